This design comes from an exercise in tuning for small area, a short achievable clock period and few clock cycles on the open sky130 flow, not from production work.
At most, simulation tests tie the RTL to the original design; equivalence was not proved.
The runs stand in the order in which they began. Some may have run side by side, so a run need not build on the results above it, and the first need not be the original design.
Not every run is shown, and edits may drop behaviour that the tests do not exercise.
No functional check of the RTL was part of runs 2 to 11, 14 to 19, 22, 23, 28, 29, 35, 36, 39 and 40.
The flow treats the clock pin as an ideal source, which a real chip does not have.

==> flow/run.sh <==
#!/bin/bash
# synth_recipe.tcl (not shown) runs the flow's synth.tcl, then flattens the netlist and writes it again
# the make line also repeats each setting of config.mk as NAME=value (left out here)
make -C /OpenROAD-flow-scripts/flow DESIGN_CONFIG=/design/flow/config.mk WORK_HOME=/design/flow/orfs CLKGATE_MAP_FILE= SYNTH_SCRIPT=/design/flow/synth_recipe.tcl finish
==> flow/config.mk <==
export PLATFORM = sky130hd
export DESIGN_NAME = mean_and_median_of_set
export DESIGN_NICKNAME = mean_and_median_of_set
export VERILOG_FILES = /design/flow/design.v
export SDC_FILE = /design/flow/constraint.sdc
export NUM_CORES = 4
export LEC_CHECK = 0
export CAP_MARGIN = 20
export CORE_MARGIN = 2
export CORE_UTILIZATION = 40
export SLEW_MARGIN = 20
==> flow/constraint.sdc <==
create_clock -name core_clock -period 6.0 [get_ports {clk_i}]
set_input_delay 1.2000 -clock core_clock [delete_from_list [all_inputs] [get_ports {clk_i}]]
set_output_delay 1.2000 -clock core_clock [all_outputs]
set_load 0.01 [all_outputs]
==> flow/design.v <==
package mams_pkg;
  localparam int unsigned DefMaxResponses = 128;
  localparam int unsigned DefValueBits    = 4;
  localparam int unsigned ResponseW = 4;
  localparam int unsigned CountW    = 8;
  localparam int unsigned TotalW    = 11;
  localparam int unsigned MeanW     = 12;
  localparam int unsigned MedianW   = 4;
  localparam int unsigned FracBits  = 8;
  typedef enum logic [1:0] {
    ST_IDLE,
    ST_START,
    ST_CALC,
    ST_EMIT
  } state_e;
  typedef struct packed {
    logic ins;     
    logic shift;   
  } cell_ctrl_t;
endpackage
module mams_cell #(
  parameter int unsigned VW  = mams_pkg::DefValueBits,
  parameter int unsigned CW  = 8,
  parameter int unsigned IDX = 0
) (
  input  logic                 clk_i,
  input  mams_pkg::cell_ctrl_t ctrl_i,
  input  logic [VW-1:0]        din_i,
  input  logic [CW-1:0]        count_i,
  input  logic [VW-1:0]        prev_val_i,
  input  logic                 prev_gt_i,
  input  logic [VW-1:0]        next_val_i,
  output logic [VW-1:0]        val_o,
  output logic                 gt_o
);
  logic [VW-1:0] val_q, val_d;
  assign gt_o = (count_i <= CW'(IDX)) || (val_q > din_i);
  always_comb begin
    val_d = val_q;
    if (ctrl_i.shift) begin
      val_d = next_val_i;
    end else if (ctrl_i.ins && gt_o) begin
      val_d = prev_gt_i ? prev_val_i : din_i;
    end
  end
  always_ff @(posedge clk_i) begin
    val_q <= val_d;
  end
  assign val_o = val_q;
endmodule
module mams_div #(
  parameter int unsigned NW = 20,
  parameter int unsigned DW = 8
) (
  input  logic          clk_i,
  input  logic          rst_ni,
  input  logic          start_i,
  input  logic [NW-1:0] dividend_i,
  input  logic [DW-1:0] divisor_i,
  output logic          busy_o,
  output logic [NW-1:0] quot_o
);
  localparam int unsigned CntW = $clog2(NW + 1);
  logic [NW-1:0]   dvd_q, dvd_d;
  logic [NW-1:0]   quot_q, quot_d;
  logic [DW-1:0]   rem_q, rem_d;
  logic [CntW-1:0] cnt_q, cnt_d;
  logic            busy_q, busy_d;
  logic [DW:0]     trial;
  logic            fits;
  assign trial = {rem_q, dvd_q[NW-1]};
  assign fits  = trial >= {1'b0, divisor_i};
  always_comb begin
    dvd_d  = dvd_q;
    quot_d = quot_q;
    rem_d  = rem_q;
    cnt_d  = cnt_q;
    busy_d = busy_q;
    if (start_i) begin
      dvd_d  = dividend_i;
      rem_d  = '0;
      cnt_d  = CntW'(NW);
      busy_d = 1'b1;
    end else if (busy_q) begin
      dvd_d  = {dvd_q[NW-2:0], 1'b0};
      quot_d = {quot_q[NW-2:0], fits};
      rem_d  = fits ? DW'(trial - {1'b0, divisor_i}) : trial[DW-1:0];
      cnt_d  = cnt_q - CntW'(1);
      busy_d = cnt_q != CntW'(1);
    end
  end
  always_ff @(posedge clk_i or negedge rst_ni) begin
    if (!rst_ni) begin
      cnt_q  <= '0;
      busy_q <= 1'b0;
    end else begin
      cnt_q  <= cnt_d;
      busy_q <= busy_d;
    end
  end
  always_ff @(posedge clk_i) begin
    dvd_q  <= dvd_d;
    quot_q <= quot_d;
    rem_q  <= rem_d;
  end
  assign busy_o = busy_q;
  assign quot_o = quot_q;
endmodule
module mean_and_median_of_set #(
  parameter int unsigned MAX_RESPONSES = mams_pkg::DefMaxResponses,
  parameter int unsigned VALUE_BITS    = mams_pkg::DefValueBits
) (
  input  logic                           clk_i,
  input  logic                           rst_ni,
  input  logic                           start,
  output logic                           busy,
  input  logic [mams_pkg::ResponseW-1:0] response_i,
  input  logic                           last_i,
  output logic                           valid_o,
  output logic [mams_pkg::CountW-1:0]    count_o,
  output logic [mams_pkg::TotalW-1:0]    total_o,
  output logic [mams_pkg::MeanW-1:0]     mean_q8_o,
  output logic [mams_pkg::MedianW-1:0]   median_o,
  output logic                           overflow_o
);
  localparam int unsigned VW = VALUE_BITS;
  localparam int unsigned CW = $clog2(MAX_RESPONSES + 1);
  localparam int unsigned SW = CW + VW;
  localparam int unsigned QW = SW + mams_pkg::FracBits;
  mams_pkg::state_e     state_q, state_d;
  mams_pkg::cell_ctrl_t ctrl;
  logic [CW-1:0] count_q, count_d;
  logic [SW-1:0] sum_q, sum_d;
  logic          drop_q, drop_d;
  logic [CW-1:0] shcnt_q, shcnt_d;
  logic          accept;
  logic          full;
  logic          div_start;
  logic          div_busy;
  logic [QW-1:0] quot;
  logic [VW-1:0] din;
  logic [VW+mams_pkg::ResponseW-1:0] resp_ext;
  logic [VW-1:0] val_w [MAX_RESPONSES];
  logic          gt_w  [MAX_RESPONSES];
  assign resp_ext = {{VW{1'b0}}, response_i};
  assign din      = resp_ext[VW-1:0];
  assign accept = start && !busy;
  assign full   = count_q == CW'(MAX_RESPONSES);
  always_comb begin
    state_d = state_q;
    unique case (state_q)
      mams_pkg::ST_IDLE:  if (accept && last_i) state_d = mams_pkg::ST_START;
      mams_pkg::ST_START: state_d = mams_pkg::ST_CALC;
      mams_pkg::ST_CALC:  if (!div_busy && shcnt_q == '0) state_d = mams_pkg::ST_EMIT;
      mams_pkg::ST_EMIT:  state_d = mams_pkg::ST_IDLE;
      default:            state_d = mams_pkg::ST_IDLE;
    endcase
  end
  always_comb begin
    ctrl.ins   = 1'b0;
    ctrl.shift = 1'b0;
    div_start  = 1'b0;
    busy       = 1'b1;
    valid_o    = 1'b0;
    unique case (state_q)
      mams_pkg::ST_IDLE: begin
        busy     = 1'b0;
        ctrl.ins = start && !full;
      end
      mams_pkg::ST_START: div_start = 1'b1;
      mams_pkg::ST_CALC:  ctrl.shift = shcnt_q != '0;
      mams_pkg::ST_EMIT:  valid_o = 1'b1;
      default:            busy = 1'b1;
    endcase
  end
  always_comb begin
    count_d = count_q;
    sum_d   = sum_q;
    drop_d  = drop_q;
    shcnt_d = shcnt_q;
    if (accept) begin
      if (full) begin
        drop_d = 1'b1;
      end else begin
        count_d = count_q + CW'(1);
        sum_d   = sum_q + SW'(din);
      end
    end
    if (state_q == mams_pkg::ST_START) begin
      shcnt_d = count_q >> 1;
    end else if (ctrl.shift) begin
      shcnt_d = shcnt_q - CW'(1);
    end
    if (state_q == mams_pkg::ST_EMIT) begin
      count_d = '0;
      sum_d   = '0;
      drop_d  = 1'b0;
    end
  end
  always_ff @(posedge clk_i or negedge rst_ni) begin
    if (!rst_ni) begin
      state_q <= mams_pkg::ST_IDLE;
      count_q <= '0;
      sum_q   <= '0;
      drop_q  <= 1'b0;
      shcnt_q <= '0;
    end else begin
      state_q <= state_d;
      count_q <= count_d;
      sum_q   <= sum_d;
      drop_q  <= drop_d;
      shcnt_q <= shcnt_d;
    end
  end
  for (genvar i = 0; i < MAX_RESPONSES; i++) begin : g_cell
    mams_cell #(
      .VW (VW),
      .CW (CW),
      .IDX(i)
    ) u_cell (
      .clk_i     (clk_i),
      .ctrl_i    (ctrl),
      .din_i     (din),
      .count_i   (count_q),
      .prev_val_i((i == 0) ? '0 : val_w[(i == 0) ? 0 : i-1]),
      .prev_gt_i ((i == 0) ? 1'b0 : gt_w[(i == 0) ? 0 : i-1]),
      .next_val_i((i == MAX_RESPONSES-1) ? '0 : val_w[(i == MAX_RESPONSES-1) ? i : i+1]),
      .val_o     (val_w[i]),
      .gt_o      (gt_w[i])
    );
  end
  mams_div #(
    .NW(QW),
    .DW(CW)
  ) u_div (
    .clk_i     (clk_i),
    .rst_ni    (rst_ni),
    .start_i   (div_start),
    .dividend_i({sum_q, {mams_pkg::FracBits{1'b0}}}),
    .divisor_i (count_q),
    .busy_o    (div_busy),
    .quot_o    (quot)
  );
  logic [CW+mams_pkg::CountW-1:0]  cnt_ext;
  logic [SW+mams_pkg::TotalW-1:0]  sum_ext;
  logic [QW+mams_pkg::MeanW-1:0]   mean_ext;
  logic [VW+mams_pkg::MedianW-1:0] med_ext;
  assign cnt_ext    = {{mams_pkg::CountW{1'b0}}, count_q};
  assign sum_ext    = {{mams_pkg::TotalW{1'b0}}, sum_q};
  assign mean_ext   = {{mams_pkg::MeanW{1'b0}}, quot};
  assign med_ext    = {{mams_pkg::MedianW{1'b0}}, val_w[0]};
  assign count_o    = cnt_ext[mams_pkg::CountW-1:0];
  assign total_o    = sum_ext[mams_pkg::TotalW-1:0];
  assign mean_q8_o  = mean_ext[mams_pkg::MeanW-1:0];
  assign median_o   = med_ext[mams_pkg::MedianW-1:0];
  assign overflow_o = drop_q;
endmodule
==> notes.md, run 1 <==
status=timing/DRC/antenna clean; Final Hold Viols=0; vias in the first global route=~33000; Via-to-Cell Ratio=5.817; Final GP Congestion=approximately 0.85; data arrival time of the worst path=4.30 ns; core area=106800 um2; max-slew violations=0; Reg-to-Reg Start=count_q[1]$_DFFE_PN0P_; min cycle time layout=4.025 ns; worst endpoint required time=6.28 ns; Top Ports=46; number of synthesized flops with an enable pin=between 500 and 600; Clock transition at path regs=0.06 ns; Die ar.=110000 um2; Register Area=17140 um2; via count=34250; M2 GR Usage=36.59%; initial core utilization=40.22%; Hold Crit Class=reg2reg; Detail Placement HPWL=around 84000 um; GR Overflow Total=0; Seq cells post-synth=581; GRT busiest layer=met2; Synth cell types=71; M3 GR Usage=roughly 3.6%; M1 GR Usage=a little under a third; largest net degree at the start of global routing=260; Place WS=1.625 ns; Die X=331.6 um; R2R Path End=g_cell[96].u_cell.val_q[2]$_DFFE_PP_; CTS Hold Bufs=0; global-route wire length before repair=just under 200000 um; die height=331.6 um; Rows=120; Setup crit end kind=register; ANT nets after route=0; syn_area_per_cell=approximately 9.5 um2; setup TNS=0 ns; Async SR Flop Fraction=6.368%; clk root buf=clkbuf_16; worst skew pair latency=0.65 ns; worst rel slew slack=19.87%; drc violations=0; Post-synth top flop=edfxtp_1; Warnings, synthesis=132; Setup CP Type=reg2reg; final worst setup slack=between 1.5 and 2 ns; initial antenna violation count=3; Hold Startpoint=u_div.quot_q[10]$_DFFE_PP_; actual slew at the worst max-slew pin=1.193 ns; final hold slack=0.4488 ns; Pre-antenna DRT Iters=6; total CTS buffers=just over 70; clock skew=0.02855 ns; number of nets in the layout=4973; final WL=128000 um; area of the multi-input gates=23740 um2; Placed Area=44760 um2; Design Area, Final=47200 um2; Syn Inst Count=4504; clk sinks=581; layout cell share with drive strength beyond 1=~5.2%; hold path depth=0; fillers=10220; period utilization=67.08%; Seq/Total Area, Yosys=about two fifths; RSZ-0062 raised after global routing=false; initial DRC count=2959; Worst Setup Start Kind=register; Fmax=approximately 250 MHz; max_cap viols=0; CTS tree=done; Mapped Area=42940 um2; P&R area growth vs syn=9.913%; H-tree depth=3; Post-CTS Resized=0; FF-to-FF setup slack=1.98 ns; setup bufs post-CTS=0; Crit Path Max Fanout=13; Final setup viols=0; per-cell routed wire length=21.74 um; Mapped Nets=about 5100; Port-buffer cells=45; reg2reg path depth=6; CTS Buffer Depth=3; GRT Total Usage=22.71%; Endpoint, Worst Hold=u_div.quot_q[11]$_DFFE_PP_
==> worst max-delay path, cell delays in order (launching register included) <==
cell	delay, ns
dfrtp_1	0.38
inv_1	0.35
ha_1	0.76
nand2_1	0.69
a211oi_1	0.67
a21oi_1	0.24
o21ai_0	0.56
==> synthesized netlist by cell type, drive strengths merged (4+ instances only) <==
library cell	n	area share (%)
nor3	19	0.23
xnor2	21	0.43
or4	7	0.12
xor2	8	0.16
a211oi	19	0.39
o22ai	9	0.13
o21ai	763	8.9
o21a	15	0.26
ha	537	16
nor2b	40	0.58
o221ai	11	0.22
a21o	14	0.24
mux2	13	0.34
edfxtp	532	37
nor4b	4	0.082
dfrtp	37	2.2
o211ai	24	0.42
mux2i	485	11
a31oi	20	0.31
clkbuf	192	1.7
a221oi	14	0.39
a22o	8	0.16
a21oi	326	3.9
nand2	710	6.2
a2bb2oi	4	0.082
a22oi	12	0.21
or3	4	0.058
dfxtp	12	0.56
nand3	45	0.52
nand4	123	1.8
nand2b	25	0.36
and4	7	0.14
inv	254	2.2
buf	79	0.99
nor2	58	0.51
or2	4	0.058
and3	5	0.073
and2	6	0.087
==> per-layer routing <==
layer,up-vias,share of wire [%]
li1,16410,-
met1,16540,45
met2,1104,46
met3,204,6.2
met4,2,2.7
met5,-,0.0094
==> state kept, by name (all words and copies together), names as in the netlist <==
name	cells
u_div.busy_q	1
u_div.dvd_q	12
shcnt_q	8
sum_q	12
drop_q	1
count_q	8
u_div.cnt_q	5
g_cell.u_cell.val_q	512
u_div.rem_q	8
state_q	2
u_div.quot_q	12
==> how the worst max path moves through the flow <==
stage / startpoint / end / slack, ns / cells past startpoint
floorplan: response_i[1] / g_cell[78].u_cell.val_q[0]$_DFFE_PP_ / 0.18 / 8
global placement: response_i[1] / g_cell[122].u_cell.val_q[0]$_DFFE_PP_ / 1.63 / 8
detailed placement: response_i[1] / g_cell[122].u_cell.val_q[0]$_DFFE_PP_ / 1.62 / 8
CTS: count_q[1]$_DFFE_PN0P_ / g_cell[36].u_cell.val_q[2]$_DFFE_PP_ / 2.14 / 7
global route: count_q[1]$_DFFE_PN0P_ / g_cell[96].u_cell.val_q[0]$_DFFE_PP_ / 1.96 / 6
finish: count_q[1]$_DFFE_PN0P_ / g_cell[96].u_cell.val_q[2]$_DFFE_PP_ / 1.98 / 6
==> logic make-up (layout without fill, tap and decap cells) <==
logic type               count (synthesis)  in the layout  synth area share, %
XOR/XNOR                                29             29               0.5915
buffers and inverters                  527            506                4.907
adder cells (fa/ha/maj)                539            539                15.74
AND/OR/NAND/NOR                       1066           1066                11.03
flip-flops                             581            581                39.92
multiplexers                           498            498                11.65
AO/OA/AOI/OAI                         1264           1264                16.16
other                                    0              3                    0
==> placed cells by master (no fill, tap or decap), drive strengths merged, types with 19 or more instances in the layout <==
| master | n |
|---|---|
| clkdlybuf4s50 | 40 |
| inv | 254 |
| a31oi | 20 |
| buf | 79 |
| o21ai | 763 |
| clkbuf | 100 |
| o211ai | 24 |
| nand4 | 123 |
| nand2b | 25 |
| ha | 537 |
| nor3 | 19 |
| dfrtp | 37 |
| nor2 | 58 |
| nand2 | 710 |
| clkinv | 24 |
| nand3 | 45 |
| mux2i | 485 |
| edfxtp | 532 |
| nor2b | 40 |
| a211oi | 19 |
| a21oi | 326 |
| xnor2 | 21 |
==> through the flow <==
stage               utilization, %  instances
floorplan                        -       4504
global placement             41.92       5754
detailed placement           41.93       5755
CTS                          44.20       5886
global route                 44.20       5886
finish                       44.21       5889
==> final cells by class <==
class                           instances  area share [%]
Clock buffer                          100           4.353
Timing Repair Buffer                  119           2.426
Multi-Input combinational cell       3396           50.30
Clock inverter                         31          0.7980
Antenna cell                            3         0.01591
Inverter                              256           2.068
Sequential cell                       581           36.32
Tap cell                             1403           3.720
Testbench counts, summed over its fixed seeds: cycles 99,041.
Power of run 1 is not shown: the default activity estimate is doubtful for this run.
==> run 2: changes to the inputs <==
==> flow/design.v (replaced) <==
package mams_pkg;
  localparam int unsigned ResponseW = 4;
  localparam int unsigned CountW    = 8;
  localparam int unsigned TotalW    = 11;
  localparam int unsigned MeanW     = 12;
  localparam int unsigned MedianW   = 4;
  localparam int unsigned FracBits  = 8;
  typedef struct packed {
    logic [CountW-1:0]  cnt;
    logic [TotalW-1:0]  sum;
    logic [MedianW-1:0] med;
    logic               ovf;
  } rec_t;
endpackage
module mams_cell (
  input  logic       clk_i,
  input  logic       clr_i,
  input  logic       inc_i,
  input  logic [6:0] k_i,
  output logic       flag_o
);
  logic [6:0] c_q;
  assign flag_o = inc_i ? (c_q >= k_i) : (c_q > k_i);
  always_ff @(posedge clk_i) begin
    if (clr_i) begin
      c_q <= '0;
    end else if (inc_i && !(&c_q)) begin
      c_q <= c_q + 7'd1;
    end
  end
endmodule
module mams_div (
  input  logic                clk_i,
  input  logic                rst_ni,
  input  logic                load_i,
  input  mams_pkg::rec_t      rec_i,
  output logic                free_o,    
  output logic                valid_o,
  output logic [7:0]          count_o,
  output logic [10:0]         total_o,
  output logic [11:0]         mean_o,
  output logic [3:0]          median_o,
  output logic                overflow_o
);
  logic [3:0]  cnt_q;      
  logic        run_q;
  logic        valid_q;
  logic [7:0]  dn_q;
  logic [10:0] dt_q;
  logic [3:0]  dm_q;
  logic        do_q;
  logic [11:0] q_q;
  logic [6:0]  rem_q;
  logic [7:0] trial;
  logic       fits;
  logic [7:0] diff;
  assign trial = {rem_q, q_q[11]};
  assign diff  = trial - dn_q;
  assign fits  = trial >= dn_q;
  assign free_o = !run_q;
  always_ff @(posedge clk_i or negedge rst_ni) begin
    if (!rst_ni) begin
      run_q   <= 1'b0;
      valid_q <= 1'b0;
      cnt_q   <= '0;
    end else begin
      valid_q <= run_q && cnt_q == 4'd1;
      if (load_i) begin
        run_q <= 1'b1;
        cnt_q <= 4'd12;
      end else if (run_q) begin
        cnt_q <= cnt_q - 4'd1;
        if (cnt_q == 4'd1) run_q <= 1'b0;
      end
    end
  end
  always_ff @(posedge clk_i) begin
    if (load_i) begin
      dn_q  <= rec_i.cnt;
      dt_q  <= rec_i.sum;
      dm_q  <= rec_i.med;
      do_q  <= rec_i.ovf;
      rem_q <= rec_i.sum[10:4];
      q_q   <= {rec_i.sum[3:0], 8'd0};
    end else if (run_q) begin
      rem_q <= fits ? diff[6:0] : trial[6:0];
      q_q   <= {q_q[10:0], fits};
    end
  end
  assign valid_o    = valid_q;
  assign count_o    = dn_q;
  assign total_o    = dt_q;
  assign mean_o     = q_q;
  assign median_o   = dm_q;
  assign overflow_o = do_q;
endmodule
module mean_and_median_of_set (
  input  logic                           clk_i,
  input  logic                           rst_ni,
  input  logic                           start,
  output logic                           busy,
  input  logic [mams_pkg::ResponseW-1:0] response_i,
  input  logic                           last_i,
  output logic                           valid_o,
  output logic [mams_pkg::CountW-1:0]    count_o,
  output logic [mams_pkg::TotalW-1:0]    total_o,
  output logic [mams_pkg::MeanW-1:0]     mean_q8_o,
  output logic [mams_pkg::MedianW-1:0]   median_o,
  output logic                           overflow_o
);
  localparam int unsigned NSLOT = 2;
  logic       busy_q;
  logic       in_v;
  logic [3:0] in_x;
  logic       in_last;
  assign busy = busy_q;
  always_ff @(posedge clk_i or negedge rst_ni) begin
    if (!rst_ni) in_v <= 1'b0;
    else         in_v <= start && !busy_q;
  end
  always_ff @(posedge clk_i) begin
    in_x    <= response_i;
    in_last <= last_i;
  end
  logic       started_q;
  logic [7:0] n_q;
  logic [6:0] k_q;        
  logic [10:0] s_q;
  logic       ovf_q;
  logic       close, clr, full, keep;
  logic [14:0] flag;
  logic [3:0] med;
  mams_pkg::rec_t rec;
  assign close = in_v && in_last;
  assign clr   = close || !started_q;
  assign full  = n_q[7];
  assign keep  = in_v && !full;
  always_ff @(posedge clk_i or negedge rst_ni) begin
    if (!rst_ni) started_q <= 1'b0;
    else         started_q <= 1'b1;
  end
  always_ff @(posedge clk_i) begin
    if (clr) begin
      n_q   <= '0;
      k_q   <= '0;
      s_q   <= '0;
      ovf_q <= 1'b0;
    end else begin
      n_q   <= n_q + {7'd0, keep};
      k_q   <= k_q + {6'd0, keep && !n_q[0]};
      s_q   <= s_q + (keep ? {7'd0, in_x} : 11'd0);
      ovf_q <= ovf_q || (in_v && full);
    end
  end
  for (genvar v = 0; v < 15; v++) begin : g_cum
    mams_cell u_cell (
      .clk_i (clk_i),
      .clr_i (clr),
      .inc_i (keep && (in_x <= 4'(v))),
      .k_i   (k_q),
      .flag_o(flag[v])
    );
  end
  always_comb begin
    med = 4'd15;
    for (int v = 14; v >= 0; v--) begin
      if (flag[v]) med = 4'(v);
    end
  end
  assign rec.cnt = n_q + {7'd0, keep};
  assign rec.sum = s_q + (keep ? {7'd0, in_x} : 11'd0);
  assign rec.med = med;
  assign rec.ovf = ovf_q || (in_v && full);
  mams_pkg::rec_t slot_q [NSLOT];
  logic [1:0] fill_q, fill_d;
  logic       div_free, div_load;
  mams_pkg::rec_t div_rec;
  assign div_load = div_free && (fill_q != 2'd0 || close);
  assign div_rec  = (fill_q != 2'd0) ? slot_q[0] : rec;
  always_comb begin
    fill_d = fill_q;
    if (div_load && fill_q != 2'd0) fill_d = fill_d - 2'd1;
    if (close && !(div_load && fill_q == 2'd0)) fill_d = fill_d + 2'd1;
  end
  always_ff @(posedge clk_i or negedge rst_ni) begin
    if (!rst_ni) fill_q <= '0;
    else         fill_q <= fill_d;
  end
  always_ff @(posedge clk_i) begin
    for (int i = 0; i < NSLOT; i++) begin
      if (div_load && fill_q != 2'd0) begin
        if (close && 2'(i) == fill_q - 2'd1) slot_q[i] <= rec;
        else if (i < NSLOT - 1)              slot_q[i] <= slot_q[(i < NSLOT - 1) ? i + 1 : i];
      end else if (close && !div_load && 2'(i) == fill_q) begin
        slot_q[i] <= rec;
      end
    end
  end
  always_ff @(posedge clk_i or negedge rst_ni) begin
    if (!rst_ni) busy_q <= 1'b0;
    else         busy_q <= ({1'b0, fill_d} + {2'd0, start && !busy_q && last_i}) >= 3'(NSLOT);
  end
  mams_div u_div (
    .clk_i     (clk_i),
    .rst_ni    (rst_ni),
    .load_i    (div_load),
    .rec_i     (div_rec),
    .free_o    (div_free),
    .valid_o   (valid_o),
    .count_o   (count_o),
    .total_o   (total_o),
    .mean_o    (mean_q8_o),
    .median_o  (median_o),
    .overflow_o(overflow_o)
  );
endmodule
==> notes.md, run 2 <==
Final setup viols=0 (unchanged); fillers=2534 (-75%); core area=26730 um2 (-75%); Register Area=4289 um2 (-75%); Fmax=268.3 MHz (+8.0%); global-route wire length before repair=40700 um (-79%); most common cell after layout, fill and taps aside=nor2_1; P&R area growth vs syn=13.13%; Via-to-Cell Ratio=5.316 (-8.6%); final core occ=45.81% (+1.6 points); number of synthesized flops with an enable pin=37 (-93%); setup bufs post-CTS=0 (unchanged); Top Ports=46 (unchanged); data arrival time of the worst path=3.97 ns (-0.33 ns); top-count cell post-synth=nor2_1; total CTS buffers=17 (-76%); GR Overflow Total=0 (unchanged); GRT Total Usage=17.73% (-5.0 points); Async SR Flop Fraction=5.699% (-0.67 points); CTS Buffer Depth=2 (-1); status=timing/DRC/antenna clean; worst rel slew slack=27.97% (+8.1 points); Place WS=2.721 ns (+1.096 ns); Hold Crit Class=reg2reg; initial antenna violation count=0 (-3); Pre-antenna DRT Iters=5 (-1); area of the multi-input gates=6251 um2 (-74%); Die ar.=28390 um2 (-74%); Rows=60 (-50%); CTS Hold Bufs=0 (unchanged); setup TNS=0 ns (unchanged); Post-CTS Resized=0 (unchanged); layout cell share with drive strength beyond 1=4.575% (-0.64 points); Clock transition at path regs=0.07 ns (about the same); biggest regs=g_cum.u_cell.c_q: 105 flops, u_div.q_q: 12 flops; Detail Placement HPWL=17090 um (-80%); H-tree depth=4 (+1); Seq cells post-synth=193 (-67%); Warnings, synthesis=3 (-98%); worst skew pair latency=0.44 ns (-0.21 ns); number of flip-flops in the largest register=105 (-79%); Mapped Nets=1321 (-74%); RSZ-0062 raised after global routing=false; Setup crit end kind=register; Mapped Area=10820 um2 (-75%); via count=8319 (-76%); Port-buffer cells=45 (unchanged); Final Hold Viols=0 (unchanged); initial DRC count=602 (-80%); clk sinks=193 (-67%); most flop-heavy register=g_cum.u_cell.c_q; final worst setup slack=2.272 ns (+0.2969 ns); Commonest cells post-synth=195 x nor2_1, 145 x dfxtp_1, 142 x ha_1; actual slew at the worst max-slew pin=1.074 ns (-0.1189 ns); Synth cell types=69 (-2.8%); number of nets in the layout=1363 (-73%); Synth area leader=dfxtp_1; hold path depth=1 (+1); ANT nets after route=0 (unchanged); reg2reg path depth=6 (unchanged); top cell type's share of synthesized area=26.82% (-10 points); Post-synth top flop=dfxtp_1; drc violations=0 (unchanged); commonest non-fill, non-tap cells in the layout=195 x nor2_1, 145 x dfxtp_1, 142 x ha_1; max_cap viols=0 (unchanged); initial core utilization=40.49% (+0.27 points); period utilization=62.13% (-4.9 points); Final GP Congestion=0.7986 (-6.4%); Worst Setup Start Kind=register; final WL=24160 um (-81%); antenna cell count=0 (-3); Die X=168.5 um (-49%); clk root buf=clkbuf_16; CTS tree=done; die height=168.5 um (-49%); Seq/Total Area, Yosys=39.63% (-0.29 points); worst endpoint required time=6.24 ns (-0.04 ns); Setup CP Type=reg2reg; largest net degree at the start of global routing=98 (-62%); synth top area cells=dfxtp_1 27%, ha_1 16%, edfxtp_1 10%, nor2_1 6.8%, xor2_1 4.5%; vias in the first global route=7944 (-76%); Crit Path Max Fanout=29 (+16); final hold slack=0.4423 ns (-0.006507 ns); syn_area_per_cell=9.257 um2 (-2.9%); clock skew=0.01553 ns (-0.01302 ns); max-slew violations=0 (unchanged); min cycle time layout=3.728 ns (-0.2969 ns); per-cell routed wire length=15.44 um (-29%); Syn Inst Count=1169 (-74%)
-- run 2: cell types whose count changed after synthesis, moves of 49 or more --
cell,delta
mux2i_1,-466
clkbuf_1,-176
edfxtp_1,-495
nand2_1,-628
a21oi_1,-258
dfxtp_1,+133
buf_2,-49
o21ai_0,-723
ha_1,-395
inv_1,-204
nand4_1,-79
nor2_1,+137
-- run 2: kinds of logic (layout without fill, tap and decap cells) --
logic type               Yosys count  count (layout)  share of synthesized area [%]
adder cells (fa/ha/maj)          144             144                          16.79
other                              1               1                        0.03465
multiplexers                      20              20                          1.861
XOR/XNOR                          87              87                          7.041
AND/OR/NAND/NOR                  451             451                          19.44
flip-flops                       193             193                          39.63
buffers and inverters             74             129                          2.671
AO/OA/AOI/OAI                    199             199                          12.53
-- run 2: routing by layer --
metal	track usage [%]	wire (um)
met5	0	0
met4	4.198	241
met3	2.759	696
met2	28.45	10910
met1	25.17	12320
-- run 2: final timing paths --
kind	slack (ns)	end	start
setup reg to reg	2.27	u_div.rem_q[5]$_DFFE_PP_	fill_q[0]$_DFF_PN0_
hold / removal	0.44	in_v$_DFF_PN0_	busy_q$_DFF_PN0_
max in group asynchronous	4.52	busy_q$_DFF_PN0_	rst_ni
hold reg to reg	0.44	in_v$_DFF_PN0_	busy_q$_DFF_PN0_
min in group asynchronous	1.11	u_div.cnt_q[0]$_DFFE_PN0P_	rst_ni
setup / recovery	2.27	u_div.rem_q[5]$_DFFE_PP_	fill_q[0]$_DFF_PN0_
-- run 2: cell type report --
cell class,instances,area share (%)
Sequential cell,193,35.03
Multi-Input combinational cell,902,51.06
Tap cell,341,3.485
Timing Repair Buffer,47,3.802
Clock buffer,18,3.587
Inverter,50,1.533
Clock inverter,14,1.502
-- run 2: stage by stage --
stage / area [um2] / instances
after floorplan: 10820 / 1169
after global placement: 11620 / 1533
after detailed placement: 11620 / 1533
after CTS: 12240 / 1565
after global routing: 12240 / 1565
final: 12240 / 1565
-- run 2: worst max-delay path: stages, from the launching register on --
cell and delay, ns:
dfrtp_1 0.43, inv_1 0.13, ha_1 0.38, inv_1 0.38, o21ai_0 0.63, clkinv_1 1.04
o32ai_1 0.54
Power of run 2 is not shown: the default activity estimate is doubtful for this run.
==> run 3: changes to the inputs <==
--- a/flow/design.v
+++ b/flow/design.v
@@ -35,6 +35,7 @@
   input  logic                load_i,
   input  mams_pkg::rec_t      rec_i,
   output logic                free_o,    
+  output logic                soon_o,    
   output logic                valid_o,
   output logic [7:0]          count_o,
   output logic [10:0]         total_o,
@@ -58,6 +59,7 @@
   assign diff  = trial - dn_q;
   assign fits  = trial >= dn_q;
   assign free_o = !run_q;
+  assign soon_o = run_q && cnt_q <= 4'd2;
   always_ff @(posedge clk_i or negedge rst_ni) begin
     if (!rst_ni) begin
       run_q   <= 1'b0;
@@ -173,7 +175,7 @@
   assign rec.ovf = ovf_q || (in_v && full);
   mams_pkg::rec_t slot_q [NSLOT];
   logic [1:0] fill_q, fill_d;
-  logic       div_free, div_load;
+  logic       div_free, div_soon, div_load;
   mams_pkg::rec_t div_rec;
   assign div_load = div_free && (fill_q != 2'd0 || close);
   assign div_rec  = (fill_q != 2'd0) ? slot_q[0] : rec;
@@ -198,7 +200,8 @@
   end
   always_ff @(posedge clk_i or negedge rst_ni) begin
     if (!rst_ni) busy_q <= 1'b0;
-    else         busy_q <= ({1'b0, fill_d} + {2'd0, start && !busy_q && last_i}) >= 3'(NSLOT);
+    else         busy_q <= ({1'b0, fill_d} + {2'd0, start && !busy_q && last_i})
+                           >= 3'(NSLOT) + {2'd0, div_soon};
   end
   mams_div u_div (
     .clk_i     (clk_i),
@@ -206,6 +209,7 @@
     .load_i    (div_load),
     .rec_i     (div_rec),
     .free_o    (div_free),
+    .soon_o    (div_soon),
     .valid_o   (valid_o),
     .count_o   (count_o),
     .total_o   (total_o),
--- a/flow/config.mk
+++ b/flow/config.mk
@@ -5,7 +5,9 @@
 export SDC_FILE = /design/flow/constraint.sdc
 export NUM_CORES = 4
 export LEC_CHECK = 0
+export ABC_CLOCK_PERIOD_IN_PS = 2000
 export CAP_MARGIN = 20
 export CORE_MARGIN = 2
 export CORE_UTILIZATION = 40
+export SETUP_SLACK_MARGIN = 4
 export SLEW_MARGIN = 20
==> notes.md, run 3 <==
P&R area growth vs syn=39.56%; clk root buf=clkbuf_16; synth top area cells=dfxtp_1 27%, ha_1 17%, edfxtp_1 10%, nor2_1 6.3%, xor2_1 4.3%; total CTS buffers=17 (unchanged); core area=26880 um2 (+0.56%); Port-buffer cells=45 (unchanged); max-slew violations=0 (unchanged); Detail Placement HPWL=16620 um (-2.8%); Final GP Congestion=0.8121 (+1.7%); period utilization=44.23% (-18 points); antenna cell count=0 (unchanged); actual slew at the worst max-slew pin=0.5027 ns (-0.5711 ns); cell family with most CP delay=compound AO/OA/AOI/OAI gates; worst rel slew slack=66.38% (+38 points); top-count cell post-synth=nor2_1; Pre-antenna DRT Iters=5 (unchanged); largest net degree at the start of global routing=88 (-10%); GRT Total Usage=18.38% (+0.65 points); H-tree depth=4 (unchanged); final core occ=56.68% (+11 points); number of nets in the layout=1545 (+13%); Syn Inst Count=1172 (+0.26%); critical path's largest stage delay=0.45 ns (-0.59 ns); XOR/XNOR Fraction of Synth Area=6.981% (-0.061 points); Mapped Area=10920 um2 (+0.87%); status=timing/DRC/antenna clean; Final Hold Viols=0 (unchanged); Crit Path Max Fanout=4 (-86%); Adder-Cell Fraction of Synth Area=17.10% (+0.31 points); CTS Buffer Depth=2 (unchanged); worst endpoint required time=6.21 ns (-0.03 ns); most flop-heavy register=g_cum.u_cell.c_q; vias in the first global route=8389 (+5.6%); global-route wire length before repair=42420 um (+4.2%); Clock transition at path regs=0.09 ns (+0.02 ns); Compound-Gate Fraction of Synth Area=13.73% (+1.2 points); commonest non-fill, non-tap cells in the layout=172 x nor2_1, 125 x buf_4, 124 x dfxtp_1; Fmax=376.8 MHz (+40%); Worst Setup Start Kind=register; CTS Hold Bufs=0 (unchanged); ANT nets after route=0 (unchanged); data arrival time of the worst path=2.86 ns (-1.11 ns); per-cell routed wire length=16.40 um (+6.2%); most common cell after layout, fill and taps aside=nor2_1; die height=169.2 um (+0.42%); GR Overflow Total=0 (unchanged); CP max-delay cell=dfrtp_2; clk sinks=193 (unchanged); fillers=2217 (-13%); syn_area_per_cell=9.314 um2 (+0.61%); post-synthesis mux area share=2.029% (+0.17 points); Synth area leader=dfxtp_1; CTS tree=done; top cell type's share of synthesized area=26.59% (-0.23 points); final WL=28580 um (+18%); crit path cell chain=nand2b_4 -> inv_6 -> and2_4 -> ha_4 -> fa_2 -> a21o_1 -> a21oi_2 -> nor2_2 -> nand3_2 -> xor2_2 -> nor2_1 -> a311o_1; Post-synth top flop=dfxtp_1; Setup CP Type=reg2reg; Rows=60 (unchanged); worst skew pair latency=0.45 ns (about the same); Die X=169.2 um (+0.42%); setup TNS=0 ns (unchanged); biggest regs=g_cum.u_cell.c_q: 105 flops, u_div.q_q: 12 flops; initial core utilization=40.61% (+0.12 points); drc violations=0 (unchanged); min cycle time layout=2.654 ns (-1.074 ns); Synth cell types=66 (-4.3%); Mapped Nets=1328 (+0.53%); layout cell share with drive strength beyond 1=32.60% (+28 points); Via-to-Cell Ratio=5.282 (-0.63%); Top Ports=46 (unchanged); Simple-Gate Fraction of Synth Area=18.18% (-1.3 points); number of flip-flops in the largest register=105 (unchanged); Buffers & Inverters on Critical Path=1 (-2); clock skew=0.01484 ns (-0.0006836 ns); Die ar.=28630 um2 (+0.84%); number of synthesized flops with an enable pin=37 (unchanged); Setup crit end kind=register; Seq/Total Area, Yosys=39.29% (-0.34 points); via count=9207 (+11%); initial antenna violation count=0 (unchanged); max_cap viols=0 (unchanged); FF-to-FF setup slack=3.35 ns (+1.07 ns); Final setup viols=0 (unchanged); Warnings, synthesis=3 (unchanged); initial DRC count=609 (+1.2%); Commonest cells post-synth=183 x nor2_1, 146 x ha_1, 145 x dfxtp_1; Hold Crit Class=reg2reg; RSZ-0062 raised after global routing=true; Seq cells post-synth=193 (unchanged); Async SR Flop Fraction=5.699% (unchanged); largest family of logic cells by synthesized area=simple AND/OR/NAND/NOR gates
==> run 3: cell types whose count changed after synthesis, moves of 4 or more <==
| cell | before | now |
|---|---|---|
| nor2_1 | 195 | 183 |
| a21oi_1 | 59 | 65 |
| clkbuf_1 | 16 | 20 |
| o32a_1 | 6 | 2 |
| nand4_1 | 44 | 36 |
| a211o_1 | 5 | 1 |
| nor2b_1 | 11 | 5 |
| a211oi_1 | 13 | 9 |
| and2_1 | 8 | 12 |
| ha_1 | 142 | 146 |
| a21boi_1 | 4 | 0 |
| a21o_1 | 7 | 22 |
| and3_1 | 10 | 14 |
| o21ai_0 | 35 | 43 |
==> run 3: repair_timing <==
| item | 4_1_cts | 5_1_grt |
|---|---|---|
| cloned | 1 | 2 |
| endpoints found under the setup margin | 218 | 150 |
| pin swaps | 52 | 90 |
| gates resized for setup | 293 | 136 |
| setup buffers | 92 | 80 |
==> run 3: cell families after synthesis <==
group                    count (synthesis)
AO/OA/AOI/OAI                          220
other                                    1
flip-flops                             193
XOR/XNOR                                87
adder cells (fa/ha/maj)                148
buffers and inverters                   76
multiplexers                            22
AND/OR/NAND/NOR                        425
==> run 3: metrics by stage <==
step                      setup WS (ns)  hold slack (ns)  instances  cell area, um2
after CTS                         3.432           0.4990       1661           13810
after detailed placement          2.894           0.4739       1536           11880
final                             3.346           0.4921       1743           15230
after global placement            3.014           0.4682       1536           11880
after floorplan                   3.502           0.4501       1172           11080
after global routing              3.283           0.5365       1743           15230
==> run 3: cell type report <==
cell class / instances / area, um2 / area share (%)
clock inverter: 15 / 210.2 / 1.380
timing repair inverter: 1 / 7.507 / 0.04928
inverter: 52 / 241.5 / 1.585
timing repair buffer: 221 / 1994 / 13.09
clock buffer: 17 / 425.4 / 2.793
sequential: 193 / 4342 / 28.50
multi-input combinational: 903 / 7586 / 49.80
tap: 341 / 426.7 / 2.801
==> run 3: metal layers <==
metal / vias to the layer above / part of all wire [%] / global-route usage (%)
li1: 4609 / - / -
met1: 4423 / 47 / 25.05
met2: 138 / 48 / 30.51
met3: 37 / 2.8 / 2.169
met4: 0 / 1.9 / 5.909
met5: - / 0 / 0
==> run 3: final timing paths <==
check / start / to / cells past startpoint
max in group asynchronous: rst_ni / u_div.run_q$_DFF_PN0_ / 1
min in group asynchronous: rst_ni / u_div.valid_q$_DFF_PN0_ / 1
worst min-delay path: ovf_q$_SDFF_PP0_ / ovf_q$_SDFF_PP0_ / 2
worst min register to register: ovf_q$_SDFF_PP0_ / ovf_q$_SDFF_PP0_ / 2
worst max register to register: in_v$_DFF_PN0_ / u_div.rem_q[6]$_DFFE_PP_ / 12
worst max-delay path: in_v$_DFF_PN0_ / u_div.rem_q[6]$_DFFE_PP_ / 12
==> run 3: worst min-delay path, stage by stage, from the launching register on <==
cell     delay [ns]
dfxtp_1        0.31
a21oi_1        0.06
nor2_1         0.09
Power of run 3 is not shown: the default activity estimate is doubtful for this run.
==> run 4: changes to the inputs <==
--- a/flow/design.v
+++ b/flow/design.v
@@ -16,14 +16,14 @@
   input  logic       clk_i,
   input  logic       clr_i,
   input  logic       inc_i,
-  input  logic [6:0] k_i,
+  input  logic [6:0] r_i,
   output logic       flag_o
 );
   logic [6:0] c_q;
-  assign flag_o = inc_i ? (c_q >= k_i) : (c_q > k_i);
+  assign flag_o = c_q > r_i;
   always_ff @(posedge clk_i) begin
     if (clr_i) begin
-      c_q <= '0;
+      c_q <= {6'd0, inc_i};
     end else if (inc_i && !(&c_q)) begin
       c_q <= c_q + 7'd1;
     end
@@ -59,7 +59,7 @@
   assign diff  = trial - dn_q;
   assign fits  = trial >= dn_q;
   assign free_o = !run_q;
-  assign soon_o = run_q && cnt_q <= 4'd2;
+  assign soon_o = run_q ? cnt_q <= 4'd3 : !load_i;
   always_ff @(posedge clk_i or negedge rst_ni) begin
     if (!rst_ni) begin
       run_q   <= 1'b0;
@@ -115,41 +115,47 @@
   logic       in_v;
   logic [3:0] in_x;
   logic       in_last;
+  logic       take;
   assign busy = busy_q;
+  assign take = start && !busy_q;
   always_ff @(posedge clk_i or negedge rst_ni) begin
     if (!rst_ni) in_v <= 1'b0;
-    else         in_v <= start && !busy_q;
+    else         in_v <= take;
   end
   always_ff @(posedge clk_i) begin
     in_x    <= response_i;
     in_last <= last_i;
   end
-  logic       started_q;
-  logic [7:0] n_q;
-  logic [6:0] k_q;        
+  logic        fresh_q;    
+  logic        rec_v_q;    
+  logic [7:0]  n_q;
+  logic [6:0]  r_q;        
   logic [10:0] s_q;
-  logic       ovf_q;
-  logic       close, clr, full, keep;
+  logic        ovf_q;
+  logic        full, keep;
   logic [14:0] flag;
-  logic [3:0] med;
+  logic [3:0]  med;
   mams_pkg::rec_t rec;
-  assign close = in_v && in_last;
-  assign clr   = close || !started_q;
-  assign full  = n_q[7];
-  assign keep  = in_v && !full;
-  always_ff @(posedge clk_i or negedge rst_ni) begin
-    if (!rst_ni) started_q <= 1'b0;
-    else         started_q <= 1'b1;
-  end
-  always_ff @(posedge clk_i) begin
-    if (clr) begin
-      n_q   <= '0;
-      k_q   <= '0;
-      s_q   <= '0;
+  assign full = n_q[7] && !fresh_q;
+  assign keep = in_v && !full;
+  always_ff @(posedge clk_i or negedge rst_ni) begin
+    if (!rst_ni) begin
+      fresh_q <= 1'b1;
+      rec_v_q <= 1'b0;
+    end else begin
+      fresh_q <= in_v && in_last;
+      rec_v_q <= in_v && in_last;
+    end
+  end
+  always_ff @(posedge clk_i) begin
+    if (fresh_q) begin
+      n_q   <= {7'd0, keep};
+      r_q   <= '0;
+      s_q   <= keep ? {7'd0, in_x} : 11'd0;
       ovf_q <= 1'b0;
     end else begin
       n_q   <= n_q + {7'd0, keep};
-      k_q   <= k_q + {6'd0, keep && !n_q[0]};
+      r_q   <= r_q + {6'd0, keep && n_q[0]};
       s_q   <= s_q + (keep ? {7'd0, in_x} : 11'd0);
       ovf_q <= ovf_q || (in_v && full);
     end
@@ -157,9 +163,9 @@
   for (genvar v = 0; v < 15; v++) begin : g_cum
     mams_cell u_cell (
       .clk_i (clk_i),
-      .clr_i (clr),
+      .clr_i (fresh_q),
       .inc_i (keep && (in_x <= 4'(v))),
-      .k_i   (k_q),
+      .r_i   (r_q),
       .flag_o(flag[v])
     );
   end
@@ -169,20 +175,22 @@
       if (flag[v]) med = 4'(v);
     end
   end
-  assign rec.cnt = n_q + {7'd0, keep};
-  assign rec.sum = s_q + (keep ? {7'd0, in_x} : 11'd0);
+  assign rec.cnt = n_q;
+  assign rec.sum = s_q;
   assign rec.med = med;
-  assign rec.ovf = ovf_q || (in_v && full);
+  assign rec.ovf = ovf_q;
   mams_pkg::rec_t slot_q [NSLOT];
   logic [1:0] fill_q, fill_d;
   logic       div_free, div_soon, div_load;
+  logic       push;
   mams_pkg::rec_t div_rec;
-  assign div_load = div_free && (fill_q != 2'd0 || close);
+  assign div_load = div_free && (fill_q != 2'd0 || rec_v_q);
   assign div_rec  = (fill_q != 2'd0) ? slot_q[0] : rec;
+  assign push     = rec_v_q && !(div_load && fill_q == 2'd0);
   always_comb begin
     fill_d = fill_q;
     if (div_load && fill_q != 2'd0) fill_d = fill_d - 2'd1;
-    if (close && !(div_load && fill_q == 2'd0)) fill_d = fill_d + 2'd1;
+    if (push) fill_d = fill_d + 2'd1;
   end
   always_ff @(posedge clk_i or negedge rst_ni) begin
     if (!rst_ni) fill_q <= '0;
@@ -191,17 +199,18 @@
   always_ff @(posedge clk_i) begin
     for (int i = 0; i < NSLOT; i++) begin
       if (div_load && fill_q != 2'd0) begin
-        if (close && 2'(i) == fill_q - 2'd1) slot_q[i] <= rec;
-        else if (i < NSLOT - 1)              slot_q[i] <= slot_q[(i < NSLOT - 1) ? i + 1 : i];
-      end else if (close && !div_load && 2'(i) == fill_q) begin
+        if (push && 2'(i) == fill_q - 2'd1) slot_q[i] <= rec;
+        else if (i < NSLOT - 1)             slot_q[i] <= slot_q[(i < NSLOT - 1) ? i + 1 : i];
+      end else if (push && 2'(i) == fill_q) begin
         slot_q[i] <= rec;
       end
     end
   end
+  logic [2:0] due;
+  assign due = {1'b0, fill_d} + {2'd0, in_v && in_last} + {2'd0, take && last_i};
   always_ff @(posedge clk_i or negedge rst_ni) begin
     if (!rst_ni) busy_q <= 1'b0;
-    else         busy_q <= ({1'b0, fill_d} + {2'd0, start && !busy_q && last_i})
-                           >= 3'(NSLOT) + {2'd0, div_soon};
+    else         busy_q <= due >= 3'(NSLOT) + {2'd0, div_soon};
   end
   mams_div u_div (
     .clk_i     (clk_i),
==> notes.md, run 4 <==
H-tree depth=4 (unchanged); Final GP Congestion=0.7873 (-3.1%); Hold Crit Class=reg2reg; fillers=2412 (+8.8%); Mapped Nets=1313 (-1.1%); max_cap viols=0 (unchanged); total CTS buffers=17 (unchanged); FF-to-FF setup slack=3.45 ns (+0.10 ns); Die X=171.0 um (+1.1%); actual slew at the worst max-slew pin=0.7123 ns (+0.2096 ns); clock skew=0.01186 ns (-0.002987 ns); max-slew violations=0 (unchanged); number of nets in the layout=1480 (-4.2%); reg2reg path depth=9 (-3); Async SR Flop Fraction=6.186% (+0.49 points); Reg-to-Reg Start=u_div.dn_q[0]$_SDFFCE_PN0P_; Via-to-Cell Ratio=5.379 (+1.8%); met2 routed WL=14240 um (+3.8%); critical path's largest stage delay=0.44 ns (about the same); Final setup viols=0 (unchanged); final WL=29130 um (+1.9%); R2R Path End=u_div.rem_q[0]$_DFFE_PP_; top-count cell post-synth=ha_1; initial core utilization=40.37% (-0.24 points); CP max-delay cell=edfxtp_1; Seq/Total Area, Yosys=40.03% (+0.74 points); area of the multi-input gates=7392 um2 (-2.6%); Pre-antenna DRT Iters=5 (unchanged); initial DRC count=681 (+12%); Rows=61 (+1.7%); number of flip-flops in the largest register=105 (unchanged); met3 wire length=1061 um (+34%); worst rel slew slack=52.52% (-14 points); period utilization=42.54% (-1.7 points); Port-buffer cells=45 (unchanged); Synth area leader=dfxtp_1; CTS tree=done; Worst Setup SP=u_div.dn_q[0]$_SDFFCE_PN0P_; core area=27630 um2 (+2.8%); antenna cell count=0 (unchanged); Detail Placement HPWL=17310 um (+4.1%); final worst setup slack=3.448 ns (+0.1017 ns); met1 WL=13380 um (-1.1%); setup TNS=0 ns (unchanged); ANT nets after route=0 (unchanged); clk sinks=194 (+0.52%); Syn Inst Count=1159 (-1.1%); most common cell after layout, fill and taps aside=nor2_1; worst endpoint required time=6.20 ns (about the same); Register Area=4501 um2 (+3.7%); GRT Total Usage=19.78% (+1.4 points); worst skew pair latency=0.45 ns (about the same); Clock transition at path regs=0.08 ns (about the same); biggest regs=g_cum.u_cell.c_q: 105 flops, u_div.q_q: 12 flops; status=timing/DRC/antenna clean; Die ar.=29240 um2 (+2.1%); Post-synth top flop=dfxtp_1; Place WS=2.945 ns (+0.05045 ns); Max Used Layer=met4; synth top area cells=dfxtp_1 23%, ha_1 16%, edfxtp_1 14%, xor2_1 5.5%, nor2_1 4.6%; global-route wire length before repair=45860 um (+8.1%); clk root buf=clkbuf_16; Setup CP Type=reg2reg; P&R area growth vs syn=35.12%; CP endpoint=u_div.rem_q[0]$_DFFE_PP_; largest net degree at the start of global routing=74 (-16%); min cycle time layout=2.552 ns (-0.1017 ns); GR Overflow Total=0 (unchanged); data arrival time of the worst path=2.76 ns (-0.10 ns); Crit Path Max Fanout=6 (+2); via count=9236 (+0.31%); commonest non-fill, non-tap cells in the layout=135 x nor2_1, 112 x dfxtp_1, 105 x ha_1; RSZ-0062 raised after global routing=true; Top Ports=46 (unchanged); top cell type's share of synthesized area=23.33% (-3.3 points); drc violations=0 (unchanged); per-cell routed wire length=16.97 um (+3.5%); Fmax=391.8 MHz (+4.0%); Worst Setup Start Kind=register; Warnings, synthesis=3 (unchanged); crit path cell chain=ha_4 -> fa_2 -> and2b_1 -> o21ai_2 -> and4_4 -> o41ai_4 -> buf_6 -> mux2i_1 -> mux2_2; Commonest cells post-synth=143 x ha_1, 137 x nor2_1, 130 x dfxtp_1; vias in the first global route=8928 (+6.4%); initial antenna violation count=0 (unchanged); Mapped Area=11150 um2 (+2.2%); die height=171.0 um (+1.1%); most flop-heavy register=g_cum.u_cell.c_q; Synth cell types=66 (unchanged); CTS Buffer Depth=2 (unchanged); Setup crit end kind=register; number of synthesized flops with an enable pin=52 (+41%); Seq cells post-synth=194 (+0.52%); CTS Hold Bufs=0 (unchanged); Final Hold Viols=0 (unchanged); layout cell share with drive strength beyond 1=30.10% (-2.5 points); syn_area_per_cell=9.624 um2 (+3.3%)
run 4: cell types whose count changed after synthesis, sizes merged, moves of 16 or more:
cell / previous run / this run
and3: 14 / 36
a21o: 22 / 3
nand4: 36 / 61
xor2: 54 / 70
xnor2: 33 / 13
nand2: 79 / 53
nand3b: 0 / 16
nor2: 183 / 137
run 4: worst max-delay path: cells and delay by family, from the launching register on:
family,cells,cell delay [ns]
buf+inv,1,0.19
simple gates,2,0.39
fa+ha+maj,2,0.54
flops,1,0.44
compound gates,2,0.43
mux,2,0.32
run 4: worst min-delay path by stage:
| stage | slack, ns | from | end | cells past startpoint |
|---|---|---|---|---|
| finish | 0.48 | u_div.cnt_q[3]$_DFFE_PN0P_ | u_div.cnt_q[3]$_DFFE_PN0P_ | 1 |
| detailed placement | 0.46 | g_cum[13].u_cell.c_q[6]$_SDFFE_PP0P_ | g_cum[13].u_cell.c_q[6]$_SDFFE_PP0P_ | 2 |
| global route | 0.50 | u_div.cnt_q[3]$_DFFE_PN0P_ | u_div.cnt_q[3]$_DFFE_PN0P_ | 1 |
| CTS | 0.48 | u_div.cnt_q[3]$_DFFE_PN0P_ | u_div.cnt_q[3]$_DFFE_PN0P_ | 1 |
| global placement | 0.46 | g_cum[13].u_cell.c_q[6]$_SDFFE_PP0P_ | g_cum[13].u_cell.c_q[6]$_SDFFE_PP0P_ | 2 |
| floorplan | 0.43 | in_last$_DFF_P_ | fresh_q$_DFF_PN1_ | 2 |
run 4: repair_timing:
action	4_1_cts	5_1_grt
resized for setup	285	93
gates cloned	4	1
setup buffers	93	36
endpoints found under the hold margin	0	0
pin swaps	58	80
setup endpoints to repair	220	159
run 4: kinds of logic after synthesis:
logic type | after synthesis | synth area share (%)
AOI/OAI and AO/OA | 195 | 11.79
xor gates and xnor gates | 83 | 6.517
adders and majority gates | 146 | 16.58
buffers and inverters | 90 | 3.208
DFF | 194 | 40.03
muxes | 25 | 2.288
and+or+nand+nor | 426 | 19.59
run 4: layer usage:
metal / global-route usage [%] / vias to the layer above
li1: - / 4551
met1: 25.52 / 4467
met2: 33.87 / 178
met3: 3.678 / 40
met4: 5.343 / 0
met5: 0 / -
run 4: cell type report:
| cell class | instances | share of cell area (%) |
|---|---|---|
| flip-flops and latches | 194 | 29.86 |
| multi-input cells | 875 | 49.05 |
| inverters | 54 | 1.702 |
| well taps | 378 | 3.138 |
| clock inverters | 15 | 1.627 |
| clock buffers | 17 | 2.823 |
| repair buffers | 184 | 11.80 |
run 4: metrics by stage:
step | hold slack, ns | util [%] | instances | area, um2
2_1_floorplan | 0.4279 | - | 1159 | 11450
3_3_place_gp | 0.4588 | 44.33 | 1551 | 12250
3_5_place_dp | 0.4620 | 44.33 | 1551 | 12250
4_1_cts | 0.4821 | 51.59 | 1680 | 14250
5_1_grt | 0.5002 | 54.55 | 1717 | 15070
6_report | 0.4763 | 54.55 | 1717 | 15070
Power of run 4 is not shown: the default activity estimate is doubtful for this run.
==> run 5: changes to the inputs <==
--- a/flow/config.mk
+++ b/flow/config.mk
@@ -5,9 +5,9 @@
 export SDC_FILE = /design/flow/constraint.sdc
 export NUM_CORES = 4
 export LEC_CHECK = 0
-export ABC_CLOCK_PERIOD_IN_PS = 2000
+export ABC_CLOCK_PERIOD_IN_PS = 2500
 export CAP_MARGIN = 20
 export CORE_MARGIN = 2
 export CORE_UTILIZATION = 40
-export SETUP_SLACK_MARGIN = 4
+export SETUP_SLACK_MARGIN = 3.5
 export SLEW_MARGIN = 20
==> notes.md, run 5 <==
most flop-heavy register=g_cum.u_cell.c_q; ANT nets after route=0 (unchanged); global-route wire length before repair=41120 um (-10%); Placed Area=12010 um2 (-1.9%); clock skew=0.01555 ns (+0.003688 ns); worst rel slew slack=54.59% (+2.1 points); layout cell share with drive strength beyond 1=13.62% (-16 points); Final setup viols=0 (unchanged); Warnings, synthesis=3 (unchanged); CTS Hold Bufs=0 (unchanged); via count=8598 (-6.9%); Rows=61 (unchanged); syn_area_per_cell=9.624 um2 (unchanged); Die ar.=29240 um2 (unchanged); RSZ-0062 raised after global routing=true; Setup CP Type=reg2reg; Hold Crit Class=reg2reg; period utilization=42.97% (+0.43 points); Seq cells post-synth=194 (unchanged); total CTS buffers=17 (unchanged); number of synthesized flops with an enable pin=52 (unchanged); critical path's largest stage delay=0.40 ns (-0.04 ns); largest net degree at the start of global routing=89 (+20%); Commonest cells post-synth=143 x ha_1, 137 x nor2_1, 130 x dfxtp_1; initial DRC count=507 (-26%); top cell type's share of synthesized area=23.33% (unchanged); min cycle time layout=2.578 ns (+0.02585 ns); status=timing/DRC/antenna clean; Pre-antenna DRT Iters=4 (-1); Final GP Congestion=0.8157 (+3.6%); Port-buffer cells=45 (unchanged); Fmax=387.9 MHz (-1.0%); final WL=25290 um (-13%); Async SR Flop Fraction=6.186% (unchanged); H-tree depth=4 (unchanged); Top Ports=46 (unchanged); initial antenna violation count=0 (unchanged); GRT Total Usage=17.62% (-2.2 points); clk sinks=194 (unchanged); Seq/Total Area, Yosys=40.03% (unchanged); number of nets in the layout=1389 (-6.1%); worst skew pair latency=0.44 ns (about the same); Clock transition at path regs=0.08 ns (about the same); synth top area cells=dfxtp_1 23%, ha_1 16%, edfxtp_1 14%, xor2_1 5.5%, nor2_1 4.6%; CTS Buffer Depth=2 (unchanged); clk root buf=clkbuf_16; vias in the first global route=8041 (-9.9%); CP max-delay cell=edfxtp_1; GR Overflow Total=0 (unchanged); die height=171.0 um (unchanged); Die X=171.0 um (unchanged); biggest regs=g_cum.u_cell.c_q: 105 flops, u_div.q_q: 12 flops; Mapped Area=11150 um2 (unchanged); number of flip-flops in the largest register=105 (unchanged); initial core utilization=40.37% (unchanged); final hold slack=0.4650 ns (-0.01132 ns); data arrival time of the worst path=2.77 ns (about the same); drc violations=0 (unchanged); crit path cell chain=ha_2 -> fa_2 -> and2b_2 -> o21ai_2 -> and4_4 -> o41ai_4 -> buf_6 -> mux2i_1 -> mux2_4; commonest non-fill, non-tap cells in the layout=137 x nor2_1, 137 x ha_1, 121 x dfxtp_1; Final Hold Viols=0 (unchanged); placed cell count=1555 (+0.26%); top-count cell post-synth=ha_1; Setup crit end kind=register; max_cap viols=0 (unchanged); Crit Path Max Fanout=5 (-1); Synth area leader=dfxtp_1; Design Area, Final=13200 um2 (-12%); worst endpoint required time=6.19 ns (about the same); Via-to-Cell Ratio=5.288 (-1.7%); antenna cell count=0 (unchanged); Mapped Nets=1313 (unchanged); non-filler instance count after layout=1626 (-5.3%); Detail Placement HPWL=17490 um (+1.1%); setup TNS=0 ns (unchanged); Post-synth top flop=dfxtp_1; core area=27630 um2 (unchanged); max-slew violations=0 (unchanged); Synth cell types=66 (unchanged); Worst Setup Start Kind=register; P&R area growth vs syn=18.32%; per-cell routed wire length=15.55 um (-8.3%); actual slew at the worst max-slew pin=0.6802 ns (-0.03209 ns); CTS tree=done; Syn Inst Count=1159 (unchanged)
-- run 5: cell families (layout without fill, tap and decap cells) --
kind of cell	after synthesis	count (layout)	synth area share, %
adders and majority gates	146	146	16.58
muxes	25	25	2.288
and+or+nand+nor	426	426	19.59
buffers and inverters	90	179	3.208
xor gates and xnor gates	83	83	6.517
DFF	194	194	40.03
AOI/OAI and AO/OA	195	195	11.79
-- run 5: layout make-up --
type | instances | area [um2]
Tap cell | 378 | 473.0
Inverter | 54 | 215.2
Clock inverter | 15 | 187.7
Sequential cell | 194 | 4488
Timing Repair Buffer | 93 | 867.1
Fill cell | 2591 | 14430
Clock buffer | 17 | 425.4
Multi-Input combinational cell | 875 | 6541
-- run 5: worst max-delay path, delay by kind of cell, from the launching register on --
kind / cells / cell delay, ns
muxes: 2 / 0.33
AOI/OAI and AO/OA: 2 / 0.43
buffers and inverters: 1 / 0.18
and+or+nand+nor: 2 / 0.43
adders and majority gates: 2 / 0.55
DFF: 1 / 0.40
-- run 5: final timing paths --
kind / end / slack [ns] / from / cells after the start
min in group asynchronous: u_div.cnt_q[0]$_DFFE_PN0P_ / 1.11 / rst_ni / 1
hold / removal: fresh_q$_DFF_PN1_ / 0.46 / in_last$_DFF_P_ / 2
max in group asynchronous: in_v$_DFF_PN0_ / 4.48 / rst_ni / 1
setup reg to reg: u_div.rem_q[0]$_DFFE_PP_ / 3.42 / u_div.dn_q[0]$_SDFFCE_PN0P_ / 9
setup / recovery: u_div.rem_q[0]$_DFFE_PP_ / 3.42 / u_div.dn_q[0]$_SDFFCE_PN0P_ / 9
hold reg to reg: fresh_q$_DFF_PN1_ / 0.46 / in_last$_DFF_P_ / 2
-- run 5: metal layers --
metal  wire, um  vias to the layer above  track usage (%)
met5          0                        -                0
met4        463                        0            4.974
met3        886                       31            2.984
met2      11740                      146            29.03
met1      12200                     4058            23.79
li1           -                     4363                -
-- run 5: what timing repair did --
action	in CTS	in global routing
resized for setup	72	48
setup endpoints to repair	114	19
pin swaps	6	19
gates cloned	0	1
setup buffers	23	15
-- run 5: per-stage QoR --
step	utilization, %	worst slack [ns]
floorplan	-	3.494
global placement	43.48	2.987
detailed placement	43.48	2.926
CTS	46.55	3.458
global route	47.77	3.338
finish	47.77	3.422
Power of run 5 is not shown: the default activity estimate is doubtful for this run.
==> run 6: changes to the inputs <==
--- a/flow/design.v
+++ b/flow/design.v
@@ -5,12 +5,7 @@
   localparam int unsigned MeanW     = 12;
   localparam int unsigned MedianW   = 4;
   localparam int unsigned FracBits  = 8;
-  typedef struct packed {
-    logic [CountW-1:0]  cnt;
-    logic [TotalW-1:0]  sum;
-    logic [MedianW-1:0] med;
-    logic               ovf;
-  } rec_t;
+  localparam int unsigned RecW = CountW + TotalW + MedianW + 1;
 endpackage
 module mams_cell (
   input  logic       clk_i,
@@ -30,18 +25,18 @@
   end
 endmodule
 module mams_div (
-  input  logic                clk_i,
-  input  logic                rst_ni,
-  input  logic                load_i,
-  input  mams_pkg::rec_t      rec_i,
-  output logic                free_o,    
-  output logic                soon_o,    
-  output logic                valid_o,
-  output logic [7:0]          count_o,
-  output logic [10:0]         total_o,
-  output logic [11:0]         mean_o,
-  output logic [3:0]          median_o,
-  output logic                overflow_o
+  input  logic                      clk_i,
+  input  logic                      rst_ni,
+  input  logic                      load_i,
+  input  logic [mams_pkg::RecW-1:0] rec_i,
+  output logic                      free_o,    
+  output logic                      soon_o,    
+  output logic                      valid_o,
+  output logic [7:0]                count_o,
+  output logic [10:0]               total_o,
+  output logic [11:0]               mean_o,
+  output logic [3:0]                median_o,
+  output logic                      overflow_o
 );
   logic [3:0]  cnt_q;      
   logic        run_q;
@@ -51,13 +46,16 @@
   logic [3:0]  dm_q;
   logic        do_q;
   logic [11:0] q_q;
-  logic [6:0]  rem_q;
-  logic [7:0] trial;
-  logic       fits;
-  logic [7:0] diff;
+  logic [7:0]  rem_q;
+  logic [7:0]  rc;
+  logic [10:0] rs;
+  logic [8:0]  trial;
+  logic [8:0]  step;
+  logic        sub;
+  assign {rc, rs} = rec_i[mams_pkg::RecW-1:5];
+  assign sub   = !rem_q[7];
   assign trial = {rem_q, q_q[11]};
-  assign diff  = trial - dn_q;
-  assign fits  = trial >= dn_q;
+  assign step  = trial + ({1'b0, dn_q} ^ {9{sub}}) + {8'd0, sub};
   assign free_o = !run_q;
   assign soon_o = run_q ? cnt_q <= 4'd3 : !load_i;
   always_ff @(posedge clk_i or negedge rst_ni) begin
@@ -78,15 +76,16 @@
   end
   always_ff @(posedge clk_i) begin
     if (load_i) begin
-      dn_q  <= rec_i.cnt;
-      dt_q  <= rec_i.sum;
-      dm_q  <= rec_i.med;
-      do_q  <= rec_i.ovf;
-      rem_q <= rec_i.sum[10:4];
-      q_q   <= {rec_i.sum[3:0], 8'd0};
-    end else if (run_q) begin
-      rem_q <= fits ? diff[6:0] : trial[6:0];
-      q_q   <= {q_q[10:0], fits};
+      {dn_q, dt_q, dm_q, do_q} <= rec_i;
+    end
+  end
+  always_ff @(posedge clk_i) begin
+    if (load_i) begin
+      rem_q <= {1'b0, rs[10:4]};
+      q_q   <= {rs[3:0], 8'd0};
+    end else begin
+      rem_q <= step[7:0];
+      q_q   <= {q_q[10:0], !step[8]};
     end
   end
   assign valid_o    = valid_q;
@@ -135,7 +134,7 @@
   logic        full, keep;
   logic [14:0] flag;
   logic [3:0]  med;
-  mams_pkg::rec_t rec;
+  logic [mams_pkg::RecW-1:0] rec;
   assign full = n_q[7] && !fresh_q;
   assign keep = in_v && !full;
   always_ff @(posedge clk_i or negedge rst_ni) begin
@@ -175,21 +174,19 @@
       if (flag[v]) med = 4'(v);
     end
   end
-  assign rec.cnt = n_q;
-  assign rec.sum = s_q;
-  assign rec.med = med;
-  assign rec.ovf = ovf_q;
-  mams_pkg::rec_t slot_q [NSLOT];
+  assign rec = {n_q, s_q, med, ovf_q};
+  logic [mams_pkg::RecW-1:0] slot0_q, slot1_q;
   logic [1:0] fill_q, fill_d;
   logic       div_free, div_soon, div_load;
-  logic       push;
-  mams_pkg::rec_t div_rec;
+  logic       pop, push;
+  logic [mams_pkg::RecW-1:0] div_rec;
   assign div_load = div_free && (fill_q != 2'd0 || rec_v_q);
-  assign div_rec  = (fill_q != 2'd0) ? slot_q[0] : rec;
+  assign div_rec  = (fill_q != 2'd0) ? slot0_q : rec;
+  assign pop      = div_load && fill_q != 2'd0;
   assign push     = rec_v_q && !(div_load && fill_q == 2'd0);
   always_comb begin
     fill_d = fill_q;
-    if (div_load && fill_q != 2'd0) fill_d = fill_d - 2'd1;
+    if (pop)  fill_d = fill_d - 2'd1;
     if (push) fill_d = fill_d + 2'd1;
   end
   always_ff @(posedge clk_i or negedge rst_ni) begin
@@ -197,14 +194,8 @@
     else         fill_q <= fill_d;
   end
   always_ff @(posedge clk_i) begin
-    for (int i = 0; i < NSLOT; i++) begin
-      if (div_load && fill_q != 2'd0) begin
-        if (push && 2'(i) == fill_q - 2'd1) slot_q[i] <= rec;
-        else if (i < NSLOT - 1)             slot_q[i] <= slot_q[(i < NSLOT - 1) ? i + 1 : i];
-      end else if (push && 2'(i) == fill_q) begin
-        slot_q[i] <= rec;
-      end
-    end
+    if (fill_q == 2'd0 || pop) slot0_q <= fill_q[1] ? slot1_q : rec;
+    if (rec_v_q)               slot1_q <= rec;
   end
   logic [2:0] due;
   assign due = {1'b0, fill_d} + {2'd0, in_v && in_last} + {2'd0, take && last_i};
--- a/flow/config.mk
+++ b/flow/config.mk
@@ -5,9 +5,10 @@
 export SDC_FILE = /design/flow/constraint.sdc
 export NUM_CORES = 4
 export LEC_CHECK = 0
-export ABC_CLOCK_PERIOD_IN_PS = 2500
+export ABC_CLOCK_PERIOD_IN_PS = 2200
 export CAP_MARGIN = 20
 export CORE_MARGIN = 2
 export CORE_UTILIZATION = 40
-export SETUP_SLACK_MARGIN = 3.5
+export CTS_BUF_LIST = sky130_fd_sc_hd__clkbuf_4 sky130_fd_sc_hd__clkbuf_8
+export SETUP_SLACK_MARGIN = 3.8
 export SLEW_MARGIN = 20
==> notes.md, run 6 <==
die height=183.2 um (+7.2%); number of synthesized flops with an enable pin=87 (+67%); max_cap viols=0 (unchanged); Final setup viols=0 (unchanged); number of flip-flops in the largest register=105 (unchanged); Warnings, synthesis=3 (unchanged); layout cell share with drive strength beyond 1=32.05% (+18 points); most flop-heavy register=g_cum.u_cell.c_q; Register Area=5804 um2 (+29%); GR Overflow Total=0 (unchanged); Final GP Congestion=0.8070 (-1.1%); GRT busiest layer=met2; Place WS=2.450 ns (-0.4763 ns); Synth area leader=dfxtp_1; vias in the first global route=9756 (+21%); RSZ-0062 raised after global routing=true; Rows=65 (+6.6%); data arrival time of the worst path=3.24 ns (+0.47 ns); Mapped Area=12850 um2 (+15%); core area=31560 um2 (+14%); CTS Buffer Depth=3 (+1); P&R area growth vs syn=30.93%; clk root buf=clkbuf_8; period utilization=46.93% (+4.0 points); via count=9959 (+16%); ANT nets after route=0 (unchanged); Syn Inst Count=1261 (+8.8%); status=timing/DRC/antenna clean; CTS Hold Bufs=0 (unchanged); worst skew pair latency=0.56 ns (+0.12 ns); Die ar.=33580 um2 (+15%); Seq/Total Area, Yosys=44.80% (+4.8 points); initial antenna violation count=1 (+1); setup TNS=0 ns (unchanged); area of the multi-input gates=7582 um2 (+16%); Clock transition at path regs=0.06 ns (-0.02 ns); number of nets in the layout=1603 (+15%); global-route wire length before repair=51050 um (+24%); Async SR Flop Fraction=4.979% (-1.2 points); M3 GR Usage=3.018% (+0.034 points); Setup CP Type=reg2reg; Fmax=355.1 MHz (-8.4%); drc violations=0 (unchanged); final worst setup slack=3.184 ns (-0.2378 ns); worst endpoint required time=6.42 ns (+0.23 ns); CTS tree=done; biggest regs=g_cum.u_cell.c_q: 105 flops, slot0_q: 24 flops, slot1_q: 24 flops; top cell type's share of synthesized area=22.12% (-1.2 points); synth top area cells=dfxtp_1 22%, edfxtp_1 20%, ha_1 14%, xor2_1 4.5%, nor2_1 4.2%; Final Hold Viols=0 (unchanged); Setup crit end kind=register; total CTS buffers=43 (+26); clock skew=0.02723 ns (+0.01168 ns); top-count cell post-synth=nor2_1; final WL=32540 um (+29%); Synth cell types=67 (+1.5%); M1 GR Usage=24.36% (+0.57 points); syn_area_per_cell=10.19 um2 (+5.9%); Seq cells post-synth=241 (+24%); max-slew violations=0 (unchanged); commonest non-fill, non-tap cells in the layout=141 x nor2_1, 121 x dfxtp_1, 108 x ha_1; initial core utilization=40.72% (+0.35 points); Worst Setup Start Kind=register; per-cell routed wire length=17.23 um (+11%); most common cell after layout, fill and taps aside=nor2_1; Top Ports=46 (unchanged); Port-buffer cells=45 (unchanged); clk sinks=241 (+24%); actual slew at the worst max-slew pin=0.5528 ns (-0.1274 ns); Pre-antenna DRT Iters=5 (+1); worst rel slew slack=63.15% (+8.6 points); H-tree depth=2 (-2); M2 GR Usage=32.76% (+3.7 points); Die X=183.2 um (+7.2%); Post-synth top flop=dfxtp_1; Hold Crit Class=reg2reg; Commonest cells post-synth=144 x nor2_1, 142 x dfxtp_1, 140 x ha_1; fillers=2773 (+7.0%); Detail Placement HPWL=19460 um (+11%); GRT Total Usage=19.08% (+1.5 points); largest net degree at the start of global routing=55 (-38%); Crit Path Max Fanout=6 (+1); initial DRC count=590 (+16%); Via-to-Cell Ratio=5.275 (-0.24%); min cycle time layout=2.816 ns (+0.2378 ns); Mapped Nets=1412 (+7.5%)
-- run 6: changes by cell type after synthesis, moves of 10 or more --
cell	delta
mux2_2	+43
nand4_1	-16
a22o_1	-11
edfxtp_1	+35
and2_1	-20
and3_1	-17
nand3b_1	-12
nand2_1	+33
xnor2_1	+10
dfxtp_1	+12
nor2b_1	+23
-- run 6: through the flow --
stage          utilization (%)  area (um2)  cells  hold slack, ns
2_1_floorplan                -       12980   1261          0.4339
3_3_place_gp             43.88       13850   1680          0.4547
3_5_place_dp             43.88       13850   1680          0.4583
4_1_cts                  50.63       15980   1841          0.4648
5_1_grt                  53.31       16820   1887          0.4795
6_report                 53.32       16820   1888          0.4634
-- run 6: final cells by class --
cell class	instances	area share [%]
Inverter	62	1.599
Tap cell	402	2.990
Antenna cell	1	0.01487
Multi-Input combinational cell	924	45.07
Clock buffer	71	5.102
Timing Repair Buffer	180	10.49
Clock inverter	7	0.2454
Sequential cell	241	34.50
-- run 6: path summary, 6_finish.rpt --
check	start	endpoint	slack (ns)	cells after the start
hold reg to reg	u_div.q_q[6]$_SDFF_PP0_	u_div.q_q[7]$_SDFF_PP0_	0.46	1
hold / removal	u_div.q_q[6]$_SDFF_PP0_	u_div.q_q[7]$_SDFF_PP0_	0.46	1
setup reg to reg	r_q[1]$_SDFF_PP0_	u_div.dm_q[3]$_DFFE_PP_	3.18	13
max in group asynchronous	rst_ni	in_v$_DFF_PN0_	4.60	1
min in group asynchronous	rst_ni	u_div.cnt_q[1]$_DFFE_PN0P_	0.99	1
setup / recovery	r_q[1]$_SDFF_PP0_	u_div.dm_q[3]$_DFFE_PP_	3.18	13
-- run 6: worst max-delay path, stage by stage, from the launching register on --
cell and delay (ns):
dfxtp_2 0.35, clkinvlp_4 0.12, buf_6 0.14, buf_16 0.15, buf_12 0.12, ha_4 0.22
nor2b_4 0.12, o21ai_1 0.15, a21oi_1 0.10, o31ai_2 0.17, buf_4 0.15, nor4b_4 0.33
nor4b_4 0.35, mux2_4 0.21
-- run 6: cell families (layout without fill, tap and decap cells) --
kind of cell	Yosys count	after routing	share of synthesized area (%)
adder cells (fa/ha/maj)	143	143	14.10
other	0	1	0
buffers and inverters	97	320	2.911
XOR/XNOR	89	89	6.066
flip-flops	241	241	44.80
AO/OA/AOI/OAI	198	198	10.04
AND/OR/NAND/NOR	424	425	16.25
multiplexers	69	69	5.833
-- run 6: metal layers --
layer	vias to the layer above	wire [um]	part of all wire (%)
met4	0	1098	3.4
met2	196	15480	48
met5	-	0	0
li1	4908	-	-
met1	4777	14630	45
met3	78	1336	4.1
-- run 6: repair_timing --
action                     4_1_cts  5_1_grt
hold endpoints to repair         0        0
setup buffers                   79       45
setup endpoints to repair      268      123
pin swaps                       53       46
gates cloned                     4        1
resized for setup              297       93
Power of run 6 is not shown: the default activity estimate is doubtful for this run.
==> run 7: changes to the inputs <==
==> flow/config.mk (replaced) <==
export PLATFORM = sky130hd
export DESIGN_NAME = mean_and_median_of_set
export DESIGN_NICKNAME = mean_and_median_of_set
export VERILOG_FILES = /design/flow/design.v
export SDC_FILE = /design/flow/constraint.sdc
export NUM_CORES = 4
export LEC_CHECK = 0
export ABC_CLOCK_PERIOD_IN_PS = 2500
export CAP_MARGIN = 20
export CORE_MARGIN = 2
export CORE_UTILIZATION = 40
export SETUP_SLACK_MARGIN = 3.5
export SLEW_MARGIN = 20
==> notes.md, run 7 <==
status=timing/DRC/antenna clean; Port-buffer cells=45 (unchanged); GRT Total Usage=18.13% (-0.95 points); Setup CP Type=reg2reg; most flop-heavy register=g_cum.u_cell.c_q; die height=183.2 um (unchanged); initial DRC count=453 (-23%); Hold Startpoint=u_div.q_q[2]$_SDFF_PP0_; final WL=30570 um (-6.0%); Die ar.=33580 um2 (unchanged); setup TNS=0 ns (unchanged); top cell type's share of synthesized area=22.12% (unchanged); Top Ports=46 (unchanged); fillers=2830 (+2.1%); global-route wire length before repair=48820 um (-4.4%); number of flip-flops in the largest register=105 (unchanged); most common cell after layout, fill and taps aside=nor2_1; Async SR Flop Fraction=4.979% (unchanged); worst skew pair latency=0.56 ns (about the same); Via-to-Cell Ratio=5.299 (+0.46%); crit path cell chain=clkinvlp_4 -> buf_6 -> buf_4 -> ha_4 -> a211oi_2 -> o21bai_1 -> o22a_2 -> a21boi_2 -> a311o_1 -> a211oi_4 -> o221ai_2; final hold slack=0.4629 ns (-0.0005120 ns); actual slew at the worst max-slew pin=0.8280 ns (+0.2752 ns); reg2reg path depth=11 (-2); Warnings, synthesis=3 (unchanged); initial core utilization=40.72% (unchanged); CTS Hold Bufs=0 (unchanged); per-cell routed wire length=16.92 um (-1.8%); Final Hold Viols=0 (unchanged); max_cap viols=0 (unchanged); data arrival time of the worst path=3.04 ns (-0.20 ns); CP max-delay cell=dfxtp_4; number of nets in the layout=1534 (-4.3%); period utilization=45.61% (-1.3 points); biggest regs=g_cum.u_cell.c_q: 105 flops, slot0_q: 24 flops, slot1_q: 24 flops; Crit Path Max Fanout=4 (-2); H-tree depth=1 (-1); Endpoint, Worst Hold=u_div.q_q[3]$_SDFF_PP0_; RSZ-0062 raised after global routing=true; Seq cells post-synth=241 (unchanged); critical path's largest stage delay=0.36 ns (about the same); Seq/Total Area, Yosys=44.80% (unchanged); Synth area leader=dfxtp_1; clock skew=0.01636 ns (-0.01087 ns); GR Overflow Total=0 (unchanged); Reg-to-Reg Start=r_q[3]$_SDFF_PP0_; hold path depth=1 (unchanged); largest net degree at the start of global routing=80 (+45%); worst rel slew slack=44.80% (-18 points); Register Area=5783 um2 (-0.37%); R2R Path End=u_div.dm_q[0]$_DFFE_PP_; worst endpoint required time=6.30 ns (-0.12 ns); initial antenna violation count=0 (-1); vias in the first global route=9294 (-4.7%); FF-to-FF setup slack=3.26 ns (+0.08 ns); Detail Placement HPWL=18840 um (-3.2%); Clock transition at path regs=0.06 ns (about the same); Die X=183.2 um (unchanged); Post-synth top flop=dfxtp_1; number of synthesized flops with an enable pin=87 (unchanged); Rows=65 (unchanged); drc violations=0 (unchanged); Mapped Area=12850 um2 (unchanged); layout cell share with drive strength beyond 1=21.07% (-11 points); Setup crit end kind=register; Worst Setup Start Kind=register; Syn Inst Count=1261 (unchanged); commonest non-fill, non-tap cells in the layout=142 x nor2_1, 134 x dfxtp_1, 113 x ha_1; synth top area cells=dfxtp_1 22%, edfxtp_1 20%, ha_1 14%, xor2_1 4.5%, nor2_1 4.2%; core area=31560 um2 (unchanged); Hold Crit Class=reg2reg; Design Area, Final=16150 um2 (-4.0%); Mapped Nets=1412 (unchanged); antenna cell count=0 (-1); area of the multi-input gates=7343 um2 (-3.2%); Final setup viols=0 (unchanged); Fmax=365.4 MHz (+2.9%); ANT nets after route=0 (unchanged); Commonest cells post-synth=144 x nor2_1, 142 x dfxtp_1, 140 x ha_1; Placed Area=13820 um2 (-0.18%); P&R area growth vs syn=25.72%; clk sinks=241 (unchanged); via count=9576 (-3.8%); Synth cell types=67 (unchanged); top-count cell post-synth=nor2_1; CTS Buffer Depth=3 (unchanged); syn_area_per_cell=10.19 um2 (unchanged); Final GP Congestion=0.7897 (-2.1%); total CTS buffers=28 (-35%); min cycle time layout=2.737 ns (-0.07926 ns); Pre-antenna DRT Iters=4 (-1); CTS tree=done; max-slew violations=0 (unchanged); clk root buf=clkbuf_16
==> run 7: area by class of cell <==
type                       instances  share of cell area [%]
clock buffer                      38                   5.011
inverter                          62                   1.696
timing repair buffer             127                   7.978
tap                              402                   3.114
sequential                       241                   35.80
clock inverter                    14                  0.9449
multi-input combinational        923                   45.46
==> run 7: logic make-up (layout without fill, tap and decap cells) <==
family	after synthesis	after routing	share of synthesized area [%]
adder cells (fa/ha/maj)	143	143	14.10
AO/OA/AOI/OAI	198	198	10.04
XOR/XNOR	89	89	6.066
flip-flops	241	241	44.80
multiplexers	69	69	5.833
AND/OR/NAND/NOR	424	424	16.25
buffers and inverters	97	241	2.911
==> run 7: how the worst max path moves through the flow <==
stage | startpoint | endpoint | slack, ns | cells after the start
finish | r_q[3]$_SDFF_PP0_ | u_div.dm_q[0]$_DFFE_PP_ | 3.26 | 11
global route | fill_q[1]$_DFF_PN0_ | busy_q$_DFF_PN0_ | 3.13 | 12
CTS | r_q[3]$_SDFF_PP0_ | u_div.dm_q[0]$_DFFE_PP_ | 3.24 | 10
detailed placement | fill_q[1]$_DFF_PN0_ | busy_q$_DFF_PN0_ | 2.47 | 12
global placement | fill_q[1]$_DFF_PN0_ | busy_q$_DFF_PN0_ | 2.55 | 12
floorplan | r_q[4]$_SDFF_PP0_ | slot0_q[3]$_DFFE_PP_ | 3.42 | 9
==> run 7: through the flow <==
step | util [%] | worst slack (ns) | cells
final | 51.19 | 3.263 | 1807
after global routing | 51.19 | 3.126 | 1807
after CTS | 49.88 | 3.242 | 1795
after detailed placement | 43.80 | 2.467 | 1678
after global placement | 43.80 | 2.554 | 1678
after floorplan | - | 3.425 | 1261
==> run 7: critical path, delay by kind of cell, from the launching register on <==
| family | cells | cell delay, ns |
|---|---|---|
| flip-flops | 1 | 0.36 |
| adder cells (fa/ha/maj) | 1 | 0.15 |
| AO/OA/AOI/OAI | 7 | 1.54 |
| buffers and inverters | 3 | 0.42 |
==> run 7: repair_timing <==
action | in CTS | in global routing
gates resized for setup | 122 | 58
cloned | 3 | 0
pin swaps | 39 | 20
setup endpoints to repair | 242 | 42
setup buffers | 62 | 11
endpoints found under the hold margin | 0 | 0
==> run 7: per-layer routing <==
layer  track usage (%)  up-vias  wire [um]
met1             23.66     4584      14070
met5                 0        -          0
li1                  -     4773          -
met2             31.20      166      14510
met3             2.502       53       1131
met4             5.536        0        859
Power of run 7 is not shown: the default activity estimate is doubtful for this run.
==> run 8: changes to the inputs <==
--- a/flow/design.v
+++ b/flow/design.v
@@ -11,11 +11,15 @@
   input  logic       clk_i,
   input  logic       clr_i,
   input  logic       inc_i,
-  input  logic [6:0] r_i,
+  input  logic [6:0] k_i,
   output logic       flag_o
 );
   logic [6:0] c_q;
-  assign flag_o = c_q > r_i;
+  always_comb begin
+    if (clr_i)      flag_o = inc_i;
+    else if (inc_i) flag_o = c_q >= k_i;
+    else            flag_o = c_q > k_i;
+  end
   always_ff @(posedge clk_i) begin
     if (clr_i) begin
       c_q <= {6'd0, inc_i};
@@ -49,13 +53,16 @@
   logic [7:0]  rem_q;
   logic [7:0]  rc;
   logic [10:0] rs;
-  logic [8:0]  trial;
-  logic [8:0]  step;
-  logic        sub;
+  logic [8:0]  trial1, trial2;
+  logic [8:0]  step1, step2;
+  logic        sub1, sub2;
   assign {rc, rs} = rec_i[mams_pkg::RecW-1:5];
-  assign sub   = !rem_q[7];
-  assign trial = {rem_q, q_q[11]};
-  assign step  = trial + ({1'b0, dn_q} ^ {9{sub}}) + {8'd0, sub};
+  assign sub1   = !rem_q[7];
+  assign trial1 = {rem_q, q_q[11]};
+  assign step1  = trial1 + ({1'b0, dn_q} ^ {9{sub1}}) + {8'd0, sub1};
+  assign sub2   = !step1[8];
+  assign trial2 = {step1[7:0], q_q[10]};
+  assign step2  = trial2 + ({1'b0, dn_q} ^ {9{sub2}}) + {8'd0, sub2};
   assign free_o = !run_q;
   assign soon_o = run_q ? cnt_q <= 4'd3 : !load_i;
   always_ff @(posedge clk_i or negedge rst_ni) begin
@@ -67,7 +74,7 @@
       valid_q <= run_q && cnt_q == 4'd1;
       if (load_i) begin
         run_q <= 1'b1;
-        cnt_q <= 4'd12;
+        cnt_q <= 4'd6;
       end else if (run_q) begin
         cnt_q <= cnt_q - 4'd1;
         if (cnt_q == 4'd1) run_q <= 1'b0;
@@ -84,8 +91,8 @@
       rem_q <= {1'b0, rs[10:4]};
       q_q   <= {rs[3:0], 8'd0};
     end else begin
-      rem_q <= step[7:0];
-      q_q   <= {q_q[10:0], !step[8]};
+      rem_q <= step2[7:0];
+      q_q   <= {q_q[9:0], !step1[8], !step2[8]};
     end
   end
   assign valid_o    = valid_q;
@@ -109,7 +116,6 @@
   output logic [mams_pkg::MedianW-1:0]   median_o,
   output logic                           overflow_o
 );
-  localparam int unsigned NSLOT = 2;
   logic       busy_q;
   logic       in_v;
   logic [3:0] in_x;
@@ -128,7 +134,8 @@
   logic        fresh_q;    
   logic        rec_v_q;    
   logic [7:0]  n_q;
-  logic [6:0]  r_q;        
+  logic [6:0]  k_q;        
+  logic [3:0]  med_q;      
   logic [10:0] s_q;
   logic        ovf_q;
   logic        full, keep;
@@ -149,12 +156,12 @@
   always_ff @(posedge clk_i) begin
     if (fresh_q) begin
       n_q   <= {7'd0, keep};
-      r_q   <= '0;
+      k_q   <= {6'd0, keep};
       s_q   <= keep ? {7'd0, in_x} : 11'd0;
       ovf_q <= 1'b0;
     end else begin
       n_q   <= n_q + {7'd0, keep};
-      r_q   <= r_q + {6'd0, keep && n_q[0]};
+      k_q   <= k_q + {6'd0, keep && !n_q[0]};
       s_q   <= s_q + (keep ? {7'd0, in_x} : 11'd0);
       ovf_q <= ovf_q || (in_v && full);
     end
@@ -164,7 +171,7 @@
       .clk_i (clk_i),
       .clr_i (fresh_q),
       .inc_i (keep && (in_x <= 4'(v))),
-      .r_i   (r_q),
+      .k_i   (k_q),
       .flag_o(flag[v])
     );
   end
@@ -174,34 +181,29 @@
       if (flag[v]) med = 4'(v);
     end
   end
-  assign rec = {n_q, s_q, med, ovf_q};
-  logic [mams_pkg::RecW-1:0] slot0_q, slot1_q;
-  logic [1:0] fill_q, fill_d;
+  always_ff @(posedge clk_i) begin
+    med_q <= med;
+  end
+  assign rec = {n_q, s_q, med_q, ovf_q};
+  logic [mams_pkg::RecW-1:0] slot_q;
+  logic       fill_q, fill_d;
   logic       div_free, div_soon, div_load;
-  logic       pop, push;
   logic [mams_pkg::RecW-1:0] div_rec;
-  assign div_load = div_free && (fill_q != 2'd0 || rec_v_q);
-  assign div_rec  = (fill_q != 2'd0) ? slot0_q : rec;
-  assign pop      = div_load && fill_q != 2'd0;
-  assign push     = rec_v_q && !(div_load && fill_q == 2'd0);
-  always_comb begin
-    fill_d = fill_q;
-    if (pop)  fill_d = fill_d - 2'd1;
-    if (push) fill_d = fill_d + 2'd1;
-  end
-  always_ff @(posedge clk_i or negedge rst_ni) begin
-    if (!rst_ni) fill_q <= '0;
+  assign div_load = div_free && (fill_q || rec_v_q);
+  assign div_rec  = fill_q ? slot_q : rec;
+  assign fill_d   = rec_v_q ? !(div_load && !fill_q) : (fill_q && !div_load);
+  always_ff @(posedge clk_i or negedge rst_ni) begin
+    if (!rst_ni) fill_q <= 1'b0;
     else         fill_q <= fill_d;
   end
   always_ff @(posedge clk_i) begin
-    if (fill_q == 2'd0 || pop) slot0_q <= fill_q[1] ? slot1_q : rec;
-    if (rec_v_q)               slot1_q <= rec;
-  end
-  logic [2:0] due;
-  assign due = {1'b0, fill_d} + {2'd0, in_v && in_last} + {2'd0, take && last_i};
+    if (rec_v_q) slot_q <= rec;
+  end
+  logic [1:0] due;
+  assign due = {1'b0, fill_d} + {1'b0, in_v && in_last} + {1'b0, take && last_i};
   always_ff @(posedge clk_i or negedge rst_ni) begin
     if (!rst_ni) busy_q <= 1'b0;
-    else         busy_q <= due >= 3'(NSLOT) + {2'd0, div_soon};
+    else         busy_q <= due > {1'b0, div_soon};
   end
   mams_div u_div (
     .clk_i     (clk_i),
==> notes.md, run 8 <==
vias in the first global route=8923 (-4.0%); max-slew violations=0 (unchanged); H-tree depth=1 (unchanged); commonest non-fill, non-tap cells in the layout=165 x nor2_1, 137 x dfxtp_1, 136 x ha_1; P&R area growth vs syn=24.17%; final WL=28370 um (-7.2%); biggest regs=g_cum.u_cell.c_q: 105 flops, slot_q: 24 flops, u_div.q_q: 12 flops; Rows=64 (-1.5%); Syn Inst Count=1250 (-0.87%); setup TNS=0 ns (unchanged); layout cell share with drive strength beyond 1=20.79% (-0.28 points); Post-synth top flop=dfxtp_1; drc violations=0 (unchanged); CP max-delay cell=edfxtp_1; die height=179.1 um (-2.3%); Die X=179.1 um (-2.3%); actual slew at the worst max-slew pin=0.8841 ns (+0.05613 ns); per-cell routed wire length=15.79 um (-6.6%); most common cell after layout, fill and taps aside=nor2_1; period utilization=57.95% (+12 points); synth top area cells=dfxtp_1 24%, edfxtp_1 15%, ha_1 15%, nor2_1 5.1%, xor2_1 4.8%; initial core utilization=40.30% (-0.42 points); worst endpoint required time=6.39 ns (+0.09 ns); ANT nets after route=0 (unchanged); worst skew pair latency=0.53 ns (-0.03 ns); Via-to-Cell Ratio=5.267 (-0.61%); clk root buf=clkbuf_16; antenna cell count=0 (unchanged); Crit Path Max Fanout=5 (+1); Clock transition at path regs=0.06 ns (about the same); Seq/Total Area, Yosys=41.51% (-3.3 points); Mapped Area=12260 um2 (-4.6%); Final Hold Viols=0 (unchanged); Setup crit end kind=register; GR Overflow Total=0 (unchanged); Top Ports=46 (unchanged); Async SR Flop Fraction=5.000% (+0.021 points); initial DRC count=538 (+19%); total CTS buffers=24 (-14%); fillers=2785 (-1.6%); Synth area leader=dfxtp_1; CTS tree=done; data arrival time of the worst path=3.86 ns (+0.82 ns); Final setup viols=0 (unchanged); number of synthesized flops with an enable pin=63 (-28%); Warnings, synthesis=3 (unchanged); largest net degree at the start of global routing=71 (-11%); status=timing/DRC/antenna clean; GRT Total Usage=17.51% (-0.62 points); global-route wire length before repair=45360 um (-7.1%); Port-buffer cells=45 (unchanged); CTS Buffer Depth=3 (unchanged); crit path cell chain=nand2b_4 -> and2_4 -> fa_2 -> a211oi_4 -> o21ai_2 -> a31oi_1 -> buf_4 -> a21oi_4 -> fa_2 -> a21o_1 -> a21oi_2 -> o21ai_2 -> o41ai_2 -> xnor2_1 -> xnor2_1 -> nor2_1; min cycle time layout=3.477 ns (+0.7404 ns); worst rel slew slack=40.98% (-3.8 points); clk sinks=220 (-8.7%); top cell type's share of synthesized area=23.83% (+1.7 points); max_cap viols=0 (unchanged); reg2reg path depth=16 (+5); Seq cells post-synth=220 (-8.7%); number of nets in the layout=1540 (+0.39%); Detail Placement HPWL=17990 um (-4.5%); initial antenna violation count=0 (unchanged); Final GP Congestion=0.7908 (+0.14%); Commonest cells post-synth=166 x nor2_1, 146 x dfxtp_1, 146 x ha_1; most flop-heavy register=g_cum.u_cell.c_q; core area=30430 um2 (-3.6%); Synth cell types=62 (-7.5%); syn_area_per_cell=9.811 um2 (-3.7%); Mapped Nets=1408 (-0.28%); critical path's largest stage delay=0.44 ns (+0.08 ns); Place WS=2.233 ns (-0.2334 ns); top-count cell post-synth=nor2_1; Setup CP Type=reg2reg; number of flip-flops in the largest register=105 (unchanged); clock skew=0.02222 ns (+0.005867 ns); RSZ-0062 raised after global routing=true; hold path depth=1 (unchanged); Hold Crit Class=reg2reg; Pre-antenna DRT Iters=7 (+3); via count=9460 (-1.2%); Fmax=287.6 MHz (-21%); Worst Setup Start Kind=register; final worst setup slack=2.523 ns (-0.7404 ns); Die ar.=32080 um2 (-4.5%)
## run 8: cell types whose count changed after synthesis, sizes merged, moves of 9 or more
cell	delta
edfxtp	-24
inv	-22
nand2	-22
nor2	+22
mux2	-16
nor2b	-15
o21ai	+13
xnor2	+12
and2	+10
buf	+10
nand2b	+9
## run 8: layer usage
layer  vias to the layer above  share of wire [%]  GRT usage [%]
met5                         -                  0              0
met4                         0                2.7          5.444
met3                        49                3.2          2.163
met2                       143                 47          29.60
met1                      4510                 48          23.32
li1                       4758                  -              -
## run 8: cells by family (layout without fill, tap and decap cells)
logic type / Yosys count / count (layout) / synth area share (%)
multiplexers: 54 / 54 / 4.723
buffers and inverters: 77 / 227 / 2.540
AO/OA/AOI/OAI: 212 / 212 / 11.03
flip-flops: 220 / 220 / 41.51
XOR/XNOR: 102 / 102 / 7.284
AND/OR/NAND/NOR: 435 / 435 / 17.36
adder cells (fa/ha/maj): 150 / 150 / 15.55
## run 8: per-stage QoR
stage               cell area, um2  utilization, %  hold WS, ns  cells
finish                       15230           50.05       0.4465   1796
global route                 15230           50.05       0.4643   1796
CTS                          14800           48.63       0.4545   1771
detailed placement           13160           43.26       0.4378   1661
global placement             13160           43.26       0.4170   1661
floorplan                    12320               -       0.4044   1250
## run 8: path summary, 6_finish.rpt
| kind | startpoint | to | slack [ns] |
|---|---|---|---|
| worst max-delay path | u_div.dn_q[0]$_DFFE_PP_ | u_div.q_q[0]$_SDFF_PP0_ | 2.52 |
| worst min-delay path | u_div.q_q[2]$_SDFF_PP0_ | u_div.q_q[4]$_SDFF_PP0_ | 0.45 |
| worst max register to register | u_div.dn_q[0]$_DFFE_PP_ | u_div.q_q[0]$_SDFF_PP0_ | 2.52 |
| worst min register to register | u_div.q_q[2]$_SDFF_PP0_ | u_div.q_q[4]$_SDFF_PP0_ | 0.45 |
| max in group asynchronous | rst_ni | in_v$_DFF_PN0_ | 4.60 |
| min in group asynchronous | rst_ni | busy_q$_DFF_PN0_ | 1.03 |
## run 8: what timing repair did
action,4_1_cts,5_1_grt
resized for setup,145,54
setup buffers,66,25
pin swaps,31,27
hold buffers,0,0
setup endpoints to repair,170,43
## run 8: area by class of cell
class / instances / area, um2 / share of cell area [%]
multi-input combinational: 953 / 7320 / 48.06
sequential: 220 / 5112 / 33.57
timing repair buffer: 144 / 1316 / 8.643
clock buffer: 38 / 757.0 / 4.971
tap: 396 / 495.5 / 3.254
inverter: 39 / 168.9 / 1.109
clock inverter: 6 / 58.81 / 0.3862
## run 8: worst max-delay path, delay by kind of cell, from the launching register on
family,cells,cell delay (ns)
AO/OA/AOI/OAI,8,1.27
adder cells (fa/ha/maj),2,0.79
flip-flops,1,0.44
AND/OR/NAND/NOR,3,0.36
XOR/XNOR,2,0.31
buffers and inverters,1,0.19
Power of run 8 is not shown: the default activity estimate is doubtful for this run.
==> run 9: changes to the inputs <==
--- a/flow/design.v
+++ b/flow/design.v
@@ -11,15 +11,11 @@
   input  logic       clk_i,
   input  logic       clr_i,
   input  logic       inc_i,
-  input  logic [6:0] k_i,
+  input  logic [6:0] r_i,
   output logic       flag_o
 );
   logic [6:0] c_q;
-  always_comb begin
-    if (clr_i)      flag_o = inc_i;
-    else if (inc_i) flag_o = c_q >= k_i;
-    else            flag_o = c_q > k_i;
-  end
+  assign flag_o = c_q > r_i;
   always_ff @(posedge clk_i) begin
     if (clr_i) begin
       c_q <= {6'd0, inc_i};
@@ -134,8 +130,6 @@
   logic        fresh_q;    
   logic        rec_v_q;    
   logic [7:0]  n_q;
-  logic [6:0]  k_q;        
-  logic [3:0]  med_q;      
   logic [10:0] s_q;
   logic        ovf_q;
   logic        full, keep;
@@ -156,12 +150,10 @@
   always_ff @(posedge clk_i) begin
     if (fresh_q) begin
       n_q   <= {7'd0, keep};
-      k_q   <= {6'd0, keep};
       s_q   <= keep ? {7'd0, in_x} : 11'd0;
       ovf_q <= 1'b0;
     end else begin
       n_q   <= n_q + {7'd0, keep};
-      k_q   <= k_q + {6'd0, keep && !n_q[0]};
       s_q   <= s_q + (keep ? {7'd0, in_x} : 11'd0);
       ovf_q <= ovf_q || (in_v && full);
     end
@@ -171,7 +163,7 @@
       .clk_i (clk_i),
       .clr_i (fresh_q),
       .inc_i (keep && (in_x <= 4'(v))),
-      .k_i   (k_q),
+      .r_i   (n_q[7:1]),
       .flag_o(flag[v])
     );
   end
@@ -181,10 +173,7 @@
       if (flag[v]) med = 4'(v);
     end
   end
-  always_ff @(posedge clk_i) begin
-    med_q <= med;
-  end
-  assign rec = {n_q, s_q, med_q, ovf_q};
+  assign rec = {n_q, s_q, med, ovf_q};
   logic [mams_pkg::RecW-1:0] slot_q;
   logic       fill_q, fill_d;
   logic       div_free, div_soon, div_load;
==> notes.md, run 9 <==
status=timing/DRC/antenna clean; Register Area=4896 um2 (-4.2%); Seq/Total Area, Yosys=41.57% (+0.053 points); Die X=175.2 um (-2.2%); number of flip-flops in the largest register=105 (unchanged); antenna cell count=0 (unchanged); most flop-heavy register=g_cum.u_cell.c_q; P&R area growth vs syn=27.00%; clk sinks=209 (-5.0%); CP max-delay cell=edfxtp_1; crit path cell chain=xnor2_2 -> inv_1 -> fa_2 -> and2b_2 -> o2111ai_4 -> a31oi_4 -> xor2_1 -> inv_1 -> fa_2 -> nor2b_1 -> o21ai_1 -> a21oi_2 -> o21ai_2 -> a21oi_2 -> xnor2_1 -> xnor2_1 -> nor2_1; final WL=28090 um (-0.97%); worst rel slew slack=44.99% (+4.0 points); Async SR Flop Fraction=5.263% (+0.26 points); vias in the first global route=8746 (-2.0%); Post-synth top flop=dfxtp_1; clock skew=0.01676 ns (-0.005463 ns); synth top area cells=dfxtp_1 23%, edfxtp_1 16%, ha_1 15%, xor2_1 5.1%, nor2_1 4.7%; ANT nets after route=0 (unchanged); initial core utilization=40.72% (+0.41 points); biggest regs=g_cum.u_cell.c_q: 105 flops, slot_q: 24 flops, u_div.q_q: 12 flops; syn_area_per_cell=9.645 um2 (-1.7%); worst endpoint required time=6.41 ns (+0.02 ns); Mapped Area=11720 um2 (-4.4%); cell family with most CP delay=compound AO/OA/AOI/OAI gates; Final Hold Viols=0 (unchanged); actual slew at the worst max-slew pin=0.8251 ns (-0.05898 ns); drc violations=0 (unchanged); Setup crit end kind=register; Die ar.=30680 um2 (-4.3%); Rows=62 (-3.1%); max_cap viols=0 (unchanged); Commonest cells post-synth=148 x nor2_1, 143 x ha_1, 135 x dfxtp_1; area of the multi-input gates=7182 um2 (-1.9%); RSZ-0062 raised after global routing=true; most common cell after layout, fill and taps aside=nor2_1; commonest non-fill, non-tap cells in the layout=144 x nor2_1, 127 x dfxtp_1, 123 x ha_1; Setup CP Type=reg2reg; data arrival time of the worst path=3.91 ns (+0.05 ns); Port-buffer cells=45 (unchanged); total CTS buffers=25 (+4.2%); worst skew pair latency=0.53 ns (about the same); die height=175.2 um (-2.2%); Crit Path Max Fanout=4 (-1); GR Overflow Total=0 (unchanged); CTS Hold Bufs=0 (unchanged); number of nets in the layout=1498 (-2.7%); largest net degree at the start of global routing=84 (+18%); initial DRC count=499 (-7.2%); CTS tree=done; Detail Placement HPWL=17440 um (-3.1%); Buffers & Inverters on Critical Path=2 (+1); period utilization=58.44% (+0.49 points); H-tree depth=1 (unchanged); min cycle time layout=3.507 ns (+0.02963 ns); max-slew violations=0 (unchanged); Seq cells post-synth=209 (-5.0%); Worst Setup Start Kind=register; top-count cell post-synth=nor2_1; via count=9066 (-4.2%); number of synthesized flops with an enable pin=63 (unchanged); Warnings, synthesis=3 (unchanged); Pre-antenna DRT Iters=4 (-3); Syn Inst Count=1215 (-2.8%); per-cell routed wire length=16.09 um (+1.9%); Mapped Nets=1370 (-2.7%); CTS Buffer Depth=3 (unchanged); setup TNS=0 ns (unchanged); core area=28780 um2 (-5.4%); initial antenna violation count=0 (unchanged); fillers=2575 (-7.5%); global-route wire length before repair=44990 um (-0.82%); top cell type's share of synthesized area=23.06% (-0.77 points); critical path's largest stage delay=0.44 ns (about the same); Via-to-Cell Ratio=5.192 (-1.4%); Synth cell types=69 (+11%); Fmax=285.2 MHz (-0.84%); Final GP Congestion=0.7692 (-2.7%); Final setup viols=0 (unchanged); Clock transition at path regs=0.06 ns (about the same); clk root buf=clkbuf_16; Synth area leader=dfxtp_1; GRT Total Usage=17.90% (+0.39 points); Top Ports=46 (unchanged); Hold Crit Class=reg2reg; layout cell share with drive strength beyond 1=21.37% (+0.58 points)
-- run 9: cell types whose count changed in the layout (fill, tap and decap cells not counted), moves of 12 or more --
cell / change
nand2_1: +34
ha_4: +12
mux2_2: -14
ha_1: -13
a21oi_2: +13
nor2_1: -21
-- run 9: worst register-to-register path, delay by kind of cell, from the launching register on --
kind / cells / cell delay [ns]
compound gates: 6 / 0.94
fa+ha+maj: 2 / 0.71
xor+xnor: 4 / 0.69
flops: 1 / 0.44
simple gates: 3 / 0.44
buf+inv: 2 / 0.17
-- run 9: cell families after synthesis --
family	synth area share (%)
AO/OA/AOI/OAI	11.92
XOR/XNOR	6.951
adder cells (fa/ha/maj)	15.95
buffers and inverters	2.776
flip-flops	41.57
multiplexers	3.278
AND/OR/NAND/NOR	17.56
-- run 9: path summary, 6_finish.rpt --
| kind | endpoint | cells past startpoint | slack, ns | start |
|---|---|---|---|---|
| min in group asynchronous | u_div.run_q$_DFF_PN0_ | 1 | 1.01 | rst_ni |
| max | u_div.q_q[0]$_SDFF_PP0_ | 17 | 2.49 | u_div.dn_q[1]$_DFFE_PP_ |
| max reg2reg | u_div.q_q[0]$_SDFF_PP0_ | 17 | 2.49 | u_div.dn_q[1]$_DFFE_PP_ |
| min | in_v$_DFF_PN0_ | 1 | 0.46 | busy_q$_DFF_PN0_ |
| max in group asynchronous | in_v$_DFF_PN0_ | 1 | 4.62 | rst_ni |
| min reg2reg | in_v$_DFF_PN0_ | 1 | 0.46 | busy_q$_DFF_PN0_ |
-- run 9: per-layer routing --
metal  GRT usage [%]  vias to the layer above  wire (um)
li1                -                     4584          -
met1           24.26                     4310      13490
met2           30.00                      137      13080
met3           2.285                       35        898
met4           4.931                        0        621
met5               0                        -          0
-- run 9: layout make-up --
type / instances / area share (%)
Tap cell: 384 / 3.228
Clock inverter: 12 / 0.9668
Inverter: 49 / 1.429
Sequential cell: 209 / 32.90
Clock buffer: 34 / 4.708
Multi-Input combinational cell: 926 / 48.26
Timing Repair Buffer: 132 / 8.516
-- run 9: through the flow --
| stage | area [um2] | worst slack (ns) | utilization [%] | cells | hold WS (ns) |
|---|---|---|---|---|---|
| finish | 14880 | 2.493 | 51.71 | 1746 | 0.4585 |
| global route | 14880 | 2.336 | 51.71 | 1746 | 0.4715 |
| CTS | 14410 | 2.520 | 50.05 | 1722 | 0.4398 |
| detailed placement | 12620 | 2.051 | 43.84 | 1622 | 0.4210 |
| global placement | 12620 | 2.093 | 43.84 | 1622 | 0.4095 |
| floorplan | 11760 | 2.442 | - | 1215 | 0.4082 |
-- run 9: what timing repair did --
action | 4_1_cts | 5_1_grt
gates resized for setup | 175 | 61
setup endpoints to repair | 187 | 35
setup buffers | 54 | 22
gates cloned | 0 | 2
pin swaps | 48 | 39
hold endpoints to repair | 0 | 0
Power of run 9 is not shown: the default activity estimate is doubtful for this run.
==> run 10: changes to the inputs <==
--- a/flow/design.v
+++ b/flow/design.v
@@ -11,11 +11,15 @@
   input  logic       clk_i,
   input  logic       clr_i,
   input  logic       inc_i,
-  input  logic [6:0] r_i,
+  input  logic [6:0] k_i,
   output logic       flag_o
 );
   logic [6:0] c_q;
-  assign flag_o = c_q > r_i;
+  always_comb begin
+    if (clr_i)      flag_o = inc_i;
+    else if (inc_i) flag_o = c_q >= k_i;
+    else            flag_o = c_q > k_i;
+  end
   always_ff @(posedge clk_i) begin
     if (clr_i) begin
       c_q <= {6'd0, inc_i};
@@ -49,16 +53,13 @@
   logic [7:0]  rem_q;
   logic [7:0]  rc;
   logic [10:0] rs;
-  logic [8:0]  trial1, trial2;
-  logic [8:0]  step1, step2;
-  logic        sub1, sub2;
+  logic [8:0]  trial;
+  logic [8:0]  step;
+  logic        sub;
   assign {rc, rs} = rec_i[mams_pkg::RecW-1:5];
-  assign sub1   = !rem_q[7];
-  assign trial1 = {rem_q, q_q[11]};
-  assign step1  = trial1 + ({1'b0, dn_q} ^ {9{sub1}}) + {8'd0, sub1};
-  assign sub2   = !step1[8];
-  assign trial2 = {step1[7:0], q_q[10]};
-  assign step2  = trial2 + ({1'b0, dn_q} ^ {9{sub2}}) + {8'd0, sub2};
+  assign sub   = !rem_q[7];
+  assign trial = {rem_q, q_q[11]};
+  assign step  = trial + ({1'b0, dn_q} ^ {9{sub}}) + {8'd0, sub};
   assign free_o = !run_q;
   assign soon_o = run_q ? cnt_q <= 4'd3 : !load_i;
   always_ff @(posedge clk_i or negedge rst_ni) begin
@@ -70,7 +71,7 @@
       valid_q <= run_q && cnt_q == 4'd1;
       if (load_i) begin
         run_q <= 1'b1;
-        cnt_q <= 4'd6;
+        cnt_q <= 4'd12;
       end else if (run_q) begin
         cnt_q <= cnt_q - 4'd1;
         if (cnt_q == 4'd1) run_q <= 1'b0;
@@ -87,8 +88,8 @@
       rem_q <= {1'b0, rs[10:4]};
       q_q   <= {rs[3:0], 8'd0};
     end else begin
-      rem_q <= step2[7:0];
-      q_q   <= {q_q[9:0], !step1[8], !step2[8]};
+      rem_q <= step[7:0];
+      q_q   <= {q_q[10:0], !step[8]};
     end
   end
   assign valid_o    = valid_q;
@@ -112,6 +113,7 @@
   output logic [mams_pkg::MedianW-1:0]   median_o,
   output logic                           overflow_o
 );
+  localparam int unsigned NSLOT = 2;
   logic       busy_q;
   logic       in_v;
   logic [3:0] in_x;
@@ -130,6 +132,8 @@
   logic        fresh_q;    
   logic        rec_v_q;    
   logic [7:0]  n_q;
+  logic [6:0]  k_q;        
+  logic [3:0]  med_q;      
   logic [10:0] s_q;
   logic        ovf_q;
   logic        full, keep;
@@ -150,10 +154,12 @@
   always_ff @(posedge clk_i) begin
     if (fresh_q) begin
       n_q   <= {7'd0, keep};
+      k_q   <= {6'd0, keep};
       s_q   <= keep ? {7'd0, in_x} : 11'd0;
       ovf_q <= 1'b0;
     end else begin
       n_q   <= n_q + {7'd0, keep};
+      k_q   <= k_q + {6'd0, keep && !n_q[0]};
       s_q   <= s_q + (keep ? {7'd0, in_x} : 11'd0);
       ovf_q <= ovf_q || (in_v && full);
     end
@@ -163,7 +169,7 @@
       .clk_i (clk_i),
       .clr_i (fresh_q),
       .inc_i (keep && (in_x <= 4'(v))),
-      .r_i   (n_q[7:1]),
+      .k_i   (k_q),
       .flag_o(flag[v])
     );
   end
@@ -173,26 +179,37 @@
       if (flag[v]) med = 4'(v);
     end
   end
-  assign rec = {n_q, s_q, med, ovf_q};
-  logic [mams_pkg::RecW-1:0] slot_q;
-  logic       fill_q, fill_d;
+  always_ff @(posedge clk_i) begin
+    med_q <= med;
+  end
+  assign rec = {n_q, s_q, med_q, ovf_q};
+  logic [mams_pkg::RecW-1:0] slot0_q, slot1_q;
+  logic [1:0] fill_q, fill_d;
   logic       div_free, div_soon, div_load;
+  logic       pop, push;
   logic [mams_pkg::RecW-1:0] div_rec;
-  assign div_load = div_free && (fill_q || rec_v_q);
-  assign div_rec  = fill_q ? slot_q : rec;
-  assign fill_d   = rec_v_q ? !(div_load && !fill_q) : (fill_q && !div_load);
-  always_ff @(posedge clk_i or negedge rst_ni) begin
-    if (!rst_ni) fill_q <= 1'b0;
+  assign div_load = div_free && (fill_q != 2'd0 || rec_v_q);
+  assign div_rec  = (fill_q != 2'd0) ? slot0_q : rec;
+  assign pop      = div_load && fill_q != 2'd0;
+  assign push     = rec_v_q && !(div_load && fill_q == 2'd0);
+  always_comb begin
+    fill_d = fill_q;
+    if (pop)  fill_d = fill_d - 2'd1;
+    if (push) fill_d = fill_d + 2'd1;
+  end
+  always_ff @(posedge clk_i or negedge rst_ni) begin
+    if (!rst_ni) fill_q <= '0;
     else         fill_q <= fill_d;
   end
   always_ff @(posedge clk_i) begin
-    if (rec_v_q) slot_q <= rec;
-  end
-  logic [1:0] due;
-  assign due = {1'b0, fill_d} + {1'b0, in_v && in_last} + {1'b0, take && last_i};
+    if (fill_q == 2'd0 || pop) slot0_q <= fill_q[1] ? slot1_q : rec;
+    if (rec_v_q)               slot1_q <= rec;
+  end
+  logic [2:0] due;
+  assign due = {1'b0, fill_d} + {2'd0, in_v && in_last} + {2'd0, take && last_i};
   always_ff @(posedge clk_i or negedge rst_ni) begin
     if (!rst_ni) busy_q <= 1'b0;
-    else         busy_q <= due > {1'b0, div_soon};
+    else         busy_q <= due >= 3'(NSLOT) + {2'd0, div_soon};
   end
   mams_div u_div (
     .clk_i     (clk_i),
--- a/flow/config.mk
+++ b/flow/config.mk
@@ -8,6 +8,9 @@
 export ABC_CLOCK_PERIOD_IN_PS = 2500
 export CAP_MARGIN = 20
 export CORE_MARGIN = 2
-export CORE_UTILIZATION = 40
-export SETUP_SLACK_MARGIN = 3.5
+export CORE_UTILIZATION = 65
+export CTS_CLUSTER_DIAMETER = 100
+export CTS_CLUSTER_SIZE = 30
+export PLACE_DENSITY = 0.75
+export SETUP_SLACK_MARGIN = 3.7
 export SLEW_MARGIN = 20
==> notes.md, run 10 <==
Setup crit end kind=register; most common cell after layout, fill and taps aside=nor2_1; top-count cell post-synth=nor2_1; Via-to-Cell Ratio=5.894 (+14%); synth top area cells=dfxtp_1 23%, edfxtp_1 20%, ha_1 14%, mux2_2 4.6%, xor2_1 4.6%; setup TNS=0 ns (unchanged); global-route wire length before repair=46630 um (+3.6%); RSZ-0062 raised after global routing=true; number of flip-flops in the largest register=105 (unchanged); worst endpoint required time=6.34 ns (-0.07 ns); Fmax=395.2 MHz (+39%); die height=145.3 um (-17%); min cycle time layout=2.530 ns (-0.9761 ns); Synth area leader=dfxtp_1; Die ar.=21110 um2 (-31%); Pre-antenna DRT Iters=5 (+1); Mapped Nets=1424 (+3.9%); Crit Path Max Fanout=9 (+5); number of synthesized flops with an enable pin=87 (+38%); top cell type's share of synthesized area=22.52% (-0.54 points); max-slew violations=0 (unchanged); Worst Setup Start Kind=register; Post-synth top flop=dfxtp_1; Top Ports=46 (unchanged); CTS Buffer Depth=3 (unchanged); Warnings, synthesis=3 (unchanged); CTS Hold Bufs=0 (unchanged); vias in the first global route=9436 (+7.9%); data arrival time of the worst path=2.87 ns (-1.04 ns); GRT Total Usage=26.76% (+8.9 points); worst rel slew slack=53.92% (+8.9 points); commonest non-fill, non-tap cells in the layout=152 x nor2_1, 131 x dfxtp_1, 120 x ha_1; worst skew pair latency=0.50 ns (-0.03 ns); core area=19530 um2 (-32%); final WL=30350 um (+8.1%); initial core utilization=66.47% (+26 points); CTS tree=done; status=timing/DRC/antenna clean; GR Overflow Total=0 (unchanged); Detail Placement HPWL=17680 um (+1.4%); clk sinks=245 (+17%); actual slew at the worst max-slew pin=0.6912 ns (-0.1339 ns); Synth cell types=65 (-5.8%); initial DRC count=691 (+38%); Seq cells post-synth=245 (+17%); drc violations=0 (unchanged); critical path's largest stage delay=0.66 ns (+0.22 ns); Port-buffer cells=45 (unchanged); Final Hold Viols=0 (unchanged); Commonest cells post-synth=157 x nor2_1, 146 x dfxtp_1, 141 x ha_1; Final setup viols=0 (unchanged); clk root buf=clkbuf_16; max_cap viols=0 (unchanged); biggest regs=g_cum.u_cell.c_q: 105 flops, slot0_q: 24 flops, slot1_q: 24 flops; H-tree depth=1 (unchanged); Die X=145.3 um (-17%); clock skew=0.04384 ns (+0.02708 ns); most flop-heavy register=g_cum.u_cell.c_q; layout cell share with drive strength beyond 1=26.07% (+4.7 points); largest net degree at the start of global routing=69 (-18%); antenna cell count=0 (unchanged); Top cell by count, worst path=ha_1; Async SR Flop Fraction=4.898% (-0.37 points); via count=9837 (+8.5%); CP max-delay cell=dfstp_4; Hold Crit Class=reg2reg; Clock transition at path regs=0.12 ns (+0.06 ns); Seq/Total Area, Yosys=44.97% (+3.4 points); period utilization=42.17% (-16 points); Rows=51 (-18%); initial antenna violation count=0 (unchanged); number of nets in the layout=1550 (+3.5%); crit path cell chain=nand2b_4 -> and2_4 -> buf_4 -> ha_1 -> ha_1 -> ha_1 -> nand3_1 -> xnor2_1 -> nor2_1; Mapped Area=12980 um2 (+11%); Syn Inst Count=1272 (+4.7%); P&R area growth vs syn=21.21%; Setup CP Type=reg2reg; per-cell routed wire length=18.19 um (+13%); syn_area_per_cell=10.20 um2 (+5.8%); ANT nets after route=0 (unchanged); Final GP Congestion=0.8198 (+6.6%); total CTS buffers=12 (-52%)
[run 10: critical path, delay by kind of cell (launching register included)]
| kind | cells | cell delay [ns] |
|---|---|---|
| flops | 1 | 0.66 |
| simple gates | 4 | 0.62 |
| fa+ha+maj | 3 | 0.60 |
| xor+xnor | 1 | 0.30 |
| buf+inv | 1 | 0.19 |
[run 10: metal layers]
| layer | routed length, um | vias to the layer above | GRT usage (%) |
|---|---|---|---|
| met5 | 0 | - | 0 |
| met4 | 1307 | 0 | 8.186 |
| met3 | 1259 | 84 | 2.799 |
| met2 | 14720 | 263 | 47.51 |
| met1 | 13060 | 4673 | 34.64 |
| li1 | - | 4817 | - |
[run 10: logic make-up (layout without fill, tap and decap cells)]
group,count (synthesis),count (layout),share of synthesized area (%)
mux,72,72,6.064
flops,245,245,44.97
xor+xnor,84,84,5.669
buf+inv,78,210,2.391
fa+ha+maj,144,144,14.06
compound gates,213,213,10.57
simple gates,436,436,16.28
[run 10: through the flow]
stage / cell area (um2) / hold slack, ns / setup slack [ns] / util [%] / std cells
final: 15730 / 0.4704 / 3.470 / 80.57 / 1669
after global routing: 15730 / 0.4786 / 3.383 / 80.57 / 1669
after CTS: 15030 / 0.4767 / 3.493 / 76.95 / 1634
after detailed placement: 13800 / 0.4564 / 2.556 / 70.66 / 1547
after global placement: 13800 / 0.4501 / 2.679 / 70.66 / 1547
after floorplan: 13160 / 0.4207 / 3.533 / - / 1272
[run 10: layout make-up]
type	count	area, um2
clock buffers	19	347.8
clock inverters	1	30.03
fillers	1230	3795
inverters	40	177.7
multi-input cells	949	7667
flip-flops and latches	245	5882
well taps	265	331.6
repair buffers	150	1295
[run 10: path summary, 6_finish.rpt]
check,startpoint,slack [ns],end,depth (start not counted)
worst min register to register,u_div.q_q[0]$_SDFF_PP0_,0.47,u_div.q_q[1]$_SDFF_PP0_,1
worst max register to register,fresh_q$_DFF_PN1_,3.47,k_q[4]$_SDFF_PP0_,9
worst max-delay path,fresh_q$_DFF_PN1_,3.47,k_q[4]$_SDFF_PP0_,9
max in group asynchronous,rst_ni,4.51,fill_q[1]$_DFF_PN0_,1
worst min-delay path,u_div.q_q[0]$_SDFF_PP0_,0.47,u_div.q_q[1]$_SDFF_PP0_,1
min in group asynchronous,rst_ni,1.06,busy_q$_DFF_PN0_,1
[run 10: repair_timing]
action | 4_1_cts | 5_1_grt
cloned | 0 | 1
setup buffers | 67 | 34
endpoints found under the setup margin | 266 | 79
pin swaps | 24 | 46
hold endpoints to repair | 0 | 0
gates resized for setup | 210 | 102
Power of run 10 is not shown: the default activity estimate is doubtful for this run.
==> run 11: changes to the inputs <==
--- a/flow/config.mk
+++ b/flow/config.mk
@@ -8,9 +8,6 @@
 export ABC_CLOCK_PERIOD_IN_PS = 2500
 export CAP_MARGIN = 20
 export CORE_MARGIN = 2
-export CORE_UTILIZATION = 65
-export CTS_CLUSTER_DIAMETER = 100
-export CTS_CLUSTER_SIZE = 30
-export PLACE_DENSITY = 0.75
-export SETUP_SLACK_MARGIN = 3.7
+export CORE_UTILIZATION = 40
+export SETUP_SLACK_MARGIN = 3.5
 export SLEW_MARGIN = 20
==> notes.md, run 11 <==
Synth cell types=65 (unchanged); Commonest cells post-synth=157 x nor2_1, 146 x dfxtp_1, 141 x ha_1; initial DRC count=379 (-45%); Seq cells post-synth=245 (unchanged); commonest non-fill, non-tap cells in the layout=153 x nor2_1, 136 x dfxtp_1, 129 x ha_1; Setup crit end kind=register; biggest regs=g_cum.u_cell.c_q: 105 flops, slot0_q: 24 flops, slot1_q: 24 flops; most common cell after layout, fill and taps aside=nor2_1; core area=31720 um2 (+62%); number of flip-flops in the largest register=105 (unchanged); Mapped Nets=1424 (unchanged); Final Hold Viols=0 (unchanged); hold path depth=1 (unchanged); vias in the first global route=9107 (-3.5%); Syn Inst Count=1272 (unchanged); Placed Area=13870 um2 (+0.56%); Seq/Total Area, Yosys=44.97% (unchanged); H-tree depth=1 (unchanged); ANT nets after route=0 (unchanged); Via-to-Cell Ratio=5.263 (-11%); via count=9462 (-3.8%); Async SR Flop Fraction=4.898% (unchanged); CTS Hold Bufs=0 (unchanged); layout cell share with drive strength beyond 1=19.27% (-6.8 points); number of nets in the layout=1527 (-1.5%); Final GP Congestion=0.7944 (-3.1%); Endpoint, Worst Hold=u_div.q_q[2]$_SDFF_PP0_; Place WS=2.528 ns (-0.02798 ns); Port-buffer cells=45 (unchanged); max_cap viols=0 (unchanged); per-cell routed wire length=16.23 um (-11%); synth top area cells=dfxtp_1 23%, edfxtp_1 20%, ha_1 14%, mux2_2 4.6%, xor2_1 4.6%; GRT Total Usage=17.16% (-9.6 points); global-route wire length before repair=47350 um (+1.5%); Crit Path Max Fanout=5 (-4); min cycle time layout=2.529 ns (-0.001950 ns); Die ar.=33900 um2 (+61%); Clock transition at path regs=0.06 ns (-0.06 ns); Pre-antenna DRT Iters=4 (-1); number of synthesized flops with an enable pin=87 (unchanged); Post-synth top flop=dfxtp_1; fillers=2882 (+130%); Rows=65 (+27%); clk sinks=245 (unchanged); Warnings, synthesis=3 (unchanged); max-slew violations=0 (unchanged); Hold Startpoint=u_div.q_q[1]$_SDFF_PP0_; total CTS buffers=28 (+16); worst endpoint required time=6.48 ns (+0.14 ns); RSZ-0062 raised after global routing=true; top cell type's share of synthesized area=22.52% (unchanged); largest net degree at the start of global routing=87 (+26%); FF-to-FF setup slack=3.47 ns (about the same); actual slew at the worst max-slew pin=0.6371 ns (-0.05406 ns); data arrival time of the worst path=3.00 ns (+0.13 ns); most flop-heavy register=g_cum.u_cell.c_q; Reg-to-Reg Start=k_q[5]$_SDFF_PP0_; reg2reg path depth=11 (+2); GR Overflow Total=0 (unchanged); Detail Placement HPWL=18740 um (+6.0%); Final setup viols=0 (unchanged); Design Area, Final=15820 um2 (+0.54%); Top Ports=46 (unchanged); Worst Setup Start Kind=register; Fmax=395.5 MHz (about the same); syn_area_per_cell=10.20 um2 (unchanged); period utilization=42.14% (about the same); Setup CP Type=reg2reg; final WL=29180 um (-3.9%); clock skew=0.01330 ns (-0.03055 ns); P&R area growth vs syn=21.86%; top-count cell post-synth=nor2_1; Die X=184.1 um (+27%); final worst setup slack=3.471 ns (+0.001950 ns); worst skew pair latency=0.55 ns (+0.05 ns); CTS Buffer Depth=3 (unchanged); initial core utilization=40.92% (-26 points); worst rel slew slack=57.47% (+3.5 points); Hold Crit Class=reg2reg; R2R Path End=med_q[0]$_SDFF_PP0_; status=timing/DRC/antenna clean; die height=184.1 um (+27%); setup TNS=0 ns (unchanged); Mapped Area=12980 um2 (unchanged); area of the multi-input gates=7291 um2 (-4.9%); Synth area leader=dfxtp_1; initial antenna violation count=0 (unchanged); clk root buf=clkbuf_16; CTS tree=done; Register Area=5867 um2 (-0.26%); antenna cell count=0 (unchanged); drc violations=0 (unchanged)
run 11: cell counts after synthesis:
Identical to the previous run, type by type.
run 11: per-layer routing:
metal | vias to the layer above | track usage, % | part of all wire [%]
met5 | - | 0 | 0
met4 | 0 | 3.264 | 1.5
met3 | 28 | 2.430 | 3.5
met2 | 122 | 28.17 | 46
met1 | 4526 | 24.23 | 49
li1 | 4786 | - | -
run 11: worst max path at each step:
| stage | startpoint | end | slack [ns] | cells past startpoint |
|---|---|---|---|---|
| after floorplan | fill_q[1]$_DFF_PN0_ | busy_q$_DFF_PN0_ | 3.50 | 12 |
| after global placement | fresh_q$_DFF_PN1_ | s_q[7]$_SDFF_PP0_ | 2.71 | 11 |
| after detailed placement | fresh_q$_DFF_PN1_ | s_q[9]$_SDFF_PP0_ | 2.53 | 11 |
| after CTS | k_q[0]$_DFF_P_ | med_q[0]$_SDFF_PP0_ | 3.45 | 10 |
| after global routing | fresh_q$_DFF_PN1_ | med_q[2]$_SDFF_PP0_ | 3.39 | 9 |
| final | k_q[5]$_SDFF_PP0_ | med_q[0]$_SDFF_PP0_ | 3.47 | 11 |
run 11: final cells by class:
type | instances | share of cell area (%)
multi-input cells | 950 | 46.10
flip-flops and latches | 245 | 37.09
repair buffers | 110 | 6.590
clock buffers | 34 | 4.636
well taps | 402 | 3.180
clock inverters | 17 | 1.329
inverters | 40 | 1.076
run 11: what timing repair did:
action	in CTS	in global routing
cloned	1	1
pin swaps	16	28
gates resized for setup	130	53
endpoints found under the setup margin	170	64
setup buffers	46	8
run 11: worst max-delay path, stage by stage (launching register included):
cell and delay (ns):
dfxtp_2 0.34, clkinvlp_4 0.12, buf_12 0.15, buf_4 0.17
ha_2 0.33, nand4_1 0.12, nor3_1 0.28, o41ai_2 0.11
buf_4 0.17, a311oi_2 0.32, o311ai_1 0.16, a21oi_1 0.19
run 11: logic make-up (layout without fill, tap and decap cells):
kind of cell	Yosys count	count (layout)	synth area share, %
flip-flops	245	245	44.97
adder cells (fa/ha/maj)	144	144	14.06
multiplexers	72	72	6.064
buffers and inverters	78	201	2.391
XOR/XNOR	84	84	5.669
AND/OR/NAND/NOR	436	437	16.28
AO/OA/AOI/OAI	213	213	10.57
run 11: per-stage QoR:
step / instances / utilization (%) / hold WS [ns]
after global routing: 1798 / 49.87 / 0.4770
after detailed placement: 1691 / 43.74 / 0.4529
after global placement: 1691 / 43.74 / 0.4587
after CTS: 1789 / 49.01 / 0.4639
after floorplan: 1272 / - / 0.4207
final: 1798 / 49.87 / 0.4579
Power of run 11 is not shown: the default activity estimate is doubtful for this run.
==> run 12: changes to the inputs <==
--- a/flow/design.v
+++ b/flow/design.v
@@ -15,11 +15,10 @@
   output logic       flag_o
 );
   logic [6:0] c_q;
-  always_comb begin
-    if (clr_i)      flag_o = inc_i;
-    else if (inc_i) flag_o = c_q >= k_i;
-    else            flag_o = c_q > k_i;
-  end
+  logic [6:0] unused_sum;
+  logic       pass;
+  assign {pass, unused_sum} = {1'b0, c_q} + {1'b0, ~k_i} + {7'd0, inc_i};
+  assign flag_o = clr_i ? inc_i : pass;
   always_ff @(posedge clk_i) begin
     if (clr_i) begin
       c_q <= {6'd0, inc_i};
@@ -113,17 +112,23 @@
   output logic [mams_pkg::MedianW-1:0]   median_o,
   output logic                           overflow_o
 );
-  localparam int unsigned NSLOT = 2;
   logic       busy_q;
-  logic       in_v;
+  logic       in_v;       
+  logic       in_keep;    
   logic [3:0] in_x;
   logic       in_last;
   logic       take;
+  logic       room;       
   assign busy = busy_q;
   assign take = start && !busy_q;
   always_ff @(posedge clk_i or negedge rst_ni) begin
-    if (!rst_ni) in_v <= 1'b0;
-    else         in_v <= take;
+    if (!rst_ni) begin
+      in_v    <= 1'b0;
+      in_keep <= 1'b0;
+    end else begin
+      in_v    <= take;
+      in_keep <= take && room;
+    end
   end
   always_ff @(posedge clk_i) begin
     in_x    <= response_i;
@@ -131,53 +136,57 @@
   end
   logic        fresh_q;    
   logic        rec_v_q;    
+  logic        close;
   logic [7:0]  n_q;
   logic [6:0]  k_q;        
   logic [3:0]  med_q;      
   logic [10:0] s_q;
   logic        ovf_q;
-  logic        full, keep;
   logic [14:0] flag;
+  logic [15:0] f;
   logic [3:0]  med;
   logic [mams_pkg::RecW-1:0] rec;
-  assign full = n_q[7] && !fresh_q;
-  assign keep = in_v && !full;
+  assign close = in_v && in_last;
+  assign room  = close || fresh_q || !(n_q[7] || (n_q == 8'd127 && in_keep));
   always_ff @(posedge clk_i or negedge rst_ni) begin
     if (!rst_ni) begin
       fresh_q <= 1'b1;
       rec_v_q <= 1'b0;
     end else begin
-      fresh_q <= in_v && in_last;
-      rec_v_q <= in_v && in_last;
+      fresh_q <= close;
+      rec_v_q <= close;
     end
   end
   always_ff @(posedge clk_i) begin
     if (fresh_q) begin
-      n_q   <= {7'd0, keep};
-      k_q   <= {6'd0, keep};
-      s_q   <= keep ? {7'd0, in_x} : 11'd0;
-      ovf_q <= 1'b0;
-    end else begin
-      n_q   <= n_q + {7'd0, keep};
-      k_q   <= k_q + {6'd0, keep && !n_q[0]};
-      s_q   <= s_q + (keep ? {7'd0, in_x} : 11'd0);
-      ovf_q <= ovf_q || (in_v && full);
+      n_q   <= {7'd0, in_keep};
+      k_q   <= {6'd0, in_keep};
+      s_q   <= in_keep ? {7'd0, in_x} : 11'd0;
+      ovf_q <= in_v && !in_keep;
+    end else begin
+      n_q   <= n_q + {7'd0, in_keep};
+      k_q   <= k_q + {6'd0, in_keep && !n_q[0]};
+      s_q   <= s_q + (in_keep ? {7'd0, in_x} : 11'd0);
+      ovf_q <= ovf_q || (in_v && !in_keep);
     end
   end
   for (genvar v = 0; v < 15; v++) begin : g_cum
     mams_cell u_cell (
       .clk_i (clk_i),
       .clr_i (fresh_q),
-      .inc_i (keep && (in_x <= 4'(v))),
+      .inc_i (in_keep && (in_x <= 4'(v))),
       .k_i   (k_q),
       .flag_o(flag[v])
     );
   end
+  assign f = {1'b1, flag};
   always_comb begin
-    med = 4'd15;
-    for (int v = 14; v >= 0; v--) begin
-      if (flag[v]) med = 4'(v);
-    end
+    med[3] = !f[7];
+    med[2] = (f[7] && !f[3]) || (f[15] && !f[11]);
+    med[1] = 1'b0;
+    for (int j = 0; j < 4; j++) med[1] = med[1] || (f[4*j+3] && !f[4*j+1]);
+    med[0] = 1'b0;
+    for (int j = 0; j < 8; j++) med[0] = med[0] || (f[2*j+1] && !f[2*j]);
   end
   always_ff @(posedge clk_i) begin
     med_q <= med;
@@ -206,10 +215,11 @@
     if (rec_v_q)               slot1_q <= rec;
   end
   logic [2:0] due;
-  assign due = {1'b0, fill_d} + {2'd0, in_v && in_last} + {2'd0, take && last_i};
-  always_ff @(posedge clk_i or negedge rst_ni) begin
-    if (!rst_ni) busy_q <= 1'b0;
-    else         busy_q <= due >= 3'(NSLOT) + {2'd0, div_soon};
+  assign due = {1'b0, fill_d} + {2'd0, close};
+  always_ff @(posedge clk_i or negedge rst_ni) begin
+    if (!rst_ni)              busy_q <= 1'b0;
+    else if (take && last_i)  busy_q <= due >= 3'd1 + {2'd0, div_soon};
+    else                      busy_q <= due >= 3'd2 + {2'd0, div_soon};
   end
   mams_div u_div (
     .clk_i     (clk_i),
==> notes.md, run 12 <==
status=timing/DRC/antenna clean; initial antenna violation count=0 (unchanged); Pre-antenna DRT Iters=4 (unchanged); critical path's largest stage delay=0.42 ns (+0.08 ns); Async SR Flop Fraction=5.285% (+0.39 points); H-tree depth=1 (unchanged); Detail Placement HPWL=18330 um (-2.2%); crit path cell chain=dlygate4sd2_1; clock skew=0.01766 ns (+0.004360 ns); min cycle time layout=2.474 ns (-0.05460 ns); biggest regs=g_cum.u_cell.c_q: 105 flops, slot0_q: 24 flops, slot1_q: 24 flops; Final GP Congestion=0.7777 (-2.1%); FF-to-FF setup slack=3.61 ns (+0.14 ns); per-cell routed wire length=16.37 um (+0.87%); placed cell count=1682 (-0.53%); Hold Crit Class=reg2reg; final hold slack=0.4534 ns (-0.004519 ns); period utilization=41.23% (-0.91 points); cell family with most CP delay=flip-flops; Mapped Nets=1417 (-0.49%); setup TNS=0 ns (unchanged); layout cell share with drive strength beyond 1=15.13% (-4.1 points); Final setup viols=0 (unchanged); commonest non-fill, non-tap cells in the layout=151 x nor2_1, 139 x dfxtp_1, 137 x ha_1; worst skew pair latency=0.56 ns (about the same); number of synthesized flops with an enable pin=87 (unchanged); reg2reg path depth=7 (-4); CTS tree=done; Rows=65 (unchanged); Placed Area=13820 um2 (-0.42%); number of flip-flops in the largest register=105 (unchanged); Die X=183.6 um (-0.27%); Register Area=5887 um2 (+0.34%); CP max-delay cell=edfxtp_1; Design Area, Final=15310 um2 (-3.2%); clk root buf=clkbuf_16; Top Ports=46 (unchanged); number of nets in the layout=1510 (-1.1%); Crit Path Max Fanout=2 (-3); Mapped Area=12910 um2 (-0.54%); Worst Setup SP=u_div.dn_q[3]$_DFFE_PP_; Worst Setup Start Kind=register; Seq/Total Area, Yosys=45.41% (+0.44 points); top-count cell post-synth=nor2_1; top cell type's share of synthesized area=22.64% (+0.12 points); total CTS buffers=27 (-3.6%); core area=31640 um2 (-0.26%); Post-synth top flop=dfxtp_1; RSZ-0062 raised after global routing=true; Seq cells post-synth=246 (+0.41%); Syn Inst Count=1263 (-0.71%); GRT Total Usage=17.24% (+0.084 points); Clock transition at path regs=0.06 ns (about the same); fillers=2928 (+1.6%); Endpoint, Worst Hold=u_div.q_q[8]$_DFF_P_; Synth cell types=67 (+3.1%); Via-to-Cell Ratio=5.367 (+2.0%); Commonest cells post-synth=151 x nor2_1, 146 x dfxtp_1, 143 x ha_1; R2R Path End=u_div.rem_q[7]$_SDFF_PP0_; non-filler instance count after layout=1777 (-1.2%); Setup crit end kind=output pin; hold path depth=2 (+1); syn_area_per_cell=10.22 um2 (+0.17%); worst endpoint required time=4.80 ns (-1.68 ns); Warnings, synthesis=3 (unchanged); Buffers & Inverters on Critical Path=1 (-3); synth top area cells=dfxtp_1 23%, edfxtp_1 20%, ha_1 14%, xor2_1 5.0%, nor2_1 4.4%; initial DRC count=481 (+27%); max-slew violations=0 (unchanged); Fmax=404.2 MHz (+2.2%); P&R area growth vs syn=18.57%; area of the multi-input gates=6918 um2 (-5.1%); global-route wire length before repair=47470 um (+0.25%); CTS Buffer Depth=3 (unchanged); antenna cell count=0 (unchanged); most common cell after layout, fill and taps aside=nor2_1; GR Overflow Total=0 (unchanged); CTS Hold Bufs=0 (unchanged); clk sinks=246 (+0.41%); vias in the first global route=9105 (-0.022%); Port-buffer cells=45 (unchanged); Synth area leader=dfxtp_1; worst rel slew slack=45.11% (-12 points); die height=183.6 um (-0.27%); ANT nets after route=0 (unchanged); initial core utilization=40.80% (-0.12 points); most flop-heavy register=g_cum.u_cell.c_q; max_cap viols=0 (unchanged); Setup CP Type=reg2out; largest net degree at the start of global routing=88 (+1.1%); via count=9537 (+0.79%); Final Hold Viols=0 (unchanged); Hold Startpoint=u_div.q_q[7]$_SDFF_PP0_; drc violations=0 (unchanged); data arrival time of the worst path=1.27 ns (-1.73 ns); Die ar.=33720 um2 (-0.53%); actual slew at the worst max-slew pin=0.8178 ns (+0.1807 ns); Reg-to-Reg Start=u_div.rem_q[7]$_SDFF_PP0_; final WL=29090 um (-0.31%)
[run 12: changes by cell type after synthesis, sizes merged, moves of 7 or more]
cell | before | now
nand2b | 25 | 11
nand4 | 39 | 46
and2 | 5 | 14
o21ai | 56 | 49
a21o | 23 | 8
nand2 | 79 | 101
buf | 8 | 15
nor2b | 26 | 10
[run 12: how the worst max path moves through the flow]
stage | end | slack, ns | cells past startpoint
2_1_floorplan | s_q[10]$_SDFF_PP0_ | 3.47 | 13
3_3_place_gp | u_div.rem_q[7]$_SDFF_PP0_ | 2.37 | 8
3_5_place_dp | u_div.rem_q[7]$_SDFF_PP0_ | 2.30 | 8
4_1_cts | med_q[1]$_DFF_P_ | 3.50 | 8
5_1_grt | s_q[10]$_SDFF_PP0_ | 3.45 | 11
6_report | count_o[3] | 3.53 | 1
[run 12: metrics by stage]
stage | setup WS [ns] | utilization (%)
floorplan | 3.466 | -
global placement | 2.371 | 43.67
detailed placement | 2.304 | 43.67
CTS | 3.501 | 47.01
global route | 3.445 | 48.38
finish | 3.526 | 48.38
[run 12: cell type report]
type / instances / share of cell area (%)
Inverter: 36 / 0.9973
Multi-Input combinational cell: 941 / 45.20
Tap cell: 402 / 3.286
Sequential cell: 246 / 38.46
Clock buffer: 36 / 4.766
Clock inverter: 12 / 0.8665
Timing Repair Buffer: 104 / 6.425
[run 12: cells by family (layout without fill, tap and decap cells)]
family | count (synthesis) | after routing | synth area share, %
buffers and inverters | 76 | 188 | 2.268
XOR/XNOR | 87 | 87 | 5.903
multiplexers | 68 | 68 | 5.738
AND/OR/NAND/NOR | 429 | 429 | 15.74
AO/OA/AOI/OAI | 211 | 211 | 10.61
adder cells (fa/ha/maj) | 146 | 146 | 14.33
flip-flops | 246 | 246 | 45.41
[run 12: per-layer routing]
layer  wire length, um  global-route usage (%)  vias to the layer above  part of all wire (%)
met5                 0                       0                        -                     0
met4               576                   3.872                        0                   2.0
met3              1032                   2.060                       43                   3.5
met2             13590                   29.04                      147                    47
met1             13880                   23.75                     4587                    48
li1                  -                       -                     4760                     -
[run 12: timing repair]
action | 4_1_cts | 5_1_grt
pin swaps | 2 | 14
cloned | 1 | 0
endpoints found under the setup margin | 145 | 26
hold endpoints to repair | 0 | 0
gates resized for setup | 58 | 47
setup buffers | 15 | 31
Testbench counts for the RTL of run 12, summed over its fixed seeds: cycles 54,377.
Power of run 12 is not shown: the default activity estimate is doubtful for this run.
==> run 13: changes to the inputs <==
==> flow/config.mk (replaced) <==
export PLATFORM = sky130hd
export DESIGN_NAME = mean_and_median_of_set
export DESIGN_NICKNAME = mean_and_median_of_set
export VERILOG_FILES = /design/flow/design.v
export SDC_FILE = /design/flow/constraint.sdc
export NUM_CORES = 4
export LEC_CHECK = 0
export ABC_CLOCK_PERIOD_IN_PS = 2200
export CAP_MARGIN = 20
export CORE_MARGIN = 2
export CORE_UTILIZATION = 55
export CTS_CLUSTER_DIAMETER = 80
export CTS_CLUSTER_SIZE = 20
export SETUP_SLACK_MARGIN = 3.8
export SLEW_MARGIN = 20
==> notes.md, run 13 <==
Rows=56 (-14%); Die ar.=24710 um2 (-27%); Setup crit end kind=register; biggest regs=g_cum.u_cell.c_q: 105 flops, slot0_q: 24 flops, slot1_q: 24 flops; clock skew=0.01172 ns (-0.005933 ns); worst endpoint required time=6.38 ns (+1.58 ns); FF-to-FF setup slack=3.65 ns (+0.04 ns); initial core utilization=55.49% (+15 points); Mapped Nets=1417 (unchanged); synth top area cells=dfxtp_1 23%, edfxtp_1 20%, ha_1 14%, xor2_1 5.0%, nor2_1 4.4%; max_cap viols=0 (unchanged); critical path's largest stage delay=0.35 ns (-0.07 ns); initial antenna violation count=1 (+1); die height=157.2 um (-14%); via count=9570 (+0.35%); actual slew at the worst max-slew pin=0.6151 ns (-0.2027 ns); most flop-heavy register=g_cum.u_cell.c_q; CTS Hold Bufs=0 (unchanged); CP max-delay cell=dfxtp_2; Clock transition at path regs=0.09 ns (+0.03 ns); Die X=157.2 um (-14%); worst rel slew slack=58.99% (+14 points); top-count cell post-synth=nor2_1; Fmax=424.9 MHz (+5.1%); period utilization=39.22% (-2.0 points); Warnings, synthesis=3 (unchanged); max-slew violations=0 (unchanged); Port-buffer cells=45 (unchanged); Synth area leader=dfxtp_1; ANT nets after route=0 (unchanged); most common cell after layout, fill and taps aside=nor2_1; Pre-antenna DRT Iters=4 (unchanged); Detail Placement HPWL=18600 um (+1.5%); Top Ports=46 (unchanged); clk sinks=246 (unchanged); H-tree depth=1 (unchanged); commonest non-fill, non-tap cells in the layout=150 x nor2_1, 133 x ha_1, 126 x dfxtp_1; global-route wire length before repair=47230 um (-0.50%); Seq/Total Area, Yosys=45.41% (unchanged); CTS tree=done; Hold Crit Class=reg2reg; Compound-Gate Fraction of Synth Area=10.61% (unchanged); XOR/XNOR Fraction of Synth Area=5.903% (unchanged); Seq cells post-synth=246 (unchanged); worst skew pair latency=0.51 ns (-0.05 ns); Worst Setup Start Kind=register; Syn Inst Count=1263 (unchanged); RSZ-0062 raised after global routing=true; status=timing/DRC/antenna clean; CTS Buffer Depth=3 (unchanged); min cycle time layout=2.353 ns (-0.1205 ns); drc violations=0 (unchanged); syn_area_per_cell=10.22 um2 (unchanged); setup TNS=0 ns (unchanged); layout cell share with drive strength beyond 1=22.58% (+7.5 points); core area=23260 um2 (-26%); P&R area growth vs syn=17.99%; Via-to-Cell Ratio=5.610 (+4.5%); Post-synth top flop=dfxtp_1; Setup CP Type=reg2reg; GRT Total Usage=24.18% (+6.9 points); final WL=30230 um (+3.9%); total CTS buffers=17 (-37%); Crit Path Max Fanout=5 (+3); initial DRC count=533 (+11%); Adder-Cell Fraction of Synth Area=14.33% (unchanged); largest family of logic cells by synthesized area=simple AND/OR/NAND/NOR gates; Commonest cells post-synth=151 x nor2_1, 146 x dfxtp_1, 143 x ha_1; Final GP Congestion=0.7912 (+1.7%); number of flip-flops in the largest register=105 (unchanged); largest net degree at the start of global routing=53 (-40%); top cell type's share of synthesized area=22.64% (unchanged); Final Hold Viols=0 (unchanged); Final setup viols=0 (unchanged); GR Overflow Total=0 (unchanged); vias in the first global route=9161 (+0.62%); clk root buf=clkbuf_16; number of nets in the layout=1529 (+1.3%); data arrival time of the worst path=2.74 ns (+1.47 ns); number of synthesized flops with an enable pin=87 (unchanged); post-synthesis mux area share=5.738% (unchanged); per-cell routed wire length=17.72 um (+8.3%); crit path cell chain=clkinvlp_4 -> buf_6 -> ha_4 -> a211o_1 -> a221o_1 -> a311oi_2 -> a211oi_2 -> a2111oi_2 -> nand4_1; Async SR Flop Fraction=5.285% (unchanged); Simple-Gate Fraction of Synth Area=15.74% (unchanged); Synth cell types=67 (unchanged); Mapped Area=12910 um2 (unchanged)
==> run 13: changes by cell type in the layout (fill, tap and decap cells not counted), moves of 10 or more <==
| cell | delta |
|---|---|
| buf_2 | +37 |
| dfxtp_2 | +13 |
| clkbuf_16 | -10 |
| dfxtp_1 | -13 |
| buf_4 | +23 |
| dlygate4sd2_1 | -35 |
==> run 13: final timing paths <==
path / startpoint / to / cells past startpoint
min reg2reg: u_div.q_q[10]$_DFF_P_ / u_div.q_q[11]$_DFF_P_ / 2
max in group asynchronous: rst_ni / fill_q[1]$_DFF_PN0_ / 1
max reg2reg: k_q[4]$_SDFF_PP0_ / med_q[0]$_DFF_P_ / 9
max: k_q[4]$_SDFF_PP0_ / med_q[0]$_DFF_P_ / 9
min in group asynchronous: rst_ni / u_div.valid_q$_DFF_PN0_ / 1
min: u_div.q_q[10]$_DFF_P_ / u_div.q_q[11]$_DFF_P_ / 2
==> run 13: cells by family after synthesis <==
group,Yosys count
flops,246
buf+inv,76
fa+ha+maj,146
mux,68
compound gates,211
simple gates,429
xor+xnor,87
==> run 13: area by class of cell <==
class	instances	area [um2]
clock buffers	24	461.7
multi-input cells	942	7137
inverters	36	175.2
flip-flops and latches	246	5906
well taps	319	399.1
diodes	1	2.502
fillers	1913	8031
clock inverters	6	51.30
repair buffers	132	1099
==> run 13: layer usage <==
layer	global-route usage, %	vias up	wire [um]
li1	-	4806	-
met1	31.34	4577	13810
met2	42.57	137	14720
met3	3.139	50	929
met4	6.450	0	771
met5	0	-	0
==> run 13: per-stage QoR <==
step	hold WS, ns	instances	utilization (%)	setup WS [ns]	area [um2]
floorplan	0.4207	1263	-	3.745	13110
global placement	0.4374	1595	59.43	2.262	13820
detailed placement	0.4364	1595	59.43	2.125	13820
CTS	0.4477	1697	64.59	3.690	15030
global route	0.4660	1705	65.46	3.541	15230
finish	0.4454	1706	65.47	3.647	15230
==> run 13: worst max-delay path, delay by kind of cell, from the launching register on <==
| kind | cells | cell delay (ns) |
|---|---|---|
| flip-flops | 1 | 0.35 |
| AND/OR/NAND/NOR | 1 | 0.14 |
| adder cells (fa/ha/maj) | 1 | 0.21 |
| buffers and inverters | 2 | 0.27 |
| AO/OA/AOI/OAI | 5 | 1.26 |
==> run 13: timing repair <==
item,4_1_cts,5_1_grt
endpoints found under the setup margin,186,54
gates cloned,2,1
gates resized for setup,216,30
setup buffers,70,7
pin swaps,12,12
Power of run 13 is not shown: the default activity estimate is doubtful for this run.
==> run 14: changes to the inputs <==
--- a/flow/design.v
+++ b/flow/design.v
@@ -137,9 +137,10 @@
   logic        fresh_q;    
   logic        rec_v_q;    
   logic        close;
-  logic [7:0]  n_q;
   logic [6:0]  k_q;        
-  logic [3:0]  med_q;      
+  logic        p_q;        
+  logic [14:0] flag_q;     
+  logic [7:0]  cnt;
   logic [10:0] s_q;
   logic        ovf_q;
   logic [14:0] flag;
@@ -147,7 +148,7 @@
   logic [3:0]  med;
   logic [mams_pkg::RecW-1:0] rec;
   assign close = in_v && in_last;
-  assign room  = close || fresh_q || !(n_q[7] || (n_q == 8'd127 && in_keep));
+  assign room  = close || fresh_q || !(k_q[6] && (!p_q || in_keep));
   always_ff @(posedge clk_i or negedge rst_ni) begin
     if (!rst_ni) begin
       fresh_q <= 1'b1;
@@ -159,13 +160,13 @@
   end
   always_ff @(posedge clk_i) begin
     if (fresh_q) begin
-      n_q   <= {7'd0, in_keep};
       k_q   <= {6'd0, in_keep};
+      p_q   <= in_keep;
       s_q   <= in_keep ? {7'd0, in_x} : 11'd0;
       ovf_q <= in_v && !in_keep;
     end else begin
-      n_q   <= n_q + {7'd0, in_keep};
-      k_q   <= k_q + {6'd0, in_keep && !n_q[0]};
+      k_q   <= k_q + {6'd0, in_keep && !p_q};
+      p_q   <= p_q ^ in_keep;
       s_q   <= s_q + (in_keep ? {7'd0, in_x} : 11'd0);
       ovf_q <= ovf_q || (in_v && !in_keep);
     end
@@ -179,7 +180,10 @@
       .flag_o(flag[v])
     );
   end
-  assign f = {1'b1, flag};
+  always_ff @(posedge clk_i) begin
+    flag_q <= flag;
+  end
+  assign f = {1'b1, flag_q};
   always_comb begin
     med[3] = !f[7];
     med[2] = (f[7] && !f[3]) || (f[15] && !f[11]);
@@ -188,10 +192,8 @@
     med[0] = 1'b0;
     for (int j = 0; j < 8; j++) med[0] = med[0] || (f[2*j+1] && !f[2*j]);
   end
-  always_ff @(posedge clk_i) begin
-    med_q <= med;
-  end
-  assign rec = {n_q, s_q, med_q, ovf_q};
+  assign cnt = p_q ? {k_q - 7'd1, 1'b1} : {k_q, 1'b0};
+  assign rec = {cnt, s_q, med, ovf_q};
   logic [mams_pkg::RecW-1:0] slot0_q, slot1_q;
   logic [1:0] fill_q, fill_d;
   logic       div_free, div_soon, div_load;
--- a/flow/config.mk
+++ b/flow/config.mk
@@ -5,11 +5,11 @@
 export SDC_FILE = /design/flow/constraint.sdc
 export NUM_CORES = 4
 export LEC_CHECK = 0
-export ABC_CLOCK_PERIOD_IN_PS = 2200
+export ABC_CLOCK_PERIOD_IN_PS = 2000
 export CAP_MARGIN = 20
 export CORE_MARGIN = 2
 export CORE_UTILIZATION = 55
 export CTS_CLUSTER_DIAMETER = 80
 export CTS_CLUSTER_SIZE = 20
-export SETUP_SLACK_MARGIN = 3.8
+export SETUP_SLACK_MARGIN = 4.0
 export SLEW_MARGIN = 20
==> notes.md, run 14 <==
status=timing/DRC/antenna clean; Fmax=440.6 MHz (+3.7%); max_cap viols=0 (unchanged); most flop-heavy register=g_cum.u_cell.c_q; Pre-antenna DRT Iters=5 (+1); global-route wire length before repair=46660 um (-1.2%); cell family with most CP delay=flip-flops; Async SR Flop Fraction=5.200% (-0.085 points); Crit. path cell count=1 (-8); total CTS buffers=16 (-1); period utilization=37.83% (-1.4 points); initial core utilization=55.72% (+0.23 points); CTS tree=done; Via-to-Cell Ratio=5.631 (+0.38%); worst rel slew slack=54.55% (-4.4 points); Synth area leader=dfxtp_1; final WL=29150 um (-3.6%); Register Area=6006 um2 (+1.7%); Setup crit end kind=output pin; M1 GR Usage=32.14% (+0.80 points); top cell type's share of synthesized area=23.03% (+0.39 points); most common cell after layout, fill and taps aside=ha_1; Syn Inst Count=1276 (+1.0%); Buffers & Inverters on Critical Path=1 (-1); min cycle time layout=2.270 ns (-0.08360 ns); setup TNS=0 ns (unchanged); Hold Crit Class=reg2reg; number of flip-flops in the largest register=105 (unchanged); largest family of logic cells by synthesized area=simple AND/OR/NAND/NOR gates; XOR/XNOR Fraction of Synth Area=5.239% (-0.66 points); Seq/Total Area, Yosys=45.57% (+0.16 points); area of the multi-input gates=7143 um2 (about the same); H-tree depth=1 (unchanged); data arrival time of the worst path=1.07 ns (-1.67 ns); worst endpoint required time=4.80 ns (-1.58 ns); per-cell routed wire length=17.22 um (-2.8%); M3 GR Usage=2.573% (-0.57 points); clk sinks=250 (+1.6%); Mapped Nets=1430 (+0.92%); Mapped Area=13040 um2 (+1.0%); commonest non-fill, non-tap cells in the layout=134 x ha_1, 126 x dfxtp_1, 112 x nor2_1; max-slew violations=0 (unchanged); fillers=1947 (+1.8%); vias in the first global route=9031 (-1.4%); Final Hold Viols=0 (unchanged); P&R area growth vs syn=16.75%; top-count cell post-synth=dfxtp_1; Clock transition at path regs=0.09 ns (about the same); number of nets in the layout=1519 (-0.65%); largest net degree at the start of global routing=94 (+77%); Warnings, synthesis=3 (unchanged); Port-buffer cells=45 (unchanged); Commonest cells post-synth=150 x dfxtp_1, 143 x ha_1, 113 x nor2_1; post-synthesis mux area share=5.076% (-0.66 points); critical path's largest stage delay=0.42 ns (+0.07 ns); number of synthesized flops with an enable pin=87 (unchanged); Die ar.=24960 um2 (+0.99%); Final setup viols=0 (unchanged); actual slew at the worst max-slew pin=0.6772 ns (+0.06208 ns); initial antenna violation count=0 (-1); crit path cell chain=buf_2; GR Overflow Total=0 (unchanged); CP max-delay cell=edfxtp_1; via count=9533 (-0.39%); reg2reg path depth=10 (+1); layout cell share with drive strength beyond 1=20.82% (-1.8 points); Synth cell types=66 (-1.5%); clk root buf=clkbuf_16; RSZ-0062 raised after global routing=true; antenna cell count=0 (-1); syn_area_per_cell=10.22 um2 (about the same); Setup CP Type=reg2out; Worst Setup Start Kind=register; clock skew=0.02676 ns (+0.01504 ns); Crit Path Max Fanout=2 (-3); M2 GR Usage=40.37% (-2.2 points); GRT busiest layer=met2; die height=158.0 um (+0.49%); Simple-Gate Fraction of Synth Area=14.26% (-1.5 points); Compound-Gate Fraction of Synth Area=12.97% (+2.4 points); GRT Total Usage=23.52% (-0.66 points); CTS Buffer Depth=3 (unchanged); Seq cells post-synth=250 (+1.6%); Post-synth top flop=dfxtp_1; worst skew pair latency=0.50 ns (about the same); Detail Placement HPWL=18070 um (-2.9%); core area=23400 um2 (+0.60%); Rows=56 (unchanged); Die X=158.0 um (+0.49%); Top Ports=46 (unchanged); ANT nets after route=0 (unchanged); biggest regs=g_cum.u_cell.c_q: 105 flops, slot0_q: 24 flops, slot1_q: 24 flops; hold path depth=1 (-1); Adder-Cell Fraction of Synth Area=14.18% (-0.14 points); CTS Hold Bufs=0 (unchanged); initial DRC count=573 (+7.5%); Final GP Congestion=0.7908 (about the same); synth top area cells=dfxtp_1 23%, edfxtp_1 20%, ha_1 14%, mux2_2 4.2%, nor2_1 3.3%; drc violations=0 (unchanged)
==> run 14: cell type report <==
cell class,count,share of cell area (%)
repair buffers,112,6.303
clock inverters,1,0.05753
well taps,319,2.622
clock buffers,26,3.082
flip-flops and latches,250,39.45
inverters,50,1.488
repair inverters,2,0.08218
multi-input cells,933,46.92
==> run 14: timing repair <==
item                                    in CTS  in global routing
endpoints found under the setup margin     278                106
setup buffers                               46                 14
cloned                                       3                  0
gates resized for setup                    235                 52
pin swaps                                   10                 27
==> run 14: cells by family (layout without fill, tap and decap cells) <==
| logic type | Yosys count | count (layout) |
|---|---|---|
| AND/OR/NAND/NOR | 384 | 384 |
| AO/OA/AOI/OAI | 265 | 265 |
| flip-flops | 250 | 250 |
| adder cells (fa/ha/maj) | 146 | 146 |
| buffers and inverters | 93 | 191 |
| XOR/XNOR | 78 | 78 |
| multiplexers | 60 | 60 |
==> run 14: metrics by stage <==
step,util [%],instances,setup WS (ns),hold slack [ns],cell area (um2)
floorplan,-,1276,3.622,0.4064,13210
global placement,59.35,1603,2.973,0.4529,13890
detailed placement,59.35,1603,2.929,0.4459,13890
CTS,63.64,1679,3.723,0.4728,14890
global route,65.06,1693,3.668,0.4832,15220
finish,65.06,1693,3.730,0.4697,15220
==> run 14: layer usage <==
layer	routed length (um)	vias to the layer above	part of all wire [%]
met4	577	0	2.0
met2	13590	162	47
met3	1126	34	3.9
met1	13860	4506	48
met5	0	-	0
li1	-	4831	-
==> run 14: worst paths after layout <==
| kind | from | endpoint | slack (ns) |
|---|---|---|---|
| worst max-delay path | u_div.dn_q[4]$_DFFE_PN_ | count_o[4] | 3.73 |
| worst min-delay path | u_div.q_q[1]$_SDFF_PN0_ | u_div.q_q[2]$_SDFF_PN0_ | 0.47 |
| worst max register to register | fill_q[1]$_DFF_PN0_ | busy_q$_DFF_PN0_ | 3.77 |
| worst min register to register | u_div.q_q[1]$_SDFF_PN0_ | u_div.q_q[2]$_SDFF_PN0_ | 0.47 |
| max in group asynchronous | rst_ni | rec_v_q$_DFF_PN0_ | 4.44 |
| min in group asynchronous | rst_ni | in_v$_DFF_PN0_ | 1.10 |
Power of run 14 is not shown: the default activity estimate is doubtful for this run.
==> run 15: changes to the inputs <==
--- a/flow/config.mk
+++ b/flow/config.mk
@@ -5,11 +5,11 @@
 export SDC_FILE = /design/flow/constraint.sdc
 export NUM_CORES = 4
 export LEC_CHECK = 0
-export ABC_CLOCK_PERIOD_IN_PS = 2000
+export ABC_CLOCK_PERIOD_IN_PS = 2200
 export CAP_MARGIN = 20
 export CORE_MARGIN = 2
 export CORE_UTILIZATION = 55
 export CTS_CLUSTER_DIAMETER = 80
 export CTS_CLUSTER_SIZE = 20
-export SETUP_SLACK_MARGIN = 4.0
+export SETUP_SLACK_MARGIN = 3.8
 export SLEW_MARGIN = 20
==> notes.md, run 15 <==
status=timing/DRC/antenna clean; RSZ-0062 raised after global routing=true; Fmax=437.6 MHz (-0.67%); Mapped Nets=1430 (unchanged); initial core utilization=55.72% (unchanged); max_cap viols=0 (unchanged); GR Overflow Total=0 (unchanged); data arrival time of the worst path=2.65 ns (+1.58 ns); Rows=56 (unchanged); Final Hold Viols=0 (unchanged); top cell type's share of synthesized area=23.03% (unchanged); R2R Path End=busy_q$_DFF_PN0_; largest net degree at the start of global routing=64 (-32%); H-tree depth=1 (unchanged); commonest non-fill, non-tap cells in the layout=139 x ha_1, 131 x dfxtp_1, 112 x nor2_1; vias in the first global route=8968 (-0.70%); Warnings, synthesis=3 (unchanged); clk sinks=250 (unchanged); top-count cell post-synth=dfxtp_1; Commonest cells post-synth=150 x dfxtp_1, 143 x ha_1, 113 x nor2_1; initial antenna violation count=0 (unchanged); P&R area growth vs syn=14.52%; CP max-delay cell=dfrtp_4; Seq/Total Area, Yosys=45.57% (unchanged); worst skew pair latency=0.51 ns (about the same); Via-to-Cell Ratio=5.612 (-0.34%); syn_area_per_cell=10.22 um2 (unchanged); Mapped Area=13040 um2 (unchanged); Syn Inst Count=1276 (unchanged); worst endpoint required time=6.36 ns (+1.56 ns); Reg-to-Reg Start=fill_q[1]$_DFF_PN0_; Synth cell types=66 (unchanged); Clock transition at path regs=0.08 ns (about the same); layout cell share with drive strength beyond 1=17.91% (-2.9 points); Top cell by count, worst path=ha_4; FF-to-FF setup slack=3.71 ns (-0.06 ns); synth top area cells=dfxtp_1 23%, edfxtp_1 20%, ha_1 14%, mux2_2 4.2%, nor2_1 3.3%; clk root buf=clkbuf_16; global-route wire length before repair=45140 um (-3.3%); Worst Setup Start Kind=register; worst rel slew slack=38.70% (-16 points); Hold Crit Class=reg2reg; reg2reg path depth=11 (+1); CTS tree=done; max-slew violations=0 (unchanged); final WL=28060 um (-3.7%); Crit Path Max Fanout=2 (unchanged); via count=9467 (-0.69%); min cycle time layout=2.285 ns (+0.01536 ns); Port-buffer cells=45 (unchanged); CP endpoint=busy_q$_DFF_PN0_; most flop-heavy register=g_cum.u_cell.c_q; Detail Placement HPWL=18060 um (about the same); Die X=158.0 um (unchanged); CTS Hold Bufs=0 (unchanged); critical path's largest stage delay=0.44 ns (+0.02 ns); Setup CP Type=reg2reg; crit path cell chain=clkinvlp_4 -> ha_4 -> nor3_2 -> a21oi_1 -> xnor2_1 -> ha_2 -> inv_2 -> ha_4 -> nand2b_4 -> a221oi_4 -> a41oi_2; Setup crit end kind=register; most common cell after layout, fill and taps aside=ha_1; drc violations=0 (unchanged); Seq cells post-synth=250 (unchanged); GRT Total Usage=22.48% (-1.0 points); Final setup viols=0 (unchanged); Synth area leader=dfxtp_1; die height=158.0 um (unchanged); Pre-antenna DRT Iters=7 (+2); Die ar.=24960 um2 (unchanged); number of synthesized flops with an enable pin=87 (unchanged); biggest regs=g_cum.u_cell.c_q: 105 flops, slot0_q: 24 flops, slot1_q: 24 flops; core area=23400 um2 (unchanged); setup TNS=0 ns (unchanged); Async SR Flop Fraction=5.200% (unchanged); clock skew=0.02319 ns (-0.003571 ns); ANT nets after route=0 (unchanged); per-cell routed wire length=16.63 um (-3.4%); actual slew at the worst max-slew pin=0.9052 ns (+0.2280 ns); Post-synth top flop=dfxtp_1; Worst Setup SP=fill_q[1]$_DFF_PN0_; total CTS buffers=17 (+1); antenna cell count=0 (unchanged); number of flip-flops in the largest register=105 (unchanged); period utilization=38.09% (+0.26 points); Final GP Congestion=0.7870 (-0.48%); CTS Buffer Depth=3 (unchanged); initial DRC count=519 (-9.4%); number of nets in the layout=1511 (-0.53%); Top Ports=46 (unchanged)
-- run 15: cell counts after synthesis --
No cell type changed its count.
-- run 15: kinds of logic (layout without fill, tap and decap cells) --
| family | Yosys count | after routing | synth area share, % |
|---|---|---|---|
| xor gates and xnor gates | 78 | 78 | 5.239 |
| buffers and inverters | 93 | 185 | 2.706 |
| adders and majority gates | 146 | 146 | 14.18 |
| DFF | 250 | 250 | 45.57 |
| muxes | 60 | 60 | 5.076 |
| AOI/OAI and AO/OA | 265 | 265 | 12.97 |
| and+or+nand+nor | 384 | 384 | 14.26 |
-- run 15: routing by layer --
layer	up-vias	GRT usage (%)	part of all wire (%)
li1	4820	-	-
met3	25	2.436	3.2
met1	4473	30.32	47
met2	149	39.54	49
met5	-	0	0
met4	0	4.076	1.2
-- run 15: timing repair --
item | 4_1_cts | 5_1_grt
setup buffers | 40 | 12
resized for setup | 195 | 40
gates cloned | 1 | 2
pin swaps | 8 | 10
endpoints found under the setup margin | 171 | 87
-- run 15: critical path: cells and delay by family (launching register included) --
| kind | cells | cell delay [ns] |
|---|---|---|
| xor gates and xnor gates | 1 | 0.24 |
| DFF | 1 | 0.44 |
| AOI/OAI and AO/OA | 3 | 0.34 |
| buffers and inverters | 2 | 0.19 |
| and+or+nand+nor | 2 | 0.24 |
| adders and majority gates | 3 | 0.68 |
-- run 15: area by class of cell --
class / count / area [um2]
repair inverters: 1 / 7.507
inverters: 50 / 240.2
clock inverters: 7 / 71.32
multi-input cells: 933 / 6913
clock buffers: 23 / 457.9
flip-flops and latches: 250 / 5983
fillers: 1984 / 8469
well taps: 319 / 399.1
repair buffers: 104 / 860.8
-- run 15: worst min path at each step --
stage                                  from                       to  slack [ns]  cells after the start
floorplan                 s_q[4]$_SDFF_PP0_     slot1_q[9]$_DFFE_PP_        0.41                      0
global placement    u_div.q_q[3]$_SDFF_PN0_  u_div.q_q[4]$_SDFF_PN0_        0.45                      1
detailed placement  u_div.q_q[6]$_SDFF_PN0_  u_div.q_q[7]$_SDFF_PN0_        0.44                      1
CTS                 u_div.q_q[2]$_SDFF_PN0_  u_div.q_q[3]$_SDFF_PN0_        0.45                      1
global route        u_div.q_q[4]$_SDFF_PN0_  u_div.q_q[5]$_SDFF_PN0_        0.47                      1
finish              u_div.q_q[2]$_SDFF_PN0_  u_div.q_q[3]$_SDFF_PN0_        0.45                      1
-- run 15: stage by stage --
stage          utilization [%]  hold slack (ns)  instances  instance area (um2)  setup slack (ns)
2_1_floorplan                -           0.4064       1276                13100             3.408
3_3_place_gp             58.92           0.4484       1602                13790             2.481
3_5_place_dp             58.92           0.4371       1602                13790             2.320
4_1_cts                  62.46           0.4533       1673                14620             3.691
5_1_grt                  63.81           0.4728       1687                14930             3.577
6_report                 63.81           0.4527       1687                14930             3.715
Power of run 15 is not shown: the default activity estimate is doubtful for this run.
==> run 16: changes to the inputs <==
--- a/flow/config.mk
+++ b/flow/config.mk
@@ -5,7 +5,7 @@
 export SDC_FILE = /design/flow/constraint.sdc
 export NUM_CORES = 4
 export LEC_CHECK = 0
-export ABC_CLOCK_PERIOD_IN_PS = 2200
+export ABC_AREA = 1
 export CAP_MARGIN = 20
 export CORE_MARGIN = 2
 export CORE_UTILIZATION = 55
==> notes.md, run 16 <==
status=timing/DRC/antenna clean; syn_area_per_cell=8.124 um2 (-21%); cell family with most CP delay=adder cells; drc violations=0 (unchanged); Setup crit end kind=register; Commonest cells post-synth=448 x nand2_1, 181 x inv_1, 154 x nor2_1; final core occ=61.97% (-1.8 points); Top Ports=46 (unchanged); final WL=29390 um (+4.7%); Fmax=420.8 MHz (-3.8%); initial DRC count=562 (+8.3%); Pre-antenna DRT Iters=5 (-2); Final GP Congestion=0.8959 (+14%); most flop-heavy register=g_cum.u_cell.c_q; min cycle time layout=2.377 ns (+0.09148 ns); Die ar.=25650 um2 (+2.8%); Seq/Total Area, Yosys=44.30% (-1.3 points); core area=24110 um2 (+3.0%); Async SR Flop Fraction=5.200% (unchanged); max_cap viols=0 (unchanged); P&R area growth vs syn=11.37%; CP endpoint=busy_q$_DFF_PN0_; Final setup viols=0 (unchanged); vias in the first global route=9907 (+10%); reg2reg path depth=11 (unchanged); Synth cell types=47 (-29%); top-count cell post-synth=nand2_1; period utilization=39.61% (+1.5 points); antenna cell count=0 (unchanged); Worst Setup Start Kind=register; initial core utilization=55.64% (-0.079 points); Reg-to-Reg Start=fill_q[1]$_DFF_PN0_; initial antenna violation count=0 (unchanged); Top cell by count, worst path=ha_4; most common cell after layout, fill and taps aside=nand2_1; RSZ-0062 raised after global routing=true; fillers=2177 (+9.7%); Rows=57 (+1.8%); critical path's largest stage delay=0.52 ns (+0.08 ns); Worst Setup SP=fill_q[1]$_DFF_PN0_; Crit. path cell count=11 (unchanged); GRT Total Usage=23.22% (+0.74 points); Crit Path Max Fanout=4 (+2); number of synthesized flops with an enable pin=87 (unchanged); per-cell routed wire length=14.36 um (-14%); worst skew pair latency=0.50 ns (about the same); GR Overflow Total=0 (unchanged); layout cell share with drive strength beyond 1=9.983% (-7.9 points); Setup CP Type=reg2reg; Hold Crit Class=reg2reg; crit path cell chain=inv_8 -> ha_4 -> nor2_4 -> xor2_2 -> xnor2_1 -> inv_1 -> ha_4 -> inv_2 -> fa_1 -> a211o_1 -> a41oi_2; Seq cells post-synth=250 (unchanged); commonest non-fill, non-tap cells in the layout=447 x nand2_1, 169 x inv_1, 152 x nor2_1; clock skew=0.01131 ns (-0.01188 ns); FF-to-FF setup slack=3.62 ns (-0.09 ns); Via-to-Cell Ratio=5.197 (-7.4%); clk sinks=250 (unchanged); Register Area=5973 um2 (-0.17%); Port-buffer cells=45 (unchanged); Die X=160.2 um (+1.4%); placed cell count=1987 (+24%); CP max-delay cell=dfrtp_4; Mapped Nets=1805 (+26%); CTS Hold Bufs=0 (unchanged); Post-synth top flop=dfxtp_1; Design Area, Final=14940 um2 (about the same); top cell type's share of synthesized area=22.39% (-0.64 points); Final Hold Viols=0 (unchanged); worst endpoint required time=6.42 ns (+0.06 ns); H-tree depth=1 (unchanged); largest net degree at the start of global routing=60 (-6.3%); Detail Placement HPWL=20360 um (+13%); Synth area leader=dfxtp_1; global-route wire length before repair=49020 um (+8.6%); setup TNS=0 ns (unchanged); biggest regs=g_cum.u_cell.c_q: 105 flops, slot0_q: 24 flops, slot1_q: 24 flops; CTS Buffer Depth=3 (unchanged); Syn Inst Count=1651 (+29%); number of nets in the layout=1867 (+24%); data arrival time of the worst path=2.80 ns (+0.15 ns); synth top area cells=dfxtp_1 22%, edfxtp_1 19%, ha_1 13%, nand2_1 13%, inv_1 5.1%; Buffers & Inverters on Critical Path=3 (+1); worst rel slew slack=56.57% (+18 points); Clock transition at path regs=0.09 ns (about the same); non-filler instance count after layout=2047 (+21%); Mapped Area=13410 um2 (+2.9%); clk root buf=clkbuf_16; Placed Area=14190 um2 (+2.9%); max-slew violations=0 (unchanged); die height=160.2 um (+1.4%); R2R Path End=busy_q$_DFF_PN0_; via count=10640 (+12%); ANT nets after route=0 (unchanged); Warnings, synthesis=3 (unchanged); area of the multi-input gates=6700 um2 (-3.1%); number of flip-flops in the largest register=105 (unchanged); total CTS buffers=17 (unchanged); actual slew at the worst max-slew pin=0.6494 ns (-0.2558 ns); CTS tree=done
[run 16: cell types whose count changed in the layout (fill, tap and decap cells not counted), sizes merged, moves of 14 or more]
cell / previous run / this run
xor2: 30 / 12
nand3: 40 / 66
nand2: 99 / 455
mux2: 49 / 0
nor2: 113 / 166
buf: 95 / 72
and2: 14 / 0
inv: 44 / 184
xnor2: 48 / 17
a21o: 19 / 2
o21ai: 74 / 109
a21oi: 81 / 108
[run 16: layer usage]
metal / up-vias / routed length, um / GRT usage, %
li1: 5584 / - / -
met1: 4850 / 13880 / 30.49
met2: 157 / 13770 / 40.91
met3: 48 / 1047 / 2.571
met4: 0 / 699 / 6.143
met5: - / 0 / 0
[run 16: final cells by class]
class / count / area share, %
clock inverters: 4 / 0.2345
repair buffers: 79 / 4.012
inverters: 191 / 5.084
well taps: 324 / 2.714
multi-input cells: 1174 / 44.85
clock buffers: 25 / 3.116
flip-flops and latches: 250 / 39.99
[run 16: timing repair]
action                     4_1_cts  5_1_grt
setup endpoints to repair      180      125
pin swaps                        5        0
cloned                           0        0
hold endpoints to repair         0        0
gates resized for setup        188       16
setup buffers                   19       12
[run 16: kinds of logic after synthesis]
group                    share of synthesized area (%)
adder cells (fa/ha/maj)                          13.79
AO/OA/AOI/OAI                                    11.27
XOR/XNOR                                         1.894
AND/OR/NAND/NOR                                  22.18
flip-flops                                       44.30
buffers and inverters                            6.567
[run 16: worst reg2reg max path: cells and delay by family, from the launching register on]
kind	cells	cell delay (ns)
fa+ha+maj	3	0.76
buf+inv	3	0.23
xor+xnor	2	0.32
compound gates	2	0.43
flops	1	0.52
simple gates	1	0.05
[run 16: worst min path at each step]
stage / start / endpoint / slack, ns / cells past startpoint
finish: u_div.q_q[3]$_SDFF_PN0_ / u_div.q_q[4]$_SDFF_PN0_ / 0.42 / 2
global route: u_div.q_q[3]$_SDFF_PN0_ / u_div.q_q[4]$_SDFF_PN0_ / 0.44 / 2
CTS: u_div.q_q[3]$_SDFF_PN0_ / u_div.q_q[4]$_SDFF_PN0_ / 0.42 / 2
detailed placement: u_div.q_q[3]$_SDFF_PN0_ / u_div.q_q[4]$_SDFF_PN0_ / 0.42 / 2
global placement: u_div.q_q[3]$_SDFF_PN0_ / u_div.q_q[4]$_SDFF_PN0_ / 0.41 / 2
floorplan: ovf_q$_DFF_P_ / slot1_q[0]$_DFFE_PP_ / 0.41 / 0
[run 16: stage by stage]
step,worst slack [ns],hold slack [ns]
floorplan,3.529,0.4082
global placement,2.587,0.4122
CTS,3.655,0.4232
finish,3.623,0.4197
global route,3.535,0.4361
detailed placement,2.525,0.4204
Power of run 16 is not shown: the default activity estimate is doubtful for this run.
==> run 17: changes to the inputs <==
--- a/flow/config.mk
+++ b/flow/config.mk
@@ -5,11 +5,12 @@
 export SDC_FILE = /design/flow/constraint.sdc
 export NUM_CORES = 4
 export LEC_CHECK = 0
-export ABC_AREA = 1
+export ABC_CLOCK_PERIOD_IN_PS = 2200
 export CAP_MARGIN = 20
 export CORE_MARGIN = 2
-export CORE_UTILIZATION = 55
+export CORE_UTILIZATION = 70
 export CTS_CLUSTER_DIAMETER = 80
 export CTS_CLUSTER_SIZE = 20
+export PLACE_DENSITY = 0.8
 export SETUP_SLACK_MARGIN = 3.8
 export SLEW_MARGIN = 20
==> notes.md, run 17 <==
status=timing/DRC/antenna clean; worst endpoint required time=6.41 ns (about the same); global-route wire length before repair=47110 um (-3.9%); CTS Hold Bufs=0 (unchanged); setup TNS=0 ns (unchanged); Clock transition at path regs=0.08 ns (about the same); antenna cell count=0 (unchanged); GR Overflow Total=0 (unchanged); initial core utilization=71.86% (+16 points); vias in the first global route=9536 (-3.7%); initial DRC count=608 (+8.2%); Final GP Congestion=0.8135 (-9.2%); Via-to-Cell Ratio=6.193 (+19%); Commonest cells post-synth=150 x dfxtp_1, 143 x ha_1, 113 x nor2_1; period utilization=39.14% (-0.47 points); syn_area_per_cell=10.22 um2 (+26%); clock skew=0.01286 ns (+0.001550 ns); Rows=49 (-14%); RSZ-0062 raised after global routing=true; Final Hold Viols=0 (unchanged); max-slew violations=0 (unchanged); layout cell share with drive strength beyond 1=17.17% (+7.2 points); min cycle time layout=2.348 ns (-0.02832 ns); final WL=28900 um (-1.7%); crit path cell chain=clkinvlp_4 -> ha_4 -> nor3_2 -> a21oi_1 -> xnor2_1 -> ha_2 -> inv_1 -> fa_1 -> a211o_1 -> a41oi_2; CP max-delay cell=fa_1; Crit Path Max Fanout=2 (-2); Warnings, synthesis=3 (unchanged); clk root buf=clkbuf_16; Detail Placement HPWL=18180 um (-11%); number of flip-flops in the largest register=105 (unchanged); Async SR Flop Fraction=5.200% (unchanged); initial antenna violation count=0 (unchanged); placed cell count=1512 (-24%); Final setup viols=0 (unchanged); Syn Inst Count=1276 (-23%); non-filler instance count after layout=1592 (-22%); top-count cell post-synth=dfxtp_1; Post-synth top flop=dfxtp_1; Seq/Total Area, Yosys=45.57% (+1.3 points); largest net degree at the start of global routing=72 (+20%); biggest regs=g_cum.u_cell.c_q: 105 flops, slot0_q: 24 flops, slot1_q: 24 flops; via count=9860 (-7.3%); P&R area growth vs syn=12.67%; Setup CP Type=reg2reg; data arrival time of the worst path=2.76 ns (-0.04 ns); most common cell after layout, fill and taps aside=ha_1; Seq cells post-synth=250 (unchanged); final hold slack=0.4498 ns (+0.03008 ns); CTS Buffer Depth=3 (unchanged); synth top area cells=dfxtp_1 23%, edfxtp_1 20%, ha_1 14%, mux2_2 4.2%, nor2_1 3.3%; Setup crit end kind=register; per-cell routed wire length=18.15 um (+26%); Die X=140.5 um (-12%); Mapped Nets=1430 (-21%); Mapped Area=13040 um2 (-2.8%); max_cap viols=0 (unchanged); Pre-antenna DRT Iters=7 (+2); Die ar.=19740 um2 (-23%); Fmax=425.8 MHz (+1.2%); H-tree depth=1 (unchanged); worst rel slew slack=38.46% (-18 points); Port-buffer cells=45 (unchanged); CTS tree=done; die height=140.5 um (-12%); worst skew pair latency=0.49 ns (about the same); actual slew at the worst max-slew pin=0.9087 ns (+0.2593 ns); number of nets in the layout=1508 (-19%); Synth cell types=66 (+40%); most flop-heavy register=g_cum.u_cell.c_q; ANT nets after route=0 (unchanged); drc violations=0 (unchanged); Hold Crit Class=reg2reg; total CTS buffers=16 (-1); Top Ports=46 (unchanged); top cell type's share of synthesized area=23.03% (+0.64 points); core area=18150 um2 (-25%); clk sinks=250 (unchanged); commonest non-fill, non-tap cells in the layout=138 x ha_1, 132 x dfxtp_1, 113 x nor2_1; number of synthesized flops with an enable pin=87 (unchanged); Worst Setup Start Kind=register; critical path's largest stage delay=0.47 ns (-0.05 ns); GRT Total Usage=29.06% (+5.8 points); Synth area leader=dfxtp_1
[run 17: worst paths after layout]
| check | startpoint | endpoint | slack, ns | cells past startpoint |
|---|---|---|---|---|
| max | fill_q[1]$_DFF_PN0_ | busy_q$_DFF_PN0_ | 3.65 | 10 |
| min | u_div.q_q[1]$_SDFF_PN0_ | u_div.q_q[2]$_SDFF_PN0_ | 0.45 | 1 |
| max reg2reg | fill_q[1]$_DFF_PN0_ | busy_q$_DFF_PN0_ | 3.65 | 10 |
| min reg2reg | u_div.q_q[1]$_SDFF_PN0_ | u_div.q_q[2]$_SDFF_PN0_ | 0.45 | 1 |
| max in group asynchronous | rst_ni | fill_q[1]$_DFF_PN0_ | 4.44 | 1 |
| min in group asynchronous | rst_ni | fill_q[0]$_DFF_PN0_ | 1.10 | 1 |
[run 17: stage by stage]
step           utilization (%)  area [um2]  setup WS, ns
3_5_place_dp             75.37       13680         2.399
5_1_grt                  80.96       14690         3.554
4_1_cts                  79.56       14440         3.727
6_report                 80.96       14690         3.652
3_3_place_gp             75.37       13680         2.527
2_1_floorplan                -       13100         3.408
[run 17: layer usage]
layer  up-vias  global-route usage [%]  routed length [um]
met2       291                   50.98               14090
met1      4673                   37.96               12370
li1       4804                       -                   -
met3        92                   3.556                1427
met4         0                   8.895                1012
met5         -                       0                   0
[run 17: kinds of logic after synthesis]
logic type | after synthesis | synth area share (%)
fa+ha+maj | 146 | 14.18
mux | 60 | 5.076
simple gates | 384 | 14.26
xor+xnor | 78 | 5.239
flops | 250 | 45.57
compound gates | 265 | 12.97
buf+inv | 93 | 2.706
[run 17: cell type report]
class	count	area, um2
Sequential cell	250	5984
Fill cell	1164	3455
Timing Repair Buffer	103	815.8
Clock buffer	26	459.2
Clock inverter	1	11.26
Tap cell	229	286.5
Inverter	50	236.5
Multi-Input combinational cell	933	6899
[run 17: what timing repair did]
item	4_1_cts	5_1_grt
endpoints found under the setup margin	165	61
pin swaps	7	8
resized for setup	191	36
cloned	0	2
setup buffers	42	9
[run 17: critical path: cells and delay by family, from the launching register on]
| family | cells | cell delay, ns |
|---|---|---|
| simple gates | 1 | 0.10 |
| xor+xnor | 1 | 0.21 |
| fa+ha+maj | 3 | 0.88 |
| flops | 1 | 0.45 |
| compound gates | 3 | 0.46 |
| buf+inv | 2 | 0.18 |
Power of run 17 is not shown: the default activity estimate is doubtful for this run.
==> run 18: changes to the inputs <==
--- a/flow/design.v
+++ b/flow/design.v
@@ -195,33 +195,47 @@
   assign cnt = p_q ? {k_q - 7'd1, 1'b1} : {k_q, 1'b0};
   assign rec = {cnt, s_q, med, ovf_q};
   logic [mams_pkg::RecW-1:0] slot0_q, slot1_q;
-  logic [1:0] fill_q, fill_d;
+  logic       ge1_q, ge2_q;    
+  logic       ge1_d, ge2_d;
   logic       div_free, div_soon, div_load;
   logic       pop, push;
   logic [mams_pkg::RecW-1:0] div_rec;
-  assign div_load = div_free && (fill_q != 2'd0 || rec_v_q);
-  assign div_rec  = (fill_q != 2'd0) ? slot0_q : rec;
-  assign pop      = div_load && fill_q != 2'd0;
-  assign push     = rec_v_q && !(div_load && fill_q == 2'd0);
+  assign div_load = div_free && (ge1_q || rec_v_q);
+  assign div_rec  = ge1_q ? slot0_q : rec;
+  assign pop      = div_free && ge1_q;
+  assign push     = rec_v_q && !(div_free && !ge1_q);
   always_comb begin
-    fill_d = fill_q;
-    if (pop)  fill_d = fill_d - 2'd1;
-    if (push) fill_d = fill_d + 2'd1;
-  end
-  always_ff @(posedge clk_i or negedge rst_ni) begin
-    if (!rst_ni) fill_q <= '0;
-    else         fill_q <= fill_d;
-  end
-  always_ff @(posedge clk_i) begin
-    if (fill_q == 2'd0 || pop) slot0_q <= fill_q[1] ? slot1_q : rec;
-    if (rec_v_q)               slot1_q <= rec;
-  end
-  logic [2:0] due;
-  assign due = {1'b0, fill_d} + {2'd0, close};
-  always_ff @(posedge clk_i or negedge rst_ni) begin
-    if (!rst_ni)              busy_q <= 1'b0;
-    else if (take && last_i)  busy_q <= due >= 3'd1 + {2'd0, div_soon};
-    else                      busy_q <= due >= 3'd2 + {2'd0, div_soon};
+    ge1_d = ge1_q;
+    ge2_d = ge2_q;
+    if (push && !pop) begin
+      ge1_d = 1'b1;
+      ge2_d = ge1_q;
+    end else if (pop && !push) begin
+      ge1_d = ge2_q;
+      ge2_d = 1'b0;
+    end
+  end
+  always_ff @(posedge clk_i or negedge rst_ni) begin
+    if (!rst_ni) begin
+      ge1_q <= 1'b0;
+      ge2_q <= 1'b0;
+    end else begin
+      ge1_q <= ge1_d;
+      ge2_q <= ge2_d;
+    end
+  end
+  always_ff @(posedge clk_i) begin
+    if (!ge1_q || pop) slot0_q <= ge2_q ? slot1_q : rec;
+    if (rec_v_q)       slot1_q <= rec;
+  end
+  logic ca, cb, due2, due3;
+  assign ca   = close;
+  assign cb   = take && last_i;
+  assign due2 = ge2_d || (ge1_d && (ca || cb)) || (ca && cb);
+  assign due3 = (ge2_d && (ca || cb)) || (ge1_d && ca && cb);
+  always_ff @(posedge clk_i or negedge rst_ni) begin
+    if (!rst_ni) busy_q <= 1'b0;
+    else         busy_q <= div_soon ? due3 : due2;
   end
   mams_div u_div (
     .clk_i     (clk_i),
==> notes.md, run 18 <==
status=timing/DRC/antenna clean; Die X=139.7 um (-0.57%); critical path's largest stage delay=0.43 ns (-0.04 ns); number of nets in the layout=1452 (-3.7%); worst rel slew slack=35.02% (-3.4 points); via count=9645 (-2.2%); Seq cells post-synth=250 (unchanged); Pre-antenna DRT Iters=6 (-1); CTS Buffer Depth=3 (unchanged); CTS tree=done; Die ar.=19510 um2 (-1.1%); max-slew violations=0 (unchanged); Synth area leader=dfxtp_1; vias in the first global route=9191 (-3.6%); Setup CP Type=reg2out; Final setup viols=0 (unchanged); top-count cell post-synth=dfxtp_1; biggest regs=g_cum.u_cell.c_q: 105 flops, slot0_q: 24 flops, slot1_q: 24 flops; Rows=49 (unchanged); synth top area cells=dfxtp_1 23%, edfxtp_1 20%, ha_1 13%, mux2_2 4.3%, nor2_1 3.5%; Hold Crit Class=reg2reg; FF-to-FF setup slack=3.73 ns (+0.08 ns); max_cap viols=0 (unchanged); H-tree depth=1 (unchanged); number of synthesized flops with an enable pin=87 (unchanged); Mapped Area=12890 um2 (-1.2%); Post-synth top flop=dfxtp_1; setup TNS=0 ns (unchanged); Via-to-Cell Ratio=6.259 (+1.1%); initial DRC count=584 (-3.9%); clk root buf=clkbuf_16; clock skew=0.01534 ns (+0.002486 ns); min cycle time layout=2.285 ns (-0.06337 ns); Synth cell types=74 (+12%); data arrival time of the worst path=1.08 ns (-1.68 ns); number of flip-flops in the largest register=105 (unchanged); Hold Startpoint=u_div.q_q[6]$_SDFF_PP0_; layout cell share with drive strength beyond 1=17.76% (+0.59 points); initial antenna violation count=0 (unchanged); actual slew at the worst max-slew pin=0.9737 ns (+0.06502 ns); final WL=28840 um (-0.21%); drc violations=0 (unchanged); global-route wire length before repair=45680 um (-3.0%); top cell type's share of synthesized area=23.30% (+0.27 points); P&R area growth vs syn=12.48%; GR Overflow Total=0 (unchanged); RSZ-0062 raised after global routing=true; syn_area_per_cell=10.44 um2 (+2.2%); most flop-heavy register=g_cum.u_cell.c_q; Crit Path Max Fanout=2 (unchanged); Buffers & Inverters on Critical Path=1 (-1); Final Hold Viols=0 (unchanged); CTS Hold Bufs=0 (unchanged); crit path cell chain=buf_2; Clock transition at path regs=0.09 ns (about the same); Syn Inst Count=1234 (-3.3%); CP max-delay cell=edfxtp_1; Reg-to-Reg Start=u_div.dn_q[0]$_DFFE_PP_; Port-buffer cells=45 (unchanged); per-cell routed wire length=18.71 um (+3.1%); clk sinks=250 (unchanged); Crit. path cell count=1 (-9); period utilization=38.08% (-1.1 points); total CTS buffers=16 (unchanged); Fmax=437.6 MHz (+2.8%); initial core utilization=71.50% (-0.35 points); GRT Total Usage=28.38% (-0.68 points); Setup crit end kind=output pin; hold path depth=1 (unchanged); cell family with most CP delay=flip-flops; Async SR Flop Fraction=5.200% (unchanged); R2R Path End=u_div.q_q[0]$_SDFF_PP0_; commonest non-fill, non-tap cells in the layout=134 x ha_1, 132 x dfxtp_1, 119 x nor2_1; Worst Setup Start Kind=register; die height=139.7 um (-0.57%); Mapped Nets=1382 (-3.4%); largest net degree at the start of global routing=81 (+13%); Seq/Total Area, Yosys=46.10% (+0.54 points); antenna cell count=0 (unchanged); Commonest cells post-synth=150 x dfxtp_1, 138 x ha_1, 121 x nor2_1; core area=18020 um2 (-0.68%); ANT nets after route=0 (unchanged); Final GP Congestion=0.8669 (+6.6%); Detail Placement HPWL=17410 um (-4.3%); reg2reg path depth=9 (-1); Warnings, synthesis=3 (unchanged); worst skew pair latency=0.49 ns (about the same); most common cell after layout, fill and taps aside=ha_1; worst endpoint required time=4.80 ns (-1.61 ns); Top Ports=46 (unchanged); Endpoint, Worst Hold=u_div.q_q[7]$_SDFF_PP0_
run 18: timing repair:
| item | 4_1_cts | 5_1_grt |
|---|---|---|
| setup endpoints to repair | 143 | 52 |
| pin swaps | 10 | 15 |
| gates resized for setup | 193 | 29 |
| setup buffers | 33 | 13 |
| endpoints found under the hold margin | 0 | 0 |
| gates cloned | 1 | 0 |
run 18: cell type report:
cell class	count	area [um2]
sequential	250	5986
clock buffer	25	455.4
fill	1123	3527
tap	229	286.5
timing repair buffer	96	778.2
multi-input combinational	904	6823
inverter	36	157.7
clock inverter	1	11.26
run 18: per-layer routing:
layer / up-vias / global-route usage, % / wire length [um]
met4: 0 / 8.421 / 883
met2: 296 / 50.01 / 14220
met3: 66 / 3.613 / 1404
met5: - / 0 / 0
met1: 4628 / 36.74 / 12330
li1: 4655 / - / -
run 18: worst max-delay path by stage:
stage	end	slack, ns	from
finish	count_o[1]	3.72	u_div.dn_q[1]$_DFFE_PP_
global route	count_o[4]	3.69	u_div.dn_q[4]$_DFFE_PP_
CTS	mean_q8_o[11]	3.67	u_div.q_q[11]$_DFF_P_
detailed placement	slot0_q[10]$_DFFE_PP_	3.39	ge1_q$_DFF_PN0_
global placement	slot0_q[10]$_DFFE_PP_	3.42	ge1_q$_DFF_PN0_
floorplan	u_div.rem_q[7]$_SDFF_PP0_	3.84	u_div.rem_q[7]$_SDFF_PP0_
run 18: metrics by stage:
stage,instances,setup WS (ns),instance area [um2],hold WS (ns),utilization (%)
2_1_floorplan,1234,3.842,12900,0.4143,-
3_3_place_gp,1468,3.421,13490,0.4559,74.85
3_5_place_dp,1468,3.393,13490,0.4590,74.85
4_1_cts,1528,3.669,14250,0.4687,79.07
5_1_grt,1541,3.687,14500,0.4799,80.43
6_report,1541,3.715,14500,0.4649,80.43
run 18: logic make-up (layout without fill, tap and decap cells):
family	Yosys count	count (layout)	synth area share, %
AO/OA/AOI/OAI	238	238	12.22
multiplexers	63	63	5.368
adder cells (fa/ha/maj)	140	140	13.71
flip-flops	250	250	46.10
AND/OR/NAND/NOR	383	383	14.71
buffers and inverters	80	158	2.456
XOR/XNOR	80	80	5.436
Power of run 18 is not shown: the default activity estimate is doubtful for this run.
==> run 19: changes to the inputs <==
--- a/flow/config.mk
+++ b/flow/config.mk
@@ -5,12 +5,12 @@
 export SDC_FILE = /design/flow/constraint.sdc
 export NUM_CORES = 4
 export LEC_CHECK = 0
-export ABC_CLOCK_PERIOD_IN_PS = 2200
+export ABC_CLOCK_PERIOD_IN_PS = 2000
 export CAP_MARGIN = 20
 export CORE_MARGIN = 2
 export CORE_UTILIZATION = 70
 export CTS_CLUSTER_DIAMETER = 80
 export CTS_CLUSTER_SIZE = 20
 export PLACE_DENSITY = 0.8
-export SETUP_SLACK_MARGIN = 3.8
+export SETUP_SLACK_MARGIN = 4.0
 export SLEW_MARGIN = 20
==> notes.md, run 19 <==
status=timing/DRC/antenna clean; actual slew at the worst max-slew pin=0.6367 ns (-0.3370 ns); Hold Crit Class=reg2reg; per-cell routed wire length=18.62 um (-0.52%); worst endpoint required time=6.41 ns (+1.61 ns); Rows=49 (unchanged); antenna cell count=0 (unchanged); initial core utilization=71.50% (unchanged); top-count cell post-synth=dfxtp_1; final hold slack=0.4730 ns (+0.008113 ns); data arrival time of the worst path=2.70 ns (+1.62 ns); H-tree depth=1 (unchanged); vias in the first global route=9252 (+0.66%); critical path's largest stage delay=0.50 ns (+0.07 ns); Pre-antenna DRT Iters=5 (-1); Setup crit end kind=register; number of nets in the layout=1459 (+0.48%); initial antenna violation count=0 (unchanged); Seq/Total Area, Yosys=46.10% (unchanged); Async SR Flop Fraction=5.200% (unchanged); setup TNS=0 ns (unchanged); biggest regs=g_cum.u_cell.c_q: 105 flops, slot0_q: 24 flops, slot1_q: 24 flops; FF-to-FF setup slack=3.70 ns (-0.03 ns); global-route wire length before repair=46200 um (+1.1%); clk sinks=250 (unchanged); GRT Total Usage=28.79% (+0.41 points); Buffers & Inverters on Critical Path=1 (unchanged); Die ar.=19510 um2 (unchanged); syn_area_per_cell=10.44 um2 (unchanged); CTS Hold Bufs=0 (unchanged); commonest non-fill, non-tap cells in the layout=134 x ha_1, 128 x dfxtp_1, 120 x nor2_1; Warnings, synthesis=3 (unchanged); core area=18020 um2 (unchanged); Via-to-Cell Ratio=6.217 (-0.67%); Seq cells post-synth=250 (unchanged); largest net degree at the start of global routing=72 (-11%); Top cell by count, worst path=and3_4; number of flip-flops in the largest register=105 (unchanged); Port-buffer cells=45 (unchanged); Fmax=435.5 MHz (-0.49%); min cycle time layout=2.296 ns (+0.01120 ns); clk root buf=clkbuf_16; max_cap viols=0 (unchanged); worst skew pair latency=0.49 ns (about the same); Mapped Nets=1382 (unchanged); worst rel slew slack=57.56% (+23 points); Detail Placement HPWL=17520 um (+0.64%); Final setup viols=0 (unchanged); Setup CP Type=reg2reg; number of synthesized flops with an enable pin=87 (unchanged); Final GP Congestion=0.8539 (-1.5%); Clock transition at path regs=0.08 ns (about the same); ANT nets after route=0 (unchanged); CTS Buffer Depth=3 (unchanged); Syn Inst Count=1234 (unchanged); initial DRC count=762 (+30%); via count=9636 (-0.093%); most common cell after layout, fill and taps aside=ha_1; clock skew=0.02003 ns (+0.004685 ns); Worst Setup Start Kind=register; die height=139.7 um (unchanged); drc violations=0 (unchanged); Crit Path Max Fanout=2 (unchanged); layout cell share with drive strength beyond 1=19.00% (+1.2 points); P&R area growth vs syn=14.17%; cell family with most CP delay=simple AND/OR/NAND/NOR gates; most flop-heavy register=g_cum.u_cell.c_q; Final Hold Viols=0 (unchanged); max-slew violations=0 (unchanged); Post-synth top flop=dfxtp_1; Synth area leader=dfxtp_1; total CTS buffers=16 (unchanged); Die X=139.7 um (unchanged); Mapped Area=12890 um2 (unchanged); CP max-delay cell=or4_4; period utilization=38.27% (+0.19 points); Synth cell types=74 (unchanged); synth top area cells=dfxtp_1 23%, edfxtp_1 20%, ha_1 13%, mux2_2 4.3%, nor2_1 3.5%; Top Ports=46 (unchanged); RSZ-0062 raised after global routing=true; GR Overflow Total=0 (unchanged); final WL=28860 um (about the same); top cell type's share of synthesized area=23.30% (unchanged); CTS tree=done; Commonest cells post-synth=150 x dfxtp_1, 138 x ha_1, 121 x nor2_1; crit path cell chain=buf_6 -> xnor2_4 -> ha_4 -> and3_4 -> and3_4 -> or4_4 -> a21oi_4 -> mux2i_1
[run 19: changes by cell type in the layout (fill, tap and decap cells not counted), moves of 3 or more]
cell     delta
buf_4       +3
dfxtp_1     -4
buf_12      -4
buf_8       +4
buf_2      -13
buf_6      +17
[run 19: repair_timing]
item | CTS | global route
pin swaps | 20 | 12
setup buffers | 35 | 14
resized for setup | 214 | 42
setup endpoints to repair | 194 | 142
cloned | 1 | 0
[run 19: per-layer routing]
layer  track usage, %  up-vias  wire length (um)
li1                 -     4676                 -
met1            37.67     4650             12510
met2            49.91      246             14300
met3            3.441       64              1138
met4            9.526        0               911
met5           0.5013        -                 0
[run 19: logic make-up after synthesis]
family,count (synthesis),share of synthesized area [%]
AOI/OAI and AO/OA,238,12.22
xor gates and xnor gates,80,5.436
adders and majority gates,140,13.71
buffers and inverters,80,2.456
DFF,250,46.10
muxes,63,5.368
and+or+nand+nor,383,14.71
[run 19: area by class of cell]
type / instances / area [um2]
multi-input cells: 904 / 6890
flip-flops and latches: 250 / 5992
fillers: 1057 / 3309
repair buffers: 103 / 907.1
clock buffers: 27 / 462.9
well taps: 229 / 286.5
inverters: 36 / 165.2
clock inverters: 1 / 11.26
[run 19: stage by stage]
stage / cell area (um2) / cells / setup slack [ns] / utilization, %
finish: 14720 / 1550 / 3.704 / 81.64
CTS: 14420 / 1536 / 3.692 / 79.99
global route: 14720 / 1550 / 3.660 / 81.64
floorplan: 12960 / 1234 / 3.895 / -
detailed placement: 13570 / 1472 / 3.337 / 75.30
global placement: 13570 / 1472 / 3.374 / 75.30
[run 19: final timing paths]
kind                                               from  cells past startpoint                   endpoint
worst max-delay path            u_div.dn_q[1]$_DFFE_PP_                      8  u_div.rem_q[7]$_SDFF_PP0_
min in group asynchronous                        rst_ni                      1             in_v$_DFF_PN0_
worst min register to register  u_div.q_q[3]$_SDFF_PP0_                      1    u_div.q_q[4]$_SDFF_PP0_
worst min-delay path            u_div.q_q[3]$_SDFF_PP0_                      1    u_div.q_q[4]$_SDFF_PP0_
max in group asynchronous                        rst_ni                      1          rec_v_q$_DFF_PN0_
worst max register to register  u_div.dn_q[1]$_DFFE_PP_                      8  u_div.rem_q[7]$_SDFF_PP0_
Power of run 19 is not shown: the default activity estimate is doubtful for this run.
==> run 20: changes to the inputs <==
--- a/flow/design.v
+++ b/flow/design.v
@@ -15,10 +15,23 @@
   output logic       flag_o
 );
   logic [6:0] c_q;
-  logic [6:0] unused_sum;
-  logic       pass;
-  assign {pass, unused_sum} = {1'b0, c_q} + {1'b0, ~k_i} + {7'd0, inc_i};
-  assign flag_o = clr_i ? inc_i : pass;
+  logic [6:0] g, e;
+  logic       g65, e65, g43, e43, g21, e21, g63, e63, g20, e20, gt, eq;
+  assign g = c_q & ~k_i;
+  assign e = ~(c_q ^ k_i);
+  assign g65 = g[6] | (e[6] & g[5]);
+  assign e65 = e[6] & e[5];
+  assign g43 = g[4] | (e[4] & g[3]);
+  assign e43 = e[4] & e[3];
+  assign g21 = g[2] | (e[2] & g[1]);
+  assign e21 = e[2] & e[1];
+  assign g63 = g65 | (e65 & g43);
+  assign e63 = e65 & e43;
+  assign g20 = g21 | (e21 & g[0]);
+  assign e20 = e21 & e[0];
+  assign gt  = g63 | (e63 & g20);
+  assign eq  = e63 & e20;
+  assign flag_o = clr_i ? inc_i : (gt | (inc_i & eq));
   always_ff @(posedge clk_i) begin
     if (clr_i) begin
       c_q <= {6'd0, inc_i};
@@ -139,7 +152,7 @@
   logic        close;
   logic [6:0]  k_q;        
   logic        p_q;        
-  logic [14:0] flag_q;     
+  logic [3:0]  med_q;      
   logic [7:0]  cnt;
   logic [10:0] s_q;
   logic        ovf_q;
@@ -180,10 +193,7 @@
       .flag_o(flag[v])
     );
   end
-  always_ff @(posedge clk_i) begin
-    flag_q <= flag;
-  end
-  assign f = {1'b1, flag_q};
+  assign f = {1'b1, flag};
   always_comb begin
     med[3] = !f[7];
     med[2] = (f[7] && !f[3]) || (f[15] && !f[11]);
@@ -192,8 +202,11 @@
     med[0] = 1'b0;
     for (int j = 0; j < 8; j++) med[0] = med[0] || (f[2*j+1] && !f[2*j]);
   end
+  always_ff @(posedge clk_i) begin
+    med_q <= med;
+  end
   assign cnt = p_q ? {k_q - 7'd1, 1'b1} : {k_q, 1'b0};
-  assign rec = {cnt, s_q, med, ovf_q};
+  assign rec = {cnt, s_q, med_q, ovf_q};
   logic [mams_pkg::RecW-1:0] slot0_q, slot1_q;
   logic       ge1_q, ge2_q;    
   logic       ge1_d, ge2_d;
--- a/flow/config.mk
+++ b/flow/config.mk
@@ -5,12 +5,12 @@
 export SDC_FILE = /design/flow/constraint.sdc
 export NUM_CORES = 4
 export LEC_CHECK = 0
-export ABC_CLOCK_PERIOD_IN_PS = 2000
+export ABC_CLOCK_PERIOD_IN_PS = 2200
 export CAP_MARGIN = 20
 export CORE_MARGIN = 2
 export CORE_UTILIZATION = 70
 export CTS_CLUSTER_DIAMETER = 80
 export CTS_CLUSTER_SIZE = 20
 export PLACE_DENSITY = 0.8
-export SETUP_SLACK_MARGIN = 4.0
+export SETUP_SLACK_MARGIN = 3.9
 export SLEW_MARGIN = 20
==> notes.md, run 20 <==
Hold Crit Class=reg2reg; Seq/Total Area, Yosys=45.68% (-0.43 points); status=timing/DRC/antenna clean; synth top area cells=dfxtp_1 22%, edfxtp_1 21%, ha_1 14%, xor2_1 4.5%, mux2_2 4.4%; worst endpoint required time=4.80 ns (-1.61 ns); Mapped Nets=1371 (-0.80%); Die ar.=18980 um2 (-2.7%); ANT nets after route=0 (unchanged); Fmax=435.8 MHz (about the same); cell family with most CP delay=flip-flops; commonest non-fill, non-tap cells in the layout=137 x nor2_1, 127 x ha_1, 115 x dfxtp_1; max_cap viols=0 (unchanged); P&R area growth vs syn=18.33%; Buffers & Inverters on Critical Path=1 (unchanged); Crit Path Max Fanout=2 (unchanged); CTS tree=done; Seq cells post-synth=239 (-4.4%); Async SR Flop Fraction=5.439% (+0.24 points); clock skew=0.02162 ns (+0.001593 ns); Mapped Area=12530 um2 (-2.8%); GR Overflow Total=0 (unchanged); Via-to-Cell Ratio=6.371 (+2.5%); Detail Placement HPWL=17520 um (about the same); final hold slack=0.4649 ns (-0.008113 ns); initial core utilization=71.93% (+0.42 points); number of nets in the layout=1473 (+0.96%); H-tree depth=1 (unchanged); Pre-antenna DRT Iters=5 (unchanged); Warnings, synthesis=3 (unchanged); Die X=137.8 um (-1.4%); via count=9945 (+3.2%); Final setup viols=0 (unchanged); period utilization=38.24% (about the same); Post-synth top flop=dfxtp_1; actual slew at the worst max-slew pin=0.6543 ns (+0.01767 ns); Clock transition at path regs=0.09 ns (about the same); largest net degree at the start of global routing=104 (+44%); initial antenna violation count=1 (+1); top cell type's share of synthesized area=22.21% (-1.1 points); Crit. path cell count=1 (-7); total CTS buffers=16 (unchanged); Worst Setup Start Kind=register; number of flip-flops in the largest register=105 (unchanged); layout cell share with drive strength beyond 1=23.75% (+4.7 points); reg2reg path depth=11 (+3); clk sinks=239 (-4.4%); GRT Total Usage=31.40% (+2.6 points); min cycle time layout=2.295 ns (-0.001510 ns); number of synthesized flops with an enable pin=87 (unchanged); Final GP Congestion=0.8649 (+1.3%); RSZ-0062 raised after global routing=true; CP max-delay cell=edfxtp_1; die height=137.8 um (-1.4%); worst rel slew slack=56.38% (-1.2 points); Setup crit end kind=output pin; data arrival time of the worst path=1.09 ns (-1.61 ns); worst skew pair latency=0.50 ns (about the same); most flop-heavy register=g_cum.u_cell.c_q; Max Used Layer=met4; critical path's largest stage delay=0.44 ns (-0.06 ns); Port-buffer cells=45 (unchanged); Reg-to-Reg Start=k_q[4]$_SDFF_PP0_; Synth cell types=61 (-18%); core area=17420 um2 (-3.4%); biggest regs=g_cum.u_cell.c_q: 105 flops, slot0_q: 24 flops, slot1_q: 24 flops; hold path depth=1 (unchanged); most common cell after layout, fill and taps aside=nor2_1; Top Ports=46 (unchanged); Final Hold Viols=0 (unchanged); CTS Buffer Depth=3 (unchanged); Commonest cells post-synth=140 x nor2_1, 139 x dfxtp_1, 138 x ha_1; CTS Hold Bufs=0 (unchanged); Setup CP Type=reg2out; Synth area leader=dfxtp_1; Hold Startpoint=u_div.q_q[0]$_SDFF_PP0_; final WL=31990 um (+11%); met1 WL=12280 um (-1.8%); top-count cell post-synth=nor2_1; fillers=932 (-12%); per-cell routed wire length=20.49 um (+10%); syn_area_per_cell=10.24 um2 (-1.9%); crit path cell chain=buf_2; vias in the first global route=9470 (+2.4%); max-slew violations=0 (unchanged); drc violations=0 (unchanged); Syn Inst Count=1223 (-0.89%); initial DRC count=773 (+1.4%); Rows=48 (-2.0%); clk root buf=clkbuf_16; setup TNS=0 ns (unchanged); Worst Setup SP=u_div.dn_q[7]$_DFFE_PP_; met3 wire length=2194 um (+93%); met2 routed WL=16050 um (+12%); global-route wire length before repair=46870 um (+1.4%)
## run 20: cell count changes after synthesis, moves of 11 or more
| cell | previous run | this run |
|---|---|---|
| dfxtp_1 | 150 | 139 |
| xor2_1 | 42 | 64 |
| nor2_1 | 121 | 140 |
| nand2_1 | 74 | 95 |
| a21o_1 | 38 | 12 |
| nand2b_1 | 5 | 20 |
| xnor2_1 | 38 | 20 |
## run 20: timing repair
item,4_1_cts,5_1_grt
pin swaps,11,21
hold endpoints to repair,0,0
setup buffers,50,19
gates cloned,2,1
resized for setup,223,74
setup endpoints to repair,215,83
## run 20: kinds of logic after synthesis
group / share of synthesized area (%)
AO/OA/AOI/OAI: 11.09
XOR/XNOR: 5.873
adder cells (fa/ha/maj): 14.10
buffers and inverters: 2.097
flip-flops: 45.68
multiplexers: 5.763
AND/OR/NAND/NOR: 15.40
## run 20: final timing paths
check	to	slack (ns)
max	count_o[7]	3.71
min	u_div.q_q[1]$_SDFF_PP0_	0.46
max reg2reg	med_q[0]$_DFF_P_	3.75
min reg2reg	u_div.q_q[1]$_SDFF_PP0_	0.46
max in group asynchronous	ge1_q$_DFF_PN0_	4.43
min in group asynchronous	in_v$_DFF_PN0_	1.10
## run 20: final cells by class
class | count | area [um2] | area share [%]
Multi-Input combinational cell | 918 | 6977 | 47.07
Sequential cell | 239 | 5783 | 39.01
Timing Repair Buffer | 121 | 1145 | 7.723
Clock buffer | 26 | 469.2 | 3.165
Tap cell | 225 | 281.5 | 1.899
Inverter | 28 | 133.9 | 0.9032
Clock inverter | 2 | 23.77 | 0.1604
Timing Repair inverter | 1 | 7.507 | 0.05065
Antenna cell | 1 | 2.502 | 0.01688
## run 20: metrics by stage
stage | setup slack [ns] | instance area [um2] | utilization (%) | cells
after floorplan | 3.901 | 12630 | - | 1223
after global placement | 3.181 | 13220 | 75.93 | 1459
after detailed placement | 3.106 | 13220 | 75.93 | 1459
after CTS | 3.690 | 14310 | 82.18 | 1539
after global routing | 3.658 | 14820 | 85.09 | 1560
final | 3.705 | 14820 | 85.11 | 1561
## run 20: metal layers
layer | global-route usage, % | vias to the layer above
met1 | 37.51 | 4773
met5 | 0 | -
li1 | - | 4603
met2 | 56.50 | 436
met3 | 4.084 | 133
met4 | 13.95 | 0
Testbench counts for the RTL of run 20, summed over its fixed seeds: cycles 54,377.
Power of run 20 is not shown: the default activity estimate is doubtful for this run.
==> run 21: changes to the inputs <==
--- a/flow/config.mk
+++ b/flow/config.mk
@@ -12,5 +12,5 @@
 export CTS_CLUSTER_DIAMETER = 80
 export CTS_CLUSTER_SIZE = 20
 export PLACE_DENSITY = 0.8
-export SETUP_SLACK_MARGIN = 3.9
+export SETUP_SLACK_MARGIN = 3.8
 export SLEW_MARGIN = 20
==> notes.md, run 21 <==
Final GP Congestion=0.8406 (-2.8%); Detail Placement HPWL=17350 um (-0.95%); final WL=27750 um (-13%); top cell type's share of synthesized area=22.21% (unchanged); max-slew violations=0 (unchanged); Clock transition at path regs=0.08 ns (about the same); GRT Total Usage=29.37% (-2.0 points); synth top area cells=dfxtp_1 22%, edfxtp_1 21%, ha_1 14%, xor2_1 4.5%, mux2_2 4.4%; Buffers & Inverters on Critical Path=1 (unchanged); worst rel slew slack=30.92% (-25 points); clk sinks=239 (unchanged); critical path's largest stage delay=0.44 ns (about the same); Final setup viols=0 (unchanged); met2 routed WL=13880 um (-14%); Warnings, synthesis=3 (unchanged); top-count cell post-synth=nor2_1; FF-to-FF setup slack=3.74 ns (about the same); Port-buffer cells=45 (unchanged); CTS tree=done; setup TNS=0 ns (unchanged); Die X=137.8 um (unchanged); area of the multi-input gates=6734 um2 (-3.5%); crit path cell chain=buf_2; worst endpoint required time=4.80 ns (about the same); Worst Setup SP=u_div.dn_q[0]$_DFFE_PP_; Reg-to-Reg Start=k_q[6]$_SDFF_PP0_; H-tree depth=1 (unchanged); clk root buf=clkbuf_16; Max Used Layer=met4; Top Ports=46 (unchanged); Worst Setup Start Kind=register; layout cell share with drive strength beyond 1=18.88% (-4.9 points); clock skew=0.01310 ns (-0.008524 ns); biggest regs=g_cum.u_cell.c_q: 105 flops, slot0_q: 24 flops, slot1_q: 24 flops; data arrival time of the worst path=1.09 ns (about the same); Hold Crit Class=reg2reg; CTS Hold Bufs=0 (unchanged); via count=9336 (-6.1%); Commonest cells post-synth=140 x nor2_1, 139 x dfxtp_1, 138 x ha_1; Placed Area=13170 um2 (-0.43%); vias in the first global route=8935 (-5.6%); Syn Inst Count=1223 (unchanged); number of nets in the layout=1437 (-2.4%); CP max-delay cell=edfxtp_1; Hold Startpoint=u_div.q_q[6]$_SDFF_PP0_; number of synthesized flops with an enable pin=87 (unchanged); Pre-antenna DRT Iters=5 (unchanged); core area=17420 um2 (unchanged); met3 wire length=1424 um (-35%); initial antenna violation count=0 (-1); RSZ-0062 raised after global routing=true; per-cell routed wire length=18.22 um (-11%); Seq cells post-synth=239 (unchanged); GR Overflow Total=0 (unchanged); Synth area leader=dfxtp_1; Mapped Area=12530 um2 (unchanged); Final Hold Viols=0 (unchanged); Register Area=5774 um2 (-0.15%); met1 WL=11630 um (-5.3%); P&R area growth vs syn=12.39%; max_cap viols=0 (unchanged); min cycle time layout=2.290 ns (-0.004590 ns); drc violations=0 (unchanged); Rows=48 (unchanged); most common cell after layout, fill and taps aside=nor2_1; Seq/Total Area, Yosys=45.68% (unchanged); fillers=1079 (+16%); most flop-heavy register=g_cum.u_cell.c_q; initial DRC count=574 (-26%); commonest non-fill, non-tap cells in the layout=140 x nor2_1, 136 x ha_1, 116 x dfxtp_1; Die ar.=18980 um2 (unchanged); global-route wire length before repair=43870 um (-6.4%); ANT nets after route=0 (unchanged); Fmax=436.7 MHz (+0.20%); largest net degree at the start of global routing=59 (-43%); Design Area, Final=14080 um2 (-5.0%); die height=137.8 um (unchanged); Post-synth top flop=dfxtp_1; worst skew pair latency=0.49 ns (about the same); antenna cell count=0 (-1); cell family with most CP delay=flip-flops; Async SR Flop Fraction=5.439% (unchanged); Synth cell types=61 (unchanged); number of flip-flops in the largest register=105 (unchanged); Setup CP Type=reg2out; Setup crit end kind=output pin; initial core utilization=71.93% (unchanged); actual slew at the worst max-slew pin=1.034 ns (+0.3794 ns); syn_area_per_cell=10.24 um2 (unchanged); Via-to-Cell Ratio=6.130 (-3.8%); period utilization=38.17% (-0.076 points); Mapped Nets=1371 (unchanged); Crit Path Max Fanout=4 (+2); CTS Buffer Depth=3 (unchanged); total CTS buffers=15 (-1); status=timing/DRC/antenna clean
==> run 21: area by class of cell <==
class / count / area share [%]
clock buffer: 25 / 2.933
clock inverter: 1 / 0.06221
inverter: 28 / 0.9332
multi-input combinational: 918 / 47.83
sequential: 239 / 41.01
tap: 225 / 2.000
timing repair buffer: 86 / 5.190
timing repair inverter: 1 / 0.03555
==> run 21: kinds of logic after synthesis <==
family,after synthesis,synth area share (%)
XOR/XNOR,84,5.873
adder cells (fa/ha/maj),140,14.10
AND/OR/NAND/NOR,407,15.40
multiplexers,66,5.763
buffers and inverters,66,2.097
flip-flops,239,45.68
AO/OA/AOI/OAI,221,11.09
==> run 21: final timing paths <==
path                                      endpoint  cells after the start
max                                     count_o[0]                      1
min reg2reg                u_div.q_q[7]$_SDFF_PP0_                      1
max in group asynchronous        rec_v_q$_DFF_PN0_                      1
min                        u_div.q_q[7]$_SDFF_PP0_                      1
max reg2reg                       med_q[0]$_DFF_P_                     10
min in group asynchronous          ge1_q$_DFF_PN0_                      1
==> run 21: through the flow <==
stage,hold WS (ns),cells,utilization (%),setup WS [ns]
2_1_floorplan,0.4143,1223,-,3.804
3_3_place_gp,0.4402,1463,75.60,3.319
3_5_place_dp,0.4381,1463,75.60,3.208
4_1_cts,0.4595,1515,79.53,3.692
5_1_grt,0.4671,1523,80.83,3.607
6_report,0.4553,1523,80.83,3.710
==> run 21: timing repair <==
item | in CTS | in global routing
resized for setup | 220 | 39
setup buffers | 24 | 7
endpoints found under the hold margin | 0 | 0
endpoints found under the setup margin | 108 | 53
pin swaps | 7 | 10
gates cloned | 2 | 1
==> run 21: layer usage <==
| metal | up-vias | GRT usage, % |
|---|---|---|
| li1 | 4536 | - |
| met1 | 4477 | 36.42 |
| met2 | 261 | 53.59 |
| met3 | 62 | 3.385 |
| met4 | 0 | 9.014 |
| met5 | - | 0 |
Power of run 21 is not shown: the default activity estimate is doubtful for this run.
==> run 22: changes to the inputs <==
--- a/flow/design.v
+++ b/flow/design.v
@@ -66,12 +66,30 @@
   logic [7:0]  rc;
   logic [10:0] rs;
   logic [8:0]  trial;
+  logic [8:0]  op;
   logic [8:0]  step;
   logic        sub;
+  logic [8:0]  g, p, gg, pp;
+  logic [9:0]  c;
   assign {rc, rs} = rec_i[mams_pkg::RecW-1:5];
   assign sub   = !rem_q[7];
   assign trial = {rem_q, q_q[11]};
-  assign step  = trial + ({1'b0, dn_q} ^ {9{sub}}) + {8'd0, sub};
+  assign op    = {1'b0, dn_q} ^ {9{sub}};
+  always_comb begin
+    g  = trial & op;
+    p  = trial ^ op;
+    gg = g;
+    pp = p;
+    for (int d = 1; d < 9; d = d * 2) begin
+      for (int i = 8; i >= d; i--) begin
+        gg[i] = gg[i] | (pp[i] & gg[i-d]);
+        pp[i] = pp[i] & pp[i-d];
+      end
+    end
+    c[0] = sub;
+    for (int i = 0; i < 9; i++) c[i+1] = gg[i] | (pp[i] & sub);
+    step = p ^ c[8:0];
+  end
   assign free_o = !run_q;
   assign soon_o = run_q ? cnt_q <= 4'd3 : !load_i;
   always_ff @(posedge clk_i or negedge rst_ni) begin
==> notes.md, run 22 <==
core area=17780 um2 (+2.1%); number of flip-flops in the largest register=105 (unchanged); Reg-to-Reg Start=u_div.dn_q[0]$_DFFE_PP_; max-slew violations=0 (unchanged); clock skew=0.01747 ns (+0.004373 ns); critical path's largest stage delay=0.43 ns (about the same); Rows=49 (+2.1%); cell family with most CP delay=compound AO/OA/AOI/OAI gates; hold path depth=1 (unchanged); worst endpoint required time=6.38 ns (+1.58 ns); ANT nets after route=0 (unchanged); global-route wire length before repair=46190 um (+5.3%); commonest non-fill, non-tap cells in the layout=133 x nor2_1, 131 x ha_1, 121 x dfxtp_1; Pre-antenna DRT Iters=5 (unchanged); actual slew at the worst max-slew pin=1.112 ns (+0.07780 ns); initial core utilization=70.85% (-1.1 points); Placed Area=13280 um2 (+0.85%); Crit. path cell count=9 (+8); reg2reg path depth=9 (-1); clk root buf=clkbuf_16; Final Hold Viols=0 (unchanged); Seq/Total Area, Yosys=45.42% (-0.25 points); Top Ports=46 (unchanged); Final GP Congestion=0.8436 (+0.36%); GR Overflow Total=0 (unchanged); final core occ=81.27% (+0.44 points); GRT Total Usage=29.09% (-0.29 points); Hold Crit Class=reg2reg; CTS tree=done; period utilization=39.71% (+1.5 points); Syn Inst Count=1212 (-0.90%); Design Area, Final=14450 um2 (+2.6%); worst rel slew slack=25.90% (-5.0 points); Setup crit end kind=register; Synth cell types=69 (+13%); P&R area growth vs syn=14.71%; Worst Setup Start Kind=register; Final setup viols=0 (unchanged); Seq cells post-synth=239 (unchanged); status=timing/DRC/antenna clean; min cycle time layout=2.382 ns (+0.09227 ns); most flop-heavy register=g_cum.u_cell.c_q; initial antenna violation count=0 (unchanged); total CTS buffers=16 (+1); clk sinks=239 (unchanged); R2R Path End=u_div.rem_q[4]$_DFF_P_; Crit Path Max Fanout=3 (-1); RSZ-0062 raised after global routing=true; CTS Hold Bufs=0 (unchanged); number of synthesized flops with an enable pin=87 (unchanged); die height=138.2 um (+0.27%); Mapped Area=12600 um2 (+0.56%); antenna cell count=0 (unchanged); Fmax=419.8 MHz (-3.9%); Die ar.=19090 um2 (+0.54%); most common cell after layout, fill and taps aside=nor2_1; biggest regs=g_cum.u_cell.c_q: 105 flops, slot0_q: 24 flops, slot1_q: 24 flops; Via-to-Cell Ratio=6.160 (+0.50%); Detail Placement HPWL=17760 um (+2.4%); Clock transition at path regs=0.08 ns (about the same); Die X=138.2 um (+0.27%); CP max-delay cell=edfxtp_1; Synth area leader=dfxtp_1; Top cell by count, worst path=o21a_1; layout cell share with drive strength beyond 1=20.65% (+1.8 points); max_cap viols=0 (unchanged); FF-to-FF setup slack=3.62 ns (-0.12 ns); H-tree depth=1 (unchanged); Setup CP Type=reg2reg; Async SR Flop Fraction=5.439% (unchanged); Warnings, synthesis=3 (unchanged); final hold slack=0.4569 ns (+0.001602 ns); via count=9524 (+2.0%); vias in the first global route=9255 (+3.6%); number of nets in the layout=1455 (+1.3%); top cell type's share of synthesized area=22.09% (-0.12 points); Mapped Nets=1360 (-0.80%); Post-synth top flop=dfxtp_1; final WL=29350 um (+5.8%); CTS Buffer Depth=3 (unchanged); data arrival time of the worst path=2.76 ns (+1.67 ns); crit path cell chain=buf_6 -> xnor2_2 -> ha_1 -> nor2b_1 -> o21a_2 -> o21a_1 -> o21a_1 -> o21a_1 -> o31ai_1; Port-buffer cells=45 (unchanged); initial DRC count=665 (+16%); largest net degree at the start of global routing=62 (+5.1%); drc violations=0 (unchanged); worst skew pair latency=0.49 ns (about the same); per-cell routed wire length=18.98 um (+4.2%); Worst Setup SP=u_div.dn_q[0]$_DFFE_PP_; CP endpoint=u_div.rem_q[4]$_DFF_P_; Buffers & Inverters on Critical Path=1 (unchanged); syn_area_per_cell=10.39 um2 (+1.5%); setup TNS=0 ns (unchanged); synth top area cells=dfxtp_1 22%, edfxtp_1 21%, ha_1 14%, xor2_1 4.4%, mux2_2 4.4%; Commonest cells post-synth=139 x dfxtp_1, 139 x ha_1, 135 x nor2_1
run 22: changes by cell type in the layout (fill, tap and decap cells not counted), moves of 8 or more:
cell,before,now
a21oi_1,66,55
a21oi_2,10,1
and4_1,2,10
buf_4,25,58
nand2b_1,20,4
o21ai_0,55,39
or3_1,9,1
run 22: per-layer routing:
metal  wire length (um)  track usage [%]  up-vias
met5                  0                0        -
met4                694            8.056        0
met3               1655            3.291       61
met2              14530            50.73      281
met1              12470            38.79     4576
li1                   -                -     4606
run 22: area by class of cell:
| class | instances | area (um2) |
|---|---|---|
| multi-input combinational | 902 | 6827 |
| sequential | 239 | 5766 |
| fill | 1113 | 3329 |
| timing repair buffer | 119 | 955.9 |
| clock buffer | 25 | 455.4 |
| tap | 229 | 286.5 |
| inverter | 29 | 135.1 |
| clock inverter | 3 | 25.02 |
run 22: worst min-delay path by stage:
| stage | slack (ns) | to | from |
|---|---|---|---|
| final | 0.46 | u_div.q_q[7]$_SDFF_PP0_ | u_div.q_q[6]$_SDFF_PP0_ |
| after global routing | 0.48 | u_div.q_q[1]$_SDFF_PP0_ | u_div.q_q[0]$_SDFF_PP0_ |
| after CTS | 0.46 | u_div.q_q[1]$_SDFF_PP0_ | u_div.q_q[0]$_SDFF_PP0_ |
| after detailed placement | 0.45 | u_div.q_q[6]$_SDFF_PP0_ | u_div.q_q[5]$_SDFF_PP0_ |
| after global placement | 0.45 | slot1_q[6]$_DFFE_PP_ | s_q[1]$_DFF_P_ |
| after floorplan | 0.41 | fresh_q$_DFF_PN1_ | in_last$_DFF_P_ |
run 22: per-stage QoR:
step | cells | worst slack [ns]
after floorplan | 1212 | 3.794
after global placement | 1453 | 3.380
after detailed placement | 1453 | 3.277
after CTS | 1525 | 3.676
after global routing | 1546 | 3.555
final | 1546 | 3.618
run 22: logic make-up (layout without fill, tap and decap cells):
family	Yosys count	in the layout	share of synthesized area, %
adders and majority gates	140	140	13.97
xor gates and xnor gates	89	89	6.188
buffers and inverters	71	176	2.294
muxes	67	67	5.810
AOI/OAI and AO/OA	206	206	10.95
DFF	239	239	45.42
and+or+nand+nor	400	400	15.38
run 22: repair_timing:
action | 4_1_cts | 5_1_grt
pin swaps | 7 | 15
setup buffers | 44 | 19
setup endpoints to repair | 60 | 53
gates resized for setup | 187 | 44
cloned | 0 | 2
Power of run 22 is not shown: the default activity estimate is doubtful for this run.
==> run 23: changes to the inputs <==
==> flow/flow/run.sh (new file) <==
#!/bin/bash
# Standard layout with the clock tree built without dummy loads and with
# larger, tighter sink clusters. Tool output goes to standard.log.
export CTS_ARGS="-sink_clustering_enable -repair_clock_nets -sink_clustering_size 30 -sink_clustering_max_diameter 60 -dont_use_dummy_load"
bash standard.sh > standard.log 2>&1
==> flow/standard.sh (new file) <==
#!/bin/bash
# synth_recipe.tcl (not shown) runs the flow's synth.tcl, then flattens the netlist and writes it again
# the make line also repeats each setting of config.mk as NAME=value (left out here)
make -C /OpenROAD-flow-scripts/flow DESIGN_CONFIG=/design/flow/config.mk WORK_HOME=/design/flow/orfs CLKGATE_MAP_FILE= SYNTH_SCRIPT=/design/flow/synth_recipe.tcl "${@:-finish}"
removed: flow/run.sh
==> notes.md, run 23 <==
initial DRC count=804 (+21%); via count=9698 (+1.8%); critical path's largest stage delay=0.47 ns (+0.04 ns); R2R Path End=med_q[0]$_DFF_P_; Buffers & Inverters on Critical Path=2 (+1); Hold Crit Class=reg2reg; CP max-delay cell=o41a_1; Die X=138.2 um (unchanged); largest net degree at the start of global routing=62 (unchanged); Reg-to-Reg Start=k_q[1]$_SDFF_PP0_; drc violations=0 (unchanged); period utilization=38.48% (-1.2 points); CTS tree=done; Commonest cells post-synth=139 x dfxtp_1, 139 x ha_1, 135 x nor2_1; initial antenna violation count=0 (unchanged); GR Overflow Total=0 (unchanged); Mapped Nets=1360 (unchanged); Fmax=433.2 MHz (+3.2%); vias in the first global route=9268 (+0.14%); layout cell share with drive strength beyond 1=21.12% (+0.46 points); M1 GR Usage=38.40% (-0.39 points); clock skew=0.05536 ns (+0.03788 ns); most common cell after layout, fill and taps aside=nor2_1; Die ar.=19090 um2 (unchanged); P&R area growth vs syn=14.87%; min cycle time layout=2.309 ns (-0.07384 ns); Setup CP Type=reg2reg; antenna cell count=0 (unchanged); clk root buf=clkbuf_16; max-slew violations=0 (unchanged); cell family with most CP delay=compound AO/OA/AOI/OAI gates; clk sinks=239 (unchanged); H-tree depth=1 (unchanged); max_cap viols=0 (unchanged); Via-to-Cell Ratio=6.314 (+2.5%); biggest regs=g_cum.u_cell.c_q: 105 flops, slot0_q: 24 flops, slot1_q: 24 flops; Setup crit end kind=register; Post-synth top flop=dfxtp_1; worst skew pair latency=0.52 ns (+0.03 ns); Detail Placement HPWL=17760 um (unchanged); Port-buffer cells=45 (unchanged); global-route wire length before repair=46110 um (-0.18%); Async SR Flop Fraction=5.439% (unchanged); data arrival time of the worst path=2.65 ns (-0.11 ns); GRT busiest layer=met2; Endpoint, Worst Hold=u_div.q_q[1]$_SDFF_PP0_; CTS Buffer Depth=3 (unchanged); Worst Setup Start Kind=register; syn_area_per_cell=10.39 um2 (unchanged); number of nets in the layout=1457 (+0.14%); Placed Area=13280 um2 (unchanged); M3 GR Usage=3.672% (+0.38 points); FF-to-FF setup slack=3.69 ns (+0.07 ns); reg2reg path depth=9 (unchanged); commonest non-fill, non-tap cells in the layout=133 x nor2_1, 128 x ha_1, 123 x dfxtp_1; Pre-antenna DRT Iters=5 (unchanged); per-cell routed wire length=19.25 um (+1.4%); GRT Total Usage=29.07% (about the same); area of the multi-input gates=6880 um2 (+0.79%); number of flip-flops in the largest register=105 (unchanged); M2 GR Usage=50.13% (-0.60 points); status=timing/DRC/antenna clean; hold path depth=1 (unchanged); Seq cells post-synth=239 (unchanged); final hold slack=0.4566 ns (-0.0003400 ns); Synth cell types=69 (unchanged); Synth area leader=dfxtp_1; top cell type's share of synthesized area=22.09% (unchanged); total CTS buffers=17 (+1); setup TNS=0 ns (unchanged); Warnings, synthesis=3 (unchanged); Final setup viols=0 (unchanged); Clock transition at path regs=0.07 ns (about the same); ANT nets after route=0 (unchanged); final core occ=81.39% (+0.11 points); fillers=1093 (-1.8%); synth top area cells=dfxtp_1 22%, edfxtp_1 21%, ha_1 14%, xor2_1 4.4%, mux2_2 4.4%; most flop-heavy register=g_cum.u_cell.c_q; worst endpoint required time=6.34 ns (-0.04 ns); RSZ-0062 raised after global routing=true; final WL=29560 um (+0.73%); actual slew at the worst max-slew pin=1.034 ns (-0.07749 ns); Design Area, Final=14470 um2 (+0.14%); crit path cell chain=clkinvlp_4 -> buf_12 -> ha_4 -> and4b_1 -> o311a_1 -> o41a_1 -> o21ai_1 -> and4_1 -> nand4_1; die height=138.2 um (unchanged); Mapped Area=12600 um2 (unchanged); number of synthesized flops with an enable pin=87 (unchanged); Seq/Total Area, Yosys=45.42% (unchanged); Final Hold Viols=0 (unchanged); Final GP Congestion=0.8436 (unchanged); Hold Startpoint=u_div.q_q[0]$_SDFF_PP0_; initial core utilization=70.85% (unchanged); Register Area=5772 um2 (+0.11%); core area=17780 um2 (unchanged); Rows=49 (unchanged); Syn Inst Count=1212 (unchanged); Top Ports=46 (unchanged); Crit Path Max Fanout=7 (+4); worst rel slew slack=30.90% (+5.0 points)
==> run 23: cell count changes in the layout (fill, tap and decap cells not counted), sizes merged <==
cell and delta:
inv -2, clkinv -1, bufbuf +1, clkbuf -9
clkinvlp +1
==> run 23: metal layers <==
metal / wire length, um / part of all wire (%) / up-vias
met4: 899 / 3.0 / 0
met2: 14280 / 48 / 393
li1: - / - / 4595
met5: 0 / 0 / -
met3: 1997 / 6.8 / 93
met1: 12380 / 42 / 4617
==> run 23: final cells by class <==
class | instances | area share, %
multi-input cells | 902 | 47.55
flip-flops and latches | 239 | 39.89
repair buffers | 119 | 6.658
clock buffers | 17 | 2.940
well taps | 229 | 1.980
inverters | 29 | 0.9339
repair inverters | 1 | 0.05188
==> run 23: cell families (layout without fill, tap and decap cells) <==
family                     after synthesis  count (layout)  synth area share [%]
xor gates and xnor gates                89              89                 6.188
muxes                                   67              67                 5.810
buffers and inverters                   71             166                 2.294
adders and majority gates              140             140                 13.97
AOI/OAI and AO/OA                      206             206                 10.95
DFF                                    239             239                 45.42
and+or+nand+nor                        400             400                 15.38
==> run 23: worst max path at each step <==
stage | to | start | cells past startpoint | slack (ns)
detailed placement | med_q[0]$_DFF_P_ | k_q[3]$_SDFF_PP0_ | 8 | 3.28
floorplan | med_q[1]$_DFF_P_ | k_q[5]$_SDFF_PP0_ | 8 | 3.79
finish | med_q[0]$_DFF_P_ | k_q[1]$_SDFF_PP0_ | 9 | 3.69
CTS | med_q[0]$_DFF_P_ | k_q[6]$_SDFF_PP0_ | 8 | 3.72
global placement | med_q[0]$_DFF_P_ | k_q[3]$_SDFF_PP0_ | 8 | 3.38
global route | med_q[0]$_DFF_P_ | k_q[1]$_SDFF_PP0_ | 11 | 3.63
==> run 23: metrics by stage <==
stage	setup slack (ns)	cells
after floorplan	3.794	1212
after detailed placement	3.277	1453
after global routing	3.625	1536
final	3.692	1536
after CTS	3.715	1514
after global placement	3.380	1453
==> run 23: repair_timing <==
item	in CTS	in global routing
hold buffers	0	0
gates resized for setup	182	61
pin swaps	2	27
setup buffers	43	20
cloned	1	2
setup endpoints to repair	78	45
Power of run 23 is not shown: the default activity estimate is doubtful for this run.
==> run 24: changes to the inputs <==
--- a/flow/design.v
+++ b/flow/design.v
@@ -66,30 +66,12 @@
   logic [7:0]  rc;
   logic [10:0] rs;
   logic [8:0]  trial;
-  logic [8:0]  op;
   logic [8:0]  step;
   logic        sub;
-  logic [8:0]  g, p, gg, pp;
-  logic [9:0]  c;
   assign {rc, rs} = rec_i[mams_pkg::RecW-1:5];
   assign sub   = !rem_q[7];
   assign trial = {rem_q, q_q[11]};
-  assign op    = {1'b0, dn_q} ^ {9{sub}};
-  always_comb begin
-    g  = trial & op;
-    p  = trial ^ op;
-    gg = g;
-    pp = p;
-    for (int d = 1; d < 9; d = d * 2) begin
-      for (int i = 8; i >= d; i--) begin
-        gg[i] = gg[i] | (pp[i] & gg[i-d]);
-        pp[i] = pp[i] & pp[i-d];
-      end
-    end
-    c[0] = sub;
-    for (int i = 0; i < 9; i++) c[i+1] = gg[i] | (pp[i] & sub);
-    step = p ^ c[8:0];
-  end
+  assign step  = trial + ({1'b0, dn_q} ^ {9{sub}}) + {8'd0, sub};
   assign free_o = !run_q;
   assign soon_o = run_q ? cnt_q <= 4'd3 : !load_i;
   always_ff @(posedge clk_i or negedge rst_ni) begin
==> flow/run.sh (new file) <==
#!/bin/bash
# synth_recipe.tcl (not shown) runs the flow's synth.tcl, then flattens the netlist and writes it again
# the make line also repeats each setting of config.mk as NAME=value (left out here)
make -C /OpenROAD-flow-scripts/flow DESIGN_CONFIG=/design/flow/config.mk WORK_HOME=/design/flow/orfs CLKGATE_MAP_FILE= SYNTH_SCRIPT=/design/flow/synth_recipe.tcl finish
--- a/flow/config.mk
+++ b/flow/config.mk
@@ -5,7 +5,7 @@
 export SDC_FILE = /design/flow/constraint.sdc
 export NUM_CORES = 4
 export LEC_CHECK = 0
-export ABC_CLOCK_PERIOD_IN_PS = 2200
+export ABC_CLOCK_PERIOD_IN_PS = 3000
 export CAP_MARGIN = 20
 export CORE_MARGIN = 2
 export CORE_UTILIZATION = 70
removed: flow/flow/run.sh
removed: flow/standard.sh
==> notes.md, run 24 <==
Warnings, synthesis=3 (unchanged); Pre-antenna DRT Iters=5 (unchanged); Mapped Area=12530 um2 (-0.56%); clk root buf=clkbuf_16; status=timing/DRC/antenna clean; Final setup viols=0 (unchanged); actual slew at the worst max-slew pin=1.034 ns (-0.0003110 ns); total CTS buffers=15 (-2); via count=9336 (-3.7%); Fmax=436.7 MHz (+0.80%); initial antenna violation count=0 (unchanged); commonest non-fill, non-tap cells in the layout=140 x nor2_1, 136 x ha_1, 116 x dfxtp_1; Port-buffer cells=45 (unchanged); most common cell after layout, fill and taps aside=nor2_1; worst skew pair latency=0.49 ns (-0.03 ns); vias in the first global route=8935 (-3.6%); Rows=48 (-2.0%); Final Hold Viols=0 (unchanged); Top Ports=46 (unchanged); Syn Inst Count=1223 (+0.91%); initial DRC count=574 (-29%); Die X=137.8 um (-0.27%); Worst Setup Start Kind=register; Detail Placement HPWL=17350 um (-2.3%); cell family with most CP delay=flip-flops; CTS Hold Bufs=0 (unchanged); clk sinks=239 (unchanged); Seq/Total Area, Yosys=45.68% (+0.25 points); Post-synth top flop=dfxtp_1; Setup CP Type=reg2out; CTS tree=done; Mapped Nets=1371 (+0.81%); clock skew=0.01310 ns (-0.04226 ns); worst rel slew slack=30.92% (about the same); initial core utilization=71.93% (+1.1 points); max_cap viols=0 (unchanged); Place WS=3.208 ns (-0.06990 ns); Via-to-Cell Ratio=6.130 (-2.9%); Seq cells post-synth=239 (unchanged); data arrival time of the worst path=1.09 ns (-1.56 ns); layout cell share with drive strength beyond 1=18.88% (-2.2 points); max-slew violations=0 (unchanged); number of flip-flops in the largest register=105 (unchanged); biggest regs=g_cum.u_cell.c_q: 105 flops, slot0_q: 24 flops, slot1_q: 24 flops; final hold slack=0.4553 ns (-0.001262 ns); core area=17420 um2 (-2.0%); H-tree depth=1 (unchanged); P&R area growth vs syn=12.39%; Async SR Flop Fraction=5.439% (unchanged); min cycle time layout=2.290 ns (-0.01843 ns); ANT nets after route=0 (unchanged); period utilization=38.17% (-0.31 points); global-route wire length before repair=43870 um (-4.8%); Die ar.=18980 um2 (-0.54%); setup TNS=0 ns (unchanged); syn_area_per_cell=10.24 um2 (-1.5%); per-cell routed wire length=18.22 um (-5.3%); Synth area leader=dfxtp_1; Commonest cells post-synth=140 x nor2_1, 139 x dfxtp_1, 138 x ha_1; largest net degree at the start of global routing=59 (-4.8%); Buffers & Inverters on Critical Path=1 (-1); die height=137.8 um (-0.27%); Synth cell types=61 (-12%); critical path's largest stage delay=0.44 ns (-0.03 ns); synth top area cells=dfxtp_1 22%, edfxtp_1 21%, ha_1 14%, xor2_1 4.5%, mux2_2 4.4%; crit path cell chain=buf_2; drc violations=0 (unchanged); GRT Total Usage=29.37% (+0.31 points); Setup crit end kind=output pin; number of nets in the layout=1437 (-1.4%); CP max-delay cell=edfxtp_1; most flop-heavy register=g_cum.u_cell.c_q; CTS Buffer Depth=3 (unchanged); Hold Crit Class=reg2reg; Crit Path Max Fanout=4 (-3); top-count cell post-synth=nor2_1; number of synthesized flops with an enable pin=87 (unchanged); top cell type's share of synthesized area=22.21% (+0.12 points); Final GP Congestion=0.8406 (-0.36%); Clock transition at path regs=0.08 ns (about the same); RSZ-0062 raised after global routing=true; final worst setup slack=3.710 ns (+0.01843 ns); GR Overflow Total=0 (unchanged); final WL=27750 um (-6.1%); antenna cell count=0 (unchanged); worst endpoint required time=4.80 ns (-1.54 ns)
-- run 24: changes by cell type after synthesis, moves of 5 or more --
cell / previous run / this run
o31ai_1: 9 / 3
a2111oi_0: 1 / 6
o2111ai_1: 5 / 0
a21oi_1: 57 / 70
xnor2_1: 25 / 20
nand4_1: 41 / 34
or3_1: 1 / 9
nor2_1: 135 / 140
a21oi_2: 0 / 6
nand2b_1: 4 / 20
and4_1: 10 / 2
o21ai_0: 46 / 62
nor3_1: 19 / 11
-- run 24: area by class of cell --
cell class	count	area [um2]
repair inverters	1	5.005
flip-flops and latches	239	5774
repair buffers	86	730.7
inverters	28	131.4
clock inverters	1	8.758
fillers	1079	3338
multi-input cells	918	6734
well taps	225	281.5
clock buffers	25	412.9
-- run 24: per-stage QoR --
step	instances	cell area, um2	utilization (%)
2_1_floorplan	1223	12540	-
3_3_place_gp	1463	13170	75.60
3_5_place_dp	1463	13170	75.60
4_1_cts	1515	13850	79.53
5_1_grt	1523	14080	80.83
6_report	1523	14080	80.83
-- run 24: cell families (layout without fill, tap and decap cells) --
family	after synthesis	count (layout)	share of synthesized area, %
AND/OR/NAND/NOR	407	407	15.40
flip-flops	239	239	45.68
AO/OA/AOI/OAI	221	221	11.09
adder cells (fa/ha/maj)	140	140	14.10
XOR/XNOR	84	84	5.873
multiplexers	66	66	5.763
buffers and inverters	66	141	2.097
-- run 24: what timing repair did --
| action | 4_1_cts | 5_1_grt |
|---|---|---|
| setup endpoints to repair | 108 | 53 |
| gates cloned | 2 | 1 |
| pin swaps | 7 | 10 |
| resized for setup | 220 | 39 |
| setup buffers | 24 | 7 |
-- run 24: routing by layer --
layer / vias up / track usage [%] / share of wire (%)
met5: - / 0 / 0
met4: 0 / 9.014 / 2.9
met3: 62 / 3.385 / 5.1
met2: 261 / 53.59 / 50
met1: 4477 / 36.42 / 42
li1: 4536 / - / -
-- run 24: worst register-to-register path, cell delays in order, from the launching register on --
cell and delay (ns):
dfxtp_1 0.36, clkinvlp_4 0.14, buf_4 0.18, buf_12 0.13, ha_1 0.29, nand4_1 0.12, a211oi_2 0.21, nor4b_2 0.10
a31o_2 0.26, nor4_4 0.26, nand4_1 0.10
-- run 24: path summary, 6_finish.rpt --
| check | startpoint | endpoint | slack (ns) | cells after the start |
|---|---|---|---|---|
| worst max-delay path | u_div.dn_q[0]$_DFFE_PP_ | count_o[0] | 3.71 | 1 |
| worst min-delay path | u_div.q_q[6]$_SDFF_PP0_ | u_div.q_q[7]$_SDFF_PP0_ | 0.46 | 1 |
| worst max register to register | k_q[6]$_SDFF_PP0_ | med_q[0]$_DFF_P_ | 3.74 | 10 |
| worst min register to register | u_div.q_q[6]$_SDFF_PP0_ | u_div.q_q[7]$_SDFF_PP0_ | 0.46 | 1 |
| max in group asynchronous | rst_ni | rec_v_q$_DFF_PN0_ | 4.44 | 1 |
| min in group asynchronous | rst_ni | ge1_q$_DFF_PN0_ | 1.10 | 1 |
Testbench counts for the RTL of run 24, summed over its fixed seeds: cycles 54,377.
Power of run 24 is not shown: the default activity estimate is doubtful for this run.
==> run 25: changes to the inputs <==
--- a/flow/config.mk
+++ b/flow/config.mk
@@ -5,7 +5,7 @@
 export SDC_FILE = /design/flow/constraint.sdc
 export NUM_CORES = 4
 export LEC_CHECK = 0
-export ABC_CLOCK_PERIOD_IN_PS = 3000
+export ABC_CLOCK_PERIOD_IN_PS = 1800
 export CAP_MARGIN = 20
 export CORE_MARGIN = 2
 export CORE_UTILIZATION = 70
==> notes.md, run 25 <==
Seq cells post-synth=239 (unchanged); worst skew pair latency=0.49 ns (about the same); syn_area_per_cell=10.24 um2 (unchanged); Warnings, synthesis=3 (unchanged); Top Ports=46 (unchanged); Crit. path cell count=1 (unchanged); Die ar.=18980 um2 (unchanged); via count=9336 (unchanged); drc violations=0 (unchanged); Rows=48 (unchanged); Clock transition at path regs=0.08 ns (about the same); number of flip-flops in the largest register=105 (unchanged); initial antenna violation count=0 (unchanged); clk sinks=239 (unchanged); Post-synth top flop=dfxtp_1; Final setup viols=0 (unchanged); global-route wire length before repair=43870 um (unchanged); setup TNS=0 ns (unchanged); Syn Inst Count=1223 (unchanged); clock skew=0.01310 ns (unchanged); Fmax=436.7 MHz (unchanged); clk root buf=clkbuf_16; Final GP Congestion=0.8406 (unchanged); synth top area cells=dfxtp_1 22%, edfxtp_1 21%, ha_1 14%, xor2_1 4.5%, mux2_2 4.4%; min cycle time layout=2.290 ns (unchanged); top cell type's share of synthesized area=22.21% (unchanged); total CTS buffers=15 (unchanged); Synth area leader=dfxtp_1; Reg-to-Reg Start=k_q[6]$_SDFF_PP0_; critical path's largest stage delay=0.44 ns (about the same); Placed Area=13170 um2 (unchanged); per-cell routed wire length=18.22 um (unchanged); die height=137.8 um (unchanged); Hold Crit Class=reg2reg; worst endpoint required time=4.80 ns (about the same); met2 routed WL=13880 um (unchanged); met3 wire length=1424 um (unchanged); most flop-heavy register=g_cum.u_cell.c_q; crit path cell chain=buf_2; max-slew violations=0 (unchanged); Commonest cells post-synth=140 x nor2_1, 139 x dfxtp_1, 138 x ha_1; H-tree depth=1 (unchanged); Pre-antenna DRT Iters=5 (unchanged); P&R area growth vs syn=12.39% (unchanged); status=timing/DRC/antenna clean; Die X=137.8 um (unchanged); actual slew at the worst max-slew pin=1.034 ns (unchanged); final core occ=80.83% (unchanged); Hold Startpoint=u_div.q_q[6]$_SDFF_PP0_; worst rel slew slack=30.92% (unchanged); antenna cell count=0 (unchanged); Setup CP Type=reg2out; Async SR Flop Fraction=5.439% (unchanged); number of synthesized flops with an enable pin=87 (unchanged); data arrival time of the worst path=1.09 ns (about the same); most common cell after layout, fill and taps aside=nor2_1; number of nets in the layout=1437 (unchanged); CTS Buffer Depth=3 (unchanged); vias in the first global route=8935 (unchanged); GR Overflow Total=0 (unchanged); Final Hold Viols=0 (unchanged); commonest non-fill, non-tap cells in the layout=140 x nor2_1, 136 x ha_1, 116 x dfxtp_1; Synth cell types=61 (unchanged); core area=17420 um2 (unchanged); fillers=1079 (unchanged); Via-to-Cell Ratio=6.130 (unchanged); Crit Path Max Fanout=4 (unchanged); Detail Placement HPWL=17350 um (unchanged); cell family with most CP delay=flip-flops; ANT nets after route=0 (unchanged); initial DRC count=574 (unchanged); GRT Total Usage=29.37% (unchanged); Worst Setup SP=u_div.dn_q[0]$_DFFE_PP_; Buffers & Inverters on Critical Path=1 (unchanged); Seq/Total Area, Yosys=45.68% (unchanged); met1 WL=11630 um (unchanged); RSZ-0062 raised after global routing=true; CTS tree=done; CP max-delay cell=edfxtp_1; Worst Setup Start Kind=register; largest net degree at the start of global routing=59 (unchanged); initial core utilization=71.93% (unchanged); Mapped Nets=1371 (unchanged); Max Used Layer=met4; Setup crit end kind=output pin; period utilization=38.17% (unchanged); layout cell share with drive strength beyond 1=18.88% (unchanged); max_cap viols=0 (unchanged); Design Area, Final=14080 um2 (unchanged); Mapped Area=12530 um2 (unchanged); Port-buffer cells=45 (unchanged); final WL=27750 um (unchanged); biggest regs=g_cum.u_cell.c_q: 105 flops, slot0_q: 24 flops, slot1_q: 24 flops; hold path depth=1 (unchanged); reg2reg path depth=10 (unchanged); top-count cell post-synth=nor2_1
-- run 25: cell counts after synthesis --
Identical to the previous run, type by type.
-- run 25: worst paths after layout --
| check | endpoint | slack, ns |
|---|---|---|
| max reg2reg | med_q[0]$_DFF_P_ | 3.74 |
| min in group asynchronous | ge1_q$_DFF_PN0_ | 1.10 |
| max | count_o[0] | 3.71 |
| min reg2reg | u_div.q_q[7]$_SDFF_PP0_ | 0.46 |
| max in group asynchronous | rec_v_q$_DFF_PN0_ | 4.44 |
| min | u_div.q_q[7]$_SDFF_PP0_ | 0.46 |
-- run 25: repair_timing --
action | 4_1_cts | 5_1_grt
setup endpoints to repair | 108 | 53
pin swaps | 7 | 10
hold buffers | 0 | 0
resized for setup | 220 | 39
setup buffers | 24 | 7
gates cloned | 2 | 1
-- run 25: routing by layer --
metal | global-route usage (%) | up-vias
li1 | - | 4536
met4 | 9.014 | 0
met2 | 53.59 | 261
met3 | 3.385 | 62
met1 | 36.42 | 4477
met5 | 0 | -
-- run 25: logic make-up (layout without fill, tap and decap cells) --
group                      count (synthesis)  after routing  share of synthesized area, %
and+or+nand+nor                          407            407                         15.40
DFF                                      239            239                         45.68
AOI/OAI and AO/OA                        221            221                         11.09
adders and majority gates                140            140                         14.10
xor gates and xnor gates                  84             84                         5.873
muxes                                     66             66                         5.763
buffers and inverters                     66            141                         2.097
-- run 25: cell type report --
| type | count | area (um2) | area share, % |
|---|---|---|---|
| multi-input combinational | 918 | 6734 | 47.83 |
| inverter | 28 | 131.4 | 0.9332 |
| timing repair buffer | 86 | 730.7 | 5.190 |
| timing repair inverter | 1 | 5.005 | 0.03555 |
| clock inverter | 1 | 8.758 | 0.06221 |
| clock buffer | 25 | 412.9 | 2.933 |
| tap | 225 | 281.5 | 2.000 |
| sequential | 239 | 5774 | 41.01 |
-- run 25: through the flow --
stage	hold WS [ns]	cells	worst slack (ns)
floorplan	0.4143	1223	3.804
global placement	0.4402	1463	3.319
detailed placement	0.4381	1463	3.208
CTS	0.4595	1515	3.692
global route	0.4671	1523	3.607
finish	0.4553	1523	3.710
Power of run 25 is not shown: the default activity estimate is doubtful for this run.
==> run 26: changes to the inputs <==
--- a/flow/config.mk
+++ b/flow/config.mk
@@ -5,7 +5,6 @@
 export SDC_FILE = /design/flow/constraint.sdc
 export NUM_CORES = 4
 export LEC_CHECK = 0
-export ABC_CLOCK_PERIOD_IN_PS = 1800
 export CAP_MARGIN = 20
 export CORE_MARGIN = 2
 export CORE_UTILIZATION = 70
@@ -14,3 +13,4 @@
 export PLACE_DENSITY = 0.8
 export SETUP_SLACK_MARGIN = 3.8
 export SLEW_MARGIN = 20
+export TNS_END_PERCENT = 10
==> notes.md, run 26 <==
Buffers & Inverters on Critical Path=1 (unchanged); Die ar.=18980 um2 (unchanged); antenna cell count=0 (unchanged); max_cap viols=0 (unchanged); Commonest cells post-synth=140 x nor2_1, 139 x dfxtp_1, 138 x ha_1; top-count cell post-synth=nor2_1; clk sinks=239 (unchanged); Rows=48 (unchanged); worst skew pair latency=0.48 ns (about the same); vias in the first global route=9021 (+0.96%); number of synthesized flops with an enable pin=87 (unchanged); min cycle time layout=2.302 ns (+0.01231 ns); Setup crit end kind=output pin; CTS Buffer Depth=3 (unchanged); drc violations=0 (unchanged); period utilization=38.37% (+0.21 points); worst endpoint required time=4.80 ns (about the same); Crit Path Max Fanout=2 (-2); initial core utilization=71.93% (unchanged); Top Ports=46 (unchanged); RSZ-0062 raised after global routing=true; Port-buffer cells=45 (unchanged); CP max-delay cell=edfxtp_1; die height=137.8 um (unchanged); data arrival time of the worst path=1.10 ns (about the same); fillers=1055 (-2.2%); Post-synth top flop=dfxtp_1; total CTS buffers=16 (+1); CTS Hold Bufs=0 (unchanged); crit path cell chain=buf_2; core area=17420 um2 (unchanged); Synth area leader=dfxtp_1; cell family with most CP delay=flip-flops; global-route wire length before repair=44080 um (+0.47%); Mapped Nets=1371 (unchanged); layout cell share with drive strength beyond 1=18.99% (+0.11 points); commonest non-fill, non-tap cells in the layout=140 x nor2_1, 128 x dfxtp_1, 127 x ha_1; critical path's largest stage delay=0.45 ns (about the same); Pre-antenna DRT Iters=5 (unchanged); per-cell routed wire length=18.72 um (+2.7%); Via-to-Cell Ratio=6.171 (+0.66%); Detail Placement HPWL=17030 um (-1.8%); setup TNS=0 ns (unchanged); P&R area growth vs syn=15.10%; final hold slack=0.4551 ns (-0.0002560 ns); clock skew=0.01221 ns (-0.0008923 ns); initial antenna violation count=0 (unchanged); initial DRC count=662 (+15%); Mapped Area=12530 um2 (unchanged); Async SR Flop Fraction=5.439% (unchanged); Final setup viols=0 (unchanged); ANT nets after route=0 (unchanged); Seq cells post-synth=239 (unchanged); actual slew at the worst max-slew pin=1.019 ns (-0.01459 ns); Clock transition at path regs=0.08 ns (about the same); via count=9546 (+2.2%); Setup CP Type=reg2out; Hold Crit Class=reg2reg; clk root buf=clkbuf_16; number of nets in the layout=1460 (+1.6%); final WL=28960 um (+4.4%); GRT Total Usage=29.15% (-0.22 points); Final Hold Viols=0 (unchanged); H-tree depth=1 (unchanged); Syn Inst Count=1223 (unchanged); biggest regs=g_cum.u_cell.c_q: 105 flops, slot0_q: 24 flops, slot1_q: 24 flops; most common cell after layout, fill and taps aside=nor2_1; Final GP Congestion=0.8464 (+0.69%); number of flip-flops in the largest register=105 (unchanged); Seq/Total Area, Yosys=45.68% (unchanged); Worst Setup Start Kind=register; max-slew violations=0 (unchanged); Die X=137.8 um (unchanged); syn_area_per_cell=10.24 um2 (unchanged); worst rel slew slack=31.89% (+0.98 points); Warnings, synthesis=3 (unchanged); most flop-heavy register=g_cum.u_cell.c_q; CTS tree=done; largest net degree at the start of global routing=71 (+20%); GR Overflow Total=0 (unchanged); synth top area cells=dfxtp_1 22%, edfxtp_1 21%, ha_1 14%, xor2_1 4.5%, mux2_2 4.4%; top cell type's share of synthesized area=22.21% (unchanged); status=timing/DRC/antenna clean; Synth cell types=61 (unchanged); Fmax=434.3 MHz (-0.53%)
==> run 26: changes by cell type in the layout (fill, tap and decap cells not counted), moves of 4 or more <==
cell,change
buf_2,-31
ha_4,+8
dfxtp_1,+12
dfxtp_2,-14
clkbuf_2,+20
clkdlybuf4s15_1,+9
dlygate4sd2_1,+4
clkbuf_1,-4
buf_4,+21
ha_1,-9
==> run 26: worst paths after layout <==
check / startpoint / endpoint / slack, ns / cells after the start
max in group asynchronous: rst_ni / ge1_q$_DFF_PN0_ / 4.43 / 1
max: u_div.dn_q[7]$_DFFE_PP_ / count_o[7] / 3.70 / 1
min: u_div.q_q[2]$_SDFF_PP0_ / u_div.q_q[3]$_SDFF_PP0_ / 0.46 / 1
min reg2reg: u_div.q_q[2]$_SDFF_PP0_ / u_div.q_q[3]$_SDFF_PP0_ / 0.46 / 1
max reg2reg: k_q[6]$_SDFF_PP0_ / med_q[1]$_DFF_P_ / 3.75 / 9
min in group asynchronous: rst_ni / in_v$_DFF_PN0_ / 1.10 / 1
==> run 26: cell type report <==
type / instances / area [um2] / area share (%)
Tap cell: 225 / 281.5 / 1.952
Multi-Input combinational cell: 918 / 6809 / 47.22
Clock inverter: 3 / 22.52 / 0.1562
Sequential cell: 239 / 5764 / 39.98
Inverter: 28 / 127.6 / 0.8851
Timing Repair inverter: 1 / 5.005 / 0.03471
Clock buffer: 25 / 486.7 / 3.376
Timing Repair Buffer: 108 / 922.1 / 6.395
==> run 26: what timing repair did <==
action / CTS / global route
gates resized for setup: 107 / 96
endpoints found under the hold margin: 0 / 0
setup buffers: 44 / 12
pin swaps: 3 / 26
setup endpoints to repair: 117 / 70
cloned: 1 / 1
==> run 26: cells by family (layout without fill, tap and decap cells) <==
logic type,count (synthesis),after routing,share of synthesized area [%]
AND/OR/NAND/NOR,407,407,15.40
flip-flops,239,239,45.68
AO/OA/AOI/OAI,221,221,11.09
adder cells (fa/ha/maj),140,140,14.10
XOR/XNOR,84,84,5.873
multiplexers,66,66,5.763
buffers and inverters,66,165,2.097
==> run 26: worst register-to-register path, cell delays in order (launching register included) <==
cell,delay [ns]
dfxtp_2,0.36
clkinvlp_4,0.15
buf_12,0.17
buf_4,0.13
ha_1,0.34
nand4_1,0.15
o211a_1,0.28
a21o_1,0.19
a21oi_2,0.20
o221ai_1,0.15
==> run 26: per-layer routing <==
| metal | global-route usage (%) | up-vias | part of all wire (%) |
|---|---|---|---|
| met5 | 0 | - | 0 |
| met4 | 9.751 | 0 | 3.9 |
| met3 | 2.943 | 91 | 5.9 |
| met2 | 51.24 | 325 | 49 |
| met1 | 37.77 | 4549 | 41 |
| li1 | - | 4581 | - |
==> run 26: per-stage QoR <==
stage | setup WS (ns) | util, % | instances | area [um2]
final | 3.698 | 82.79 | 1547 | 14420
after global routing | 3.675 | 82.79 | 1547 | 14420
after CTS | 3.653 | 81.11 | 1534 | 14130
after detailed placement | 3.170 | 75.51 | 1461 | 13150
after global placement | 3.239 | 75.51 | 1461 | 13150
after floorplan | 3.741 | - | 1223 | 12530
Power of run 26 is not shown: the default activity estimate is doubtful for this run.
==> run 27: changes to the inputs <==
--- a/flow/config.mk
+++ b/flow/config.mk
@@ -7,10 +7,9 @@
 export LEC_CHECK = 0
 export CAP_MARGIN = 20
 export CORE_MARGIN = 2
-export CORE_UTILIZATION = 70
+export CORE_UTILIZATION = 80
 export CTS_CLUSTER_DIAMETER = 80
 export CTS_CLUSTER_SIZE = 20
-export PLACE_DENSITY = 0.8
+export PLACE_DENSITY = 0.9
 export SETUP_SLACK_MARGIN = 3.8
 export SLEW_MARGIN = 20
-export TNS_END_PERCENT = 10
==> notes.md, run 27 <==
Synth cell types=61 (unchanged); number of synthesized flops with an enable pin=87 (unchanged); via count=10800 (+13%); number of nets in the layout=1454 (-0.41%); most common cell after layout, fill and taps aside=nor2_1; drc violations=0 (unchanged); critical path's largest stage delay=0.52 ns (+0.07 ns); clock skew=0.02562 ns (+0.01341 ns); layout cell share with drive strength beyond 1=20.62% (+1.6 points); Hold Startpoint=u_div.q_q[5]$_SDFF_PP0_; ANT nets after route=0 (unchanged); clk sinks=239 (unchanged); Commonest cells post-synth=140 x nor2_1, 139 x dfxtp_1, 138 x ha_1; CTS Hold Bufs=0 (unchanged); CP max-delay cell=a2111oi_1; status=timing/DRC/antenna clean; max-slew violations=0 (unchanged); Top Ports=46 (unchanged); Seq cells post-synth=239 (unchanged); worst endpoint required time=6.36 ns (+1.56 ns); core area=15260 um2 (-12%); number of flip-flops in the largest register=105 (unchanged); initial core utilization=82.10% (+10 points); Via-to-Cell Ratio=7.072 (+15%); Worst Setup SP=k_q[5]$_SDFF_PP0_; period utilization=42.14% (+3.8 points); Placed Area=13120 um2 (-0.25%); Syn Inst Count=1223 (unchanged); final WL=38310 um (+32%); biggest regs=g_cum.u_cell.c_q: 105 flops, slot0_q: 24 flops, slot1_q: 24 flops; syn_area_per_cell=10.24 um2 (unchanged); synth top area cells=dfxtp_1 22%, edfxtp_1 21%, ha_1 14%, xor2_1 4.5%, mux2_2 4.4%; Mapped Nets=1371 (unchanged); Setup CP Type=reg2reg; initial antenna violation count=2 (+2); Rows=45 (-6.3%); fillers=506 (-52%); per-cell routed wire length=25.09 um (+34%); top cell type's share of synthesized area=22.21% (unchanged); H-tree depth=1 (unchanged); Pre-antenna DRT Iters=9 (+4); initial DRC count=1387 (+110%); RSZ-0062 raised after global routing=true; CTS Buffer Depth=3 (unchanged); Crit Path Max Fanout=11 (+9); reg2reg path depth=8 (-1); Warnings, synthesis=3 (unchanged); clk root buf=clkbuf_16; Final setup viols=0 (unchanged); Port-buffer cells=45 (unchanged); data arrival time of the worst path=2.89 ns (+1.79 ns); Worst Setup Start Kind=register; actual slew at the worst max-slew pin=0.7496 ns (-0.2695 ns); Top cell by count, worst path=a211o_1; global-route wire length before repair=52940 um (+20%); P&R area growth vs syn=13.42%; min cycle time layout=2.529 ns (+0.2262 ns); crit path cell chain=clkinvlp_4 -> buf_4 -> ha_1 -> a211o_1 -> a2111oi_1 -> o31a_1 -> a211o_1 -> nand4_1; max_cap viols=0 (unchanged); Final GP Congestion=0.9099 (+7.5%); Mapped Area=12530 um2 (unchanged); Seq/Total Area, Yosys=45.68% (unchanged); FF-to-FF setup slack=3.47 ns (-0.28 ns); GR Overflow Total=0 (unchanged); Final Hold Viols=0 (unchanged); total CTS buffers=15 (-1); GRT Total Usage=40.29% (+11 points); Die X=129.1 um (-6.3%); worst skew pair latency=0.50 ns (+0.02 ns); Die ar.=16680 um2 (-12%); Detail Placement HPWL=19130 um (+12%); hold path depth=1 (unchanged); Post-synth top flop=dfxtp_1; most flop-heavy register=g_cum.u_cell.c_q; top-count cell post-synth=nor2_1; Hold Crit Class=reg2reg; Synth area leader=dfxtp_1; Design Area, Final=14210 um2 (-1.5%); Fmax=395.5 MHz (-8.9%); commonest non-fill, non-tap cells in the layout=139 x nor2_1, 134 x ha_1, 119 x dfxtp_1; largest net degree at the start of global routing=67 (-5.6%); worst rel slew slack=49.64% (+18 points); Reg-to-Reg Start=k_q[5]$_SDFF_PP0_; vias in the first global route=10430 (+16%); Clock transition at path regs=0.09 ns (about the same); setup TNS=0 ns (unchanged); Async SR Flop Fraction=5.439% (unchanged); Setup crit end kind=register; final core occ=93.12% (+10 points); CTS tree=done; die height=129.1 um (-6.3%)
-- run 27: cell counts after synthesis --
No cell type changed its count.
-- run 27: metal layers --
layer | global-route usage, % | vias to the layer above | share of wire [%]
met5 | 0 | - | 0.034
met4 | 24.94 | 2 | 8.3
met3 | 8.134 | 311 | 11
met2 | 68.36 | 933 | 47
met1 | 47.11 | 4991 | 34
li1 | - | 4562 | -
-- run 27: metrics by stage --
stage	hold WS, ns	setup slack (ns)	cells
6_report	0.4696	3.471	1527
5_1_grt	0.4785	3.468	1526
3_3_place_gp	0.4409	3.284	1445
4_1_cts	0.4583	3.684	1513
2_1_floorplan	0.4143	3.804	1223
3_5_place_dp	0.4480	3.103	1445
-- run 27: cells by family (layout without fill, tap and decap cells) --
kind of cell	Yosys count	count (layout)	share of synthesized area, %
simple gates	407	407	15.40
flops	239	239	45.68
compound gates	221	221	11.09
fa+ha+maj	140	140	14.10
xor+xnor	84	84	5.873
mux	66	66	5.763
buf+inv	66	157	2.097
other cells	0	2	0
-- run 27: final timing paths --
path | endpoint
worst min-delay path | u_div.q_q[6]$_SDFF_PP0_
worst max register to register | med_q[0]$_DFF_P_
min in group asynchronous | ge1_q$_DFF_PN0_
worst min register to register | u_div.q_q[6]$_SDFF_PP0_
max in group asynchronous | in_keep$_DFF_PN0_
worst max-delay path | med_q[0]$_DFF_P_
-- run 27: final cells by class --
class	instances	area (um2)	share of cell area [%]
Multi-Input combinational cell	918	6825	48.04
Sequential cell	239	5778	40.67
Timing Repair Buffer	104	789.5	5.557
Clock buffer	25	412.9	2.906
Tap cell	211	264.0	1.858
Inverter	28	133.9	0.9422
Antenna cell	2	5.005	0.03522
-- run 27: what timing repair did --
action / in CTS / in global routing
resized for setup: 209 / 56
setup buffers: 43 / 12
setup endpoints to repair: 144 / 61
pin swaps: 10 / 20
-- run 27: critical path, delay by kind of cell (launching register included) --
family / cells / cell delay, ns
AOI/OAI and AO/OA: 4 / 1.30
adders and majority gates: 1 / 0.26
buffers and inverters: 2 / 0.38
DFF: 1 / 0.37
and+or+nand+nor: 1 / 0.08
Power of run 27 is not shown: the default activity estimate is doubtful for this run.
==> run 28: changes to the inputs <==
--- a/flow/design.v
+++ b/flow/design.v
@@ -32,12 +32,12 @@
   assign gt  = g63 | (e63 & g20);
   assign eq  = e63 & e20;
   assign flag_o = clr_i ? inc_i : (gt | (inc_i & eq));
-  always_ff @(posedge clk_i) begin
-    if (clr_i) begin
-      c_q <= {6'd0, inc_i};
-    end else if (inc_i && !(&c_q)) begin
-      c_q <= c_q + 7'd1;
-    end
+  logic [6:0] sum;
+  logic       co;
+  assign {co, sum} = {1'b0, c_q} + {7'd0, inc_i};
+  always_ff @(posedge clk_i) begin
+    if (clr_i) c_q <= {6'd0, inc_i};
+    else       c_q <= sum | {7{co}};
   end
 endmodule
 module mams_div (
@@ -213,10 +213,10 @@
   logic       div_free, div_soon, div_load;
   logic       pop, push;
   logic [mams_pkg::RecW-1:0] div_rec;
-  assign div_load = div_free && (ge1_q || rec_v_q);
-  assign div_rec  = ge1_q ? slot0_q : rec;
-  assign pop      = div_free && ge1_q;
-  assign push     = rec_v_q && !(div_free && !ge1_q);
+  assign div_load = div_free && ge1_q;
+  assign div_rec  = slot0_q;
+  assign pop      = div_load;
+  assign push     = rec_v_q;
   always_comb begin
     ge1_d = ge1_q;
     ge2_d = ge2_q;
--- a/flow/config.mk
+++ b/flow/config.mk
@@ -5,11 +5,12 @@
 export SDC_FILE = /design/flow/constraint.sdc
 export NUM_CORES = 4
 export LEC_CHECK = 0
+export ABC_CLOCK_PERIOD_IN_PS = 2200
 export CAP_MARGIN = 20
 export CORE_MARGIN = 2
-export CORE_UTILIZATION = 80
+export CORE_UTILIZATION = 70
 export CTS_CLUSTER_DIAMETER = 80
 export CTS_CLUSTER_SIZE = 20
-export PLACE_DENSITY = 0.9
+export PLACE_DENSITY = 0.8
 export SETUP_SLACK_MARGIN = 3.8
 export SLEW_MARGIN = 20
==> notes.md, run 28 <==
placed cell count=1451 (+0.42%); Place WS=2.854 ns (-0.2496 ns); Mapped Nets=1374 (+0.22%); initial core utilization=71.53% (-11 points); Seq cells post-synth=239 (unchanged); crit path cell chain=clkinvlp_4 -> buf_4 -> ha_1 -> and4_1 -> a2111oi_1 -> o211ai_1 -> o22ai_1 -> a2111oi_4 -> nand4b_1; total CTS buffers=16 (+1); Via-to-Cell Ratio=6.250 (-12%); via count=9537 (-12%); Async SR Flop Fraction=5.439% (unchanged); most common cell after layout, fill and taps aside=ha_1; critical path's largest stage delay=0.44 ns (-0.08 ns); CTS Hold Bufs=0 (unchanged); Final Hold Viols=0 (unchanged); actual slew at the worst max-slew pin=1.053 ns (+0.3031 ns); CTS Buffer Depth=3 (unchanged); Rows=48 (+6.7%); M1 GR Usage=36.99% (-10 points); Final setup viols=0 (unchanged); clock skew=0.02189 ns (-0.003731 ns); status=timing/DRC/antenna clean; non-filler instance count after layout=1526 (-0.065%); CP endpoint=med_q[0]$_DFF_P_; RSZ-0062 raised after global routing=true; setup TNS=0 ns (unchanged); number of nets in the layout=1455 (+0.069%); Synth area leader=dfxtp_1; drc violations=0 (unchanged); core area=17240 um2 (+13%); Clock transition at path regs=0.09 ns (about the same); FF-to-FF setup slack=3.60 ns (+0.12 ns); Fmax=416.0 MHz (+5.2%); Seq/Total Area, Yosys=45.19% (-0.49 points); Detail Placement HPWL=16900 um (-12%); GR Overflow Total=0 (unchanged); Syn Inst Count=1211 (-0.98%); clk sinks=239 (unchanged); Mapped Area=12330 um2 (-1.6%); layout cell share with drive strength beyond 1=17.76% (-2.9 points); min cycle time layout=2.404 ns (-0.1244 ns); Setup crit end kind=register; Die ar.=18690 um2 (+12%); number of flip-flops in the largest register=105 (unchanged); Worst Setup SP=k_q[4]$_SDFF_PP0_; max_cap viols=0 (unchanged); worst rel slew slack=29.82% (-20 points); clk root buf=clkbuf_16; Pre-antenna DRT Iters=5 (-4); period utilization=40.07% (-2.1 points); Warnings, synthesis=3 (unchanged); largest net degree at the start of global routing=66 (-1.5%); global-route wire length before repair=43580 um (-18%); Commonest cells post-synth=154 x dfxtp_1, 153 x ha_1, 113 x a21oi_1; antenna cell count=0 (-2); Final GP Congestion=0.8483 (-6.8%); Port-buffer cells=45 (unchanged); die height=136.7 um (+5.9%); reg2reg path depth=9 (+1); GRT busiest layer=met2; initial antenna violation count=0 (-2); biggest regs=g_cum.u_cell.c_q: 105 flops, slot0_q: 24 flops, slot1_q: 24 flops; data arrival time of the worst path=2.84 ns (-0.05 ns); Hold Crit Class=reg2reg; final WL=28100 um (-27%); GRT Total Usage=28.96% (-11 points); syn_area_per_cell=10.18 um2 (-0.60%); CTS tree=done; Buffers & Inverters on Critical Path=2 (unchanged); synth top area cells=dfxtp_1 25%, edfxtp_1 18%, ha_1 16%, a21oi_1 4.6%, nor2_1 2.7%; Top Ports=46 (unchanged); Die X=136.7 um (+5.9%); cell family with most CP delay=compound AO/OA/AOI/OAI gates; max-slew violations=0 (unchanged); vias in the first global route=8918 (-14%); top cell type's share of synthesized area=25.01% (+2.8 points); commonest non-fill, non-tap cells in the layout=143 x ha_1, 135 x dfxtp_1, 109 x a21oi_1; most flop-heavy register=g_cum.u_cell.c_q; final worst setup slack=3.596 ns (+0.1244 ns); M2 GR Usage=51.67% (-17 points); M3 GR Usage=3.148% (-5.0 points); number of synthesized flops with an enable pin=72 (-17%); P&R area growth vs syn=13.91%; Hold Startpoint=slot0_q[17]$_DFFE_PP_; Reg-to-Reg Start=k_q[4]$_SDFF_PP0_; per-cell routed wire length=18.42 um (-27%); Crit Path Max Fanout=6 (-5); Crit. path cell count=9 (+1); Post-synth top flop=dfxtp_1; worst skew pair latency=0.49 ns (about the same); initial DRC count=534 (-61%); Synth cell types=80 (+31%); H-tree depth=1 (unchanged); worst endpoint required time=6.43 ns (+0.07 ns); ANT nets after route=0 (unchanged); R2R Path End=med_q[0]$_DFF_P_; Setup CP Type=reg2reg; CP max-delay cell=a2111oi_1; top-count cell post-synth=dfxtp_1; Worst Setup Start Kind=register
## run 28: cell types whose count changed after synthesis, sizes merged, moves of 17 or more
cell | previous run | this run
nor2 | 140 | 91
a21oi | 76 | 114
xor2 | 64 | 34
mux2 | 49 | 22
nand3 | 32 | 58
inv | 28 | 50
nand2 | 95 | 77
xnor2 | 20 | 37
## run 28: cell type report
type                       instances  area (um2)
timing repair buffer              96       740.7
multi-input combinational        889        6696
inverter                          50       225.2
fill                            1088        3192
sequential                       239        5612
clock inverter                     2       23.77
tap                              225       281.5
clock buffer                      25       465.4
## run 28: worst min path at each step
stage / slack, ns / cells after the start / end
after floorplan: 0.40 / 0 / u_div.dm_q[0]$_DFFE_PP_
after global placement: 0.40 / 0 / u_div.do_q$_DFFE_PP_
after detailed placement: 0.41 / 0 / u_div.dn_q[0]$_DFFE_PP_
after CTS: 0.42 / 0 / u_div.dn_q[0]$_DFFE_PP_
after global routing: 0.43 / 0 / u_div.dn_q[2]$_DFFE_PP_
final: 0.42 / 0 / u_div.dn_q[1]$_DFFE_PP_
## run 28: timing repair
action / CTS / global route
cloned: 0 / 0
pin swaps: 2 / 14
setup buffers: 30 / 18
setup endpoints to repair: 89 / 87
gates resized for setup: 184 / 76
## run 28: kinds of logic after synthesis
| kind of cell | count (synthesis) | share of synthesized area [%] |
|---|---|---|
| AND/OR/NAND/NOR | 352 | 14.34 |
| AO/OA/AOI/OAI | 285 | 14.50 |
| flip-flops | 239 | 45.19 |
| XOR/XNOR | 71 | 5.044 |
| multiplexers | 26 | 2.334 |
| adder cells (fa/ha/maj) | 155 | 15.85 |
| buffers and inverters | 83 | 2.740 |
## run 28: layer usage
metal  up-vias  routed length (um)  share of wire (%)
li1       4594                   -                  -
met2       279               14000                 50
met1      4597               11700                 42
met5         -                   0                  0
met4         0                 940                3.3
met3        67                1461                5.2
## run 28: per-stage QoR
stage          util, %  hold slack, ns  instance area [um2]
6_report         81.48          0.4203                14040
5_1_grt          81.48          0.4291                14040
4_1_cts          78.85          0.4214                13590
3_5_place_dp     75.19          0.4052                12960
3_3_place_gp     75.19          0.4014                12960
2_1_floorplan        -          0.4003                12350
Power of run 28 is not shown: the default activity estimate is doubtful for this run.
==> run 29: changes to the inputs <==
--- a/flow/design.v
+++ b/flow/design.v
@@ -152,7 +152,7 @@
   logic        close;
   logic [6:0]  k_q;        
   logic        p_q;        
-  logic [3:0]  med_q;      
+  logic [14:0] flag_q;     
   logic [7:0]  cnt;
   logic [10:0] s_q;
   logic        ovf_q;
@@ -193,7 +193,10 @@
       .flag_o(flag[v])
     );
   end
-  assign f = {1'b1, flag};
+  always_ff @(posedge clk_i) begin
+    flag_q <= flag;
+  end
+  assign f = {1'b1, flag_q};
   always_comb begin
     med[3] = !f[7];
     med[2] = (f[7] && !f[3]) || (f[15] && !f[11]);
@@ -202,11 +205,8 @@
     med[0] = 1'b0;
     for (int j = 0; j < 8; j++) med[0] = med[0] || (f[2*j+1] && !f[2*j]);
   end
-  always_ff @(posedge clk_i) begin
-    med_q <= med;
-  end
   assign cnt = p_q ? {k_q - 7'd1, 1'b1} : {k_q, 1'b0};
-  assign rec = {cnt, s_q, med_q, ovf_q};
+  assign rec = {cnt, s_q, med, ovf_q};
   logic [mams_pkg::RecW-1:0] slot0_q, slot1_q;
   logic       ge1_q, ge2_q;    
   logic       ge1_d, ge2_d;
==> notes.md, run 29 <==
antenna cell count=0 (unchanged); RSZ-0062 raised after global routing=true; worst endpoint required time=4.80 ns (-1.63 ns); biggest regs=g_cum.u_cell.c_q: 105 flops, slot0_q: 24 flops, slot1_q: 24 flops; Final Hold Viols=0 (unchanged); CTS tree=done; total CTS buffers=16 (unchanged); ANT nets after route=0 (unchanged); Top Ports=46 (unchanged); number of nets in the layout=1489 (+2.3%); global-route wire length before repair=45310 um (+4.0%); max_cap viols=0 (unchanged); crit path cell chain=buf_2; Mapped Nets=1406 (+2.3%); Warnings, synthesis=3 (unchanged); Seq cells post-synth=250 (+4.6%); synth top area cells=dfxtp_1 26%, edfxtp_1 17%, ha_1 15%, a21oi_1 4.8%, xnor2_1 2.8%; Crit Path Max Fanout=2 (-4); clock skew=0.01878 ns (-0.003108 ns); Commonest cells post-synth=165 x dfxtp_1, 153 x ha_1, 122 x a21oi_1; top cell type's share of synthesized area=26.13% (+1.1 points); setup TNS=0 ns (unchanged); Synth cell types=64 (-20%); initial antenna violation count=0 (unchanged); final WL=27850 um (-0.91%); Setup crit end kind=output pin; CP max-delay cell=edfxtp_1; layout cell share with drive strength beyond 1=14.24% (-3.5 points); worst skew pair latency=0.49 ns (about the same); data arrival time of the worst path=1.08 ns (-1.76 ns); max-slew violations=0 (unchanged); number of synthesized flops with an enable pin=72 (unchanged); GRT Total Usage=28.20% (-0.76 points); top-count cell post-synth=dfxtp_1; Fmax=439.2 MHz (+5.6%); period utilization=37.94% (-2.1 points); initial DRC count=717 (+34%); most flop-heavy register=g_cum.u_cell.c_q; drc violations=0 (unchanged); GR Overflow Total=0 (unchanged); Via-to-Cell Ratio=6.233 (-0.27%); core area=17840 um2 (+3.5%); Worst Setup Start Kind=register; Seq/Total Area, Yosys=45.81% (+0.62 points); min cycle time layout=2.277 ns (-0.1275 ns); worst rel slew slack=56.60% (+27 points); number of flip-flops in the largest register=105 (unchanged); syn_area_per_cell=10.17 um2 (about the same); Hold Crit Class=reg2reg; initial core utilization=70.87% (-0.66 points); Final setup viols=0 (unchanged); per-cell routed wire length=17.82 um (-3.3%); Async SR Flop Fraction=5.200% (-0.24 points); cell family with most CP delay=flip-flops; Setup CP Type=reg2out; via count=9742 (+2.1%); Final GP Congestion=0.8335 (-1.7%); H-tree depth=1 (unchanged); Mapped Area=12640 um2 (+2.5%); Detail Placement HPWL=17300 um (+2.4%); clk root buf=clkbuf_16; actual slew at the worst max-slew pin=0.6490 ns (-0.4037 ns); clk sinks=250 (+4.6%); CTS Hold Bufs=0 (unchanged); commonest non-fill, non-tap cells in the layout=149 x dfxtp_1, 146 x ha_1, 119 x a21oi_1; status=timing/DRC/antenna clean; most common cell after layout, fill and taps aside=dfxtp_1; Synth area leader=dfxtp_1; critical path's largest stage delay=0.43 ns (about the same); Post-synth top flop=dfxtp_1; Die X=138.4 um (+1.2%); Port-buffer cells=45 (unchanged); die height=138.4 um (+1.2%); largest net degree at the start of global routing=96 (+45%); Syn Inst Count=1243 (+2.6%); Pre-antenna DRT Iters=5 (unchanged); Die ar.=19150 um2 (+2.5%); Clock transition at path regs=0.09 ns (about the same); P&R area growth vs syn=11.97%; vias in the first global route=9419 (+5.6%); CTS Buffer Depth=3 (unchanged); Rows=49 (+2.1%); Buffers & Inverters on Critical Path=1 (-1); FF-to-FF setup slack=3.75 ns (+0.15 ns)
## run 29: repair_timing
| action | 4_1_cts | 5_1_grt |
|---|---|---|
| endpoints found under the setup margin | 120 | 91 |
| gates cloned | 0 | 1 |
| setup buffers | 36 | 12 |
| hold endpoints to repair | 0 | 0 |
| gates resized for setup | 181 | 29 |
| pin swaps | 0 | 2 |
## run 29: path summary, 6_finish.rpt
kind                                         endpoint  cells after the start               startpoint
max in group asynchronous           rec_v_q$_DFF_PN0_                      1                   rst_ni
max reg2reg                         s_q[8]$_SDFF_PP0_                      8        in_keep$_DFF_PN0_
min                              u_div.do_q$_DFFE_PP_                      0     slot0_q[0]$_DFFE_PP_
max                                        count_o[7]                      1  u_div.dn_q[7]$_DFFE_PP_
min in group asynchronous  u_div.cnt_q[3]$_DFFE_PN0P_                      1                   rst_ni
min reg2reg                      u_div.do_q$_DFFE_PP_                      0     slot0_q[0]$_DFFE_PP_
## run 29: kinds of logic (layout without fill, tap and decap cells)
logic type,after synthesis,in the layout,share of synthesized area [%]
AND/OR/NAND/NOR,362,362,15.04
AO/OA/AOI/OAI,285,285,13.81
flip-flops,250,250,45.81
adder cells (fa/ha/maj),155,155,15.46
buffers and inverters,99,190,3.028
XOR/XNOR,66,66,4.572
multiplexers,26,26,2.286
## run 29: metal layers
metal	track usage, %	share of wire [%]	wire length, um	vias to the layer above
li1	-	-	-	4760
met1	35.92	42	11770	4617
met2	49.06	49	13590	283
met3	3.533	4.9	1361	82
met4	11.33	4.1	1132	0
met5	0	0	0	-
## run 29: area by class of cell
class / count / area (um2)
well taps: 229 / 286.5
fillers: 1163 / 3684
repair buffers: 98 / 728.2
repair inverters: 1 / 5.005
inverters: 65 / 274.0
clock inverters: 2 / 13.76
clock buffers: 24 / 451.7
flip-flops and latches: 250 / 5824
multi-input cells: 894 / 6574
## run 29: per-stage QoR
step | hold slack (ns) | util, % | cell area [um2] | setup WS [ns] | cells
floorplan | 0.3951 | - | 12640 | 3.893 | 1243
global placement | 0.4011 | 74.41 | 13280 | 3.493 | 1487
detailed placement | 0.4045 | 74.41 | 13280 | 3.447 | 1487
CTS | 0.4235 | 78.13 | 13940 | 3.721 | 1549
global route | 0.4269 | 79.35 | 14160 | 3.670 | 1563
finish | 0.4246 | 79.35 | 14160 | 3.723 | 1563
Power of run 29 is not shown: the default activity estimate is doubtful for this run.
==> run 30: changes to the inputs <==
--- a/flow/design.v
+++ b/flow/design.v
@@ -154,7 +154,11 @@
   logic        p_q;        
   logic [14:0] flag_q;     
   logic [7:0]  cnt;
-  logic [10:0] s_q;
+  logic [3:0]  slo_q;      
+  logic [6:0]  shi_q;      
+  logic        sc_q;       
+  logic [6:0]  shi;
+  logic [4:0]  slo;
   logic        ovf_q;
   logic [14:0] flag;
   logic [15:0] f;
@@ -175,14 +179,19 @@
     if (fresh_q) begin
       k_q   <= {6'd0, in_keep};
       p_q   <= in_keep;
-      s_q   <= in_keep ? {7'd0, in_x} : 11'd0;
       ovf_q <= in_v && !in_keep;
     end else begin
       k_q   <= k_q + {6'd0, in_keep && !p_q};
       p_q   <= p_q ^ in_keep;
-      s_q   <= s_q + (in_keep ? {7'd0, in_x} : 11'd0);
       ovf_q <= ovf_q || (in_v && !in_keep);
     end
+  end
+  assign shi = shi_q + {6'd0, sc_q};
+  assign slo = (fresh_q ? 5'd0 : {1'b0, slo_q}) + (in_keep ? {1'b0, in_x} : 5'd0);
+  always_ff @(posedge clk_i) begin
+    slo_q <= slo[3:0];
+    sc_q  <= slo[4];
+    shi_q <= fresh_q ? 7'd0 : shi;
   end
   for (genvar v = 0; v < 15; v++) begin : g_cum
     mams_cell u_cell (
@@ -206,7 +215,7 @@
     for (int j = 0; j < 8; j++) med[0] = med[0] || (f[2*j+1] && !f[2*j]);
   end
   assign cnt = p_q ? {k_q - 7'd1, 1'b1} : {k_q, 1'b0};
-  assign rec = {cnt, s_q, med, ovf_q};
+  assign rec = {cnt, shi, slo_q, med, ovf_q};
   logic [mams_pkg::RecW-1:0] slot0_q, slot1_q;
   logic       ge1_q, ge2_q;    
   logic       ge1_d, ge2_d;
==> notes.md, run 30 <==
status=timing/DRC/antenna clean; max_cap viols=0 (unchanged); setup TNS=0 ns (unchanged); per-cell routed wire length=18.03 um (+1.2%); Die X=138.0 um (-0.26%); antenna cell count=0 (unchanged); CTS Buffer Depth=3 (unchanged); final hold slack=0.4258 ns (+0.001172 ns); clk sinks=251 (+0.40%); Hold Crit Class=reg2reg; non-filler instance count after layout=1540 (-1.5%); largest family of logic cells by synthesized area=adder cells; Compound-Gate Fraction of Synth Area=12.64% (-1.2 points); crit path cell chain=buf_2; CTS tree=done; Fmax=440.7 MHz (+0.33%); Via-to-Cell Ratio=6.148 (-1.4%); Buffers & Inverters on Critical Path=1 (unchanged); Final setup viols=0 (unchanged); period utilization=37.82% (-0.12 points); biggest regs=g_cum.u_cell.c_q: 105 flops, slot0_q: 24 flops, slot1_q: 24 flops; via count=9468 (-2.8%); Post-synth top flop=dfxtp_1; initial antenna violation count=0 (unchanged); core area=17780 um2 (-0.34%); GRT Total Usage=28.51% (+0.32 points); RSZ-0062 raised after global routing=true; GR Overflow Total=0 (unchanged); Setup CP Type=reg2out; commonest non-fill, non-tap cells in the layout=155 x ha_1, 152 x dfxtp_1, 108 x a21oi_1; Async SR Flop Fraction=5.179% (-0.021 points); largest net degree at the start of global routing=56 (-42%); Synth area leader=dfxtp_1; most flop-heavy register=g_cum.u_cell.c_q; worst rel slew slack=29.74% (-27 points); vias in the first global route=9183 (-2.5%); Top Ports=46 (unchanged); Setup crit end kind=output pin; Mapped Nets=1388 (-1.3%); Final GP Congestion=0.8663 (+3.9%); actual slew at the worst max-slew pin=1.051 ns (+0.4024 ns); Hold Startpoint=slot0_q[20]$_DFFE_PP_; drc violations=0 (unchanged); clock skew=0.008556 ns (-0.01022 ns); Detail Placement HPWL=17320 um (+0.11%); Worst Setup SP=u_div.dn_q[1]$_DFFE_PP_; Seq/Total Area, Yosys=46.21% (+0.40 points); top-count cell post-synth=dfxtp_1; worst skew pair latency=0.49 ns (about the same); Mapped Area=12580 um2 (-0.52%); Worst Setup Start Kind=register; data arrival time of the worst path=1.07 ns (about the same); CTS Hold Bufs=0 (unchanged); initial DRC count=587 (-18%); syn_area_per_cell=10.28 um2 (+1.1%); XOR/XNOR Fraction of Synth Area=4.805% (+0.23 points); Rows=49 (unchanged); top cell type's share of synthesized area=26.42% (+0.30 points); Port-buffer cells=45 (unchanged); Die ar.=19060 um2 (-0.51%); die height=138.0 um (-0.26%); Adder-Cell Fraction of Synth Area=15.74% (+0.28 points); critical path's largest stage delay=0.42 ns (about the same); Reg-to-Reg Start=u_div.dn_q[1]$_DFFE_PP_; Simple-Gate Fraction of Synth Area=15.72% (+0.68 points); clk root buf=clkbuf_16; Syn Inst Count=1223 (-1.6%); Seq cells post-synth=251 (+0.40%); Commonest cells post-synth=166 x dfxtp_1, 155 x ha_1, 110 x a21oi_1; synth top area cells=dfxtp_1 26%, edfxtp_1 17%, ha_1 15%, a21oi_1 4.4%, xnor2_1 3.2%; global-route wire length before repair=45340 um (about the same); cell family with most CP delay=flip-flops; ANT nets after route=0 (unchanged); post-synthesis mux area share=2.298% (+0.012 points); placed cell count=1466 (-1.4%); layout cell share with drive strength beyond 1=13.42% (-0.82 points); H-tree depth=1 (unchanged); Pre-antenna DRT Iters=5 (unchanged); area of the multi-input gates=6502 um2 (-1.1%); Register Area=5842 um2 (+0.30%); number of flip-flops in the largest register=105 (unchanged); Crit Path Max Fanout=2 (unchanged); Clock transition at path regs=0.08 ns (about the same); Final Hold Viols=0 (unchanged); final WL=27770 um (-0.26%); number of synthesized flops with an enable pin=72 (unchanged); number of nets in the layout=1468 (-1.4%); final core occ=79.00% (-0.35 points); total CTS buffers=16 (unchanged); initial core utilization=70.74% (-0.13 points); Synth cell types=64 (unchanged); CP max-delay cell=edfxtp_1; worst endpoint required time=4.80 ns (about the same); max-slew violations=0 (unchanged); min cycle time layout=2.269 ns (-0.007430 ns); fillers=1154 (-0.77%); P&R area growth vs syn=11.68%; most common cell after layout, fill and taps aside=ha_1; Warnings, synthesis=3 (unchanged)
==> run 30: changes by cell type in the layout (fill, tap and decap cells not counted), sizes merged, moves of 6 or more <==
cell    change
and4       -11
and2        +9
nand2      -11
a21oi      -12
inv        -16
and3       +29
o211a       -8
nand3b      -8
a22oi       -7
a21o        +7
nor2b      +12
a31oi       +8
xnor2       +6
==> run 30: routing by layer <==
metal	vias up	track usage, %	share of wire [%]
met5	-	0	0
met4	0	8.271	3.0
met3	70	3.602	5.4
met2	280	49.27	48
met1	4471	38.00	43
li1	4647	-	-
==> run 30: final timing paths <==
kind	to	slack, ns	cells past startpoint
setup / recovery	count_o[1]	3.73	1
hold / removal	u_div.dn_q[4]$_DFFE_PP_	0.43	0
setup reg to reg	u_div.q_q[0]$_SDFF_PP0_	3.84	8
hold reg to reg	u_div.dn_q[4]$_DFFE_PP_	0.43	0
max in group asynchronous	in_keep$_DFF_PN0_	4.45	1
min in group asynchronous	u_div.cnt_q[1]$_DFFE_PN0P_	1.10	1
==> run 30: final cells by class <==
cell class              count  share of cell area, %
multi-input cells         888                  46.29
flip-flops and latches    251                  41.59
inverters                  50                  1.532
well taps                 229                  2.040
repair buffers             96                  5.060
clock inverters             2                 0.2672
clock buffers              24                  3.216
==> run 30: cell families (layout without fill, tap and decap cells) <==
kind of cell / count (synthesis) / count (layout)
compound gates: 264 / 264
buf+inv: 84 / 172
xor+xnor: 69 / 69
flops: 251 / 251
fa+ha+maj: 157 / 157
mux: 26 / 26
simple gates: 372 / 372
==> run 30: stage by stage <==
step                instance area, um2  worst slack, ns
CTS                              13890            3.724
finish                           14050            3.731
detailed placement               13200            3.150
floorplan                        12580            3.856
global placement                 13200            3.117
global route                     14050            3.703
==> run 30: what timing repair did <==
item | 4_1_cts | 5_1_grt
setup endpoints to repair | 137 | 66
resized for setup | 181 | 19
cloned | 0 | 0
setup buffers | 37 | 11
pin swaps | 0 | 4
Testbench counts for the RTL of run 30, summed over its fixed seeds: cycles 54,465.
Power of run 30 is not shown: the default activity estimate is doubtful for this run.
==> run 31: changes to the inputs <==
==> flow/flow/run.sh (new file) <==
#!/bin/bash
# The standard layout (standard.sh), with one change to the clock tree: after
# clock tree synthesis, the buffers that only pass the root buffer's output on
# to other clock buffers are taken out, so every leaf clock buffer hangs
# directly off the root buffer. All registers keep the same number of buffers
# (two) between the clock port and their clock pins; only the whole tree gets
# faster. Tool output goes to standard.log and flatten_clock.log.
here=$(pwd)
export POST_CTS_TCL="$here/flow/flatten_clock.tcl"
export FLATTEN_CLOCK_LOG="$here/flatten_clock.log"
bash standard.sh > standard.log 2>&1
==> flow/flow/flatten_clock.tcl (new file) <==
# Sourced by ORFS's cts.tcl after clock tree synthesis (POST_CTS_TCL).
# Takes out the clock buffers between the root buffer and the leaf buffers:
# each root-level branch buffer whose loads are all clock buffers has its
# loads moved onto the root buffer's output, and is removed.
set log [open $::env(FLATTEN_CLOCK_LOG) w]
set block [ord::get_db_block]
set port [$block findBTerm clk_i]
set pnet [$port getNet]
set roots {}
foreach it [$pnet getITerms] { lappend roots [$it getInst] }
puts $log "clock port drives [llength $roots] cell(s)"
foreach root $roots {
  set rout [$root findITerm X]
  if {$rout eq "NULL" || $rout eq ""} { continue }
  set rnet [$rout getNet]
  foreach it [$rnet getITerms] {
    set inst [$it getInst]
    if {$inst eq $root} { continue }
    if {![$it isInputSignal] && [[$it getMTerm] getName] ne "A"} { continue }
    if {![string match "sky130_fd_sc_hd__clkbuf_*" [[$inst getMaster] getName]]} { continue }
    set out [$inst findITerm X]
    set bnet [$out getNet]
    if {$bnet eq "NULL" || $bnet eq ""} { continue }
    set sinks {}
    set ok 1
    foreach s [$bnet getITerms] {
      if {[$s getInst] eq $inst} { continue }
      if {![string match "sky130_fd_sc_hd__clkbuf_*" [[[$s getInst] getMaster] getName]]} { set ok 0 }
      lappend sinks $s
    }
    if {!$ok || [llength $sinks] == 0} {
      puts $log "keep [$inst getName]: it drives registers"
      continue
    }
    foreach s $sinks {
      $s disconnect
      $s connect $rnet
    }
    $out disconnect
    $it disconnect
    puts $log "removed [$inst getName]: [llength $sinks] clock buffers moved to [$rnet getName]"
    odb::dbInst_destroy $inst
    odb::dbNet_destroy $bnet
  }
}
estimate_parasitics -placement
report_clock_latency
close $log
==> flow/standard.sh (new file) <==
#!/bin/bash
# synth_recipe.tcl (not shown) runs the flow's synth.tcl, then flattens the netlist and writes it again
# the make line also repeats each setting of config.mk as NAME=value (left out here)
make -C /OpenROAD-flow-scripts/flow DESIGN_CONFIG=/design/flow/config.mk WORK_HOME=/design/flow/orfs CLKGATE_MAP_FILE= SYNTH_SCRIPT=/design/flow/synth_recipe.tcl "${@:-finish}"
removed: flow/run.sh
==> notes.md, run 31 <==
status=timing/DRC/antenna clean; worst skew pair latency=0.44 ns (-0.05 ns); core area=17780 um2 (unchanged); layout cell share with drive strength beyond 1=13.29% (-0.13 points); drc violations=0 (unchanged); biggest regs=g_cum.u_cell.c_q: 105 flops, slot0_q: 24 flops, slot1_q: 24 flops; final WL=27770 um (unchanged); initial DRC count=620 (+5.6%); final hold slack=0.4272 ns (+0.001466 ns); most common cell after layout, fill and taps aside=ha_1; M2 GR Usage=49.32% (+0.052 points); Top Ports=46 (unchanged); Via-to-Cell Ratio=6.135 (-0.21%); Worst Setup Start Kind=register; vias in the first global route=9148 (-0.38%); global-route wire length before repair=45280 um (-0.12%); number of flip-flops in the largest register=105 (unchanged); Warnings, synthesis=3 (unchanged); initial core utilization=70.74% (unchanged); Syn Inst Count=1223 (unchanged); CTS tree=done; P&R area growth vs syn=11.28%; Port-buffer cells=45 (unchanged); crit path cell chain=buf_2; Fmax=449.1 MHz (+1.9%); syn_area_per_cell=10.28 um2 (unchanged); Commonest cells post-synth=166 x dfxtp_1, 155 x ha_1, 110 x a21oi_1; Buffers & Inverters on Critical Path=1 (unchanged); Hold Crit Class=reg2reg; actual slew at the worst max-slew pin=1.083 ns (+0.03143 ns); GRT busiest layer=met2; GR Overflow Total=0 (unchanged); die height=138.0 um (unchanged); data arrival time of the worst path=1.03 ns (-0.04 ns); Die ar.=19060 um2 (unchanged); Seq/Total Area, Yosys=46.21% (unchanged); Async SR Flop Fraction=5.179% (unchanged); synth top area cells=dfxtp_1 26%, edfxtp_1 17%, ha_1 15%, a21oi_1 4.4%, xnor2_1 3.2%; via count=9436 (-0.34%); per-cell routed wire length=18.06 um (+0.13%); CP max-delay cell=edfxtp_1; number of synthesized flops with an enable pin=72 (unchanged); ANT nets after route=0 (unchanged); Setup CP Type=reg2out; initial antenna violation count=0 (unchanged); Final GP Congestion=0.8663 (unchanged); final core occ=78.72% (-0.28 points); setup TNS=0 ns (unchanged); Seq cells post-synth=251 (unchanged); M1 GR Usage=37.98% (about the same); period utilization=37.11% (-0.71 points); Detail Placement HPWL=17320 um (unchanged); Pre-antenna DRT Iters=8 (+3); placed cell count=1466 (unchanged); Mapped Nets=1388 (unchanged); non-filler instance count after layout=1538 (-0.13%); Post-synth top flop=dfxtp_1; Die X=138.0 um (unchanged); cell family with most CP delay=flip-flops; number of nets in the layout=1466 (-0.14%); antenna cell count=0 (unchanged); Setup crit end kind=output pin; critical path's largest stage delay=0.42 ns (about the same); clock skew=0.009193 ns (+0.0006370 ns); clk sinks=251 (unchanged); Synth cell types=64 (unchanged); Final setup viols=0 (unchanged); commonest non-fill, non-tap cells in the layout=155 x ha_1, 152 x dfxtp_1, 108 x a21oi_1; most flop-heavy register=g_cum.u_cell.c_q; max-slew violations=0 (unchanged); Rows=49 (unchanged); M3 GR Usage=5.715% (+2.1 points); top-count cell post-synth=dfxtp_1; Clock transition at path regs=0.09 ns (about the same); worst rel slew slack=27.81% (-1.9 points); Final Hold Viols=0 (unchanged); GRT Total Usage=29.18% (+0.67 points); Mapped Area=12580 um2 (unchanged); top cell type's share of synthesized area=26.42% (unchanged); RSZ-0062 raised after global routing=true; largest net degree at the start of global routing=56 (unchanged); Crit Path Max Fanout=2 (unchanged); max_cap viols=0 (unchanged); Synth area leader=dfxtp_1; worst endpoint required time=4.80 ns (about the same); min cycle time layout=2.227 ns (-0.04263 ns)
==> run 31: layout make-up <==
class	count	area [um2]
Clock buffer	22	401.6
Clock inverter	2	37.54
Fill cell	1172	3784
Inverter	50	215.2
Multi-Input combinational cell	888	6502
Sequential cell	251	5842
Tap cell	229	286.5
Timing Repair Buffer	96	710.7
==> run 31: logic make-up (layout without fill, tap and decap cells) <==
| kind of cell | Yosys count | after routing | share of synthesized area (%) |
|---|---|---|---|
| adders and majority gates | 157 | 157 | 15.74 |
| buffers and inverters | 84 | 170 | 2.587 |
| xor gates and xnor gates | 69 | 69 | 4.805 |
| muxes | 26 | 26 | 2.298 |
| AOI/OAI and AO/OA | 264 | 264 | 12.64 |
| DFF | 251 | 251 | 46.21 |
| and+or+nand+nor | 372 | 372 | 15.72 |
==> run 31: worst paths after layout <==
path,from,endpoint,slack [ns],cells after the start
max,u_div.dn_q[2]$_DFFE_PP_,count_o[2],3.77,1
min,slot0_q[20]$_DFFE_PP_,u_div.dn_q[4]$_DFFE_PP_,0.43,0
max reg2reg,u_div.dn_q[2]$_DFFE_PP_,u_div.rem_q[7]$_SDFF_PP0_,3.85,8
min reg2reg,slot0_q[20]$_DFFE_PP_,u_div.dn_q[4]$_DFFE_PP_,0.43,0
max in group asynchronous,rst_ni,in_keep$_DFF_PN0_,4.41,1
min in group asynchronous,rst_ni,u_div.cnt_q[1]$_DFFE_PN0P_,1.14,1
==> run 31: routing by layer <==
metal / vias to the layer above / share of wire (%) / routed length [um]
met2: 243 / 49 / 13580
met3: 55 / 4.7 / 1315
met4: 0 / 2.7 / 751
met1: 4502 / 44 / 12120
li1: 4636 / - / -
met5: - / 0 / 0
==> run 31: through the flow <==
stage,instance area (um2),setup slack [ns]
after global routing,14000,3.739
after global placement,13200,3.117
final,14000,3.773
after floorplan,12580,3.856
after detailed placement,13200,3.150
Power of run 31 is not shown: the default activity estimate is doubtful for this run.
==> run 32: changes to the inputs <==
==> flow/flow/run.sh (replaced) <==
#!/bin/bash
# The standard layout (standard.sh), with one change to the clock tree: after
# clock tree synthesis, the root clock buffer, which only passes the clock on
# to the two branch buffers, is taken out, so the clock port drives the branch
# buffers directly. Every register keeps the same number of buffers (two)
# between the clock port and its clock pin; only the whole tree gets faster.
# Tool output goes to standard.log and flatten_clock.log.
here=$(pwd)
export POST_CTS_TCL="$here/flow/flatten_clock.tcl"
export FLATTEN_CLOCK_LOG="$here/flatten_clock.log"
bash standard.sh > standard.log 2>&1
==> flow/flow/flatten_clock.tcl (replaced) <==
set log [open $::env(FLATTEN_CLOCK_LOG) w]
set block [ord::get_db_block]
set port [$block findBTerm clk_i]
set pnet [$port getNet]
set roots [$pnet getITerms]
puts $log "clock port drives [llength $roots] cell pin(s)"
if {[llength $roots] == 1} {
  set rin [lindex $roots 0]
  set root [$rin getInst]
  set rout [$root findITerm X]
  set rnet [$rout getNet]
  set sinks {}
  set ok [string match "sky130_fd_sc_hd__clkbuf_*" [[$root getMaster] getName]]
  foreach s [$rnet getITerms] {
    if {[$s getInst] eq $root} { continue }
    if {![string match "sky130_fd_sc_hd__clkbuf_*" [[[$s getInst] getMaster] getName]]} { set ok 0 }
    lappend sinks $s
  }
  if {$ok && [llength $sinks] >= 1 && [llength $sinks] <= 4} {
    foreach s $sinks {
      $s disconnect
      $s connect $pnet
    }
    $rout disconnect
    $rin disconnect
    puts $log "removed [$root getName]: port now drives [llength $sinks] clock buffers"
    odb::dbInst_destroy $root
    odb::dbNet_destroy $rnet
  } else {
    puts $log "kept the root buffer: [llength $sinks] loads, all clock buffers: $ok"
  }
}
estimate_parasitics -placement
close $log
==> notes.md, run 32 <==
post-synthesis mux area share=2.298% (unchanged); min cycle time layout=2.143 ns (-0.08358 ns); GR Overflow Total=0 (unchanged); final core occ=78.69% (about the same); Placed Area=13200 um2 (unchanged); RSZ-0062 raised after global routing=true; fillers=1168 (-0.34%); Final setup viols=0 (unchanged); final WL=27590 um (-0.67%); Commonest cells post-synth=166 x dfxtp_1, 155 x ha_1, 110 x a21oi_1; Rows=49 (unchanged); Pre-antenna DRT Iters=5 (-3); Die X=138.0 um (unchanged); Hold Crit Class=reg2reg; Final GP Congestion=0.8663 (unchanged); worst endpoint required time=6.27 ns (+1.47 ns); Mapped Area=12580 um2 (unchanged); top-count cell post-synth=dfxtp_1; Buffers & Inverters on Critical Path=3 (+2); initial antenna violation count=0 (unchanged); GRT Total Usage=28.42% (-0.76 points); global-route wire length before repair=45300 um (about the same); Warnings, synthesis=3 (unchanged); Final Hold Viols=0 (unchanged); initial DRC count=538 (-13%); worst rel slew slack=30.21% (+2.4 points); commonest non-fill, non-tap cells in the layout=155 x ha_1, 152 x dfxtp_1, 108 x a21oi_1; Adder-Cell Fraction of Synth Area=15.74% (unchanged); XOR/XNOR Fraction of Synth Area=4.805% (unchanged); Crit Path Max Fanout=5 (+3); Detail Placement HPWL=17320 um (unchanged); Setup CP Type=reg2reg; layout cell share with drive strength beyond 1=13.09% (-0.20 points); number of nets in the layout=1463 (-0.20%); met3 wire length=1291 um (-1.8%); met1 WL=12060 um (-0.46%); clk sinks=251 (unchanged); initial core utilization=70.74% (unchanged); largest family of logic cells by synthesized area=adder cells; number of flip-flops in the largest register=105 (unchanged); syn_area_per_cell=10.28 um2 (unchanged); most flop-heavy register=g_cum.u_cell.c_q; clock skew=0.009529 ns (+0.0003358 ns); Setup crit end kind=register; Port-buffer cells=45 (unchanged); number of synthesized flops with an enable pin=72 (unchanged); Die ar.=19060 um2 (unchanged); drc violations=0 (unchanged); Clock transition at path regs=0.09 ns (about the same); core area=17780 um2 (unchanged); biggest regs=g_cum.u_cell.c_q: 105 flops, slot0_q: 24 flops, slot1_q: 24 flops; Syn Inst Count=1223 (unchanged); Post-synth top flop=dfxtp_1; synth top area cells=dfxtp_1 26%, edfxtp_1 17%, ha_1 15%, a21oi_1 4.4%, xnor2_1 3.2%; Seq/Total Area, Yosys=46.21% (unchanged); Max Used Layer=met4; setup TNS=0 ns (unchanged); Design Area, Final=13990 um2 (about the same); die height=138.0 um (unchanged); Via-to-Cell Ratio=6.136 (about the same); Top cell by count, worst path=buf_4; Synth area leader=dfxtp_1; per-cell routed wire length=17.97 um (-0.48%); cell family with most CP delay=compound AO/OA/AOI/OAI gates; crit path cell chain=buf_4 -> xnor2_1 -> ha_1 -> buf_4 -> buf_4 -> a41o_4 -> a2111o_1 -> o211ai_1; Worst Setup Start Kind=register; via count=9419 (-0.18%); top cell type's share of synthesized area=26.42% (unchanged); max_cap viols=0 (unchanged); Async SR Flop Fraction=5.179% (unchanged); Top Ports=46 (unchanged); Synth cell types=64 (unchanged); ANT nets after route=0 (unchanged); most common cell after layout, fill and taps aside=ha_1; data arrival time of the worst path=2.42 ns (+1.39 ns); period utilization=35.72% (-1.4 points); status=timing/DRC/antenna clean; max-slew violations=0 (unchanged); Mapped Nets=1388 (unchanged); largest net degree at the start of global routing=56 (unchanged); worst skew pair latency=0.35 ns (-0.09 ns); vias in the first global route=9178 (+0.33%); Seq cells post-synth=251 (unchanged); P&R area growth vs syn=11.24% (about the same); critical path's largest stage delay=0.41 ns (about the same); Simple-Gate Fraction of Synth Area=15.72% (unchanged); actual slew at the worst max-slew pin=1.047 ns (-0.03605 ns); Compound-Gate Fraction of Synth Area=12.64% (unchanged); Fmax=466.6 MHz (+3.9%); met2 routed WL=13380 um (-1.5%); CTS tree=done; antenna cell count=0 (unchanged); CP max-delay cell=edfxtp_1
run 32: changes by cell type in the layout (fill, tap and decap cells not counted), sizes merged:
| cell | before | now |
|---|---|---|
| buf | 89 | 85 |
| clkbuf | 22 | 23 |
run 32: area by class of cell:
| cell class | count | area (um2) | area share, % |
|---|---|---|---|
| Clock inverter | 2 | 37.54 | 0.2683 |
| Multi-Input combinational cell | 888 | 6502 | 46.48 |
| Sequential cell | 251 | 5842 | 41.75 |
| Tap cell | 229 | 286.5 | 2.048 |
| Timing Repair Buffer | 92 | 680.7 | 4.865 |
| Inverter | 50 | 215.2 | 1.538 |
| Clock buffer | 23 | 426.7 | 3.050 |
run 32: kinds of logic (layout without fill, tap and decap cells):
kind of cell	count (synthesis)	in the layout
simple gates	372	372
fa+ha+maj	157	157
mux	26	26
compound gates	264	264
flops	251	251
buf+inv	84	167
xor+xnor	69	69
run 32: path summary, 6_finish.rpt:
kind	startpoint	end	slack (ns)	depth (start not counted)
worst min register to register	slot0_q[20]$_DFFE_PP_	u_div.dn_q[4]$_DFFE_PP_	0.43	0
min in group asynchronous	rst_ni	in_v$_DFF_PN0_	1.23	1
max in group asynchronous	rst_ni	in_keep$_DFF_PN0_	4.32	1
worst max register to register	u_div.dn_q[2]$_DFFE_PP_	u_div.rem_q[7]$_SDFF_PP0_	3.86	8
worst max-delay path	u_div.dn_q[2]$_DFFE_PP_	u_div.rem_q[7]$_SDFF_PP0_	3.86	8
worst min-delay path	slot0_q[20]$_DFFE_PP_	u_div.dn_q[4]$_DFFE_PP_	0.43	0
run 32: layer usage:
layer	track usage, %	vias up
met2	49.14	264
li1	-	4631
met3	3.429	71
met4	8.217	0
met1	37.98	4453
met5	0	-
run 32: metrics by stage:
| stage | hold WS [ns] | std cells | setup WS [ns] |
|---|---|---|---|
| after floorplan | 0.3951 | 1223 | 3.856 |
| after global placement | 0.4015 | 1466 | 3.117 |
| after detailed placement | 0.4062 | 1466 | 3.150 |
| after global routing | 0.4304 | 1535 | 3.746 |
| final | 0.4254 | 1535 | 3.857 |
Power of run 32 is not shown: the default activity estimate is doubtful for this run.
==> run 33: changes to the inputs <==
--- a/flow/config.mk
+++ b/flow/config.mk
@@ -12,5 +12,5 @@
 export CTS_CLUSTER_DIAMETER = 80
 export CTS_CLUSTER_SIZE = 20
 export PLACE_DENSITY = 0.8
-export SETUP_SLACK_MARGIN = 3.8
+export SETUP_SLACK_MARGIN = 3.9
 export SLEW_MARGIN = 20
==> notes.md, run 33 <==
clk sinks=251 (unchanged); Rows=49 (unchanged); final worst setup slack=3.868 ns (+0.01110 ns); most common cell after layout, fill and taps aside=ha_1; Die X=138.0 um (unchanged); Top Ports=46 (unchanged); GR Overflow Total=0 (unchanged); max-slew violations=0 (unchanged); Post-synth top flop=dfxtp_1; final WL=27280 um (-1.1%); critical path's largest stage delay=0.43 ns (+0.02 ns); Final GP Congestion=0.8245 (-4.8%); Synth cell types=64 (unchanged); Worst Setup Start Kind=register; period utilization=35.53% (-0.18 points); Final setup viols=0 (unchanged); die height=138.0 um (unchanged); cell family with most CP delay=flip-flops; commonest non-fill, non-tap cells in the layout=149 x ha_1, 148 x dfxtp_1, 107 x a21oi_1; Via-to-Cell Ratio=6.133 (about the same); initial DRC count=512 (-4.8%); setup TNS=0 ns (unchanged); Crit Path Max Fanout=3 (-2); Place WS=3.016 ns (-0.1330 ns); P&R area growth vs syn=13.68%; status=timing/DRC/antenna clean; initial antenna violation count=0 (unchanged); max_cap viols=0 (unchanged); Mapped Nets=1388 (unchanged); FF-to-FF setup slack=3.93 ns (+0.07 ns); worst skew pair latency=0.36 ns (about the same); CTS tree=done; Hold Crit Class=reg2reg; Die ar.=19060 um2 (unchanged); syn_area_per_cell=10.28 um2 (unchanged); RSZ-0062 raised after global routing=true; number of nets in the layout=1481 (+1.2%); Port-buffer cells=45 (unchanged); Async SR Flop Fraction=5.179% (unchanged); Synth area leader=dfxtp_1; Final Hold Viols=0 (unchanged); biggest regs=g_cum.u_cell.c_q: 105 flops, slot0_q: 24 flops, slot1_q: 24 flops; non-filler instance count after layout=1553 (+1.2%); ANT nets after route=0 (unchanged); Detail Placement HPWL=16490 um (-4.8%); most flop-heavy register=g_cum.u_cell.c_q; Syn Inst Count=1223 (unchanged); Seq/Total Area, Yosys=46.21% (unchanged); largest net degree at the start of global routing=63 (+13%); final hold slack=0.4236 ns (-0.001718 ns); Setup crit end kind=output pin; top-count cell post-synth=dfxtp_1; worst rel slew slack=29.45% (-0.76 points); crit path cell chain=buf_2; Seq cells post-synth=251 (unchanged); placed cell count=1465 (-0.068%); Pre-antenna DRT Iters=4 (-1); core area=17780 um2 (unchanged); CP max-delay cell=edfxtp_1; min cycle time layout=2.132 ns (-0.01110 ns); antenna cell count=0 (unchanged); Warnings, synthesis=3 (unchanged); actual slew at the worst max-slew pin=1.058 ns (+0.01145 ns); Setup CP Type=reg2out; layout cell share with drive strength beyond 1=15.79% (+2.7 points); per-cell routed wire length=17.57 um (-2.2%); Clock transition at path regs=0.08 ns (about the same); data arrival time of the worst path=0.93 ns (-1.49 ns); drc violations=0 (unchanged); synth top area cells=dfxtp_1 26%, edfxtp_1 17%, ha_1 15%, a21oi_1 4.4%, xnor2_1 3.2%; initial core utilization=70.74% (unchanged); Buffers & Inverters on Critical Path=1 (-2); Commonest cells post-synth=166 x dfxtp_1, 155 x ha_1, 110 x a21oi_1; GRT Total Usage=27.44% (-0.98 points); clock skew=0.01870 ns (+0.009168 ns); worst endpoint required time=4.80 ns (-1.47 ns); global-route wire length before repair=44060 um (-2.7%); Mapped Area=12580 um2 (unchanged); via count=9524 (+1.1%); Fmax=469.1 MHz (+0.52%); number of synthesized flops with an enable pin=72 (unchanged); number of flip-flops in the largest register=105 (unchanged); vias in the first global route=9101 (-0.84%); top cell type's share of synthesized area=26.42% (unchanged)
[run 33: cell counts after synthesis]
Identical to the previous run, type by type.
[run 33: metrics by stage]
step           util [%]  instance area [um2]
3_5_place_dp      74.22                13200
3_3_place_gp      74.22                13200
2_1_floorplan         -                12580
5_1_grt           80.42                14300
6_report          80.42                14300
[run 33: layout make-up]
class	count	area, um2
multi-input cells	888	6580
well taps	229	286.5
inverters	50	215.2
repair buffers	110	924.6
clock inverters	2	13.76
flip-flops and latches	251	5851
clock buffers	23	426.7
fillers	1142	3482
[run 33: metal layers]
layer / part of all wire [%] / track usage (%) / up-vias
met5: 0 / 0 / -
li1: - / - / 4697
met4: 3.0 / 8.056 / 0
met3: 4.9 / 3.187 / 74
met1: 43 / 35.72 / 4504
met2: 49 / 48.54 / 249
[run 33: worst paths after layout]
check / from / endpoint / cells past startpoint
min in group asynchronous: rst_ni / u_div.cnt_q[2]$_DFFE_PN0P_ / 1
hold reg to reg: slot0_q[21]$_DFFE_PP_ / u_div.dn_q[5]$_DFFE_PP_ / 0
hold / removal: slot0_q[21]$_DFFE_PP_ / u_div.dn_q[5]$_DFFE_PP_ / 0
max in group asynchronous: rst_ni / in_keep$_DFF_PN0_ / 1
setup / recovery: u_div.dn_q[0]$_DFFE_PP_ / count_o[0] / 1
setup reg to reg: fresh_q$_DFF_PN1_ / sc_q$_DFF_P_ / 6
[run 33: logic make-up after synthesis]
| family | after synthesis | share of synthesized area, % |
|---|---|---|
| adders and majority gates | 157 | 15.74 |
| DFF | 251 | 46.21 |
| buffers and inverters | 84 | 2.587 |
| AOI/OAI and AO/OA | 264 | 12.64 |
| and+or+nand+nor | 372 | 15.72 |
| xor gates and xnor gates | 69 | 4.805 |
| muxes | 26 | 2.298 |
Power of run 33 is not shown: the default activity estimate is doubtful for this run.
==> run 34: changes to the inputs <==
--- a/flow/config.mk
+++ b/flow/config.mk
@@ -12,5 +12,5 @@
 export CTS_CLUSTER_DIAMETER = 80
 export CTS_CLUSTER_SIZE = 20
 export PLACE_DENSITY = 0.8
-export SETUP_SLACK_MARGIN = 3.9
+export SETUP_SLACK_MARGIN = 3.65
 export SLEW_MARGIN = 20
==> notes.md, run 34 <==
Seq/Total Area, Yosys=46.21% (unchanged); synth top area cells=dfxtp_1 26%, edfxtp_1 17%, ha_1 15%, a21oi_1 4.4%, xnor2_1 3.2%; antenna cell count=0 (unchanged); actual slew at the worst max-slew pin=1.091 ns (+0.03285 ns); clk sinks=251 (unchanged); status=timing/DRC/antenna clean; Setup CP Type=reg2out; syn_area_per_cell=10.28 um2 (unchanged); Top Ports=46 (unchanged); M3 GR Usage=2.979% (-0.21 points); vias in the first global route=8941 (-1.8%); Detail Placement HPWL=17530 um (+6.3%); fillers=1168 (+2.3%); Via-to-Cell Ratio=6.070 (-1.0%); Post-synth top flop=dfxtp_1; core area=17780 um2 (unchanged); top cell type's share of synthesized area=26.42% (unchanged); top-count cell post-synth=dfxtp_1; Endpoint, Worst Hold=u_div.dn_q[1]$_DFFE_PP_; number of flip-flops in the largest register=105 (unchanged); worst endpoint required time=4.80 ns (about the same); Warnings, synthesis=3 (unchanged); initial core utilization=70.74% (unchanged); worst rel slew slack=27.26% (-2.2 points); reg2reg path depth=5 (-1); per-cell routed wire length=17.26 um (-1.8%); M2 GR Usage=48.28% (-0.26 points); initial DRC count=508 (-0.78%); Crit Path Max Fanout=4 (+1); Final Hold Viols=0 (unchanged); drc violations=0 (unchanged); initial antenna violation count=0 (unchanged); Port-buffer cells=45 (unchanged); Rows=49 (unchanged); via count=9263 (-2.7%); Clock transition at path regs=0.08 ns (about the same); GRT busiest layer=met2; Syn Inst Count=1223 (unchanged); number of synthesized flops with an enable pin=72 (unchanged); Setup crit end kind=output pin; Async SR Flop Fraction=5.179% (unchanged); data arrival time of the worst path=1.12 ns (+0.19 ns); worst skew pair latency=0.36 ns (about the same); ANT nets after route=0 (unchanged); Place WS=3.492 ns (+0.4754 ns); Hold Crit Class=reg2reg; Synth area leader=dfxtp_1; Mapped Area=12580 um2 (unchanged); Seq cells post-synth=251 (unchanged); clock skew=0.01554 ns (-0.003153 ns); R2R Path End=flag_q[11]$_DFF_P_; Fmax=431.9 MHz (-7.9%); number of nets in the layout=1452 (-2.0%); Hold Startpoint=slot0_q[17]$_DFFE_PP_; setup TNS=0 ns (unchanged); hold path depth=0 (unchanged); min cycle time layout=2.316 ns (+0.1837 ns); Pre-antenna DRT Iters=5 (+1); Die X=138.0 um (unchanged); RSZ-0062 raised after global routing=false; FF-to-FF setup slack=3.72 ns (-0.21 ns); max_cap viols=0 (unchanged); Synth cell types=64 (unchanged); most common cell after layout, fill and taps aside=dfxtp_1; GRT Total Usage=27.01% (-0.43 points); max-slew violations=0 (unchanged); P&R area growth vs syn=10.46%; cell family with most CP delay=flip-flops; Commonest cells post-synth=166 x dfxtp_1, 155 x ha_1, 110 x a21oi_1; CTS tree=done; biggest regs=g_cum.u_cell.c_q: 105 flops, slot0_q: 24 flops, slot1_q: 24 flops; final WL=26330 um (-3.5%); global-route wire length before repair=43220 um (-1.9%); largest net degree at the start of global routing=102 (+62%); final worst setup slack=3.684 ns (-0.1837 ns); Reg-to-Reg Start=k_q[1]$_SDFF_PP0_; layout cell share with drive strength beyond 1=8.096% (-7.7 points); period utilization=38.59% (+3.1 points); GR Overflow Total=0 (unchanged); final hold slack=0.4230 ns (-0.0006440 ns); critical path's largest stage delay=0.44 ns (about the same); CP max-delay cell=edfxtp_1; crit path cell chain=dlygate4sd2_1; die height=138.0 um (unchanged); Final setup viols=0 (unchanged); Worst Setup Start Kind=register; Die ar.=19060 um2 (unchanged); commonest non-fill, non-tap cells in the layout=164 x dfxtp_1, 155 x ha_1, 109 x a21oi_1; M1 GR Usage=35.12% (-0.59 points); Mapped Nets=1388 (unchanged); Buffers & Inverters on Critical Path=1 (unchanged); most flop-heavy register=g_cum.u_cell.c_q; Final GP Congestion=0.8488 (+2.9%)
## run 34: through the flow
stage,util (%),cell area (um2),instances
3_5_place_dp,74.34,13220,1468
6_report,78.14,13890,1526
3_3_place_gp,74.34,13220,1468
2_1_floorplan,-,12580,1223
5_1_grt,78.14,13890,1526
## run 34: layer usage
layer | share of wire (%) | vias up
met5 | 0 | -
met4 | 1.7 | 0
met3 | 4.9 | 33
met2 | 50 | 205
met1 | 44 | 4395
li1 | - | 4630
## run 34: cell type report
class                           count  area (um2)  area share (%)
Clock inverter                      2       11.26         0.08106
Timing Repair inverter              1       5.005         0.03603
Sequential cell                   251        5821           41.90
Clock buffer                       25       434.2           3.125
Tap cell                          229       286.5           2.063
Inverter                           50       215.2           1.549
Timing Repair Buffer               80       673.1           4.846
Multi-Input combinational cell    888        6446           46.40
## run 34: kinds of logic after synthesis
group / share of synthesized area (%)
XOR/XNOR: 4.805
AND/OR/NAND/NOR: 15.72
AO/OA/AOI/OAI: 12.64
flip-flops: 46.21
buffers and inverters: 2.587
multiplexers: 2.298
adder cells (fa/ha/maj): 15.74
## run 34: how the worst max path moves through the flow
stage / from / to / slack (ns) / cells past startpoint
final: u_div.dn_q[0]$_DFFE_PP_ / count_o[0] / 3.68 / 1
after global routing: k_q[1]$_SDFF_PP0_ / flag_q[11]$_DFF_P_ / 3.66 / 6
after detailed placement: fresh_q$_DFF_PN1_ / flag_q[1]$_DFF_P_ / 3.49 / 3
after global placement: fresh_q$_DFF_PN1_ / flag_q[1]$_DFF_P_ / 3.55 / 3
after floorplan: fresh_q$_DFF_PN1_ / sc_q$_DFF_P_ / 3.77 / 7
Power of run 34 is not shown: the default activity estimate is doubtful for this run.
==> run 35: changes to the inputs <==
--- a/flow/design.v
+++ b/flow/design.v
@@ -216,48 +216,28 @@
   end
   assign cnt = p_q ? {k_q - 7'd1, 1'b1} : {k_q, 1'b0};
   assign rec = {cnt, shi, slo_q, med, ovf_q};
-  logic [mams_pkg::RecW-1:0] slot0_q, slot1_q;
-  logic       ge1_q, ge2_q;    
-  logic       ge1_d, ge2_d;
+  logic [mams_pkg::RecW-1:0] slot_q;
+  logic       fill_q, fill_d;
   logic       div_free, div_soon, div_load;
-  logic       pop, push;
   logic [mams_pkg::RecW-1:0] div_rec;
-  assign div_load = div_free && ge1_q;
-  assign div_rec  = slot0_q;
-  assign pop      = div_load;
-  assign push     = rec_v_q;
-  always_comb begin
-    ge1_d = ge1_q;
-    ge2_d = ge2_q;
-    if (push && !pop) begin
-      ge1_d = 1'b1;
-      ge2_d = ge1_q;
-    end else if (pop && !push) begin
-      ge1_d = ge2_q;
-      ge2_d = 1'b0;
-    end
-  end
-  always_ff @(posedge clk_i or negedge rst_ni) begin
-    if (!rst_ni) begin
-      ge1_q <= 1'b0;
-      ge2_q <= 1'b0;
-    end else begin
-      ge1_q <= ge1_d;
-      ge2_q <= ge2_d;
-    end
-  end
-  always_ff @(posedge clk_i) begin
-    if (!ge1_q || pop) slot0_q <= ge2_q ? slot1_q : rec;
-    if (rec_v_q)       slot1_q <= rec;
-  end
-  logic ca, cb, due2, due3;
+  assign div_load = div_free && (fill_q || rec_v_q);
+  assign div_rec  = fill_q ? slot_q : rec;
+  assign fill_d   = rec_v_q ? !(div_load && !fill_q) : (fill_q && !div_load);
+  always_ff @(posedge clk_i or negedge rst_ni) begin
+    if (!rst_ni) fill_q <= 1'b0;
+    else         fill_q <= fill_d;
+  end
+  always_ff @(posedge clk_i) begin
+    if (rec_v_q) slot_q <= rec;
+  end
+  logic ca, cb, due1, due2;
   assign ca   = close;
   assign cb   = take && last_i;
-  assign due2 = ge2_d || (ge1_d && (ca || cb)) || (ca && cb);
-  assign due3 = (ge2_d && (ca || cb)) || (ge1_d && ca && cb);
+  assign due1 = fill_d || ca || cb;
+  assign due2 = (fill_d && (ca || cb)) || (ca && cb);
   always_ff @(posedge clk_i or negedge rst_ni) begin
     if (!rst_ni) busy_q <= 1'b0;
-    else         busy_q <= div_soon ? due3 : due2;
+    else         busy_q <= div_soon ? due2 : due1;
   end
   mams_div u_div (
     .clk_i     (clk_i),
--- a/flow/config.mk
+++ b/flow/config.mk
@@ -12,5 +12,5 @@
 export CTS_CLUSTER_DIAMETER = 80
 export CTS_CLUSTER_SIZE = 20
 export PLACE_DENSITY = 0.8
-export SETUP_SLACK_MARGIN = 3.65
+export SETUP_SLACK_MARGIN = 3.8
 export SLEW_MARGIN = 20
==> notes.md, run 35 <==
biggest regs=g_cum.u_cell.c_q: 105 flops, slot_q: 24 flops, flag_q: 15 flops; Syn Inst Count=1166 (-4.7%); RSZ-0062 raised after global routing=true; Final setup viols=0 (unchanged); ANT nets after route=0 (unchanged); Pre-antenna DRT Iters=5 (unchanged); setup TNS=0 ns (unchanged); most common cell after layout, fill and taps aside=ha_1; GR Overflow Total=0 (unchanged); final WL=26500 um (+0.62%); Top Ports=46 (unchanged); worst endpoint required time=4.80 ns (about the same); Detail Placement HPWL=16780 um (-4.3%); largest net degree at the start of global routing=81 (-21%); Warnings, synthesis=3 (unchanged); fillers=1040 (-11%); clock skew=0.02058 ns (+0.005032 ns); commonest non-fill, non-tap cells in the layout=153 x ha_1, 152 x dfxtp_1, 104 x a21oi_1; Synth cell types=66 (+3.1%); most flop-heavy register=g_cum.u_cell.c_q; max_cap viols=0 (unchanged); Mapped Area=11720 um2 (-6.8%); Clock transition at path regs=0.08 ns (about the same); drc violations=0 (unchanged); min cycle time layout=2.264 ns (-0.05123 ns); initial core utilization=71.16% (+0.42 points); Seq cells post-synth=226 (-10%); number of nets in the layout=1409 (-3.0%); initial DRC count=589 (+16%); Port-buffer cells=45 (unchanged); Async SR Flop Fraction=5.310% (+0.13 points); via count=8997 (-2.9%); Die ar.=17790 um2 (-6.6%); actual slew at the worst max-slew pin=0.5574 ns (-0.5337 ns); Seq/Total Area, Yosys=43.24% (-3.0 points); GRT Total Usage=28.69% (+1.7 points); CP max-delay cell=edfxtp_1; status=timing/DRC/antenna clean; Worst Setup Start Kind=register; worst skew pair latency=0.35 ns (about the same); Final GP Congestion=0.8254 (-2.8%); layout cell share with drive strength beyond 1=14.56% (+6.5 points); number of synthesized flops with an enable pin=48 (-33%); Post-synth top flop=dfxtp_1; core area=16470 um2 (-7.4%); data arrival time of the worst path=1.06 ns (-0.06 ns); crit path cell chain=buf_4 -> buf_2; CTS tree=done; clk sinks=226 (-10%); Crit Path Max Fanout=2 (-2); antenna cell count=0 (unchanged); Rows=47 (-4.1%); global-route wire length before repair=41900 um (-3.0%); max-slew violations=0 (unchanged); Synth area leader=dfxtp_1; Die X=133.4 um (-3.4%); number of flip-flops in the largest register=105 (unchanged); Setup CP Type=reg2out; Hold Crit Class=reg2reg; Final Hold Viols=0 (unchanged); per-cell routed wire length=18.02 um (+4.5%); period utilization=37.74% (-0.85 points); Commonest cells post-synth=166 x dfxtp_1, 155 x ha_1, 105 x a21oi_1; Fmax=441.6 MHz (+2.3%); Mapped Nets=1331 (-4.1%); die height=133.4 um (-3.4%); top-count cell post-synth=dfxtp_1; Via-to-Cell Ratio=6.120 (+0.83%); Setup crit end kind=output pin; vias in the first global route=8560 (-4.3%); critical path's largest stage delay=0.43 ns (about the same); syn_area_per_cell=10.05 um2 (-2.3%); P&R area growth vs syn=12.45%; synth top area cells=dfxtp_1 28%, ha_1 17%, edfxtp_1 12%, a21oi_1 4.5%, xnor2_1 3.6%; top cell type's share of synthesized area=28.36% (+1.9 points); worst rel slew slack=62.72% (+35 points); initial antenna violation count=0 (unchanged)
[run 35: critical path, delay by kind of cell, from the launching register on]
| family | cells | cell delay, ns |
|---|---|---|
| flip-flops | 1 | 0.43 |
| buffers and inverters | 2 | 0.29 |
[run 35: final cells by class]
type,count,area [um2],area share (%)
clock buffer,21,386.6,2.934
clock inverter,1,16.27,0.1235
inverter,57,245.2,1.861
multi-input combinational,850,6451,48.97
sequential,226,5095,38.67
tap,220,275.3,2.089
timing repair buffer,95,705.7,5.356
[run 35: metal layers]
layer / vias up / routed length, um / global-route usage (%)
li1: 4414 / - / -
met1: 4292 / 11800 / 39.16
met2: 242 / 12710 / 48.80
met3: 49 / 1371 / 3.615
met4: 0 / 613 / 7.151
met5: - / 0 / 0
[run 35: logic make-up after synthesis]
family,after synthesis,share of synthesized area (%)
adder cells (fa/ha/maj),157,16.89
AND/OR/NAND/NOR,337,15.23
buffers and inverters,90,3.011
flip-flops,226,43.24
AO/OA/AOI/OAI,252,13.23
XOR/XNOR,73,5.457
multiplexers,31,2.937
[run 35: worst paths after layout]
check / slack (ns) / depth (start not counted) / startpoint / to
worst min-delay path: 0.45 / 1 / u_div.q_q[2]$_SDFF_PN0_ / u_div.q_q[3]$_SDFF_PN0_
worst min register to register: 0.45 / 1 / u_div.q_q[2]$_SDFF_PN0_ / u_div.q_q[3]$_SDFF_PN0_
worst max-delay path: 3.74 / 2 / u_div.dn_q[0]$_DFFE_PN_ / count_o[0]
min in group asynchronous: 1.21 / 1 / rst_ni / in_keep$_DFF_PN0_
worst max register to register: 3.74 / 8 / u_div.dn_q[2]$_DFFE_PN_ / u_div.rem_q[7]$_SDFF_PN0_
max in group asynchronous: 4.37 / 1 / rst_ni / rec_v_q$_DFF_PN0_
[run 35: per-stage QoR]
step / area [um2] / instances / utilization (%) / hold slack, ns / worst slack, ns
after detailed placement: 12330 / 1401 / 74.89 / 0.4438 / 3.175
after global placement: 12330 / 1401 / 74.89 / 0.4345 / 3.222
after floorplan: 11720 / 1166 / - / 0.4185 / 3.836
after global routing: 13180 / 1470 / 80.02 / 0.4783 / 3.699
final: 13180 / 1470 / 80.02 / 0.4536 / 3.736
Power of run 35 is not shown: the default activity estimate is doubtful for this run.
==> run 36: changes to the inputs <==
--- a/flow/config.mk
+++ b/flow/config.mk
@@ -12,5 +12,5 @@
 export CTS_CLUSTER_DIAMETER = 80
 export CTS_CLUSTER_SIZE = 20
 export PLACE_DENSITY = 0.8
-export SETUP_SLACK_MARGIN = 3.8
+export SETUP_SLACK_MARGIN = 3.9
 export SLEW_MARGIN = 20
==> notes.md, run 36 <==
clock skew=0.01652 ns (-0.004061 ns); Worst Setup Start Kind=register; Die ar.=17790 um2 (unchanged); XOR/XNOR Fraction of Synth Area=5.457% (unchanged); number of flip-flops in the largest register=105 (unchanged); drc violations=0 (unchanged); top-count cell post-synth=dfxtp_1; actual slew at the worst max-slew pin=0.5679 ns (+0.01047 ns); worst endpoint required time=6.28 ns (+1.48 ns); met3 wire length=1290 um (-5.9%); setup TNS=0 ns (unchanged); GRT Total Usage=28.74% (+0.052 points); max-slew violations=0 (unchanged); number of nets in the layout=1412 (+0.21%); min cycle time layout=2.213 ns (-0.05107 ns); initial core utilization=71.16% (unchanged); layout cell share with drive strength beyond 1=16.11% (+1.5 points); final worst setup slack=3.787 ns (+0.05107 ns); biggest regs=g_cum.u_cell.c_q: 105 flops, slot_q: 24 flops, flag_q: 15 flops; Worst Setup SP=u_div.dn_q[1]$_DFFE_PN_; Die X=133.4 um (unchanged); Pre-antenna DRT Iters=5 (unchanged); area of the multi-input gates=6507 um2 (+0.87%); met2 routed WL=13070 um (+2.8%); Synth area leader=dfxtp_1; Syn Inst Count=1166 (unchanged); Detail Placement HPWL=16360 um (-2.5%); CTS tree=done; GR Overflow Total=0 (unchanged); Synth cell types=66 (unchanged); most flop-heavy register=g_cum.u_cell.c_q; post-synthesis mux area share=2.937% (unchanged); syn_area_per_cell=10.05 um2 (unchanged); Rows=47 (unchanged); Top Ports=46 (unchanged); Hold Startpoint=u_div.q_q[5]$_SDFF_PN0_; Max Used Layer=met4; met1 WL=12140 um (+2.9%); Final GP Congestion=0.8432 (+2.2%); commonest non-fill, non-tap cells in the layout=153 x ha_1, 146 x dfxtp_1, 101 x a21oi_1; period utilization=36.89% (-0.85 points); synth top area cells=dfxtp_1 28%, ha_1 17%, edfxtp_1 12%, a21oi_1 4.5%, xnor2_1 3.6%; Register Area=5115 um2 (+0.39%); Reg-to-Reg Start=u_div.dn_q[1]$_DFFE_PN_; Via-to-Cell Ratio=6.146 (+0.42%); Hold Crit Class=reg2reg; Setup CP Type=reg2reg; core area=16470 um2 (unchanged); most common cell after layout, fill and taps aside=ha_1; Setup crit end kind=register; Adder-Cell Fraction of Synth Area=16.89% (unchanged); clk sinks=226 (unchanged); Warnings, synthesis=3 (unchanged); Final setup viols=0 (unchanged); Commonest cells post-synth=166 x dfxtp_1, 155 x ha_1, 105 x a21oi_1; Place WS=3.242 ns (+0.06683 ns); antenna cell count=0 (unchanged); initial antenna violation count=0 (unchanged); via count=9059 (+0.69%); max_cap viols=0 (unchanged); Crit Path Max Fanout=3 (+1); Mapped Area=11720 um2 (unchanged); Mapped Nets=1331 (unchanged); die height=133.4 um (unchanged); Port-buffer cells=45 (unchanged); final hold slack=0.4637 ns (+0.01012 ns); largest net degree at the start of global routing=93 (+15%); Async SR Flop Fraction=5.310% (unchanged); number of synthesized flops with an enable pin=48 (unchanged); Seq/Total Area, Yosys=43.24% (unchanged); per-cell routed wire length=18.37 um (+1.9%); Fmax=451.8 MHz (+2.3%); Clock transition at path regs=0.08 ns (about the same); top cell type's share of synthesized area=28.36% (unchanged); status=timing/DRC/antenna clean; data arrival time of the worst path=2.49 ns (+1.43 ns); worst rel slew slack=62.02% (-0.70 points); worst skew pair latency=0.35 ns (about the same); fillers=1039 (-0.096%); Simple-Gate Fraction of Synth Area=15.23% (unchanged); final WL=27080 um (+2.2%); global-route wire length before repair=41780 um (-0.30%); RSZ-0062 raised after global routing=true; Seq cells post-synth=226 (unchanged); vias in the first global route=8392 (-2.0%); P&R area growth vs syn=14.26%; ANT nets after route=0 (unchanged); Compound-Gate Fraction of Synth Area=13.23% (unchanged); Final Hold Viols=0 (unchanged); Post-synth top flop=dfxtp_1; largest family of logic cells by synthesized area=adder cells; initial DRC count=523 (-11%)
[run 36: layer usage]
metal  up-vias  global-route usage [%]
met2       222                   48.17
met3        40                   2.854
met4         0                   6.915
met5         -                       0
li1       4419                       -
met1      4378                   40.48
[run 36: final cells by class]
class / instances / share of cell area [%]
clock buffers: 21 / 2.888
flip-flops and latches: 226 / 38.21
repair buffers: 98 / 6.272
well taps: 220 / 2.056
inverters: 57 / 1.841
clock inverters: 2 / 0.1215
multi-input cells: 850 / 48.61
[run 36: path summary, 6_finish.rpt]
kind	depth (start not counted)	slack, ns	to
min reg2reg	1	0.46	u_div.q_q[6]$_SDFF_PN0_
min	1	0.46	u_div.q_q[6]$_SDFF_PN0_
min in group asynchronous	1	1.21	rec_v_q$_DFF_PN0_
max in group asynchronous	1	4.37	rec_v_q$_DFF_PN0_
max reg2reg	8	3.79	u_div.rem_q[7]$_SDFF_PN0_
max	8	3.79	u_div.rem_q[7]$_SDFF_PN0_
[run 36: worst max-delay path, cell delays in order (launching register included)]
cell      delay [ns]
edfxtp_1        0.43
buf_6           0.15
xnor2_4         0.14
ha_4            0.30
nand2_4         0.07
o311ai_4        0.26
o211ai_1        0.18
or4_1           0.54
nand3_1         0.09
[run 36: cell families (layout without fill, tap and decap cells)]
kind of cell,Yosys count,count (layout)
flip-flops,226,226
XOR/XNOR,73,73
multiplexers,31,31
AND/OR/NAND/NOR,337,337
AO/OA/AOI/OAI,252,252
adder cells (fa/ha/maj),157,157
buffers and inverters,90,178
[run 36: stage by stage]
stage | cells | utilization, % | instance area [um2]
after global routing | 1474 | 81.30 | 13390
final | 1474 | 81.30 | 13390
after global placement | 1403 | 75.01 | 12350
after floorplan | 1166 | - | 11730
after detailed placement | 1403 | 75.01 | 12350
Power of run 36 is not shown: the default activity estimate is doubtful for this run.
==> run 37: changes to the inputs <==
--- a/flow/design.v
+++ b/flow/design.v
@@ -216,28 +216,48 @@
   end
   assign cnt = p_q ? {k_q - 7'd1, 1'b1} : {k_q, 1'b0};
   assign rec = {cnt, shi, slo_q, med, ovf_q};
-  logic [mams_pkg::RecW-1:0] slot_q;
-  logic       fill_q, fill_d;
+  logic [mams_pkg::RecW-1:0] slot0_q, slot1_q;
+  logic       ge1_q, ge2_q;    
+  logic       ge1_d, ge2_d;
   logic       div_free, div_soon, div_load;
+  logic       pop, push;
   logic [mams_pkg::RecW-1:0] div_rec;
-  assign div_load = div_free && (fill_q || rec_v_q);
-  assign div_rec  = fill_q ? slot_q : rec;
-  assign fill_d   = rec_v_q ? !(div_load && !fill_q) : (fill_q && !div_load);
-  always_ff @(posedge clk_i or negedge rst_ni) begin
-    if (!rst_ni) fill_q <= 1'b0;
-    else         fill_q <= fill_d;
-  end
-  always_ff @(posedge clk_i) begin
-    if (rec_v_q) slot_q <= rec;
-  end
-  logic ca, cb, due1, due2;
+  assign div_load = div_free && ge1_q;
+  assign div_rec  = slot0_q;
+  assign pop      = div_load;
+  assign push     = rec_v_q;
+  always_comb begin
+    ge1_d = ge1_q;
+    ge2_d = ge2_q;
+    if (push && !pop) begin
+      ge1_d = 1'b1;
+      ge2_d = ge1_q;
+    end else if (pop && !push) begin
+      ge1_d = ge2_q;
+      ge2_d = 1'b0;
+    end
+  end
+  always_ff @(posedge clk_i or negedge rst_ni) begin
+    if (!rst_ni) begin
+      ge1_q <= 1'b0;
+      ge2_q <= 1'b0;
+    end else begin
+      ge1_q <= ge1_d;
+      ge2_q <= ge2_d;
+    end
+  end
+  always_ff @(posedge clk_i) begin
+    if (!ge1_q || pop) slot0_q <= ge2_q ? slot1_q : rec;
+    if (rec_v_q)       slot1_q <= rec;
+  end
+  logic ca, cb, due2, due3;
   assign ca   = close;
   assign cb   = take && last_i;
-  assign due1 = fill_d || ca || cb;
-  assign due2 = (fill_d && (ca || cb)) || (ca && cb);
+  assign due2 = ge2_d || (ge1_d && (ca || cb)) || (ca && cb);
+  assign due3 = (ge2_d && (ca || cb)) || (ge1_d && ca && cb);
   always_ff @(posedge clk_i or negedge rst_ni) begin
     if (!rst_ni) busy_q <= 1'b0;
-    else         busy_q <= div_soon ? due2 : due1;
+    else         busy_q <= div_soon ? due3 : due2;
   end
   mams_div u_div (
     .clk_i     (clk_i),
==> flow/config.mk (replaced) <==
export PLATFORM = sky130hd
export DESIGN_NAME = mean_and_median_of_set
export DESIGN_NICKNAME = mean_and_median_of_set
export VERILOG_FILES = /design/flow/design.v
export SDC_FILE = /design/flow/constraint.sdc
export NUM_CORES = 4
export LEC_CHECK = 0
export CAP_MARGIN = 20
export CORE_MARGIN = 2
export CORE_UTILIZATION = 70
export CTS_CLUSTER_DIAMETER = 60
export CTS_CLUSTER_SIZE = 16
export PLACE_DENSITY = 0.8
export SETUP_SLACK_MARGIN = 3.8
export SLEW_MARGIN = 20
==> notes.md, run 37 <==
critical path's largest stage delay=0.48 ns (-0.06 ns); GR Overflow Total=0 (unchanged); drc violations=0 (unchanged); P&R area growth vs syn=12.65%; per-cell routed wire length=18.23 um (-0.76%); worst rel slew slack=30.70% (-31 points); Reg-to-Reg Start=u_div.dn_q[2]$_DFFE_PP_; clk sinks=251 (+11%); Final Hold Viols=0 (unchanged); FF-to-FF setup slack=3.82 ns (+0.03 ns); Die X=138.0 um (+3.5%); antenna cell count=0 (unchanged); syn_area_per_cell=10.28 um2 (+2.3%); Setup CP Type=reg2reg; Seq/Total Area, Yosys=46.21% (+3.0 points); clock skew=0.01271 ns (-0.003804 ns); core area=17780 um2 (+8.0%); Pre-antenna DRT Iters=6 (+1); global-route wire length before repair=46240 um (+11%); most common cell after layout, fill and taps aside=ha_1; most flop-heavy register=g_cum.u_cell.c_q; data arrival time of the worst path=2.51 ns (+0.02 ns); CTS tree=done; number of flip-flops in the largest register=105 (unchanged); Mapped Nets=1388 (+4.3%); Warnings, synthesis=3 (unchanged); Synth cell types=64 (-3.0%); period utilization=36.33% (-0.56 points); non-filler instance count after layout=1547 (+5.0%); Crit Path Max Fanout=4 (+1); CP max-delay cell=or4_1; Crit. path cell count=7 (-1); Async SR Flop Fraction=5.179% (-0.13 points); Post-synth top flop=dfxtp_1; vias in the first global route=9405 (+12%); Setup crit end kind=register; max_cap viols=0 (unchanged); crit path cell chain=buf_4 -> xnor2_1 -> ha_1 -> nor2b_2 -> o31a_1 -> or4_1 -> nand3_1; Hold Crit Class=reg2reg; synth top area cells=dfxtp_1 26%, edfxtp_1 17%, ha_1 15%, a21oi_1 4.4%, xnor2_1 3.2%; worst endpoint required time=6.33 ns (+0.05 ns); fillers=1113 (+7.1%); cell family with most CP delay=simple AND/OR/NAND/NOR gates; top-count cell post-synth=dfxtp_1; Top Ports=46 (unchanged); Clock transition at path regs=0.08 ns (about the same); layout cell share with drive strength beyond 1=13.73% (-2.4 points); RSZ-0062 raised after global routing=true; Worst Setup SP=u_div.dn_q[2]$_DFFE_PP_; Commonest cells post-synth=166 x dfxtp_1, 155 x ha_1, 110 x a21oi_1; Mapped Area=12580 um2 (+7.3%); Worst Setup Start Kind=register; Buffers & Inverters on Critical Path=1 (unchanged); Final GP Congestion=0.8663 (+2.7%); Detail Placement HPWL=17320 um (+5.9%); Final setup viols=0 (unchanged); reg2reg path depth=7 (-1); initial DRC count=582 (+11%); commonest non-fill, non-tap cells in the layout=155 x ha_1, 152 x dfxtp_1, 108 x a21oi_1; Rows=49 (+4.3%); initial core utilization=70.74% (-0.42 points); die height=138.0 um (+3.5%); min cycle time layout=2.180 ns (-0.03341 ns); R2R Path End=u_div.rem_q[6]$_DFF_P_; CP endpoint=u_div.rem_q[6]$_DFF_P_; biggest regs=g_cum.u_cell.c_q: 105 flops, slot0_q: 24 flops, slot1_q: 24 flops; GRT Total Usage=29.15% (+0.41 points); Fmax=458.7 MHz (+1.5%); Synth area leader=dfxtp_1; largest net degree at the start of global routing=56 (-40%); number of synthesized flops with an enable pin=72 (+50%); top cell type's share of synthesized area=26.42% (-1.9 points); Port-buffer cells=45 (unchanged); ANT nets after route=0 (unchanged); number of nets in the layout=1470 (+4.1%); worst skew pair latency=0.38 ns (+0.03 ns); Die ar.=19060 um2 (+7.1%); Syn Inst Count=1223 (+4.9%); initial antenna violation count=0 (unchanged); placed cell count=1466 (+4.5%); max-slew violations=0 (unchanged); setup TNS=0 ns (unchanged); Seq cells post-synth=251 (+11%); via count=9490 (+4.8%); status=timing/DRC/antenna clean; actual slew at the worst max-slew pin=1.037 ns (+0.4691 ns); Via-to-Cell Ratio=6.134 (-0.19%); final WL=28210 um (+4.2%)
run 37: changes by cell type after synthesis, sizes merged, moves of 6 or more:
cell and change:
a21o -9, a31oi +6, nand3b -8, inv -7
nor3 +12, edfxtp +24, and2 +6, nand2b +8
nand2 +6, nand4 +7
run 37: metal layers:
layer	up-vias	global-route usage [%]	routed length (um)
li1	4661	-	-
met2	268	50.89	13780
met3	82	3.568	1374
met1	4479	37.29	11950
met4	0	11.17	1102
met5	-	0	0
run 37: worst min-delay path by stage:
stage | cells after the start | start | endpoint | slack (ns)
floorplan | 2 | in_last$_DFF_P_ | fresh_q$_DFF_PN1_ | 0.40
global placement | 0 | slot0_q[0]$_DFFE_PP_ | u_div.do_q$_DFFE_PP_ | 0.40
detailed placement | 0 | slot0_q[3]$_DFFE_PP_ | u_div.dm_q[2]$_DFFE_PP_ | 0.41
global route | 0 | slot0_q[20]$_DFFE_PP_ | u_div.dn_q[4]$_DFFE_PP_ | 0.43
finish | 0 | slot0_q[17]$_DFFE_PP_ | u_div.dn_q[1]$_DFFE_PP_ | 0.42
run 37: cells by family after synthesis:
group                      after synthesis  synth area share, %
AOI/OAI and AO/OA                      264                12.64
buffers and inverters                   84                2.587
xor gates and xnor gates                69                4.805
adders and majority gates              157                15.74
muxes                                   26                2.298
DFF                                    251                46.21
and+or+nand+nor                        372                15.72
run 37: area by class of cell:
class                      count  area (um2)  share of cell area (%)
multi-input combinational    888        6476                   45.71
sequential                   251        5842                   41.23
timing repair buffer          94       703.2                   4.963
clock buffer                  27       536.8                   3.788
tap                          229       286.5                   2.022
inverter                      50       215.2                   1.519
clock inverter                 8       108.9                  0.7683
run 37: through the flow:
stage | hold WS, ns | utilization, % | cell area [um2] | setup slack, ns
after floorplan | 0.3951 | - | 12580 | 3.856
after global placement | 0.4015 | 74.26 | 13200 | 3.117
after detailed placement | 0.4062 | 74.26 | 13200 | 3.150
after global routing | 0.4295 | 79.69 | 14170 | 3.702
final | 0.4247 | 79.69 | 14170 | 3.820
Testbench counts for the RTL of run 37, summed over its fixed seeds: cycles 54,465.
Power of run 37 is not shown: the default activity estimate is doubtful for this run.
==> run 38: changes to the inputs <==
--- a/flow/config.mk
+++ b/flow/config.mk
@@ -7,9 +7,9 @@
 export LEC_CHECK = 0
 export CAP_MARGIN = 20
 export CORE_MARGIN = 2
-export CORE_UTILIZATION = 70
-export CTS_CLUSTER_DIAMETER = 60
-export CTS_CLUSTER_SIZE = 16
-export PLACE_DENSITY = 0.8
+export CORE_UTILIZATION = 65
+export CTS_CLUSTER_DIAMETER = 80
+export CTS_CLUSTER_SIZE = 20
+export PLACE_DENSITY = 0.75
 export SETUP_SLACK_MARGIN = 3.8
 export SLEW_MARGIN = 20
==> notes.md, run 38 <==
status=timing/DRC/antenna clean; clock skew=0.009883 ns (-0.002830 ns); clk sinks=251 (unchanged); fillers=1374 (+23%); Setup CP Type=reg2reg; Mapped Nets=1388 (unchanged); data arrival time of the worst path=2.45 ns (-0.06 ns); P&R area growth vs syn=11.38%; antenna cell count=0 (unchanged); Worst Setup Start Kind=register; initial core utilization=66.79% (-3.9 points); die height=143.1 um (+3.7%); Die ar.=20480 um2 (+7.5%); Port-buffer cells=45 (unchanged); min cycle time layout=2.191 ns (+0.01133 ns); ANT nets after route=0 (unchanged); Detail Placement HPWL=16860 um (-2.7%); Syn Inst Count=1223 (unchanged); max_cap viols=0 (unchanged); initial antenna violation count=0 (unchanged); Die X=143.1 um (+3.7%); Hold Crit Class=reg2reg; global-route wire length before repair=42720 um (-7.6%); Setup crit end kind=register; Seq cells post-synth=251 (unchanged); per-cell routed wire length=16.66 um (-8.6%); number of nets in the layout=1460 (-0.68%); drc violations=0 (unchanged); Final GP Congestion=0.8651 (-0.14%); max-slew violations=0 (unchanged); commonest non-fill, non-tap cells in the layout=155 x ha_1, 152 x dfxtp_1, 108 x a21oi_1; initial DRC count=638 (+9.6%); final hold slack=0.4246 ns (-0.0001090 ns); core area=18830 um2 (+5.9%); actual slew at the worst max-slew pin=1.065 ns (+0.02822 ns); synth top area cells=dfxtp_1 26%, edfxtp_1 17%, ha_1 15%, a21oi_1 4.4%, xnor2_1 3.2%; Commonest cells post-synth=166 x dfxtp_1, 155 x ha_1, 110 x a21oi_1; Crit Path Max Fanout=37 (+33); number of synthesized flops with an enable pin=72 (unchanged); number of flip-flops in the largest register=105 (unchanged); Pre-antenna DRT Iters=5 (-1); Mapped Area=12580 um2 (unchanged); Design Area, Final=14010 um2 (-1.1%); final WL=26050 um (-7.6%); worst skew pair latency=0.35 ns (-0.03 ns); setup TNS=0 ns (unchanged); GRT Total Usage=25.64% (-3.5 points); top-count cell post-synth=dfxtp_1; layout cell share with drive strength beyond 1=12.42% (-1.3 points); Warnings, synthesis=3 (unchanged); vias in the first global route=8830 (-6.1%); CTS tree=done; Clock transition at path regs=0.09 ns (about the same); final core occ=74.39% (-5.3 points); via count=9334 (-1.6%); most common cell after layout, fill and taps aside=ha_1; Final Hold Viols=0 (unchanged); Via-to-Cell Ratio=5.968 (-2.7%); Synth cell types=64 (unchanged); Post-synth top flop=dfxtp_1; Rows=50 (+2.0%); Fmax=456.4 MHz (-0.52%); Top Ports=46 (unchanged); Async SR Flop Fraction=5.179% (unchanged); Seq/Total Area, Yosys=46.21% (unchanged); syn_area_per_cell=10.28 um2 (unchanged); biggest regs=g_cum.u_cell.c_q: 105 flops, slot0_q: 24 flops, slot1_q: 24 flops; largest net degree at the start of global routing=74 (+32%); period utilization=36.52% (+0.19 points); Placed Area=13250 um2 (+0.35%); worst rel slew slack=28.99% (-1.7 points); Synth area leader=dfxtp_1; worst endpoint required time=6.26 ns (-0.07 ns); Final setup viols=0 (unchanged); most flop-heavy register=g_cum.u_cell.c_q; GR Overflow Total=0 (unchanged); RSZ-0062 raised after global routing=true; top cell type's share of synthesized area=26.42% (unchanged)
[run 38: path summary, 6_finish.rpt]
kind                                      endpoint  slack, ns                  start  cells past startpoint
min                        u_div.dn_q[6]$_DFFE_PP_       0.42  slot0_q[22]$_DFFE_PP_                      0
max in group asynchronous        rec_v_q$_DFF_PN0_       4.29                 rst_ni                      1
max                                   sc_q$_DFF_P_       3.81      fresh_q$_DFF_PN1_                      6
min reg2reg                u_div.dn_q[6]$_DFFE_PP_       0.42  slot0_q[22]$_DFFE_PP_                      0
min in group asynchronous           in_v$_DFF_PN0_       1.25                 rst_ni                      1
max reg2reg                           sc_q$_DFF_P_       3.81      fresh_q$_DFF_PN1_                      6
[run 38: kinds of logic after synthesis]
logic type / count (synthesis) / share of synthesized area (%)
muxes: 26 / 2.298
AOI/OAI and AO/OA: 264 / 12.64
DFF: 251 / 46.21
adders and majority gates: 157 / 15.74
buffers and inverters: 84 / 2.587
and+or+nand+nor: 372 / 15.72
xor gates and xnor gates: 69 / 4.805
[run 38: area by class of cell]
| type | instances | area (um2) | area share [%] |
|---|---|---|---|
| Inverter | 50 | 214.0 | 1.527 |
| Timing Repair Buffer | 89 | 714.4 | 5.100 |
| Sequential cell | 251 | 5841 | 41.69 |
| Tap cell | 260 | 325.3 | 2.322 |
| Multi-Input combinational cell | 888 | 6472 | 46.20 |
| Clock buffer | 23 | 426.7 | 3.046 |
| Clock inverter | 3 | 15.01 | 0.1072 |
[run 38: worst max-delay path: stages, from the launching register on]
cell and delay (ns):
dfstp_4 0.78, buf_16 0.22, nor2b_1 0.08, ha_1 0.22, fa_1 0.40, a21o_1 0.19, a21o_1 0.17
[run 38: per-layer routing]
| layer | track usage, % | part of all wire [%] | wire length (um) |
|---|---|---|---|
| met5 | 0 | 0 | 0 |
| met4 | 6.201 | 2.0 | 522 |
| met2 | 45.38 | 48 | 12500 |
| met1 | 33.70 | 46 | 11900 |
| met3 | 2.884 | 4.3 | 1124 |
[run 38: per-stage QoR]
stage,instances,worst slack [ns]
floorplan,1223,3.856
global placement,1498,3.004
detailed placement,1498,2.989
global route,1564,3.728
finish,1564,3.809
Power of run 38 is not shown: the default activity estimate is doubtful for this run.
==> run 39: changes to the inputs <==
--- a/flow/design.v
+++ b/flow/design.v
@@ -73,7 +73,7 @@
   assign trial = {rem_q, q_q[11]};
   assign step  = trial + ({1'b0, dn_q} ^ {9{sub}}) + {8'd0, sub};
   assign free_o = !run_q;
-  assign soon_o = run_q ? cnt_q <= 4'd3 : !load_i;
+  assign soon_o = !run_q || cnt_q <= 4'd2;
   always_ff @(posedge clk_i or negedge rst_ni) begin
     if (!rst_ni) begin
       run_q   <= 1'b0;
@@ -149,6 +149,7 @@
   end
   logic        fresh_q;    
   logic        rec_v_q;    
+  logic        hold;       
   logic        close;
   logic [6:0]  k_q;        
   logic        p_q;        
@@ -171,12 +172,16 @@
       fresh_q <= 1'b1;
       rec_v_q <= 1'b0;
     end else begin
-      fresh_q <= close;
-      rec_v_q <= close;
-    end
-  end
-  always_ff @(posedge clk_i) begin
-    if (fresh_q) begin
+      fresh_q <= close || hold;
+      rec_v_q <= close || hold;
+    end
+  end
+  always_ff @(posedge clk_i) begin
+    if (hold) begin
+      k_q   <= k_q;
+      p_q   <= p_q;
+      ovf_q <= ovf_q;
+    end else if (fresh_q) begin
       k_q   <= {6'd0, in_keep};
       p_q   <= in_keep;
       ovf_q <= in_v && !in_keep;
@@ -189,9 +194,11 @@
   assign shi = shi_q + {6'd0, sc_q};
   assign slo = (fresh_q ? 5'd0 : {1'b0, slo_q}) + (in_keep ? {1'b0, in_x} : 5'd0);
   always_ff @(posedge clk_i) begin
-    slo_q <= slo[3:0];
-    sc_q  <= slo[4];
-    shi_q <= fresh_q ? 7'd0 : shi;
+    if (!hold) begin
+      slo_q <= slo[3:0];
+      sc_q  <= slo[4];
+      shi_q <= fresh_q ? 7'd0 : shi;
+    end
   end
   for (genvar v = 0; v < 15; v++) begin : g_cum
     mams_cell u_cell (
@@ -203,7 +210,7 @@
     );
   end
   always_ff @(posedge clk_i) begin
-    flag_q <= flag;
+    if (!hold) flag_q <= flag;
   end
   assign f = {1'b1, flag_q};
   always_comb begin
@@ -216,48 +223,19 @@
   end
   assign cnt = p_q ? {k_q - 7'd1, 1'b1} : {k_q, 1'b0};
   assign rec = {cnt, shi, slo_q, med, ovf_q};
-  logic [mams_pkg::RecW-1:0] slot0_q, slot1_q;
-  logic       ge1_q, ge2_q;    
-  logic       ge1_d, ge2_d;
   logic       div_free, div_soon, div_load;
-  logic       pop, push;
   logic [mams_pkg::RecW-1:0] div_rec;
-  assign div_load = div_free && ge1_q;
-  assign div_rec  = slot0_q;
-  assign pop      = div_load;
-  assign push     = rec_v_q;
-  always_comb begin
-    ge1_d = ge1_q;
-    ge2_d = ge2_q;
-    if (push && !pop) begin
-      ge1_d = 1'b1;
-      ge2_d = ge1_q;
-    end else if (pop && !push) begin
-      ge1_d = ge2_q;
-      ge2_d = 1'b0;
-    end
-  end
-  always_ff @(posedge clk_i or negedge rst_ni) begin
-    if (!rst_ni) begin
-      ge1_q <= 1'b0;
-      ge2_q <= 1'b0;
-    end else begin
-      ge1_q <= ge1_d;
-      ge2_q <= ge2_d;
-    end
-  end
-  always_ff @(posedge clk_i) begin
-    if (!ge1_q || pop) slot0_q <= ge2_q ? slot1_q : rec;
-    if (rec_v_q)       slot1_q <= rec;
-  end
-  logic ca, cb, due2, due3;
-  assign ca   = close;
-  assign cb   = take && last_i;
-  assign due2 = ge2_d || (ge1_d && (ca || cb)) || (ca && cb);
-  assign due3 = (ge2_d && (ca || cb)) || (ge1_d && ca && cb);
+  assign hold     = rec_v_q && !div_free;
+  assign div_load = div_free && rec_v_q;
+  assign div_rec  = rec;
+  logic ca, cb, ge1, ge2;
+  assign ca  = close;
+  assign cb  = take && last_i;
+  assign ge1 = rec_v_q || ca || cb;
+  assign ge2 = (rec_v_q && (ca || cb)) || (ca && cb);
   always_ff @(posedge clk_i or negedge rst_ni) begin
     if (!rst_ni) busy_q <= 1'b0;
-    else         busy_q <= div_soon ? due3 : due2;
+    else         busy_q <= div_soon ? ge2 : ge1;
   end
   mams_div u_div (
     .clk_i     (clk_i),
--- a/flow/config.mk
+++ b/flow/config.mk
@@ -5,11 +5,12 @@
 export SDC_FILE = /design/flow/constraint.sdc
 export NUM_CORES = 4
 export LEC_CHECK = 0
+export ABC_CLOCK_PERIOD_IN_PS = 2200
 export CAP_MARGIN = 20
 export CORE_MARGIN = 2
-export CORE_UTILIZATION = 65
+export CORE_UTILIZATION = 70
 export CTS_CLUSTER_DIAMETER = 80
 export CTS_CLUSTER_SIZE = 20
-export PLACE_DENSITY = 0.75
+export PLACE_DENSITY = 0.8
 export SETUP_SLACK_MARGIN = 3.8
 export SLEW_MARGIN = 20
==> notes.md, run 39 <==
most common cell after layout, fill and taps aside=ha_1; Clock transition at path regs=0.09 ns (about the same); Die ar.=16920 um2 (-17%); global-route wire length before repair=39270 um (-8.1%); Async SR Flop Fraction=5.473% (+0.29 points); synth top area cells=dfxtp_1 23%, ha_1 18%, edfxtp_1 16%, a21oi_1 4.4%, xnor2_1 4.0%; CP max-delay cell=edfxtp_1; period utilization=36.70% (+0.18 points); number of synthesized flops with an enable pin=60 (-17%); via count=8654 (-7.3%); drc violations=0 (unchanged); Reg-to-Reg Start=k_q[1]$_SDFFCE_PP0N_; Seq/Total Area, Yosys=42.07% (-4.1 points); Via-to-Cell Ratio=6.103 (+2.3%); GR Overflow Total=0 (unchanged); critical path's largest stage delay=0.47 ns (-0.31 ns); Fmax=454.2 MHz (-0.49%); final WL=24920 um (-4.3%); crit path cell chain=clkinvlp_4 -> buf_12 -> ha_1 -> a21o_1 -> a21oi_1 -> nor2_1 -> a2111oi_2 -> o21ai_0; Seq cells post-synth=201 (-20%); initial core utilization=70.82% (+4.0 points); Final Hold Viols=0 (unchanged); Die X=130.1 um (-9.1%); status=timing/DRC/antenna clean; max-slew violations=0 (unchanged); data arrival time of the worst path=2.28 ns (-0.17 ns); Crit Path Max Fanout=8 (-78%); setup TNS=0 ns (unchanged); Commonest cells post-synth=156 x ha_1, 130 x dfxtp_1, 98 x a21oi_1; ANT nets after route=0 (unchanged); non-filler instance count after layout=1418 (-9.3%); Hold Startpoint=u_div.q_q[2]$_SDFF_PP0_; largest net degree at the start of global routing=99 (+34%); Top Ports=46 (unchanged); max_cap viols=0 (unchanged); top cell type's share of synthesized area=23.39% (-3.0 points); syn_area_per_cell=9.961 um2 (-3.1%); most flop-heavy register=g_cum.u_cell.c_q; placed cell count=1354 (-9.6%); GRT Total Usage=28.92% (+3.3 points); Rows=46 (-8.0%); initial antenna violation count=0 (unchanged); fillers=1051 (-24%); commonest non-fill, non-tap cells in the layout=153 x ha_1, 118 x dfxtp_1, 95 x a21oi_1; Post-synth top flop=dfxtp_1; final hold slack=0.4578 ns (+0.03321 ns); top-count cell post-synth=ha_1; Pre-antenna DRT Iters=5 (unchanged); Syn Inst Count=1117 (-8.7%); number of nets in the layout=1360 (-6.8%); antenna cell count=0 (unchanged); Final GP Congestion=0.8606 (-0.52%); Warnings, synthesis=3 (unchanged); per-cell routed wire length=17.58 um (+5.5%); Hold Crit Class=reg2reg; core area=15710 um2 (-17%); Mapped Area=11130 um2 (-12%); Setup crit end kind=register; Final setup viols=0 (unchanged); actual slew at the worst max-slew pin=0.9420 ns (-0.1232 ns); Worst Setup SP=k_q[1]$_SDFFCE_PP0N_; Port-buffer cells=45 (unchanged); clk sinks=201 (-20%); Buffers & Inverters on Critical Path=2 (+1); clock skew=0.01434 ns (+0.004456 ns); P&R area growth vs syn=13.06%; worst skew pair latency=0.34 ns (about the same); Worst Setup Start Kind=register; layout cell share with drive strength beyond 1=13.48% (+1.1 points); CTS tree=done; Synth cell types=68 (+6.3%); min cycle time layout=2.202 ns (+0.01068 ns); die height=130.1 um (-9.1%); RSZ-0062 raised after global routing=true; Setup CP Type=reg2reg; worst endpoint required time=6.08 ns (-0.18 ns); biggest regs=g_cum.u_cell.c_q: 105 flops, flag_q: 15 flops, u_div.q_q: 12 flops; number of flip-flops in the largest register=105 (unchanged); Synth area leader=dfxtp_1; Mapped Nets=1283 (-7.6%); initial DRC count=614 (-3.8%); worst rel slew slack=37.13% (+8.1 points); cell family with most CP delay=compound AO/OA/AOI/OAI gates; vias in the first global route=8032 (-9.0%); Detail Placement HPWL=15600 um (-7.4%)
==> run 39: through the flow <==
stage          worst slack (ns)  utilization (%)  instance area [um2]
6_report                  3.798            80.06                12580
5_1_grt                   3.636            80.06                12580
2_1_floorplan             3.962                -                11130
3_3_place_gp              3.375            74.74                11740
3_5_place_dp              3.265            74.74                11740
==> run 39: cell type report <==
class	instances	area (um2)	area share (%)
Multi-Input combinational cell	837	6236	49.57
Tap cell	216	270.3	2.148
Clock buffer	20	394.1	3.133
Inverter	52	225.2	1.790
Sequential cell	201	4711	37.45
Timing Repair Buffer	89	721.9	5.739
Clock inverter	3	21.27	0.1691
==> run 39: cells by family (layout without fill, tap and decap cells) <==
family | after synthesis | in the layout | synth area share, %
adders and majority gates | 159 | 159 | 17.99
and+or+nand+nor | 340 | 340 | 15.90
DFF | 201 | 201 | 42.07
buffers and inverters | 79 | 164 | 2.924
muxes | 13 | 13 | 1.226
AOI/OAI and AO/OA | 255 | 255 | 14.38
xor gates and xnor gates | 70 | 70 | 5.510
==> run 39: metal layers <==
layer / GRT usage [%] / part of all wire [%] / vias to the layer above
li1: - / - / 4239
met4: 9.741 / 3.0 / 0
met5: 0 / 0 / -
met1: 38.94 / 44 / 4103
met3: 3.116 / 4.9 / 55
met2: 49.06 / 48 / 257
==> run 39: path summary, 6_finish.rpt <==
check | slack, ns | depth (start not counted) | to
worst max-delay path | 3.80 | 8 | flag_q[6]$_DFFE_PN_
worst min-delay path | 0.46 | 1 | u_div.q_q[3]$_SDFF_PP0_
worst max register to register | 3.80 | 8 | flag_q[6]$_DFFE_PN_
worst min register to register | 0.46 | 1 | u_div.q_q[3]$_SDFF_PP0_
max in group asynchronous | 4.38 | 1 | in_keep$_DFF_PN0_
min in group asynchronous | 1.21 | 1 | in_keep$_DFF_PN0_
==> run 39: worst register-to-register path: stages, from the launching register on <==
cell        delay, ns
edfxtp_1         0.47
clkinvlp_4       0.19
buf_12           0.18
ha_1             0.32
a21o_1           0.16
a21oi_1          0.13
nor2_1           0.06
a2111oi_2        0.28
o21ai_0          0.14
Power of run 39 is not shown: the default activity estimate is doubtful for this run.
==> run 40: changes to the inputs <==
--- a/flow/design.v
+++ b/flow/design.v
@@ -223,19 +223,31 @@
   end
   assign cnt = p_q ? {k_q - 7'd1, 1'b1} : {k_q, 1'b0};
   assign rec = {cnt, shi, slo_q, med, ovf_q};
+  logic [mams_pkg::RecW-1:0] slot_q;
+  logic       fill_q, fill_d;
   logic       div_free, div_soon, div_load;
+  logic       push_ok;
   logic [mams_pkg::RecW-1:0] div_rec;
-  assign hold     = rec_v_q && !div_free;
-  assign div_load = div_free && rec_v_q;
-  assign div_rec  = rec;
-  logic ca, cb, ge1, ge2;
+  assign push_ok  = !fill_q || div_free;
+  assign hold     = rec_v_q && !push_ok;
+  assign div_load = div_free && (fill_q || rec_v_q);
+  assign div_rec  = fill_q ? slot_q : rec;
+  assign fill_d   = rec_v_q ? !(div_load && !fill_q) : (fill_q && !div_load);
+  always_ff @(posedge clk_i or negedge rst_ni) begin
+    if (!rst_ni) fill_q <= 1'b0;
+    else         fill_q <= fill_d;
+  end
+  always_ff @(posedge clk_i) begin
+    if (rec_v_q && push_ok) slot_q <= rec;
+  end
+  logic ca, cb, ge2, ge3;
   assign ca  = close;
   assign cb  = take && last_i;
-  assign ge1 = rec_v_q || ca || cb;
-  assign ge2 = (rec_v_q && (ca || cb)) || (ca && cb);
+  assign ge2 = (fill_q && (rec_v_q || ca || cb)) || (rec_v_q && (ca || cb)) || (ca && cb);
+  assign ge3 = (fill_q && rec_v_q && (ca || cb)) || ((fill_q || rec_v_q) && ca && cb);
   always_ff @(posedge clk_i or negedge rst_ni) begin
     if (!rst_ni) busy_q <= 1'b0;
-    else         busy_q <= div_soon ? ge2 : ge1;
+    else         busy_q <= div_soon ? ge3 : ge2;
   end
   mams_div u_div (
     .clk_i     (clk_i),
==> notes.md, run 40 <==
most common cell after layout, fill and taps aside=ha_1; initial core utilization=71.20% (+0.39 points); CTS tree=done; max_cap viols=0 (unchanged); Async SR Flop Fraction=5.310% (-0.16 points); Port-buffer cells=45 (unchanged); Reg-to-Reg Start=k_q[1]$_SDFFCE_PP0N_; commonest non-fill, non-tap cells in the layout=151 x ha_1, 117 x dfxtp_1, 110 x a21oi_1; via count=9505 (+9.8%); Die X=136.2 um (+4.7%); biggest regs=g_cum.u_cell.c_q: 105 flops, slot_q: 24 flops, flag_q: 15 flops; largest net degree at the start of global routing=75 (-24%); placed cell count=1442 (+6.5%); initial DRC count=732 (+19%); most flop-heavy register=g_cum.u_cell.c_q; Hold Crit Class=reg2reg; number of nets in the layout=1460 (+7.4%); drc violations=0 (unchanged); critical path's largest stage delay=0.40 ns (-0.07 ns); antenna cell count=0 (unchanged); M1 GR Usage=38.38% (-0.56 points); Warnings, synthesis=3 (unchanged); Worst Setup SP=start; core area=17180 um2 (+9.3%); max-slew violations=0 (unchanged); Hold Startpoint=u_div.q_q[10]$_DFF_P_; Setup CP Type=in2reg; Top Ports=46 (unchanged); ANT nets after route=0 (unchanged); Rows=48 (+4.3%); top-count cell post-synth=ha_1; RSZ-0062 raised after global routing=true; Detail Placement HPWL=17170 um (+10%); Commonest cells post-synth=156 x ha_1, 130 x dfxtp_1, 113 x a21oi_1; clock skew=0.01732 ns (+0.002980 ns); initial antenna violation count=0 (unchanged); GRT busiest layer=met2; M3 GR Usage=3.318% (+0.20 points); global-route wire length before repair=43780 um (+11%); Clock transition at path regs=0.08 ns (about the same); worst skew pair latency=0.35 ns (about the same); Mapped Nets=1366 (+6.5%); min cycle time layout=2.315 ns (+0.1136 ns); final worst setup slack=3.685 ns (-0.1136 ns); data arrival time of the worst path=2.53 ns (+0.25 ns); actual slew at the worst max-slew pin=0.6045 ns (-0.3375 ns); non-filler instance count after layout=1528 (+7.8%); number of flip-flops in the largest register=105 (unchanged); Mapped Area=12230 um2 (+9.9%); top cell type's share of synthesized area=21.28% (-2.1 points); worst endpoint required time=6.21 ns (+0.13 ns); setup TNS=0 ns (unchanged); GR Overflow Total=0 (unchanged); Synth area leader=dfxtp_1; Final setup viols=0 (unchanged); Seq/Total Area, Yosys=44.37% (+2.3 points); CP max-delay cell=clkdlybuf4s50_1; Final GP Congestion=0.8286 (-3.7%); Die ar.=18550 um2 (+9.6%); die height=136.2 um (+4.7%); synth top area cells=dfxtp_1 21%, edfxtp_1 21%, ha_1 16%, a21oi_1 4.6%, xnor2_1 3.0%; Pre-antenna DRT Iters=5 (unchanged); final WL=28440 um (+14%); GRT Total Usage=29.45% (+0.53 points); P&R area growth vs syn=13.21%; Syn Inst Count=1200 (+7.4%); Post-synth top flop=dfxtp_1; syn_area_per_cell=10.19 um2 (+2.3%); worst rel slew slack=59.70% (+23 points); period utilization=38.59% (+1.9 points); Synth cell types=71 (+4.4%); layout cell share with drive strength beyond 1=15.43% (+1.9 points); clk sinks=226 (+12%); Worst Setup Start Kind=input port; final hold slack=0.4409 ns (-0.01687 ns); Fmax=431.9 MHz (-4.9%); M2 GR Usage=50.25% (+1.2 points); Place WS=2.764 ns (-0.5013 ns); status=timing/DRC/antenna clean; vias in the first global route=8989 (+12%); Setup crit end kind=register; crit path cell chain=clkdlybuf4s50_1 -> nor2b_2 -> and2_1 -> maj3_2 -> a21oi_1 -> o21ai_0; Via-to-Cell Ratio=6.221 (+1.9%); Final Hold Viols=0 (unchanged); Seq cells post-synth=226 (+12%); number of synthesized flops with an enable pin=84 (+40%); per-cell routed wire length=18.61 um (+5.9%); Crit Path Max Fanout=4 (-4)
-- run 40: cell count changes after synthesis, moves of 9 or more --
cell,change
nand4_1,+9
nor2_1,-17
inv_1,+11
xnor2_1,-9
nand2_1,+14
a21oi_1,+15
clkbuf_1,+13
and4_1,+14
mux2_2,+18
edfxtp_1,+24
and3_1,-18
-- run 40: metrics by stage --
stage	cell area [um2]	util, %
after floorplan	12230	-
after global placement	12870	74.93
after detailed placement	12870	74.93
after global routing	13850	80.61
final	13850	80.61
-- run 40: cells by family (layout without fill, tap and decap cells) --
| logic type | after synthesis | count (layout) | synth area share (%) |
|---|---|---|---|
| mux | 26 | 26 | 2.363 |
| simple gates | 352 | 352 | 15.23 |
| buf+inv | 99 | 202 | 3.223 |
| flops | 226 | 226 | 44.37 |
| compound gates | 268 | 268 | 13.42 |
| fa+ha+maj | 160 | 160 | 16.45 |
| xor+xnor | 69 | 69 | 4.941 |
-- run 40: cell type report --
cell class	count	area [um2]
clock inverter	3	23.77
timing repair buffer	111	882.1
sequential	226	5459
clock buffer	22	390.4
tap	225	281.5
fill	1127	3331
inverter	65	267.8
timing repair inverter	1	7.507
multi-input combinational	875	6534
-- run 40: worst paths after layout --
check | endpoint | slack (ns) | depth (start not counted)
max reg2reg | flag_q[13]$_DFFE_PN_ | 3.83 | 10
min in group asynchronous | in_v$_DFF_PN0_ | 1.19 | 1
min | u_div.q_q[11]$_DFF_P_ | 0.44 | 2
max | busy_q$_DFF_PN0_ | 3.68 | 6
max in group asynchronous | fill_q$_DFF_PN0_ | 4.41 | 1
min reg2reg | u_div.q_q[11]$_DFF_P_ | 0.44 | 2
-- run 40: per-layer routing --
layer | vias up | routed length, um
met5 | - | 0
met4 | 0 | 1061
met3 | 87 | 1697
met2 | 333 | 13600
met1 | 4496 | 12090
li1 | 4589 | -
-- run 40: worst max-delay path, delay by kind of cell --
kind | cells | cell delay (ns)
compound gates | 2 | 0.27
fa+ha+maj | 1 | 0.32
buf+inv | 1 | 0.40
simple gates | 2 | 0.34
Power of run 40 is not shown: the default activity estimate is doubtful for this run.
==> run 41: changes to the inputs <==
--- a/flow/design.v
+++ b/flow/design.v
@@ -154,6 +154,8 @@
   logic [6:0]  k_q;        
   logic        p_q;        
   logic [14:0] flag_q;     
+  logic        first_q;    
+  logic [3:0]  med_h_q;    
   logic [7:0]  cnt;
   logic [3:0]  slo_q;      
   logic [6:0]  shi_q;      
@@ -171,9 +173,11 @@
     if (!rst_ni) begin
       fresh_q <= 1'b1;
       rec_v_q <= 1'b0;
+      first_q <= 1'b0;
     end else begin
       fresh_q <= close || hold;
       rec_v_q <= close || hold;
+      first_q <= close;
     end
   end
   always_ff @(posedge clk_i) begin
@@ -210,7 +214,7 @@
     );
   end
   always_ff @(posedge clk_i) begin
-    if (!hold) flag_q <= flag;
+    flag_q <= flag;
   end
   assign f = {1'b1, flag_q};
   always_comb begin
@@ -222,32 +226,23 @@
     for (int j = 0; j < 8; j++) med[0] = med[0] || (f[2*j+1] && !f[2*j]);
   end
   assign cnt = p_q ? {k_q - 7'd1, 1'b1} : {k_q, 1'b0};
-  assign rec = {cnt, shi, slo_q, med, ovf_q};
-  logic [mams_pkg::RecW-1:0] slot_q;
-  logic       fill_q, fill_d;
+  always_ff @(posedge clk_i) begin
+    if (first_q) med_h_q <= med;
+  end
+  assign rec = {cnt, shi, slo_q, first_q ? med : med_h_q, ovf_q};
   logic       div_free, div_soon, div_load;
-  logic       push_ok;
   logic [mams_pkg::RecW-1:0] div_rec;
-  assign push_ok  = !fill_q || div_free;
-  assign hold     = rec_v_q && !push_ok;
-  assign div_load = div_free && (fill_q || rec_v_q);
-  assign div_rec  = fill_q ? slot_q : rec;
-  assign fill_d   = rec_v_q ? !(div_load && !fill_q) : (fill_q && !div_load);
-  always_ff @(posedge clk_i or negedge rst_ni) begin
-    if (!rst_ni) fill_q <= 1'b0;
-    else         fill_q <= fill_d;
-  end
-  always_ff @(posedge clk_i) begin
-    if (rec_v_q && push_ok) slot_q <= rec;
-  end
-  logic ca, cb, ge2, ge3;
+  assign hold     = rec_v_q && !div_free;
+  assign div_load = div_free && rec_v_q;
+  assign div_rec  = rec;
+  logic ca, cb, ge1, ge2;
   assign ca  = close;
   assign cb  = take && last_i;
-  assign ge2 = (fill_q && (rec_v_q || ca || cb)) || (rec_v_q && (ca || cb)) || (ca && cb);
-  assign ge3 = (fill_q && rec_v_q && (ca || cb)) || ((fill_q || rec_v_q) && ca && cb);
+  assign ge1 = rec_v_q || ca || cb;
+  assign ge2 = (rec_v_q && (ca || cb)) || (ca && cb);
   always_ff @(posedge clk_i or negedge rst_ni) begin
     if (!rst_ni) busy_q <= 1'b0;
-    else         busy_q <= div_soon ? ge3 : ge2;
+    else         busy_q <= div_soon ? ge2 : ge1;
   end
   mams_div u_div (
     .clk_i     (clk_i),
==> notes.md, run 41 <==
P&R area growth vs syn=13.46%; syn_area_per_cell=9.671 um2 (-5.1%); top-count cell post-synth=ha_1; number of nets in the layout=1405 (-3.8%); critical path's largest stage delay=0.52 ns (+0.12 ns); Rows=46 (-4.2%); number of flip-flops in the largest register=105 (unchanged); clock skew=0.01534 ns (-0.001982 ns); Pre-antenna DRT Iters=5 (unchanged); Setup CP Type=reg2reg; Synth area leader=dfxtp_1; biggest regs=g_cum.u_cell.c_q: 105 flops, flag_q: 15 flops, u_div.q_q: 12 flops; placed cell count=1382 (-4.2%); commonest non-fill, non-tap cells in the layout=151 x ha_1, 137 x dfxtp_1, 115 x a21oi_1; most flop-heavy register=g_cum.u_cell.c_q; initial core utilization=70.72% (-0.48 points); layout cell share with drive strength beyond 1=13.47% (-2.0 points); GRT Total Usage=29.42% (about the same); Buffers & Inverters on Critical Path=0 (-1); Final Hold Viols=0 (unchanged); worst rel slew slack=36.03% (-24 points); data arrival time of the worst path=2.39 ns (-0.14 ns); Detail Placement HPWL=15750 um (-8.2%); ANT nets after route=0 (unchanged); worst skew pair latency=0.34 ns (about the same); Port-buffer cells=45 (unchanged); via count=8883 (-6.5%); Commonest cells post-synth=156 x ha_1, 149 x dfxtp_1, 117 x a21oi_1; status=timing/DRC/antenna clean; Async SR Flop Fraction=5.825% (+0.52 points); Clock transition at path regs=0.08 ns (about the same); crit path cell chain=or4b_4 -> nor2_1 -> ha_2 -> ha_1 -> and3_4 -> nand3_1 -> mux2i_1 -> nor2_1; min cycle time layout=2.153 ns (-0.1623 ns); initial antenna violation count=0 (unchanged); Syn Inst Count=1149 (-4.3%); vias in the first global route=8134 (-9.5%); actual slew at the worst max-slew pin=0.9572 ns (+0.3526 ns); non-filler instance count after layout=1463 (-4.3%); clk sinks=206 (-8.8%); Synth cell types=67 (-5.6%); max-slew violations=0 (unchanged); top cell type's share of synthesized area=26.84% (+5.6 points); die height=130.0 um (-4.5%); Fmax=464.4 MHz (+7.5%); Die ar.=16900 um2 (-8.9%); initial DRC count=539 (-26%); largest net degree at the start of global routing=81 (+8.0%); GR Overflow Total=0 (unchanged); drc violations=0 (unchanged); number of synthesized flops with an enable pin=45 (-46%); Top Ports=46 (unchanged); Final GP Congestion=0.8367 (+0.98%); Top cell by count, worst path=nor2_1; synth top area cells=dfxtp_1 27%, ha_1 18%, edfxtp_1 12%, a21oi_1 5.3%, xnor2_1 4.6%; max_cap viols=0 (unchanged); CP max-delay cell=or4b_4; global-route wire length before repair=39990 um (-8.7%); worst endpoint required time=6.24 ns (+0.03 ns); cell family with most CP delay=simple AND/OR/NAND/NOR gates; Seq cells post-synth=206 (-8.8%); Die X=130.0 um (-4.5%); antenna cell count=0 (unchanged); most common cell after layout, fill and taps aside=ha_1; Crit Path Max Fanout=8 (+4); Seq/Total Area, Yosys=41.72% (-2.7 points); Final setup viols=0 (unchanged); Mapped Area=11110 um2 (-9.1%); period utilization=35.89% (-2.7 points); CTS tree=done; Warnings, synthesis=3 (unchanged); final WL=25450 um (-11%); per-cell routed wire length=17.40 um (-6.5%); Mapped Nets=1315 (-3.7%); setup TNS=0 ns (unchanged); Hold Crit Class=reg2reg; Setup crit end kind=register; Post-synth top flop=dfxtp_1; Worst Setup Start Kind=register; core area=15710 um2 (-8.5%); Via-to-Cell Ratio=6.072 (-2.4%); RSZ-0062 raised after global routing=true
run 41: changes by cell type after synthesis, sizes merged, moves of 12 or more:
| cell | previous run | this run |
|---|---|---|
| edfxtp | 84 | 45 |
| mux2 | 23 | 0 |
| and3 | 19 | 41 |
| dfxtp | 130 | 149 |
| xor2 | 27 | 8 |
| a21o | 25 | 7 |
| xnor2 | 42 | 58 |
| and4 | 20 | 8 |
| inv | 63 | 51 |
run 41: final cells by class:
| cell class | instances | area (um2) |
|---|---|---|
| sequential | 206 | 4666 |
| clock buffer | 21 | 386.6 |
| timing repair buffer | 104 | 810.8 |
| multi-input combinational | 862 | 6233 |
| inverter | 51 | 220.2 |
| tap | 216 | 270.3 |
| timing repair inverter | 1 | 5.005 |
| fill | 1005 | 3105 |
| clock inverter | 2 | 15.01 |
run 41: worst min-delay path, cell delays in order, from the launching register on:
cell and delay, ns:
dfxtp_1 0.31, nand2_1 0.05, nand2_1 0.04
run 41: routing by layer:
layer / vias to the layer above / GRT usage, % / wire length, um
li1: 4383 / - / -
met1: 4235 / 39.80 / 11480
met2: 216 / 50.26 / 12070
met3: 49 / 3.854 / 1248
met4: 0 / 7.590 / 650
met5: - / 0 / 0
run 41: cells by family (layout without fill, tap and decap cells):
group | after synthesis | count (layout) | synth area share [%]
flip-flops | 206 | 206 | 41.72
adder cells (fa/ha/maj) | 159 | 159 | 18.02
AO/OA/AOI/OAI | 268 | 268 | 14.45
multiplexers | 7 | 7 | 0.6306
buffers and inverters | 81 | 179 | 2.984
AND/OR/NAND/NOR | 362 | 362 | 17.00
XOR/XNOR | 66 | 66 | 5.202
run 41: path summary, 6_finish.rpt:
kind	slack, ns	to	cells past startpoint	startpoint
max in group asynchronous	4.37	in_keep$_DFF_PN0_	1	rst_ni
worst min-delay path	0.44	u_div.q_q[10]$_DFF_P_	2	u_div.q_q[9]$_DFF_P_
min in group asynchronous	1.22	rec_v_q$_DFF_PN0_	1	rst_ni
worst max register to register	3.85	g_cum[0].u_cell.c_q[6]$_SDFF_PP0_	8	in_keep$_DFF_PN0_
worst min register to register	0.44	u_div.q_q[10]$_DFF_P_	2	u_div.q_q[9]$_DFF_P_
worst max-delay path	3.85	g_cum[0].u_cell.c_q[6]$_SDFF_PP0_	8	in_keep$_DFF_PN0_
run 41: through the flow:
step / worst slack, ns / hold slack (ns) / utilization, % / area, um2
global route: 3.772 / 0.4644 / 80.24 / 12610
finish: 3.847 / 0.4363 / 80.24 / 12610
detailed placement: 3.075 / 0.4333 / 74.53 / 11710
global placement: 3.144 / 0.4296 / 74.53 / 11710
floorplan: 3.937 / 0.4275 / - / 11110
Testbench counts for the RTL of run 41, summed over its fixed seeds: cycles 57,488.
Power of run 41 is not shown: the default activity estimate is doubtful for this run.
==> run 42: changes to the inputs <==
--- a/flow/design.v
+++ b/flow/design.v
@@ -150,6 +150,7 @@
   logic        fresh_q;    
   logic        rec_v_q;    
   logic        hold;       
+  logic        restart;    
   logic        close;
   logic [6:0]  k_q;        
   logic        p_q;        
@@ -180,12 +181,9 @@
       first_q <= close;
     end
   end
-  always_ff @(posedge clk_i) begin
-    if (hold) begin
-      k_q   <= k_q;
-      p_q   <= p_q;
-      ovf_q <= ovf_q;
-    end else if (fresh_q) begin
+  assign restart = fresh_q && !hold;
+  always_ff @(posedge clk_i) begin
+    if (restart) begin
       k_q   <= {6'd0, in_keep};
       p_q   <= in_keep;
       ovf_q <= in_v && !in_keep;
@@ -196,18 +194,16 @@
     end
   end
   assign shi = shi_q + {6'd0, sc_q};
-  assign slo = (fresh_q ? 5'd0 : {1'b0, slo_q}) + (in_keep ? {1'b0, in_x} : 5'd0);
-  always_ff @(posedge clk_i) begin
-    if (!hold) begin
-      slo_q <= slo[3:0];
-      sc_q  <= slo[4];
-      shi_q <= fresh_q ? 7'd0 : shi;
-    end
+  assign slo = (restart ? 5'd0 : {1'b0, slo_q}) + (in_keep ? {1'b0, in_x} : 5'd0);
+  always_ff @(posedge clk_i) begin
+    slo_q <= slo[3:0];
+    sc_q  <= slo[4];
+    shi_q <= restart ? 7'd0 : shi;
   end
   for (genvar v = 0; v < 15; v++) begin : g_cum
     mams_cell u_cell (
       .clk_i (clk_i),
-      .clr_i (fresh_q),
+      .clr_i (restart),
       .inc_i (in_keep && (in_x <= 4'(v))),
       .k_i   (k_q),
       .flag_o(flag[v])
==> notes.md, run 42 <==
global-route wire length before repair=38710 um (-3.2%); Async SR Flop Fraction=5.825% (unchanged); data arrival time of the worst path=0.95 ns (-1.44 ns); Hold Crit Class=reg2reg; Final GP Congestion=0.8473 (+1.3%); Endpoint, Worst Hold=u_div.do_q$_DFFE_PP_; via count=8442 (-5.0%); top-count cell post-synth=dfxtp_1; Syn Inst Count=1146 (-0.26%); Rows=45 (-2.2%); die height=128.7 um (-1.0%); Register Area=4444 um2 (-4.7%); Pre-antenna DRT Iters=5 (unchanged); period utilization=35.85% (-0.040 points); Synth cell types=69 (+3.0%); Port-buffer cells=45 (unchanged); status=timing/DRC/antenna clean; GRT Total Usage=28.67% (-0.75 points); reg2reg path depth=8 (unchanged); max_cap viols=0 (unchanged); M3 GR Usage=3.202% (-0.65 points); antenna cell count=0 (unchanged); critical path's largest stage delay=0.44 ns (-0.08 ns); Via-to-Cell Ratio=6.004 (-1.1%); setup TNS=0 ns (unchanged); Die X=128.7 um (-1.0%); M2 GR Usage=49.52% (-0.74 points); initial antenna violation count=0 (unchanged); Hold Startpoint=ovf_q$_DFF_P_; final WL=23410 um (-8.0%); top cell type's share of synthesized area=31.27% (+4.4 points); synth top area cells=dfxtp_1 31%, ha_1 18%, edfxtp_1 6.6%, a21oi_1 5.6%, xnor2_1 4.3%; layout cell share with drive strength beyond 1=11.17% (-2.3 points); Post-synth top flop=dfxtp_1; Seq cells post-synth=206 (unchanged); commonest non-fill, non-tap cells in the layout=158 x dfxtp_1, 156 x ha_1, 119 x a21oi_1; largest net degree at the start of global routing=50 (-38%); vias in the first global route=7994 (-1.7%); Seq/Total Area, Yosys=40.66% (-1.1 points); number of synthesized flops with an enable pin=24 (-47%); initial core utilization=71.60% (+0.88 points); Warnings, synthesis=3 (unchanged); Final setup viols=0 (unchanged); Setup CP Type=reg2out; per-cell routed wire length=16.65 um (-4.3%); Crit Path Max Fanout=2 (-6); most flop-heavy register=g_cum.u_cell.c_q; Detail Placement HPWL=15230 um (-3.3%); Final Hold Viols=0 (unchanged); clk sinks=206 (unchanged); most common cell after layout, fill and taps aside=dfxtp_1; Die ar.=16560 um2 (-2.0%); worst rel slew slack=43.23% (+7.2 points); Mapped Nets=1312 (-0.23%); cell family with most CP delay=flip-flops; Mapped Area=10880 um2 (-2.0%); Worst Setup Start Kind=register; FF-to-FF setup slack=3.90 ns (+0.05 ns); Reg-to-Reg Start=in_x[2]$_DFF_P_; area of the multi-input gates=6171 um2 (-1.0%); hold path depth=0 (-2); min cycle time layout=2.151 ns (-0.002380 ns); R2R Path End=g_cum[6].u_cell.c_q[6]$_SDFF_PP0_; Synth area leader=dfxtp_1; RSZ-0062 raised after global routing=true; number of nets in the layout=1378 (-1.9%); Top Ports=46 (unchanged); Setup crit end kind=output pin; CTS tree=done; Clock transition at path regs=0.09 ns (about the same); ANT nets after route=0 (unchanged); syn_area_per_cell=9.498 um2 (-1.8%); GR Overflow Total=0 (unchanged); P&R area growth vs syn=10.35%; number of flip-flops in the largest register=105 (unchanged); fillers=1064 (+5.9%); clock skew=0.02206 ns (+0.006722 ns); worst endpoint required time=4.80 ns (-1.44 ns); CP max-delay cell=edfxtp_1; core area=15200 um2 (-3.2%); worst skew pair latency=0.34 ns (about the same); Commonest cells post-synth=170 x dfxtp_1, 156 x ha_1, 121 x a21oi_1; M1 GR Usage=38.24% (-1.6 points); drc violations=0 (unchanged); actual slew at the worst max-slew pin=0.8503 ns (-0.1069 ns); max-slew violations=0 (unchanged); biggest regs=g_cum.u_cell.c_q: 105 flops, flag_q: 15 flops, u_div.q_q: 12 flops; Fmax=465.0 MHz (+0.11%); crit path cell chain=buf_2; initial DRC count=520 (-3.5%); GRT busiest layer=met2; Buffers & Inverters on Critical Path=1 (+1)
run 42: cell count changes in the layout (fill, tap and decap cells not counted), sizes merged, moves of 18 or more:
cell,change
nor2,+23
buf,-28
dfxtp,+21
o21ai,-18
edfxtp,-21
and3,-19
run 42: logic make-up after synthesis:
logic type               after synthesis  share of synthesized area (%)
flip-flops                           206                          40.66
AO/OA/AOI/OAI                        263                          14.66
XOR/XNOR                              69                          5.552
multiplexers                           7                         0.6438
AND/OR/NAND/NOR                      356                          16.78
adder cells (fa/ha/maj)              159                          18.39
buffers and inverters                 86                          3.311
run 42: per-layer routing:
metal  vias up  routed length [um]
met2       181               11230
met5         -                   0
met1      3968               10710
met4         0                 551
li1       4255                   -
met3        38                 920
run 42: metrics by stage:
step	worst slack, ns	hold slack, ns	cell area [um2]	util (%)	std cells
floorplan	3.952	0.4052	10880	-	1146
global placement	3.495	0.4220	11480	75.51	1358
detailed placement	3.446	0.4235	11480	75.51	1358
global route	3.731	0.4663	12010	79.00	1406
finish	3.849	0.4435	12010	79.00	1406
run 42: how the worst max path moves through the flow:
| stage | from | to | slack, ns | depth (start not counted) |
|---|---|---|---|---|
| floorplan | start | busy_q$_DFF_PN0_ | 3.95 | 5 |
| global placement | start | busy_q$_DFF_PN0_ | 3.50 | 6 |
| detailed placement | u_div.run_q$_DFF_PN0_ | sc_q$_DFF_P_ | 3.45 | 9 |
| global route | in_x[1]$_DFF_P_ | g_cum[4].u_cell.c_q[6]$_SDFF_PP0_ | 3.73 | 8 |
| finish | u_div.dn_q[2]$_DFFE_PP_ | count_o[2] | 3.85 | 1 |
run 42: final cells by class:
type | instances | area share [%]
Clock inverter | 2 | 0.1563
Tap cell | 188 | 1.959
Timing Repair Buffer | 75 | 4.386
Sequential cell | 206 | 37.00
Multi-Input combinational cell | 856 | 51.38
Inverter | 60 | 2.042
Clock buffer | 19 | 3.073
Testbench counts for the RTL of run 42, summed over its fixed seeds: cycles 57,488.
Power of run 42 is not shown: the default activity estimate is doubtful for this run.

[separate check: timing with driven ports]
The results above use ideal ports. As a check the final layouts listed here were re-extracted and re-timed, cells and wires unchanged.
Step 1, drivers: a clkbuf_16 drives clk_i and a buf_2 each remaining input, both assumed.
Step 2 also shifts input and output timing later by t, the mid clock arrival at the registers, as if the neighbouring blocks saw the same clock.
a / b / c = no drivers / after step 1 / after step 2; a / b = the first two.
run | t (ns) | setup slack, ns | latest minus earliest clock arrival (ns)
run 1 | 0.716 | 1.975 / 1.975 / 1.551 | 0.032 / 0.032
run 2 | 0.483 | 2.272 / 2.272 / 2.272 | 0.017 / 0.016
run 3 | 0.483 | 3.346 / 3.346 / 3.346 | 0.016 / 0.016
run 4 | 0.487 | 3.448 / 3.448 / 3.348 | 0.012 / 0.012
run 5 | 0.482 | 3.422 / 3.422 / 3.241 | 0.016 / 0.016
run 6 | 0.595 | 3.184 / 3.184 / 3.106 | 0.028 / 0.027
run 7 | 0.605 | 3.263 / 3.263 / 2.963 | 0.019 / 0.019
run 8 | 0.567 | 2.523 / 2.523 / 2.523 | 0.023 / 0.023
run 9 | 0.573 | 2.493 / 2.493 / 2.493 | 0.017 / 0.017
run 10 | 0.527 | 3.470 / 3.470 / 3.356 | 0.045 / 0.044
run 11 | 0.595 | 3.471 / 3.471 / 2.953 | 0.016 / 0.015
run 12 | 0.595 | 3.526 / 3.478 / 3.532 | 0.017 / 0.018
run 13 | 0.548 | 3.647 / 3.647 / 3.647 | 0.016 / 0.015
run 14 | 0.539 | 3.730 / 3.680 / 3.608 | 0.028 / 0.028
run 15 | 0.549 | 3.715 / 3.677 / 3.568 | 0.023 / 0.024
run 16 | 0.541 | 3.623 / 3.623 / 3.623 | 0.013 / 0.014
run 17 | 0.530 | 3.652 / 3.652 / 3.595 | 0.018 / 0.018
run 18 | 0.526 | 3.715 / 3.671 / 3.660 | 0.016 / 0.016
run 19 | 0.530 | 3.704 / 3.661 / 3.649 | 0.021 / 0.020
run 20 | 0.536 | 3.705 / 3.657 / 3.484 | 0.022 / 0.022
run 21 | 0.526 | 3.710 / 3.665 / 3.533 | 0.014 / 0.013
run 22 | 0.530 | 3.618 / 3.618 / 3.490 | 0.019 / 0.019
run 23 | 0.532 | 3.691 / 3.675 / 3.518 | 0.057 / 0.057
run 24 | 0.526 | 3.710 / 3.665 / 3.533 | 0.014 / 0.013
run 25 | 0.526 | 3.710 / 3.665 / 3.533 | 0.014 / 0.013
run 26 | 0.526 | 3.698 / 3.651 / 3.546 | 0.013 / 0.013
run 27 | 0.534 | 3.471 / 3.471 / 3.409 | 0.027 / 0.027
run 28 | 0.529 | 3.596 / 3.596 / 3.596 | 0.024 / 0.024
run 29 | 0.528 | 3.723 / 3.676 / 3.510 | 0.021 / 0.020
run 30 | 0.530 | 3.731 / 3.685 / 3.578 | 0.009 / 0.009
run 31 | 0.485 | 3.773 / 3.727 / 3.579 | 0.009 / 0.009
run 32 | 0.410 | 3.857 / 3.799 / 3.580 | 0.011 / 0.011
run 33 | 0.410 | 3.868 / 3.807 / 3.596 | 0.022 / 0.021
run 34 | 0.414 | 3.684 / 3.623 / 3.630 | 0.016 / 0.016
run 35 | 0.395 | 3.736 / 3.676 / 3.581 | 0.021 / 0.020
run 36 | 0.406 | 3.787 / 3.787 / 3.562 | 0.019 / 0.019
run 37 | 0.435 | 3.820 / 3.778 / 3.498 | 0.016 / 0.016
run 38 | 0.407 | 3.809 / 3.809 / 3.571 | 0.012 / 0.012
run 39 | 0.397 | 3.798 / 3.798 / 3.490 | 0.016 / 0.017
run 40 | 0.406 | 3.685 / 3.712 / 3.306 | 0.019 / 0.019
run 41 | 0.396 | 3.847 / 3.790 / 3.542 | 0.015 / 0.016
run 42 | 0.392 | 3.849 / 3.792 / 3.531 | 0.030 / 0.030
After both steps setup and hold are still met in every run listed. The setup slack of run 11, which loses most, moves by 0.000 ns with the drivers and by -0.518 ns with both steps.
